This design comes from an exercise in tuning for small area, a short achievable clock period and few clock cycles per item on the open sky130 flow, not from production work.
RTL that was checked went through simulation tests only; none was proved equivalent to the original.
The runs stand in the order in which they began. Some may have run side by side, so a run need not build on the results above it, and the first need not be the original design.
The series may have gaps, and a smaller design here may also do less where the tests do not look.
No functional check of the RTL was part of runs 3 to 6, 11 to 15, 27 and 29.
Power and IR drop assume default switching activity.

==> design/flow/design.v <==
`default_nettype none
package asd_pkg;
  localparam int SampleBits  = 12;
  localparam int ElapsedBits = 8;
  localparam int TimerBits   = 16;
  localparam int SumBits     = 19;
  localparam int CountBits   = 7;
  localparam int FracBits    = 10;
  localparam int CfgIdxBits  = 2;
  localparam int CfgDataBits = 16;
  localparam int InDataBits  = ((SampleBits + ElapsedBits + 7) / 8) * 8;
  localparam int OutDataBits = ((SampleBits + 7) / 8) * 8;
  localparam int ProdBits    = SampleBits + FracBits;
  localparam int ThrBits     = ProdBits - 8 + 1;
  localparam int JobBits     = 1 + 1 + SumBits + CountBits;
  localparam int QDepth      = 2;
  localparam int QPtrBits    = $clog2(QDepth);
  localparam int QCntBits    = $clog2(QDepth + 1);
  localparam int DivSteps    = SumBits;
  localparam int DivCntBits  = $clog2(DivSteps);
  localparam logic [SampleBits-1:0]  AvgReset      = SampleBits'(2048);
  localparam logic [TimerBits-1:0]   HoldoffReset  = TimerBits'(100);
  localparam logic [FracBits-1:0]    FracReset     = FracBits'(77);
  localparam logic [TimerBits-1:0]   LogPerReset   = TimerBits'(50);
  localparam logic [CountBits-1:0]   PerAvgReset   = CountBits'(20);
  typedef enum logic [CfgIdxBits-1:0] {
    CFG_HOLDOFF  = 2'd0,
    CFG_FRACTION = 2'd1,
    CFG_LOG_PER  = 2'd2,
    CFG_PER_AVG  = 2'd3
  } cfg_idx_e;
  typedef struct packed {
    logic                 spike;
    logic                 div;
    logic [SumBits-1:0]   sum;
    logic [CountBits-1:0] divisor;
  } job_t;
  typedef struct packed {
    logic                  upd;
    logic [SampleBits-1:0] level;
  } avg_t;
  typedef struct packed {
    logic push;
    logic pending;
  } front_stat_t;
endpackage
`default_nettype wire
`default_nettype none
import asd_pkg::*;
module asd_queue
(
  input  wire logic clk_i,
  input  wire logic rst_ni,
  input  wire logic push_i,
  input  asd_pkg::job_t      job_i,
  input  wire logic pop_i,
  output asd_pkg::job_t      job_o,
  output logic      full_o,
  output logic      empty_o
);
  logic [JobBits-1:0]    mem_q [QDepth];
  logic [QPtrBits-1:0] wr_q, wr_d;
  logic [QPtrBits-1:0] rd_q, rd_d;
  logic [QCntBits-1:0] cnt_q, cnt_d;
  logic do_push, do_pop;
  assign full_o  = (cnt_q == QCntBits'(QDepth));
  assign empty_o = (cnt_q == '0);
  assign do_push = push_i && !full_o;
  assign do_pop  = pop_i && !empty_o;
  assign job_o   = mem_q[rd_q];
  always_comb begin
    wr_d  = do_push ? wr_q + QPtrBits'(1) : wr_q;
    rd_d  = do_pop ? rd_q + QPtrBits'(1) : rd_q;
    cnt_d = cnt_q;
    if (do_push && !do_pop) begin
      cnt_d = cnt_q + QCntBits'(1);
    end else if (do_pop && !do_push) begin
      cnt_d = cnt_q - QCntBits'(1);
    end
  end
  always_ff @(posedge clk_i or negedge rst_ni) begin
    if (!rst_ni) begin
      wr_q  <= '0;
      rd_q  <= '0;
      cnt_q <= '0;
    end else begin
      wr_q  <= wr_d;
      rd_q  <= rd_d;
      cnt_q <= cnt_d;
    end
  end
  always_ff @(posedge clk_i) begin
    if (do_push) begin
      mem_q[wr_q] <= job_i;
    end
  end
endmodule
`default_nettype wire
`default_nettype none
import asd_pkg::*;
module asd_front
(
  input  wire logic                   clk_i,
  input  wire logic                   rst_ni,
  input  wire logic                   cfg_we_i,
  input  wire logic [CfgIdxBits-1:0]  cfg_idx_i,
  input  wire logic [CfgDataBits-1:0] cfg_data_i,
  input  wire logic                   in_valid_i,
  output logic                        in_ready_o,
  input  wire logic [SampleBits-1:0]  sample_i,
  input  wire logic [ElapsedBits-1:0] elapsed_i,
  input  asd_pkg::avg_t                        avg_i,
  input  wire logic                   q_full_i,
  output logic                        push_o,
  output asd_pkg::job_t                        job_o,
  output asd_pkg::front_stat_t                 stat_o
);
  typedef enum logic [1:0] {F_IDLE, F_MUL, F_EVAL} state_e;
  state_e state_q;
  logic [TimerBits-1:0]   holdoff_ms_q;
  logic [FracBits-1:0]    frac_q;
  logic [TimerBits-1:0]   log_per_q;
  logic [CountBits-1:0]   per_avg_q;
  logic [SampleBits-1:0]  smp_q;
  logic [ElapsedBits-1:0] dt_q;
  logic [ProdBits-1:0]    prod_q;
  logic [SampleBits-1:0]  peak_q, peak_d;
  logic [SumBits-1:0]     sum_q, sum_d;
  logic [CountBits-1:0]   cnt_q, cnt_d;
  logic [TimerBits-1:0]   ptimer_q, ptimer_d;
  logic [TimerBits-1:0]   htimer_q, htimer_d;
  logic                   pending_q;
  logic [TimerBits:0]     h_add, p_add;
  logic [TimerBits-1:0]   h_sat, p_sat;
  logic [ThrBits-1:0]     thr;
  logic                   spike;
  logic [SampleBits-1:0]  peak_new;
  logic [SumBits:0]       sum_add;
  logic [SumBits-1:0]     sum_sat;
  logic [CountBits-1:0]   cnt_inc;
  logic                   per_end, div_now;
  logic                   push;
  assign in_ready_o = (state_q == F_IDLE) && !pending_q;
  assign push       = (state_q == F_EVAL) && !q_full_i;
  always_comb begin
    h_add    = {1'b0, htimer_q} + (TimerBits + 1)'(dt_q);
    p_add    = {1'b0, ptimer_q} + (TimerBits + 1)'(dt_q);
    h_sat    = h_add[TimerBits] ? '1 : h_add[TimerBits-1:0];
    p_sat    = p_add[TimerBits] ? '1 : p_add[TimerBits-1:0];
    thr      = ThrBits'(avg_i.level) + ThrBits'(prod_q[ProdBits-1:8]);
    spike    = (h_sat > holdoff_ms_q) && (ThrBits'(smp_q) > thr);
    peak_new = (smp_q > peak_q) ? smp_q : peak_q;
    sum_add  = {1'b0, sum_q} + (SumBits + 1)'(peak_new);
    sum_sat  = sum_add[SumBits] ? '1 : sum_add[SumBits-1:0];
    cnt_inc  = cnt_q + CountBits'(1);
    per_end  = (p_sat >= log_per_q);
    div_now  = per_end && (cnt_inc >= per_avg_q);
    htimer_d = spike ? '0 : h_sat;
    ptimer_d = per_end ? '0 : p_sat;
    peak_d   = per_end ? '0 : peak_new;
    sum_d    = sum_q;
    cnt_d    = cnt_q;
    if (per_end) begin
      sum_d = div_now ? '0 : sum_sat;
      cnt_d = div_now ? '0 : cnt_inc;
    end
    job_o.spike   = spike;
    job_o.div     = div_now;
    job_o.sum     = sum_sat;
    job_o.divisor = (cnt_inc == '0) ? CountBits'(1) : cnt_inc;
  end
  assign push_o         = push;
  assign stat_o.push    = push;
  assign stat_o.pending = pending_q;
  always_ff @(posedge clk_i or negedge rst_ni) begin
    if (!rst_ni) begin
      holdoff_ms_q <= HoldoffReset;
      frac_q       <= FracReset;
      log_per_q    <= LogPerReset;
      per_avg_q    <= PerAvgReset;
    end else if (cfg_we_i) begin
      unique case (cfg_idx_i)
        CFG_HOLDOFF:  holdoff_ms_q <= cfg_data_i[TimerBits-1:0];
        CFG_FRACTION: frac_q       <= cfg_data_i[FracBits-1:0];
        CFG_LOG_PER:  log_per_q    <= cfg_data_i[TimerBits-1:0];
        CFG_PER_AVG:  per_avg_q    <= cfg_data_i[CountBits-1:0];
        default: ;
      endcase
    end
  end
  always_ff @(posedge clk_i or negedge rst_ni) begin
    if (!rst_ni) begin
      state_q   <= F_IDLE;
      peak_q    <= '0;
      sum_q     <= '0;
      cnt_q     <= '0;
      ptimer_q  <= '0;
      htimer_q  <= '0;
      pending_q <= 1'b0;
    end else begin
      if (push && div_now) begin
        pending_q <= 1'b1;
      end else if (avg_i.upd) begin
        pending_q <= 1'b0;
      end
      unique case (state_q)
        F_IDLE: begin
          if (in_valid_i && in_ready_o) begin
            state_q <= F_MUL;
          end
        end
        F_MUL: begin
          state_q <= F_EVAL;
        end
        F_EVAL: begin
          if (push) begin
            state_q  <= F_IDLE;
            peak_q   <= peak_d;
            sum_q    <= sum_d;
            cnt_q    <= cnt_d;
            ptimer_q <= ptimer_d;
            htimer_q <= htimer_d;
          end
        end
        default: state_q <= F_IDLE;
      endcase
    end
  end
  always_ff @(posedge clk_i) begin
    if (in_valid_i && in_ready_o) begin
      smp_q <= sample_i;
      dt_q  <= elapsed_i;
    end
    if (state_q == F_MUL) begin
      prod_q <= avg_i.level * frac_q;
    end
  end
endmodule
`default_nettype wire
`default_nettype none
import asd_pkg::*;
module asd_back
(
  input  wire logic                    clk_i,
  input  wire logic                    rst_ni,
  input  wire logic                    q_empty_i,
  input  asd_pkg::job_t                         job_i,
  output logic                         pop_o,
  output asd_pkg::avg_t                         avg_o,
  output logic                         out_valid_o,
  input  wire logic                    out_ready_i,
  output logic                         out_spike_o,
  output logic [SampleBits-1:0]        out_avg_o
);
  typedef enum logic [1:0] {B_IDLE, B_DIV, B_OUT} state_e;
  state_e                 state_q;
  logic [SampleBits-1:0]  avg_q;
  logic                   upd_q;
  logic                   spike_q;
  logic [SumBits-1:0]     quo_q;
  logic [CountBits-1:0]   rem_q;
  logic [CountBits-1:0]   dvs_q;
  logic [DivCntBits-1:0]  step_q;
  logic                   out_valid_q;
  logic                   out_spike_q;
  logic [SampleBits-1:0]  out_avg_q;
  logic [CountBits:0]     trial;
  logic                   fits;
  logic [CountBits:0]     trial_sub;
  logic                   out_free;
  assign pop_o    = (state_q == B_IDLE) && !q_empty_i;
  assign out_free = !out_valid_q || out_ready_i;
  always_comb begin
    trial     = {rem_q, quo_q[SumBits-1]};
    fits      = (trial >= {1'b0, dvs_q});
    trial_sub = trial - {1'b0, dvs_q};
  end
  assign avg_o.upd   = upd_q;
  assign avg_o.level = avg_q;
  assign out_valid_o = out_valid_q;
  assign out_spike_o = out_spike_q;
  assign out_avg_o   = out_avg_q;
  always_ff @(posedge clk_i or negedge rst_ni) begin
    if (!rst_ni) begin
      state_q     <= B_IDLE;
      avg_q       <= AvgReset;
      upd_q       <= 1'b0;
      step_q      <= '0;
      out_valid_q <= 1'b0;
    end else begin
      upd_q <= (state_q == B_DIV) && (step_q == '0);
      if (state_q == B_OUT && out_free) begin
        out_valid_q <= 1'b1;
      end else if (out_ready_i) begin
        out_valid_q <= 1'b0;
      end
      unique case (state_q)
        B_IDLE: begin
          if (pop_o) begin
            step_q  <= DivCntBits'(DivSteps - 1);
            state_q <= job_i.div ? B_DIV : B_OUT;
          end
        end
        B_DIV: begin
          if (step_q == '0) begin
            avg_q   <= {quo_q[SampleBits-2:0], fits};
            state_q <= B_OUT;
          end else begin
            step_q <= step_q - DivCntBits'(1);
          end
        end
        B_OUT: begin
          if (out_free) begin
            state_q <= B_IDLE;
          end
        end
        default: state_q <= B_IDLE;
      endcase
    end
  end
  always_ff @(posedge clk_i) begin
    if (pop_o) begin
      spike_q <= job_i.spike;
      quo_q   <= job_i.sum;
      dvs_q   <= job_i.divisor;
      rem_q   <= '0;
    end else if (state_q == B_DIV) begin
      rem_q <= fits ? trial_sub[CountBits-1:0] : trial[CountBits-1:0];
      quo_q <= {quo_q[SumBits-2:0], fits};
    end
    if (state_q == B_OUT && out_free) begin
      out_spike_q <= spike_q;
      out_avg_q   <= avg_q;
    end
  end
endmodule
`default_nettype wire
`default_nettype none
import asd_pkg::*;
module audio_spike_detector
(
  input  wire logic                    clk_i,
  input  wire logic                    rst_ni,
  input  wire logic                    cfg_we_i,
  input  wire logic [CfgIdxBits-1:0]   cfg_idx_i,
  input  wire logic [CfgDataBits-1:0]  cfg_data_i,
  input  wire logic                    s_axis_tvalid,
  output logic                         s_axis_tready,
  input  wire logic [InDataBits-1:0]   s_axis_tdata,
  output logic                         m_axis_tvalid,
  input  wire logic                    m_axis_tready,
  output logic [OutDataBits-1:0]       m_axis_tdata,
  output logic                         m_axis_tuser
);
  asd_pkg::job_t                   push_job, head_job;
  logic                   push, pop, q_full, q_empty;
  asd_pkg::avg_t                   avg;
  asd_pkg::front_stat_t            fstat;
  logic [SampleBits-1:0]  out_avg;
  asd_front u_front (
    .clk_i      (clk_i),
    .rst_ni     (rst_ni),
    .cfg_we_i   (cfg_we_i),
    .cfg_idx_i  (cfg_idx_i),
    .cfg_data_i (cfg_data_i),
    .in_valid_i (s_axis_tvalid),
    .in_ready_o (s_axis_tready),
    .sample_i   (s_axis_tdata[SampleBits-1:0]),
    .elapsed_i  (s_axis_tdata[SampleBits+ElapsedBits-1:SampleBits]),
    .avg_i      (avg),
    .q_full_i   (q_full),
    .push_o     (push),
    .job_o      (push_job),
    .stat_o     (fstat)
  );
  asd_queue u_queue (
    .clk_i   (clk_i),
    .rst_ni  (rst_ni),
    .push_i  (push),
    .job_i   (push_job),
    .pop_i   (pop),
    .job_o   (head_job),
    .full_o  (q_full),
    .empty_o (q_empty)
  );
  asd_back u_back (
    .clk_i       (clk_i),
    .rst_ni      (rst_ni),
    .q_empty_i   (q_empty),
    .job_i       (head_job),
    .pop_o       (pop),
    .avg_o       (avg),
    .out_valid_o (m_axis_tvalid),
    .out_ready_i (m_axis_tready),
    .out_spike_o (m_axis_tuser),
    .out_avg_o   (out_avg)
  );
  assign m_axis_tdata = OutDataBits'(out_avg);
endmodule
`default_nettype wire
==> design/flow/run.sh <==
#!/bin/bash
# synth_recipe.tcl (not shown) runs the flow's synth.tcl, then flattens the netlist and writes it again
# the make line also repeats each setting of config.mk as NAME=value (left out here)
make -C /OpenROAD-flow-scripts/flow DESIGN_CONFIG=/design/flow/config.mk WORK_HOME=/design/flow/orfs CLKGATE_MAP_FILE= SYNTH_SCRIPT=/design/flow/synth_recipe.tcl finish
==> design/flow/config.mk <==
export PLATFORM = sky130hd
export DESIGN_NAME = audio_spike_detector
export DESIGN_NICKNAME = audio_spike_detector
export VERILOG_FILES = /design/flow/design.v
export SDC_FILE = /design/flow/constraint.sdc
export NUM_CORES = 4
export LEC_CHECK = 0
export CAP_MARGIN = 20
export CORE_MARGIN = 2
export CORE_UTILIZATION = 40
export SLEW_MARGIN = 20
==> design/flow/constraint.sdc <==
create_clock -name core_clock -period 6.5 [get_ports {clk_i}]
set_input_delay 1.3000 -clock core_clock [delete_from_list [all_inputs] [get_ports {clk_i}]]
set_output_delay 1.3000 -clock core_clock [all_outputs]
set_load 0.01 [all_outputs]
==> impl_metrics.ini, run 1 <==
[timing]
grt_setup_unrepaired = false
fin_crit_sh_pct = 90.9
timing.max_slew.rel_slack_pct = 24.7
final_min_period_ns = 5.91
maxSlewViolCount = 0
transition_at_the_pin_with_the_smallest_max_transition_slack_ns = 1.13
finalSetupViolCount = 0
final.setup.tns_ns = 0
clock.fmax_ghz = 0.169
fin_skew_ns = 0.0173
timing.final.hold_violations = 0

[logic_synthesis]
share_of_async_settable_or_async_resettable_flops_after_synthesis_pct = 51.8
synthesis.area_per_instance_sq_um = 10.5
synth-edff-count = 130
ys_seq_elements = 284
syn_area_sq_um = 18800
synthCells = 1785
ys_seq_area_share_pct = 41.2
synth-main-ff-cell = sky130_fd_sc_hd__dfrtp_1
synth.lib_cells_used.distinct = 80
warnings_synthesis = 3

[die]
dieWidth_um = 221
initial_utilization_pct = 40.5
floorplan.rows = 79
chipHeight_um = 221
dieArea_sq_um = 48800
coreArea_sq_um = 46500
design.portCount = 66

[clock_network]
post_cts_resize_count = 0
cts_buffer_count = 34
tritoncts = built
clockRootBuffer = sky130_fd_sc_hd__clkbuf_16
cts.reportedPaths.clkPinSlew_ns = 0.06
cts_max_level = 2
worstSkewPairLatency_ns = 0.53
ctsLongestPathBuffers = 3
clock_sinks = 284
holdBufCountCts = 0
postCtsSetupBuffers = 0

[finish]
drive_above_1_share_pct = 9.67
final_util_pct = 45.5
nets = 2135
layout_commonest_cell = sky130_fd_sc_hd__nand2_1
num-fill-cells = 4353
area.growth.synth_to_final_pct = 12.4
n_antenna_cell = 0
most-common-layout-cells = sky130_fd_sc_hd__nand2_1, sky130_fd_sc_hd__ha_1, sky130_fd_sc_hd__inv_1

[critical_path]
critical_path_buf_inv_count = 3
cp.required_ns = 6.77
worstPathCellList = nand2_1 -> fa_1 -> inv_1 -> fa_1 -> fa_1 -> fa_1 -> inv_1 -> fa_1 -> inv_1 -> ha_1 -> a21o_1 -> nor4_1 -> o21ai_0 -> a21oi_1 -> nor4b_1 -> nand4b_1
setup.worst_path.start_class = flop
worst_path_max_delay_cell = sky130_fd_sc_hd__dfstp_2
cp_data_arrival_time_ns = 6.17
cpPeakStageDelay_ns = 0.72
critical-path-top-cell-by-count = sky130_fd_sc_hd__fa_1
critPathCaptureType = flop
critical_path.max_fanout = 13
criticalPathCategory = reg -> reg
critical-path-top-delay-family = adder cells

[global_route]
number_of_global_route_vias_before_repair = 13300
groute.usage.overall_pct = 18.0
grt_remaining_overflow = 0
grt_first_pass_wirelength_um = 70900
grt_antenna_before_repair = 1
grt_start_max_net_pins = 99

[routing]
drt_iter0_markers = 752
detail_route.first_pass.iterations = 5
route.antenna.remaining_nets = 0
number_of_vias_per_cell = 5.35
postRouteWirelength_um = 43400
wl_per_cell_um = 17.6
routed-via-count = 13200
drc = 0

[power]
pwr_density_cell_nw_per_um2 = 499
power.leakage_uw = 0.00966
power.ir.vdd_worst_mv = 0.217

[place]
place.port_buffers = 57
dp_hpwl_um = 32500
finalWeightedCongestion = 0.896

[run]
maximum_capacitance_violations = 0

[run_status]
outcome = no timing/DRC/antenna violations

[hold_path]
worstHoldPathType = reg -> reg
## metal layers
layer | vias to the layer above | share of wire (%) | GRT usage (%)
li1 | 6344 | - | -
met1 | 6544 | 48 | 25.4
met2 | 249 | 46 | 29.0
met3 | 61 | 4.8 | 3.28
met4 | 0 | 1.7 | 3.88
met5 | - | 0 | 0
## path summary, 6_finish.rpt
check / startpoint / end / slack (ns) / cells past startpoint
worst max-delay path: u_front.frac_q[3] / u_front.prod_q[15] / 0.59 / 16
worst min-delay path: u_back.spike_q / u_back.out_spike_q / 0.43 / 0
worst max register to register: u_front.frac_q[3] / u_front.prod_q[15] / 0.59 / 16
worst min register to register: u_back.spike_q / u_back.out_spike_q / 0.43 / 0
max in group asynchronous: rst_ni / u_back.step_q[0] / 4.38 / 2
min in group asynchronous: rst_ni / u_front.sum_q[16] / 0.84 / 1
## synthesized netlist by cell type (6+ instances only)
master / n / area share, %
sky130_fd_sc_hd__nand2_1: 210 / 4.2
sky130_fd_sc_hd__ha_1: 169 / 11
sky130_fd_sc_hd__inv_1: 162 / 3.2
sky130_fd_sc_hd__dfrtp_1: 134 / 18
sky130_fd_sc_hd__edfxtp_1: 130 / 21
sky130_fd_sc_hd__o21ai_0: 93 / 2.5
sky130_fd_sc_hd__and2_1: 83 / 2.8
sky130_fd_sc_hd__fa_1: 82 / 8.7
sky130_fd_sc_hd__nor2_1: 65 / 1.3
sky130_fd_sc_hd__mux2_2: 59 / 3.5
sky130_fd_sc_hd__a21oi_1: 56 / 1.5
sky130_fd_sc_hd__clkbuf_1: 55 / 1.1
sky130_fd_sc_hd__xnor2_1: 36 / 1.7
sky130_fd_sc_hd__xor2_1: 32 / 1.5
sky130_fd_sc_hd__nor3_1: 30 / 0.80
sky130_fd_sc_hd__a21o_1: 29 / 1.2
sky130_fd_sc_hd__a22o_1: 27 / 1.3
sky130_fd_sc_hd__nand3_1: 27 / 0.72
sky130_fd_sc_hd__mux2i_1: 23 / 1.2
sky130_fd_sc_hd__nand2b_1: 19 / 0.63
sky130_fd_sc_hd__a211oi_1: 17 / 0.68
sky130_fd_sc_hd__nand4_1: 16 / 0.53
sky130_fd_sc_hd__nor2b_1: 14 / 0.47
sky130_fd_sc_hd__o21bai_1: 14 / 0.56
sky130_fd_sc_hd__dfstp_2: 13 / 1.8
sky130_fd_sc_hd__o21a_1: 13 / 0.52
sky130_fd_sc_hd__o31ai_1: 11 / 0.44
sky130_fd_sc_hd__and3_1: 10 / 0.33
sky130_fd_sc_hd__or3_1: 10 / 0.33
sky130_fd_sc_hd__a31oi_1: 9 / 0.30
sky130_fd_sc_hd__o21ai_2: 9 / 0.42
sky130_fd_sc_hd__buf_2: 8 / 0.21
sky130_fd_sc_hd__or2_2: 8 / 0.27
sky130_fd_sc_hd__dfxtp_1: 7 / 0.75
sky130_fd_sc_hd__o211ai_1: 7 / 0.28
sky130_fd_sc_hd__a211o_1: 6 / 0.28
sky130_fd_sc_hd__nor3b_1: 6 / 0.24
sky130_fd_sc_hd__nor4_1: 6 / 0.20
sky130_fd_sc_hd__nor4b_1: 6 / 0.28
## cell families after synthesis
kind of cell | count (synthesis) | share of synthesized area (%)
other | 1 | 0.0199
adder cells (fa/ha/maj) | 251 | 20.0
buffers and inverters | 231 | 4.78
AND/OR/NAND/NOR | 527 | 13.9
flip-flops | 284 | 41.2
multiplexers | 82 | 4.76
XOR/XNOR | 68 | 3.17
AO/OA/AOI/OAI | 341 | 12.2
## layout make-up
cell class,count,area (sq um),share of cell area [%]
multi-input combinational,1273,10200,48.2
sequential,284,7740,36.6
clock buffer,47,972,4.60
timing repair buffer,82,759,3.59
tap,607,759,3.59
inverter,162,608,2.88
clock inverter,14,104,0.491
## through the flow
| step | instances | power [uW] | instance area [sq um] | hold slack [ns] | setup WS, ns |
|---|---|---|---|---|---|
| final | 2469 | 10600 | 21100 | 0.429 | 0.592 |
| after global routing | 2469 | 11500 | 21100 | 0.435 | 0.335 |
| after CTS | 2469 | 10600 | 21100 | 0.435 | 0.626 |
| after detailed placement | 2408 | 8730 | 20100 | 0.422 | 0.651 |
| after global placement | 2408 | 8540 | 20100 | 0.419 | 0.808 |
| after floorplan | 1788 | 7220 | 18800 | 0.400 | 1.09 |
## report_power, final
part           leakage [uW]  internal, uW  switching, uW
combinational       0.00600          2360           3250
sequential          0.00314          2670            418
clock              0.000528          1090            762
## state kept, by name, indices dropped and copies added, names as in the netlist, 7 cells and up
signal / count
u_front.holdoff_ms_q: 16
u_back.dvs_q: 7
u_front.prod_q: 14
u_front.htimer_q: 16
u_front.frac_q: 10
u_back.avg_q: 12
u_front.peak_q: 12
u_front.cnt_q: 7
u_back.out_avg_q: 12
u_front.log_per_q: 16
u_front.sum_q: 19
u_queue.mem_q: 56
u_front.smp_q: 12
u_front.per_avg_q: 7
u_front.dt_q: 8
u_front.ptimer_q: 16
u_back.quo_q: 19
u_back.rem_q: 7
Testbench counts, summed over its fixed seeds: cycles 44,939, items 8,000.
==> inputs of run 2 (changes only) <==
==> design/flow/design.v (replaced) <==
`default_nettype none
package asd_pkg;
  localparam int SampleBits  = 12;
  localparam int ElapsedBits = 8;
  localparam int TimerBits   = 16;
  localparam int SumBits     = 19;
  localparam int CountBits   = 7;
  localparam int FracBits    = 10;
  localparam int CfgIdxBits  = 2;
  localparam int CfgDataBits = 16;
  localparam int InDataBits  = ((SampleBits + ElapsedBits + 7) / 8) * 8;
  localparam int OutDataBits = ((SampleBits + 7) / 8) * 8;
  localparam int ProdBits    = SampleBits + FracBits;
  localparam int ThrBits     = ProdBits - 8 + 1;
  localparam int JobBits     = 1 + 1 + SumBits + CountBits;
  localparam int QDepth      = 2;
  localparam int QPtrBits    = $clog2(QDepth);
  localparam int QCntBits    = $clog2(QDepth + 1);
  localparam int DivSteps    = SumBits;
  localparam int DivCntBits  = $clog2(DivSteps);
  localparam logic [SampleBits-1:0]  AvgReset      = SampleBits'(2048);
  localparam logic [TimerBits-1:0]   HoldoffReset  = TimerBits'(100);
  localparam logic [FracBits-1:0]    FracReset     = FracBits'(77);
  localparam logic [TimerBits-1:0]   LogPerReset   = TimerBits'(50);
  localparam logic [CountBits-1:0]   PerAvgReset   = CountBits'(20);
  typedef enum logic [CfgIdxBits-1:0] {
    CFG_HOLDOFF  = 2'd0,
    CFG_FRACTION = 2'd1,
    CFG_LOG_PER  = 2'd2,
    CFG_PER_AVG  = 2'd3
  } cfg_idx_e;
  typedef struct packed {
    logic                 spike;
    logic                 div;
    logic [SumBits-1:0]   sum;
    logic [CountBits-1:0] divisor;
  } job_t;
  typedef struct packed {
    logic                  upd;
    logic [SampleBits-1:0] level;
  } avg_t;
  typedef struct packed {
    logic push;
    logic pending;
  } front_stat_t;
endpackage
`default_nettype wire
`default_nettype none
module audio_spike_detector
(
  input  wire logic        clk_i,
  input  wire logic        rst_ni,
  input  wire logic        cfg_we_i,
  input  wire logic [1:0]  cfg_idx_i,
  input  wire logic [15:0] cfg_data_i,
  input  wire logic        s_axis_tvalid,
  output logic             s_axis_tready,
  input  wire logic [23:0] s_axis_tdata,
  output logic             m_axis_tvalid,
  input  wire logic        m_axis_tready,
  output logic [15:0]      m_axis_tdata,
  output logic             m_axis_tuser
);
  localparam int DivBits = 3;                
  localparam int DivCyc  = 12 / DivBits;     
  localparam int PhBits  = $clog2(DivCyc + 2);
  logic [15:0] hold_q, lper_q;
  logic [9:0]  frac_q;
  logic [6:0]  pavg_q;
  logic        iv_q;
  logic [11:0] smp_q;
  logic [7:0]  dt_q;
  logic [15:0] htmr_q, ptmr_q;
  logic [11:0] peak_q;
  logic [18:0] sum_q;      
  logic [6:0]  cnt_q;      
  logic [11:0] avg_q;
  logic [22:0] prod_q;     
  logic [PhBits-1:0] ph_q;
  logic              mul_q;    
  logic              mreq_q;   
  logic out_v_q;
  logic spk_q;
  logic busy, go, fire;
  assign busy = (ph_q != '0) || mreq_q;
  assign go   = !busy && (!out_v_q || m_axis_tready);
  assign fire = iv_q && go;
  assign s_axis_tready = !iv_q || go;
  logic [16:0] h_add, p_add;
  logic [15:0] h_sat, p_sat;
  logic [14:0] thr;
  logic        spike, per_end, div_now;
  logic [11:0] peak_new;
  logic [18:0] sum_new;
  logic [6:0]  cnt_inc;
  always_comb begin
    h_add    = {1'b0, htmr_q} + {9'b0, dt_q};
    p_add    = {1'b0, ptmr_q} + {9'b0, dt_q};
    h_sat    = h_add[16] ? 16'hFFFF : h_add[15:0];
    p_sat    = p_add[16] ? 16'hFFFF : p_add[15:0];
    thr      = prod_q[22:8];
    spike    = (h_sat > hold_q) && ({3'b0, smp_q} > thr);
    peak_new = (smp_q > peak_q) ? smp_q : peak_q;
    sum_new  = sum_q + {7'b0, peak_new};
    cnt_inc  = cnt_q + 7'd1;
    per_end  = (p_sat >= lper_q);
    div_now  = per_end && (cnt_inc >= pavg_q);
  end
  logic [6:0]         rem;
  logic [7:0]         trial;
  logic [DivBits-1:0] qd;
  logic [18:0]        sum_div;
  always_comb begin
    rem = sum_q[18:12];
    for (int j = DivBits - 1; j >= 0; j--) begin
      trial = {rem, sum_q[12 - DivBits + j]};
      qd[j] = (trial >= {1'b0, cnt_q});
      rem   = qd[j] ? 7'(trial - {1'b0, cnt_q}) : trial[6:0];
    end
    sum_div = {rem, sum_q[11-DivBits:0], qd};
  end
  logic div_step, div_last, run_last;
  assign div_step = !mul_q && (ph_q != '0) && (ph_q <= PhBits'(DivCyc));
  assign div_last = !mul_q && (ph_q == PhBits'(DivCyc));
  assign run_last = (ph_q == PhBits'(DivCyc + 1));
  logic [DivBits-1:0] hdig;
  logic [10:0]        mult;
  logic [PhBits-1:0]  didx;
  always_comb begin
    mult = 11'd256 + {1'b0, frac_q};
    didx = ph_q - PhBits'(2);
    hdig = '0;
    for (int k = 0; k < DivCyc; k++) begin
      if (didx == PhBits'(k)) hdig = avg_q[12 - DivBits*k - 1 -: DivBits];
    end
    if (!mul_q && !run_last) hdig = sum_q[DivBits-1:0];
  end
  always_ff @(posedge clk_i or negedge rst_ni) begin
    if (!rst_ni) begin
      hold_q <= 16'd100;
      frac_q <= 10'd77;
      lper_q <= 16'd50;
      pavg_q <= 7'd20;
    end else if (cfg_we_i) begin
      case (cfg_idx_i)
        2'd0: hold_q <= cfg_data_i;
        2'd1: frac_q <= cfg_data_i[9:0];
        2'd2: lper_q <= cfg_data_i;
        default: pavg_q <= cfg_data_i[6:0];
      endcase
    end
  end
  always_ff @(posedge clk_i or negedge rst_ni) begin
    if (!rst_ni) begin
      iv_q    <= 1'b0;
      htmr_q  <= '0;
      ptmr_q  <= '0;
      peak_q  <= '0;
      sum_q   <= '0;
      cnt_q   <= '0;
      avg_q   <= 12'd2048;
      ph_q    <= '0;
      mul_q   <= 1'b0;
      mreq_q  <= 1'b1;
      out_v_q <= 1'b0;
    end else begin
      if (s_axis_tvalid && s_axis_tready) iv_q <= 1'b1;
      else if (fire)                      iv_q <= 1'b0;
      if (fire) begin
        htmr_q <= spike ? '0 : h_sat;
        ptmr_q <= per_end ? '0 : p_sat;
        peak_q <= per_end ? '0 : peak_new;
        if (per_end) begin
          sum_q <= sum_new;
          cnt_q <= cnt_inc;
        end
      end else if (div_last) begin
        sum_q <= '0;
        cnt_q <= '0;
        avg_q <= sum_div[11:0];
      end else if (div_step) begin
        sum_q <= sum_div;
      end
      if (fire && div_now) begin
        ph_q  <= PhBits'(1);
        mul_q <= 1'b0;
      end else if (ph_q == '0 && mreq_q) begin
        ph_q  <= PhBits'(1);
        mul_q <= 1'b1;
      end else if (run_last) begin
        ph_q  <= '0;
      end else if (ph_q != '0) begin
        ph_q  <= ph_q + PhBits'(1);
      end
      if (cfg_we_i && cfg_idx_i == 2'd1) mreq_q <= 1'b1;
      else if (ph_q == '0)               mreq_q <= 1'b0;
      if ((fire && !div_now) || div_last) out_v_q <= 1'b1;
      else if (m_axis_tready)             out_v_q <= 1'b0;
    end
  end
  always_ff @(posedge clk_i) begin
    if (s_axis_tvalid && s_axis_tready) begin
      smp_q <= s_axis_tdata[11:0];
      dt_q  <= s_axis_tdata[19:12];
    end
    if (fire) spk_q <= spike;
    if (ph_q == PhBits'(1)) prod_q <= '0;
    if (ph_q >= PhBits'(2)) prod_q <= (prod_q << DivBits) + 23'(hdig) * 23'(mult);
  end
  assign m_axis_tvalid = out_v_q;
  assign m_axis_tuser  = spk_q;
  assign m_axis_tdata  = {4'b0, avg_q};
endmodule
`default_nettype wire
==> impl_metrics.ini, run 2 <==
[run_status]
outcome = no timing/DRC/antenna violations

[critical_path]
critPathCaptureType = flop
worstPathCellList = ha_1 -> inv_1 -> fa_1 -> a211oi_2 -> o21ai_1 -> a31oi_1 -> buf_4 -> mux2_2 -> ha_1 -> nor2b_1 -> o31a_1 -> nor3_1 -> o21ai_4 -> mux2i_1 -> fa_1 -> a211oi_1 -> nor2_1 -> nor2_1 -> a21oi_1 -> nor2_1 -> o21ai_4 -> or4b_1 -> a21oi_1
worst-r2r-cell-count = 23
critical-path-top-cell-by-count = sky130_fd_sc_hd__nor2_1
critical_path_buf_inv_count = 2
critical-path-top-delay-family = compound AO/OA/AOI/OAI gates
critical_path.max_fanout = 12
cpPeakStageDelay_ns = 0.54
critical_path_depth = 23
criticalPathCategory = reg -> reg
cp_data_arrival_time_ns = 6.47
setup.worst_path.start_class = flop
worst_path_max_delay_cell = sky130_fd_sc_hd__dfrtp_1
r2r_setup_slack_ns = 0.41
cp.required_ns = 6.87

[logic_synthesis]
ys_seq_area_share_pct = 37.4
synthCells = 1325
synth-edff-count = 44
synth-main-ff-cell = sky130_fd_sc_hd__dfrtp_1
syn_area_sq_um = 12800
share_of_async_settable_or_async_resettable_flops_after_synthesis_pct = 75.8
ys_seq_elements = 182
top_post_synthesis_cells_by_area = sky130_fd_sc_hd__dfrtp_1, sky130_fd_sc_hd__ha_1, sky130_fd_sc_hd__edfxtp_1, sky130_fd_sc_hd__mux2_2, sky130_fd_sc_hd__nand2_1
synth.cells.most_frequent = sky130_fd_sc_hd__nand2_1, sky130_fd_sc_hd__ha_1, sky130_fd_sc_hd__dfrtp_1, sky130_fd_sc_hd__inv_1, sky130_fd_sc_hd__nor2_1
synth_largest_type_area_fraction_pct = 24.2
post-synth-top-area-cell = sky130_fd_sc_hd__dfrtp_1
synthesis.area_per_instance_sq_um = 9.67
synthMostInstantiatedCell = sky130_fd_sc_hd__nand2_1
warnings_synthesis = 1
synth.lib_cells_used.distinct = 77

[clock_network]
clock_sinks = 182
cts_buffer_count = 17
post_cts_resize_count = 0
holdBufCountCts = 0
cts_max_level = 4
clockRootBuffer = sky130_fd_sc_hd__clkbuf_16
postCtsSetupBuffers = 0
cts.reportedPaths.clkPinSlew_ns = 0.07
tritoncts = built
ctsLongestPathBuffers = 2
worstSkewPairLatency_ns = 0.45

[finish]
reg.largest.list = prod_q (23), sum_q (19)
most-common-layout-cells = sky130_fd_sc_hd__nand2_1, sky130_fd_sc_hd__ha_1, sky130_fd_sc_hd__dfrtp_1
nets = 1577
drive_above_1_share_pct = 9.37
max_flop_register = prod_q
area.growth.synth_to_final_pct = 12.9
layout_commonest_cell = sky130_fd_sc_hd__nand2_1
num-fill-cells = 2999
largest_register_ffs = 23

[routing]
routed-via-count = 9832
detail_route.first_pass.iterations = 6
wl_per_cell_um = 17.4
drt_iter0_markers = 692
drc = 0
route.antenna.remaining_nets = 0
number_of_vias_per_cell = 5.49
postRouteWirelength_um = 31100

[global_route]
groute.usage.overall_pct = 19.4
grt_start_max_net_pins = 91
grt_first_pass_wirelength_um = 51300
grtUsageMet3_pct = 2.92
gr_peak_layer = met2
number_of_global_route_vias_before_repair = 9756
grt.met2_usage_pct = 31.3
grt_remaining_overflow = 0
groute.layer.met1.usage_pct = 26.7
grt_antenna_before_repair = 1

[hold_path]
min_delay_path_depth = 2
worstHoldPathType = reg -> reg

[timing]
transition_at_the_pin_with_the_smallest_max_transition_slack_ns = 0.990
maxSlewViolCount = 0
grt_setup_unrepaired = false
fin_skew_ns = 0.0123
fin_crit_sh_pct = 93.8
timing.max_slew.rel_slack_pct = 33.8
final.setup.tns_ns = 0
timing.final.hold_violations = 0
clock.fmax_ghz = 0.164
finalSetupViolCount = 0
final_min_period_ns = 6.09

[die]
dieArea_sq_um = 33500
design.portCount = 66
initial_utilization_pct = 40.6
coreArea_sq_um = 31600
floorplan.rows = 65
chipHeight_um = 183
dieWidth_um = 183

[place]
place.port_buffers = 57
dp_hpwl_um = 23400
finalWeightedCongestion = 0.896

[run]
maximum_capacitance_violations = 0
## run 2: worst paths after layout
path / from / to
max: cnt_q[0] / sum_q[15]
min: avg_q[11] / avg_q[11]
max reg2reg: cnt_q[0] / sum_q[15]
min reg2reg: avg_q[11] / avg_q[11]
max in group asynchronous: rst_ni / pavg_q[1]
min in group asynchronous: rst_ni / htmr_q[14]
## run 2: worst register-to-register path, delay by kind of cell (launching register included)
kind / cells / cell delay [ns]
AOI/OAI and AO/OA: 9 / 1.65
adders and majority gates: 4 / 1.52
muxes: 2 / 0.59
and+or+nand+nor: 6 / 1.42
DFF: 1 / 0.54
buffers and inverters: 2 / 0.28
## run 2: cell families after synthesis
family / Yosys count / synth area share, %
and+or+nand+nor: 382 / 14.3
xor gates and xnor gates: 50 / 3.42
other: 1 / 0.0293
muxes: 73 / 6.63
AOI/OAI and AO/OA: 317 / 16.6
adders and majority gates: 155 / 16.7
buffers and inverters: 165 / 4.97
DFF: 182 / 37.4
## run 2: area by class of cell
type                       instances  area (sq um)  share of cell area, %
sequential                       182          4790                   33.1
tap                              402           503                   3.48
timing repair buffer              72           684                   4.73
clock inverter                    12           173                   1.19
antenna                            1          2.50                 0.0173
clock buffer                      20           457                   3.16
multi-input combinational        981          7400                   51.2
inverter                         121           454                   3.14
## run 2: metal layers
metal / vias to the layer above / wire, um
met1: 4782 / 14900
met5: - / 0
met3: 41 / 998
li1: 4815 / -
met4: 0 / 729
met2: 194 / 14500
## run 2: per-stage QoR
stage / hold slack (ns) / std cells / util, % / setup slack (ns) / instance area, sq um
5_1_grt: 0.502 / 1790 / 45.8 / 0.0802 / 14500
2_1_floorplan: 0.451 / 1328 / - / 1.07 / 12800
6_report: 0.472 / 1791 / 45.8 / 0.406 / 14500
4_1_cts: 0.475 / 1790 / 45.8 / 0.424 / 14500
3_5_place_dp: 0.465 / 1758 / 43.8 / 0.463 / 13800
3_3_place_gp: 0.459 / 1758 / 43.8 / 0.590 / 13800
Testbench counts for the RTL of run 2, summed over its fixed seeds: cycles 13,024, items 8,000.
Power of run 2 is not shown: the default activity estimate is doubtful for this run.
==> inputs of run 3 (changes only) <==
--- a/design/flow/design.v
+++ b/design/flow/design.v
@@ -62,5 +62,5 @@
   output logic             m_axis_tuser
 );
-  localparam int DivBits = 3;                
+  localparam int DivBits = 2;                
   localparam int DivCyc  = 12 / DivBits;     
   localparam int PhBits  = $clog2(DivCyc + 2);
@@ -109,4 +109,5 @@
   logic [6:0]         rem;
   logic [7:0]         trial;
+  logic [8:0]         diff;
   logic [DivBits-1:0] qd;
   logic [18:0]        sum_div;
@@ -115,6 +116,7 @@
     for (int j = DivBits - 1; j >= 0; j--) begin
       trial = {rem, sum_q[12 - DivBits + j]};
-      qd[j] = (trial >= {1'b0, cnt_q});
-      rem   = qd[j] ? 7'(trial - {1'b0, cnt_q}) : trial[6:0];
+      diff  = {1'b0, trial} - {2'b0, cnt_q};
+      qd[j] = !diff[8];
+      rem   = qd[j] ? diff[6:0] : trial[6:0];
     end
     sum_div = {rem, sum_q[11-DivBits:0], qd};
--- a/design/flow/config.mk
+++ b/design/flow/config.mk
@@ -9,3 +9,4 @@
 export CORE_MARGIN = 2
 export CORE_UTILIZATION = 40
+export SETUP_SLACK_MARGIN = 2.5
 export SLEW_MARGIN = 20
==> impl_metrics.ini, run 3 <==
[logic_synthesis]
top_post_synthesis_cells_by_area = sky130_fd_sc_hd__dfrtp_1, sky130_fd_sc_hd__ha_1, sky130_fd_sc_hd__edfxtp_1, sky130_fd_sc_hd__mux2_2, sky130_fd_sc_hd__nand2_1
warnings_synthesis = 1
synth.lib_cells_used.distinct = 71
share_of_async_settable_or_async_resettable_flops_after_synthesis_pct = 75.8
synth-main-ff-cell = sky130_fd_sc_hd__dfrtp_1
synthMostInstantiatedCell = sky130_fd_sc_hd__nand2_1
synthesis.area_per_instance_sq_um = 9.54
post-synth-top-area-cell = sky130_fd_sc_hd__dfrtp_1
synth-edff-count = 44
synth_largest_type_area_fraction_pct = 24.9
ys_seq_area_share_pct = 38.4
syn_area_sq_um = 12500
ys_seq_elements = 182
synthCells = 1307
synth.cells.most_frequent = sky130_fd_sc_hd__nand2_1, sky130_fd_sc_hd__ha_1, sky130_fd_sc_hd__dfrtp_1, sky130_fd_sc_hd__inv_1, sky130_fd_sc_hd__o21ai_0

[global_route]
grt_first_pass_wirelength_um = 52900
groute.usage.overall_pct = 20.2
grt_antenna_before_repair = 1
grt_remaining_overflow = 0
number_of_global_route_vias_before_repair = 9996
grt_start_max_net_pins = 89

[timing]
final_min_period_ns = 4.33
timing.max_slew.rel_slack_pct = 38.1
grt_setup_unrepaired = true
transition_at_the_pin_with_the_smallest_max_transition_slack_ns = 0.918
finalSetupViolCount = 0
final.setup.tns_ns = 0
fin_skew_ns = 0.0166
fin_crit_sh_pct = 66.7
maxSlewViolCount = 0
clock.fmax_ghz = 0.231
timing.final.hold_violations = 0

[power]
power.leakage_uw = 0.00718
pwr_density_cell_nw_per_um2 = 479
power.ir.vdd_worst_mv = 0.285

[clock_network]
clock_sinks = 182
clockRootBuffer = sky130_fd_sc_hd__clkbuf_16
cts_max_level = 4
cts_buffer_count = 17
cts.reportedPaths.clkPinSlew_ns = 0.07
tritoncts = built
worstSkewPairLatency_ns = 0.44
ctsLongestPathBuffers = 2
holdBufCountCts = 0

[place]
place.port_buffers = 57
dp_hpwl_um = 22600
finalWeightedCongestion = 0.850
placed_area_sq_um = 13600
placed_cells = 1734

[critical_path]
critical-path-top-delay-family = compound AO/OA/AOI/OAI gates
r2r_setup_slack_ns = 2.17
cp.required_ns = 6.68
worstPathCellList = ha_4 -> nand3b_1 -> a21oi_2 -> a21oi_1 -> o211a_1 -> nor3_2 -> a21oi_4 -> nor2b_2 -> fa_1 -> ha_2 -> fa_2 -> a211oi_2 -> o21bai_1 -> a31o_2 -> a311o_2 -> nand4_1 -> xnor2_1 -> nor2_1
worst_path_max_delay_cell = sky130_fd_sc_hd__dfrtp_2
criticalPathCategory = reg -> reg
setup.worst_path.start_class = flop
critical_path_buf_inv_count = 0
cpPeakStageDelay_ns = 0.46
critPathCaptureType = flop
cp_data_arrival_time_ns = 4.51
critical_path.max_fanout = 6

[finish]
area.growth.synth_to_final_pct = 30.8
largest_register_ffs = 23
design_area_sq_um = 16300
max_flop_register = prod_q
layout_commonest_cell = sky130_fd_sc_hd__nand2_1
num-fill-cells = 2714
most-common-layout-cells = sky130_fd_sc_hd__nand2_1, sky130_fd_sc_hd__dfrtp_1, sky130_fd_sc_hd__ha_1
n_antenna_cell = 0
reg.largest.list = prod_q (23), sum_q (19)
nets = 1661
drive_above_1_share_pct = 28.3
instances_no_fill = 1880

[die]
design.portCount = 66
coreArea_sq_um = 30700
chipHeight_um = 181
initial_utilization_pct = 40.6
dieWidth_um = 181
floorplan.rows = 64
dieArea_sq_um = 32600

[routing]
routed-via-count = 10300
wl_per_cell_um = 17.8
detail_route.first_pass.iterations = 5
drc = 0
number_of_vias_per_cell = 5.46
drt_iter0_markers = 507
postRouteWirelength_um = 33400
route.antenna.remaining_nets = 0

[run_status]
outcome = no timing/DRC/antenna violations

[hold_path]
worstHoldPathType = reg -> reg

[run]
maximum_capacitance_violations = 0
## run 3: cell types whose count changed after synthesis, sizes merged, moves of 7 or more
| cell | previous run | this run |
|---|---|---|
| a21o | 33 | 22 |
| fa | 26 | 15 |
| inv | 121 | 108 |
| xnor2 | 34 | 26 |
| nor2b | 15 | 28 |
| nor3 | 23 | 30 |
| o221ai | 7 | 0 |
## run 3: area by class of cell
class	instances	area, sq um	area share, %
inverters	108	405	2.49
well taps	396	495	3.04
multi-input cells	979	8250	50.6
flip-flops and latches	182	4800	29.4
repair buffers	183	1780	10.9
clock buffers	23	510	3.13
clock inverters	9	63.8	0.391
## run 3: logic make-up (layout without fill, tap and decap cells)
kind of cell,count (synthesis),in the layout,synth area share (%)
buffers and inverters,149,323,4.68
adders and majority gates,143,143,15.3
other,1,4,0.0301
muxes,62,62,5.61
and+or+nand+nor,404,404,15.6
AOI/OAI and AO/OA,322,322,17.3
DFF,182,182,38.4
xor gates and xnor gates,44,44,3.09
## run 3: final timing paths
path	start	end	cells past startpoint
hold / removal	avg_q[11]	avg_q[11]	2
min in group asynchronous	rst_ni	htmr_q[14]	1
hold reg to reg	avg_q[11]	avg_q[11]	2
setup / recovery	ph_q[1]	prod_q[16]	18
max in group asynchronous	rst_ni	ph_q[1]	2
setup reg to reg	ph_q[1]	prod_q[16]	18
## run 3: where the power goes
| group | switching [uW] | internal, uW | leakage [uW] | total (uW) |
|---|---|---|---|---|
| combinational | 2540 | 2390 | 0.00474 | 4930 |
| clock | 478 | 559 | 0.000285 | 1040 |
| sequential | 272 | 1570 | 0.00215 | 1850 |
## run 3: per-stage QoR
| stage | hold slack, ns | setup WS (ns) | power (uW) | utilization (%) |
|---|---|---|---|---|
| after global routing | 0.483 | 1.97 | 8430 | 53.2 |
| after floorplan | 0.453 | 2.42 | 4560 | - |
| after CTS | 0.479 | 2.18 | 7360 | 50.9 |
| after detailed placement | 0.469 | 1.59 | 5410 | 44.4 |
| after global placement | 0.459 | 1.66 | 5340 | 44.4 |
| final | 0.475 | 2.17 | 7810 | 53.2 |
## run 3: worst reg2reg max path, cell delays in order, from the launching register on
cell                       delay, ns
sky130_fd_sc_hd__dfrtp_2        0.46
sky130_fd_sc_hd__ha_4           0.19
sky130_fd_sc_hd__nand3b_1       0.17
sky130_fd_sc_hd__a21oi_2        0.14
sky130_fd_sc_hd__a21oi_1        0.05
sky130_fd_sc_hd__o211a_1        0.23
sky130_fd_sc_hd__nor3_2         0.18
sky130_fd_sc_hd__a21oi_4        0.09
sky130_fd_sc_hd__nor2b_2        0.15
sky130_fd_sc_hd__fa_1           0.43
sky130_fd_sc_hd__ha_2           0.21
sky130_fd_sc_hd__fa_2           0.36
sky130_fd_sc_hd__a211oi_2       0.27
sky130_fd_sc_hd__o21bai_1       0.13
sky130_fd_sc_hd__a31o_2         0.25
sky130_fd_sc_hd__a311o_2        0.44
sky130_fd_sc_hd__nand4_1        0.13
sky130_fd_sc_hd__xnor2_1        0.13
sky130_fd_sc_hd__nor2_1         0.05
## run 3: timing repair
item                                   4_1_cts  5_1_grt
setup endpoints to repair                   95       90
endpoints found under the hold margin        0        0
setup buffers                               85       24
gates resized for setup                    171      109
pin swaps                                   60       80
gates cloned                                 4        1
## run 3: per-layer routing
layer / global-route usage [%] / routed length (um)
met5: 0 / 0
met4: 5.61 / 775
met3: 2.51 / 978
met2: 34.1 / 16000
met1: 27.4 / 15600
==> inputs of run 4 (changes only) <==
--- a/design/flow/design.v
+++ b/design/flow/design.v
@@ -62,5 +62,5 @@
   output logic             m_axis_tuser
 );
-  localparam int DivBits = 2;                
+  localparam int DivBits = 3;                
   localparam int DivCyc  = 12 / DivBits;     
   localparam int PhBits  = $clog2(DivCyc + 2);
==> impl_metrics.ini, run 4 <==
[global_route]
groute.usage.overall_pct = 21.4
grt_remaining_overflow = 0
number_of_global_route_vias_before_repair = 10600
grt_first_pass_wirelength_um = 56500
grt_start_max_net_pins = 91
grt_antenna_before_repair = 0

[critical_path]
cp.required_ns = 6.81
critical_path.max_fanout = 6
critical-path-top-delay-family = compound AO/OA/AOI/OAI gates
critical_path_buf_inv_count = 2
cp_data_arrival_time_ns = 5.55
critPathCaptureType = flop
criticalPathCategory = reg -> reg
cpPeakStageDelay_ns = 0.40
worst_path_max_delay_cell = sky130_fd_sc_hd__dfrtp_1
setup.worst_path.start_class = flop
worstPathCellList = inv_2 -> ha_4 -> fa_2 -> nand2b_4 -> a21o_1 -> a31oi_4 -> nor2_1 -> a21oi_2 -> ha_4 -> a211o_1 -> o211ai_2 -> a21oi_2 -> a211o_4 -> mux2_4 -> ha_4 -> a211oi_2 -> o21bai_1 -> a21o_1 -> a21o_1 -> a211oi_4 -> buf_6 -> mux2i_2 -> o221ai_1

[clock_network]
tritoncts = built
clock_sinks = 182
worstSkewPairLatency_ns = 0.45
cts_max_level = 4
ctsLongestPathBuffers = 2
cts_buffer_count = 17
clockRootBuffer = sky130_fd_sc_hd__clkbuf_16
cts.reportedPaths.clkPinSlew_ns = 0.07

[routing]
detail_route.first_pass.iterations = 5
number_of_vias_per_cell = 5.50
route.antenna.remaining_nets = 0
drt_iter0_markers = 785
drc = 0
routed-via-count = 10800
postRouteWirelength_um = 35900
wl_per_cell_um = 18.3

[place]
dp_hpwl_um = 23900
placed_area_sq_um = 14100
finalWeightedCongestion = 0.848
place.port_buffers = 57

[timing]
transition_at_the_pin_with_the_smallest_max_transition_slack_ns = 0.948
timing.max_slew.rel_slack_pct = 36.6
fin_crit_sh_pct = 80.7
timing.final.hold_violations = 0
fin_skew_ns = 0.0138
final_min_period_ns = 5.25
clock.fmax_ghz = 0.191
final.setup.tns_ns = 0
grt_setup_unrepaired = true
finalSetupViolCount = 0
hold-worst-slack_ns = 0.472
maxSlewViolCount = 0

[logic_synthesis]
synthesis.area_per_instance_sq_um = 9.48
synth.lib_cells_used.distinct = 75
syn_area_sq_um = 12900
ys_seq_elements = 182
synthMostInstantiatedCell = sky130_fd_sc_hd__nand2_1
warnings_synthesis = 1
top_post_synthesis_cells_by_area = sky130_fd_sc_hd__dfrtp_1, sky130_fd_sc_hd__ha_1, sky130_fd_sc_hd__edfxtp_1, sky130_fd_sc_hd__fa_1, sky130_fd_sc_hd__nand2_1
post-synth-top-area-cell = sky130_fd_sc_hd__dfrtp_1
ys_seq_area_share_pct = 37.3
synth-main-ff-cell = sky130_fd_sc_hd__dfrtp_1
share_of_async_settable_or_async_resettable_flops_after_synthesis_pct = 75.8
synth_largest_type_area_fraction_pct = 24.1
synth.cells.most_frequent = sky130_fd_sc_hd__nand2_1, sky130_fd_sc_hd__ha_1, sky130_fd_sc_hd__dfrtp_1, sky130_fd_sc_hd__inv_1, sky130_fd_sc_hd__nor2_1
synth-edff-count = 44
synthCells = 1355

[finish]
num-fill-cells = 2708
design_area_sq_um = 17100
area.growth.synth_to_final_pct = 33.3
max_flop_register = prod_q
nets = 1749
reg.largest.list = prod_q (23), sum_q (19)
most-common-layout-cells = sky130_fd_sc_hd__nand2_1, sky130_fd_sc_hd__dfrtp_1, sky130_fd_sc_hd__inv_1
n_antenna_cell = 0
largest_register_ffs = 23
layout_commonest_cell = sky130_fd_sc_hd__nand2_1
drive_above_1_share_pct = 30.0

[die]
dieArea_sq_um = 33600
chipHeight_um = 183
design.portCount = 66
initial_utilization_pct = 40.6
coreArea_sq_um = 31600
dieWidth_um = 183
floorplan.rows = 65

[power]
pwr_density_cell_nw_per_um2 = 438
total_switching_power_uw = 3200
power.switching_fraction_pct = 42.6
power.share.combinational_pct = 62.1
power.ir.vdd_worst_mv = 0.265
clock_power_share_pct = 13.6
power.leakage_uw = 0.00756
power_share_of_the_sequential_group_pct = 24.3
internal_power_uw = 4310
pnr_total_power_uw = 7510

[hold_path]
worstHoldPathType = reg -> reg

[run]
maximum_capacitance_violations = 0

[run_status]
outcome = no timing/DRC/antenna violations
-- run 4: changes by cell type after synthesis, moves of 8 or more --
| cell | previous run | this run |
|---|---|---|
| sky130_fd_sc_hd__a22o_1 | 25 | 15 |
| sky130_fd_sc_hd__nor2b_1 | 28 | 47 |
| sky130_fd_sc_hd__fa_1 | 15 | 26 |
| sky130_fd_sc_hd__inv_1 | 108 | 123 |
| sky130_fd_sc_hd__buf_2 | 1 | 11 |
| sky130_fd_sc_hd__o21ai_0 | 83 | 75 |
| sky130_fd_sc_hd__a32o_1 | 0 | 12 |
| sky130_fd_sc_hd__o21ai_1 | 4 | 12 |
| sky130_fd_sc_hd__mux2_2 | 55 | 42 |
| sky130_fd_sc_hd__nor2_1 | 78 | 89 |
| sky130_fd_sc_hd__a21o_1 | 22 | 38 |
-- run 4: final timing paths --
| path | startpoint | endpoint | slack, ns | cells past startpoint |
|---|---|---|---|---|
| setup / recovery | sum_q[11] | sum_q[15] | 1.25 | 23 |
| hold / removal | avg_q[11] | avg_q[11] | 0.47 | 2 |
| setup reg to reg | sum_q[11] | sum_q[15] | 1.25 | 23 |
| hold reg to reg | avg_q[11] | avg_q[11] | 0.47 | 2 |
| max in group asynchronous | rst_ni | ph_q[1] | 4.31 | 2 |
| min in group asynchronous | rst_ni | htmr_q[12] | 0.92 | 1 |
-- run 4: per-stage QoR --
stage | utilization [%] | worst slack (ns) | std cells
after detailed placement | 44.6 | 0.554 | 1785
after CTS | 51.2 | 1.36 | 1911
after global routing | 54.1 | 1.10 | 1961
after global placement | 44.6 | 0.604 | 1785
final | 54.1 | 1.25 | 1961
after floorplan | - | 1.35 | 1358
-- run 4: cells by family after synthesis --
group           share of synthesized area, %
fa+ha+maj                               16.7
xor+xnor                                3.34
other cells                           0.0292
simple gates                            15.6
flops                                   37.3
mux                                     4.76
buf+inv                                 5.11
compound gates                          17.2
-- run 4: final cells by class --
cell class              instances  area [sq um]  area share [%]
clock buffers                  17           425            2.48
clock inverters                15           139           0.811
inverters                     123           462            2.70
multi-input cells            1011          8760            51.2
flip-flops and latches        182          4800            28.0
well taps                     402           503            2.94
repair buffers                211          2040            11.9
-- run 4: timing repair --
| action | CTS | global route |
|---|---|---|
| setup buffers | 87 | 47 |
| cloned | 7 | 2 |
| resized for setup | 162 | 115 |
| pin swaps | 70 | 68 |
| setup endpoints to repair | 95 | 92 |
| hold buffers | 0 | 0 |
-- run 4: power groups by stage --
stage	clock network [uW]	registers (uW)	logic, uW
after global routing	1100	1860	5120
final	1020	1820	4660
after detailed placement	0	1830	3350
after CTS	1050	1810	4210
after floorplan	0	1720	2600
after global placement	0	1820	3270
-- run 4: worst min-delay path, delay by kind of cell (launching register included) --
family           cells  cell delay (ns)
and+or+nand+nor      2             0.10
DFF                  1             0.38
-- run 4: per-layer routing --
| metal | up-vias | GRT usage, % | share of wire (%) |
|---|---|---|---|
| li1 | 5201 | - | - |
| met1 | 5334 | 28.9 | 46 |
| met2 | 218 | 35.9 | 49 |
| met3 | 25 | 3.28 | 3.6 |
| met4 | 0 | 5.66 | 1.3 |
| met5 | - | 0 | 0 |
==> inputs of run 5 (changes only) <==
--- a/design/flow/design.v
+++ b/design/flow/design.v
@@ -62,5 +62,5 @@
   output logic             m_axis_tuser
 );
-  localparam int DivBits = 3;                
+  localparam int DivBits = 2;                
   localparam int DivCyc  = 12 / DivBits;     
   localparam int PhBits  = $clog2(DivCyc + 2);
==> design/flow/flow/run.sh (new file) <==
#!/bin/bash
# Standard layout, with the adders left to ABC instead of the platform's full/half adder cells.
set -euo pipefail
bash standard.sh ADDER_MAP_FILE= finish > make_finish.log 2>&1
==> design/flow/standard.sh (new file) <==
#!/bin/bash
# synth_recipe.tcl (not shown) runs the flow's synth.tcl, then flattens the netlist and writes it again
# the make line also repeats each setting of config.mk as NAME=value (left out here)
make -C /OpenROAD-flow-scripts/flow DESIGN_CONFIG=/design/flow/config.mk WORK_HOME=/design/flow/orfs CLKGATE_MAP_FILE= SYNTH_SCRIPT=/design/flow/synth_recipe.tcl "${@:-finish}"
removed: design/flow/run.sh
==> impl_metrics.ini, run 5 <==
[logic_synthesis]
synth_comb_area_leader = compound AO/OA/AOI/OAI gates
syn_area_sq_um = 14400
synth_simple_gate_area_share_pct = 19.0
share_of_async_settable_or_async_resettable_flops_after_synthesis_pct = 75.8
synth_adder_area_share_pct = 2.45
synth.lib_cells_used.distinct = 113
synth.cells.most_frequent = sky130_fd_sc_hd__nand2_1, sky130_fd_sc_hd__nor2_1, sky130_fd_sc_hd__dfrtp_1, sky130_fd_sc_hd__o21ai_0, sky130_fd_sc_hd__a21oi_1
synth-edff-count = 44
ys_seq_area_share_pct = 33.2
top_post_synthesis_cells_by_area = sky130_fd_sc_hd__dfrtp_1, sky130_fd_sc_hd__edfxtp_1, sky130_fd_sc_hd__xnor2_1, sky130_fd_sc_hd__nand2_1, sky130_fd_sc_hd__mux2_2
ys_seq_elements = 182
synthesis.area_per_instance_sq_um = 8.59
compound_gate_fraction_of_synth_area_pct = 24.8
post-synth-top-area-cell = sky130_fd_sc_hd__dfrtp_1
synthMostInstantiatedCell = sky130_fd_sc_hd__nand2_1
synth-main-ff-cell = sky130_fd_sc_hd__dfrtp_1
synth_largest_type_area_fraction_pct = 21.5
synthCells = 1680
warnings_synthesis = 1
synth_xor_area_share_pct = 8.69
synth.mux.area_fraction_pct = 6.24

[timing]
final.setup.tns_ns = 0
maxSlewViolCount = 0
timing.max_slew.rel_slack_pct = 34.1
final_min_period_ns = 4.08
transition_at_the_pin_with_the_smallest_max_transition_slack_ns = 0.986
clock.fmax_ghz = 0.245
fin_crit_sh_pct = 62.8
timing.final.hold_violations = 0
fin_skew_ns = 0.0145
grt_setup_unrepaired = true
postLayoutSetupSlackWorst_ns = 2.42
finalSetupViolCount = 0
hold-worst-slack_ns = 0.478

[clock_network]
ctsLongestPathBuffers = 2
cts.reportedPaths.clkPinSlew_ns = 0.07
cts_buffer_count = 17
tritoncts = built
clock_sinks = 182
cts_max_level = 4
worstSkewPairLatency_ns = 0.45
holdBufCountCts = 0
clockRootBuffer = sky130_fd_sc_hd__clkbuf_16

[routing]
route.met3.wl_um = 2030
postRouteWirelength_um = 42900
met2_wirelength_um = 20700
uppermost_metal_layer_occupied_by_signal_nets = met4
number_of_vias_per_cell = 5.94
detail_route.first_pass.iterations = 6
routed-via-count = 13600
wl_per_cell_um = 18.8
route.antenna.remaining_nets = 0
m1WireLength_um = 19400
drt_iter0_markers = 1043
drc = 0

[finish]
seqCellArea_sq_um = 4810
instances_no_fill = 2288
max_flop_register = prod_q
n_antenna_cell = 0
drive_above_1_share_pct = 27.7
num-fill-cells = 3232
reg.largest.list = prod_q (23), sum_q (19)
nets = 1861
multi_input_comb_area_sq_um = 10100
layout_commonest_cell = sky130_fd_sc_hd__nand2_1
largest_register_ffs = 23
area.growth.synth_to_final_pct = 27.2
final_util_pct = 51.6
most-common-layout-cells = sky130_fd_sc_hd__nand2_1, sky130_fd_sc_hd__buf_4, sky130_fd_sc_hd__nor2_1

[run]
maximum_capacitance_violations = 0

[critical_path]
cp.required_ns = 6.89
cpPeakStageDelay_ns = 0.55
worst_path_max_delay_cell = sky130_fd_sc_hd__or4b_4
critical-path-top-cell-by-count = sky130_fd_sc_hd__buf_6
cp_data_arrival_time_ns = 4.48
critical_path.max_fanout = 4
setup.worst_path.start_class = flop
criticalPathCategory = reg -> reg
worstPathCellList = xnor2_2 -> nand3_2 -> nor4_4 -> o211ai_1 -> a22o_4 -> buf_6 -> buf_6 -> mux2i_4 -> xnor2_1 -> or4b_4 -> nor4_4 -> o22ai_4 -> buf_6 -> a2111oi_4 -> mux2i_1 -> o211a_1
critical-path-top-delay-family = simple AND/OR/NAND/NOR gates
critical_path_buf_inv_count = 3
critPathCaptureType = flop

[global_route]
groute.usage.overall_pct = 21.7
grt_antenna_before_repair = 0
number_of_global_route_vias_before_repair = 12500
grt_first_pass_wirelength_um = 67000
grt_remaining_overflow = 0
grt_start_max_net_pins = 86

[die]
dieArea_sq_um = 37600
dieWidth_um = 194
chipHeight_um = 194
coreArea_sq_um = 35600
initial_utilization_pct = 40.6
floorplan.rows = 69
design.portCount = 66

[place]
dp_hpwl_um = 27700
dpl_worst_slack_ns = 1.18
finalWeightedCongestion = 0.889
place.port_buffers = 57
placed_cells = 2095

[power]
pwr_density_cell_nw_per_um2 = 402
power.ir.vdd_worst_mv = 0.227
power.leakage_uw = 0.00718

[run_status]
outcome = no timing/DRC/antenna violations

[hold_path]
worstHoldPathType = reg -> reg
==> run 5: changes by cell type after synthesis, sizes merged, moves of 35 or more <==
| cell | delta |
|---|---|
| ha | -130 |
| xnor2 | +59 |
| clkbuf | +58 |
| inv | -54 |
| nor2 | +36 |
| maj3 | +35 |
==> run 5: final timing paths <==
path / from / to / slack [ns] / cells past startpoint
min reg2reg: avg_q[11] / avg_q[11] / 0.48 / 2
max in group asynchronous: rst_ni / peak_q[4] / 4.26 / 2
min: avg_q[11] / avg_q[11] / 0.48 / 2
min in group asynchronous: rst_ni / htmr_q[9] / 0.90 / 1
max: smp_q[10] / sum_q[18] / 2.42 / 16
max reg2reg: smp_q[10] / sum_q[18] / 2.42 / 16
==> run 5: layout make-up <==
cell class / count / share of cell area [%]
Tap cell: 461 / 3.14
Clock buffer: 21 / 2.58
Multi-Input combinational cell: 1313 / 55.2
Sequential cell: 182 / 26.2
Clock inverter: 11 / 0.477
Inverter: 70 / 1.45
Timing Repair Buffer: 230 / 10.9
==> run 5: worst register-to-register path, delay by kind of cell (launching register included) <==
| kind | cells | cell delay, ns |
|---|---|---|
| DFF | 1 | 0.49 |
| buffers and inverters | 3 | 0.39 |
| AOI/OAI and AO/OA | 5 | 1.13 |
| muxes | 2 | 0.42 |
| xor gates and xnor gates | 2 | 0.36 |
| and+or+nand+nor | 4 | 1.26 |
==> run 5: per-stage QoR <==
step	power (uW)	cell area [sq um]
after floorplan	4520	14400
after global placement	5110	15200
after detailed placement	5180	15200
after CTS	6720	17000
after global routing	7890	18400
final	7380	18400
==> run 5: layer usage <==
metal	track usage [%]	vias up
li1	-	6450
met5	0	-
met1	29.7	6681
met3	3.32	64
met2	35.3	392
met4	6.54	0
==> run 5: where the power goes <==
part | leakage (uW) | switching, uW | internal (uW)
Sequential | 0.00211 | 571 | 1520
Clock | 0.000277 | 495 | 530
Combinational | 0.00479 | 2200 | 2060
Total | 0.00718 | 3270 | 4110
==> run 5: cells by family after synthesis <==
group	Yosys count
and+or+nand+nor	550
buffers and inverters	191
AOI/OAI and AO/OA	507
other	1
adders and majority gates	35
DFF	182
xor gates and xnor gates	132
muxes	82
==> run 5: repair_timing <==
action / CTS / global route
setup buffers: 91 / 67
resized for setup: 111 / 170
gates cloned: 3 / 0
setup endpoints to repair: 93 / 88
pin swaps: 58 / 87
==> inputs of run 6 (changes only) <==
--- a/design/flow/config.mk
+++ b/design/flow/config.mk
@@ -6,4 +6,5 @@
 export NUM_CORES = 4
 export LEC_CHECK = 0
+export ABC_AREA = 1
 export CAP_MARGIN = 20
 export CORE_MARGIN = 2
==> impl_metrics.ini, run 6 <==
[clock_network]
tritoncts = built
cts_buffer_count = 17
cts_max_level = 4
clockRootBuffer = sky130_fd_sc_hd__clkbuf_16
holdBufCountCts = 0
clock_sinks = 182
ctsLongestPathBuffers = 2
worstSkewPairLatency_ns = 0.46
cts.reportedPaths.clkPinSlew_ns = 0.08

[finish]
nets = 2106
layout_commonest_cell = sky130_fd_sc_hd__nand2_1
drive_above_1_share_pct = 9.99
most-common-layout-cells = sky130_fd_sc_hd__nand2_1, sky130_fd_sc_hd__inv_1, sky130_fd_sc_hd__nor2_1
max_flop_register = prod_q
n_antenna_cell = 0
reg.largest.list = prod_q (23), sum_q (19)
largest_register_ffs = 23
final_util_pct = 45.5
seqCellArea_sq_um = 4790
multi_input_comb_area_sq_um = 7150
num-fill-cells = 3412
area.growth.synth_to_final_pct = 11.9

[critical_path]
critical-path-top-delay-family = buffers and inverters
worst_path_max_delay_cell = sky130_fd_sc_hd__clkdlybuf4s50_1
critPathCaptureType = primary output
worstPathCellList = clkdlybuf4s50_1 -> nor2_1 -> inv_1 -> nand2_1 -> nand2_1 -> dlymetal6s2s_1
critical_path.max_fanout = 3
cp_data_arrival_time_ns = 2.31
setup.worst_path.start_class = input pin
cp.required_ns = 5.20
critical-path-top-cell-by-count = sky130_fd_sc_hd__nand2_1
criticalPathCategory = in -> out
cpPeakStageDelay_ns = 0.40
critical_path_buf_inv_count = 3

[logic_synthesis]
synthMostInstantiatedCell = sky130_fd_sc_hd__nand2_1
synth_adder_area_share_pct = 0
synth-main-ff-cell = sky130_fd_sc_hd__dfrtp_1
ys_seq_area_share_pct = 36.1
warnings_synthesis = 1
share_of_async_settable_or_async_resettable_flops_after_synthesis_pct = 75.8
compound_gate_fraction_of_synth_area_pct = 13.2
syn_area_sq_um = 13300
synth_largest_type_area_fraction_pct = 23.4
synthesis.area_per_instance_sq_um = 6.59
synthCells = 2016
synth-edff-count = 44
synth_simple_gate_area_share_pct = 38.4
synth.cells.most_frequent = sky130_fd_sc_hd__nand2_1, sky130_fd_sc_hd__inv_1, sky130_fd_sc_hd__nor2_1, sky130_fd_sc_hd__nand3_1, sky130_fd_sc_hd__o21ai_0
top_post_synthesis_cells_by_area = sky130_fd_sc_hd__dfrtp_1, sky130_fd_sc_hd__nand2_1, sky130_fd_sc_hd__edfxtp_1, sky130_fd_sc_hd__inv_1, sky130_fd_sc_hd__nand3_1
synth.mux.area_fraction_pct = 0
ys_seq_elements = 182
synth.lib_cells_used.distinct = 57
synth_xor_area_share_pct = 1.85
post-synth-top-area-cell = sky130_fd_sc_hd__dfrtp_1
synth_comb_area_leader = simple AND/OR/NAND/NOR gates

[global_route]
grt_antenna_before_repair = 0
grt_first_pass_wirelength_um = 59100
grt_start_max_net_pins = 99
number_of_global_route_vias_before_repair = 11800
groute.usage.overall_pct = 21.7
grt_remaining_overflow = 0

[timing]
transition_at_the_pin_with_the_smallest_max_transition_slack_ns = 0.936
fin_skew_ns = 0.0148
clock.fmax_ghz = 0.277
grt_setup_unrepaired = false
final.setup.tns_ns = 0
maxSlewViolCount = 0
fin_crit_sh_pct = 55.5
final_min_period_ns = 3.61
timing.max_slew.rel_slack_pct = 37.4
timing.final.hold_violations = 0
finalSetupViolCount = 0

[run_status]
outcome = no timing/DRC/antenna violations

[routing]
postRouteWirelength_um = 36000
drt_iter0_markers = 859
route.antenna.remaining_nets = 0
wl_per_cell_um = 14.3
drc = 0
routed-via-count = 12700
detail_route.first_pass.iterations = 5
number_of_vias_per_cell = 5.05

[place]
finalWeightedCongestion = 0.922
place.port_buffers = 57
dp_hpwl_um = 27300

[die]
chipHeight_um = 186
design.portCount = 66
coreArea_sq_um = 32600
dieWidth_um = 186
initial_utilization_pct = 40.7
floorplan.rows = 66
dieArea_sq_um = 34700

[hold_path]
worstHoldPathType = reg -> reg

[run]
maximum_capacitance_violations = 0
-- run 6: changes by cell type in the layout (fill, tap and decap cells not counted), moves of 27 or more --
cell,previous run,this run
sky130_fd_sc_hd__inv_1,69,262
sky130_fd_sc_hd__buf_4,146,8
sky130_fd_sc_hd__nand2_1,161,645
sky130_fd_sc_hd__nand2_2,3,42
sky130_fd_sc_hd__nor2_1,117,185
sky130_fd_sc_hd__nand2b_1,27,0
sky130_fd_sc_hd__nand3_1,43,154
sky130_fd_sc_hd__inv_2,0,31
sky130_fd_sc_hd__o21ai_1,6,39
sky130_fd_sc_hd__o21ai_0,87,143
sky130_fd_sc_hd__xnor2_1,76,10
sky130_fd_sc_hd__mux2_2,52,0
-- run 6: area by class of cell --
type,instances,area share (%)
Multi-Input combinational cell,1495,48.1
Inverter,298,7.67
Tap cell,442,3.72
Sequential cell,182,32.3
Clock buffer,17,2.86
Clock inverter,15,1.09
Timing Repair Buffer,65,4.27
-- run 6: metal layers --
| metal | vias to the layer above | track usage, % | part of all wire [%] | wire length (um) |
|---|---|---|---|---|
| met2 | 293 | 34.9 | 44 | 16000 |
| met4 | 0 | 6.58 | 2.0 | 710 |
| met1 | 5823 | 30.4 | 49 | 17700 |
| li1 | 6541 | - | - | - |
| met5 | - | 0 | 0 | 0 |
| met3 | 35 | 2.90 | 4.4 | 1580 |
-- run 6: worst paths after layout --
kind                       slack [ns]  depth (start not counted)       endpoint          start
max                              2.89                          6  s_axis_tready  m_axis_tready
min                              0.49                          2     htmr_q[13]     htmr_q[13]
max reg2reg                      3.14                         20     peak_q[11]        dt_q[6]
min reg2reg                      0.49                          2     htmr_q[13]     htmr_q[13]
max in group asynchronous        4.39                          2      avg_q[11]         rst_ni
min in group asynchronous        0.94                          1     htmr_q[15]         rst_ni
-- run 6: cell families after synthesis --
group           Yosys count
simple gates           1147
buf+inv                 342
compound gates          316
flops                   182
xor+xnor                 28
other cells               1
-- run 6: what timing repair did --
action	4_1_cts	5_1_grt
pin swaps	1	0
resized for setup	7	4
endpoints found under the setup margin	67	2
setup buffers	2	1
gates cloned	0	0
-- run 6: metrics by stage --
stage	cell area (sq um)	worst slack, ns	hold slack [ns]	std cells
finish	14900	2.89	0.487	2514
global route	14900	2.64	0.530	2514
detailed placement	14200	1.74	0.470	2479
global placement	14200	1.81	0.465	2479
floorplan	13300	3.53	0.449	2019
CTS	14800	2.52	0.491	2513
-- run 6: worst reg2reg max path: stages, from the launching register on --
cell and delay [ns]:
sky130_fd_sc_hd__edfxtp_1 0.46, sky130_fd_sc_hd__nand2_1 0.16, sky130_fd_sc_hd__inv_2 0.05, sky130_fd_sc_hd__nor2_2 0.20
sky130_fd_sc_hd__nand2_1 0.09, sky130_fd_sc_hd__nor2_1 0.14, sky130_fd_sc_hd__nand2_2 0.11, sky130_fd_sc_hd__nand2_4 0.12
sky130_fd_sc_hd__nand3_4 0.24, sky130_fd_sc_hd__nand2_1 0.19, sky130_fd_sc_hd__nand2_1 0.08, sky130_fd_sc_hd__nand2_1 0.07
sky130_fd_sc_hd__nor2_1 0.06, sky130_fd_sc_hd__nor2b_1 0.12, sky130_fd_sc_hd__nand2_1 0.05, sky130_fd_sc_hd__nand2_1 0.09
sky130_fd_sc_hd__nand2_2 0.13, sky130_fd_sc_hd__nand3_4 0.28, sky130_fd_sc_hd__inv_2 0.39, sky130_fd_sc_hd__nand3_1 0.15
sky130_fd_sc_hd__o21ai_0 0.12
Power of run 6 is not shown: the default activity estimate is doubtful for this run.
==> inputs of run 7 (changes only) <==
--- a/design/flow/design.v
+++ b/design/flow/design.v
@@ -62,5 +62,6 @@
   output logic             m_axis_tuser
 );
-  localparam int DivBits = 2;                
+  localparam int R4Steps = 2;                
+  localparam int DivBits = 2 * R4Steps;      
   localparam int DivCyc  = 12 / DivBits;     
   localparam int PhBits  = $clog2(DivCyc + 2);
@@ -68,7 +69,8 @@
   logic [9:0]  frac_q;
   logic [6:0]  pavg_q;
-  logic        iv_q;
-  logic [11:0] smp_q;
-  logic [7:0]  dt_q;
+  logic        v2_q;       
+  logic        dv2_q;      
+  logic [11:0] smp2_q;
+  logic [7:0]  dt2_q;
   logic [15:0] htmr_q, ptmr_q;
   logic [11:0] peak_q;
@@ -80,50 +82,75 @@
   logic              mul_q;    
   logic              mreq_q;   
-  logic out_v_q;
-  logic spk_q;
-  logic busy, go, fire;
-  assign busy = (ph_q != '0) || mreq_q;
-  assign go   = !busy && (!out_v_q || m_axis_tready);
-  assign fire = iv_q && go;
-  assign s_axis_tready = !iv_q || go;
-  logic [16:0] h_add, p_add;
-  logic [15:0] h_sat, p_sat;
-  logic [14:0] thr;
-  logic        spike, per_end, div_now;
+  logic ov0_q, ov1_q;
+  logic os0_q, os1_q;
+  logic spkd_q;                
+  logic pop, push, push_spk, s2_fire, acc_ok, acc, drained;
+  logic run_last, div_last, adv;
+  assign pop      = ov0_q && m_axis_tready;
+  assign drained  = !ov0_q || (!ov1_q && m_axis_tready);
+  assign run_last = (ph_q == PhBits'(DivCyc + 1));
+  assign div_last = !mul_q && (ph_q == PhBits'(DivCyc));
+  assign adv      = (ph_q != '0) && (!div_last || drained);
+  assign s2_fire  = v2_q && (dv2_q || (ph_q == '0 && !mreq_q && !ov1_q));
+  assign acc_ok   = !mreq_q && (ph_q == '0 || run_last) && (!v2_q || s2_fire);
+  assign s_axis_tready = acc_ok;
+  assign acc      = s_axis_tvalid && acc_ok;
+  logic [11:0] smp;
+  logic [7:0]  dt;
+  logic [16:0] p_left;
+  logic        per_end, div_now, gt;
+  logic [15:0] p_add;
   logic [11:0] peak_new;
-  logic [18:0] sum_new;
+  logic [18:0] sum_a, sum_b, sum_new;
   logic [6:0]  cnt_inc;
   always_comb begin
-    h_add    = {1'b0, htmr_q} + {9'b0, dt_q};
-    p_add    = {1'b0, ptmr_q} + {9'b0, dt_q};
-    h_sat    = h_add[16] ? 16'hFFFF : h_add[15:0];
-    p_sat    = p_add[16] ? 16'hFFFF : p_add[15:0];
-    thr      = prod_q[22:8];
-    spike    = (h_sat > hold_q) && ({3'b0, smp_q} > thr);
-    peak_new = (smp_q > peak_q) ? smp_q : peak_q;
-    sum_new  = sum_q + {7'b0, peak_new};
+    smp      = s_axis_tdata[11:0];
+    dt       = s_axis_tdata[19:12];
+    p_left   = {1'b0, lper_q} - {1'b0, ptmr_q};
+    per_end  = p_left[16] || (p_left[15:8] == 8'd0 && dt >= p_left[7:0]);
+    p_add    = ptmr_q + {8'b0, dt};
+    gt       = (smp > peak_q);
+    peak_new = gt ? smp : peak_q;
+    sum_a    = sum_q + {7'b0, peak_q};
+    sum_b    = sum_q + {7'b0, smp};
+    sum_new  = gt ? sum_b : sum_a;
     cnt_inc  = cnt_q + 7'd1;
-    per_end  = (p_sat >= lper_q);
     div_now  = per_end && (cnt_inc >= pavg_q);
   end
+  logic [16:0] h_left, h_add;
+  logic [15:0] h_sat;
+  logic        hgt, spike;
+  always_comb begin
+    h_left = {1'b0, hold_q} - {1'b0, htmr_q};
+    hgt    = (hold_q != 16'hFFFF) &&
+             (h_left[16] || (h_left[15:8] == 8'd0 && dt2_q > h_left[7:0]));
+    h_add  = {1'b0, htmr_q} + {9'b0, dt2_q};
+    h_sat  = h_add[16] ? 16'hFFFF : h_add[15:0];
+    spike  = hgt && ({3'b0, smp2_q} > prod_q[22:8]);
+  end
   logic [6:0]         rem;
-  logic [7:0]         trial;
-  logic [8:0]         diff;
+  logic [8:0]         t, d1, d2, d3;
+  logic [9:0]         e1, e2, e3;
+  logic               c1, c2, c3;
   logic [DivBits-1:0] qd;
   logic [18:0]        sum_div;
   always_comb begin
+    d1  = {2'b0, cnt_q};
+    d2  = {1'b0, cnt_q, 1'b0};
+    d3  = d1 + d2;
     rem = sum_q[18:12];
-    for (int j = DivBits - 1; j >= 0; j--) begin
-      trial = {rem, sum_q[12 - DivBits + j]};
-      diff  = {1'b0, trial} - {2'b0, cnt_q};
-      qd[j] = !diff[8];
-      rem   = qd[j] ? diff[6:0] : trial[6:0];
+    for (int j = R4Steps - 1; j >= 0; j--) begin
+      t  = {rem, sum_q[12 - DivBits + 2*j +: 2]};
+      e1 = {1'b0, t} - {1'b0, d1};
+      e2 = {1'b0, t} - {1'b0, d2};
+      e3 = {1'b0, t} - {1'b0, d3};
+      c1 = !e1[9];
+      c2 = !e2[9];
+      c3 = !e3[9];
+      qd[2*j +: 2] = {c2, c3 || (c1 && !c2)};
+      rem = c3 ? e3[6:0] : c2 ? e2[6:0] : c1 ? e1[6:0] : t[6:0];
     end
     sum_div = {rem, sum_q[11-DivBits:0], qd};
   end
-  logic div_step, div_last, run_last;
-  assign div_step = !mul_q && (ph_q != '0) && (ph_q <= PhBits'(DivCyc));
-  assign div_last = !mul_q && (ph_q == PhBits'(DivCyc));
-  assign run_last = (ph_q == PhBits'(DivCyc + 1));
   logic [DivBits-1:0] hdig;
   logic [10:0]        mult;
@@ -153,7 +180,10 @@
     end
   end
+  assign push     = (s2_fire && !dv2_q) || (adv && div_last);
+  assign push_spk = dv2_q ? spkd_q : spike;
   always_ff @(posedge clk_i or negedge rst_ni) begin
     if (!rst_ni) begin
-      iv_q    <= 1'b0;
+      v2_q    <= 1'b0;
+      dv2_q   <= 1'b0;
       htmr_q  <= '0;
       ptmr_q  <= '0;
@@ -165,11 +195,15 @@
       mul_q   <= 1'b0;
       mreq_q  <= 1'b1;
-      out_v_q <= 1'b0;
+      ov0_q   <= 1'b0;
+      ov1_q   <= 1'b0;
     end else begin
-      if (s_axis_tvalid && s_axis_tready) iv_q <= 1'b1;
-      else if (fire)                      iv_q <= 1'b0;
-      if (fire) begin
-        htmr_q <= spike ? '0 : h_sat;
-        ptmr_q <= per_end ? '0 : p_sat;
+      if (acc) begin
+        v2_q  <= 1'b1;
+        dv2_q <= div_now;
+      end else if (s2_fire) begin
+        v2_q  <= 1'b0;
+      end
+      if (acc) begin
+        ptmr_q <= per_end ? '0 : p_add;
         peak_q <= per_end ? '0 : peak_new;
         if (per_end) begin
@@ -177,12 +211,13 @@
           cnt_q <= cnt_inc;
         end
-      end else if (div_last) begin
+      end else if (adv && div_last) begin
         sum_q <= '0;
         cnt_q <= '0;
         avg_q <= sum_div[11:0];
-      end else if (div_step) begin
+      end else if (adv && !mul_q && !run_last) begin
         sum_q <= sum_div;
       end
-      if (fire && div_now) begin
+      if (s2_fire) htmr_q <= spike ? '0 : h_sat;
+      if (acc && div_now) begin
         ph_q  <= PhBits'(1);
         mul_q <= 1'b0;
@@ -192,24 +227,42 @@
       end else if (run_last) begin
         ph_q  <= '0;
-      end else if (ph_q != '0) begin
+      end else if (adv) begin
         ph_q  <= ph_q + PhBits'(1);
       end
       if (cfg_we_i && cfg_idx_i == 2'd1) mreq_q <= 1'b1;
       else if (ph_q == '0)               mreq_q <= 1'b0;
-      if ((fire && !div_now) || div_last) out_v_q <= 1'b1;
-      else if (m_axis_tready)             out_v_q <= 1'b0;
+      if (push && !pop) begin
+        if (!ov0_q) ov0_q <= 1'b1;
+        else        ov1_q <= 1'b1;
+      end else if (pop && !push) begin
+        ov0_q <= ov1_q;
+        ov1_q <= 1'b0;
+      end
     end
   end
   always_ff @(posedge clk_i) begin
-    if (s_axis_tvalid && s_axis_tready) begin
-      smp_q <= s_axis_tdata[11:0];
-      dt_q  <= s_axis_tdata[19:12];
-    end
-    if (fire) spk_q <= spike;
+    if (acc) begin
+      smp2_q <= smp;
+      dt2_q  <= dt;
+    end
+    if (s2_fire && dv2_q) spkd_q <= spike;
+    if (push && pop) begin
+      if (ov1_q) begin
+        os0_q <= os1_q;
+        os1_q <= push_spk;
+      end else begin
+        os0_q <= push_spk;
+      end
+    end else if (push) begin
+      if (!ov0_q) os0_q <= push_spk;
+      else        os1_q <= push_spk;
+    end else if (pop) begin
+      os0_q <= os1_q;
+    end
     if (ph_q == PhBits'(1)) prod_q <= '0;
-    if (ph_q >= PhBits'(2)) prod_q <= (prod_q << DivBits) + 23'(hdig) * 23'(mult);
-  end
-  assign m_axis_tvalid = out_v_q;
-  assign m_axis_tuser  = spk_q;
+    if (adv && ph_q >= PhBits'(2)) prod_q <= (prod_q << DivBits) + 23'(hdig) * 23'(mult);
+  end
+  assign m_axis_tvalid = ov0_q;
+  assign m_axis_tuser  = os0_q;
   assign m_axis_tdata  = {4'b0, avg_q};
 endmodule
--- a/design/flow/config.mk
+++ b/design/flow/config.mk
@@ -10,4 +10,4 @@
 export CORE_MARGIN = 2
 export CORE_UTILIZATION = 40
-export SETUP_SLACK_MARGIN = 2.5
+export SETUP_SLACK_MARGIN = 3.3
 export SLEW_MARGIN = 20
==> impl_metrics.ini, run 7 <==
[die]
coreArea_sq_um = 39900
floorplan.rows = 73
initial_utilization_pct = 40.7
dieWidth_um = 205
dieArea_sq_um = 42200
chipHeight_um = 205
design.portCount = 66

[timing]
clock.fmax_ghz = 0.279
final.setup.tns_ns = 0
transition_at_the_pin_with_the_smallest_max_transition_slack_ns = 0.935
timing.final.hold_violations = 0
timing.max_slew.rel_slack_pct = 37.5
final_min_period_ns = 3.59
fin_skew_ns = 0.0108
finalSetupViolCount = 0
grt_setup_unrepaired = true
fin_crit_sh_pct = 55.2
maxSlewViolCount = 0

[run]
maximum_capacitance_violations = 0

[hold_path]
worstHoldPathType = reg -> reg
hold_start = pavg_q[0]
min_delay_path_depth = 2

[finish]
design_area_sq_um = 23600
most-common-layout-cells = sky130_fd_sc_hd__nand2_1, sky130_fd_sc_hd__inv_1, sky130_fd_sc_hd__nand2_2
max_flop_register = prod_q
n_antenna_cell = 0
largest_register_ffs = 23
reg.largest.list = prod_q (23), sum_q (19)
layout_commonest_cell = sky130_fd_sc_hd__nand2_1
area.growth.synth_to_final_pct = 45.3
instances_no_fill = 3479
nets = 2988
drive_above_1_share_pct = 36.5

[critical_path]
critical_path.max_fanout = 8
critPathCaptureType = flop
cp.required_ns = 6.72
setup.worst_path.start_class = flop
worst-r2r-cell-count = 25
critical-path-top-delay-family = simple AND/OR/NAND/NOR gates
cp_data_arrival_time_ns = 3.80
criticalPathCategory = reg -> reg
critical_path_depth = 25
startpoint = ph_q[0]
worstReg2RegStart = ph_q[0]
cpPeakStageDelay_ns = 0.48
critical_path_buf_inv_count = 3
worst_path_max_delay_cell = sky130_fd_sc_hd__dfrtp_2

[clock_network]
cts_buffer_count = 17
cts.reportedPaths.clkPinSlew_ns = 0.08
worstSkewPairLatency_ns = 0.47
cts_max_level = 4
clock_sinks = 186
clockRootBuffer = sky130_fd_sc_hd__clkbuf_16
ctsLongestPathBuffers = 2
holdBufCountCts = 0
tritoncts = built

[place]
finalWeightedCongestion = 0.919
placed_cells = 3184
placed_area_sq_um = 17400
dp_hpwl_um = 36900
place.port_buffers = 57

[global_route]
number_of_global_route_vias_before_repair = 17500
groute.usage.overall_pct = 25.5
grt_remaining_overflow = 0
grt_first_pass_wirelength_um = 86200
grt_start_max_net_pins = 93
grt_antenna_before_repair = 1

[logic_synthesis]
synthMostInstantiatedCell = sky130_fd_sc_hd__nand2_1
synthesis.area_per_instance_sq_um = 6.15
top_post_synthesis_cells_by_area = sky130_fd_sc_hd__dfrtp_1, sky130_fd_sc_hd__nand2_1, sky130_fd_sc_hd__edfxtp_1, sky130_fd_sc_hd__inv_1, sky130_fd_sc_hd__nor2_1
synth.lib_cells_used.distinct = 63
warnings_synthesis = 1
ys_seq_area_share_pct = 30.2
synth-edff-count = 46
synthCells = 2638
synth-main-ff-cell = sky130_fd_sc_hd__dfrtp_1
synth_largest_type_area_fraction_pct = 19.4
syn_area_sq_um = 16200
ys_seq_elements = 186
synth.cells.most_frequent = sky130_fd_sc_hd__nand2_1, sky130_fd_sc_hd__inv_1, sky130_fd_sc_hd__nor2_1, sky130_fd_sc_hd__nand3_1, sky130_fd_sc_hd__o21ai_0
share_of_async_settable_or_async_resettable_flops_after_synthesis_pct = 75.3
post-synth-top-area-cell = sky130_fd_sc_hd__dfrtp_1

[routing]
drt_iter0_markers = 1412
number_of_vias_per_cell = 5.39
postRouteWirelength_um = 57300
wl_per_cell_um = 16.5
drc = 0
route.antenna.remaining_nets = 0
detail_route.first_pass.iterations = 7
routed-via-count = 18800

[run_status]
outcome = no timing/DRC/antenna violations
[run 7: changes by cell type after synthesis, sizes merged, moves of 20 or more]
| cell | before | now |
|---|---|---|
| a21oi | 62 | 130 |
| inv | 296 | 382 |
| nand2 | 696 | 872 |
| nand3 | 176 | 197 |
| nor2 | 210 | 321 |
| o21ai | 190 | 210 |
| o22ai | 23 | 44 |
| xnor2 | 10 | 32 |
[run 7: cell families after synthesis]
logic type      Yosys count  share of synthesized area [%]
compound gates          451                           15.9
xor+xnor                 68                           3.67
fa+ha+maj                 2                          0.123
buf+inv                 430                           10.5
flops                   186                           30.2
mux                       1                         0.0694
other cells               1                         0.0231
simple gates           1499                           39.6
[run 7: worst paths after layout]
kind                            slack, ns    endpoint
worst max-delay path                 2.91  prod_q[20]
worst min-delay path                 0.50   pavg_q[0]
worst max register to register       2.91  prod_q[20]
worst min register to register       0.50   pavg_q[0]
max in group asynchronous            4.31   sum_q[14]
min in group asynchronous            0.88  ptmr_q[13]
[run 7: metal layers]
metal	vias up	GRT usage, %	wire length [um]
met3	110	2.68	2290
met4	0	9.89	1780
li1	9154	-	-
met1	9001	33.0	25200
met2	486	43.7	28100
met5	-	0	0
[run 7: worst reg2reg max path: cells and delay by family, from the launching register on]
| kind | cells | cell delay (ns) |
|---|---|---|
| flip-flops | 1 | 0.48 |
| buffers and inverters | 3 | 0.41 |
| AO/OA/AOI/OAI | 2 | 0.50 |
| AND/OR/NAND/NOR | 20 | 1.97 |
[run 7: final cells by class]
| cell class | count | area, sq um |
|---|---|---|
| fillers | 3560 | 16300 |
| multi-input cells | 2036 | 12900 |
| flip-flops and latches | 186 | 4930 |
| repair buffers | 314 | 2900 |
| inverters | 384 | 1540 |
| well taps | 525 | 657 |
| clock buffers | 20 | 478 |
| clock inverters | 12 | 121 |
| repair inverters | 2 | 11.3 |
[run 7: through the flow]
stage	hold WS, ns	setup WS (ns)	util, %
after floorplan	0.453	3.01	-
after global placement	0.475	1.43	43.7
after detailed placement	0.481	1.37	43.7
after CTS	0.500	3.12	52.1
after global routing	0.542	2.71	59.1
final	0.496	2.91	59.1
[run 7: what timing repair did]
action / in CTS / in global routing
setup endpoints to repair: 104 / 93
gates cloned: 9 / 7
pin swaps: 162 / 247
gates resized for setup: 490 / 538
setup buffers: 160 / 87
Testbench counts for the RTL of run 7, summed over its fixed seeds: cycles 11,038, items 8,000.
Power of run 7 is not shown: the default activity estimate is doubtful for this run.
==> inputs of run 8 (changes only) <==
--- a/design/flow/config.mk
+++ b/design/flow/config.mk
@@ -10,4 +10,4 @@
 export CORE_MARGIN = 2
 export CORE_UTILIZATION = 40
-export SETUP_SLACK_MARGIN = 3.3
+export SETUP_SLACK_MARGIN = 2.0
 export SLEW_MARGIN = 20
==> impl_metrics.ini, run 8 <==
[run_status]
outcome = no timing/DRC/antenna violations

[critical_path]
critical_path_buf_inv_count = 6
critPathCaptureType = flop
setup.worst_path.start_class = input pin
critical-path-top-delay-family = simple AND/OR/NAND/NOR gates
startpoint = s_axis_tdata[10]
cp.required_ns = 6.89
worstReg2RegStart = cnt_q[3]
r2r_setup_slack_ns = 2.44
critical_path_depth = 25
worst-r2r-cell-count = 24
critical_path.max_fanout = 7
cpPeakStageDelay_ns = 0.51
crit_end = sum_q[15]
cp_data_arrival_time_ns = 4.54
worst_path_max_delay_cell = sky130_fd_sc_hd__clkdlybuf4s50_1
worst_flop_to_flop_path_endpoint = sum_q[16]
criticalPathCategory = in -> reg
critical-path-top-cell-by-count = sky130_fd_sc_hd__nand2_1

[global_route]
grt_start_max_net_pins = 81
grt_first_pass_wirelength_um = 78200
grt_antenna_before_repair = 0
groute.usage.overall_pct = 23.2
number_of_global_route_vias_before_repair = 15600
grt_remaining_overflow = 0

[finish]
largest_register_ffs = 23
layout_commonest_cell = sky130_fd_sc_hd__nand2_1
area.growth.synth_to_final_pct = 11.0
nets = 2731
most-common-layout-cells = sky130_fd_sc_hd__nand2_1, sky130_fd_sc_hd__inv_1, sky130_fd_sc_hd__nor2_1
max_flop_register = prod_q
reg.largest.list = prod_q (23), sum_q (19)
n_antenna_cell = 0
drive_above_1_share_pct = 8.01

[run]
maximum_capacitance_violations = 0

[timing]
fin_skew_ns = 0.0136
finalSetupViolCount = 0
timing.max_slew.rel_slack_pct = 36.4
final.setup.tns_ns = 0
final_min_period_ns = 4.15
transition_at_the_pin_with_the_smallest_max_transition_slack_ns = 0.952
maxSlewViolCount = 0
fin_crit_sh_pct = 63.9
grt_setup_unrepaired = true
clock.fmax_ghz = 0.241
timing.final.hold_violations = 0

[clock_network]
ctsLongestPathBuffers = 2
worstSkewPairLatency_ns = 0.47
clock_sinks = 186
cts_buffer_count = 17
cts.reportedPaths.clkPinSlew_ns = 0.08
cts_max_level = 4
holdBufCountCts = 0
tritoncts = built
clockRootBuffer = sky130_fd_sc_hd__clkbuf_16

[logic_synthesis]
synth_simple_gate_area_share_pct = 39.6
synth.mux.area_fraction_pct = 0.0694
syn_area_sq_um = 16200
share_of_async_settable_or_async_resettable_flops_after_synthesis_pct = 75.3
synthCells = 2638
synth_xor_area_share_pct = 3.67
synthesis.area_per_instance_sq_um = 6.15
compound_gate_fraction_of_synth_area_pct = 15.9
ys_seq_elements = 186
synth-edff-count = 46
synth.lib_cells_used.distinct = 63
synthMostInstantiatedCell = sky130_fd_sc_hd__nand2_1
synth.cells.most_frequent = sky130_fd_sc_hd__nand2_1, sky130_fd_sc_hd__inv_1, sky130_fd_sc_hd__nor2_1, sky130_fd_sc_hd__nand3_1, sky130_fd_sc_hd__o21ai_0
warnings_synthesis = 1
post-synth-top-area-cell = sky130_fd_sc_hd__dfrtp_1
synth_adder_area_share_pct = 0.123
synth-main-ff-cell = sky130_fd_sc_hd__dfrtp_1
synth_largest_type_area_fraction_pct = 19.4
top_post_synthesis_cells_by_area = sky130_fd_sc_hd__dfrtp_1, sky130_fd_sc_hd__nand2_1, sky130_fd_sc_hd__edfxtp_1, sky130_fd_sc_hd__inv_1, sky130_fd_sc_hd__nor2_1
ys_seq_area_share_pct = 30.2
synth_comb_area_leader = simple AND/OR/NAND/NOR gates

[routing]
wl_per_cell_um = 14.9
route.antenna.remaining_nets = 0
drc = 0
routed-via-count = 16800
number_of_vias_per_cell = 5.20
postRouteWirelength_um = 48100
detail_route.first_pass.iterations = 5
drt_iter0_markers = 1109

[place]
finalWeightedCongestion = 0.934
dp_hpwl_um = 37000
place.port_buffers = 57

[die]
coreArea_sq_um = 39900
design.portCount = 66
chipHeight_um = 205
initial_utilization_pct = 40.7
floorplan.rows = 73
dieWidth_um = 205
dieArea_sq_um = 42200

[hold_path]
worstHoldPathType = reg -> reg
min_delay_path_depth = 2
## run 8: changes by cell type in the layout (fill, tap and decap cells not counted), moves of 43 or more
cell	delta
sky130_fd_sc_hd__a21oi_1	+50
sky130_fd_sc_hd__buf_6	-60
sky130_fd_sc_hd__nand2_2	-167
sky130_fd_sc_hd__nor2_1	+84
sky130_fd_sc_hd__buf_4	-178
sky130_fd_sc_hd__o21ai_0	+50
sky130_fd_sc_hd__inv_1	+45
sky130_fd_sc_hd__nand3_2	-43
sky130_fd_sc_hd__nor2_4	-48
sky130_fd_sc_hd__nand2_1	+252
sky130_fd_sc_hd__nand2_4	-70
sky130_fd_sc_hd__nand3_1	+68
## run 8: cell families after synthesis
group,count (synthesis)
AO/OA/AOI/OAI,451
XOR/XNOR,68
adder cells (fa/ha/maj),2
buffers and inverters,430
flip-flops,186
multiplexers,1
other,1
AND/OR/NAND/NOR,1499
## run 8: cell type report
class                           count  area (sq um)
Clock buffer                       20           468
Clock inverter                     12           129
Fill cell                        4150         21900
Inverter                          384          1450
Multi-Input combinational cell   2027          9750
Sequential cell                   186          4900
Tap cell                          525           657
Timing Repair Buffer               68           659
## run 8: repair_timing
item                                   CTS  global route
setup endpoints to repair               19            20
gates cloned                             0             2
endpoints found under the hold margin    0             0
setup buffers                            0             2
pin swaps                                0             4
gates resized for setup                  5            31
## run 8: stage by stage
stage	worst slack [ns]	cells	hold WS, ns	area, sq um	utilization, %
2_1_floorplan	2.73	2641	0.453	16200	-
3_3_place_gp	1.07	3186	0.472	17300	43.3
3_5_place_dp	1.02	3186	0.484	17300	43.3
4_1_cts	2.02	3218	0.512	17900	44.8
5_1_grt	1.94	3222	0.516	18000	45.1
6_report	2.35	3222	0.511	18000	45.1
## run 8: metal layers
metal / vias up / part of all wire (%) / global-route usage, %
li1: 8593 / - / -
met1: 7789 / 47 / 31.0
met2: 325 / 47 / 38.8
met3: 55 / 3.6 / 2.55
met4: 0 / 2.6 / 8.40
met5: - / 0 / 0
## run 8: how the worst min path moves through the flow
stage                         start  slack (ns)         to
final                     frac_q[6]        0.51  frac_q[6]
after global routing      lper_q[5]        0.52  lper_q[5]
after CTS                 lper_q[5]        0.51  lper_q[5]
after detailed placement  pavg_q[1]        0.48  pavg_q[1]
after global placement    pavg_q[0]        0.47  pavg_q[0]
after floorplan           pavg_q[1]        0.45  pavg_q[1]
## run 8: worst reg2reg max path, stage by stage, from the launching register on
cell and delay [ns]:
sky130_fd_sc_hd__dfrtp_1 0.68, sky130_fd_sc_hd__inv_2 0.23, sky130_fd_sc_hd__nand2_1 0.15, sky130_fd_sc_hd__inv_1 0.06
sky130_fd_sc_hd__a21boi_1 0.22, sky130_fd_sc_hd__nand2_1 0.08, sky130_fd_sc_hd__nand2_1 0.06, sky130_fd_sc_hd__nand3_1 0.37
sky130_fd_sc_hd__inv_2 0.20, sky130_fd_sc_hd__nor2_1 0.07, sky130_fd_sc_hd__o21ai_1 0.21, sky130_fd_sc_hd__nand3_1 0.18
sky130_fd_sc_hd__nand2_2 0.14, sky130_fd_sc_hd__nand2_1 0.10, sky130_fd_sc_hd__nand2_1 0.12, sky130_fd_sc_hd__inv_1 0.05
sky130_fd_sc_hd__nand2_1 0.07, sky130_fd_sc_hd__nor2_2 0.05, sky130_fd_sc_hd__a21oi_4 0.34, sky130_fd_sc_hd__inv_2 0.17
sky130_fd_sc_hd__nand2_1 0.11, sky130_fd_sc_hd__nand2_1 0.05, sky130_fd_sc_hd__nand2_1 0.06, sky130_fd_sc_hd__nand2_1 0.06
sky130_fd_sc_hd__a21oi_1 0.12
Power of run 8 is not shown: the default activity estimate is doubtful for this run.
==> inputs of run 9 (changes only) <==
--- a/design/flow/config.mk
+++ b/design/flow/config.mk
@@ -10,4 +10,3 @@
 export CORE_MARGIN = 2
 export CORE_UTILIZATION = 40
-export SETUP_SLACK_MARGIN = 2.0
 export SLEW_MARGIN = 20
==> impl_metrics.ini, run 9 <==
[global_route]
grt_remaining_overflow = 0
groute.usage.overall_pct = 23.2
grt_antenna_before_repair = 0
grt_first_pass_wirelength_um = 78200
number_of_global_route_vias_before_repair = 15600
grt_start_max_net_pins = 81

[clock_network]
tritoncts = built
holdBufCountCts = 0
clock_sinks = 186
clockRootBuffer = sky130_fd_sc_hd__clkbuf_16
cts_buffer_count = 17
post_cts_resize_count = 0
worstSkewPairLatency_ns = 0.47
postCtsSetupBuffers = 0
cts_max_level = 4
cts.reportedPaths.clkPinSlew_ns = 0.08
ctsLongestPathBuffers = 2

[logic_synthesis]
synth_largest_type_area_fraction_pct = 19.4
synth.cells.most_frequent = sky130_fd_sc_hd__nand2_1, sky130_fd_sc_hd__inv_1, sky130_fd_sc_hd__nor2_1, sky130_fd_sc_hd__nand3_1, sky130_fd_sc_hd__o21ai_0
synth-main-ff-cell = sky130_fd_sc_hd__dfrtp_1
syn_area_sq_um = 16200
ys_seq_area_share_pct = 30.2
synthMostInstantiatedCell = sky130_fd_sc_hd__nand2_1
post-synth-top-area-cell = sky130_fd_sc_hd__dfrtp_1
ys_seq_elements = 186
synthesis.area_per_instance_sq_um = 6.15
synthCells = 2638
top_post_synthesis_cells_by_area = sky130_fd_sc_hd__dfrtp_1, sky130_fd_sc_hd__nand2_1, sky130_fd_sc_hd__edfxtp_1, sky130_fd_sc_hd__inv_1, sky130_fd_sc_hd__nor2_1
synth.lib_cells_used.distinct = 63
share_of_async_settable_or_async_resettable_flops_after_synthesis_pct = 75.3
warnings_synthesis = 1
synth-edff-count = 46

[critical_path]
worst-r2r-cell-count = 23
startpoint = m_axis_tready
critical_path_buf_inv_count = 8
critical-path-top-delay-family = buffers and inverters
cpPeakStageDelay_ns = 0.63
setup.worst_path.start_class = input pin
criticalPathCategory = in -> reg
worstPathCellList = clkdlybuf4s50_1 -> inv_1 -> o21ai_0 -> nor3_1 -> inv_1 -> nand2_1 -> inv_1 -> buf_4 -> nand3_1 -> nand2_1 -> inv_1 -> o21ai_0 -> nand2_1 -> inv_2 -> nand2_1 -> inv_1 -> a21oi_1
worstReg2RegStart = cnt_q[4]
worst_flop_to_flop_path_endpoint = sum_q[16]
critical-path-top-cell-by-count = sky130_fd_sc_hd__inv_1
cp.required_ns = 6.85
critical_path.max_fanout = 28
r2r_setup_slack_ns = 2.33
cp_data_arrival_time_ns = 5.41
critical_path_depth = 17
worst_path_max_delay_cell = sky130_fd_sc_hd__o21ai_0
critPathCaptureType = flop

[timing]
clock.fmax_ghz = 0.198
final.setup.tns_ns = 0
final_min_period_ns = 5.06
timing.max_slew.rel_slack_pct = 35.9
finalSetupViolCount = 0
hold-worst-slack_ns = 0.511
fin_crit_sh_pct = 77.8
grt_setup_unrepaired = false
fin_skew_ns = 0.0125
timing.final.hold_violations = 0
maxSlewViolCount = 0
transition_at_the_pin_with_the_smallest_max_transition_slack_ns = 0.958

[routing]
route.antenna.remaining_nets = 0
number_of_vias_per_cell = 5.20
postRouteWirelength_um = 47600
drt_iter0_markers = 1058
drc = 0
routed-via-count = 16700
detail_route.first_pass.iterations = 6
wl_per_cell_um = 14.8

[die]
dieWidth_um = 205
floorplan.rows = 73
chipHeight_um = 205
initial_utilization_pct = 40.7
design.portCount = 66
coreArea_sq_um = 39900
dieArea_sq_um = 42200

[finish]
largest_register_ffs = 23
reg.largest.list = prod_q (23), sum_q (19)
area.growth.synth_to_final_pct = 10.2
layout_commonest_cell = sky130_fd_sc_hd__nand2_1
drive_above_1_share_pct = 7.13
nets = 2727
max_flop_register = prod_q
n_antenna_cell = 0
num-fill-cells = 4155
most-common-layout-cells = sky130_fd_sc_hd__nand2_1, sky130_fd_sc_hd__inv_1, sky130_fd_sc_hd__nor2_1

[hold_path]
worstHoldPathType = reg -> reg
min_delay_path_depth = 2
worst_hold_path.endpoint = frac_q[6]
hold_start = frac_q[6]

[run]
maximum_capacitance_violations = 0

[place]
place.port_buffers = 57
dp_hpwl_um = 37000
finalWeightedCongestion = 0.934

[run_status]
outcome = no timing/DRC/antenna violations
## run 9: cell counts after synthesis
Identical to the previous run, type by type.
## run 9: final cells by class
type                    count  area (sq um)  share of cell area (%)
flip-flops and latches    186          4900                    27.4
well taps                 525           657                    3.67
repair buffers             66           639                    3.58
clock buffers              20           468                    2.62
multi-input cells        2025          9650                    53.9
clock inverters            12           129                   0.721
inverters                 384          1440                    8.06
## run 9: metrics by stage
step	cell area [sq um]	cells	utilization, %	setup WS, ns
after detailed placement	17300	3186	43.3	1.02
after global placement	17300	3186	43.3	1.07
final	17900	3218	44.8	1.44
after CTS	17900	3218	44.8	1.50
after global routing	17900	3218	44.8	1.03
after floorplan	16200	2641	-	2.73
## run 9: kinds of logic (layout without fill, tap and decap cells)
kind of cell    count (synthesis)  in the layout  synth area share (%)
other cells                     1              4                0.0231
buf+inv                       430            482                  10.5
flops                         186            186                  30.2
simple gates                 1499           1499                  39.6
compound gates                451            451                  15.9
fa+ha+maj                       2              2                 0.123
mux                             1              1                0.0694
xor+xnor                       68             68                  3.67
## run 9: worst min-delay path, stage by stage, from the launching register on
cell                      delay, ns
sky130_fd_sc_hd__dfstp_2       0.38
sky130_fd_sc_hd__nand2_1       0.06
sky130_fd_sc_hd__o21ai_0       0.07
## run 9: worst max-delay path by stage
stage,to
5_1_grt,sum_q[18]
6_report,sum_q[18]
4_1_cts,sum_q[18]
3_5_place_dp,sum_q[12]
2_1_floorplan,sum_q[10]
3_3_place_gp,sum_q[18]
## run 9: layer usage
| layer | track usage (%) | vias up | wire length (um) |
|---|---|---|---|
| met1 | 31.0 | 7774 | 22800 |
| met4 | 8.40 | 0 | 1330 |
| met5 | 0 | - | 0 |
| met3 | 2.55 | 55 | 1490 |
| li1 | - | 8593 | - |
| met2 | 38.7 | 306 | 22000 |
Power of run 9 is not shown: the default activity estimate is doubtful for this run.
==> inputs of run 10 (changes only) <==
--- a/design/flow/config.mk
+++ b/design/flow/config.mk
@@ -10,3 +10,4 @@
 export CORE_MARGIN = 2
 export CORE_UTILIZATION = 40
+export SETUP_SLACK_MARGIN = 2.5
 export SLEW_MARGIN = 20
==> impl_metrics.ini, run 10 <==
[critical_path]
r2r_setup_slack_ns = 2.85
worst_path_max_delay_cell = sky130_fd_sc_hd__clkdlybuf4s50_1
worst_flop_to_flop_path_endpoint = sum_q[12]
worstPathCellList = clkdlybuf4s50_1 -> inv_1 -> o21ai_4 -> nor3_1 -> inv_1 -> nand2_1 -> inv_1 -> buf_6 -> nand3_1 -> nand2_4 -> inv_1 -> o21ai_0 -> nand2_2 -> buf_12 -> o21ai_0 -> a21oi_1
critical_path.max_fanout = 25
cpPeakStageDelay_ns = 0.49
setup.worst_path.start_class = input pin
worstReg2RegStart = sum_q[18]
critical-path-top-cell-by-count = sky130_fd_sc_hd__inv_1
worst-r2r-cell-count = 23
critPathCaptureType = flop
cp.required_ns = 6.85
criticalPathCategory = in -> reg
cp_data_arrival_time_ns = 4.13

[clock_network]
clock_sinks = 186
ctsLongestPathBuffers = 2
cts_max_level = 4
worstSkewPairLatency_ns = 0.47
tritoncts = built
cts_buffer_count = 17
cts.reportedPaths.clkPinSlew_ns = 0.08
holdBufCountCts = 0
clockRootBuffer = sky130_fd_sc_hd__clkbuf_16

[logic_synthesis]
synth_largest_type_area_fraction_pct = 19.4
ys_seq_elements = 186
synth.lib_cells_used.distinct = 63
ys_seq_area_share_pct = 30.2
syn_area_sq_um = 16200
post-synth-top-area-cell = sky130_fd_sc_hd__dfrtp_1
synthMostInstantiatedCell = sky130_fd_sc_hd__nand2_1
synthesis.area_per_instance_sq_um = 6.15
synth-main-ff-cell = sky130_fd_sc_hd__dfrtp_1
synth.cells.most_frequent = sky130_fd_sc_hd__nand2_1, sky130_fd_sc_hd__inv_1, sky130_fd_sc_hd__nor2_1, sky130_fd_sc_hd__nand3_1, sky130_fd_sc_hd__o21ai_0
synthCells = 2638
warnings_synthesis = 1
share_of_async_settable_or_async_resettable_flops_after_synthesis_pct = 75.3
top_post_synthesis_cells_by_area = sky130_fd_sc_hd__dfrtp_1, sky130_fd_sc_hd__nand2_1, sky130_fd_sc_hd__edfxtp_1, sky130_fd_sc_hd__inv_1, sky130_fd_sc_hd__nor2_1
synth-edff-count = 46

[die]
dieArea_sq_um = 42200
chipHeight_um = 205
coreArea_sq_um = 39900
dieWidth_um = 205
design.portCount = 66
floorplan.rows = 73
initial_utilization_pct = 40.7

[finish]
nets = 2766
most-common-layout-cells = sky130_fd_sc_hd__nand2_1, sky130_fd_sc_hd__inv_1, sky130_fd_sc_hd__nor2_1
layout_commonest_cell = sky130_fd_sc_hd__nand2_1
seqCellArea_sq_um = 4920
num-fill-cells = 4126
drive_above_1_share_pct = 11.2
max_flop_register = prod_q
area.growth.synth_to_final_pct = 14.3
reg.largest.list = prod_q (23), sum_q (19)
largest_register_ffs = 23
multi_input_comb_area_sq_um = 9930

[global_route]
grt_start_max_net_pins = 81
grt_remaining_overflow = 0
groute.layer.met1.usage_pct = 31.2
grt.met2_usage_pct = 39.2
grt_antenna_before_repair = 1
grt_first_pass_wirelength_um = 78900
gr_peak_layer = met2
groute.usage.overall_pct = 23.4
grtUsageMet3_pct = 2.47
number_of_global_route_vias_before_repair = 15700

[routing]
route.antenna.remaining_nets = 0
number_of_vias_per_cell = 5.21
postRouteWirelength_um = 48700
wl_per_cell_um = 14.9
drt_iter0_markers = 1146
routed-via-count = 17000
detail_route.first_pass.iterations = 7
drc = 0

[timing]
timing.final.hold_violations = 0
fin_crit_sh_pct = 58.1
timing.max_slew.rel_slack_pct = 35.8
clock.fmax_ghz = 0.265
transition_at_the_pin_with_the_smallest_max_transition_slack_ns = 0.961
final.setup.tns_ns = 0
final_min_period_ns = 3.78
finalSetupViolCount = 0
maxSlewViolCount = 0
grt_setup_unrepaired = false
fin_skew_ns = 0.0142

[place]
place.port_buffers = 57
finalWeightedCongestion = 0.934
dp_hpwl_um = 37000

[run]
maximum_capacitance_violations = 0

[hold_path]
worstHoldPathType = reg -> reg
worst_hold_path.endpoint = lper_q[4]
min_delay_path_depth = 2
hold_start = lper_q[4]

[run_status]
outcome = no timing/DRC/antenna violations
## run 10: cell counts after synthesis
Identical to the previous run, type by type.
## run 10: cell type report
type | count | area share (%)
diodes | 1 | 0.0135
clock inverters | 12 | 0.695
well taps | 525 | 3.54
multi-input cells | 2026 | 53.5
clock buffers | 20 | 2.52
inverters | 384 | 7.89
flip-flops and latches | 186 | 26.5
repair buffers | 104 | 5.27
## run 10: through the flow
step / hold WS [ns] / instance area, sq um / setup WS, ns / utilization [%] / instances
2_1_floorplan: 0.453 / 16200 / 2.73 / - / 2641
3_3_place_gp: 0.472 / 17300 / 1.07 / 43.3 / 3186
3_5_place_dp: 0.484 / 17300 / 1.02 / 43.3 / 3186
4_1_cts: 0.512 / 18000 / 2.51 / 45.2 / 3224
5_1_grt: 0.516 / 18600 / 2.46 / 46.5 / 3258
6_report: 0.512 / 18600 / 2.72 / 46.5 / 3258
## run 10: layer usage
metal | up-vias | share of wire [%]
met3 | 63 | 3.7
met5 | - | 0
met1 | 7881 | 47
met4 | 0 | 2.8
met2 | 342 | 47
li1 | 8676 | -
## run 10: repair_timing
action	in CTS	in global routing
gates cloned	1	0
pin swaps	7	20
resized for setup	46	92
setup buffers	5	33
endpoints found under the setup margin	33	49
## run 10: kinds of logic (layout without fill, tap and decap cells)
logic type,Yosys count,count (layout),share of synthesized area [%]
muxes,1,1,0.0694
AOI/OAI and AO/OA,451,451,15.9
adders and majority gates,2,2,0.123
other,1,5,0.0231
DFF,186,186,30.2
buffers and inverters,430,520,10.5
and+or+nand+nor,1499,1500,39.6
xor gates and xnor gates,68,68,3.67
## run 10: worst max path at each step
stage	startpoint	end	cells past startpoint
CTS	cnt_q[3]	sum_q[12]	26
global placement	m_axis_tready	sum_q[18]	17
global route	s_axis_tdata[11]	sum_q[9]	26
floorplan	m_axis_tready	sum_q[10]	14
finish	m_axis_tready	sum_q[13]	16
detailed placement	m_axis_tready	sum_q[12]	17
## run 10: critical path, delay by kind of cell
family                 cells  cell delay [ns]
AO/OA/AOI/OAI              4             0.58
buffers and inverters      7             1.37
AND/OR/NAND/NOR            5             0.86
Power of run 10 is not shown: the default activity estimate is doubtful for this run.
==> inputs of run 11 (changes only) <==
--- a/design/flow/design.v
+++ b/design/flow/design.v
@@ -156,4 +156,5 @@
   logic [10:0]        mult;
   logic [PhBits-1:0]  didx;
+  logic [14:0]        hprod;
   always_comb begin
     mult = 11'd256 + {1'b0, frac_q};
@@ -164,4 +165,8 @@
     end
     if (!mul_q && !run_last) hdig = sum_q[DivBits-1:0];
+    hprod = '0;
+    for (int k = 0; k < DivBits; k++) begin
+      if (hdig[k]) hprod = hprod + (15'(mult) << k);
+    end
   end
   always_ff @(posedge clk_i or negedge rst_ni) begin
@@ -261,5 +266,5 @@
     end
     if (ph_q == PhBits'(1)) prod_q <= '0;
-    if (adv && ph_q >= PhBits'(2)) prod_q <= (prod_q << DivBits) + 23'(hdig) * 23'(mult);
+    if (adv && ph_q >= PhBits'(2)) prod_q <= (prod_q << DivBits) + 23'(hprod);
   end
   assign m_axis_tvalid = ov0_q;
==> design/flow/flow/run.sh (replaced) <==
#!/bin/bash
# Standard layout, with the adders left to ABC instead of the platform's full/half adder cells
# and ABC's area script replaced by flow/abc_area.script (area mapping under a delay target).
set -euo pipefail
work=$(pwd)
mkdir -p "$work/scripts"
for f in "$FLOW_HOME"/scripts/*; do ln -sf "$f" "$work/scripts/"; done
rm -f "$work/scripts/abc_area.script"
cp "$work/flow/abc_area.script" "$work/scripts/abc_area.script"
bash standard.sh ADDER_MAP_FILE= SCRIPTS_DIR="$work/scripts" finish > make_finish.log 2>&1
==> design/flow/flow/abc_area.script (new file) <==
strash
dch
map -D 2600
topo
stime -c
buffer -c
upsize -D 2600
dnsize -D 2600
==> impl_metrics.ini, run 11 <==
[run_status]
outcome = no timing/DRC/antenna violations

[finish]
n_antenna_cell = 0
largest_register_ffs = 23
most-common-layout-cells = sky130_fd_sc_hd__nor2_1, sky130_fd_sc_hd__nand2_1, sky130_fd_sc_hd__inv_1
area.growth.synth_to_final_pct = 40.4
num-fill-cells = 3617
seqCellArea_sq_um = 4920
multi_input_comb_area_sq_um = 12600
max_flop_register = prod_q
nets = 2778
layout_commonest_cell = sky130_fd_sc_hd__nor2_1
reg.largest.list = prod_q (23), sum_q (19)
design_area_sq_um = 23000
drive_above_1_share_pct = 32.3

[routing]
postRouteWirelength_um = 58100
drt_iter0_markers = 1507
wl_per_cell_um = 17.7
number_of_vias_per_cell = 5.67
detail_route.first_pass.iterations = 6
drc = 0
routed-via-count = 18600
route.antenna.remaining_nets = 0

[critical_path]
startpoint = ph_q[0]
critical_path.max_fanout = 8
cpPeakStageDelay_ns = 0.46
cp.required_ns = 6.72
criticalPathCategory = reg -> reg
r2r_setup_slack_ns = 1.74
cp_data_arrival_time_ns = 4.98
worst-r2r-cell-count = 31
worstReg2RegStart = ph_q[0]
setup.worst_path.start_class = flop
worst_path_max_delay_cell = sky130_fd_sc_hd__dfrtp_2
critical-path-top-cell-by-count = sky130_fd_sc_hd__nand4_1
worst_flop_to_flop_path_endpoint = prod_q[22]
critPathCaptureType = flop

[global_route]
groute.usage.overall_pct = 25.7
grt_first_pass_wirelength_um = 87100
grt_remaining_overflow = 0
grt_antenna_before_repair = 1
grt_start_max_net_pins = 86
number_of_global_route_vias_before_repair = 17100

[place]
place.port_buffers = 57
placed_area_sq_um = 17600
finalWeightedCongestion = 0.945
dp_hpwl_um = 38400

[die]
chipHeight_um = 206
design.portCount = 66
dieWidth_um = 206
initial_utilization_pct = 40.3
floorplan.rows = 74
coreArea_sq_um = 40600
dieArea_sq_um = 42600

[timing]
final.setup.tns_ns = 0
clock.fmax_ghz = 0.210
timing.max_slew.rel_slack_pct = 26.6
hold-worst-slack_ns = 0.493
grt_setup_unrepaired = true
transition_at_the_pin_with_the_smallest_max_transition_slack_ns = 1.10
fin_crit_sh_pct = 73.3
fin_skew_ns = 0.0111
final_min_period_ns = 4.76
finalSetupViolCount = 0
timing.final.hold_violations = 0
maxSlewViolCount = 0

[clock_network]
tritoncts = built
worstSkewPairLatency_ns = 0.47
cts_buffer_count = 17
ctsLongestPathBuffers = 2
cts_max_level = 4
clockRootBuffer = sky130_fd_sc_hd__clkbuf_16
cts.reportedPaths.clkPinSlew_ns = 0.08
clock_sinks = 186

[logic_synthesis]
top_post_synthesis_cells_by_area = sky130_fd_sc_hd__dfrtp_1, sky130_fd_sc_hd__nor2_1, sky130_fd_sc_hd__nand2_1, sky130_fd_sc_hd__edfxtp_1, sky130_fd_sc_hd__inv_1
synth.lib_cells_used.distinct = 93
synth-main-ff-cell = sky130_fd_sc_hd__dfrtp_1
synth_largest_type_area_fraction_pct = 19.3
warnings_synthesis = 1
post-synth-top-area-cell = sky130_fd_sc_hd__dfrtp_1
share_of_async_settable_or_async_resettable_flops_after_synthesis_pct = 75.3
synth-edff-count = 46
syn_area_sq_um = 16400
synthCells = 2461
ys_seq_elements = 186
synth.cells.most_frequent = sky130_fd_sc_hd__nor2_1, sky130_fd_sc_hd__nand2_1, sky130_fd_sc_hd__inv_1, sky130_fd_sc_hd__o21ai_0, sky130_fd_sc_hd__a21oi_1
synthMostInstantiatedCell = sky130_fd_sc_hd__nor2_1
ys_seq_area_share_pct = 29.9
synthesis.area_per_instance_sq_um = 6.65

[hold_path]
worst_hold_path.endpoint = lper_q[0]
worstHoldPathType = reg -> reg
min_delay_path_depth = 2
hold_start = lper_q[0]

[run]
maximum_capacitance_violations = 0
## run 11: cell count changes after synthesis, moves of 19 or more
cell	change
sky130_fd_sc_hd__clkbuf_1	+19
sky130_fd_sc_hd__nor2_1	+142
sky130_fd_sc_hd__a22oi_1	+20
sky130_fd_sc_hd__inv_1	-32
sky130_fd_sc_hd__nand3_1	-44
sky130_fd_sc_hd__inv_2	-23
sky130_fd_sc_hd__nand2_1	-398
sky130_fd_sc_hd__a21oi_1	+38
sky130_fd_sc_hd__nand2_2	-30
## run 11: worst max path at each step
stage	endpoint	slack (ns)
after floorplan	sum_q[18]	2.16
after global placement	sum_q[18]	0.64
after detailed placement	sum_q[18]	0.49
after CTS	prod_q[18]	1.83
after global routing	prod_q[22]	1.38
final	prod_q[22]	1.74
## run 11: cells by family (layout without fill, tap and decap cells)
logic type / count (synthesis) / after routing / share of synthesized area (%)
buffers and inverters: 402 / 673 / 9.73
flip-flops: 186 / 186 / 29.9
other: 1 / 4 / 0.0229
XOR/XNOR: 77 / 77 / 4.37
AND/OR/NAND/NOR: 1205 / 1212 / 32.6
multiplexers: 7 / 7 / 0.481
adder cells (fa/ha/maj): 4 / 4 / 0.245
AO/OA/AOI/OAI: 579 / 581 / 22.6
## run 11: through the flow
stage | setup WS, ns | std cells | util, %
after detailed placement | 0.486 | 2997 | 43.3
after floorplan | 2.16 | 2464 | -
after global placement | 0.644 | 2997 | 43.3
after global routing | 1.38 | 3276 | 56.6
final | 1.74 | 3276 | 56.6
after CTS | 1.83 | 3170 | 50.6
## run 11: cell type report
class,count,share of cell area [%]
clock buffers,19,2.07
repair buffers,306,12.5
multi-input cells,1885,54.7
inverters,335,5.75
well taps,532,2.89
clock inverters,13,0.702
flip-flops and latches,186,21.4
## run 11: what timing repair did
item / in CTS / in global routing
setup endpoints to repair: 95 / 94
hold buffers: 0 / 0
gates cloned: 11 / 6
pin swaps: 109 / 176
setup buffers: 130 / 100
resized for setup: 342 / 366
endpoints found under the hold margin: 0 / 0
## run 11: worst max-delay path, delay by kind of cell (launching register included)
family,cells,cell delay (ns)
simple gates,22,2.76
compound gates,6,0.87
flops,1,0.46
buf+inv,3,0.41
## run 11: layer usage
layer / share of wire, % / global-route usage [%] / wire length (um)
met1: 42 / 32.6 / 24300
met2: 49 / 44.8 / 28600
met3: 5.6 / 3.26 / 3280
met4: 3.4 / 9.23 / 1980
met5: 0 / 0 / 0
Power of run 11 is not shown: default switching activity piles up to over one toggle a cycle in this logic, so the estimate is an artifact.
==> inputs of run 12 (changes only) <==
==> design/flow/flow/run.sh (replaced) <==
#!/bin/bash
# Standard layout, with the adders left to ABC instead of the platform's full/half adder cells.
set -euo pipefail
bash standard.sh ADDER_MAP_FILE= finish > make_finish.log 2>&1
removed: design/flow/flow/abc_area.script
==> impl_metrics.ini, run 12 <==
[hold_path]
worstHoldPathType = reg -> reg
min_delay_path_depth = 2
worst_hold_path.endpoint = sum_q[0]
hold_start = sum_q[0]

[clock_network]
holdBufCountCts = 0
cts_max_level = 4
tritoncts = built
cts.reportedPaths.clkPinSlew_ns = 0.07
cts_buffer_count = 17
clockRootBuffer = sky130_fd_sc_hd__clkbuf_16
ctsLongestPathBuffers = 2
worstSkewPairLatency_ns = 0.46
clock_sinks = 186

[critical_path]
cpPeakStageDelay_ns = 0.19
worst_path_max_delay_cell = sky130_fd_sc_hd__nor3_4
worst_flop_to_flop_path_endpoint = prod_q[18]
critPathCaptureType = flop
critical_path.max_fanout = 7
worstReg2RegStart = ph_q[1]
r2r_setup_slack_ns = 1.97
setup.worst_path.start_class = input pin
criticalPathCategory = in -> reg
critical-path-top-cell-by-count = sky130_fd_sc_hd__buf_6
worst-r2r-cell-count = 38
cp.required_ns = 6.84
cp_data_arrival_time_ns = 4.91

[timing]
transition_at_the_pin_with_the_smallest_max_transition_slack_ns = 1.04
fin_crit_sh_pct = 70.3
fin_skew_ns = 0.0135
grt_setup_unrepaired = true
final_min_period_ns = 4.57
clock.fmax_ghz = 0.219
final.setup.tns_ns = 0
finalSetupViolCount = 0
maxSlewViolCount = 0
postLayoutSetupSlackWorst_ns = 1.93
timing.max_slew.rel_slack_pct = 30.4
timing.final.hold_violations = 0

[finish]
reg.largest.list = prod_q (23), sum_q (19)
layout_commonest_cell = sky130_fd_sc_hd__nand2_1
most-common-layout-cells = sky130_fd_sc_hd__nand2_1, sky130_fd_sc_hd__inv_1, sky130_fd_sc_hd__nor2_1
drive_above_1_share_pct = 32.9
area.growth.synth_to_final_pct = 41.4
nets = 2768
instances_no_fill = 3252
multi_input_comb_area_sq_um = 11400
max_flop_register = prod_q
n_antenna_cell = 0
seqCellArea_sq_um = 4910
largest_register_ffs = 23
num-fill-cells = 3502

[routing]
drc = 0
met2_wirelength_um = 26200
wl_per_cell_um = 15.9
drt_iter0_markers = 1317
route.met3.wl_um = 2120
number_of_vias_per_cell = 5.32
routed-via-count = 17300
m1WireLength_um = 22200
postRouteWirelength_um = 51800
detail_route.first_pass.iterations = 6
uppermost_metal_layer_occupied_by_signal_nets = met4
route.antenna.remaining_nets = 0

[place]
dp_hpwl_um = 33700
place.port_buffers = 57
dpl_worst_slack_ns = 0.655
finalWeightedCongestion = 0.900
placed_cells = 2971

[die]
design.portCount = 66
initial_utilization_pct = 40.3
dieWidth_um = 201
coreArea_sq_um = 38400
dieArea_sq_um = 40300
floorplan.rows = 72
chipHeight_um = 201

[run]
maximum_capacitance_violations = 0

[logic_synthesis]
ys_seq_elements = 186
synthMostInstantiatedCell = sky130_fd_sc_hd__nand2_1
synth-edff-count = 46
syn_area_sq_um = 15500
synth-main-ff-cell = sky130_fd_sc_hd__dfrtp_1
synthCells = 2439
warnings_synthesis = 1
ys_seq_area_share_pct = 31.7
synthesis.area_per_instance_sq_um = 6.34
synth_largest_type_area_fraction_pct = 20.4
synth.lib_cells_used.distinct = 66
top_post_synthesis_cells_by_area = sky130_fd_sc_hd__dfrtp_1, sky130_fd_sc_hd__nand2_1, sky130_fd_sc_hd__edfxtp_1, sky130_fd_sc_hd__inv_1, sky130_fd_sc_hd__nor2_1
share_of_async_settable_or_async_resettable_flops_after_synthesis_pct = 75.3
post-synth-top-area-cell = sky130_fd_sc_hd__dfrtp_1
synth.cells.most_frequent = sky130_fd_sc_hd__nand2_1, sky130_fd_sc_hd__inv_1, sky130_fd_sc_hd__nor2_1, sky130_fd_sc_hd__o21ai_0, sky130_fd_sc_hd__nand3_1

[global_route]
grt_start_max_net_pins = 90
grt_first_pass_wirelength_um = 78400
number_of_global_route_vias_before_repair = 15700
grt_antenna_before_repair = 0
grt_remaining_overflow = 0
groute.usage.overall_pct = 23.8

[run_status]
outcome = no timing/DRC/antenna violations
## run 12: cell types whose count changed in the layout (fill, tap and decap cells not counted), sizes merged, moves of 23 or more
cell,delta
o22ai,-23
nor2,-140
inv,+41
nand4,-34
nand2,+284
a21oi,-49
## run 12: cells by family after synthesis
kind of cell | Yosys count | share of synthesized area (%)
AOI/OAI and AO/OA | 430 | 15.9
adders and majority gates | 5 | 0.324
other | 1 | 0.0242
buffers and inverters | 428 | 10.8
and+or+nand+nor | 1309 | 36.7
DFF | 186 | 31.7
xor gates and xnor gates | 80 | 4.58
## run 12: routing by layer
layer,up-vias,GRT usage (%)
li1,8432,-
met1,8305,30.9
met2,474,41.5
met3,100,2.52
met4,0,7.88
met5,-,0
## run 12: cell type report
type,count,share of cell area (%)
multi-input cells,1829,52.1
flip-flops and latches,186,22.5
repair buffers,316,13.0
inverters,370,6.76
well taps,518,2.96
clock buffers,17,1.95
clock inverters,15,0.715
repair inverters,1,0.0286
## run 12: critical path, delay by kind of cell
kind	cells	cell delay [ns]
AND/OR/NAND/NOR	11	1.13
buffers and inverters	16	1.66
AO/OA/AOI/OAI	6	0.83
## run 12: stage by stage
stage | hold slack, ns | area [sq um] | util [%]
6_report | 0.500 | 21900 | 57.0
5_1_grt | 0.525 | 21900 | 57.0
4_1_cts | 0.497 | 19600 | 51.1
3_5_place_dp | 0.474 | 16600 | 43.2
3_3_place_gp | 0.470 | 16600 | 43.2
2_1_floorplan | 0.453 | 15600 | -
## run 12: worst max-delay path by stage
stage	startpoint	end	cells past startpoint
floorplan	s_axis_tdata[10]	sum_q[15]	33
global placement	s_axis_tdata[10]	sum_q[18]	33
detailed placement	s_axis_tdata[10]	sum_q[18]	33
CTS	ph_q[0]	prod_q[18]	40
global route	ph_q[1]	prod_q[22]	38
finish	s_axis_tdata[6]	sum_q[4]	33
## run 12: repair_timing
action,4_1_cts,5_1_grt
pin swaps,167,239
setup buffers,152,93
gates resized for setup,372,423
gates cloned,3,1
setup endpoints to repair,89,90
hold endpoints to repair,0,0
Power of run 12 is not shown: the default activity estimate is doubtful for this run.
==> inputs of run 13 (changes only) <==
--- a/design/flow/design.v
+++ b/design/flow/design.v
@@ -62,6 +62,5 @@
   output logic             m_axis_tuser
 );
-  localparam int R4Steps = 2;                
-  localparam int DivBits = 2 * R4Steps;      
+  localparam int DivBits = 3;                
   localparam int DivCyc  = 12 / DivBits;     
   localparam int PhBits  = $clog2(DivCyc + 2);
@@ -133,4 +132,6 @@
   logic [9:0]         e1, e2, e3;
   logic               c1, c2, c3;
+  logic [7:0]         t2;
+  logic [8:0]         f1;
   logic [DivBits-1:0] qd;
   logic [18:0]        sum_div;
@@ -140,15 +141,17 @@
     d3  = d1 + d2;
     rem = sum_q[18:12];
-    for (int j = R4Steps - 1; j >= 0; j--) begin
-      t  = {rem, sum_q[12 - DivBits + 2*j +: 2]};
-      e1 = {1'b0, t} - {1'b0, d1};
-      e2 = {1'b0, t} - {1'b0, d2};
-      e3 = {1'b0, t} - {1'b0, d3};
-      c1 = !e1[9];
-      c2 = !e2[9];
-      c3 = !e3[9];
-      qd[2*j +: 2] = {c2, c3 || (c1 && !c2)};
-      rem = c3 ? e3[6:0] : c2 ? e2[6:0] : c1 ? e1[6:0] : t[6:0];
-    end
+    t   = {rem, sum_q[11:10]};
+    e1  = {1'b0, t} - {1'b0, d1};
+    e2  = {1'b0, t} - {1'b0, d2};
+    e3  = {1'b0, t} - {1'b0, d3};
+    c1  = !e1[9];
+    c2  = !e2[9];
+    c3  = !e3[9];
+    qd[2:1] = {c2, c3 || (c1 && !c2)};
+    rem = c3 ? e3[6:0] : c2 ? e2[6:0] : c1 ? e1[6:0] : t[6:0];
+    t2  = {rem, sum_q[9]};
+    f1  = {1'b0, t2} - {2'b0, cnt_q};
+    qd[0] = !f1[8];
+    rem = qd[0] ? f1[6:0] : t2[6:0];
     sum_div = {rem, sum_q[11-DivBits:0], qd};
   end
@@ -156,5 +159,4 @@
   logic [10:0]        mult;
   logic [PhBits-1:0]  didx;
-  logic [14:0]        hprod;
   always_comb begin
     mult = 11'd256 + {1'b0, frac_q};
@@ -165,8 +167,4 @@
     end
     if (!mul_q && !run_last) hdig = sum_q[DivBits-1:0];
-    hprod = '0;
-    for (int k = 0; k < DivBits; k++) begin
-      if (hdig[k]) hprod = hprod + (15'(mult) << k);
-    end
   end
   always_ff @(posedge clk_i or negedge rst_ni) begin
@@ -266,5 +264,5 @@
     end
     if (ph_q == PhBits'(1)) prod_q <= '0;
-    if (adv && ph_q >= PhBits'(2)) prod_q <= (prod_q << DivBits) + 23'(hprod);
+    if (adv && ph_q >= PhBits'(2)) prod_q <= (prod_q << DivBits) + 23'(hdig) * 23'(mult);
   end
   assign m_axis_tvalid = ov0_q;
--- a/design/flow/config.mk
+++ b/design/flow/config.mk
@@ -10,4 +10,4 @@
 export CORE_MARGIN = 2
 export CORE_UTILIZATION = 40
-export SETUP_SLACK_MARGIN = 2.5
+export SETUP_SLACK_MARGIN = 2.9
 export SLEW_MARGIN = 20
==> impl_metrics.ini, run 13 <==
[finish]
largest_register_ffs = 23
num-fill-cells = 3915
nets = 2515
multi_input_comb_area_sq_um = 9320
seqCellArea_sq_um = 4920
reg.largest.list = prod_q (23), sum_q (19)
n_antenna_cell = 0
most-common-layout-cells = sky130_fd_sc_hd__nand2_1, sky130_fd_sc_hd__inv_1, sky130_fd_sc_hd__nor2_1
area.growth.synth_to_final_pct = 16.0
drive_above_1_share_pct = 14.4
layout_commonest_cell = sky130_fd_sc_hd__nand2_1
max_flop_register = prod_q

[routing]
route.antenna.remaining_nets = 0
met2_wirelength_um = 20600
uppermost_metal_layer_occupied_by_signal_nets = met4
m1WireLength_um = 20500
detail_route.first_pass.iterations = 6
route.met3.wl_um = 1480
number_of_vias_per_cell = 5.09
postRouteWirelength_um = 43600
drt_iter0_markers = 992
routed-via-count = 15200
wl_per_cell_um = 14.6
drc = 0

[place]
place.port_buffers = 57
dp_hpwl_um = 32400
finalWeightedCongestion = 0.927

[clock_network]
clockRootBuffer = sky130_fd_sc_hd__clkbuf_16
cts.reportedPaths.clkPinSlew_ns = 0.08
tritoncts = built
cts_max_level = 4
worstSkewPairLatency_ns = 0.45
ctsLongestPathBuffers = 2
clock_sinks = 186
cts_buffer_count = 17

[timing]
timing.final.hold_violations = 0
final.setup.tns_ns = 0
grt_setup_unrepaired = true
maxSlewViolCount = 0
finalSetupViolCount = 0
transition_at_the_pin_with_the_smallest_max_transition_slack_ns = 0.911
timing.max_slew.rel_slack_pct = 39.3
fin_skew_ns = 0.0120
final_min_period_ns = 3.49
clock.fmax_ghz = 0.287
hold-worst-slack_ns = 0.500
fin_crit_sh_pct = 53.7

[critical_path]
critical_path.max_fanout = 6
critPathCaptureType = flop
worst_path_max_delay_cell = sky130_fd_sc_hd__nor4_4
critical-path-top-cell-by-count = sky130_fd_sc_hd__nand2_1
worst-r2r-cell-count = 18
cp.required_ns = 6.89
setup.worst_path.start_class = input pin
worstPathCellList = buf_12 -> clkinv_8 -> nor2_4 -> nor2_2 -> nand3_2 -> nor4_4 -> nand2_8 -> buf_4 -> nand3_1 -> nand2_1 -> nand2_2 -> nand2_2 -> nor2_2 -> nand2_1 -> nor3_2 -> nand2_2 -> nand2_4 -> nand2_4 -> nand2_2 -> nand3_2 -> nand2_1 -> nand2_1 -> nand2_1
cp_data_arrival_time_ns = 3.88
cpPeakStageDelay_ns = 0.47
criticalPathCategory = in -> reg

[logic_synthesis]
synthCells = 2402
syn_area_sq_um = 15100
share_of_async_settable_or_async_resettable_flops_after_synthesis_pct = 75.3
synthesis.area_per_instance_sq_um = 6.30
synth_largest_type_area_fraction_pct = 20.8
top_post_synthesis_cells_by_area = sky130_fd_sc_hd__dfrtp_1, sky130_fd_sc_hd__nand2_1, sky130_fd_sc_hd__edfxtp_1, sky130_fd_sc_hd__inv_1, sky130_fd_sc_hd__nor2_1
ys_seq_elements = 186
synthMostInstantiatedCell = sky130_fd_sc_hd__nand2_1
warnings_synthesis = 1
ys_seq_area_share_pct = 32.4
post-synth-top-area-cell = sky130_fd_sc_hd__dfrtp_1
synth-main-ff-cell = sky130_fd_sc_hd__dfrtp_1
synth-edff-count = 46
synth.cells.most_frequent = sky130_fd_sc_hd__nand2_1, sky130_fd_sc_hd__inv_1, sky130_fd_sc_hd__nor2_1, sky130_fd_sc_hd__nand3_1, sky130_fd_sc_hd__o21ai_0
synth.lib_cells_used.distinct = 62

[run_status]
outcome = no timing/DRC/antenna violations

[global_route]
groute.usage.overall_pct = 22.3
grt_first_pass_wirelength_um = 70000
grt_start_max_net_pins = 90
grt_remaining_overflow = 0
number_of_global_route_vias_before_repair = 14100
grt_antenna_before_repair = 0

[die]
coreArea_sq_um = 37500
dieWidth_um = 199
dieArea_sq_um = 39400
initial_utilization_pct = 40.4
chipHeight_um = 199
floorplan.rows = 71
design.portCount = 66

[run]
maximum_capacitance_violations = 0

[hold_path]
worstHoldPathType = reg -> reg
min_delay_path_depth = 2
==> run 13: cell types whose count changed after synthesis, moves of 8 or more <==
cell	change
sky130_fd_sc_hd__nand2_1	+83
sky130_fd_sc_hd__nor2_1	-23
sky130_fd_sc_hd__o21ai_0	-22
sky130_fd_sc_hd__clkbuf_1	-21
sky130_fd_sc_hd__nand3_1	+19
sky130_fd_sc_hd__a31oi_1	-18
sky130_fd_sc_hd__inv_1	-17
sky130_fd_sc_hd__a21oi_1	-13
sky130_fd_sc_hd__o21ai_1	+12
sky130_fd_sc_hd__nor2_2	+11
sky130_fd_sc_hd__o22ai_1	-10
sky130_fd_sc_hd__nand2_2	-9
sky130_fd_sc_hd__a22oi_1	-8
sky130_fd_sc_hd__o211ai_1	-8
==> run 13: critical path: cells and delay by family <==
kind                   cells  cell delay, ns
AND/OR/NAND/NOR           20            2.26
buffers and inverters      3            0.32
==> run 13: cell families after synthesis <==
| logic type | share of synthesized area, % |
|---|---|
| AND/OR/NAND/NOR | 39.6 |
| buffers and inverters | 10.3 |
| AO/OA/AOI/OAI | 13.8 |
| flip-flops | 32.4 |
| XOR/XNOR | 3.87 |
| other | 0.0248 |
==> run 13: area by class of cell <==
class,count,share of cell area [%]
Clock buffer,17,2.42
Clock inverter,15,0.976
Inverter,352,7.68
Multi-Input combinational cell,1828,53.0
Sequential cell,186,28.0
Tap cell,511,3.64
Timing Repair Buffer,82,4.20
Timing Repair inverter,1,0.0427
==> run 13: metrics by stage <==
step / cell area, sq um / util, % / worst slack [ns] / cells
2_1_floorplan: 15200 / - / 2.98 / 2405
3_3_place_gp: 16200 / 43.1 / 1.51 / 2937
3_5_place_dp: 16200 / 43.1 / 1.45 / 2937
4_1_cts: 16900 / 45.2 / 2.90 / 2977
5_1_grt: 17600 / 46.9 / 2.79 / 2992
6_report: 17600 / 46.9 / 3.01 / 2992
==> run 13: path summary, 6_finish.rpt <==
path | endpoint | slack, ns | from
worst max-delay path | sum_q[18] | 3.01 | s_axis_tdata[2]
worst min-delay path | ov1_q | 0.50 | ov1_q
worst max register to register | prod_q[21] | 3.20 | ph_q[0]
worst min register to register | ov1_q | 0.50 | ov1_q
max in group asynchronous | ph_q[0] | 4.22 | rst_ni
min in group asynchronous | ptmr_q[6] | 0.93 | rst_ni
==> run 13: repair_timing <==
action | 4_1_cts | 5_1_grt
endpoints found under the hold margin | 0 | 0
hold buffers | 0 | 0
setup endpoints to repair | 37 | 77
gates cloned | 2 | 2
setup buffers | 6 | 13
gates resized for setup | 56 | 196
pin swaps | 13 | 49
==> run 13: routing by layer <==
layer,vias to the layer above,track usage (%)
met4,0,6.58
met3,52,2.36
li1,7806,-
met5,-,0
met2,322,37.6
met1,7040,30.1
Power of run 13 is not shown: the default activity estimate is doubtful for this run.
==> inputs of run 14 (changes only) <==
--- a/design/flow/config.mk
+++ b/design/flow/config.mk
@@ -10,4 +10,4 @@
 export CORE_MARGIN = 2
 export CORE_UTILIZATION = 40
-export SETUP_SLACK_MARGIN = 2.9
+export SETUP_SLACK_MARGIN = 2.5
 export SLEW_MARGIN = 20
==> impl_metrics.ini, run 14 <==
[die]
dieWidth_um = 199
initial_utilization_pct = 40.4
design.portCount = 66
floorplan.rows = 71
coreArea_sq_um = 37500
dieArea_sq_um = 39400
chipHeight_um = 199

[place]
dp_hpwl_um = 32400
place.port_buffers = 57
finalWeightedCongestion = 0.927

[timing]
transition_at_the_pin_with_the_smallest_max_transition_slack_ns = 0.913
timing.max_slew.rel_slack_pct = 39.1
final.setup.tns_ns = 0
fin_crit_sh_pct = 58.5
grt_setup_unrepaired = false
final_min_period_ns = 3.80
fin_skew_ns = 0.0123
maxSlewViolCount = 0
clock.fmax_ghz = 0.263
timing.final.hold_violations = 0
finalSetupViolCount = 0

[clock_network]
cts_buffer_count = 17
clock_sinks = 186
ctsLongestPathBuffers = 2
cts_max_level = 4
holdBufCountCts = 0
cts.reportedPaths.clkPinSlew_ns = 0.08
tritoncts = built
clockRootBuffer = sky130_fd_sc_hd__clkbuf_16
worstSkewPairLatency_ns = 0.45

[hold_path]
worstHoldPathType = reg -> reg

[routing]
route.antenna.remaining_nets = 0
uppermost_metal_layer_occupied_by_signal_nets = met4
detail_route.first_pass.iterations = 5
route.met3.wl_um = 1340
drc = 0
wl_per_cell_um = 14.3
routed-via-count = 15000
postRouteWirelength_um = 42600
drt_iter0_markers = 903
met2_wirelength_um = 19800
number_of_vias_per_cell = 5.05
m1WireLength_um = 20500

[finish]
max_flop_register = prod_q
nets = 2499
largest_register_ffs = 23
reg.largest.list = prod_q (23), sum_q (19)
final_util_pct = 45.3
most-common-layout-cells = sky130_fd_sc_hd__nand2_1, sky130_fd_sc_hd__inv_1, sky130_fd_sc_hd__nor2_1
drive_above_1_share_pct = 9.05
layout_commonest_cell = sky130_fd_sc_hd__nand2_1
n_antenna_cell = 0
area.growth.synth_to_final_pct = 12.2

[logic_synthesis]
syn_area_sq_um = 15100
ys_seq_elements = 186
synth.cells.most_frequent = sky130_fd_sc_hd__nand2_1, sky130_fd_sc_hd__inv_1, sky130_fd_sc_hd__nor2_1, sky130_fd_sc_hd__nand3_1, sky130_fd_sc_hd__o21ai_0
synth-main-ff-cell = sky130_fd_sc_hd__dfrtp_1
synth_largest_type_area_fraction_pct = 20.8
synthMostInstantiatedCell = sky130_fd_sc_hd__nand2_1
synthesis.area_per_instance_sq_um = 6.30
share_of_async_settable_or_async_resettable_flops_after_synthesis_pct = 75.3
post-synth-top-area-cell = sky130_fd_sc_hd__dfrtp_1
synth.lib_cells_used.distinct = 62
synthCells = 2402
warnings_synthesis = 1
synth-edff-count = 46
ys_seq_area_share_pct = 32.4
top_post_synthesis_cells_by_area = sky130_fd_sc_hd__dfrtp_1, sky130_fd_sc_hd__nand2_1, sky130_fd_sc_hd__edfxtp_1, sky130_fd_sc_hd__inv_1, sky130_fd_sc_hd__nor2_1

[run]
maximum_capacitance_violations = 0

[global_route]
grt_remaining_overflow = 0
grt_first_pass_wirelength_um = 69700
groute.usage.overall_pct = 22.2
number_of_global_route_vias_before_repair = 14000
grt_antenna_before_repair = 0
grt_start_max_net_pins = 90

[critical_path]
critPathCaptureType = primary output
cp.required_ns = 5.20
cp_data_arrival_time_ns = 2.50
criticalPathCategory = reg -> out
setup.worst_path.start_class = flop
critical_path.max_fanout = 7

[run_status]
outcome = no timing/DRC/antenna violations
==> run 14: cell counts after synthesis <==
No cell type changed its count.
==> run 14: cells by family after synthesis <==
family / count (synthesis) / share of synthesized area, %
compound gates: 367 / 13.8
buf+inv: 394 / 10.3
simple gates: 1387 / 39.6
flops: 186 / 32.4
xor+xnor: 67 / 3.87
other cells: 1 / 0.0248
==> run 14: layout make-up <==
type	count	area, sq um
clock inverter	15	171
inverter	352	1330
clock buffer	17	425
tap	511	639
fill	3971	20500
multi-input combinational	1827	8850
timing repair buffer	68	667
sequential	186	4900
==> run 14: worst paths after layout <==
| check | to | start | cells after the start | slack [ns] |
|---|---|---|---|---|
| max in group asynchronous | ptmr_q[15] | rst_ni | 2 | 4.26 |
| min in group asynchronous | ptmr_q[6] | rst_ni | 1 | 0.94 |
| hold / removal | lper_q[5] | lper_q[5] | 2 | 0.50 |
| setup reg to reg | sum_q[15] | cnt_q[1] | 24 | 2.95 |
| setup / recovery | s_axis_tready | ph_q[0] | 8 | 2.70 |
| hold reg to reg | lper_q[5] | lper_q[5] | 2 | 0.50 |
==> run 14: repair_timing <==
action	in CTS	in global routing
pin swaps	1	6
resized for setup	9	50
setup buffers	1	4
setup endpoints to repair	30	26
gates cloned	1	1
==> run 14: per-layer routing <==
metal	track usage (%)	up-vias
met1	30.1	6946
met2	37.3	276
met4	6.72	0
li1	-	7767
met3	2.29	54
met5	0	-
==> run 14: through the flow <==
step | setup WS, ns | hold slack (ns) | cells | area, sq um
after floorplan | 2.98 | 0.453 | 2405 | 15200
after global placement | 1.51 | 0.471 | 2937 | 16200
after detailed placement | 1.45 | 0.476 | 2937 | 16200
after CTS | 2.53 | 0.496 | 2971 | 16800
after global routing | 2.49 | 0.524 | 2976 | 17000
final | 2.70 | 0.500 | 2976 | 17000
==> run 14: critical path, cell delays in order, from the launching register on <==
cell and delay, ns:
sky130_fd_sc_hd__dfrtp_1 0.51, sky130_fd_sc_hd__nor2_4 0.20, sky130_fd_sc_hd__inv_1 0.08, sky130_fd_sc_hd__nor2_2 0.17, sky130_fd_sc_hd__nand3_1 0.13, sky130_fd_sc_hd__nand3_1 0.12, sky130_fd_sc_hd__o211ai_1 0.09, sky130_fd_sc_hd__inv_1 0.11
sky130_fd_sc_hd__clkdlybuf4s50_1 0.63
Power of run 14 is not shown: the default activity estimate is doubtful for this run.
==> inputs of run 15 (changes only) <==
--- a/design/flow/config.mk
+++ b/design/flow/config.mk
@@ -10,4 +10,4 @@
 export CORE_MARGIN = 2
 export CORE_UTILIZATION = 40
-export SETUP_SLACK_MARGIN = 2.5
+export SETUP_SLACK_MARGIN = 3.2
 export SLEW_MARGIN = 20
==> impl_metrics.ini, run 15 <==
[timing]
final_min_period_ns = 3.42
maxSlewViolCount = 0
finalSetupViolCount = 0
grt_setup_unrepaired = true
postLayoutSetupSlackWorst_ns = 3.08
clock.fmax_ghz = 0.292
timing.max_slew.rel_slack_pct = 42.1
fin_crit_sh_pct = 52.6
fin_skew_ns = 0.0130
transition_at_the_pin_with_the_smallest_max_transition_slack_ns = 0.866
final.setup.tns_ns = 0
timing.final.hold_violations = 0

[logic_synthesis]
ys_seq_area_share_pct = 32.4
synth-edff-count = 46
synth.cells.most_frequent = sky130_fd_sc_hd__nand2_1, sky130_fd_sc_hd__inv_1, sky130_fd_sc_hd__nor2_1, sky130_fd_sc_hd__nand3_1, sky130_fd_sc_hd__o21ai_0
synthCells = 2402
synth.lib_cells_used.distinct = 62
share_of_async_settable_or_async_resettable_flops_after_synthesis_pct = 75.3
synthMostInstantiatedCell = sky130_fd_sc_hd__nand2_1
top_post_synthesis_cells_by_area = sky130_fd_sc_hd__dfrtp_1, sky130_fd_sc_hd__nand2_1, sky130_fd_sc_hd__edfxtp_1, sky130_fd_sc_hd__inv_1, sky130_fd_sc_hd__nor2_1
synth-main-ff-cell = sky130_fd_sc_hd__dfrtp_1
synth_largest_type_area_fraction_pct = 20.8
syn_area_sq_um = 15100
warnings_synthesis = 1
ys_seq_elements = 186
post-synth-top-area-cell = sky130_fd_sc_hd__dfrtp_1
synthesis.area_per_instance_sq_um = 6.30

[die]
dieArea_sq_um = 39400
floorplan.rows = 71
chipHeight_um = 199
dieWidth_um = 199
design.portCount = 66
coreArea_sq_um = 37500
initial_utilization_pct = 40.4

[clock_network]
ctsLongestPathBuffers = 2
worstSkewPairLatency_ns = 0.46
cts_buffer_count = 17
clock_sinks = 186
tritoncts = built
cts_max_level = 4
clockRootBuffer = sky130_fd_sc_hd__clkbuf_16
cts.reportedPaths.clkPinSlew_ns = 0.07

[critical_path]
critPathCaptureType = flop
worstPathCellList = clkdlybuf4s15_2 -> inv_2 -> nor2_4 -> nor4_4 -> nand2_2 -> buf_4 -> buf_6 -> nand3_4 -> nand2_1 -> nand2_1 -> nand2_1 -> nand2_4 -> nand2_4 -> nand4_1 -> nand2_2 -> buf_4 -> buf_4 -> o21ai_1 -> o21ai_1 -> nand2_1 -> o21ai_0
critical_path_depth = 21
cpPeakStageDelay_ns = 0.31
worst_path_max_delay_cell = sky130_fd_sc_hd__nor4_4
criticalPathCategory = in -> reg
worst-r2r-cell-count = 23
critical_path_buf_inv_count = 6
setup.worst_path.start_class = input pin
critical-path-top-delay-family = simple AND/OR/NAND/NOR gates
critical-path-top-cell-by-count = sky130_fd_sc_hd__nand2_1
cp.required_ns = 6.84
cp_data_arrival_time_ns = 3.76
critical_path.max_fanout = 4

[finish]
area.growth.synth_to_final_pct = 24.0
design_area_sq_um = 18800
drive_above_1_share_pct = 22.0
n_antenna_cell = 0
layout_commonest_cell = sky130_fd_sc_hd__nand2_1
max_flop_register = prod_q
nets = 2574
reg.largest.list = prod_q (23), sum_q (19)
largest_register_ffs = 23
most-common-layout-cells = sky130_fd_sc_hd__nand2_1, sky130_fd_sc_hd__inv_1, sky130_fd_sc_hd__nor2_1

[routing]
routed-via-count = 15600
number_of_vias_per_cell = 5.12
drt_iter0_markers = 1070
m1WireLength_um = 20900
detail_route.first_pass.iterations = 6
postRouteWirelength_um = 45200
drc = 0
route.antenna.remaining_nets = 0
met2_wirelength_um = 21700
wl_per_cell_um = 14.8
route.met3.wl_um = 1480
uppermost_metal_layer_occupied_by_signal_nets = met4

[place]
dp_hpwl_um = 32600
dpl_worst_slack_ns = 1.59
finalWeightedCongestion = 0.943
place.port_buffers = 57
placed_area_sq_um = 16300

[hold_path]
min_delay_path_depth = 2
worstHoldPathType = reg -> reg

[run]
maximum_capacitance_violations = 0

[global_route]
grt_antenna_before_repair = 0
number_of_global_route_vias_before_repair = 14200
grt_remaining_overflow = 0
grt_start_max_net_pins = 79
groute.usage.overall_pct = 22.6
grt_first_pass_wirelength_um = 70800

[run_status]
outcome = no timing/DRC/antenna violations
==> run 15: cell counts after synthesis <==
Identical to the previous run, type by type.
==> run 15: path summary, 6_finish.rpt <==
path,from,end,slack [ns]
max reg2reg,ph_q[0],prod_q[16],3.26
max in group asynchronous,rst_ni,sum_q[12],4.18
max,s_axis_tdata[1],sum_q[6],3.08
min,ov1_q,ov1_q,0.49
min reg2reg,ov1_q,ov1_q,0.49
min in group asynchronous,rst_ni,ptmr_q[6],0.86
==> run 15: worst register-to-register path: stages, from the launching register on <==
cell and delay [ns]:
sky130_fd_sc_hd__dfrtp_2 0.42, sky130_fd_sc_hd__buf_6 0.16, sky130_fd_sc_hd__inv_4 0.06, sky130_fd_sc_hd__a21oi_2 0.14, sky130_fd_sc_hd__nand2_2 0.11, sky130_fd_sc_hd__a21oi_4 0.29, sky130_fd_sc_hd__buf_6 0.15, sky130_fd_sc_hd__nand2_4 0.05
sky130_fd_sc_hd__nand2_4 0.11, sky130_fd_sc_hd__inv_2 0.04, sky130_fd_sc_hd__o21ai_2 0.18, sky130_fd_sc_hd__nand3_4 0.14, sky130_fd_sc_hd__nand2_2 0.12, sky130_fd_sc_hd__nand2_4 0.06, sky130_fd_sc_hd__nand3_4 0.10, sky130_fd_sc_hd__buf_4 0.11
sky130_fd_sc_hd__inv_1 0.04, sky130_fd_sc_hd__o21ai_2 0.12, sky130_fd_sc_hd__nand2_1 0.07, sky130_fd_sc_hd__nand2_1 0.09, sky130_fd_sc_hd__nand3_4 0.14, sky130_fd_sc_hd__and2_4 0.21, sky130_fd_sc_hd__nor2_2 0.09, sky130_fd_sc_hd__nor2_2 0.04
==> run 15: routing by layer <==
| metal | vias to the layer above | track usage, % |
|---|---|---|
| met3 | 70 | 2.26 |
| li1 | 7914 | - |
| met4 | 0 | 8.32 |
| met2 | 319 | 37.6 |
| met5 | - | 0 |
| met1 | 7332 | 30.3 |
==> run 15: cell families after synthesis <==
family	count (synthesis)	share of synthesized area, %
other cells	1	0.0248
compound gates	367	13.8
xor+xnor	67	3.87
flops	186	32.4
buf+inv	394	10.3
simple gates	1387	39.6
==> run 15: layout make-up <==
type / instances / area, sq um
multi-input combinational: 1829 / 10100
clock buffer: 18 / 439
clock inverter: 14 / 128
sequential: 186 / 4920
inverter: 352 / 1370
fill: 3738 / 18700
timing repair buffer: 141 / 1220
tap: 511 / 639
==> run 15: what timing repair did <==
action                     4_1_cts  5_1_grt
pin swaps                       66       93
cloned                           1        3
hold buffers                     0        0
setup buffers                   31       47
resized for setup              168      261
setup endpoints to repair       71       87
==> run 15: per-stage QoR <==
step | utilization (%) | hold slack, ns | cells
floorplan | - | 0.453 | 2405
global placement | 43.4 | 0.471 | 2937
detailed placement | 43.4 | 0.474 | 2937
global route | 50.1 | 0.515 | 3051
CTS | 46.6 | 0.492 | 3001
finish | 50.1 | 0.489 | 3051
Power of run 15 is not shown: the default activity estimate is doubtful for this run.
==> inputs of run 16 (changes only) <==
--- a/design/flow/design.v
+++ b/design/flow/design.v
@@ -100,4 +100,6 @@
   logic        per_end, div_now, gt;
   logic [15:0] p_add;
+  logic [8:0]  p_lo;
+  logic [12:0] s_lo;
   logic [11:0] peak_new;
   logic [18:0] sum_a, sum_b, sum_new;
@@ -108,9 +110,11 @@
     p_left   = {1'b0, lper_q} - {1'b0, ptmr_q};
     per_end  = p_left[16] || (p_left[15:8] == 8'd0 && dt >= p_left[7:0]);
-    p_add    = ptmr_q + {8'b0, dt};
+    p_lo     = {1'b0, ptmr_q[7:0]} + {1'b0, dt};
+    p_add    = {p_lo[8] ? ptmr_q[15:8] + 8'd1 : ptmr_q[15:8], p_lo[7:0]};
     gt       = (smp > peak_q);
     peak_new = gt ? smp : peak_q;
     sum_a    = sum_q + {7'b0, peak_q};
-    sum_b    = sum_q + {7'b0, smp};
+    s_lo     = {1'b0, sum_q[11:0]} + {1'b0, smp};
+    sum_b    = {s_lo[12] ? sum_q[18:12] + 7'd1 : sum_q[18:12], s_lo[11:0]};
     sum_new  = gt ? sum_b : sum_a;
     cnt_inc  = cnt_q + 7'd1;
@@ -118,4 +122,5 @@
   end
   logic [16:0] h_left, h_add;
+  logic [8:0]  h_lo;
   logic [15:0] h_sat;
   logic        hgt, spike;
@@ -124,5 +129,6 @@
     hgt    = (hold_q != 16'hFFFF) &&
              (h_left[16] || (h_left[15:8] == 8'd0 && dt2_q > h_left[7:0]));
-    h_add  = {1'b0, htmr_q} + {9'b0, dt2_q};
+    h_lo   = {1'b0, htmr_q[7:0]} + {1'b0, dt2_q};
+    h_add  = {h_lo[8] ? {1'b0, htmr_q[15:8]} + 9'd1 : {1'b0, htmr_q[15:8]}, h_lo[7:0]};
     h_sat  = h_add[16] ? 16'hFFFF : h_add[15:0];
     spike  = hgt && ({3'b0, smp2_q} > prod_q[22:8]);
--- a/design/flow/config.mk
+++ b/design/flow/config.mk
@@ -10,4 +10,4 @@
 export CORE_MARGIN = 2
 export CORE_UTILIZATION = 40
-export SETUP_SLACK_MARGIN = 3.2
+export SETUP_SLACK_MARGIN = 2.9
 export SLEW_MARGIN = 20
==> impl_metrics.ini, run 16 <==
[global_route]
grt_start_max_net_pins = 88
grt_antenna_before_repair = 0
number_of_global_route_vias_before_repair = 13700
grt_first_pass_wirelength_um = 69400
grt_remaining_overflow = 0
groute.usage.overall_pct = 22.0

[place]
place.port_buffers = 57
dp_hpwl_um = 33100
finalWeightedCongestion = 0.895
placed_cells = 2937
dpl_worst_slack_ns = 1.67

[clock_network]
cts.reportedPaths.clkPinSlew_ns = 0.08
tritoncts = built
holdBufCountCts = 0
cts_max_level = 4
clockRootBuffer = sky130_fd_sc_hd__clkbuf_16
worstSkewPairLatency_ns = 0.45
clock_sinks = 186
cts_buffer_count = 17
ctsLongestPathBuffers = 2

[finish]
instances_no_fill = 2987
largest_register_ffs = 23
max_flop_register = prod_q
drive_above_1_share_pct = 10.3
most-common-layout-cells = sky130_fd_sc_hd__nand2_1, sky130_fd_sc_hd__inv_1, sky130_fd_sc_hd__nor2_1
seqCellArea_sq_um = 4920
num-fill-cells = 3946
layout_commonest_cell = sky130_fd_sc_hd__nand2_1
reg.largest.list = prod_q (23), sum_q (19)
nets = 2510
multi_input_comb_area_sq_um = 8980
area.growth.synth_to_final_pct = 12.9
n_antenna_cell = 0
final_util_pct = 45.8

[timing]
clock.fmax_ghz = 0.295
maxSlewViolCount = 0
fin_skew_ns = 0.0160
fin_crit_sh_pct = 52.2
final.setup.tns_ns = 0
timing.max_slew.rel_slack_pct = 42.6
final_min_period_ns = 3.39
postLayoutSetupSlackWorst_ns = 3.11
grt_setup_unrepaired = true
transition_at_the_pin_with_the_smallest_max_transition_slack_ns = 0.861
timing.final.hold_violations = 0
finalSetupViolCount = 0

[die]
initial_utilization_pct = 40.6
chipHeight_um = 199
design.portCount = 66
coreArea_sq_um = 37700
dieWidth_um = 199
floorplan.rows = 71
dieArea_sq_um = 39800

[logic_synthesis]
synth-edff-count = 46
synth.lib_cells_used.distinct = 68
syn_area_sq_um = 15300
ys_seq_area_share_pct = 32.1
synth_largest_type_area_fraction_pct = 20.6
top_post_synthesis_cells_by_area = sky130_fd_sc_hd__dfrtp_1, sky130_fd_sc_hd__nand2_1, sky130_fd_sc_hd__edfxtp_1, sky130_fd_sc_hd__inv_1, sky130_fd_sc_hd__nor2_1
post-synth-top-area-cell = sky130_fd_sc_hd__dfrtp_1
synth-main-ff-cell = sky130_fd_sc_hd__dfrtp_1
warnings_synthesis = 1
synthesis.area_per_instance_sq_um = 6.36
synthMostInstantiatedCell = sky130_fd_sc_hd__nand2_1
synthCells = 2404
ys_seq_elements = 186
synth.cells.most_frequent = sky130_fd_sc_hd__nand2_1, sky130_fd_sc_hd__inv_1, sky130_fd_sc_hd__nor2_1, sky130_fd_sc_hd__o21ai_0, sky130_fd_sc_hd__nand3_1
share_of_async_settable_or_async_resettable_flops_after_synthesis_pct = 75.3

[critical_path]
criticalPathCategory = in -> reg
crit_end = ptmr_q[10]
critical_path_depth = 16
cp_data_arrival_time_ns = 3.73
critical_path.max_fanout = 6
critical_path_buf_inv_count = 2
r2r_setup_slack_ns = 3.11
cpPeakStageDelay_ns = 0.49
worstPathCellList = clkdlybuf4s50_1 -> xor2_1 -> nand2_1 -> o21ai_1 -> nand2_1 -> nand2_1 -> maj3_2 -> maj3_2 -> nand2_1 -> nand2_1 -> nand2_1 -> o21ai_0 -> nand2_1 -> nand2_2 -> inv_2 -> o21ai_0
setup.worst_path.start_class = input pin
critical-path-top-delay-family = simple AND/OR/NAND/NOR gates
startpoint = s_axis_tdata[14]
critPathCaptureType = flop
worst-r2r-cell-count = 16
worst_path_max_delay_cell = sky130_fd_sc_hd__clkdlybuf4s50_1
worstReg2RegStart = ph_q[1]
cp.required_ns = 6.83
worst_flop_to_flop_path_endpoint = mul_q
critical-path-top-cell-by-count = sky130_fd_sc_hd__nand2_1

[routing]
routed-via-count = 15200
wl_per_cell_um = 14.4
postRouteWirelength_um = 43000
drc = 0
detail_route.first_pass.iterations = 6
drt_iter0_markers = 1121
number_of_vias_per_cell = 5.08
route.antenna.remaining_nets = 0

[hold_path]
worstHoldPathType = reg -> reg

[run]
maximum_capacitance_violations = 0

[run_status]
outcome = no timing/DRC/antenna violations
run 16: cell count changes after synthesis, moves of 9 or more:
cell | before | now
sky130_fd_sc_hd__o21ai_0 | 155 | 182
sky130_fd_sc_hd__nand3_1 | 181 | 161
sky130_fd_sc_hd__inv_1 | 327 | 340
sky130_fd_sc_hd__xor2_1 | 42 | 61
sky130_fd_sc_hd__o21ai_1 | 29 | 13
sky130_fd_sc_hd__nor2_1 | 279 | 301
sky130_fd_sc_hd__o22ai_1 | 12 | 24
sky130_fd_sc_hd__nand2_1 | 767 | 689
sky130_fd_sc_hd__a31oi_1 | 4 | 13
run 16: repair_timing:
item,in CTS,in global routing
resized for setup,31,67
endpoints found under the setup margin,41,69
pin swaps,1,7
setup buffers,1,17
run 16: worst min-delay path, stage by stage (launching register included):
cell and delay [ns]:
sky130_fd_sc_hd__dfrtp_1 0.34, sky130_fd_sc_hd__nand2_1 0.05, sky130_fd_sc_hd__o21ai_0 0.06
run 16: worst min-delay path by stage:
stage	startpoint	to	slack [ns]	cells after the start
detailed placement	pavg_q[0]	pavg_q[0]	0.48	2
global route	pavg_q[0]	pavg_q[0]	0.52	2
CTS	pavg_q[0]	pavg_q[0]	0.49	2
floorplan	frac_q[1]	frac_q[1]	0.45	2
global placement	ov1_q	ov1_q	0.47	2
finish	ov1_q	ov1_q	0.49	2
run 16: cells by family after synthesis:
logic type / share of synthesized area (%)
buffers and inverters: 10.5
AND/OR/NAND/NOR: 36.6
AO/OA/AOI/OAI: 15.0
XOR/XNOR: 5.33
other: 0.0245
adder cells (fa/ha/maj): 0.524
flip-flops: 32.1
run 16: layer usage:
| layer | wire, um | part of all wire, % | track usage (%) | vias up |
|---|---|---|---|---|
| li1 | - | - | - | 7832 |
| met1 | 21000 | 49 | 30.8 | 6977 |
| met2 | 19500 | 45 | 35.6 | 301 |
| met3 | 1470 | 3.4 | 1.97 | 54 |
| met4 | 1110 | 2.6 | 7.76 | 0 |
| met5 | 0 | 0 | 0 | - |
run 16: per-stage QoR:
| stage | hold WS (ns) | cell area [sq um] |
|---|---|---|
| after floorplan | 0.453 | 15300 |
| after global placement | 0.469 | 16300 |
| after detailed placement | 0.475 | 16300 |
| after CTS | 0.495 | 17000 |
| after global routing | 0.522 | 17300 |
| final | 0.490 | 17300 |
run 16: final cells by class:
class,instances,share of cell area (%)
inverters,365,8.09
flip-flops and latches,186,28.5
well taps,511,3.70
multi-input cells,1813,52.0
clock buffers,18,2.61
clock inverters,14,0.834
repair buffers,80,4.27
Testbench counts for the RTL of run 16, summed over its fixed seeds: cycles 12,031, items 8,000.
Power of run 16 is not shown: the default activity estimate is doubtful for this run.
==> inputs of run 17 (changes only) <==
--- a/design/flow/config.mk
+++ b/design/flow/config.mk
@@ -9,5 +9,6 @@
 export CAP_MARGIN = 20
 export CORE_MARGIN = 2
-export CORE_UTILIZATION = 40
+export CORE_UTILIZATION = 60
+export PLACE_DENSITY = 0.75
 export SETUP_SLACK_MARGIN = 2.9
 export SLEW_MARGIN = 20
==> impl_metrics.ini, run 17 <==
[finish]
area.growth.synth_to_final_pct = 11.7
drive_above_1_share_pct = 10.4
final_util_pct = 68.0
num-fill-cells = 2269
reg.largest.list = prod_q (23), sum_q (19)
seqCellArea_sq_um = 4920
max_flop_register = prod_q
most-common-layout-cells = sky130_fd_sc_hd__nand2_1, sky130_fd_sc_hd__inv_1, sky130_fd_sc_hd__nor2_1
design_area_sq_um = 17100
layout_commonest_cell = sky130_fd_sc_hd__nand2_1
n_antenna_cell = 0
nets = 2514
multi_input_comb_area_sq_um = 8970
largest_register_ffs = 23

[critical_path]
worstPathCellList = clkdlybuf4s50_1 -> nand2_1 -> nand2_1 -> nor3_2 -> nor2_2 -> buf_6 -> nand2_4 -> nand2_2 -> inv_1 -> nand2_2 -> nand2_1 -> nand2_1 -> a21oi_2
critical-path-top-cell-by-count = sky130_fd_sc_hd__nand2_1
critical_path_buf_inv_count = 3
critical-path-top-delay-family = simple AND/OR/NAND/NOR gates
cp_data_arrival_time_ns = 3.87
critical_path.max_fanout = 26
critPathCaptureType = flop
cpPeakStageDelay_ns = 0.47
setup.worst_path.start_class = input pin
cp.required_ns = 6.89
worst_path_max_delay_cell = sky130_fd_sc_hd__inv_1
criticalPathCategory = in -> reg

[clock_network]
cts_buffer_count = 17
cts.reportedPaths.clkPinSlew_ns = 0.09
clockRootBuffer = sky130_fd_sc_hd__clkbuf_16
clock_sinks = 186
ctsLongestPathBuffers = 2
cts_max_level = 4
tritoncts = built
worstSkewPairLatency_ns = 0.46

[logic_synthesis]
post-synth-top-area-cell = sky130_fd_sc_hd__dfrtp_1
syn_area_sq_um = 15300
synthCells = 2404
ys_seq_area_share_pct = 32.1
synthesis.area_per_instance_sq_um = 6.36
synth.cells.most_frequent = sky130_fd_sc_hd__nand2_1, sky130_fd_sc_hd__inv_1, sky130_fd_sc_hd__nor2_1, sky130_fd_sc_hd__o21ai_0, sky130_fd_sc_hd__nand3_1
synth_xor_area_share_pct = 5.33
warnings_synthesis = 1
synth_largest_type_area_fraction_pct = 20.6
synth.lib_cells_used.distinct = 68
synth.mux.area_fraction_pct = 0
synth_comb_area_leader = simple AND/OR/NAND/NOR gates
synth-main-ff-cell = sky130_fd_sc_hd__dfrtp_1
share_of_async_settable_or_async_resettable_flops_after_synthesis_pct = 75.3
synth-edff-count = 46
top_post_synthesis_cells_by_area = sky130_fd_sc_hd__dfrtp_1, sky130_fd_sc_hd__nand2_1, sky130_fd_sc_hd__edfxtp_1, sky130_fd_sc_hd__inv_1, sky130_fd_sc_hd__nor2_1
synthMostInstantiatedCell = sky130_fd_sc_hd__nand2_1
synth_simple_gate_area_share_pct = 36.6
ys_seq_elements = 186
synth_adder_area_share_pct = 0.524
compound_gate_fraction_of_synth_area_pct = 15.0

[place]
dpl_worst_slack_ns = 1.66
dp_hpwl_um = 32100
finalWeightedCongestion = 0.952
placed_area_sq_um = 16100
place.port_buffers = 57

[run_status]
outcome = no timing/DRC/antenna violations

[routing]
postRouteWirelength_um = 42200
wl_per_cell_um = 15.0
drc = 0
route.antenna.remaining_nets = 0
detail_route.first_pass.iterations = 8
routed-via-count = 15500
drt_iter0_markers = 1259
number_of_vias_per_cell = 5.53

[die]
dieWidth_um = 164
design.portCount = 66
initial_utilization_pct = 60.9
chipHeight_um = 164
dieArea_sq_um = 26800
coreArea_sq_um = 25100
floorplan.rows = 58

[timing]
postLayoutSetupSlackWorst_ns = 3.02
timing.final.hold_violations = 0
final_min_period_ns = 3.48
timing.max_slew.rel_slack_pct = 37.4
final.setup.tns_ns = 0
fin_crit_sh_pct = 53.5
transition_at_the_pin_with_the_smallest_max_transition_slack_ns = 0.937
maxSlewViolCount = 0
clock.fmax_ghz = 0.288
finalSetupViolCount = 0
fin_skew_ns = 0.0186
grt_setup_unrepaired = true

[hold_path]
worstHoldPathType = reg -> reg

[global_route]
grt_antenna_before_repair = 0
groute.usage.overall_pct = 31.6
grt_first_pass_wirelength_um = 68300
grt_remaining_overflow = 0
number_of_global_route_vias_before_repair = 14100
grt_start_max_net_pins = 84

[run]
maximum_capacitance_violations = 0
==> run 17: changes by cell type in the layout (fill, tap and decap cells not counted), sizes merged <==
| cell | before | now |
|---|---|---|
| inv | 369 | 368 |
| dlygate4sd2 | 7 | 4 |
| dlymetal6s2s | 5 | 6 |
| clkinvlp | 1 | 0 |
| buf | 24 | 28 |
| clkinv | 9 | 12 |
| clkbuf | 21 | 23 |
| clkdlybuf4s50 | 41 | 40 |
==> run 17: kinds of logic after synthesis <==
logic type,after synthesis
compound gates,403
xor+xnor,93
simple gates,1305
fa+ha+maj,8
other cells,1
flops,186
buf+inv,408
==> run 17: path summary, 6_finish.rpt <==
path	start	cells after the start	slack [ns]	end
max	m_axis_tready	13	3.02	sum_q[18]
min	ov1_q	2	0.50	ov1_q
max reg2reg	cnt_q[0]	23	3.08	sum_q[18]
min reg2reg	ov1_q	2	0.50	ov1_q
max in group asynchronous	rst_ni	2	4.23	cnt_q[3]
min in group asynchronous	rst_ni	1	0.91	ptmr_q[15]
==> run 17: what timing repair did <==
action,CTS,global route
gates resized for setup,35,65
hold buffers,0,0
endpoints found under the hold margin,0,0
setup buffers,1,21
pin swaps,3,8
endpoints found under the setup margin,47,76
==> run 17: metal layers <==
metal  global-route usage (%)  routed length [um]
met5                        0                   0
met4                     7.85                 706
met3                     3.91                2630
met2                     52.0               19700
met1                     44.4               19100
==> run 17: worst min-delay path: stages (launching register included) <==
cell and delay (ns):
sky130_fd_sc_hd__dfrtp_1 0.36, sky130_fd_sc_hd__nand2_1 0.05, sky130_fd_sc_hd__o21ai_0 0.06
==> run 17: stage by stage <==
step                hold WS (ns)  std cells
finish                     0.502       2810
global route               0.532       2810
CTS                        0.501       2789
detailed placement         0.482       2756
global placement           0.469       2756
floorplan                  0.453       2407
==> run 17: area by class of cell <==
cell class	instances	share of cell area, %
inverters	365	8.14
clock inverters	15	1.14
well taps	330	2.42
multi-input cells	1813	52.6
clock buffers	17	2.49
flip-flops and latches	186	28.8
repair buffers	84	4.44
Power of run 17 is not shown: the default activity estimate is doubtful for this run.
==> inputs of run 18 (changes only) <==
==> design/flow/flow/run.sh (replaced) <==
#!/bin/bash
# Standard layout, with the adders left to ABC instead of the platform's full/half adder cells
# and ABC's area script replaced by flow/abc_area.script (area mapping under a delay target).
set -euo pipefail
work=$(pwd)
mkdir -p "$work/scripts"
for f in "$FLOW_HOME"/scripts/*; do ln -sf "$f" "$work/scripts/"; done
rm -f "$work/scripts/abc_area.script"
cp "$work/flow/abc_area.script" "$work/scripts/abc_area.script"
bash standard.sh ADDER_MAP_FILE= SCRIPTS_DIR="$work/scripts" finish > make_finish.log 2>&1
==> design/flow/flow/abc_area.script (new file) <==
strash
dch
map -D 2600
topo
stime -c
buffer -c
upsize -D 2600
dnsize -D 2600
--- a/design/flow/config.mk
+++ b/design/flow/config.mk
@@ -9,6 +9,5 @@
 export CAP_MARGIN = 20
 export CORE_MARGIN = 2
-export CORE_UTILIZATION = 60
-export PLACE_DENSITY = 0.75
+export CORE_UTILIZATION = 40
 export SETUP_SLACK_MARGIN = 2.9
 export SLEW_MARGIN = 20
==> impl_metrics.ini, run 18 <==
[critical_path]
cp_data_arrival_time_ns = 4.18
setup.worst_path.start_class = flop
critPathCaptureType = flop
criticalPathCategory = reg -> reg
r2r_setup_slack_ns = 2.65
cp.required_ns = 6.82
critical_path.max_fanout = 6

[die]
dieArea_sq_um = 35900
initial_utilization_pct = 40.8
dieWidth_um = 189
coreArea_sq_um = 33700
chipHeight_um = 189
design.portCount = 66
floorplan.rows = 67

[place]
place.port_buffers = 57
dp_hpwl_um = 28400
finalWeightedCongestion = 0.859

[finish]
largest_register_ffs = 23
n_antenna_cell = 0
reg.largest.list = prod_q (23), sum_q (19)
area.growth.synth_to_final_pct = 37.9
most-common-layout-cells = sky130_fd_sc_hd__nor2_1, sky130_fd_sc_hd__inv_1, sky130_fd_sc_hd__nand2_1
max_flop_register = prod_q
nets = 2256
drive_above_1_share_pct = 31.1
layout_commonest_cell = sky130_fd_sc_hd__nor2_1
final_util_pct = 56.2

[timing]
fin_crit_sh_pct = 59.3
clock.fmax_ghz = 0.260
timing.final.hold_violations = 0
maxSlewViolCount = 0
timing.max_slew.rel_slack_pct = 45.1
grt_setup_unrepaired = true
transition_at_the_pin_with_the_smallest_max_transition_slack_ns = 0.823
final_min_period_ns = 3.85
final.setup.tns_ns = 0
finalSetupViolCount = 0
fin_skew_ns = 0.0160

[clock_network]
worstSkewPairLatency_ns = 0.45
holdBufCountCts = 0
ctsLongestPathBuffers = 2
tritoncts = built
cts.reportedPaths.clkPinSlew_ns = 0.08
cts_max_level = 4
clock_sinks = 186
clockRootBuffer = sky130_fd_sc_hd__clkbuf_16
cts_buffer_count = 17

[logic_synthesis]
synthCells = 1966
warnings_synthesis = 1
ys_seq_area_share_pct = 35.7
post-synth-top-area-cell = sky130_fd_sc_hd__dfrtp_1
synth.cells.most_frequent = sky130_fd_sc_hd__nor2_1, sky130_fd_sc_hd__inv_1, sky130_fd_sc_hd__nand2_1, sky130_fd_sc_hd__o21ai_0, sky130_fd_sc_hd__dfrtp_1
ys_seq_elements = 186
synth-edff-count = 46
synth_largest_type_area_fraction_pct = 22.9
share_of_async_settable_or_async_resettable_flops_after_synthesis_pct = 75.3
synth-main-ff-cell = sky130_fd_sc_hd__dfrtp_1
syn_area_sq_um = 13700
synth.lib_cells_used.distinct = 79
top_post_synthesis_cells_by_area = sky130_fd_sc_hd__dfrtp_1, sky130_fd_sc_hd__nor2_1, sky130_fd_sc_hd__edfxtp_1, sky130_fd_sc_hd__inv_1, sky130_fd_sc_hd__nand2_1
synthesis.area_per_instance_sq_um = 6.99
synthMostInstantiatedCell = sky130_fd_sc_hd__nor2_1

[global_route]
grt_remaining_overflow = 0
grt_first_pass_wirelength_um = 67600
groute.usage.overall_pct = 23.4
grt_start_max_net_pins = 82
number_of_global_route_vias_before_repair = 13400
grt_antenna_before_repair = 0

[routing]
postRouteWirelength_um = 44100
wl_per_cell_um = 16.5
route.antenna.remaining_nets = 0
drc = 0
detail_route.first_pass.iterations = 7
number_of_vias_per_cell = 5.35
drt_iter0_markers = 1165
routed-via-count = 14300

[run_status]
outcome = no timing/DRC/antenna violations

[hold_path]
worstHoldPathType = reg -> reg

[run]
maximum_capacitance_violations = 0
[run 18: final timing paths]
kind	cells past startpoint	endpoint	start
max	23	sum_q[17]	cnt_q[3]
max in group asynchronous	2	ph_q[1]	rst_ni
min	2	ov1_q	ov1_q
max reg2reg	23	sum_q[17]	cnt_q[3]
min in group asynchronous	1	ptmr_q[13]	rst_ni
min reg2reg	2	ov1_q	ov1_q
[run 18: cell families (layout without fill, tap and decap cells)]
kind of cell,after synthesis,count (layout),share of synthesized area (%)
fa+ha+maj,4,4,0.300
compound gates,486,487,21.7
mux,4,4,0.328
other cells,1,4,0.0273
flops,186,186,35.7
simple gates,869,872,26.8
buf+inv,328,577,9.55
xor+xnor,88,88,5.66
[run 18: stage by stage]
stage | worst slack [ns] | hold slack (ns) | area, sq um | std cells
floorplan | 2.59 | 0.453 | 13800 | 1969
global placement | 1.23 | 0.469 | 14800 | 2443
detailed placement | 1.24 | 0.484 | 14800 | 2443
CTS | 2.60 | 0.503 | 17200 | 2584
global route | 2.43 | 0.539 | 19000 | 2670
finish | 2.65 | 0.500 | 19000 | 2670
[run 18: repair_timing]
item	CTS	global route
cloned	5	1
endpoints found under the setup margin	91	94
setup buffers	104	85
pin swaps	76	138
resized for setup	271	302
[run 18: cell type report]
type	instances	area, sq um
fill	3048	14700
multi-input combinational	1459	9360
sequential	186	4920
timing repair buffer	259	2320
inverter	285	1170
tap	448	561
clock buffer	19	464
clock inverter	13	151
timing repair inverter	1	7.51
[run 18: critical path, cell delays in order (launching register included)]
cell	delay, ns
sky130_fd_sc_hd__dfrtp_2	0.47
sky130_fd_sc_hd__clkinv_4	0.12
sky130_fd_sc_hd__nor2_4	0.10
sky130_fd_sc_hd__nor2_2	0.06
sky130_fd_sc_hd__a21oi_1	0.15
sky130_fd_sc_hd__inv_1	0.10
sky130_fd_sc_hd__and2_4	0.18
sky130_fd_sc_hd__buf_4	0.14
sky130_fd_sc_hd__a21oi_2	0.18
sky130_fd_sc_hd__o31ai_4	0.11
sky130_fd_sc_hd__nand3_2	0.09
sky130_fd_sc_hd__and2_4	0.23
sky130_fd_sc_hd__clkinv_4	0.11
sky130_fd_sc_hd__nor3_4	0.22
sky130_fd_sc_hd__a31oi_4	0.06
sky130_fd_sc_hd__nand2_1	0.14
sky130_fd_sc_hd__nand2_4	0.08
sky130_fd_sc_hd__o21ai_4	0.19
sky130_fd_sc_hd__nor2_4	0.06
sky130_fd_sc_hd__buf_4	0.14
sky130_fd_sc_hd__nor3_1	0.30
sky130_fd_sc_hd__nor3_1	0.14
sky130_fd_sc_hd__o31ai_4	0.27
sky130_fd_sc_hd__a22oi_1	0.09
[run 18: metal layers]
layer / share of wire [%] / track usage, % / routed length, um
met2: 49 / 39.4 / 21500
met5: 0 / 0 / 0
met1: 44 / 31.3 / 19600
met4: 2.1 / 6.92 / 946
met3: 4.6 / 3.08 / 2050
Power of run 18 is not shown: the default activity estimate is doubtful for this run.
==> inputs of run 19 (changes only) <==
==> design/flow/flow/run.sh (replaced) <==
#!/bin/bash
# Standard layout, with the adders left to ABC instead of the platform's full/half adder cells.
set -euo pipefail
bash standard.sh ADDER_MAP_FILE= finish > make_finish.log 2>&1
--- a/design/flow/config.mk
+++ b/design/flow/config.mk
@@ -10,4 +10,4 @@
 export CORE_MARGIN = 2
 export CORE_UTILIZATION = 40
-export SETUP_SLACK_MARGIN = 2.9
+export SETUP_SLACK_MARGIN = 3.05
 export SLEW_MARGIN = 20
removed: design/flow/flow/abc_area.script
==> impl_metrics.ini, run 19 <==
[run_status]
outcome = no timing/DRC/antenna violations

[timing]
fin_skew_ns = 0.0154
transition_at_the_pin_with_the_smallest_max_transition_slack_ns = 0.867
final.setup.tns_ns = 0
final_min_period_ns = 3.33
timing.final.hold_violations = 0
timing.max_slew.rel_slack_pct = 42.1
fin_crit_sh_pct = 51.2
grt_setup_unrepaired = true
clock.fmax_ghz = 0.301
maxSlewViolCount = 0
finalSetupViolCount = 0

[logic_synthesis]
top_post_synthesis_cells_by_area = sky130_fd_sc_hd__dfrtp_1, sky130_fd_sc_hd__nand2_1, sky130_fd_sc_hd__edfxtp_1, sky130_fd_sc_hd__inv_1, sky130_fd_sc_hd__nor2_1
syn_area_sq_um = 15300
synthMostInstantiatedCell = sky130_fd_sc_hd__nand2_1
ys_seq_elements = 186
synthCells = 2404
share_of_async_settable_or_async_resettable_flops_after_synthesis_pct = 75.3
synth_largest_type_area_fraction_pct = 20.6
synth.lib_cells_used.distinct = 68
synth.cells.most_frequent = sky130_fd_sc_hd__nand2_1, sky130_fd_sc_hd__inv_1, sky130_fd_sc_hd__nor2_1, sky130_fd_sc_hd__o21ai_0, sky130_fd_sc_hd__nand3_1
post-synth-top-area-cell = sky130_fd_sc_hd__dfrtp_1
warnings_synthesis = 1
synth-main-ff-cell = sky130_fd_sc_hd__dfrtp_1
synth-edff-count = 46
ys_seq_area_share_pct = 32.1
synthesis.area_per_instance_sq_um = 6.36

[die]
dieWidth_um = 199
chipHeight_um = 199
initial_utilization_pct = 40.6
design.portCount = 66
dieArea_sq_um = 39800
coreArea_sq_um = 37700
floorplan.rows = 71

[hold_path]
worstHoldPathType = reg -> reg

[routing]
wl_per_cell_um = 14.5
detail_route.first_pass.iterations = 6
routed-via-count = 15300
number_of_vias_per_cell = 5.06
route.antenna.remaining_nets = 0
postRouteWirelength_um = 43800
drt_iter0_markers = 1052
drc = 0

[finish]
reg.largest.list = prod_q (23), sum_q (19)
layout_commonest_cell = sky130_fd_sc_hd__nand2_1
nets = 2538
seqCellArea_sq_um = 4920
multi_input_comb_area_sq_um = 9270
largest_register_ffs = 23
n_antenna_cell = 0
drive_above_1_share_pct = 13.6
max_flop_register = prod_q
most-common-layout-cells = sky130_fd_sc_hd__nand2_1, sky130_fd_sc_hd__inv_1, sky130_fd_sc_hd__nor2_1
area.growth.synth_to_final_pct = 16.3
num-fill-cells = 3888

[clock_network]
ctsLongestPathBuffers = 2
cts_buffer_count = 17
tritoncts = built
clockRootBuffer = sky130_fd_sc_hd__clkbuf_16
worstSkewPairLatency_ns = 0.46
clock_sinks = 186
cts.reportedPaths.clkPinSlew_ns = 0.08
cts_max_level = 4

[global_route]
grt_antenna_before_repair = 0
grt_remaining_overflow = 0
grt_start_max_net_pins = 88
grt_first_pass_wirelength_um = 69800
number_of_global_route_vias_before_repair = 13700
groute.usage.overall_pct = 22.2

[critical_path]
criticalPathCategory = reg -> out
setup.worst_path.start_class = flop
r2r_setup_slack_ns = 3.23
crit_end = s_axis_tready
critical_path.max_fanout = 4
startpoint = ph_q[2]
cp.required_ns = 5.20
critPathCaptureType = primary output
cp_data_arrival_time_ns = 2.03
worst_flop_to_flop_path_endpoint = sum_q[15]
worstReg2RegStart = cnt_q[4]
worst-r2r-cell-count = 23

[run]
maximum_capacitance_violations = 0

[place]
dp_hpwl_um = 33100
finalWeightedCongestion = 0.895
place.port_buffers = 57
[run 19: changes by cell type after synthesis, moves of 13 or more]
cell / before / now
sky130_fd_sc_hd__nand3_1: 45 / 161
sky130_fd_sc_hd__a21oi_1: 122 / 103
sky130_fd_sc_hd__o22ai_1: 54 / 24
sky130_fd_sc_hd__nor2_1: 434 / 301
sky130_fd_sc_hd__a31oi_1: 27 / 13
sky130_fd_sc_hd__nand2_2: 5 / 36
sky130_fd_sc_hd__o21ai_1: 27 / 13
sky130_fd_sc_hd__inv_1: 268 / 340
sky130_fd_sc_hd__nand3_2: 3 / 16
sky130_fd_sc_hd__nand2_1: 264 / 689
sky130_fd_sc_hd__o21ai_0: 145 / 182
[run 19: logic make-up after synthesis]
kind of cell / Yosys count / share of synthesized area (%)
buf+inv: 408 / 10.5
flops: 186 / 32.1
other cells: 1 / 0.0245
simple gates: 1305 / 36.6
fa+ha+maj: 8 / 0.524
compound gates: 403 / 15.0
xor+xnor: 93 / 5.33
[run 19: per-layer routing]
metal	vias up	GRT usage (%)	part of all wire (%)
met5	-	0	0
met4	0	8.12	2.9
met3	59	2.01	3.4
met2	283	35.9	46
met1	7031	30.9	48
li1	7880	-	-
[run 19: final cells by class]
type / count / share of cell area [%]
repair buffers: 108 / 5.30
well taps: 511 / 3.60
clock inverters: 14 / 0.810
clock buffers: 18 / 2.53
multi-input cells: 1813 / 52.1
inverters: 365 / 7.93
flip-flops and latches: 186 / 27.7
[run 19: repair_timing]
action / in CTS / in global routing
setup buffers: 4 / 42
hold buffers: 0 / 0
setup endpoints to repair: 52 / 80
gates cloned: 0 / 0
resized for setup: 53 / 144
pin swaps: 4 / 25
[run 19: critical path, cell delays in order, from the launching register on]
cell and delay [ns]:
sky130_fd_sc_hd__dfrtp_2 0.44, sky130_fd_sc_hd__buf_12 0.14, sky130_fd_sc_hd__buf_4 0.13, sky130_fd_sc_hd__nor2_4 0.13
sky130_fd_sc_hd__nand3_1 0.10, sky130_fd_sc_hd__nand3_1 0.10, sky130_fd_sc_hd__o211ai_1 0.09, sky130_fd_sc_hd__inv_1 0.12
sky130_fd_sc_hd__dlygate4sd2_1 0.30
[run 19: stage by stage]
stage	instance area [sq um]	cells	setup slack [ns]	utilization, %	hold slack [ns]
floorplan	15300	2407	3.09	-	0.453
global placement	16300	2937	1.70	43.3	0.469
detailed placement	16300	2937	1.67	43.3	0.475
CTS	17000	2973	3.05	45.2	0.495
global route	17800	3015	2.98	47.2	0.522
finish	17800	3015	3.17	47.2	0.490
[run 19: worst min path at each step]
stage / start / endpoint / slack [ns] / cells after the start
detailed placement: pavg_q[0] / pavg_q[0] / 0.48 / 2
CTS: pavg_q[0] / pavg_q[0] / 0.49 / 2
finish: ov1_q / ov1_q / 0.49 / 2
global route: pavg_q[0] / pavg_q[0] / 0.52 / 2
global placement: ov1_q / ov1_q / 0.47 / 2
floorplan: frac_q[1] / frac_q[1] / 0.45 / 2
Power of run 19 is not shown: the default activity estimate is doubtful for this run.
==> inputs of run 20 (changes only) <==
--- a/design/flow/config.mk
+++ b/design/flow/config.mk
@@ -10,4 +10,4 @@
 export CORE_MARGIN = 2
 export CORE_UTILIZATION = 40
-export SETUP_SLACK_MARGIN = 3.05
+export SETUP_SLACK_MARGIN = 2.7
 export SLEW_MARGIN = 20
==> impl_metrics.ini, run 20 <==
[timing]
fin_skew_ns = 0.0186
fin_crit_sh_pct = 56.3
postLayoutSetupSlackWorst_ns = 2.84
grt_setup_unrepaired = true
final_min_period_ns = 3.66
timing.final.hold_violations = 0
finalSetupViolCount = 0
transition_at_the_pin_with_the_smallest_max_transition_slack_ns = 0.866
final.setup.tns_ns = 0
timing.max_slew.rel_slack_pct = 42.2
clock.fmax_ghz = 0.273
maxSlewViolCount = 0

[routing]
route.met3.wl_um = 1490
drt_iter0_markers = 1062
route.antenna.remaining_nets = 0
postRouteWirelength_um = 42700
number_of_vias_per_cell = 5.07
drc = 0
routed-via-count = 15100
detail_route.first_pass.iterations = 6
uppermost_metal_layer_occupied_by_signal_nets = met4
met2_wirelength_um = 19200
m1WireLength_um = 20900
wl_per_cell_um = 14.4

[finish]
design_area_sq_um = 17100
max_flop_register = prod_q
layout_commonest_cell = sky130_fd_sc_hd__nand2_1
largest_register_ffs = 23
reg.largest.list = prod_q (23), sum_q (19)
instances_no_fill = 2971
num-fill-cells = 3932
most-common-layout-cells = sky130_fd_sc_hd__nand2_1, sky130_fd_sc_hd__inv_1, sky130_fd_sc_hd__nor2_1
area.growth.synth_to_final_pct = 11.6
n_antenna_cell = 0
drive_above_1_share_pct = 8.29
nets = 2494

[clock_network]
cts_buffer_count = 17
ctsLongestPathBuffers = 2
cts_max_level = 4
worstSkewPairLatency_ns = 0.46
clock_sinks = 186
tritoncts = built
cts.reportedPaths.clkPinSlew_ns = 0.08
clockRootBuffer = sky130_fd_sc_hd__clkbuf_16

[global_route]
grt_remaining_overflow = 0
groute.usage.overall_pct = 22.0
grt_start_max_net_pins = 88
number_of_global_route_vias_before_repair = 13700
grt_antenna_before_repair = 0
grt_first_pass_wirelength_um = 69300

[hold_path]
worst_hold_path.endpoint = ov1_q
hold_start = ov1_q
worstHoldPathType = reg -> reg
min_delay_path_depth = 2

[die]
floorplan.rows = 71
dieArea_sq_um = 39800
chipHeight_um = 199
initial_utilization_pct = 40.6
design.portCount = 66
coreArea_sq_um = 37700
dieWidth_um = 199

[critical_path]
setup.worst_path.start_class = flop
critPathCaptureType = primary output
criticalPathCategory = reg -> out
worstReg2RegStart = lper_q[1]
critical_path.max_fanout = 7
worst-r2r-cell-count = 17
cp_data_arrival_time_ns = 2.36
r2r_setup_slack_ns = 3.07
worst_flop_to_flop_path_endpoint = peak_q[4]
cp.required_ns = 5.20

[logic_synthesis]
ys_seq_area_share_pct = 32.1
top_post_synthesis_cells_by_area = sky130_fd_sc_hd__dfrtp_1, sky130_fd_sc_hd__nand2_1, sky130_fd_sc_hd__edfxtp_1, sky130_fd_sc_hd__inv_1, sky130_fd_sc_hd__nor2_1
compound_gate_fraction_of_synth_area_pct = 15.0
share_of_async_settable_or_async_resettable_flops_after_synthesis_pct = 75.3
synth.lib_cells_used.distinct = 68
synth_adder_area_share_pct = 0.524
warnings_synthesis = 1
post-synth-top-area-cell = sky130_fd_sc_hd__dfrtp_1
synth.mux.area_fraction_pct = 0
syn_area_sq_um = 15300
synth.cells.most_frequent = sky130_fd_sc_hd__nand2_1, sky130_fd_sc_hd__inv_1, sky130_fd_sc_hd__nor2_1, sky130_fd_sc_hd__o21ai_0, sky130_fd_sc_hd__nand3_1
synth-edff-count = 46
synth_simple_gate_area_share_pct = 36.6
synth-main-ff-cell = sky130_fd_sc_hd__dfrtp_1
synthCells = 2404
synth_comb_area_leader = simple AND/OR/NAND/NOR gates
synthesis.area_per_instance_sq_um = 6.36
synth_largest_type_area_fraction_pct = 20.6
synthMostInstantiatedCell = sky130_fd_sc_hd__nand2_1
ys_seq_elements = 186
synth_xor_area_share_pct = 5.33

[place]
dp_hpwl_um = 33100
placed_cells = 2937
place.port_buffers = 57
finalWeightedCongestion = 0.895
dpl_worst_slack_ns = 1.67
placed_area_sq_um = 16300

[run_status]
outcome = no timing/DRC/antenna violations

[run]
maximum_capacitance_violations = 0
run 20: cell type report:
| class | instances | area [sq um] | share of cell area [%] |
|---|---|---|---|
| clock buffers | 18 | 450 | 2.64 |
| clock inverters | 14 | 144 | 0.844 |
| inverters | 365 | 1390 | 8.14 |
| multi-input cells | 1813 | 8870 | 52.0 |
| flip-flops and latches | 186 | 4910 | 28.8 |
| well taps | 511 | 639 | 3.75 |
| repair buffers | 64 | 657 | 3.85 |
run 20: per-stage QoR:
step	hold WS, ns	utilization, %
floorplan	0.453	-
global placement	0.469	43.3
detailed placement	0.475	43.3
CTS	0.495	45.0
global route	0.522	45.3
finish	0.489	45.3
run 20: metal layers:
metal	global-route usage [%]	vias up
li1	-	7797
met2	35.5	307
met5	0	-
met3	1.97	50
met1	30.9	6917
met4	7.76	0
run 20: worst max path at each step:
stage | slack [ns] | cells after the start | from | end
6_report | 2.84 | 8 | ph_q[0] | s_axis_tready
5_1_grt | 2.68 | 17 | s_axis_tdata[14] | ptmr_q[13]
4_1_cts | 2.70 | 24 | s_axis_tdata[1] | sum_q[15]
3_5_place_dp | 1.67 | 15 | s_axis_tdata[11] | sum_q[17]
3_3_place_gp | 1.70 | 16 | s_axis_tdata[11] | sum_q[0]
2_1_floorplan | 3.09 | 12 | m_axis_tready | sum_q[14]
run 20: kinds of logic after synthesis:
logic type,after synthesis
AO/OA/AOI/OAI,403
other,1
adder cells (fa/ha/maj),8
flip-flops,186
XOR/XNOR,93
AND/OR/NAND/NOR,1305
buffers and inverters,408
run 20: critical path, cell delays in order, from the launching register on:
cell	delay, ns
sky130_fd_sc_hd__dfrtp_2	0.49
sky130_fd_sc_hd__nor2_4	0.15
sky130_fd_sc_hd__inv_1	0.08
sky130_fd_sc_hd__nor2_2	0.16
sky130_fd_sc_hd__nand3_1	0.12
sky130_fd_sc_hd__nand3_1	0.11
sky130_fd_sc_hd__o211ai_1	0.09
sky130_fd_sc_hd__inv_1	0.13
sky130_fd_sc_hd__clkdlybuf4s50_1	0.57
run 20: what timing repair did:
action | CTS | global route
hold endpoints to repair | 0 | 0
setup endpoints to repair | 33 | 49
pin swaps | 0 | 3
hold buffers | 0 | 0
setup buffers | 0 | 2
gates resized for setup | 13 | 31
Power of run 20 is not shown: the default activity estimate is doubtful for this run.
==> inputs of run 21 (changes only) <==
==> design/flow/flow/run.sh (replaced) <==
#!/bin/bash
# Standard layout, with the adders left to ABC instead of the platform's full/half adder cells,
# and the port buffers made from buf_2 cells.
set -euo pipefail
export BUFFER_PORTS_ARGS="-buffer_cell sky130_fd_sc_hd__buf_2"
bash standard.sh ADDER_MAP_FILE= "BUFFER_PORTS_ARGS=-buffer_cell sky130_fd_sc_hd__buf_2" finish > make_finish.log 2>&1
--- a/design/flow/config.mk
+++ b/design/flow/config.mk
@@ -10,4 +10,5 @@
 export CORE_MARGIN = 2
 export CORE_UTILIZATION = 40
-export SETUP_SLACK_MARGIN = 2.7
+export CTS_BUF_LIST = sky130_fd_sc_hd__clkbuf_4 sky130_fd_sc_hd__clkbuf_8
+export SETUP_SLACK_MARGIN = 2.9
 export SLEW_MARGIN = 20
==> impl_metrics.ini, run 21 <==
[logic_synthesis]
synthCells = 2404
synth.cells.most_frequent = sky130_fd_sc_hd__nand2_1, sky130_fd_sc_hd__inv_1, sky130_fd_sc_hd__nor2_1, sky130_fd_sc_hd__o21ai_0, sky130_fd_sc_hd__nand3_1
synth_largest_type_area_fraction_pct = 20.6
ys_seq_elements = 186
post-synth-top-area-cell = sky130_fd_sc_hd__dfrtp_1
synth-main-ff-cell = sky130_fd_sc_hd__dfrtp_1
top_post_synthesis_cells_by_area = sky130_fd_sc_hd__dfrtp_1, sky130_fd_sc_hd__nand2_1, sky130_fd_sc_hd__edfxtp_1, sky130_fd_sc_hd__inv_1, sky130_fd_sc_hd__nor2_1
syn_area_sq_um = 15300
synthMostInstantiatedCell = sky130_fd_sc_hd__nand2_1
warnings_synthesis = 1
ys_seq_area_share_pct = 32.1
synthesis.area_per_instance_sq_um = 6.36
share_of_async_settable_or_async_resettable_flops_after_synthesis_pct = 75.3
synth-edff-count = 46
synth.lib_cells_used.distinct = 68

[critical_path]
critical_path_buf_inv_count = 3
worstPathCellList = nor2_4 -> inv_1 -> nor2_1 -> nand3_1 -> nand3_1 -> o211ai_1 -> inv_1 -> buf_2
criticalPathCategory = reg -> out
critical-path-top-delay-family = simple AND/OR/NAND/NOR gates
r2r_setup_slack_ns = 3.19
worst_flop_to_flop_path_endpoint = mul_q
worst-r2r-cell-count = 21
critPathCaptureType = primary output
setup.worst_path.start_class = flop
cp.required_ns = 5.20
worstReg2RegStart = ptmr_q[0]
critical_path.max_fanout = 6
cp_data_arrival_time_ns = 2.14
cpPeakStageDelay_ns = 0.48
worst_path_max_delay_cell = sky130_fd_sc_hd__dfrtp_2

[finish]
largest_register_ffs = 23
area.growth.synth_to_final_pct = 9.51
design_area_sq_um = 16700
final_util_pct = 44.4
nets = 2506
n_antenna_cell = 0
reg.largest.list = prod_q (23), sum_q (19)
layout_commonest_cell = sky130_fd_sc_hd__nand2_1
num-fill-cells = 4012
drive_above_1_share_pct = 12.0
most-common-layout-cells = sky130_fd_sc_hd__nand2_1, sky130_fd_sc_hd__inv_1, sky130_fd_sc_hd__nor2_1
max_flop_register = prod_q

[hold_path]
worst_hold_path.endpoint = pavg_q[1]
worstHoldPathType = reg -> reg
hold_start = pavg_q[1]
min_delay_path_depth = 2

[die]
floorplan.rows = 71
chipHeight_um = 199
coreArea_sq_um = 37700
initial_utilization_pct = 40.6
dieArea_sq_um = 39800
dieWidth_um = 199
design.portCount = 66

[global_route]
groute.usage.overall_pct = 22.2
grt_antenna_before_repair = 0
grt_remaining_overflow = 0
grt_start_max_net_pins = 81
number_of_global_route_vias_before_repair = 13900
grt_first_pass_wirelength_um = 70200

[timing]
final_min_period_ns = 3.44
final.setup.tns_ns = 0
grt_setup_unrepaired = true
hold-worst-slack_ns = 0.501
transition_at_the_pin_with_the_smallest_max_transition_slack_ns = 0.866
finalSetupViolCount = 0
fin_skew_ns = 0.0197
timing.max_slew.rel_slack_pct = 42.1
fin_crit_sh_pct = 53.0
timing.final.hold_violations = 0
maxSlewViolCount = 0
clock.fmax_ghz = 0.290

[place]
dp_hpwl_um = 33100
placed_area_sq_um = 16000
place.port_buffers = 57
finalWeightedCongestion = 0.904

[clock_network]
clock_sinks = 186
ctsLongestPathBuffers = 2
cts_buffer_count = 17
cts.reportedPaths.clkPinSlew_ns = 0.11
cts_max_level = 4
worstSkewPairLatency_ns = 0.52
tritoncts = built
holdBufCountCts = 0
clockRootBuffer = sky130_fd_sc_hd__clkbuf_8

[routing]
number_of_vias_per_cell = 5.04
routed-via-count = 15000
m1WireLength_um = 20700
uppermost_metal_layer_occupied_by_signal_nets = met4
wl_per_cell_um = 14.4
postRouteWirelength_um = 42900
route.met3.wl_um = 1560
drt_iter0_markers = 934
met2_wirelength_um = 19900
drc = 0
detail_route.first_pass.iterations = 7
route.antenna.remaining_nets = 0

[run_status]
outcome = no timing/DRC/antenna violations

[run]
maximum_capacitance_violations = 0
## run 21: timing repair
| item | CTS | global route |
|---|---|---|
| gates cloned | 0 | 0 |
| setup endpoints to repair | 32 | 61 |
| resized for setup | 8 | 63 |
| pin swaps | 0 | 7 |
| setup buffers | 0 | 13 |
## run 21: through the flow
stage	setup slack, ns	instances
2_1_floorplan	3.09	2407
3_3_place_gp	2.14	2938
3_5_place_dp	2.10	2938
4_1_cts	2.91	2970
5_1_grt	2.84	2983
6_report	3.06	2983
## run 21: worst max path at each step
| stage | end | slack, ns | startpoint | depth (start not counted) |
|---|---|---|---|---|
| 2_1_floorplan | sum_q[14] | 3.09 | m_axis_tready | 12 |
| 3_3_place_gp | sum_q[0] | 2.14 | s_axis_tdata[11] | 16 |
| 3_5_place_dp | sum_q[18] | 2.10 | s_axis_tdata[11] | 16 |
| 4_1_cts | sum_q[0] | 2.91 | s_axis_tdata[11] | 17 |
| 5_1_grt | sum_q[0] | 2.84 | lper_q[1] | 18 |
| 6_report | s_axis_tready | 3.06 | ph_q[1] | 8 |
## run 21: cells by family (layout without fill, tap and decap cells)
group,after synthesis,in the layout,synth area share (%)
DFF,186,186,32.1
xor gates and xnor gates,93,93,5.33
buffers and inverters,408,473,10.5
adders and majority gates,8,8,0.524
other,1,4,0.0245
AOI/OAI and AO/OA,403,403,15.0
and+or+nand+nor,1305,1305,36.6
## run 21: tightest hold or removal path, stage by stage (launching register included)
cell                      delay, ns
sky130_fd_sc_hd__dfrtp_1       0.36
sky130_fd_sc_hd__nand2_1       0.05
sky130_fd_sc_hd__o21ai_0       0.06
## run 21: cell type report
class / instances / area (sq um) / share of cell area [%]
clock inverters: 15 / 139 / 0.830
repair buffers: 76 / 453 / 2.71
well taps: 511 / 639 / 3.82
multi-input cells: 1813 / 8950 / 53.5
clock buffers: 17 / 234 / 1.40
inverters: 365 / 1400 / 8.37
flip-flops and latches: 186 / 4920 / 29.4
## run 21: per-layer routing
metal	up-vias	GRT usage, %
li1	7827	-
met1	6909	29.9
met2	249	37.4
met3	43	2.97
met4	0	6.28
met5	-	0
Power of run 21 is not shown: the default activity estimate is doubtful for this run.
==> inputs of run 22 (changes only) <==
--- a/design/flow/config.mk
+++ b/design/flow/config.mk
@@ -10,5 +10,4 @@
 export CORE_MARGIN = 2
 export CORE_UTILIZATION = 40
-export CTS_BUF_LIST = sky130_fd_sc_hd__clkbuf_4 sky130_fd_sc_hd__clkbuf_8
-export SETUP_SLACK_MARGIN = 2.9
+export SETUP_SLACK_MARGIN = 3.1
 export SLEW_MARGIN = 20
==> impl_metrics.ini, run 22 <==
[critical_path]
critical_path.max_fanout = 4
worstPathCellList = nor2_4 -> inv_1 -> nor2_4 -> nand3_1 -> nand3_1 -> o211ai_1 -> inv_1 -> buf_2
critical_path_buf_inv_count = 3
worst_path_max_delay_cell = sky130_fd_sc_hd__dfrtp_2
cp.required_ns = 5.20
worstReg2RegStart = cnt_q[2]
r2r_setup_slack_ns = 3.31
worst-r2r-cell-count = 24
worst_flop_to_flop_path_endpoint = sum_q[17]
crit_end = s_axis_tready
cpPeakStageDelay_ns = 0.47
setup.worst_path.start_class = flop
criticalPathCategory = reg -> out
cp_data_arrival_time_ns = 2.00
startpoint = ph_q[0]
critical-path-top-delay-family = simple AND/OR/NAND/NOR gates
critical_path_depth = 8
critPathCaptureType = primary output

[die]
chipHeight_um = 199
initial_utilization_pct = 40.6
dieArea_sq_um = 39800
design.portCount = 66
floorplan.rows = 71
dieWidth_um = 199
coreArea_sq_um = 37700

[timing]
transition_at_the_pin_with_the_smallest_max_transition_slack_ns = 0.974
fin_crit_sh_pct = 50.7
timing.max_slew.rel_slack_pct = 34.9
postLayoutSetupSlackWorst_ns = 3.20
grt_setup_unrepaired = true
finalSetupViolCount = 0
final_min_period_ns = 3.30
clock.fmax_ghz = 0.303
maxSlewViolCount = 0
timing.final.hold_violations = 0
final.setup.tns_ns = 0
fin_skew_ns = 0.0123

[global_route]
groute.layer.met1.usage_pct = 30.5
grt.met2_usage_pct = 36.3
grt_start_max_net_pins = 64
number_of_global_route_vias_before_repair = 13900
grtUsageMet3_pct = 2.67
groute.usage.overall_pct = 22.3
grt_first_pass_wirelength_um = 69600
gr_peak_layer = met2
grt_remaining_overflow = 0
grt_antenna_before_repair = 1

[place]
placed_area_sq_um = 16100
dp_hpwl_um = 33300
place.port_buffers = 57
placed_cells = 2938
dpl_worst_slack_ns = 2.03
finalWeightedCongestion = 0.904

[clock_network]
clockRootBuffer = sky130_fd_sc_hd__clkbuf_16
worstSkewPairLatency_ns = 0.47
holdBufCountCts = 0
cts_max_level = 4
cts.reportedPaths.clkPinSlew_ns = 0.08
ctsLongestPathBuffers = 2
clock_sinks = 186
tritoncts = built
cts_buffer_count = 17

[logic_synthesis]
synth_largest_type_area_fraction_pct = 20.6
synth-main-ff-cell = sky130_fd_sc_hd__dfrtp_1
top_post_synthesis_cells_by_area = sky130_fd_sc_hd__dfrtp_1, sky130_fd_sc_hd__nand2_1, sky130_fd_sc_hd__edfxtp_1, sky130_fd_sc_hd__inv_1, sky130_fd_sc_hd__nor2_1
synth-edff-count = 46
post-synth-top-area-cell = sky130_fd_sc_hd__dfrtp_1
synth.cells.most_frequent = sky130_fd_sc_hd__nand2_1, sky130_fd_sc_hd__inv_1, sky130_fd_sc_hd__nor2_1, sky130_fd_sc_hd__o21ai_0, sky130_fd_sc_hd__nand3_1
ys_seq_elements = 186
warnings_synthesis = 1
share_of_async_settable_or_async_resettable_flops_after_synthesis_pct = 75.3
synthMostInstantiatedCell = sky130_fd_sc_hd__nand2_1
ys_seq_area_share_pct = 32.1
synthCells = 2404
syn_area_sq_um = 15300
synthesis.area_per_instance_sq_um = 6.36
synth.lib_cells_used.distinct = 68

[finish]
drive_above_1_share_pct = 17.6
layout_commonest_cell = sky130_fd_sc_hd__nand2_1
num-fill-cells = 3952
area.growth.synth_to_final_pct = 16.0
most-common-layout-cells = sky130_fd_sc_hd__nand2_1, sky130_fd_sc_hd__inv_1, sky130_fd_sc_hd__nor2_1
nets = 2534
instances_no_fill = 3012
design_area_sq_um = 17700
reg.largest.list = prod_q (23), sum_q (19)
largest_register_ffs = 23
max_flop_register = prod_q

[run]
maximum_capacitance_violations = 0

[routing]
drt_iter0_markers = 1149
postRouteWirelength_um = 44800
detail_route.first_pass.iterations = 5
route.antenna.remaining_nets = 0
drc = 0
wl_per_cell_um = 14.9
routed-via-count = 15500
number_of_vias_per_cell = 5.15

[hold_path]
hold_start = ptmr_q[10]
worstHoldPathType = reg -> reg

[run_status]
outcome = no timing/DRC/antenna violations
-- run 22: cell counts after synthesis --
No cell type changed its count.
-- run 22: worst register-to-register path, stage by stage (launching register included) --
cell                       delay (ns)
sky130_fd_sc_hd__dfrtp_2         0.49
sky130_fd_sc_hd__clkinv_4        0.12
sky130_fd_sc_hd__nor2_1          0.07
sky130_fd_sc_hd__nor2_2          0.16
sky130_fd_sc_hd__inv_2           0.07
sky130_fd_sc_hd__nand2_1         0.11
sky130_fd_sc_hd__inv_2           0.05
sky130_fd_sc_hd__nor2_2          0.13
sky130_fd_sc_hd__nand2_1         0.09
sky130_fd_sc_hd__nor2_1          0.14
sky130_fd_sc_hd__nand3_2         0.11
sky130_fd_sc_hd__nand3_4         0.15
sky130_fd_sc_hd__buf_4           0.17
sky130_fd_sc_hd__buf_4           0.11
sky130_fd_sc_hd__o21ai_2         0.07
sky130_fd_sc_hd__nand2_1         0.07
sky130_fd_sc_hd__nand2_1         0.08
sky130_fd_sc_hd__nand3_1         0.08
sky130_fd_sc_hd__nand3_1         0.07
sky130_fd_sc_hd__inv_1           0.23
sky130_fd_sc_hd__nand2_4         0.12
sky130_fd_sc_hd__buf_4           0.15
sky130_fd_sc_hd__nand3_1         0.09
sky130_fd_sc_hd__nand2_1         0.08
sky130_fd_sc_hd__a21oi_2         0.12
-- run 22: cell type report --
| class | count | area (sq um) | area share, % |
|---|---|---|---|
| diodes | 1 | 2.50 | 0.0141 |
| clock buffers | 18 | 450 | 2.54 |
| clock inverters | 14 | 123 | 0.692 |
| inverters | 365 | 1420 | 7.98 |
| multi-input cells | 1817 | 9530 | 53.7 |
| flip-flops and latches | 186 | 4920 | 27.8 |
| well taps | 511 | 639 | 3.61 |
| repair buffers | 99 | 646 | 3.64 |
| repair inverters | 1 | 7.51 | 0.0423 |
-- run 22: per-layer routing --
layer	wire length, um	part of all wire (%)
met2	20500	46
met3	1940	4.3
met4	1100	2.5
met1	21300	47
met5	0	0
-- run 22: worst min-delay path by stage --
stage                 endpoint  slack [ns]  cells after the start
floorplan            frac_q[1]        0.45                      2
global placement         ov1_q        0.47                      2
detailed placement   frac_q[1]        0.48                      2
CTS                  pavg_q[6]        0.50                      2
global route         frac_q[1]        0.52                      2
finish              ptmr_q[10]        0.49                      2
-- run 22: cells by family (layout without fill, tap and decap cells) --
logic type	after synthesis	after routing	share of synthesized area [%]
and+or+nand+nor	1305	1309	36.6
buffers and inverters	408	497	10.5
adders and majority gates	8	8	0.524
AOI/OAI and AO/OA	403	403	15.0
other	1	5	0.0245
DFF	186	186	32.1
xor gates and xnor gates	93	93	5.33
-- run 22: repair_timing --
item / 4_1_cts / 5_1_grt
resized for setup: 24 / 222
setup buffers: 4 / 32
hold endpoints to repair: 0 / 0
cloned: 0 / 5
setup endpoints to repair: 57 / 77
pin swaps: 1 / 45
-- run 22: stage by stage --
step	hold WS [ns]	utilization [%]
final	0.490	47.1
after global routing	0.520	47.1
after detailed placement	0.479	42.6
after global placement	0.469	42.6
after floorplan	0.453	-
after CTS	0.498	44.4
Power of run 22 is not shown: the default activity estimate is doubtful for this run.
==> inputs of run 23 (changes only) <==
--- a/design/flow/design.v
+++ b/design/flow/design.v
@@ -81,16 +81,18 @@
   logic              mul_q;    
   logic              mreq_q;   
-  logic ov0_q, ov1_q;
-  logic os0_q, os1_q;
+  logic [2:0] ov_q;
+  logic [2:0] os_q;
+  logic [2:0] ov_d, os_d;
   logic spkd_q;                
   logic pop, push, push_spk, s2_fire, acc_ok, acc, drained;
   logic run_last, div_last, adv;
-  assign pop      = ov0_q && m_axis_tready;
-  assign drained  = !ov0_q || (!ov1_q && m_axis_tready);
+  assign pop      = ov_q[0] && m_axis_tready;
+  assign drained  = !ov_q[0] || (!ov_q[1] && m_axis_tready);
   assign run_last = (ph_q == PhBits'(DivCyc + 1));
   assign div_last = !mul_q && (ph_q == PhBits'(DivCyc));
   assign adv      = (ph_q != '0) && (!div_last || drained);
-  assign s2_fire  = v2_q && (dv2_q || (ph_q == '0 && !mreq_q && !ov1_q));
-  assign acc_ok   = !mreq_q && (ph_q == '0 || run_last) && (!v2_q || s2_fire);
+  assign s2_fire  = v2_q;
+  assign acc_ok   = !mreq_q && (ph_q == '0 || run_last) && !ov_q[2] &&
+                    !(ov_q[1] && v2_q && !dv2_q);
   assign s_axis_tready = acc_ok;
   assign acc      = s_axis_tvalid && acc_ok;
@@ -190,5 +192,25 @@
   end
   assign push     = (s2_fire && !dv2_q) || (adv && div_last);
-  assign push_spk = dv2_q ? spkd_q : spike;
+  assign push_spk = div_last ? spkd_q : spike;
+  always_comb begin
+    ov_d = ov_q;
+    os_d = os_q;
+    if (pop) begin
+      ov_d = {1'b0, ov_d[2:1]};
+      os_d = {1'b0, os_d[2:1]};
+    end
+    if (push) begin
+      if (!ov_d[0]) begin
+        ov_d[0] = 1'b1;
+        os_d[0] = push_spk;
+      end else if (!ov_d[1]) begin
+        ov_d[1] = 1'b1;
+        os_d[1] = push_spk;
+      end else begin
+        ov_d[2] = 1'b1;
+        os_d[2] = push_spk;
+      end
+    end
+  end
   always_ff @(posedge clk_i or negedge rst_ni) begin
     if (!rst_ni) begin
@@ -204,13 +226,8 @@
       mul_q   <= 1'b0;
       mreq_q  <= 1'b1;
-      ov0_q   <= 1'b0;
-      ov1_q   <= 1'b0;
+      ov_q    <= '0;
     end else begin
-      if (acc) begin
-        v2_q  <= 1'b1;
-        dv2_q <= div_now;
-      end else if (s2_fire) begin
-        v2_q  <= 1'b0;
-      end
+      v2_q  <= acc;
+      dv2_q <= acc && div_now;
       if (acc) begin
         ptmr_q <= per_end ? '0 : p_add;
@@ -230,8 +247,6 @@
       if (acc && div_now) begin
         ph_q  <= PhBits'(1);
-        mul_q <= 1'b0;
       end else if (ph_q == '0 && mreq_q) begin
         ph_q  <= PhBits'(1);
-        mul_q <= 1'b1;
       end else if (run_last) begin
         ph_q  <= '0;
@@ -239,39 +254,21 @@
         ph_q  <= ph_q + PhBits'(1);
       end
+      if (ph_q == '0 && mreq_q) mul_q <= 1'b1;
+      else if (run_last)        mul_q <= 1'b0;
       if (cfg_we_i && cfg_idx_i == 2'd1) mreq_q <= 1'b1;
       else if (ph_q == '0)               mreq_q <= 1'b0;
-      if (push && !pop) begin
-        if (!ov0_q) ov0_q <= 1'b1;
-        else        ov1_q <= 1'b1;
-      end else if (pop && !push) begin
-        ov0_q <= ov1_q;
-        ov1_q <= 1'b0;
-      end
+      ov_q <= ov_d;
     end
   end
   always_ff @(posedge clk_i) begin
-    if (acc) begin
-      smp2_q <= smp;
-      dt2_q  <= dt;
-    end
+    smp2_q <= smp;
+    dt2_q  <= dt;
     if (s2_fire && dv2_q) spkd_q <= spike;
-    if (push && pop) begin
-      if (ov1_q) begin
-        os0_q <= os1_q;
-        os1_q <= push_spk;
-      end else begin
-        os0_q <= push_spk;
-      end
-    end else if (push) begin
-      if (!ov0_q) os0_q <= push_spk;
-      else        os1_q <= push_spk;
-    end else if (pop) begin
-      os0_q <= os1_q;
-    end
+    os_q <= os_d;
     if (ph_q == PhBits'(1)) prod_q <= '0;
     if (adv && ph_q >= PhBits'(2)) prod_q <= (prod_q << DivBits) + 23'(hdig) * 23'(mult);
   end
-  assign m_axis_tvalid = ov0_q;
-  assign m_axis_tuser  = os0_q;
+  assign m_axis_tvalid = ov_q[0];
+  assign m_axis_tuser  = os_q[0];
   assign m_axis_tdata  = {4'b0, avg_q};
 endmodule
==> impl_metrics.ini, run 23 <==
[routing]
drt_iter0_markers = 1132
drc = 0
met2_wirelength_um = 21100
wl_per_cell_um = 14.7
routed-via-count = 16100
uppermost_metal_layer_occupied_by_signal_nets = met4
m1WireLength_um = 21300
number_of_vias_per_cell = 5.16
detail_route.first_pass.iterations = 6
route.met3.wl_um = 1890
route.antenna.remaining_nets = 0
postRouteWirelength_um = 45900

[global_route]
grt_antenna_before_repair = 1
groute.usage.overall_pct = 22.9
grt_remaining_overflow = 0
number_of_global_route_vias_before_repair = 14500
grt_start_max_net_pins = 107
grt_first_pass_wirelength_um = 72400

[timing]
fin_skew_ns = 0.0206
maxSlewViolCount = 0
finalSetupViolCount = 0
final_min_period_ns = 3.23
fin_crit_sh_pct = 49.7
final.setup.tns_ns = 0
transition_at_the_pin_with_the_smallest_max_transition_slack_ns = 0.902
timing.max_slew.rel_slack_pct = 39.9
timing.final.hold_violations = 0
grt_setup_unrepaired = true
clock.fmax_ghz = 0.310

[hold_path]
worst_hold_path.endpoint = mreq_q
hold_start = mreq_q
min_delay_path_depth = 2
worstHoldPathType = reg -> reg

[logic_synthesis]
warnings_synthesis = 1
syn_area_sq_um = 15300
top_post_synthesis_cells_by_area = sky130_fd_sc_hd__dfrtp_1, sky130_fd_sc_hd__nand2_1, sky130_fd_sc_hd__inv_1, sky130_fd_sc_hd__nor2_1, sky130_fd_sc_hd__nand3_1
share_of_async_settable_or_async_resettable_flops_after_synthesis_pct = 75.0
synth_largest_type_area_fraction_pct = 20.8
synth-edff-count = 24
synth.cells.most_frequent = sky130_fd_sc_hd__nand2_1, sky130_fd_sc_hd__inv_1, sky130_fd_sc_hd__nor2_1, sky130_fd_sc_hd__nand3_1, sky130_fd_sc_hd__o21ai_0
synthesis.area_per_instance_sq_um = 6.10
synthCells = 2501
synthMostInstantiatedCell = sky130_fd_sc_hd__nand2_1
synth-main-ff-cell = sky130_fd_sc_hd__dfrtp_1
synth.lib_cells_used.distinct = 62
post-synth-top-area-cell = sky130_fd_sc_hd__dfrtp_1
ys_seq_area_share_pct = 31.0
ys_seq_elements = 188

[die]
floorplan.rows = 71
dieArea_sq_um = 39700
dieWidth_um = 199
initial_utilization_pct = 40.6
chipHeight_um = 199
coreArea_sq_um = 37600
design.portCount = 66

[critical_path]
cpPeakStageDelay_ns = 0.53
critical_path.max_fanout = 17
worstPathCellList = inv_1 -> nor3_1 -> nor3_1 -> o21ai_0 -> inv_1 -> buf_2
worst-r2r-cell-count = 21
critical_path_buf_inv_count = 3
worst_flop_to_flop_path_endpoint = prod_q[20]
r2r_setup_slack_ns = 3.28
cp_data_arrival_time_ns = 1.93
worst_path_max_delay_cell = sky130_fd_sc_hd__dfrtp_2
setup.worst_path.start_class = flop
criticalPathCategory = reg -> out
critPathCaptureType = primary output
worstReg2RegStart = ph_q[0]
critical-path-top-delay-family = buffers and inverters
cp.required_ns = 5.20

[place]
finalWeightedCongestion = 0.930
place.port_buffers = 57
dp_hpwl_um = 34200

[clock_network]
clock_sinks = 188
ctsLongestPathBuffers = 2
cts_max_level = 4
worstSkewPairLatency_ns = 0.46
clockRootBuffer = sky130_fd_sc_hd__clkbuf_16
cts.reportedPaths.clkPinSlew_ns = 0.08
tritoncts = built
cts_buffer_count = 17
holdBufCountCts = 0

[finish]
drive_above_1_share_pct = 14.4
area.growth.synth_to_final_pct = 15.3
largest_register_ffs = 23
reg.largest.list = prod_q (23), sum_q (19)
max_flop_register = prod_q
most-common-layout-cells = sky130_fd_sc_hd__nand2_1, sky130_fd_sc_hd__inv_1, sky130_fd_sc_hd__nor2_1
nets = 2635
layout_commonest_cell = sky130_fd_sc_hd__nand2_1

[run]
maximum_capacitance_violations = 0

[run_status]
outcome = no timing/DRC/antenna violations
[run 23: cell types whose count changed after synthesis, moves of 6 or more]
cell | previous run | this run
sky130_fd_sc_hd__o22ai_1 | 24 | 34
sky130_fd_sc_hd__nand2_2 | 36 | 23
sky130_fd_sc_hd__nor2_1 | 301 | 342
sky130_fd_sc_hd__o211ai_1 | 8 | 14
sky130_fd_sc_hd__dfxtp_1 | 0 | 23
sky130_fd_sc_hd__inv_1 | 340 | 384
sky130_fd_sc_hd__edfxtp_1 | 46 | 24
sky130_fd_sc_hd__nand4_1 | 15 | 9
sky130_fd_sc_hd__nand3_1 | 161 | 184
sky130_fd_sc_hd__xnor2_1 | 32 | 17
sky130_fd_sc_hd__nand2_1 | 689 | 727
[run 23: repair_timing]
| item | 4_1_cts | 5_1_grt |
|---|---|---|
| endpoints found under the setup margin | 71 | 84 |
| pin swaps | 0 | 19 |
| setup buffers | 1 | 35 |
| gates resized for setup | 26 | 163 |
| cloned | 0 | 6 |
[run 23: kinds of logic (layout without fill, tap and decap cells)]
family	after synthesis	after routing	share of synthesized area (%)
mux	2	2	0.148
flops	188	188	31.0
buf+inv	447	541	11.4
compound gates	413	413	15.3
other cells	1	5	0.0246
xor+xnor	74	74	4.25
simple gates	1372	1375	37.6
fa+ha+maj	4	4	0.263
[run 23: per-stage QoR]
stage | hold slack [ns] | area [sq um] | worst slack (ns) | util [%] | cells
after floorplan | 0.445 | 15300 | 3.11 | - | 2504
after global placement | 0.462 | 16000 | 2.05 | 42.7 | 3037
after detailed placement | 0.471 | 16000 | 1.97 | 42.7 | 3037
after CTS | 0.483 | 16700 | 3.12 | 44.5 | 3070
after global routing | 0.502 | 17600 | 2.94 | 46.8 | 3113
final | 0.485 | 17600 | 3.27 | 46.8 | 3113
[run 23: worst min-delay path, delay by kind of cell, from the launching register on]
family	cells	cell delay, ns
simple gates	2	0.10
flops	1	0.39
[run 23: worst max-delay path by stage]
stage,from,endpoint,cells past startpoint
5_1_grt,s_axis_tdata[11],sum_q[18],20
4_1_cts,lper_q[1],peak_q[7],20
3_3_place_gp,v2_q,sum_q[9],12
6_report,v2_q,s_axis_tready,6
2_1_floorplan,s_axis_tdata[1],sum_q[14],23
3_5_place_dp,v2_q,sum_q[2],12
[run 23: final cells by class]
| cell class | instances | area [sq um] |
|---|---|---|
| Sequential cell | 188 | 4750 |
| Timing Repair inverter | 2 | 15.0 |
| Timing Repair Buffer | 99 | 646 |
| Clock buffer | 19 | 443 |
| Inverter | 408 | 1580 |
| Clock inverter | 13 | 158 |
| Multi-Input combinational cell | 1872 | 9360 |
| Tap cell | 511 | 639 |
| Fill cell | 3921 | 20000 |
| Antenna cell | 1 | 2.50 |
[run 23: per-layer routing]
layer,track usage [%],vias to the layer above
met3,2.08,62
met2,37.7,398
met4,8.62,0
met5,0,-
met1,31.2,7437
li1,-,8157
Testbench counts for the RTL of run 23, summed over its fixed seeds: cycles 12,031, items 8,000.
Power of run 23 is not shown: the default activity estimate is doubtful for this run.
==> inputs of run 24 (changes only) <==
==> design/flow/design.v: back to that of run 16 <==
--- a/design/flow/config.mk
+++ b/design/flow/config.mk
@@ -10,4 +10,4 @@
 export CORE_MARGIN = 2
 export CORE_UTILIZATION = 40
-export SETUP_SLACK_MARGIN = 3.1
+export SETUP_SLACK_MARGIN = 2.9
 export SLEW_MARGIN = 20
==> impl_metrics.ini, run 24 <==
[run_status]
outcome = no timing/DRC/antenna violations

[timing]
postLayoutSetupSlackWorst_ns = 3.14
clock.fmax_ghz = 0.298
grt_setup_unrepaired = true
timing.max_slew.rel_slack_pct = 42.4
fin_skew_ns = 0.0124
finalSetupViolCount = 0
maxSlewViolCount = 0
final_min_period_ns = 3.36
timing.final.hold_violations = 0
transition_at_the_pin_with_the_smallest_max_transition_slack_ns = 0.862
final.setup.tns_ns = 0
fin_crit_sh_pct = 51.7

[routing]
postRouteWirelength_um = 42900
drc = 0
routed-via-count = 15000
drt_iter0_markers = 952
number_of_vias_per_cell = 5.03
wl_per_cell_um = 14.4
route.antenna.remaining_nets = 0
detail_route.first_pass.iterations = 7

[finish]
layout_commonest_cell = sky130_fd_sc_hd__nand2_1
num-fill-cells = 3983
drive_above_1_share_pct = 12.3
design_area_sq_um = 17000
seqCellArea_sq_um = 4920
multi_input_comb_area_sq_um = 8950
most-common-layout-cells = sky130_fd_sc_hd__nand2_1, sky130_fd_sc_hd__inv_1, sky130_fd_sc_hd__nor2_1
max_flop_register = prod_q
n_antenna_cell = 0
nets = 2511
largest_register_ffs = 23
final_util_pct = 45.1
reg.largest.list = prod_q (23), sum_q (19)
area.growth.synth_to_final_pct = 11.1

[place]
dp_hpwl_um = 33100
dpl_worst_slack_ns = 2.10
place.port_buffers = 57
placed_area_sq_um = 16000
finalWeightedCongestion = 0.904

[hold_path]
worstHoldPathType = reg -> reg

[die]
dieArea_sq_um = 39800
dieWidth_um = 199
chipHeight_um = 199
floorplan.rows = 71
design.portCount = 66
coreArea_sq_um = 37700
initial_utilization_pct = 40.6

[global_route]
groute.usage.overall_pct = 22.3
number_of_global_route_vias_before_repair = 14000
grt_start_max_net_pins = 81
grt_remaining_overflow = 0
grt_first_pass_wirelength_um = 70600
grt_antenna_before_repair = 0

[critical_path]
setup.worst_path.start_class = flop
criticalPathCategory = reg -> out
critical-path-top-delay-family = simple AND/OR/NAND/NOR gates
critical_path.max_fanout = 6
critPathCaptureType = primary output
critical_path_buf_inv_count = 3
cp_data_arrival_time_ns = 2.06
worstPathCellList = nor2_4 -> inv_1 -> nor2_1 -> nand3_1 -> nand3_1 -> o211ai_1 -> inv_1 -> buf_2
cp.required_ns = 5.20
worst_path_max_delay_cell = sky130_fd_sc_hd__dfrtp_2
cpPeakStageDelay_ns = 0.48

[logic_synthesis]
ys_seq_area_share_pct = 32.1
warnings_synthesis = 1
syn_area_sq_um = 15300
synthCells = 2404
synth_largest_type_area_fraction_pct = 20.6
top_post_synthesis_cells_by_area = sky130_fd_sc_hd__dfrtp_1, sky130_fd_sc_hd__nand2_1, sky130_fd_sc_hd__edfxtp_1, sky130_fd_sc_hd__inv_1, sky130_fd_sc_hd__nor2_1
ys_seq_elements = 186
synth-main-ff-cell = sky130_fd_sc_hd__dfrtp_1
synthMostInstantiatedCell = sky130_fd_sc_hd__nand2_1
synth.cells.most_frequent = sky130_fd_sc_hd__nand2_1, sky130_fd_sc_hd__inv_1, sky130_fd_sc_hd__nor2_1, sky130_fd_sc_hd__o21ai_0, sky130_fd_sc_hd__nand3_1
synth.lib_cells_used.distinct = 68
post-synth-top-area-cell = sky130_fd_sc_hd__dfrtp_1
synthesis.area_per_instance_sq_um = 6.36
share_of_async_settable_or_async_resettable_flops_after_synthesis_pct = 75.3
synth-edff-count = 46

[clock_network]
ctsLongestPathBuffers = 2
clockRootBuffer = sky130_fd_sc_hd__clkbuf_16
worstSkewPairLatency_ns = 0.47
clock_sinks = 186
cts.reportedPaths.clkPinSlew_ns = 0.08
cts_buffer_count = 17
cts_max_level = 4
tritoncts = built

[run]
maximum_capacitance_violations = 0
==> run 24: changes by cell type after synthesis, moves of 5 or more <==
cell / before / now
sky130_fd_sc_hd__dfxtp_1: 23 / 0
sky130_fd_sc_hd__edfxtp_1: 24 / 46
sky130_fd_sc_hd__inv_1: 384 / 340
sky130_fd_sc_hd__nand2_1: 727 / 689
sky130_fd_sc_hd__nand2_2: 23 / 36
sky130_fd_sc_hd__nand3_1: 184 / 161
sky130_fd_sc_hd__nand3_2: 11 / 16
sky130_fd_sc_hd__nand4_1: 9 / 15
sky130_fd_sc_hd__nor2_1: 342 / 301
sky130_fd_sc_hd__nor2_2: 10 / 15
sky130_fd_sc_hd__o211ai_1: 14 / 8
sky130_fd_sc_hd__o22ai_1: 34 / 24
sky130_fd_sc_hd__xnor2_1: 17 / 32
==> run 24: worst min-delay path: cells and delay by family, from the launching register on <==
family,cells,cell delay [ns]
AND/OR/NAND/NOR,1,0.05
flip-flops,1,0.35
AO/OA/AOI/OAI,1,0.06
==> run 24: path summary, 6_finish.rpt <==
| path | from | end | slack (ns) | cells past startpoint |
|---|---|---|---|---|
| min reg2reg | pavg_q[1] | pavg_q[1] | 0.49 | 2 |
| max reg2reg | lper_q[2] | mul_q | 3.21 | 19 |
| max | ph_q[0] | s_axis_tready | 3.14 | 8 |
| max in group asynchronous | rst_ni | sum_q[15] | 4.23 | 2 |
| min | pavg_q[1] | pavg_q[1] | 0.49 | 2 |
| min in group asynchronous | rst_ni | ptmr_q[13] | 0.88 | 1 |
==> run 24: cell type report <==
type	instances	share of cell area [%]
clock buffers	17	2.51
clock inverters	15	0.818
inverters	365	8.28
multi-input cells	1813	52.7
flip-flops and latches	186	29.0
well taps	511	3.77
repair buffers	81	2.90
==> run 24: cells by family (layout without fill, tap and decap cells) <==
group | Yosys count | count (layout) | share of synthesized area (%)
flops | 186 | 186 | 32.1
xor+xnor | 93 | 93 | 5.33
buf+inv | 408 | 478 | 10.5
fa+ha+maj | 8 | 8 | 0.524
simple gates | 1305 | 1305 | 36.6
compound gates | 403 | 403 | 15.0
other cells | 1 | 4 | 0.0245
==> run 24: timing repair <==
action,in CTS,in global routing
setup endpoints to repair,32,61
resized for setup,8,69
pin swaps,0,8
gates cloned,0,0
hold buffers,0,0
setup buffers,0,18
==> run 24: routing by layer <==
metal	share of wire, %	GRT usage [%]	wire (um)	vias to the layer above
met5	0	0	0	-
li1	-	-	-	7831
met2	47	37.6	20100	241
met3	3.0	2.51	1280	43
met4	1.9	7.24	820	0
met1	48	30.0	20700	6927
==> run 24: through the flow <==
step	hold WS [ns]	std cells
2_1_floorplan	0.453	2407
3_3_place_gp	0.469	2938
3_5_place_dp	0.477	2938
4_1_cts	0.496	2970
5_1_grt	0.539	2988
6_report	0.494	2988
Testbench counts for the RTL of run 24, summed over its fixed seeds: cycles 12,031, items 8,000.
Power of run 24 is not shown: the default activity estimate is doubtful for this run.
==> inputs of run 25 (changes only) <==
==> design/flow/design.v: back to that of run 23 <==
==> impl_metrics.ini, run 25 <==
[run]
maximum_capacitance_violations = 0

[timing]
transition_at_the_pin_with_the_smallest_max_transition_slack_ns = 0.991
postLayoutSetupSlackWorst_ns = 3.14
fin_skew_ns = 0.0230
maxSlewViolCount = 0
timing.final.hold_violations = 0
grt_setup_unrepaired = true
timing.max_slew.rel_slack_pct = 33.7
fin_crit_sh_pct = 51.6
final.setup.tns_ns = 0
clock.fmax_ghz = 0.298
final_min_period_ns = 3.36
finalSetupViolCount = 0

[clock_network]
clock_sinks = 188
worstSkewPairLatency_ns = 0.47
cts_max_level = 4
cts.reportedPaths.clkPinSlew_ns = 0.09
tritoncts = built
clockRootBuffer = sky130_fd_sc_hd__clkbuf_16
cts_buffer_count = 17
ctsLongestPathBuffers = 2

[die]
dieArea_sq_um = 39700
floorplan.rows = 71
dieWidth_um = 199
coreArea_sq_um = 37600
initial_utilization_pct = 40.6
chipHeight_um = 199
design.portCount = 66

[finish]
num-fill-cells = 3919
most-common-layout-cells = sky130_fd_sc_hd__nand2_1, sky130_fd_sc_hd__inv_1, sky130_fd_sc_hd__nor2_1
drive_above_1_share_pct = 9.68
nets = 2597
final_util_pct = 44.8
largest_register_ffs = 23
max_flop_register = prod_q
reg.largest.list = prod_q (23), sum_q (19)
layout_commonest_cell = sky130_fd_sc_hd__nand2_1
area.growth.synth_to_final_pct = 10.3
design_area_sq_um = 16800

[routing]
route.antenna.remaining_nets = 0
drt_iter0_markers = 1001
drc = 0
wl_per_cell_um = 14.3
number_of_vias_per_cell = 5.08
postRouteWirelength_um = 44100
detail_route.first_pass.iterations = 7
routed-via-count = 15600

[critical_path]
critical_path.max_fanout = 17
worstReg2RegStart = v2_q
r2r_setup_slack_ns = 3.14
setup.worst_path.start_class = flop
criticalPathCategory = reg -> reg
startpoint = v2_q
critPathCaptureType = flop
cp_data_arrival_time_ns = 3.72
cp.required_ns = 6.86

[logic_synthesis]
post-synth-top-area-cell = sky130_fd_sc_hd__dfrtp_1
synthCells = 2501
top_post_synthesis_cells_by_area = sky130_fd_sc_hd__dfrtp_1, sky130_fd_sc_hd__nand2_1, sky130_fd_sc_hd__inv_1, sky130_fd_sc_hd__nor2_1, sky130_fd_sc_hd__nand3_1
synth-edff-count = 24
ys_seq_elements = 188
synth_largest_type_area_fraction_pct = 20.8
synth_xor_area_share_pct = 4.25
synthesis.area_per_instance_sq_um = 6.10
syn_area_sq_um = 15300
synth.mux.area_fraction_pct = 0.148
ys_seq_area_share_pct = 31.0
synthMostInstantiatedCell = sky130_fd_sc_hd__nand2_1
synth_adder_area_share_pct = 0.263
synth.lib_cells_used.distinct = 62
share_of_async_settable_or_async_resettable_flops_after_synthesis_pct = 75.0
compound_gate_fraction_of_synth_area_pct = 15.3
synth_simple_gate_area_share_pct = 37.6
synth_comb_area_leader = simple AND/OR/NAND/NOR gates
synth-main-ff-cell = sky130_fd_sc_hd__dfrtp_1
synth.cells.most_frequent = sky130_fd_sc_hd__nand2_1, sky130_fd_sc_hd__inv_1, sky130_fd_sc_hd__nor2_1, sky130_fd_sc_hd__nand3_1, sky130_fd_sc_hd__o21ai_0
warnings_synthesis = 1

[place]
placed_area_sq_um = 16000
finalWeightedCongestion = 0.905
dpl_worst_slack_ns = 2.13
dp_hpwl_um = 34000
place.port_buffers = 57

[global_route]
grt_antenna_before_repair = 1
grt_remaining_overflow = 0
grt_start_max_net_pins = 90
number_of_global_route_vias_before_repair = 14500
groute.usage.overall_pct = 22.8
grt_first_pass_wirelength_um = 71800

[hold_path]
worstHoldPathType = reg -> reg
hold_start = mreq_q

[run_status]
outcome = no timing/DRC/antenna violations
-- run 25: cell types whose count changed after synthesis, sizes merged, moves of 17 or more --
cell / previous run / this run
edfxtp: 46 / 24
nand2: 728 / 754
nand3: 179 / 196
nor2: 319 / 353
dfxtp: 0 / 23
inv: 361 / 406
-- run 25: through the flow --
step           instances  hold WS, ns
2_1_floorplan       2504        0.445
3_3_place_gp        3036        0.461
3_5_place_dp        3036        0.471
4_1_cts             3069        0.484
5_1_grt             3075        0.496
6_report            3075        0.486
-- run 25: cells by family (layout without fill, tap and decap cells) --
kind of cell / count (synthesis) / in the layout
muxes: 2 / 2
DFF: 188 / 188
buffers and inverters: 447 / 504
xor gates and xnor gates: 74 / 74
adders and majority gates: 4 / 4
other: 1 / 5
and+or+nand+nor: 1372 / 1373
AOI/OAI and AO/OA: 413 / 414
-- run 25: critical path, stage by stage, from the launching register on --
cell and delay, ns:
sky130_fd_sc_hd__dfrtp_2 0.53, sky130_fd_sc_hd__inv_1 0.26, sky130_fd_sc_hd__nor3_1 0.08, sky130_fd_sc_hd__nor3_1 0.17
sky130_fd_sc_hd__o21ai_0 0.21, sky130_fd_sc_hd__inv_1 0.12, sky130_fd_sc_hd__nand2_1 0.28, sky130_fd_sc_hd__nand2_1 0.39
sky130_fd_sc_hd__clkinvlp_4 0.33, sky130_fd_sc_hd__nand2_1 0.20, sky130_fd_sc_hd__a21boi_1 0.21, sky130_fd_sc_hd__nand2_2 0.16
sky130_fd_sc_hd__buf_4 0.18, sky130_fd_sc_hd__nor2_1 0.08, sky130_fd_sc_hd__a21oi_1 0.07
-- run 25: routing by layer --
metal | GRT usage (%) | routed length, um | part of all wire, %
met1 | 31.3 | 21100 | 48
met2 | 37.5 | 19900 | 45
met3 | 1.99 | 1780 | 4.0
met4 | 8.46 | 1290 | 2.9
met5 | 0 | 0 | 0
-- run 25: what timing repair did --
action                                  4_1_cts  5_1_grt
endpoints found under the hold margin         0        0
endpoints found under the setup margin       56       76
gates resized for setup                       3       56
cloned                                        1        1
pin swaps                                     1        5
hold buffers                                  0        0
setup buffers                                 0        4
-- run 25: final timing paths --
path / end / cells past startpoint
setup / recovery: sum_q[18] / 14
hold / removal: mreq_q / 2
hold reg to reg: mreq_q / 2
setup reg to reg: sum_q[18] / 14
min in group asynchronous: ptmr_q[6] / 1
max in group asynchronous: v2_q / 2
-- run 25: layout make-up --
| type | instances | area [sq um] | area share [%] |
|---|---|---|---|
| antenna | 1 | 2.50 | 0.0149 |
| clock buffer | 17 | 425 | 2.53 |
| clock inverter | 15 | 161 | 0.959 |
| inverter | 408 | 1550 | 9.23 |
| multi-input combinational | 1871 | 8960 | 53.3 |
| sequential | 188 | 4740 | 28.2 |
| tap | 511 | 639 | 3.80 |
| timing repair buffer | 64 | 344 | 2.05 |
Testbench counts for the RTL of run 25, summed over its fixed seeds: cycles 12,031, items 8,000.
Power of run 25 is not shown: the default activity estimate is doubtful for this run.
==> inputs of run 26 (changes only) <==
--- a/design/flow/config.mk
+++ b/design/flow/config.mk
@@ -7,7 +7,7 @@
 export LEC_CHECK = 0
 export ABC_AREA = 1
-export CAP_MARGIN = 20
+export CAP_MARGIN = 5
 export CORE_MARGIN = 2
 export CORE_UTILIZATION = 40
 export SETUP_SLACK_MARGIN = 2.9
-export SLEW_MARGIN = 20
+export SLEW_MARGIN = 5
==> impl_metrics.ini, run 26 <==
[finish]
max_flop_register = prod_q
area.growth.synth_to_final_pct = 10.3
most-common-layout-cells = sky130_fd_sc_hd__nand2_1, sky130_fd_sc_hd__inv_1, sky130_fd_sc_hd__nor2_1
drive_above_1_share_pct = 9.68
largest_register_ffs = 23
nets = 2597
design_area_sq_um = 16800
layout_commonest_cell = sky130_fd_sc_hd__nand2_1
final_util_pct = 44.8
reg.largest.list = prod_q (23), sum_q (19)

[logic_synthesis]
ys_seq_area_share_pct = 31.0
compound_gate_fraction_of_synth_area_pct = 15.3
synth_simple_gate_area_share_pct = 37.6
synthMostInstantiatedCell = sky130_fd_sc_hd__nand2_1
post-synth-top-area-cell = sky130_fd_sc_hd__dfrtp_1
synth.lib_cells_used.distinct = 62
synth-main-ff-cell = sky130_fd_sc_hd__dfrtp_1
syn_area_sq_um = 15300
ys_seq_elements = 188
synth.cells.most_frequent = sky130_fd_sc_hd__nand2_1, sky130_fd_sc_hd__inv_1, sky130_fd_sc_hd__nor2_1, sky130_fd_sc_hd__nand3_1, sky130_fd_sc_hd__o21ai_0
synth_adder_area_share_pct = 0.263
synthCells = 2501
share_of_async_settable_or_async_resettable_flops_after_synthesis_pct = 75.0
top_post_synthesis_cells_by_area = sky130_fd_sc_hd__dfrtp_1, sky130_fd_sc_hd__nand2_1, sky130_fd_sc_hd__inv_1, sky130_fd_sc_hd__nor2_1, sky130_fd_sc_hd__nand3_1
synthesis.area_per_instance_sq_um = 6.10
synth_xor_area_share_pct = 4.25
synth.mux.area_fraction_pct = 0.148
warnings_synthesis = 1
synth-edff-count = 24
synth_largest_type_area_fraction_pct = 20.8
synth_comb_area_leader = simple AND/OR/NAND/NOR gates

[timing]
transition_at_the_pin_with_the_smallest_max_transition_slack_ns = 0.991
fin_skew_ns = 0.0230
timing.final.hold_violations = 0
clock.fmax_ghz = 0.298
maxSlewViolCount = 0
finalSetupViolCount = 0
fin_crit_sh_pct = 51.6
final.setup.tns_ns = 0
timing.max_slew.rel_slack_pct = 33.7
grt_setup_unrepaired = true
final_min_period_ns = 3.36

[routing]
number_of_vias_per_cell = 5.08
drc = 0
detail_route.first_pass.iterations = 7
route.antenna.remaining_nets = 0
wl_per_cell_um = 14.3
postRouteWirelength_um = 44100
drt_iter0_markers = 1001
routed-via-count = 15600

[hold_path]
worst_hold_path.endpoint = mreq_q
worstHoldPathType = reg -> reg
hold_start = mreq_q
min_delay_path_depth = 2

[critical_path]
setup.worst_path.start_class = flop
critical_path.max_fanout = 17
cp.required_ns = 6.86
critPathCaptureType = flop
worst-r2r-cell-count = 14
criticalPathCategory = reg -> reg
worstReg2RegStart = v2_q
cp_data_arrival_time_ns = 3.72
r2r_setup_slack_ns = 3.14
worst_flop_to_flop_path_endpoint = sum_q[18]

[die]
floorplan.rows = 71
dieArea_sq_um = 39700
initial_utilization_pct = 40.6
chipHeight_um = 199
dieWidth_um = 199
design.portCount = 66
coreArea_sq_um = 37600

[clock_network]
cts.reportedPaths.clkPinSlew_ns = 0.09
clockRootBuffer = sky130_fd_sc_hd__clkbuf_16
holdBufCountCts = 0
cts_max_level = 4
worstSkewPairLatency_ns = 0.47
tritoncts = built
cts_buffer_count = 17
clock_sinks = 188
ctsLongestPathBuffers = 2

[place]
place.port_buffers = 57
finalWeightedCongestion = 0.905
dp_hpwl_um = 34000
placed_area_sq_um = 16000

[global_route]
groute.usage.overall_pct = 22.8
grt_start_max_net_pins = 90
grt_antenna_before_repair = 1
grt.met2_usage_pct = 37.5
number_of_global_route_vias_before_repair = 14500
grt_first_pass_wirelength_um = 71800
gr_peak_layer = met2
grt_remaining_overflow = 0
grtUsageMet3_pct = 1.99
groute.layer.met1.usage_pct = 31.3

[run_status]
outcome = no timing/DRC/antenna violations

[run]
maximum_capacitance_violations = 0
==> run 26: cell counts in the layout (fill, tap and decap cells not counted) <==
Identical to the previous run, type by type.
==> run 26: repair_timing <==
| action | in CTS | in global routing |
|---|---|---|
| endpoints found under the setup margin | 56 | 76 |
| resized for setup | 3 | 56 |
| cloned | 1 | 1 |
| pin swaps | 1 | 5 |
| setup buffers | 0 | 4 |
==> run 26: cells by family after synthesis <==
family	Yosys count
AND/OR/NAND/NOR	1372
buffers and inverters	447
AO/OA/AOI/OAI	413
flip-flops	188
XOR/XNOR	74
adder cells (fa/ha/maj)	4
multiplexers	2
other	1
==> run 26: stage by stage <==
| step | worst slack (ns) | std cells | hold slack [ns] |
|---|---|---|---|
| after floorplan | 3.08 | 2504 | 0.445 |
| after global placement | 2.15 | 3036 | 0.461 |
| after detailed placement | 2.13 | 3036 | 0.471 |
| after CTS | 2.94 | 3069 | 0.484 |
| after global routing | 2.88 | 3075 | 0.496 |
| final | 3.14 | 3075 | 0.486 |
==> run 26: layout make-up <==
| type | count | area, sq um |
|---|---|---|
| repair buffers | 64 | 344 |
| inverters | 408 | 1550 |
| fillers | 3919 | 20800 |
| diodes | 1 | 2.50 |
| well taps | 511 | 639 |
| clock inverters | 15 | 161 |
| clock buffers | 17 | 425 |
| multi-input cells | 1871 | 8960 |
| flip-flops and latches | 188 | 4740 |
==> run 26: worst max path at each step <==
stage | slack, ns | from | to | depth (start not counted)
finish | 3.14 | v2_q | sum_q[18] | 14
global route | 2.88 | hold_q[5] | htmr_q[10] | 19
CTS | 2.94 | s_axis_tdata[1] | sum_q[17] | 24
detailed placement | 2.13 | v2_q | sum_q[9] | 12
global placement | 2.15 | v2_q | sum_q[9] | 12
floorplan | 3.08 | m_axis_tready | sum_q[14] | 13
==> run 26: routing by layer <==
layer,routed length (um),vias up
met5,0,-
met4,1290,0
met3,1780,67
met2,19900,320
met1,21100,7167
li1,-,8079
==> run 26: worst max-delay path: stages, from the launching register on <==
cell and delay (ns):
sky130_fd_sc_hd__dfrtp_2 0.53, sky130_fd_sc_hd__inv_1 0.26, sky130_fd_sc_hd__nor3_1 0.08, sky130_fd_sc_hd__nor3_1 0.17
sky130_fd_sc_hd__o21ai_0 0.21, sky130_fd_sc_hd__inv_1 0.12, sky130_fd_sc_hd__nand2_1 0.28, sky130_fd_sc_hd__nand2_1 0.39
sky130_fd_sc_hd__clkinvlp_4 0.33, sky130_fd_sc_hd__nand2_1 0.20, sky130_fd_sc_hd__a21boi_1 0.21, sky130_fd_sc_hd__nand2_2 0.16
sky130_fd_sc_hd__buf_4 0.18, sky130_fd_sc_hd__nor2_1 0.08, sky130_fd_sc_hd__a21oi_1 0.07
Power of run 26 is not shown: the default activity estimate is doubtful for this run.
==> inputs of run 27 (changes only) <==
--- a/design/flow/design.v
+++ b/design/flow/design.v
@@ -99,7 +99,6 @@
   logic [11:0] smp;
   logic [7:0]  dt;
-  logic [16:0] p_left;
   logic        per_end, div_now, gt;
-  logic [15:0] p_add;
+  logic [16:0] p_add;
   logic [8:0]  p_lo;
   logic [12:0] s_lo;
@@ -110,8 +109,7 @@
     smp      = s_axis_tdata[11:0];
     dt       = s_axis_tdata[19:12];
-    p_left   = {1'b0, lper_q} - {1'b0, ptmr_q};
-    per_end  = p_left[16] || (p_left[15:8] == 8'd0 && dt >= p_left[7:0]);
     p_lo     = {1'b0, ptmr_q[7:0]} + {1'b0, dt};
-    p_add    = {p_lo[8] ? ptmr_q[15:8] + 8'd1 : ptmr_q[15:8], p_lo[7:0]};
+    p_add    = {p_lo[8] ? {1'b0, ptmr_q[15:8]} + 9'd1 : {1'b0, ptmr_q[15:8]}, p_lo[7:0]};
+    per_end  = (p_add >= {1'b0, lper_q});
     gt       = (smp > peak_q);
     peak_new = gt ? smp : peak_q;
@@ -123,15 +121,13 @@
     div_now  = per_end && (cnt_inc >= pavg_q);
   end
-  logic [16:0] h_left, h_add;
+  logic [16:0] h_add;
   logic [8:0]  h_lo;
   logic [15:0] h_sat;
   logic        hgt, spike;
   always_comb begin
-    h_left = {1'b0, hold_q} - {1'b0, htmr_q};
-    hgt    = (hold_q != 16'hFFFF) &&
-             (h_left[16] || (h_left[15:8] == 8'd0 && dt2_q > h_left[7:0]));
     h_lo   = {1'b0, htmr_q[7:0]} + {1'b0, dt2_q};
     h_add  = {h_lo[8] ? {1'b0, htmr_q[15:8]} + 9'd1 : {1'b0, htmr_q[15:8]}, h_lo[7:0]};
     h_sat  = h_add[16] ? 16'hFFFF : h_add[15:0];
+    hgt    = (h_sat > hold_q);
     spike  = hgt && ({3'b0, smp2_q} > prod_q[22:8]);
   end
@@ -231,5 +227,5 @@
       dv2_q <= acc && div_now;
       if (acc) begin
-        ptmr_q <= per_end ? '0 : p_add;
+        ptmr_q <= per_end ? '0 : p_add[15:0];
         peak_q <= per_end ? '0 : peak_new;
         if (per_end) begin
--- a/design/flow/config.mk
+++ b/design/flow/config.mk
@@ -7,7 +7,7 @@
 export LEC_CHECK = 0
 export ABC_AREA = 1
-export CAP_MARGIN = 5
+export CAP_MARGIN = 20
 export CORE_MARGIN = 2
 export CORE_UTILIZATION = 40
 export SETUP_SLACK_MARGIN = 2.9
-export SLEW_MARGIN = 5
+export SLEW_MARGIN = 20
==> impl_metrics.ini, run 27 <==
[run_status]
outcome = no timing/DRC/antenna violations

[critical_path]
cp.required_ns = 6.84
cpPeakStageDelay_ns = 0.24
critical-path-top-cell-by-count = sky130_fd_sc_hd__nand2_2
critical_path.max_fanout = 8
critical-path-top-delay-family = simple AND/OR/NAND/NOR gates
r2r_setup_slack_ns = 3.14
critical_path_buf_inv_count = 3
worst_path_max_delay_cell = sky130_fd_sc_hd__nand4_4
critPathCaptureType = flop
cp_data_arrival_time_ns = 3.94
criticalPathCategory = in -> reg
setup.worst_path.start_class = input pin

[clock_network]
clockRootBuffer = sky130_fd_sc_hd__clkbuf_16
tritoncts = built
clock_sinks = 188
cts_buffer_count = 17
cts_max_level = 4
worstSkewPairLatency_ns = 0.45
holdBufCountCts = 0
ctsLongestPathBuffers = 2
cts.reportedPaths.clkPinSlew_ns = 0.08

[global_route]
grt_start_max_net_pins = 87
grt_antenna_before_repair = 0
grt_remaining_overflow = 0
grt_first_pass_wirelength_um = 68200
number_of_global_route_vias_before_repair = 13600
groute.usage.overall_pct = 22.2

[timing]
final.setup.tns_ns = 0
timing.final.hold_violations = 0
grt_setup_unrepaired = true
transition_at_the_pin_with_the_smallest_max_transition_slack_ns = 0.988
maxSlewViolCount = 0
finalSetupViolCount = 0
final_min_period_ns = 3.60
fin_skew_ns = 0.0111
fin_crit_sh_pct = 55.4
clock.fmax_ghz = 0.278
timing.max_slew.rel_slack_pct = 34.1

[finish]
largest_register_ffs = 23
num-fill-cells = 3711
max_flop_register = prod_q
layout_commonest_cell = sky130_fd_sc_hd__nand2_1
reg.largest.list = prod_q (23), sum_q (19)
drive_above_1_share_pct = 13.6
nets = 2433
n_antenna_cell = 0
most-common-layout-cells = sky130_fd_sc_hd__nand2_1, sky130_fd_sc_hd__inv_1, sky130_fd_sc_hd__nor2_1
area.growth.synth_to_final_pct = 14.1

[die]
coreArea_sq_um = 35600
dieWidth_um = 194
floorplan.rows = 69
initial_utilization_pct = 40.6
design.portCount = 66
dieArea_sq_um = 37600
chipHeight_um = 194

[logic_synthesis]
warnings_synthesis = 1
synthMostInstantiatedCell = sky130_fd_sc_hd__nand2_1
synthesis.area_per_instance_sq_um = 6.25
ys_seq_area_share_pct = 32.7
syn_area_sq_um = 14400
synthCells = 2310
synth_largest_type_area_fraction_pct = 22.0
share_of_async_settable_or_async_resettable_flops_after_synthesis_pct = 75.0
synth-edff-count = 24
top_post_synthesis_cells_by_area = sky130_fd_sc_hd__dfrtp_1, sky130_fd_sc_hd__nand2_1, sky130_fd_sc_hd__inv_1, sky130_fd_sc_hd__nand3_1, sky130_fd_sc_hd__nor2_1
post-synth-top-area-cell = sky130_fd_sc_hd__dfrtp_1
ys_seq_elements = 188
synth.lib_cells_used.distinct = 59
synth.cells.most_frequent = sky130_fd_sc_hd__nand2_1, sky130_fd_sc_hd__inv_1, sky130_fd_sc_hd__nor2_1, sky130_fd_sc_hd__nand3_1, sky130_fd_sc_hd__o21ai_0
synth-main-ff-cell = sky130_fd_sc_hd__dfrtp_1

[hold_path]
worstHoldPathType = reg -> reg

[place]
place.port_buffers = 57
finalWeightedCongestion = 0.933
dp_hpwl_um = 31600

[routing]
number_of_vias_per_cell = 5.15
drc = 0
wl_per_cell_um = 14.9
routed-via-count = 14700
postRouteWirelength_um = 42500
drt_iter0_markers = 978
route.antenna.remaining_nets = 0
detail_route.first_pass.iterations = 5

[run]
maximum_capacitance_violations = 0
run 27: what timing repair did:
item                                    4_1_cts  5_1_grt
endpoints found under the hold margin         0        0
pin swaps                                     3       38
gates cloned                                  0        4
setup buffers                                 8       24
gates resized for setup                      23      122
endpoints found under the setup margin       58       90
run 27: cell type report:
type	instances	area, sq um	area share, %
timing repair buffer	94	632	3.84
clock inverter	15	160	0.972
inverter	323	1250	7.57
clock buffer	17	425	2.58
timing repair inverter	2	17.5	0.106
multi-input combinational	1760	8670	52.6
tap	461	577	3.50
sequential	188	4740	28.8
run 27: cell families (layout without fill, tap and decap cells):
group,Yosys count,in the layout,synth area share (%)
simple gates,1334,1336,39.3
buf+inv,367,451,10.0
compound gates,360,360,14.2
flops,188,188,32.7
xor+xnor,58,58,3.57
fa+ha+maj,2,2,0.139
other cells,1,4,0.0260
run 27: path summary, 6_finish.rpt:
path                                  start          to  cells past startpoint
min in group asynchronous            rst_ni  ptmr_q[14]                      1
setup / recovery           s_axis_tdata[13]    sum_q[0]                     25
setup reg to reg                  sum_q[15]   sum_q[16]                     21
max in group asynchronous            rst_ni  htmr_q[11]                      2
hold reg to reg                      mreq_q      mreq_q                      2
hold / removal                       mreq_q      mreq_q                      2
run 27: tightest hold or removal path: stages (launching register included):
cell and delay [ns]:
sky130_fd_sc_hd__dfstp_2 0.39, sky130_fd_sc_hd__nand2_1 0.06, sky130_fd_sc_hd__nand2_1 0.04
run 27: per-stage QoR:
stage | cells | instance area (sq um) | hold WS [ns] | utilization, % | setup WS, ns
after floorplan | 2313 | 14500 | 0.447 | - | 2.96
after global placement | 2790 | 15100 | 0.465 | 42.5 | 1.85
after detailed placement | 2790 | 15100 | 0.473 | 42.5 | 1.77
after CTS | 2830 | 15800 | 0.491 | 44.6 | 2.90
after global routing | 2860 | 16500 | 0.510 | 46.3 | 2.75
final | 2860 | 16500 | 0.486 | 46.3 | 2.90
run 27: routing by layer:
| metal | GRT usage [%] | vias to the layer above | routed length, um |
|---|---|---|---|
| met4 | 6.65 | 0 | 1090 |
| met5 | 0 | - | 0 |
| li1 | - | 7586 | - |
| met2 | 36.2 | 379 | 19300 |
| met3 | 2.70 | 68 | 1890 |
| met1 | 30.8 | 6709 | 20200 |
Power of run 27 is not shown: the default activity estimate is doubtful for this run.
==> inputs of run 28 (changes only) <==
--- a/design/flow/design.v
+++ b/design/flow/design.v
@@ -99,6 +99,7 @@
   logic [11:0] smp;
   logic [7:0]  dt;
+  logic [16:0] p_left;
   logic        per_end, div_now, gt;
-  logic [16:0] p_add;
+  logic [15:0] p_add;
   logic [8:0]  p_lo;
   logic [12:0] s_lo;
@@ -109,7 +110,8 @@
     smp      = s_axis_tdata[11:0];
     dt       = s_axis_tdata[19:12];
+    p_left   = {1'b0, lper_q} - {1'b0, ptmr_q};
+    per_end  = p_left[16] || (p_left[15:8] == 8'd0 && dt >= p_left[7:0]);
     p_lo     = {1'b0, ptmr_q[7:0]} + {1'b0, dt};
-    p_add    = {p_lo[8] ? {1'b0, ptmr_q[15:8]} + 9'd1 : {1'b0, ptmr_q[15:8]}, p_lo[7:0]};
-    per_end  = (p_add >= {1'b0, lper_q});
+    p_add    = {p_lo[8] ? ptmr_q[15:8] + 8'd1 : ptmr_q[15:8], p_lo[7:0]};
     gt       = (smp > peak_q);
     peak_new = gt ? smp : peak_q;
@@ -227,5 +229,5 @@
       dv2_q <= acc && div_now;
       if (acc) begin
-        ptmr_q <= per_end ? '0 : p_add[15:0];
+        ptmr_q <= per_end ? '0 : p_add;
         peak_q <= per_end ? '0 : peak_new;
         if (per_end) begin
==> impl_metrics.ini, run 28 <==
[run_status]
outcome = no timing/DRC/antenna violations

[critical_path]
worst_flop_to_flop_path_endpoint = sum_q[15]
worst-r2r-cell-count = 21
worstPathCellList = buf_2 -> a21oi_1 -> nand2_1 -> nand2_1 -> o21ai_0 -> maj3_1 -> maj3_2 -> nand3_1 -> nand3_1 -> nand2_1 -> nand2_1 -> inv_1 -> nand2_2 -> o22ai_1
setup.worst_path.start_class = input pin
cpPeakStageDelay_ns = 0.38
cp.required_ns = 6.87
cp_data_arrival_time_ns = 3.79
criticalPathCategory = in -> reg
r2r_setup_slack_ns = 3.17
critical-path-top-cell-by-count = sky130_fd_sc_hd__nand2_1
critPathCaptureType = flop
worst_path_max_delay_cell = sky130_fd_sc_hd__maj3_1
worstReg2RegStart = sum_q[11]
critical_path.max_fanout = 9

[finish]
max_flop_register = prod_q
area.growth.synth_to_final_pct = 10.3
layout_commonest_cell = sky130_fd_sc_hd__nand2_1
n_antenna_cell = 0
drive_above_1_share_pct = 11.4
num-fill-cells = 3795
nets = 2476
largest_register_ffs = 23
reg.largest.list = prod_q (23), sum_q (19)
design_area_sq_um = 16400
most-common-layout-cells = sky130_fd_sc_hd__nand2_1, sky130_fd_sc_hd__inv_1, sky130_fd_sc_hd__nor2_1

[die]
design.portCount = 66
floorplan.rows = 70
dieArea_sq_um = 38800
chipHeight_um = 197
coreArea_sq_um = 36600
initial_utilization_pct = 40.7
dieWidth_um = 197

[timing]
finalSetupViolCount = 0
grt_setup_unrepaired = false
fin_skew_ns = 0.0171
final_min_period_ns = 3.42
fin_crit_sh_pct = 52.6
transition_at_the_pin_with_the_smallest_max_transition_slack_ns = 1.02
timing.final.hold_violations = 0
maxSlewViolCount = 0
final.setup.tns_ns = 0
postLayoutSetupSlackWorst_ns = 3.08
timing.max_slew.rel_slack_pct = 32.0
clock.fmax_ghz = 0.292

[hold_path]
worst_hold_path.endpoint = mreq_q
min_delay_path_depth = 2
hold_start = mreq_q
worstHoldPathType = reg -> reg

[clock_network]
clock_sinks = 188
worstSkewPairLatency_ns = 0.45
ctsLongestPathBuffers = 2
tritoncts = built
clockRootBuffer = sky130_fd_sc_hd__clkbuf_16
cts.reportedPaths.clkPinSlew_ns = 0.08
cts_max_level = 4
cts_buffer_count = 17

[global_route]
groute.usage.overall_pct = 22.0
number_of_global_route_vias_before_repair = 13800
grt_start_max_net_pins = 92
grt_antenna_before_repair = 1
grt_first_pass_wirelength_um = 68400
grt_remaining_overflow = 0

[routing]
drc = 0
routed-via-count = 14900
detail_route.first_pass.iterations = 5
route.antenna.remaining_nets = 0
number_of_vias_per_cell = 5.11
postRouteWirelength_um = 41800
drt_iter0_markers = 981
wl_per_cell_um = 14.4

[logic_synthesis]
synth.cells.most_frequent = sky130_fd_sc_hd__nand2_1, sky130_fd_sc_hd__inv_1, sky130_fd_sc_hd__nor2_1, sky130_fd_sc_hd__nand3_1, sky130_fd_sc_hd__o21ai_0
ys_seq_elements = 188
warnings_synthesis = 1
synth-edff-count = 24
synthCells = 2376
share_of_async_settable_or_async_resettable_flops_after_synthesis_pct = 75.0
top_post_synthesis_cells_by_area = sky130_fd_sc_hd__dfrtp_1, sky130_fd_sc_hd__nand2_1, sky130_fd_sc_hd__inv_1, sky130_fd_sc_hd__nor2_1, sky130_fd_sc_hd__nand3_1
synth_largest_type_area_fraction_pct = 21.3
synthesis.area_per_instance_sq_um = 6.27
post-synth-top-area-cell = sky130_fd_sc_hd__dfrtp_1
synth.lib_cells_used.distinct = 67
ys_seq_area_share_pct = 31.7
synthMostInstantiatedCell = sky130_fd_sc_hd__nand2_1
synth-main-ff-cell = sky130_fd_sc_hd__dfrtp_1
syn_area_sq_um = 14900

[run]
maximum_capacitance_violations = 0

[place]
finalWeightedCongestion = 0.901
placed_area_sq_um = 15600
place.port_buffers = 57
dp_hpwl_um = 32200
dpl_worst_slack_ns = 2.27
## run 28: cell type report
type	instances	area [sq um]	share of cell area (%)
multi-input combinational	1781	8670	52.8
clock buffer	18	439	2.67
clock inverter	14	174	1.06
sequential	188	4740	28.8
timing repair buffer	70	405	2.47
tap	468	586	3.56
inverter	371	1420	8.63
## run 28: kinds of logic (layout without fill, tap and decap cells)
group	after synthesis	after routing	synth area share [%]
other	1	4	0.0252
buffers and inverters	410	473	10.9
and+or+nand+nor	1318	1318	38.2
adders and majority gates	3	3	0.210
DFF	188	188	31.7
AOI/OAI and AO/OA	394	394	15.3
xor gates and xnor gates	62	62	3.70
## run 28: repair_timing
| item | 4_1_cts | 5_1_grt |
|---|---|---|
| gates resized for setup | 5 | 41 |
| hold buffers | 0 | 0 |
| pin swaps | 0 | 2 |
| setup buffers | 0 | 8 |
| endpoints found under the setup margin | 55 | 81 |
## run 28: through the flow
stage | util (%) | std cells | hold WS (ns)
final | 44.9 | 2910 | 0.480
after global routing | 44.9 | 2910 | 0.498
after CTS | 44.4 | 2902 | 0.479
after detailed placement | 42.6 | 2870 | 0.466
after global placement | 42.6 | 2870 | 0.461
after floorplan | - | 2379 | 0.447
## run 28: worst max-delay path by stage
stage,start,end,slack [ns],cells after the start
after global placement,m_axis_tready,sum_q[18],2.33,16
after CTS,v2_q,peak_q[9],2.90,11
after detailed placement,m_axis_tready,sum_q[12],2.27,16
after global routing,lper_q[1],peak_q[2],2.90,22
after floorplan,m_axis_tready,sum_q[18],3.07,14
final,s_axis_tdata[12],peak_q[2],3.08,14
## run 28: metal layers
metal / share of wire (%) / vias up / global-route usage [%]
met2: 45 / 277 / 35.9
met4: 2.6 / 0 / 7.10
met3: 3.9 / 53 / 2.74
met5: 0 / - / 0
li1: - / 7702 / -
met1: 48 / 6838 / 30.4
## run 28: critical path: cells and delay by family
family,cells,cell delay [ns]
AO/OA/AOI/OAI,3,0.46
adder cells (fa/ha/maj),2,0.71
buffers and inverters,2,0.46
AND/OR/NAND/NOR,7,0.84
Testbench counts for the RTL of run 28, summed over its fixed seeds: cycles 12,031, items 8,000.
Power of run 28 is not shown: the default activity estimate is doubtful for this run.
==> inputs of run 29 (changes only) <==
--- a/design/flow/design.v
+++ b/design/flow/design.v
@@ -105,5 +105,5 @@
   logic [12:0] s_lo;
   logic [11:0] peak_new;
-  logic [18:0] sum_a, sum_b, sum_new;
+  logic [18:0] sum_new;
   logic [6:0]  cnt_inc;
   always_comb begin
@@ -116,8 +116,6 @@
     gt       = (smp > peak_q);
     peak_new = gt ? smp : peak_q;
-    sum_a    = sum_q + {7'b0, peak_q};
-    s_lo     = {1'b0, sum_q[11:0]} + {1'b0, smp};
-    sum_b    = {s_lo[12] ? sum_q[18:12] + 7'd1 : sum_q[18:12], s_lo[11:0]};
-    sum_new  = gt ? sum_b : sum_a;
+    s_lo     = {1'b0, sum_q[11:0]} + {1'b0, peak_new};
+    sum_new  = {s_lo[12] ? sum_q[18:12] + 7'd1 : sum_q[18:12], s_lo[11:0]};
     cnt_inc  = cnt_q + 7'd1;
     div_now  = per_end && (cnt_inc >= pavg_q);
==> impl_metrics.ini, run 29 <==
[clock_network]
clockRootBuffer = sky130_fd_sc_hd__clkbuf_16
ctsLongestPathBuffers = 2
worstSkewPairLatency_ns = 0.45
cts.reportedPaths.clkPinSlew_ns = 0.07
holdBufCountCts = 0
clock_sinks = 188
cts_buffer_count = 17
tritoncts = built
cts_max_level = 4

[hold_path]
worst_hold_path.endpoint = os_q[2]
hold_start = os_q[2]
worstHoldPathType = reg -> reg
min_delay_path_depth = 2

[logic_synthesis]
synth.lib_cells_used.distinct = 57
synthesis.area_per_instance_sq_um = 6.22
top_post_synthesis_cells_by_area = sky130_fd_sc_hd__dfrtp_1, sky130_fd_sc_hd__nand2_1, sky130_fd_sc_hd__inv_1, sky130_fd_sc_hd__nand3_1, sky130_fd_sc_hd__nor2_1
synth.cells.most_frequent = sky130_fd_sc_hd__nand2_1, sky130_fd_sc_hd__inv_1, sky130_fd_sc_hd__nor2_1, sky130_fd_sc_hd__nand3_1, sky130_fd_sc_hd__o21ai_0
share_of_async_settable_or_async_resettable_flops_after_synthesis_pct = 75.0
synth-main-ff-cell = sky130_fd_sc_hd__dfrtp_1
synthMostInstantiatedCell = sky130_fd_sc_hd__nand2_1
post-synth-top-area-cell = sky130_fd_sc_hd__dfrtp_1
synthCells = 2368
synth-edff-count = 24
warnings_synthesis = 1
syn_area_sq_um = 14700
synth_largest_type_area_fraction_pct = 21.6
ys_seq_area_share_pct = 32.1
ys_seq_elements = 188

[global_route]
number_of_global_route_vias_before_repair = 13700
groute.usage.overall_pct = 22.2
grt_start_max_net_pins = 85
grt_first_pass_wirelength_um = 68500
grt_antenna_before_repair = 1
grt_remaining_overflow = 0

[die]
chipHeight_um = 196
dieWidth_um = 196
initial_utilization_pct = 40.4
floorplan.rows = 70
dieArea_sq_um = 38400
coreArea_sq_um = 36400
design.portCount = 66

[critical_path]
critical_path_buf_inv_count = 3
worst-r2r-cell-count = 20
r2r_setup_slack_ns = 3.22
critical-path-top-delay-family = simple AND/OR/NAND/NOR gates
critical-path-top-cell-by-count = sky130_fd_sc_hd__nand2_1
cp_data_arrival_time_ns = 3.87
worst_path_max_delay_cell = sky130_fd_sc_hd__nand4_2
critical_path.max_fanout = 8
criticalPathCategory = in -> reg
critPathCaptureType = flop
cpPeakStageDelay_ns = 0.33
worst_flop_to_flop_path_endpoint = sum_q[13]
cp.required_ns = 6.83
worstPathCellList = buf_4 -> nor2_1 -> nor3_4 -> buf_4 -> o211ai_1 -> nand4_2 -> nand2_8 -> nand2_1 -> o21ai_0 -> nand2_1 -> nand2_2 -> nor2_2 -> nand2_1 -> nand2_1 -> nand2_1 -> nand4_1 -> nand2_4 -> inv_6 -> nor2_4 -> a21oi_2
worstReg2RegStart = cnt_q[4]
setup.worst_path.start_class = input pin

[finish]
num-fill-cells = 3821
drive_above_1_share_pct = 13.8
reg.largest.list = prod_q (23), sum_q (19)
most-common-layout-cells = sky130_fd_sc_hd__nand2_1, sky130_fd_sc_hd__inv_1, sky130_fd_sc_hd__nor2_1
layout_commonest_cell = sky130_fd_sc_hd__nand2_1
max_flop_register = prod_q
area.growth.synth_to_final_pct = 13.0
largest_register_ffs = 23
nets = 2484

[timing]
maxSlewViolCount = 0
grt_setup_unrepaired = true
timing.final.hold_violations = 0
fin_skew_ns = 0.0157
final_min_period_ns = 3.55
clock.fmax_ghz = 0.282
fin_crit_sh_pct = 54.6
final.setup.tns_ns = 0
transition_at_the_pin_with_the_smallest_max_transition_slack_ns = 1.05
timing.max_slew.rel_slack_pct = 30.1
finalSetupViolCount = 0

[place]
place.port_buffers = 57
finalWeightedCongestion = 0.888
dp_hpwl_um = 32300

[run]
maximum_capacitance_violations = 0

[routing]
drt_iter0_markers = 1017
number_of_vias_per_cell = 5.11
drc = 0
postRouteWirelength_um = 42700
detail_route.first_pass.iterations = 6
wl_per_cell_um = 14.6
route.antenna.remaining_nets = 0
routed-via-count = 14900

[run_status]
outcome = no timing/DRC/antenna violations
## run 29: cell count changes in the layout (fill, tap and decap cells not counted), sizes merged, moves of 6 or more
cell,before,now
nor3,22,33
buf,70,85
nand4,17,24
o221ai,8,1
nor2,332,267
nand3,186,220
inv,376,351
nand2,729,815
a21oi,100,84
xnor2,20,14
## run 29: worst reg2reg max path: stages (launching register included)
cell	delay (ns)
sky130_fd_sc_hd__dfrtp_1	0.59
sky130_fd_sc_hd__inv_4	0.12
sky130_fd_sc_hd__nand2_1	0.10
sky130_fd_sc_hd__nand2_1	0.07
sky130_fd_sc_hd__xor2_1	0.21
sky130_fd_sc_hd__inv_1	0.06
sky130_fd_sc_hd__nand2_1	0.10
sky130_fd_sc_hd__nand2_1	0.11
sky130_fd_sc_hd__nor3_2	0.20
sky130_fd_sc_hd__nand3_1	0.16
sky130_fd_sc_hd__nand3_2	0.20
sky130_fd_sc_hd__nand2_1	0.12
sky130_fd_sc_hd__nand3_1	0.13
sky130_fd_sc_hd__inv_1	0.08
sky130_fd_sc_hd__a21boi_2	0.17
sky130_fd_sc_hd__nor2_1	0.09
sky130_fd_sc_hd__nor2_4	0.20
sky130_fd_sc_hd__nand2_4	0.14
sky130_fd_sc_hd__nand2_1	0.08
sky130_fd_sc_hd__nand3_1	0.10
sky130_fd_sc_hd__a21oi_2	0.16
## run 29: area by class of cell
class / instances / area [sq um] / area share (%)
multi-input combinational: 1797 / 8890 / 53.4
tap: 468 / 586 / 3.52
clock inverter: 9 / 73.8 / 0.443
timing repair buffer: 85 / 541 / 3.25
inverter: 348 / 1320 / 7.95
clock buffer: 23 / 500 / 3.01
antenna: 2 / 5.00 / 0.0301
sequential: 188 / 4730 / 28.4
## run 29: cells by family after synthesis
kind of cell	count (synthesis)	share of synthesized area, %
simple gates	1379	40.5
buf+inv	391	10.6
compound gates	353	13.4
flops	188	32.1
xor+xnor	56	3.33
other cells	1	0.0255
## run 29: how the worst max path moves through the flow
stage	slack (ns)	depth (start not counted)	startpoint	to
after floorplan	3.01	20	s_axis_tdata[8]	sum_q[14]
after CTS	2.91	22	s_axis_tdata[2]	sum_q[13]
final	2.95	20	s_axis_tdata[10]	sum_q[13]
after detailed placement	1.95	20	s_axis_tdata[10]	sum_q[7]
after global placement	2.00	20	s_axis_tdata[10]	sum_q[7]
after global routing	2.78	20	s_axis_tdata[10]	sum_q[13]
## run 29: routing by layer
metal / GRT usage [%] / wire length, um
met1: 30.0 / 20200
met5: 0 / 0
met3: 2.61 / 1610
met4: 6.82 / 959
met2: 37.2 / 19900
## run 29: timing repair
action,in CTS,in global routing
endpoints found under the setup margin,37,64
pin swaps,6,29
cloned,3,2
gates resized for setup,29,108
setup buffers,6,17
## run 29: stage by stage
stage          setup WS (ns)  hold slack (ns)  instances  utilization [%]  instance area [sq um]
5_1_grt                 2.78            0.505       2919             45.7                  16600
3_5_place_dp            1.95            0.464       2858             42.3                  15400
6_report                2.95            0.474       2920             45.7                  16700
3_3_place_gp            2.00            0.460       2858             42.3                  15400
4_1_cts                 2.91            0.475       2899             44.4                  16200
2_1_floorplan           3.01            0.447       2371                -                  14800
Power of run 29 is not shown: the default activity estimate is doubtful for this run.
==> inputs of run 30 (changes only) <==
--- a/design/flow/design.v
+++ b/design/flow/design.v
@@ -105,5 +105,5 @@
   logic [12:0] s_lo;
   logic [11:0] peak_new;
-  logic [18:0] sum_new;
+  logic [18:0] sum_a, sum_b, sum_new;
   logic [6:0]  cnt_inc;
   always_comb begin
@@ -116,6 +116,8 @@
     gt       = (smp > peak_q);
     peak_new = gt ? smp : peak_q;
-    s_lo     = {1'b0, sum_q[11:0]} + {1'b0, peak_new};
-    sum_new  = {s_lo[12] ? sum_q[18:12] + 7'd1 : sum_q[18:12], s_lo[11:0]};
+    sum_a    = sum_q + {7'b0, peak_q};
+    s_lo     = {1'b0, sum_q[11:0]} + {1'b0, smp};
+    sum_b    = {s_lo[12] ? sum_q[18:12] + 7'd1 : sum_q[18:12], s_lo[11:0]};
+    sum_new  = gt ? sum_b : sum_a;
     cnt_inc  = cnt_q + 7'd1;
     div_now  = per_end && (cnt_inc >= pavg_q);
--- a/design/flow/config.mk
+++ b/design/flow/config.mk
@@ -10,4 +10,4 @@
 export CORE_MARGIN = 2
 export CORE_UTILIZATION = 40
-export SETUP_SLACK_MARGIN = 2.9
+export SETUP_SLACK_MARGIN = 3.0
 export SLEW_MARGIN = 20
==> impl_metrics.ini, run 30 <==
[logic_synthesis]
ys_seq_elements = 188
synthCells = 2376
warnings_synthesis = 1
synth_largest_type_area_fraction_pct = 21.3
synth-edff-count = 24
synth-main-ff-cell = sky130_fd_sc_hd__dfrtp_1
synth.cells.most_frequent = sky130_fd_sc_hd__nand2_1, sky130_fd_sc_hd__inv_1, sky130_fd_sc_hd__nor2_1, sky130_fd_sc_hd__nand3_1, sky130_fd_sc_hd__o21ai_0
synth.lib_cells_used.distinct = 67
share_of_async_settable_or_async_resettable_flops_after_synthesis_pct = 75.0
synthMostInstantiatedCell = sky130_fd_sc_hd__nand2_1
ys_seq_area_share_pct = 31.7
top_post_synthesis_cells_by_area = sky130_fd_sc_hd__dfrtp_1, sky130_fd_sc_hd__nand2_1, sky130_fd_sc_hd__inv_1, sky130_fd_sc_hd__nor2_1, sky130_fd_sc_hd__nand3_1
post-synth-top-area-cell = sky130_fd_sc_hd__dfrtp_1
syn_area_sq_um = 14900
synthesis.area_per_instance_sq_um = 6.27

[timing]
timing.max_slew.rel_slack_pct = 28.5
fin_crit_sh_pct = 51.6
fin_skew_ns = 0.0167
grt_setup_unrepaired = true
finalSetupViolCount = 0
clock.fmax_ghz = 0.298
final.setup.tns_ns = 0
timing.final.hold_violations = 0
maxSlewViolCount = 0
transition_at_the_pin_with_the_smallest_max_transition_slack_ns = 1.07
final_min_period_ns = 3.35

[die]
dieArea_sq_um = 38800
design.portCount = 66
chipHeight_um = 197
dieWidth_um = 197
floorplan.rows = 70
initial_utilization_pct = 40.7
coreArea_sq_um = 36600

[routing]
detail_route.first_pass.iterations = 6
drt_iter0_markers = 960
routed-via-count = 14900
postRouteWirelength_um = 41900
route.antenna.remaining_nets = 0
number_of_vias_per_cell = 5.09
drc = 0
wl_per_cell_um = 14.3

[clock_network]
ctsLongestPathBuffers = 2
clockRootBuffer = sky130_fd_sc_hd__clkbuf_16
holdBufCountCts = 0
cts_buffer_count = 17
cts.reportedPaths.clkPinSlew_ns = 0.08
clock_sinks = 188
tritoncts = built
worstSkewPairLatency_ns = 0.45
cts_max_level = 4

[finish]
most-common-layout-cells = sky130_fd_sc_hd__nand2_1, sky130_fd_sc_hd__inv_1, sky130_fd_sc_hd__nor2_1
layout_commonest_cell = sky130_fd_sc_hd__nand2_1
n_antenna_cell = 0
reg.largest.list = prod_q (23), sum_q (19)
area.growth.synth_to_final_pct = 11.5
nets = 2489
max_flop_register = prod_q
drive_above_1_share_pct = 12.7
final_util_pct = 45.3
largest_register_ffs = 23

[critical_path]
cpPeakStageDelay_ns = 0.38
critical-path-top-cell-by-count = sky130_fd_sc_hd__nand2_1
criticalPathCategory = in -> reg
cp.required_ns = 6.84
worstPathCellList = buf_2 -> a21oi_1 -> nand2_1 -> nand2_1 -> o21ai_0 -> maj3_1 -> maj3_2 -> nand3_1 -> nand3_1 -> nand2_1 -> nand2_2 -> nand2_4 -> buf_4 -> nor2_1 -> or2_2
cp_data_arrival_time_ns = 3.69
setup.worst_path.start_class = input pin
critPathCaptureType = flop
worst_path_max_delay_cell = sky130_fd_sc_hd__maj3_1
critical-path-top-delay-family = simple AND/OR/NAND/NOR gates
critical_path_buf_inv_count = 2
critical_path.max_fanout = 6

[global_route]
grt_remaining_overflow = 0
grt_antenna_before_repair = 1
grt_first_pass_wirelength_um = 68400
number_of_global_route_vias_before_repair = 13800
grt_start_max_net_pins = 92
groute.usage.overall_pct = 22.0

[place]
place.port_buffers = 57
finalWeightedCongestion = 0.901
dp_hpwl_um = 32200

[hold_path]
worstHoldPathType = reg -> reg

[run_status]
outcome = no timing/DRC/antenna violations

[run]
maximum_capacitance_violations = 0
## run 30: cell count changes after synthesis, moves of 6 or more
cell / change
sky130_fd_sc_hd__nand2_1: -87
sky130_fd_sc_hd__nor2_1: +67
sky130_fd_sc_hd__nand3_1: -36
sky130_fd_sc_hd__inv_1: +18
sky130_fd_sc_hd__a21oi_1: +10
sky130_fd_sc_hd__nor3_1: -9
sky130_fd_sc_hd__o221ai_1: +7
sky130_fd_sc_hd__nand2_2: +6
sky130_fd_sc_hd__xnor2_1: +6
## run 30: cell families after synthesis
family | synth area share, %
DFF | 31.7
adders and majority gates | 0.210
AOI/OAI and AO/OA | 15.3
buffers and inverters | 10.9
xor gates and xnor gates | 3.70
and+or+nand+nor | 38.2
other | 0.0252
## run 30: final timing paths
check	to	from	cells after the start	slack [ns]
max in group asynchronous	v2_q	rst_ni	2	4.28
worst max register to register	sum_q[15]	sum_q[10]	20	3.28
worst max-delay path	ph_q[0]	s_axis_tdata[12]	15	3.15
worst min-delay path	mreq_q	mreq_q	2	0.48
min in group asynchronous	ptmr_q[4]	rst_ni	1	0.91
worst min register to register	mreq_q	mreq_q	2	0.48
## run 30: cell type report
type,count,area [sq um]
Clock buffer,18,439
Clock inverter,14,174
Timing Repair Buffer,82,499
Tap cell,468,586
Sequential cell,188,4750
Fill cell,3800,20000
Inverter,371,1420
Multi-Input combinational cell,1782,8740
## run 30: metrics by stage
stage / hold WS [ns] / instances / setup WS (ns) / cell area, sq um
floorplan: 0.447 / 2379 / 3.07 / 14900
global placement: 0.461 / 2870 / 2.33 / 15600
detailed placement: 0.466 / 2870 / 2.27 / 15600
CTS: 0.479 / 2903 / 3.02 / 16300
global route: 0.497 / 2923 / 2.99 / 16600
finish: 0.480 / 2923 / 3.15 / 16600
## run 30: repair_timing
item | 4_1_cts | 5_1_grt
gates resized for setup | 10 | 65
gates cloned | 0 | 1
setup buffers | 1 | 19
pin swaps | 0 | 9
endpoints found under the setup margin | 58 | 81
## run 30: layer usage
metal,routed length [um],track usage (%),part of all wire (%)
met1,20500,30.3,49
met2,18900,35.9,45
met3,1520,2.74,3.6
met4,1010,7.10,2.4
met5,0,0,0
## run 30: tightest hold or removal path, delay by kind of cell, from the launching register on
kind          cells  cell delay, ns
simple gates      2            0.10
flops             1            0.39
Testbench counts for the RTL of run 30, summed over its fixed seeds: cycles 12,031, items 8,000.
Power of run 30 is not shown: the default activity estimate is doubtful for this run.
==> inputs of run 31 (changes only) <==
--- a/design/flow/config.mk
+++ b/design/flow/config.mk
@@ -10,4 +10,4 @@
 export CORE_MARGIN = 2
 export CORE_UTILIZATION = 40
-export SETUP_SLACK_MARGIN = 3.0
+export SETUP_SLACK_MARGIN = 2.8
 export SLEW_MARGIN = 20
==> impl_metrics.ini, run 31 <==
[logic_synthesis]
ys_seq_elements = 188
warnings_synthesis = 1
synth_comb_area_leader = simple AND/OR/NAND/NOR gates
share_of_async_settable_or_async_resettable_flops_after_synthesis_pct = 75.0
synthesis.area_per_instance_sq_um = 6.27
synth_largest_type_area_fraction_pct = 21.3
post-synth-top-area-cell = sky130_fd_sc_hd__dfrtp_1
synth-edff-count = 24
synth_xor_area_share_pct = 3.70
synthCells = 2376
synthMostInstantiatedCell = sky130_fd_sc_hd__nand2_1
synth.lib_cells_used.distinct = 67
ys_seq_area_share_pct = 31.7
syn_area_sq_um = 14900
synth.mux.area_fraction_pct = 0
synth.cells.most_frequent = sky130_fd_sc_hd__nand2_1, sky130_fd_sc_hd__inv_1, sky130_fd_sc_hd__nor2_1, sky130_fd_sc_hd__nand3_1, sky130_fd_sc_hd__o21ai_0
top_post_synthesis_cells_by_area = sky130_fd_sc_hd__dfrtp_1, sky130_fd_sc_hd__nand2_1, sky130_fd_sc_hd__inv_1, sky130_fd_sc_hd__nor2_1, sky130_fd_sc_hd__nand3_1
synth-main-ff-cell = sky130_fd_sc_hd__dfrtp_1
synth_simple_gate_area_share_pct = 38.2
compound_gate_fraction_of_synth_area_pct = 15.3
synth_adder_area_share_pct = 0.210

[die]
coreArea_sq_um = 36600
design.portCount = 66
dieWidth_um = 197
chipHeight_um = 197
dieArea_sq_um = 38800
initial_utilization_pct = 40.7
floorplan.rows = 70

[clock_network]
ctsLongestPathBuffers = 2
tritoncts = built
cts_max_level = 4
clock_sinks = 188
clockRootBuffer = sky130_fd_sc_hd__clkbuf_16
worstSkewPairLatency_ns = 0.45
holdBufCountCts = 0
cts.reportedPaths.clkPinSlew_ns = 0.08
cts_buffer_count = 17

[finish]
nets = 2472
multi_input_comb_area_sq_um = 8630
seqCellArea_sq_um = 4730
most-common-layout-cells = sky130_fd_sc_hd__nand2_1, sky130_fd_sc_hd__inv_1, sky130_fd_sc_hd__nor2_1
largest_register_ffs = 23
max_flop_register = prod_q
num-fill-cells = 3808
layout_commonest_cell = sky130_fd_sc_hd__nand2_1
drive_above_1_share_pct = 11.0
area.growth.synth_to_final_pct = 9.70
n_antenna_cell = 0
reg.largest.list = prod_q (23), sum_q (19)

[timing]
grt_setup_unrepaired = false
fin_skew_ns = 0.0173
finalSetupViolCount = 0
timing.max_slew.rel_slack_pct = 30.6
maxSlewViolCount = 0
final_min_period_ns = 3.52
timing.final.hold_violations = 0
clock.fmax_ghz = 0.284
final.setup.tns_ns = 0
fin_crit_sh_pct = 54.1
transition_at_the_pin_with_the_smallest_max_transition_slack_ns = 1.04

[critical_path]
critical-path-top-delay-family = simple AND/OR/NAND/NOR gates
cp.required_ns = 6.87
critical-path-top-cell-by-count = sky130_fd_sc_hd__nand2_1
critical_path_buf_inv_count = 2
worst_path_max_delay_cell = sky130_fd_sc_hd__maj3_1
critical_path_depth = 14
cpPeakStageDelay_ns = 0.38
critPathCaptureType = flop
worst-r2r-cell-count = 22
setup.worst_path.start_class = input pin
criticalPathCategory = in -> reg
critical_path.max_fanout = 9
worstPathCellList = buf_2 -> a21oi_1 -> nand2_1 -> nand2_1 -> o21ai_0 -> maj3_1 -> maj3_2 -> nand3_1 -> nand3_1 -> nand2_1 -> nand2_1 -> inv_1 -> nand2_1 -> o22ai_1
cp_data_arrival_time_ns = 3.88

[place]
finalWeightedCongestion = 0.901
place.port_buffers = 57
dp_hpwl_um = 32200

[routing]
number_of_vias_per_cell = 5.10
routed-via-count = 14800
postRouteWirelength_um = 41700
wl_per_cell_um = 14.3
drt_iter0_markers = 1023
route.antenna.remaining_nets = 0
drc = 0
detail_route.first_pass.iterations = 5

[global_route]
grt_remaining_overflow = 0
grt_start_max_net_pins = 92
number_of_global_route_vias_before_repair = 13800
grt_first_pass_wirelength_um = 68400
groute.usage.overall_pct = 22.0
grt_antenna_before_repair = 1

[hold_path]
worstHoldPathType = reg -> reg
min_delay_path_depth = 2

[run]
maximum_capacitance_violations = 0

[run_status]
outcome = no timing/DRC/antenna violations
run 31: cell count changes in the layout (fill, tap and decap cells not counted), moves of 6 or more:
| cell | change |
|---|---|
| sky130_fd_sc_hd__nor2_1 | +6 |
| sky130_fd_sc_hd__dfrtp_2 | -10 |
| sky130_fd_sc_hd__buf_4 | -15 |
| sky130_fd_sc_hd__dfrtp_1 | +10 |
run 31: path summary, 6_finish.rpt:
path                                  startpoint   endpoint  slack [ns]
worst max register to register         lper_q[1]  peak_q[2]        3.12
worst min-delay path                      mreq_q     mreq_q        0.48
worst min register to register            mreq_q     mreq_q        0.48
min in group asynchronous                 rst_ni  ptmr_q[9]        0.93
worst max-delay path            s_axis_tdata[12]  peak_q[2]        2.98
max in group asynchronous                 rst_ni       v2_q        4.25
run 31: layout make-up:
cell class	count	share of cell area [%]
multi-input combinational	1781	52.8
sequential	188	29.0
inverter	371	8.65
tap	468	3.58
clock buffer	18	2.69
timing repair buffer	66	2.22
clock inverter	14	1.06
run 31: per-layer routing:
layer / global-route usage [%] / up-vias / routed length (um)
met5: 0 / - / 0
met4: 7.10 / 0 / 1050
met3: 2.74 / 49 / 1610
met2: 35.8 / 275 / 18800
met1: 30.4 / 6794 / 20200
li1: - / 7698 / -
run 31: cells by family after synthesis:
group,Yosys count
other,1
AOI/OAI and AO/OA,394
adders and majority gates,3
buffers and inverters,410
and+or+nand+nor,1318
xor gates and xnor gates,62
DFF,188
run 31: worst register-to-register path: cells and delay by family (launching register included):
| kind | cells | cell delay (ns) |
|---|---|---|
| and+or+nand+nor | 16 | 1.59 |
| buffers and inverters | 2 | 0.35 |
| DFF | 1 | 0.55 |
| AOI/OAI and AO/OA | 4 | 0.81 |
run 31: metrics by stage:
stage | hold WS (ns) | instance area, sq um | setup slack [ns] | util, % | instances
6_report | 0.483 | 16300 | 2.98 | 44.6 | 2906
5_1_grt | 0.498 | 16300 | 2.81 | 44.6 | 2906
4_1_cts | 0.479 | 16200 | 2.87 | 44.3 | 2902
3_5_place_dp | 0.466 | 15600 | 2.27 | 42.6 | 2870
3_3_place_gp | 0.461 | 15600 | 2.33 | 42.6 | 2870
2_1_floorplan | 0.447 | 14900 | 3.07 | - | 2379
run 31: timing repair:
| action | in CTS | in global routing |
|---|---|---|
| endpoints found under the setup margin | 53 | 61 |
| resized for setup | 3 | 27 |
| gates cloned | 0 | 0 |
| setup buffers | 0 | 4 |
| pin swaps | 0 | 0 |
Power of run 31 is not shown: the default activity estimate is doubtful for this run.
==> inputs of run 32 (changes only) <==
==> design/flow/flow/run.sh (replaced) <==
#!/bin/bash
# Standard layout, with the adders left to ABC instead of the platform's full/half adder cells,
# the port buffers made from buf_2 cells, and ABC's area script replaced by
# flow/abc_area.script (two dc2 passes, then area mapping under a delay target).
set -euo pipefail
work=$(pwd)
mkdir -p "$work/scripts"
for f in "$FLOW_HOME"/scripts/*; do ln -sf "$f" "$work/scripts/"; done
rm -f "$work/scripts/abc_area.script"
cp "$work/flow/abc_area.script" "$work/scripts/abc_area.script"
export BUFFER_PORTS_ARGS="-buffer_cell sky130_fd_sc_hd__buf_2"
bash standard.sh ADDER_MAP_FILE= SCRIPTS_DIR="$work/scripts" "BUFFER_PORTS_ARGS=-buffer_cell sky130_fd_sc_hd__buf_2" finish > make_finish.log 2>&1
==> design/flow/flow/abc_area.script (new file) <==
strash
dc2
dc2
dch
map -D 2600
topo
stime -c
buffer -c
upsize -D 2600
dnsize -D 2600
--- a/design/flow/config.mk
+++ b/design/flow/config.mk
@@ -10,4 +10,4 @@
 export CORE_MARGIN = 2
 export CORE_UTILIZATION = 40
-export SETUP_SLACK_MARGIN = 2.8
+export SETUP_SLACK_MARGIN = 2.9
 export SLEW_MARGIN = 20
==> impl_metrics.ini, run 32 <==
[finish]
most-common-layout-cells = sky130_fd_sc_hd__nand2_1, sky130_fd_sc_hd__inv_1, sky130_fd_sc_hd__nor2_1
design_area_sq_um = 17200
layout_commonest_cell = sky130_fd_sc_hd__nand2_1
instances_no_fill = 2430
area.growth.synth_to_final_pct = 34.7
max_flop_register = prod_q
n_antenna_cell = 0
reg.largest.list = prod_q (23), sum_q (19)
drive_above_1_share_pct = 33.1
nets = 2062
largest_register_ffs = 23

[die]
coreArea_sq_um = 31500
floorplan.rows = 65
dieWidth_um = 183
design.portCount = 66
initial_utilization_pct = 40.6
dieArea_sq_um = 33400
chipHeight_um = 183

[logic_synthesis]
share_of_async_settable_or_async_resettable_flops_after_synthesis_pct = 75.0
synth.cells.most_frequent = sky130_fd_sc_hd__nand2_1, sky130_fd_sc_hd__nor2_1, sky130_fd_sc_hd__inv_1, sky130_fd_sc_hd__o21ai_0, sky130_fd_sc_hd__dfrtp_1
synth-main-ff-cell = sky130_fd_sc_hd__dfrtp_1
synthesis.area_per_instance_sq_um = 7.27
compound_gate_fraction_of_synth_area_pct = 21.3
warnings_synthesis = 1
synth.lib_cells_used.distinct = 76
top_post_synthesis_cells_by_area = sky130_fd_sc_hd__dfrtp_1, sky130_fd_sc_hd__nand2_1, sky130_fd_sc_hd__nor2_1, sky130_fd_sc_hd__inv_1, sky130_fd_sc_hd__edfxtp_1
synth-edff-count = 24
synthCells = 1759
synth_adder_area_share_pct = 0.734
synth_simple_gate_area_share_pct = 25.6
synth_xor_area_share_pct = 5.81
ys_seq_area_share_pct = 37.0
synthMostInstantiatedCell = sky130_fd_sc_hd__nand2_1
post-synth-top-area-cell = sky130_fd_sc_hd__dfrtp_1
synth_comb_area_leader = simple AND/OR/NAND/NOR gates
syn_area_sq_um = 12800
synth_largest_type_area_fraction_pct = 24.9
synth.mux.area_fraction_pct = 0.352
ys_seq_elements = 188

[routing]
detail_route.first_pass.iterations = 5
routed-via-count = 13300
wl_per_cell_um = 16.8
drt_iter0_markers = 1078
route.antenna.remaining_nets = 0
drc = 0
postRouteWirelength_um = 40800
number_of_vias_per_cell = 5.47

[run_status]
outcome = no timing/DRC/antenna violations

[global_route]
grt_remaining_overflow = 0
groute.usage.overall_pct = 23.5
grt_first_pass_wirelength_um = 62800
grt_antenna_before_repair = 0
grt_start_max_net_pins = 86
number_of_global_route_vias_before_repair = 12600

[hold_path]
worstHoldPathType = reg -> reg
min_delay_path_depth = 2
hold_start = os_q[2]
worst_hold_path.endpoint = os_q[2]

[critical_path]
critical_path_buf_inv_count = 3
cpPeakStageDelay_ns = 0.46
worstReg2RegStart = ph_q[0]
worst-r2r-cell-count = 27
critical-path-top-delay-family = simple AND/OR/NAND/NOR gates
r2r_setup_slack_ns = 2.48
critical_path.max_fanout = 5
worst_flop_to_flop_path_endpoint = prod_q[19]
cp.required_ns = 6.70
critical-path-top-cell-by-count = sky130_fd_sc_hd__nand3_2
criticalPathCategory = reg -> reg
setup.worst_path.start_class = flop
cp_data_arrival_time_ns = 4.23
worst_path_max_delay_cell = sky130_fd_sc_hd__dfrtp_2
critPathCaptureType = flop

[timing]
fin_skew_ns = 0.0111
transition_at_the_pin_with_the_smallest_max_transition_slack_ns = 0.968
timing.max_slew.rel_slack_pct = 35.3
fin_crit_sh_pct = 61.9
finalSetupViolCount = 0
timing.final.hold_violations = 0
grt_setup_unrepaired = true
postLayoutSetupSlackWorst_ns = 2.48
final_min_period_ns = 4.02
maxSlewViolCount = 0
final.setup.tns_ns = 0
clock.fmax_ghz = 0.248

[clock_network]
cts_max_level = 4
tritoncts = built
holdBufCountCts = 0
cts.reportedPaths.clkPinSlew_ns = 0.07
worstSkewPairLatency_ns = 0.45
cts_buffer_count = 17
clockRootBuffer = sky130_fd_sc_hd__clkbuf_16
ctsLongestPathBuffers = 2
clock_sinks = 188

[place]
dpl_worst_slack_ns = 1.32
placed_area_sq_um = 13400
placed_cells = 2179
place.port_buffers = 57
dp_hpwl_um = 26100
finalWeightedCongestion = 0.905

[run]
maximum_capacitance_violations = 0
## run 32: cell types whose count changed after synthesis, sizes merged, moves of 9 or more
| cell | change |
|---|---|
| a21boi | -9 |
| a21oi | +9 |
| a22oi | +13 |
| a31oi | +10 |
| clkbuf | +11 |
| inv | -132 |
| nand2 | -381 |
| nand3 | -113 |
| nor2 | -96 |
| o21ai | -34 |
| o22ai | +24 |
| or2 | +10 |
| xnor2 | +9 |
| xor2 | +13 |
## run 32: timing repair
action,CTS,global route
pin swaps,106,116
cloned,9,1
setup buffers,147,62
setup endpoints to repair,92,95
resized for setup,218,173
## run 32: worst max-delay path by stage
| stage | from | endpoint | slack [ns] | cells after the start |
|---|---|---|---|---|
| detailed placement | s_axis_tdata[2] | sum_q[18] | 1.32 | 21 |
| floorplan | s_axis_tdata[12] | sum_q[14] | 2.55 | 18 |
| global route | ph_q[0] | prod_q[17] | 2.21 | 28 |
| CTS | ph_q[1] | prod_q[22] | 2.40 | 25 |
| global placement | s_axis_tdata[2] | sum_q[18] | 1.34 | 21 |
| finish | ph_q[0] | prod_q[19] | 2.48 | 27 |
## run 32: per-layer routing
layer  vias up  GRT usage, %  share of wire [%]
met5         -             0                  0
met4         0          10.6                3.7
met3        99          3.73                4.4
met2       390          39.8                 49
met1      6392          29.7                 43
li1       6418             -                  -
## run 32: cell families (layout without fill, tap and decap cells)
logic type               count (synthesis)  after routing
AO/OA/AOI/OAI                          441            443
other                                    1              4
adder cells (fa/ha/maj)                  9              9
flip-flops                             188            188
XOR/XNOR                                84             84
multiplexers                             4              4
buffers and inverters                  289            546
AND/OR/NAND/NOR                        743            750
## run 32: worst reg2reg max path, cell delays in order, from the launching register on
cell	delay [ns]
sky130_fd_sc_hd__dfrtp_2	0.46
sky130_fd_sc_hd__nor3_4	0.33
sky130_fd_sc_hd__a22oi_2	0.17
sky130_fd_sc_hd__nand3_2	0.13
sky130_fd_sc_hd__nand3_4	0.12
sky130_fd_sc_hd__buf_4	0.16
sky130_fd_sc_hd__o22ai_4	0.22
sky130_fd_sc_hd__o21ai_1	0.10
sky130_fd_sc_hd__o21ai_1	0.11
sky130_fd_sc_hd__nand3_2	0.14
sky130_fd_sc_hd__nand2_1	0.10
sky130_fd_sc_hd__nand2_2	0.08
sky130_fd_sc_hd__a21oi_2	0.23
sky130_fd_sc_hd__o21ai_2	0.10
sky130_fd_sc_hd__a21oi_2	0.17
sky130_fd_sc_hd__o211ai_2	0.11
sky130_fd_sc_hd__nand3_2	0.09
sky130_fd_sc_hd__nand3_2	0.08
sky130_fd_sc_hd__nand3_2	0.08
sky130_fd_sc_hd__nand3_2	0.09
sky130_fd_sc_hd__nand3_4	0.10
sky130_fd_sc_hd__nand2_4	0.06
sky130_fd_sc_hd__nand4_4	0.08
sky130_fd_sc_hd__buf_4	0.12
sky130_fd_sc_hd__buf_6	0.09
sky130_fd_sc_hd__nor3_2	0.04
sky130_fd_sc_hd__o21ai_0	0.15
sky130_fd_sc_hd__nor2_1	0.05
## run 32: cell type report
| cell class | count | area, sq um |
|---|---|---|
| well taps | 402 | 503 |
| fillers | 2781 | 14300 |
| clock inverters | 14 | 148 |
| inverters | 240 | 937 |
| flip-flops and latches | 188 | 4740 |
| repair buffers | 274 | 2170 |
| clock buffers | 18 | 429 |
| multi-input cells | 1294 | 8280 |
## run 32: stage by stage
| step | util, % | hold WS, ns |
|---|---|---|
| 2_1_floorplan | - | 0.447 |
| 6_report | 54.7 | 0.483 |
| 3_5_place_dp | 42.7 | 0.489 |
| 3_3_place_gp | 42.7 | 0.471 |
| 4_1_cts | 51.0 | 0.506 |
| 5_1_grt | 54.7 | 0.518 |
Power of run 32 is not shown: the default activity estimate is doubtful for this run.

## port drivers added, routing unchanged
The results above use ideal ports. As a check the final layouts listed here were re-extracted and re-timed, cells and wires unchanged.
Step 1 (the two cells are an assumption about what drives the block):
set clk [get_ports {clk_i}]
set_driving_cell -lib_cell sky130_fd_sc_hd__clkbuf_16 $clk
set_driving_cell -lib_cell sky130_fd_sc_hd__buf_2 [delete_from_list [all_inputs] $clk]
Step 2 also shifts input and output timing later by t, the mid clock arrival at the registers, as if the neighbouring blocks saw the same clock.
a / b / c = no drivers / after step 1 / after step 2; a / b = the first two.
| run | shift t [ns] | slack for setup (ns) | hold WS [ns] |
|---|---|---|---|
| run 1 | 0.577 | 0.592 / 0.592 / 0.592 | 0.429 / 0.429 / 0.429 |
| run 2 | 0.490 | 0.406 / 0.406 / 0.406 | 0.472 / 0.472 / 0.472 |
| run 3 | 0.483 | 2.167 / 2.167 / 2.045 | 0.475 / 0.475 / 0.475 |
| run 4 | 0.489 | 1.255 / 1.255 / 1.255 | 0.472 / 0.472 / 0.472 |
| run 5 | 0.494 | 2.416 / 2.416 / 2.416 | 0.478 / 0.478 / 0.478 |
| run 6 | 0.497 | 2.889 / 2.864 / 2.707 | 0.487 / 0.487 / 0.487 |
| run 7 | 0.520 | 2.915 / 2.915 / 2.439 | 0.496 / 0.496 / 0.496 |
| run 8 | 0.514 | 2.349 / 2.369 / 1.855 | 0.511 / 0.511 / 0.511 |
| run 9 | 0.513 | 1.444 / 1.469 / 0.956 | 0.511 / 0.511 / 0.511 |
| run 10 | 0.513 | 2.721 / 2.744 / 2.231 | 0.512 / 0.512 / 0.512 |
| run 11 | 0.508 | 1.736 / 1.736 / 1.508 | 0.493 / 0.493 / 0.493 |
| run 12 | 0.502 | 1.934 / 1.941 / 1.440 | 0.500 / 0.500 / 0.500 |
| run 13 | 0.495 | 3.010 / 3.004 / 2.508 | 0.500 / 0.500 / 0.500 |
| run 14 | 0.495 | 2.696 / 2.647 / 2.294 | 0.500 / 0.500 / 0.500 |
| run 15 | 0.502 | 3.081 / 3.106 / 2.605 | 0.489 / 0.489 / 0.489 |
| run 16 | 0.500 | 3.106 / 3.077 / 2.638 | 0.490 / 0.490 / 0.490 |
| run 17 | 0.498 | 3.024 / 3.049 / 2.551 | 0.502 / 0.502 / 0.502 |
| run 18 | 0.489 | 2.647 / 2.647 / 2.208 | 0.500 / 0.500 / 0.500 |
| run 19 | 0.506 | 3.174 / 3.120 / 2.765 | 0.490 / 0.490 / 0.490 |
| run 20 | 0.504 | 2.841 / 2.786 / 2.430 | 0.489 / 0.489 / 0.489 |
| run 21 | 0.566 | 3.056 / 3.003 / 2.592 | 0.501 / 0.501 / 0.501 |
| run 22 | 0.520 | 3.203 / 3.144 / 2.809 | 0.490 / 0.490 / 0.490 |
| run 23 | 0.501 | 3.272 / 3.220 / 2.796 | 0.485 / 0.485 / 0.485 |
| run 24 | 0.514 | 3.142 / 3.088 / 2.689 | 0.494 / 0.494 / 0.494 |
| run 25 | 0.512 | 3.144 / 3.144 / 2.713 | 0.486 / 0.486 / 0.486 |
| run 26 | 0.512 | 3.144 / 3.144 / 2.713 | 0.486 / 0.486 / 0.486 |
| run 27 | 0.497 | 2.897 / 2.897 / 2.400 | 0.486 / 0.486 / 0.486 |
| run 28 | 0.497 | 3.078 / 3.109 / 2.611 | 0.480 / 0.480 / 0.480 |
| run 29 | 0.498 | 2.952 / 2.985 / 2.487 | 0.474 / 0.474 / 0.474 |
| run 30 | 0.499 | 3.147 / 3.180 / 2.681 | 0.480 / 0.480 / 0.480 |
| run 31 | 0.498 | 2.984 / 3.016 / 2.517 | 0.483 / 0.483 / 0.483 |
| run 32 | 0.497 | 2.475 / 2.475 / 2.082 | 0.483 / 0.483 / 0.483 |
After both steps every run listed still meets setup and hold. The setup slack of run 13, which loses most, moves by -0.006 ns with the drivers and by -0.502 ns with both steps.
